What follows belongs to an exercise in optimizing a design on an open flow for small area and few clock cycles; a production flow would make more cautious choices.
RTL that was checked went through simulation tests only; none was proved equivalent to the original.
The runs stand in the order in which they began. Some may have run side by side, so a run need not build on the results above it, and the first need not be the original design.
The series may have gaps, and a smaller design here may also do less where the tests do not look.
The RTL of runs 4, 5 and 26 was laid out without a check of its function.
Power is estimated from default activity; no workload was simulated.

[flow/run.sh]
#!/bin/bash
# synth_recipe.tcl (not shown) runs the flow's synth.tcl, then flattens the netlist and writes it again
# the make line also repeats each setting of config.mk as NAME=value (left out here)
make -C /OpenROAD-flow-scripts/flow DESIGN_CONFIG=/design/flow/config.mk WORK_HOME=/design/flow/orfs CLKGATE_MAP_FILE= SYNTH_SCRIPT=/design/flow/synth_recipe.tcl finish
[flow/config.mk]
export PLATFORM = sky130hd
export DESIGN_NAME = fusion_sequencer_top
export DESIGN_NICKNAME = fusion_sequencer_top
export VERILOG_FILES = /design/flow/design.v
export SDC_FILE = /design/flow/constraint.sdc
export NUM_CORES = 4
export LEC_CHECK = 0
export CAP_MARGIN = 20
export CORE_MARGIN = 2
export CORE_UTILIZATION = 40
export SLEW_MARGIN = 20
[flow/constraint.sdc]
create_clock -name core_clock -period 6.0 [get_ports {clock}]
set_input_delay 1.2000 -clock core_clock [delete_from_list [all_inputs] [get_ports {clock}]]
set_output_delay 1.2000 -clock core_clock [all_outputs]
set_load 0.01 [all_outputs]
[flow/design.v]
`default_nettype none
package fusion_pkg;
    localparam int WORD_W     = 16;
    localparam int ADDR_W     = 12;
    localparam int NUM_BRICKS = 8;
    localparam int BRICK_W    = 5;
    localparam int PROD_W     = 16;
    localparam logic [7:0] END_MARK = 8'hFF;
    localparam logic [3:0] PREC_2 = 4'b0010;
    localparam logic [3:0] PREC_4 = 4'b0100;
    localparam logic [3:0] PREC_8 = 4'b1000;
    localparam int CTRL_W = 11;
endpackage
`default_nettype wire
`timescale 1ns/1ns
`default_nettype none
module set_controller
(
    input  logic                             clock,
    input  logic                             reset,
    input  logic                             go_i,
    input  logic [fusion_pkg::WORD_W-1:0]    input_word_i,
    output logic [fusion_pkg::ADDR_W-1:0]    read_addr_o,
    output logic                             cfg_load_o,
    output logic                             tag_valid_o,
    output logic                             tag_last_o,
    output logic                             run_start_o,
    output logic                             finish_o
);
    localparam logic [2:0] ST_IDLE = 3'd0;
    localparam logic [2:0] ST_HDR0 = 3'd1;
    localparam logic [2:0] ST_HDR1 = 3'd2;
    localparam logic [2:0] ST_DATA = 3'd3;
    localparam logic [2:0] ST_DONE = 3'd4;
    logic [2:0]                    state_q;
    logic [fusion_pkg::ADDR_W-1:0] addr_q;
    logic [7:0]                    m_q;
    logic [3:0]                    k_q;
    logic [3:0]                    word_cnt_q;
    logic [7:0]                    out_cnt_q;
    logic                          hdr1_here_q;
    logic                          tag_valid_q;
    logic                          tag_last_q;
    logic [3:0]                    k_cur;
    logic                          last_word;
    logic                          last_output;
    assign k_cur       = hdr1_here_q ? input_word_i[11:8] : k_q;
    assign last_word   = (word_cnt_q == k_cur - 4'd1);
    assign last_output = (out_cnt_q == m_q - 8'd1);
    assign cfg_load_o  = hdr1_here_q;
    assign run_start_o = (state_q == ST_IDLE) && go_i;
    assign finish_o    = (state_q == ST_DONE);
    assign read_addr_o = addr_q;
    assign tag_valid_o = tag_valid_q;
    assign tag_last_o  = tag_last_q;
    always_ff @(posedge clock)
    begin
        if (reset)
        begin
            state_q     <= ST_IDLE;
            addr_q      <= '0;
            m_q         <= '0;
            k_q         <= '0;
            word_cnt_q  <= '0;
            out_cnt_q   <= '0;
            hdr1_here_q <= 1'b0;
            tag_valid_q <= 1'b0;
            tag_last_q  <= 1'b0;
        end
        else if (!go_i)
        begin
            state_q     <= ST_IDLE;
            addr_q      <= '0;
            word_cnt_q  <= '0;
            out_cnt_q   <= '0;
            hdr1_here_q <= 1'b0;
            tag_valid_q <= 1'b0;
            tag_last_q  <= 1'b0;
        end
        else
        begin
            hdr1_here_q <= 1'b0;
            tag_valid_q <= (state_q == ST_DATA);
            tag_last_q  <= (state_q == ST_DATA) && last_word;
            if (hdr1_here_q)
            begin
                k_q <= input_word_i[11:8];
            end
            case (state_q)
                ST_IDLE:
                begin
                    state_q <= ST_HDR0;
                end
                ST_HDR0:
                begin
                    addr_q  <= addr_q + 1'b1;
                    state_q <= ST_HDR1;
                end
                ST_HDR1:
                begin
                    addr_q <= addr_q + 1'b1;
                    m_q    <= input_word_i[7:0];
                    if (input_word_i[7:0] == fusion_pkg::END_MARK)
                        state_q <= ST_DONE;
                    else if (input_word_i[7:0] == 8'd0)
                        state_q <= ST_HDR0;
                    else
                    begin
                        state_q     <= ST_DATA;
                        hdr1_here_q <= 1'b1;
                    end
                end
                ST_DATA:
                begin
                    addr_q <= addr_q + 1'b1;
                    if (last_word)
                    begin
                        word_cnt_q <= '0;
                        if (last_output)
                        begin
                            out_cnt_q <= '0;
                            state_q   <= ST_HDR0;
                        end
                        else
                            out_cnt_q <= out_cnt_q + 8'd1;
                    end
                    else
                        word_cnt_q <= word_cnt_q + 4'd1;
                end
                default:
                begin
                    state_q <= ST_DONE;
                end
            endcase
        end
    end
endmodule
`default_nettype wire
`timescale 1ns/1ns
`default_nettype none
module brick_config
(
    input  logic                                                    clock,
    input  logic                                                    reset,
    input  logic                                                    cfg_load_i,
    input  logic [fusion_pkg::WORD_W-1:0]                           input_word_i,
    output logic [3:0]                                              prec_o,
    output logic [fusion_pkg::NUM_BRICKS*fusion_pkg::CTRL_W-1:0]    brick_ctrl_o
);
    logic [3:0] prec_q;
    always_ff @(posedge clock)
    begin
        if (reset)
            prec_q <= fusion_pkg::PREC_2;
        else if (cfg_load_i)
            prec_q <= input_word_i[3:0];
    end
    assign prec_o = prec_q;
    for (genvar i = 0; i < fusion_pkg::NUM_BRICKS; i++)
    begin : g_ctrl
        localparam logic [1:0] PAIR = i % 4;
        localparam logic       HI   = (i >= 4);
        logic       enable;
        logic [1:0] in_slice;
        logic       in_signed;
        logic       w_signed;
        logic [1:0] w_slice;
        logic [3:0] shift;
        always_comb
        begin
            enable    = 1'b0;
            in_slice  = 2'b00;
            in_signed = 1'b0;
            w_signed  = 1'b0;
            w_slice   = 2'b00;
            shift     = 4'b0000;
            case (prec_q)
                fusion_pkg::PREC_2:
                begin
                    enable    = 1'b1;
                    in_slice  = PAIR;
                    w_slice   = PAIR;
                    in_signed = 1'b1;
                    w_signed  = 1'b1;
                end
                fusion_pkg::PREC_4:
                begin
                    enable    = (i < fusion_pkg::NUM_BRICKS / 2);
                    in_slice  = PAIR;
                    w_slice   = PAIR;
                    in_signed = 1'b1;
                    w_signed  = 1'b1;
                end
                fusion_pkg::PREC_8:
                begin
                    enable    = 1'b1;
                    in_slice  = {HI, PAIR[1]};
                    w_slice   = {HI, PAIR[0]};
                    in_signed = PAIR[1];
                    w_signed  = PAIR[0];
                    shift     = {PAIR[1] & PAIR[0], PAIR[1] ^ PAIR[0], 2'b00};
                end
                default:
                begin
                    enable = 1'b0;
                end
            endcase
        end
        assign brick_ctrl_o[i*fusion_pkg::CTRL_W +: fusion_pkg::CTRL_W] =
            {enable, in_slice, in_signed, w_signed, w_slice, shift};
    end
endmodule
`default_nettype wire
`timescale 1ns/1ns
`default_nettype none
module brick_array
(
    input  logic                                                    clock,
    input  logic                                                    reset,
    input  logic [3:0]                                              prec_i,
    input  logic [fusion_pkg::NUM_BRICKS*fusion_pkg::CTRL_W-1:0]    brick_ctrl_i,
    input  logic [fusion_pkg::WORD_W-1:0]                           input_word_i,
    input  logic [fusion_pkg::WORD_W-1:0]                           weight_word_i,
    input  logic                                                    tag_valid_i,
    input  logic                                                    tag_last_i,
    output logic [fusion_pkg::NUM_BRICKS*fusion_pkg::PROD_W-1:0]    products_o,
    output logic                                                    tag_valid_o,
    output logic                                                    tag_last_o
);
    localparam int BW = fusion_pkg::BRICK_W;
    localparam int PW = fusion_pkg::PROD_W;
    logic [1:0] tag1_q;
    logic [1:0] tag2_q;
    for (genvar i = 0; i < fusion_pkg::NUM_BRICKS; i++)
    begin : g_brick
        localparam int BYTE_SEL = (i >= fusion_pkg::NUM_BRICKS / 2) ? 1 : 0;
        logic                   enable;
        logic [1:0]             in_slice;
        logic                   in_signed;
        logic                   w_signed;
        logic [1:0]             w_slice;
        logic [3:0]             shift;
        logic [3:0]             in_nibble;
        logic [3:0]             w_nibble;
        logic [1:0]             in_lane;
        logic [1:0]             w_lane;
        logic signed [BW-1:0]   in_op;
        logic signed [BW-1:0]   w_op;
        logic signed [2*BW-1:0] mult;
        logic [PW-1:0]          prod_q;
        logic [PW-1:0]          shift_q;
        assign {enable, in_slice, in_signed, w_signed, w_slice, shift} =
            brick_ctrl_i[i*fusion_pkg::CTRL_W +: fusion_pkg::CTRL_W];
        assign in_nibble = input_word_i[{in_slice, 2'b00} +: 4];
        assign w_nibble  = weight_word_i[{w_slice, 2'b00} +: 4];
        assign in_lane   = input_word_i[{BYTE_SEL[0], in_slice, 1'b0} +: 2];
        assign w_lane    = weight_word_i[{BYTE_SEL[0], w_slice, 1'b0} +: 2];
        assign in_op = (prec_i == fusion_pkg::PREC_2) ? {{(BW-2){in_signed & in_lane[1]}}, in_lane}
                                                      : {in_signed & in_nibble[3], in_nibble};
        assign w_op  = (prec_i == fusion_pkg::PREC_2) ? {{(BW-2){w_signed & w_lane[1]}}, w_lane}
                                                      : {w_signed & w_nibble[3], w_nibble};
        assign mult  = in_op * w_op;
        always_ff @(posedge clock)
        begin
            if (enable)
                prod_q <= {{(PW-2*BW){mult[2*BW-1]}}, mult};
            else
                prod_q <= '0;
            shift_q <= prod_q << shift;
        end
        assign products_o[i*PW +: PW] = shift_q;
    end
    always_ff @(posedge clock)
    begin
        if (reset)
        begin
            tag1_q <= '0;
            tag2_q <= '0;
        end
        else
        begin
            tag1_q <= {tag_valid_i, tag_last_i};
            tag2_q <= tag1_q;
        end
    end
    assign tag_valid_o = tag2_q[1];
    assign tag_last_o  = tag2_q[0];
endmodule
`default_nettype wire
`timescale 1ns/1ns
`default_nettype none
module output_accumulator
(
    input  logic                                                    clock,
    input  logic                                                    reset,
    input  logic                                                    run_start_i,
    input  logic [fusion_pkg::NUM_BRICKS*fusion_pkg::PROD_W-1:0]    products_i,
    input  logic                                                    tag_valid_i,
    input  logic                                                    tag_last_i,
    output logic [fusion_pkg::ADDR_W-1:0]                           out_addr_o,
    output logic [fusion_pkg::WORD_W-1:0]                           out_data_o,
    output logic                                                    out_write_o
);
    localparam int PW = fusion_pkg::PROD_W;
    logic [fusion_pkg::WORD_W-1:0] lane_sum;
    logic [fusion_pkg::WORD_W-1:0] acc_q;
    logic [fusion_pkg::WORD_W-1:0] data_q;
    logic [fusion_pkg::ADDR_W-1:0] addr_q;
    logic                          write_q;
    always_comb
    begin
        lane_sum = '0;
        for (int i = 0; i < fusion_pkg::NUM_BRICKS; i++)
            lane_sum = lane_sum + products_i[i*PW +: PW];
    end
    always_ff @(posedge clock)
    begin
        if (reset)
        begin
            acc_q   <= '0;
            addr_q  <= '0;
            write_q <= 1'b0;
        end
        else
        begin
            write_q <= tag_valid_i && tag_last_i;
            if (run_start_i)
                acc_q <= '0;
            else if (tag_valid_i && tag_last_i)
                acc_q <= '0;
            else if (tag_valid_i)
                acc_q <= acc_q + lane_sum;
            if (run_start_i)
                addr_q <= '0;
            else if (write_q)
                addr_q <= addr_q + 1'b1;
        end
    end
    always_ff @(posedge clock)
    begin
        if (tag_valid_i && tag_last_i)
            data_q <= acc_q + lane_sum;
    end
    assign out_addr_o  = addr_q;
    assign out_data_o  = data_q;
    assign out_write_o = write_q;
endmodule
`default_nettype wire
`timescale 1ns/1ns
`default_nettype none
module fusion_sequencer_top
(
    input  logic        clock,
    input  logic        reset,
    input  logic        go_i,
    input  logic [15:0] input_word_i,
    input  logic [15:0] weight_word_i,
    output logic [11:0] input_addr_o,
    output logic [11:0] weight_addr_o,
    output logic [11:0] out_addr_o,
    output logic [15:0] out_data_o,
    output logic        out_write_o,
    output logic        finish_o
);
    localparam int NB = fusion_pkg::NUM_BRICKS;
    logic [fusion_pkg::ADDR_W-1:0]            read_addr;
    logic                                     cfg_load;
    logic                                     run_start;
    logic                                     word_valid;
    logic                                     word_last;
    logic                                     prod_valid;
    logic                                     prod_last;
    logic [3:0]                               prec;
    logic [NB*fusion_pkg::CTRL_W-1:0]         brick_ctrl;
    logic [NB*fusion_pkg::PROD_W-1:0]         products;
    assign input_addr_o  = read_addr;
    assign weight_addr_o = read_addr;
    set_controller set_controller_inst (
        .clock        (clock),
        .reset        (reset),
        .go_i         (go_i),
        .input_word_i (input_word_i),
        .read_addr_o  (read_addr),
        .cfg_load_o   (cfg_load),
        .tag_valid_o  (word_valid),
        .tag_last_o   (word_last),
        .run_start_o  (run_start),
        .finish_o     (finish_o)
    );
    brick_config brick_config_inst (
        .clock        (clock),
        .reset        (reset),
        .cfg_load_i   (cfg_load),
        .input_word_i (input_word_i),
        .prec_o       (prec),
        .brick_ctrl_o (brick_ctrl)
    );
    brick_array brick_array_inst (
        .clock         (clock),
        .reset         (reset),
        .prec_i        (prec),
        .brick_ctrl_i  (brick_ctrl),
        .input_word_i  (input_word_i),
        .weight_word_i (weight_word_i),
        .tag_valid_i   (word_valid),
        .tag_last_i    (word_last),
        .products_o    (products),
        .tag_valid_o   (prod_valid),
        .tag_last_o    (prod_last)
    );
    output_accumulator output_accumulator_inst (
        .clock       (clock),
        .reset       (reset),
        .run_start_i (run_start),
        .products_i  (products),
        .tag_valid_i (prod_valid),
        .tag_last_i  (prod_last),
        .out_addr_o  (out_addr_o),
        .out_data_o  (out_data_o),
        .out_write_o (out_write_o)
    );
endmodule
`default_nettype wire
==> results.sh, run 1 <==
export IMPL_status="finished clean"
export IMPL_layout_commonest_cell="inv_1"
export IMPL_fp_row_count=82
export IMPL_synth_fp_nets=2627
export IMPL_crit_path_end_kind="flop"
export IMPL_yosys_most_used_dff="dfxtp_1"
export IMPL_period_minus_slack_ps=5630
export IMPL_n_antenna_cell=0
export IMPL_cp_arrival_ps=6080
export IMPL_synth_top_area_share_pct=26.1
export IMPL_syn_area_per_cell_um2=9.27
export IMPL_vias=14600
export IMPL_crit_start="brick_config_inst.prec_q[1]"
export IMPL_synth_edf_count=16
export IMPL_slew_viol_final=0
export IMPL_ys_ff_latch=283
export IMPL_grt_pass1_vias=15200
export IMPL_final_nets=2737
export IMPL_r2r_setup_slack_ps=370
export IMPL_final_cells=3016
export IMPL_cts_hold_buf=0
export IMPL_crit_required_ps=6450
export IMPL_grt_util_all_layers_pct=19.4
export IMPL_wirelength_mm=50.3
export IMPL_dp_hpwl_mm=41.4
export IMPL_clkSinkCount=283
export IMPL_drtPass1Iterations=6
export IMPL_clock_latency_ps=590
export IMPL_ys_top_cells_by_area="dfxtp_1 (26%), fa_1 (24%), ha_1 (8.5%)"
export IMPL_antenna_found_initial=1
export IMPL_ctsResizeCount=0
export IMPL_initial_core_util_pct=40.7
export IMPL_synth_area_um2=20500
export IMPL_report_final_setup_viol=0
export IMPL_final_cell_mix="inv_1 (318), dfxtp_1 (267), fa_1 (241)"
export IMPL_netlist_top_cell_by_area="dfxtp_1"
export IMPL_setup_tns_ps=0
export IMPL_routed_via_density=4.85
export IMPL_cp_max_fo=50
export IMPL_crit_type="reg -> reg"
export IMPL_max_freq_mhz=178
export IMPL_grt_overflow=0
export IMPL_port_buffer_count=88
export IMPL_ff2ff_path_depth=21
export IMPL_clockRootBuffer="clkbuf_16"
export IMPL_fp_dieH_um=230
export IMPL_ant_nets=0
export IMPL_cap_violations=0
export IMPL_whs_ps=326
export IMPL_cts_inserted_buffers=30
export IMPL_min_from="brick_array_inst.g_brick[4].prod_q[0]"
export IMPL_utilization_pct=46.5
export IMPL_drive_gt1_share_pct=6.40
export IMPL_synthArstFlopShare_pct=0
export IMPL_cts_tree="done"
export IMPL_drc=0
export IMPL_cts_clk_slew_worst_paths_ps=60
export IMPL_io_pins=89
export IMPL_grt_pass1_wl_mm=81.4
export IMPL_gp_congestion=0.924
export IMPL_r2r_start="brick_config_inst.prec_q[1]"
export IMPL_netlist_instances=2212
export IMPL_ys_warn_count=4
export IMPL_cts_max_level=1
export IMPL_die_area_um2=53100
export IMPL_hold_depth=0
export IMPL_cts_max_path_buffers=3
export IMPL_slew_headroom_pct=25.8
export IMPL_postCtsSetupBuffers=0
export IMPL_core_um2=50400
export IMPL_grt_max_degree=62
export IMPL_dpl_cell_count=2962
export IMPL_wl_per_cell_um=16.7
export IMPL_hold_class="reg -> reg"
export IMPL_skew_ps=32.2
export IMPL_synth_seq_area_share_pct=28.4
export IMPL_netlist_cell_type_count=61
export IMPL_fin_crit_sh_pct=93.9
export IMPL_hold_viol=0
export IMPL_first_iter_violations=872
export IMPL_syn_to_final_growth_pct=14.3
export IMPL_reg2reg_to="brick_array_inst.g_brick[2].prod_q[9]"
export IMPL_die_w_um=230
export IMPL_hold_path_endpoint="brick_array_inst.g_brick[4].shift_q[0]"
export IMPL_rsz0062_at_grt="false"
export IMPL_setup_worst_path_start_class="flop"
export IMPL_tightest_slew_ps=1110
-- worst max-delay path by stage --
stage	end	slack, ps
final	brick_array_inst.g_brick[2].prod_q[9]	370
after global routing	brick_array_inst.g_brick[2].prod_q[9]	4
after CTS	brick_array_inst.g_brick[2].prod_q[9]	390
after detailed placement	brick_array_inst.g_brick[2].prod_q[9]	110
after global placement	brick_array_inst.g_brick[4].prod_q[8]	170
after floorplan	brick_array_inst.g_brick[2].prod_q[9]	680
-- state kept, by name, summed over array words and instances, names as in the netlist, 8 cells and up --
name                              cells
brick_array_inst.g_brick.prod_q      80
brick_array_inst.g_brick.shift_q    108
output_accumulator_inst.acc_q        16
output_accumulator_inst.addr_q       12
output_accumulator_inst.data_q       16
set_controller_inst.addr_q           12
set_controller_inst.m_q               8
set_controller_inst.out_cnt_q         8
-- cell usage after synthesis (all sizes together) (32+ instances only) --
| master | count |
|---|---|
| fa | 241 |
| nor3 | 32 |
| a21o | 37 |
| clkbuf | 50 |
| inv | 319 |
| and2 | 82 |
| ha | 139 |
| o21ai | 42 |
| nor2 | 224 |
| buf | 35 |
| xnor2 | 99 |
| nor2b | 39 |
| mux2i | 40 |
| nand2 | 238 |
| a21oi | 61 |
| dfxtp | 267 |
| xor2 | 43 |
-- cell families after synthesis --
| logic type | after synthesis | synth area share (%) |
|---|---|---|
| xor+xnor | 142 | 6.07 |
| flops | 283 | 28.4 |
| mux | 40 | 1.95 |
| fa+ha+maj | 380 | 32.0 |
| compound gates | 218 | 6.82 |
| buf+inv | 404 | 7.74 |
| simple gates | 745 | 17.0 |
-- layer usage --
metal	wire (um)	global-route usage, %
met4	1230	4.94
met5	0	0
met2	23600	32.7
met1	23500	26.7
met3	2040	1.99
-- critical path, stage by stage, from the launching register on --
cell      delay (ps)
dfxtp_1          640
inv_1            250
a211oi_4         300
buf_12           300
o22a_1           220
a21oi_1           90
or3_1            510
or2_1            300
nor2_1           190
ha_1             280
inv_1            110
fa_1             440
fa_1             550
inv_1             40
ha_1             310
nor2b_1          150
o21ai_0          150
nand2b_1         110
a21o_1           180
a21oi_1          170
xnor2_1          130
nor2_1            50
-- final cells by class --
cell class	instances	area, um^2
multi-input cells	1525	13100
flip-flops and latches	283	5830
fillers	4815	26900
clock inverters	14	135
inverters	319	1200
clock buffers	40	850
repair buffers	163	1470
well taps	672	841
-- metrics by stage --
stage | setup WS (ps) | cell area, um^2
finish | 369 | 23400
floorplan | 685 | 20500
global placement | 172 | 22500
CTS | 385 | 23400
global route | 3.87 | 23400
detailed placement | 107 | 22500
Testbench counts, summed over its fixed seeds: cycles 26,353.
Power of run 1 is not shown: default switching activity piles up to over one toggle a cycle in this logic, so the estimate is an artifact.
==> run 2: changes to the inputs <==
==> flow/design.v (replaced) <==
`default_nettype none
package fusion_pkg;
    localparam int WORD_W = 16;
    localparam int ADDR_W = 12;
    localparam logic [7:0] END_MARK = 8'hFF;
    localparam logic [1:0] PH_HDR0 = 2'd0;
    localparam logic [1:0] PH_HDR1 = 2'd1;
    localparam logic [1:0] PH_DATA = 2'd2;
    localparam logic [1:0] PH_DONE = 2'd3;
endpackage
`default_nettype wire
`timescale 1ns/1ns
`default_nettype none
module set_controller
(
    input  logic                             clock,
    input  logic                             reset,
    input  logic                             go_i,
    input  logic [fusion_pkg::WORD_W-1:0]    input_word_i,
    output logic [fusion_pkg::ADDR_W-1:0]    read_addr_o,
    output logic                             cfg_load_o,
    output logic                             data_o,
    output logic                             last_o,
    output logic                             finish_o
);
    logic                          run_q;
    logic [1:0]                    phase_q;
    logic [fusion_pkg::ADDR_W-1:0] addr_q;
    logic [7:0]                    m_cnt_q;
    logic [3:0]                    k_q;
    logic [3:0]                    k_cnt_q;
    logic                          clear;
    logic                          last_word;
    logic                          last_output;
    logic                          end_mark;
    assign clear       = reset || !go_i;
    assign end_mark    = (input_word_i[7:0] == fusion_pkg::END_MARK);
    assign last_word   = (k_cnt_q == 4'd0);
    assign last_output = (m_cnt_q == 8'd1);
    assign read_addr_o = addr_q;
    assign cfg_load_o  = run_q && (phase_q == fusion_pkg::PH_HDR1);
    assign data_o      = run_q && (phase_q == fusion_pkg::PH_DATA);
    assign last_o      = last_word;
    assign finish_o    = run_q && ((phase_q == fusion_pkg::PH_DONE) ||
                                   ((phase_q == fusion_pkg::PH_HDR0) && end_mark));
    always_ff @(posedge clock)
    begin
        if (clear)
        begin
            run_q   <= 1'b0;
            phase_q <= fusion_pkg::PH_HDR0;
            addr_q  <= '0;
        end
        else
        begin
            run_q  <= 1'b1;
            addr_q <= addr_q + 1'b1;
            if (run_q)
            begin
                case (phase_q)
                    fusion_pkg::PH_HDR0:
                        phase_q <= end_mark ? fusion_pkg::PH_DONE : fusion_pkg::PH_HDR1;
                    fusion_pkg::PH_HDR1:
                        phase_q <= (m_cnt_q == 8'd0) ? fusion_pkg::PH_HDR0 : fusion_pkg::PH_DATA;
                    fusion_pkg::PH_DATA:
                        if (last_word && last_output)
                            phase_q <= fusion_pkg::PH_HDR0;
                    default:
                        phase_q <= fusion_pkg::PH_DONE;
                endcase
            end
        end
    end
    always_ff @(posedge clock)
    begin
        if (phase_q == fusion_pkg::PH_HDR0)
            m_cnt_q <= input_word_i[7:0];
        else if ((phase_q == fusion_pkg::PH_DATA) && last_word)
            m_cnt_q <= m_cnt_q - 8'd1;
        if (phase_q == fusion_pkg::PH_HDR1)
        begin
            k_q     <= input_word_i[11:8] - 4'd1;
            k_cnt_q <= input_word_i[11:8] - 4'd1;
        end
        else if (phase_q == fusion_pkg::PH_DATA)
            k_cnt_q <= last_word ? k_q : k_cnt_q - 4'd1;
    end
endmodule
`default_nettype wire
`timescale 1ns/1ns
`default_nettype none
module brick_config
(
    input  logic                             clock,
    input  logic                             cfg_load_i,
    input  logic [fusion_pkg::WORD_W-1:0]    input_word_i,
    output logic                             p8_o,
    output logic                             p4_o
);
    always_ff @(posedge clock)
    begin
        if (cfg_load_i)
        begin
            p8_o <= input_word_i[3];
            p4_o <= input_word_i[2];
        end
    end
endmodule
`default_nettype wire
`timescale 1ns/1ns
`default_nettype none
module brick_array
(
    input  logic [15:0] a,
    input  logic [15:0] b,
    input  logic [15:0] acc,
    input  logic        p8,
    input  logic        p4,
    output logic [15:0] sum
);
    wire p2  = ~(p8 | p4);
    wire p84 = p8 | p4;
    wire p42 = ~p8;
    wire p82 = ~p4;
    wire ga_0_g842 = a[0];
    wire pp0 = ga_0_g842 & b[0];
    wire pp1 = (ga_0_g842 & b[1]) ^ p2;
    wire ga_0_g84 = a[0] & p84;
    wire pp2 = ga_0_g84 & b[2];
    wire pp3 = (ga_0_g84 & b[3]) ^ p4;
    wire ga_0_g8 = a[0] & p8;
    wire pp4 = ga_0_g8 & b[4];
    wire pp5 = ga_0_g8 & b[5];
    wire pp6 = ga_0_g8 & b[6];
    wire pp7 = ~(ga_0_g8 & b[7]);
    wire ga_1_g842 = a[1];
    wire pp8 = (ga_1_g842 & b[0]) ^ p2;
    wire pp9 = ga_1_g842 & b[1];
    wire ga_1_g84 = a[1] & p84;
    wire pp10 = ga_1_g84 & b[2];
    wire pp11 = (ga_1_g84 & b[3]) ^ p4;
    wire ga_1_g8 = a[1] & p8;
    wire pp12 = ga_1_g8 & b[4];
    wire pp13 = ga_1_g8 & b[5];
    wire pp14 = ga_1_g8 & b[6];
    wire pp15 = ~(ga_1_g8 & b[7]);
    wire ga_2_g84 = a[2] & p84;
    wire pp16 = ga_2_g84 & b[0];
    wire pp17 = ga_2_g84 & b[1];
    wire ga_2_g2 = a[2] & p2;
    wire pp18 = ga_2_g2 & b[2];
    wire pp19 = ga_2_g84 & b[2];
    wire pp20 = ~(ga_2_g2 & b[3]);
    wire pp21 = (ga_2_g84 & b[3]) ^ p4;
    wire ga_2_g8 = a[2] & p8;
    wire pp22 = ga_2_g8 & b[4];
    wire pp23 = ga_2_g8 & b[5];
    wire pp24 = ga_2_g8 & b[6];
    wire pp25 = ~(ga_2_g8 & b[7]);
    wire ga_3_g84 = a[3] & p84;
    wire pp26 = (ga_3_g84 & b[0]) ^ p4;
    wire pp27 = (ga_3_g84 & b[1]) ^ p4;
    wire ga_3_g2 = a[3] & p2;
    wire pp28 = ~(ga_3_g2 & b[2]);
    wire pp29 = (ga_3_g84 & b[2]) ^ p4;
    wire pp30 = ga_3_g2 & b[3];
    wire pp31 = ga_3_g84 & b[3];
    wire ga_3_g8 = a[3] & p8;
    wire pp32 = ga_3_g8 & b[4];
    wire pp33 = ga_3_g8 & b[5];
    wire pp34 = ga_3_g8 & b[6];
    wire pp35 = ~(ga_3_g8 & b[7]);
    wire ga_4_g8 = a[4] & p8;
    wire pp36 = ga_4_g8 & b[0];
    wire pp37 = ga_4_g8 & b[1];
    wire pp38 = ga_4_g8 & b[2];
    wire pp39 = ga_4_g8 & b[3];
    wire ga_4_g42 = a[4] & p42;
    wire pp40 = ga_4_g42 & b[4];
    wire pp41 = ga_4_g8 & b[4];
    wire pp42 = (ga_4_g42 & b[5]) ^ p2;
    wire pp43 = ga_4_g8 & b[5];
    wire ga_4_g4 = a[4] & p4;
    wire pp44 = ga_4_g4 & b[6];
    wire pp45 = ga_4_g8 & b[6];
    wire pp46 = ~(ga_4_g4 & b[7]);
    wire pp47 = ~(ga_4_g8 & b[7]);
    wire ga_5_g8 = a[5] & p8;
    wire pp48 = ga_5_g8 & b[0];
    wire pp49 = ga_5_g8 & b[1];
    wire pp50 = ga_5_g8 & b[2];
    wire pp51 = ga_5_g8 & b[3];
    wire ga_5_g42 = a[5] & p42;
    wire pp52 = (ga_5_g42 & b[4]) ^ p2;
    wire pp53 = ga_5_g8 & b[4];
    wire pp54 = ga_5_g42 & b[5];
    wire pp55 = ga_5_g8 & b[5];
    wire ga_5_g4 = a[5] & p4;
    wire pp56 = ga_5_g4 & b[6];
    wire pp57 = ga_5_g8 & b[6];
    wire pp58 = ~(ga_5_g4 & b[7]);
    wire pp59 = ~(ga_5_g8 & b[7]);
    wire ga_6_g8 = a[6] & p8;
    wire pp60 = ga_6_g8 & b[0];
    wire pp61 = ga_6_g8 & b[1];
    wire pp62 = ga_6_g8 & b[2];
    wire pp63 = ga_6_g8 & b[3];
    wire ga_6_g4 = a[6] & p4;
    wire pp64 = ga_6_g4 & b[4];
    wire pp65 = ga_6_g8 & b[4];
    wire pp66 = ga_6_g4 & b[5];
    wire pp67 = ga_6_g8 & b[5];
    wire ga_6_g2 = a[6] & p2;
    wire pp68 = ga_6_g2 & b[6];
    wire pp69 = ga_6_g4 & b[6];
    wire pp70 = ga_6_g8 & b[6];
    wire pp71 = ~(ga_6_g2 & b[7]);
    wire pp72 = ~(ga_6_g4 & b[7]);
    wire pp73 = ~(ga_6_g8 & b[7]);
    wire ga_7_g8 = a[7] & p8;
    wire pp74 = ~(ga_7_g8 & b[0]);
    wire pp75 = ~(ga_7_g8 & b[1]);
    wire pp76 = ~(ga_7_g8 & b[2]);
    wire pp77 = ~(ga_7_g8 & b[3]);
    wire ga_7_g4 = a[7] & p4;
    wire pp78 = ~(ga_7_g4 & b[4]);
    wire pp79 = ~(ga_7_g8 & b[4]);
    wire pp80 = ~(ga_7_g4 & b[5]);
    wire pp81 = ~(ga_7_g8 & b[5]);
    wire ga_7_g2 = a[7] & p2;
    wire pp82 = ~(ga_7_g2 & b[6]);
    wire pp83 = ~(ga_7_g4 & b[6]);
    wire pp84 = ~(ga_7_g8 & b[6]);
    wire pp85 = ga_7_g2 & b[7];
    wire pp86 = ga_7_g4 & b[7];
    wire pp87 = ga_7_g8 & b[7];
    wire ga_8_g842 = a[8];
    wire pp88 = ga_8_g842 & b[8];
    wire pp89 = (ga_8_g842 & b[9]) ^ p2;
    wire ga_8_g84 = a[8] & p84;
    wire pp90 = ga_8_g84 & b[10];
    wire pp91 = (ga_8_g84 & b[11]) ^ p4;
    wire ga_8_g8 = a[8] & p8;
    wire pp92 = ga_8_g8 & b[12];
    wire pp93 = ga_8_g8 & b[13];
    wire pp94 = ga_8_g8 & b[14];
    wire pp95 = ~(ga_8_g8 & b[15]);
    wire ga_9_g842 = a[9];
    wire pp96 = (ga_9_g842 & b[8]) ^ p2;
    wire pp97 = ga_9_g842 & b[9];
    wire ga_9_g84 = a[9] & p84;
    wire pp98 = ga_9_g84 & b[10];
    wire pp99 = (ga_9_g84 & b[11]) ^ p4;
    wire ga_9_g8 = a[9] & p8;
    wire pp100 = ga_9_g8 & b[12];
    wire pp101 = ga_9_g8 & b[13];
    wire pp102 = ga_9_g8 & b[14];
    wire pp103 = ~(ga_9_g8 & b[15]);
    wire ga_10_g84 = a[10] & p84;
    wire pp104 = ga_10_g84 & b[8];
    wire pp105 = ga_10_g84 & b[9];
    wire ga_10_g2 = a[10] & p2;
    wire pp106 = ga_10_g2 & b[10];
    wire pp107 = ga_10_g84 & b[10];
    wire pp108 = ~(ga_10_g2 & b[11]);
    wire pp109 = (ga_10_g84 & b[11]) ^ p4;
    wire ga_10_g8 = a[10] & p8;
    wire pp110 = ga_10_g8 & b[12];
    wire pp111 = ga_10_g8 & b[13];
    wire pp112 = ga_10_g8 & b[14];
    wire pp113 = ~(ga_10_g8 & b[15]);
    wire ga_11_g84 = a[11] & p84;
    wire pp114 = (ga_11_g84 & b[8]) ^ p4;
    wire pp115 = (ga_11_g84 & b[9]) ^ p4;
    wire ga_11_g2 = a[11] & p2;
    wire pp116 = ~(ga_11_g2 & b[10]);
    wire pp117 = (ga_11_g84 & b[10]) ^ p4;
    wire pp118 = ga_11_g2 & b[11];
    wire pp119 = ga_11_g84 & b[11];
    wire ga_11_g8 = a[11] & p8;
    wire pp120 = ga_11_g8 & b[12];
    wire pp121 = ga_11_g8 & b[13];
    wire pp122 = ga_11_g8 & b[14];
    wire pp123 = ~(ga_11_g8 & b[15]);
    wire ga_12_g8 = a[12] & p8;
    wire pp124 = ga_12_g8 & b[8];
    wire pp125 = ga_12_g8 & b[9];
    wire pp126 = ga_12_g8 & b[10];
    wire pp127 = ga_12_g8 & b[11];
    wire ga_12_g42 = a[12] & p42;
    wire pp128 = ga_12_g42 & b[12];
    wire pp129 = ga_12_g8 & b[12];
    wire pp130 = (ga_12_g42 & b[13]) ^ p2;
    wire pp131 = ga_12_g8 & b[13];
    wire ga_12_g4 = a[12] & p4;
    wire pp132 = ga_12_g4 & b[14];
    wire pp133 = ga_12_g8 & b[14];
    wire pp134 = ~(ga_12_g4 & b[15]);
    wire pp135 = ~(ga_12_g8 & b[15]);
    wire ga_13_g8 = a[13] & p8;
    wire pp136 = ga_13_g8 & b[8];
    wire pp137 = ga_13_g8 & b[9];
    wire pp138 = ga_13_g8 & b[10];
    wire pp139 = ga_13_g8 & b[11];
    wire ga_13_g42 = a[13] & p42;
    wire pp140 = (ga_13_g42 & b[12]) ^ p2;
    wire pp141 = ga_13_g8 & b[12];
    wire pp142 = ga_13_g42 & b[13];
    wire pp143 = ga_13_g8 & b[13];
    wire ga_13_g4 = a[13] & p4;
    wire pp144 = ga_13_g4 & b[14];
    wire pp145 = ga_13_g8 & b[14];
    wire pp146 = ~(ga_13_g4 & b[15]);
    wire pp147 = ~(ga_13_g8 & b[15]);
    wire ga_14_g8 = a[14] & p8;
    wire pp148 = ga_14_g8 & b[8];
    wire pp149 = ga_14_g8 & b[9];
    wire pp150 = ga_14_g8 & b[10];
    wire pp151 = ga_14_g8 & b[11];
    wire ga_14_g4 = a[14] & p4;
    wire pp152 = ga_14_g4 & b[12];
    wire pp153 = ga_14_g8 & b[12];
    wire pp154 = ga_14_g4 & b[13];
    wire pp155 = ga_14_g8 & b[13];
    wire ga_14_g2 = a[14] & p2;
    wire pp156 = ga_14_g2 & b[14];
    wire pp157 = ga_14_g4 & b[14];
    wire pp158 = ga_14_g8 & b[14];
    wire pp159 = ~(ga_14_g2 & b[15]);
    wire pp160 = ~(ga_14_g4 & b[15]);
    wire pp161 = ~(ga_14_g8 & b[15]);
    wire ga_15_g8 = a[15] & p8;
    wire pp162 = ~(ga_15_g8 & b[8]);
    wire pp163 = ~(ga_15_g8 & b[9]);
    wire pp164 = ~(ga_15_g8 & b[10]);
    wire pp165 = ~(ga_15_g8 & b[11]);
    wire ga_15_g4 = a[15] & p4;
    wire pp166 = ~(ga_15_g4 & b[12]);
    wire pp167 = ~(ga_15_g8 & b[12]);
    wire pp168 = ~(ga_15_g4 & b[13]);
    wire pp169 = ~(ga_15_g8 & b[13]);
    wire ga_15_g2 = a[15] & p2;
    wire pp170 = ~(ga_15_g2 & b[14]);
    wire pp171 = ~(ga_15_g4 & b[14]);
    wire pp172 = ~(ga_15_g8 & b[14]);
    wire pp173 = ga_15_g2 & b[15];
    wire pp174 = ga_15_g4 & b[15];
    wire pp175 = ga_15_g8 & b[15];
    wire k4 = p84;
    wire k5 = p4;
    wire k8 = p82;
    wire s0 = acc[0] ^ pp0 ^ pp18;
    wire c0 = (acc[0] & pp0) | (acc[0] & pp18) | (pp0 & pp18);
    wire s1 = pp40 ^ pp68 ^ pp88;
    wire c1 = (pp40 & pp68) | (pp40 & pp88) | (pp68 & pp88);
    wire s2 = pp106 ^ pp128 ^ pp156;
    wire c2 = (pp106 & pp128) | (pp106 & pp156) | (pp128 & pp156);
    wire s3 = s0 ^ s1 ^ s2;
    wire c3 = (s0 & s1) | (s0 & s2) | (s1 & s2);
    wire s4 = acc[1] ^ pp20 ^ pp28;
    wire c4 = (acc[1] & pp20) | (acc[1] & pp28) | (pp20 & pp28);
    wire s5 = pp71 ^ pp82 ^ pp108;
    wire c5 = (pp71 & pp82) | (pp71 & pp108) | (pp82 & pp108);
    wire s6 = pp116 ^ pp159 ^ pp170;
    wire c6 = (pp116 & pp159) | (pp116 & pp170) | (pp159 & pp170);
    wire s7 = pp1 ^ pp8 ^ pp42;
    wire c7 = (pp1 & pp8) | (pp1 & pp42) | (pp8 & pp42);
    wire s8 = pp52 ^ pp89 ^ pp96;
    wire c8 = (pp52 & pp89) | (pp52 & pp96) | (pp89 & pp96);
    wire s9 = pp130 ^ pp140 ^ c0;
    wire c9 = (pp130 & pp140) | (pp130 & c0) | (pp140 & c0);
    wire s10 = c1 ^ c2 ^ s4;
    wire c10 = (c1 & c2) | (c1 & s4) | (c2 & s4);
    wire s11 = s5 ^ s6 ^ s7;
    wire c11 = (s5 & s6) | (s5 & s7) | (s6 & s7);
    wire s12 = s8 ^ c3 ^ s9;
    wire c12 = (s8 & c3) | (s8 & s9) | (c3 & s9);
    wire s13 = s10 ^ s11 ^ s12;
    wire c13 = (s10 & s11) | (s10 & s12) | (s11 & s12);
    wire s14 = acc[2] ^ pp2 ^ pp9;
    wire c14 = (acc[2] & pp2) | (acc[2] & pp9) | (pp2 & pp9);
    wire s15 = pp16 ^ pp30 ^ pp44;
    wire c15 = (pp16 & pp30) | (pp16 & pp44) | (pp30 & pp44);
    wire s16 = pp54 ^ pp64 ^ pp85;
    wire c16 = (pp54 & pp64) | (pp54 & pp85) | (pp64 & pp85);
    wire s17 = pp90 ^ pp97 ^ pp104;
    wire c17 = (pp90 & pp97) | (pp90 & pp104) | (pp97 & pp104);
    wire s18 = pp118 ^ pp132 ^ pp142;
    wire c18 = (pp118 & pp132) | (pp118 & pp142) | (pp132 & pp142);
    wire s19 = pp152 ^ pp173 ^ c4;
    wire c19 = (pp152 & pp173) | (pp152 & c4) | (pp173 & c4);
    wire s20 = c5 ^ c6 ^ s14;
    wire c20 = (c5 & c6) | (c5 & s14) | (c6 & s14);
    wire s21 = s15 ^ s16 ^ s17;
    wire c21 = (s15 & s16) | (s15 & s17) | (s16 & s17);
    wire s22 = s18 ^ c7 ^ c8;
    wire c22 = (s18 & c7) | (s18 & c8) | (c7 & c8);
    wire s23 = c9 ^ c10 ^ s19;
    wire c23 = (c9 & c10) | (c9 & s19) | (c10 & s19);
    wire s24 = s20 ^ s21 ^ c11;
    wire c24 = (s20 & s21) | (s20 & c11) | (s21 & c11);
    wire s25 = s22 ^ c12 ^ s23;
    wire c25 = (s22 & c12) | (s22 & s23) | (c12 & s23);
    wire s26 = s24 ^ c13 ^ s25;
    wire c26 = (s24 & c13) | (s24 & s25) | (c13 & s25);
    wire s27 = acc[3] ^ pp10 ^ pp17;
    wire c27 = (acc[3] & pp10) | (acc[3] & pp17) | (pp10 & pp17);
    wire s28 = pp46 ^ pp56 ^ pp66;
    wire c28 = (pp46 & pp56) | (pp46 & pp66) | (pp56 & pp66);
    wire s29 = pp78 ^ pp98 ^ pp105;
    wire c29 = (pp78 & pp98) | (pp78 & pp105) | (pp98 & pp105);
    wire s30 = pp134 ^ pp144 ^ pp154;
    wire c30 = (pp134 & pp144) | (pp134 & pp154) | (pp144 & pp154);
    wire s31 = pp166 ^ pp3 ^ pp26;
    wire c31 = (pp166 & pp3) | (pp166 & pp26) | (pp3 & pp26);
    wire s32 = pp91 ^ pp114 ^ c14;
    wire c32 = (pp91 & pp114) | (pp91 & c14) | (pp114 & c14);
    wire s33 = c15 ^ c16 ^ c17;
    wire c33 = (c15 & c16) | (c15 & c17) | (c16 & c17);
    wire s34 = c18 ^ s27 ^ s28;
    wire c34 = (c18 & s27) | (c18 & s28) | (s27 & s28);
    wire s35 = s29 ^ s30 ^ s31;
    wire c35 = (s29 & s30) | (s29 & s31) | (s30 & s31);
    wire s36 = c19 ^ c20 ^ c21;
    wire c36 = (c19 & c20) | (c19 & c21) | (c20 & c21);
    wire s37 = s32 ^ s33 ^ s34;
    wire c37 = (s32 & s33) | (s32 & s34) | (s33 & s34);
    wire s38 = c22 ^ s35 ^ c23;
    wire c38 = (c22 & s35) | (c22 & c23) | (s35 & c23);
    wire s39 = s36 ^ s37 ^ c24;
    wire c39 = (s36 & s37) | (s36 & c24) | (s37 & c24);
    wire s40 = c25 ^ s38 ^ s39;
    wire c40 = (c25 & s38) | (c25 & s39) | (s38 & s39);
    wire s41 = k4 ^ acc[4] ^ pp4;
    wire c41 = (k4 & acc[4]) | (k4 & pp4) | (acc[4] & pp4);
    wire s42 = pp19 ^ pp36 ^ pp58;
    wire c42 = (pp19 & pp36) | (pp19 & pp58) | (pp36 & pp58);
    wire s43 = pp69 ^ pp80 ^ pp92;
    wire c43 = (pp69 & pp80) | (pp69 & pp92) | (pp80 & pp92);
    wire s44 = pp107 ^ pp124 ^ pp146;
    wire c44 = (pp107 & pp124) | (pp107 & pp146) | (pp124 & pp146);
    wire s45 = pp157 ^ pp168 ^ pp11;
    wire c45 = (pp157 & pp168) | (pp157 & pp11) | (pp168 & pp11);
    wire s46 = pp27 ^ pp99 ^ pp115;
    wire c46 = (pp27 & pp99) | (pp27 & pp115) | (pp99 & pp115);
    wire s47 = c27 ^ c28 ^ c29;
    wire c47 = (c27 & c28) | (c27 & c29) | (c28 & c29);
    wire s48 = c30 ^ s41 ^ s42;
    wire c48 = (c30 & s41) | (c30 & s42) | (s41 & s42);
    wire s49 = s43 ^ s44 ^ c31;
    wire c49 = (s43 & s44) | (s43 & c31) | (s44 & c31);
    wire s50 = s45 ^ s46 ^ c32;
    wire c50 = (s45 & s46) | (s45 & c32) | (s46 & c32);
    wire s51 = c33 ^ c34 ^ s47;
    wire c51 = (c33 & c34) | (c33 & s47) | (c34 & s47);
    wire s52 = s48 ^ c35 ^ s49;
    wire c52 = (s48 & c35) | (s48 & s49) | (c35 & s49);
    wire s53 = c36 ^ s50 ^ c37;
    wire c53 = (c36 & s50) | (c36 & c37) | (s50 & c37);
    wire s54 = s51 ^ s52 ^ c38;
    wire c54 = (s51 & s52) | (s51 & c38) | (s52 & c38);
    wire s55 = s53 ^ c39 ^ s54;
    wire c55 = (s53 & c39) | (s53 & s54) | (c39 & s54);
    wire s56 = k5 ^ acc[5] ^ pp5;
    wire c56 = (k5 & acc[5]) | (k5 & pp5) | (acc[5] & pp5);
    wire s57 = pp12 ^ pp37 ^ pp48;
    wire c57 = (pp12 & pp37) | (pp12 & pp48) | (pp37 & pp48);
    wire s58 = pp72 ^ pp83 ^ pp93;
    wire c58 = (pp72 & pp83) | (pp72 & pp93) | (pp83 & pp93);
    wire s59 = pp100 ^ pp125 ^ pp136;
    wire c59 = (pp100 & pp125) | (pp100 & pp136) | (pp125 & pp136);
    wire s60 = pp160 ^ pp171 ^ pp21;
    wire c60 = (pp160 & pp171) | (pp160 & pp21) | (pp171 & pp21);
    wire s61 = pp29 ^ pp109 ^ pp117;
    wire c61 = (pp29 & pp109) | (pp29 & pp117) | (pp109 & pp117);
    wire s62 = c41 ^ c42 ^ c43;
    wire c62 = (c41 & c42) | (c41 & c43) | (c42 & c43);
    wire s63 = c44 ^ s56 ^ s57;
    wire c63 = (c44 & s56) | (c44 & s57) | (s56 & s57);
    wire s64 = s58 ^ s59 ^ c45;
    wire c64 = (s58 & s59) | (s58 & c45) | (s59 & c45);
    wire s65 = c46 ^ s60 ^ s61;
    wire c65 = (c46 & s60) | (c46 & s61) | (s60 & s61);
    wire s66 = c47 ^ c48 ^ s62;
    wire c66 = (c47 & c48) | (c47 & s62) | (c48 & s62);
    wire s67 = s63 ^ c49 ^ s64;
    wire c67 = (s63 & c49) | (s63 & s64) | (c49 & s64);
    wire s68 = c50 ^ s65 ^ c51;
    wire c68 = (c50 & s65) | (c50 & c51) | (s65 & c51);
    wire s69 = s66 ^ c52 ^ s67;
    wire c69 = (s66 & c52) | (s66 & s67) | (c52 & s67);
    wire s70 = c53 ^ s68 ^ c54;
    wire c70 = (c53 & s68) | (c53 & c54) | (s68 & c54);
    wire s71 = s69 ^ c55 ^ s70;
    wire c71 = (s69 & c55) | (s69 & s70) | (c55 & s70);
    wire s72 = acc[6] ^ pp6 ^ pp13;
    wire c72 = (acc[6] & pp6) | (acc[6] & pp13) | (pp6 & pp13);
    wire s73 = pp22 ^ pp31 ^ pp38;
    wire c73 = (pp22 & pp31) | (pp22 & pp38) | (pp31 & pp38);
    wire s74 = pp49 ^ pp60 ^ pp86;
    wire c74 = (pp49 & pp60) | (pp49 & pp86) | (pp60 & pp86);
    wire s75 = pp94 ^ pp101 ^ pp110;
    wire c75 = (pp94 & pp101) | (pp94 & pp110) | (pp101 & pp110);
    wire s76 = pp119 ^ pp126 ^ pp137;
    wire c76 = (pp119 & pp126) | (pp119 & pp137) | (pp126 & pp137);
    wire s77 = pp148 ^ pp174 ^ c56;
    wire c77 = (pp148 & pp174) | (pp148 & c56) | (pp174 & c56);
    wire s78 = c57 ^ c58 ^ c59;
    wire c78 = (c57 & c58) | (c57 & c59) | (c58 & c59);
    wire s79 = s72 ^ s73 ^ s74;
    wire c79 = (s72 & s73) | (s72 & s74) | (s73 & s74);
    wire s80 = s75 ^ s76 ^ c60;
    wire c80 = (s75 & s76) | (s75 & c60) | (s76 & c60);
    wire s81 = c61 ^ c62 ^ c63;
    wire c81 = (c61 & c62) | (c61 & c63) | (c62 & c63);
    wire s82 = s77 ^ s78 ^ s79;
    wire c82 = (s77 & s78) | (s77 & s79) | (s78 & s79);
    wire s83 = c64 ^ c65 ^ s80;
    wire c83 = (c64 & c65) | (c64 & s80) | (c65 & s80);
    wire s84 = c66 ^ s81 ^ s82;
    wire c84 = (c66 & s81) | (c66 & s82) | (s81 & s82);
    wire s85 = c67 ^ s83 ^ c68;
    wire c85 = (c67 & s83) | (c67 & c68) | (s83 & c68);
    wire s86 = s84 ^ c69 ^ s85;
    wire c86 = (s84 & c69) | (s84 & s85) | (c69 & s85);
    wire s87 = c70 ^ s86 ^ c71;
    wire c87 = (c70 & s86) | (c70 & c71) | (s86 & c71);
    wire s88 = acc[7] ^ pp7 ^ pp14;
    wire c88 = (acc[7] & pp7) | (acc[7] & pp14) | (pp7 & pp14);
    wire s89 = pp23 ^ pp32 ^ pp39;
    wire c89 = (pp23 & pp32) | (pp23 & pp39) | (pp32 & pp39);
    wire s90 = pp50 ^ pp61 ^ pp74;
    wire c90 = (pp50 & pp61) | (pp50 & pp74) | (pp61 & pp74);
    wire s91 = pp95 ^ pp102 ^ pp111;
    wire c91 = (pp95 & pp102) | (pp95 & pp111) | (pp102 & pp111);
    wire s92 = pp120 ^ pp127 ^ pp138;
    wire c92 = (pp120 & pp127) | (pp120 & pp138) | (pp127 & pp138);
    wire s93 = pp149 ^ pp162 ^ c72;
    wire c93 = (pp149 & pp162) | (pp149 & c72) | (pp162 & c72);
    wire s94 = c73 ^ c74 ^ c75;
    wire c94 = (c73 & c74) | (c73 & c75) | (c74 & c75);
    wire s95 = c76 ^ s88 ^ s89;
    wire c95 = (c76 & s88) | (c76 & s89) | (s88 & s89);
    wire s96 = s90 ^ s91 ^ s92;
    wire c96 = (s90 & s91) | (s90 & s92) | (s91 & s92);
    wire s97 = c77 ^ c78 ^ c79;
    wire c97 = (c77 & c78) | (c77 & c79) | (c78 & c79);
    wire s98 = s93 ^ s94 ^ s95;
    wire c98 = (s93 & s94) | (s93 & s95) | (s94 & s95);
    wire s99 = s96 ^ c80 ^ c81;
    wire c99 = (s96 & c80) | (s96 & c81) | (c80 & c81);
    wire s100 = c82 ^ s97 ^ s98;
    wire c100 = (c82 & s97) | (c82 & s98) | (s97 & s98);
    wire s101 = c83 ^ s99 ^ c84;
    wire c101 = (c83 & s99) | (c83 & c84) | (s99 & c84);
    wire s102 = s100 ^ c85 ^ s101;
    wire c102 = (s100 & c85) | (s100 & s101) | (c85 & s101);
    wire s103 = c86 ^ s102 ^ c87;
    wire c103 = (c86 & s102) | (c86 & c87) | (s102 & c87);
    wire s104 = k8 ^ acc[8] ^ pp15;
    wire c104 = (k8 & acc[8]) | (k8 & pp15) | (acc[8] & pp15);
    wire s105 = pp24 ^ pp33 ^ pp41;
    wire c105 = (pp24 & pp33) | (pp24 & pp41) | (pp33 & pp41);
    wire s106 = pp51 ^ pp62 ^ pp75;
    wire c106 = (pp51 & pp62) | (pp51 & pp75) | (pp62 & pp75);
    wire s107 = pp103 ^ pp112 ^ pp121;
    wire c107 = (pp103 & pp112) | (pp103 & pp121) | (pp112 & pp121);
    wire s108 = pp129 ^ pp139 ^ pp150;
    wire c108 = (pp129 & pp139) | (pp129 & pp150) | (pp139 & pp150);
    wire s109 = pp163 ^ c88 ^ c89;
    wire c109 = (pp163 & c88) | (pp163 & c89) | (c88 & c89);
    wire s110 = c90 ^ c91 ^ c92;
    wire c110 = (c90 & c91) | (c90 & c92) | (c91 & c92);
    wire s111 = s104 ^ s105 ^ s106;
    wire c111 = (s104 & s105) | (s104 & s106) | (s105 & s106);
    wire s112 = s107 ^ s108 ^ c93;
    wire c112 = (s107 & s108) | (s107 & c93) | (s108 & c93);
    wire s113 = c94 ^ c95 ^ c96;
    wire c113 = (c94 & c95) | (c94 & c96) | (c95 & c96);
    wire s114 = s109 ^ s110 ^ s111;
    wire c114 = (s109 & s110) | (s109 & s111) | (s110 & s111);
    wire s115 = c97 ^ s112 ^ c98;
    wire c115 = (c97 & s112) | (c97 & c98) | (s112 & c98);
    wire s116 = s113 ^ s114 ^ c99;
    wire c116 = (s113 & s114) | (s113 & c99) | (s114 & c99);
    wire s117 = c100 ^ s115 ^ s116;
    wire c117 = (c100 & s115) | (c100 & s116) | (s115 & s116);
    wire s118 = c101 ^ s117 ^ c102;
    wire c118 = (c101 & s117) | (c101 & c102) | (s117 & c102);
    wire s119 = acc[9] ^ pp25 ^ pp34;
    wire c119 = (acc[9] & pp25) | (acc[9] & pp34) | (pp25 & pp34);
    wire s120 = pp43 ^ pp53 ^ pp63;
    wire c120 = (pp43 & pp53) | (pp43 & pp63) | (pp53 & pp63);
    wire s121 = pp76 ^ pp113 ^ pp122;
    wire c121 = (pp76 & pp113) | (pp76 & pp122) | (pp113 & pp122);
    wire s122 = pp131 ^ pp141 ^ pp151;
    wire c122 = (pp131 & pp141) | (pp131 & pp151) | (pp141 & pp151);
    wire s123 = pp164 ^ c104 ^ c105;
    wire c123 = (pp164 & c104) | (pp164 & c105) | (c104 & c105);
    wire s124 = c106 ^ c107 ^ c108;
    wire c124 = (c106 & c107) | (c106 & c108) | (c107 & c108);
    wire s125 = s119 ^ s120 ^ s121;
    wire c125 = (s119 & s120) | (s119 & s121) | (s120 & s121);
    wire s126 = s122 ^ c109 ^ c110;
    wire c126 = (s122 & c109) | (s122 & c110) | (c109 & c110);
    wire s127 = c111 ^ s123 ^ s124;
    wire c127 = (c111 & s123) | (c111 & s124) | (s123 & s124);
    wire s128 = s125 ^ c112 ^ c113;
    wire c128 = (s125 & c112) | (s125 & c113) | (c112 & c113);
    wire s129 = s126 ^ c114 ^ s127;
    wire c129 = (s126 & c114) | (s126 & s127) | (c114 & s127);
    wire s130 = c115 ^ s128 ^ s129;
    wire c130 = (c115 & s128) | (c115 & s129) | (s128 & s129);
    wire s131 = c116 ^ s130 ^ c117;
    wire c131 = (c116 & s130) | (c116 & c117) | (s130 & c117);
    wire s132 = acc[10] ^ pp35 ^ pp45;
    wire c132 = (acc[10] & pp35) | (acc[10] & pp45) | (pp35 & pp45);
    wire s133 = pp55 ^ pp65 ^ pp77;
    wire c133 = (pp55 & pp65) | (pp55 & pp77) | (pp65 & pp77);
    wire s134 = pp123 ^ pp133 ^ pp143;
    wire c134 = (pp123 & pp133) | (pp123 & pp143) | (pp133 & pp143);
    wire s135 = pp153 ^ pp165 ^ c119;
    wire c135 = (pp153 & pp165) | (pp153 & c119) | (pp165 & c119);
    wire s136 = c120 ^ c121 ^ c122;
    wire c136 = (c120 & c121) | (c120 & c122) | (c121 & c122);
    wire s137 = s132 ^ s133 ^ s134;
    wire c137 = (s132 & s133) | (s132 & s134) | (s133 & s134);
    wire s138 = c123 ^ c124 ^ c125;
    wire c138 = (c123 & c124) | (c123 & c125) | (c124 & c125);
    wire s139 = s135 ^ s136 ^ s137;
    wire c139 = (s135 & s136) | (s135 & s137) | (s136 & s137);
    wire s140 = c126 ^ c127 ^ s138;
    wire c140 = (c126 & c127) | (c126 & s138) | (c127 & s138);
    wire s141 = s139 ^ c128 ^ c129;
    wire c141 = (s139 & c128) | (s139 & c129) | (c128 & c129);
    wire s142 = s140 ^ c130 ^ s141;
    wire c142 = (s140 & c130) | (s140 & s141) | (c130 & s141);
    wire s143 = acc[11] ^ pp47 ^ pp57;
    wire c143 = (acc[11] & pp47) | (acc[11] & pp57) | (pp47 & pp57);
    wire s144 = pp67 ^ pp79 ^ pp135;
    wire c144 = (pp67 & pp79) | (pp67 & pp135) | (pp79 & pp135);
    wire s145 = pp145 ^ pp155 ^ pp167;
    wire c145 = (pp145 & pp155) | (pp145 & pp167) | (pp155 & pp167);
    wire s146 = c132 ^ c133 ^ c134;
    wire c146 = (c132 & c133) | (c132 & c134) | (c133 & c134);
    wire s147 = s143 ^ s144 ^ s145;
    wire c147 = (s143 & s144) | (s143 & s145) | (s144 & s145);
    wire s148 = c135 ^ c136 ^ c137;
    wire c148 = (c135 & c136) | (c135 & c137) | (c136 & c137);
    wire s149 = s146 ^ s147 ^ c138;
    wire c149 = (s146 & s147) | (s146 & c138) | (s147 & c138);
    wire s150 = c139 ^ s148 ^ c140;
    wire c150 = (c139 & s148) | (c139 & c140) | (s148 & c140);
    wire s151 = s149 ^ c141 ^ s150;
    wire c151 = (s149 & c141) | (s149 & s150) | (c141 & s150);
    wire s152 = acc[12] ^ pp59 ^ pp70;
    wire c152 = (acc[12] & pp59) | (acc[12] & pp70) | (pp59 & pp70);
    wire s153 = pp81 ^ pp147 ^ pp158;
    wire c153 = (pp81 & pp147) | (pp81 & pp158) | (pp147 & pp158);
    wire s154 = pp169 ^ c143 ^ c144;
    wire c154 = (pp169 & c143) | (pp169 & c144) | (c143 & c144);
    wire s155 = c145 ^ s152 ^ s153;
    wire c155 = (c145 & s152) | (c145 & s153) | (s152 & s153);
    wire s156 = c146 ^ c147 ^ s154;
    wire c156 = (c146 & c147) | (c146 & s154) | (c147 & s154);
    wire s157 = s155 ^ c148 ^ s156;
    wire c157 = (s155 & c148) | (s155 & s156) | (c148 & s156);
    wire s158 = c149 ^ s157 ^ c150;
    wire c158 = (c149 & s157) | (c149 & c150) | (s157 & c150);
    wire s159 = acc[13] ^ pp73 ^ pp84;
    wire c159 = (acc[13] & pp73) | (acc[13] & pp84) | (pp73 & pp84);
    wire s160 = pp161 ^ pp172 ^ c152;
    wire c160 = (pp161 & pp172) | (pp161 & c152) | (pp172 & c152);
    wire s161 = c153 ^ s159 ^ c154;
    wire c161 = (c153 & s159) | (c153 & c154) | (s159 & c154);
    wire s162 = c155 ^ s160 ^ c156;
    wire c162 = (c155 & s160) | (c155 & c156) | (s160 & c156);
    wire s163 = s161 ^ c157 ^ s162;
    wire c163 = (s161 & c157) | (s161 & s162) | (c157 & s162);
    wire s164 = acc[14] ^ pp87 ^ pp175;
    wire c164 = (acc[14] & pp87) | (acc[14] & pp175) | (pp87 & pp175);
    wire s165 = c159 ^ s164 ^ c160;
    wire c165 = (c159 & s164) | (c159 & c160) | (s164 & c160);
    wire s166 = c161 ^ s165 ^ c162;
    wire c166 = (c161 & s165) | (c161 & c162) | (s165 & c162);
    wire s167 = acc[15] ^ c164 ^ c165;
    wire [15:0] row0 = {c166, c163, c158, c151, c142, c131, c118, c103, s103, s87, s71, c40, c26, s26, s13, s3};
    wire [15:0] row1 = {s167, s166, s163, s158, s151, s142, s131, s118, 1'b0, 1'b0, 1'b0, s55, s40, 1'b0, 1'b0, 1'b0};
    assign sum = row0 + row1;
endmodule
`default_nettype wire
`timescale 1ns/1ns
`default_nettype none
module output_accumulator
(
    input  logic                             clock,
    input  logic                             reset,
    input  logic                             go_i,
    input  logic                             data_i,
    input  logic                             last_i,
    input  logic [fusion_pkg::WORD_W-1:0]    sum_i,
    output logic [fusion_pkg::WORD_W-1:0]    acc_o,
    output logic [fusion_pkg::ADDR_W-1:0]    out_addr_o,
    output logic [fusion_pkg::WORD_W-1:0]    out_data_o,
    output logic                             out_write_o
);
    logic [fusion_pkg::WORD_W-1:0] acc_q;
    logic [fusion_pkg::ADDR_W-1:0] addr_q;
    logic                          write_q;
    logic                          cont_q;
    assign acc_o = cont_q ? acc_q : '0;
    always_ff @(posedge clock)
    begin
        acc_q  <= sum_i;
        cont_q <= data_i && !last_i;
        if (reset || !go_i)
        begin
            addr_q  <= '0;
            write_q <= 1'b0;
        end
        else
        begin
            write_q <= data_i && last_i;
            addr_q  <= addr_q + {11'd0, write_q};
        end
    end
    assign out_addr_o  = addr_q;
    assign out_data_o  = acc_q;
    assign out_write_o = write_q;
endmodule
`default_nettype wire
`timescale 1ns/1ns
`default_nettype none
module fusion_sequencer_top
(
    input  logic        clock,
    input  logic        reset,
    input  logic        go_i,
    input  logic [15:0] input_word_i,
    input  logic [15:0] weight_word_i,
    output logic [11:0] input_addr_o,
    output logic [11:0] weight_addr_o,
    output logic [11:0] out_addr_o,
    output logic [15:0] out_data_o,
    output logic        out_write_o,
    output logic        finish_o
);
    logic [fusion_pkg::ADDR_W-1:0] read_addr;
    logic                          cfg_load;
    logic                          data;
    logic                          last;
    logic                          p8;
    logic                          p4;
    logic [fusion_pkg::WORD_W-1:0] acc;
    logic [fusion_pkg::WORD_W-1:0] sum;
    assign input_addr_o  = read_addr;
    assign weight_addr_o = read_addr;
    set_controller set_controller_inst (
        .clock        (clock),
        .reset        (reset),
        .go_i         (go_i),
        .input_word_i (input_word_i),
        .read_addr_o  (read_addr),
        .cfg_load_o   (cfg_load),
        .data_o       (data),
        .last_o       (last),
        .finish_o     (finish_o)
    );
    brick_config brick_config_inst (
        .clock        (clock),
        .cfg_load_i   (cfg_load),
        .input_word_i (input_word_i),
        .p8_o         (p8),
        .p4_o         (p4)
    );
    brick_array brick_array_inst (
        .a   (input_word_i),
        .b   (weight_word_i),
        .acc (acc),
        .p8  (p8),
        .p4  (p4),
        .sum (sum)
    );
    output_accumulator output_accumulator_inst (
        .clock       (clock),
        .reset       (reset),
        .go_i        (go_i),
        .data_i      (data),
        .last_i      (last),
        .sum_i       (sum),
        .acc_o       (acc),
        .out_addr_o  (out_addr_o),
        .out_data_o  (out_data_o),
        .out_write_o (out_write_o)
    );
endmodule
`default_nettype wire
==> run 2 against run 1 <==
The layout now fails its checks (negative setup slack). Clock skew down 19 ps. Global-route usage grew 4.5 points. Flip-flop and latch count decreased by 220. Worst setup slack got worse by 440 ps. Design area shrank 52%. Utilization rose by 7.6 points. First-iteration DRC count fell by 50%. Sequential share of layout area shrank 12 points. Highest routed layer unchanged.
==> results.sh, run 2 <==
export IMPL_status="failed layout checks"
export IMPL_failed_checks="negative setup slack"
export IMPL_ys_warn_count=3
export IMPL_fp_dieH_um=149
export IMPL_drc=0
export IMPL_drtPass1Iterations=5
export IMPL_fin_crit_sh_pct=101
export IMPL_ff2ff_path_depth=19
export IMPL_max_freq_mhz=165
export IMPL_top_regs="output_accumulator_inst.acc_q (16), output_accumulator_inst.addr_q (12), set_controller_inst.addr_q (12)"
export IMPL_wl_per_cell_um=18.5
export IMPL_pwr_share_clk_pct=11.9
export IMPL_port_buffer_count=88
export IMPL_nFillCells=1902
export IMPL_crit_required_ps=6270
export IMPL_io_pins=89
export IMPL_die_w_um=149
export IMPL_cts_hold_buf=0
export IMPL_netlist_instances=896
export IMPL_final_cell_mix="inv_1 (144), fa_1 (134), buf_4 (123)"
export IMPL_dpl_cell_count=1302
export IMPL_hold_viol=0
export IMPL_whs_ps=497
export IMPL_power_frac_comb_pct=75.0
export IMPL_period_minus_slack_ps=6080
export IMPL_cp_arrival_ps=6350
export IMPL_gp_congestion=0.883
export IMPL_p_leak_uw=0.00526
export IMPL_clockRootBuffer="clkbuf_16"
export IMPL_cap_violations=0
export IMPL_grt_pass1_vias=7412
export IMPL_slowest_stage="fa_2"
export IMPL_hold_class="reg -> reg"
export IMPL_clkSinkCount=63
export IMPL_slew_headroom_pct=60.9
export IMPL_synthTopCellsByCount="fa_1 (168), inv_1 (163), and3_1 (91), nand3_1 (65), nand2_1 (63)"
export IMPL_first_iter_violations=439
export IMPL_yosysMostFrequentCell="fa_1"
export IMPL_final_nets=1304
export IMPL_ant_nets=0
export IMPL_dp_hpwl_mm=18.9
export IMPL_grt_overflow=0
export IMPL_cts_max_path_buffers=2
export IMPL_cts_clk_slew_worst_paths_ps=70
export IMPL_synth_area_um2=8440
export IMPL_sw_frac_of_total_pct=41.4
export IMPL_ys_top_cells_by_area="fa_1 (40%), dfxtp_1 (11%), inv_1 (7.2%)"
export IMPL_utilization_pct=54.2
export IMPL_cts_max_level=3
export IMPL_n_antenna_cell=0
export IMPL_initial_core_util_pct=40.4
export IMPL_yosys_most_used_dff="dfxtp_1"
export IMPL_top_register="output_accumulator_inst.acc_q"
export IMPL_syn_area_per_cell_um2=9.42
export IMPL_synth_top_area_share_pct=39.8
export IMPL_setup_worst_path_start_class="input pin"
export IMPL_r2r_start="brick_config_inst.p4_o"
export IMPL_crit_path_end_kind="flop"
export IMPL_die_area_um2=22300
export IMPL_report_final_setup_viol=3
export IMPL_drive_gt1_share_pct=28.7
export IMPL_wirelength_mm=25.1
export IMPL_syn_to_final_growth_pct=34.0
export IMPL_cp_max_fo=7
export IMPL_netlist_top_cell_by_area="fa_1"
export IMPL_max_stage_delay_ps=480
export IMPL_pwr_density_cell_nw_per_um2=406
export IMPL_routed_via_density=5.14
export IMPL_tightest_slew_ps=585
export IMPL_hold_path_endpoint="set_controller_inst.addr_q[0]"
export IMPL_netlist_cell_type_count=46
export IMPL_rsz0062_at_grt="true"
export IMPL_crit_type="in -> reg"
export IMPL_synth_fp_nets=1121
export IMPL_intPower_uw=2690
export IMPL_ys_ff_latch=63
export IMPL_hold_depth=1
export IMPL_cts_tree="done"
export IMPL_p_switching_uw=1900
export IMPL_place_area_um2=10400
export IMPL_synth_seq_area_share_pct=17.1
export IMPL_grt_pass1_wl_mm=40.0
export IMPL_slew_viol_final=0
export IMPL_skew_ps=13.4
export IMPL_grt_max_degree=69
export IMPL_crit_top_cell="fa_2"
export IMPL_fin_ws_ps=-76.0
export IMPL_vias=6988
export IMPL_layout_commonest_cell="inv_1"
export IMPL_grt_util_all_layers_pct=23.9
export IMPL_antenna_found_initial=0
export IMPL_clock_latency_ps=360
export IMPL_min_from="set_controller_inst.addr_q[0]"
export IMPL_fp_row_count=53
export IMPL_core_um2=20900
export IMPL_synthArstFlopShare_pct=0
export IMPL_reg2reg_to="output_accumulator_inst.acc_q[15]"
export IMPL_r2r_setup_slack_ps=70
export IMPL_final_area_um2=11300
export IMPL_synth_edf_count=18
export IMPL_final_cells=1359
export IMPL_seqPwrFrac_pct=13.1
export IMPL_worstPathCellList="buf_2 > nand3_2 > fa_2 > fa_2 > fa_2 > fa_2 > fa_2 > fa_2 > fa_2 > fa_2 > inv_2 > fa_2 > inv_2 > ha_4 > and3b_2 > and3_4 > o311a_4 > o22ai_4 > xnor2_1"
export IMPL_ir_drop_mv=0.634
export IMPL_largest_reg_flops=16
export IMPL_cts_inserted_buffers=9
==> run 2: changes by cell type after synthesis, sizes merged, moves of 42 or more <==
cell / delta
inv: -156
xnor2: -72
nand3: +42
ha: -117
nor2: -186
dfxtp: -222
nand2: -175
fa: -73
and2: -62
and3: +75
a21oi: -46
==> run 2: power by group through the flow <==
| stage | Clock [uW] | Sequential (uW) | Combinational, uW |
|---|---|---|---|
| global placement | 0 | 619 | 3030 |
| detailed placement | 0 | 615 | 3060 |
| floorplan | 0 | 620 | 1860 |
| CTS | 565 | 608 | 3190 |
| global route | 577 | 612 | 3840 |
| finish | 547 | 603 | 3450 |
==> run 2: worst max-delay path by stage <==
stage / cells past startpoint / slack (ps) / start / endpoint
after floorplan: 19 / -40 / input_word_i[1] / output_accumulator_inst.acc_q[15]
after global placement: 17 / -790 / input_word_i[5] / output_accumulator_inst.acc_q[14]
after detailed placement: 19 / -830 / weight_word_i[3] / output_accumulator_inst.acc_q[15]
after CTS: 21 / -50 / weight_word_i[7] / output_accumulator_inst.acc_q[12]
after global routing: 22 / -190 / input_word_i[9] / output_accumulator_inst.acc_q[15]
final: 19 / -80 / weight_word_i[3] / output_accumulator_inst.acc_q[15]
==> run 2: per-stage QoR <==
| step | power (uW) | TNS, ps | setup slack [ps] |
|---|---|---|---|
| after detailed placement | 3670 | -5570 | -829 |
| after global placement | 3650 | -5280 | -788 |
| final | 4600 | -171 | -76.0 |
| after global routing | 5030 | -643 | -194 |
| after CTS | 4370 | -85.1 | -48.4 |
| after floorplan | 2480 | -84.8 | -38.1 |
==> run 2: layout make-up <==
class	count	area [um^2]	area share, %
clock buffer	9	225	1.99
clock inverter	7	75.1	0.664
inverter	163	612	5.41
multi-input combinational	607	6520	57.6
sequential	63	1440	12.7
tap	275	344	3.04
timing repair buffer	235	2090	18.5
==> run 2: timing repair <==
item                       CTS  global route
setup buffers               33            15
pin swaps                   52            47
setup endpoints to repair    8             6
gates cloned                 1             0
gates resized for setup    183            72
==> run 2: logic make-up after synthesis <==
logic type | after synthesis | share of synthesized area, %
AND/OR/NAND/NOR | 312 | 19.4
multiplexers | 15 | 1.85
AO/OA/AOI/OAI | 47 | 3.56
adder cells (fa/ha/maj) | 190 | 43.1
XOR/XNOR | 43 | 4.46
flip-flops | 63 | 17.1
buffers and inverters | 226 | 10.6
==> run 2: worst max-delay path, delay by kind of cell <==
family,cells,cell delay [ps]
fa+ha+maj,10,3680
simple gates,3,520
compound gates,2,500
xor+xnor,1,130
buf+inv,3,320
==> run 2: routing by layer <==
layer	GRT usage (%)	part of all wire (%)	vias up
met2	39.4	49	282
met1	30.5	40	3469
met4	11.0	4.2	0
met5	0	0	-
met3	4.65	7.0	77
li1	-	-	3160
Testbench counts for the RTL of run 2, summed over its fixed seeds: cycles 26,114.
==> run 3: changes to the inputs <==
==> flow/design.v (replaced) <==
`default_nettype none
package fusion_pkg;
    localparam int WORD_W = 16;
    localparam int ADDR_W = 12;
    localparam logic [7:0] END_MARK = 8'hFF;
    localparam logic [1:0] PH_HDR0 = 2'd0;
    localparam logic [1:0] PH_HDR1 = 2'd1;
    localparam logic [1:0] PH_DATA = 2'd2;
    localparam logic [1:0] PH_DONE = 2'd3;
endpackage
`default_nettype wire
`timescale 1ns/1ns
`default_nettype none
module set_controller
(
    input  logic                             clock,
    input  logic                             reset,
    input  logic                             go_i,
    input  logic [fusion_pkg::WORD_W-1:0]    input_word_i,
    output logic [fusion_pkg::ADDR_W-1:0]    read_addr_o,
    output logic                             cfg_load_o,
    output logic                             data_o,
    output logic                             last_o,
    output logic                             finish_o
);
    logic                          run_q;
    logic [1:0]                    phase_q;
    logic [fusion_pkg::ADDR_W-1:0] addr_q;
    logic [7:0]                    m_cnt_q;
    logic [3:0]                    k_q;
    logic [3:0]                    k_cnt_q;
    logic                          clear;
    logic                          last_word;
    logic                          last_output;
    logic                          end_mark;
    assign clear       = reset || !go_i;
    assign end_mark    = (input_word_i[7:0] == fusion_pkg::END_MARK);
    assign last_word   = (k_cnt_q == 4'd0);
    assign last_output = (m_cnt_q == 8'd1);
    assign read_addr_o = addr_q;
    assign cfg_load_o  = run_q && (phase_q == fusion_pkg::PH_HDR1);
    assign data_o      = run_q && (phase_q == fusion_pkg::PH_DATA);
    assign last_o      = last_word;
    assign finish_o    = run_q && ((phase_q == fusion_pkg::PH_DONE) ||
                                   ((phase_q == fusion_pkg::PH_HDR0) && end_mark));
    always_ff @(posedge clock)
    begin
        if (clear)
        begin
            run_q   <= 1'b0;
            phase_q <= fusion_pkg::PH_HDR0;
            addr_q  <= '0;
        end
        else
        begin
            run_q  <= 1'b1;
            addr_q <= addr_q + 1'b1;
            if (run_q)
            begin
                case (phase_q)
                    fusion_pkg::PH_HDR0:
                        phase_q <= end_mark ? fusion_pkg::PH_DONE : fusion_pkg::PH_HDR1;
                    fusion_pkg::PH_HDR1:
                        phase_q <= (m_cnt_q == 8'd0) ? fusion_pkg::PH_HDR0 : fusion_pkg::PH_DATA;
                    fusion_pkg::PH_DATA:
                        if (last_word && last_output)
                            phase_q <= fusion_pkg::PH_HDR0;
                    default:
                        phase_q <= fusion_pkg::PH_DONE;
                endcase
            end
        end
    end
    always_ff @(posedge clock)
    begin
        if (phase_q == fusion_pkg::PH_HDR0)
            m_cnt_q <= input_word_i[7:0];
        else if ((phase_q == fusion_pkg::PH_DATA) && last_word)
            m_cnt_q <= m_cnt_q - 8'd1;
        if (phase_q == fusion_pkg::PH_HDR1)
        begin
            k_q     <= input_word_i[11:8] - 4'd1;
            k_cnt_q <= input_word_i[11:8] - 4'd1;
        end
        else if (phase_q == fusion_pkg::PH_DATA)
            k_cnt_q <= last_word ? k_q : k_cnt_q - 4'd1;
    end
endmodule
`default_nettype wire
`timescale 1ns/1ns
`default_nettype none
module brick_config
(
    input  logic                             clock,
    input  logic                             cfg_load_i,
    input  logic [fusion_pkg::WORD_W-1:0]    input_word_i,
    output logic                             p8_o,
    output logic                             p4_o
);
    always_ff @(posedge clock)
    begin
        if (cfg_load_i)
        begin
            p8_o <= input_word_i[3];
            p4_o <= input_word_i[2];
        end
    end
endmodule
`default_nettype wire
`timescale 1ns/1ns
`default_nettype none
module brick_array
(
    input  logic [15:0] a,
    input  logic [15:0] b,
    input  logic [15:0] acc_s,
    input  logic [15:0] acc_c,
    input  logic        p8,
    input  logic        p4,
    output logic [15:0] sum_s,
    output logic [15:0] sum_c
);
    wire p2  = ~(p8 | p4);
    wire p84 = p8 | p4;
    wire p42 = ~p8;
    wire p82 = ~p4;
    wire ga_0_g842 = a[0];
    wire pp0 = ga_0_g842 & b[0];
    wire pp1 = (ga_0_g842 & b[1]) ^ p2;
    wire ga_0_g84 = a[0] & p84;
    wire pp2 = ga_0_g84 & b[2];
    wire pp3 = (ga_0_g84 & b[3]) ^ p4;
    wire ga_0_g8 = a[0] & p8;
    wire pp4 = ga_0_g8 & b[4];
    wire pp5 = ga_0_g8 & b[5];
    wire pp6 = ga_0_g8 & b[6];
    wire pp7 = ~ga_0_g8 | ~b[7];
    wire ga_1_g842 = a[1];
    wire pp8 = (ga_1_g842 & b[0]) ^ p2;
    wire pp9 = ga_1_g842 & b[1];
    wire ga_1_g84 = a[1] & p84;
    wire pp10 = ga_1_g84 & b[2];
    wire pp11 = (ga_1_g84 & b[3]) ^ p4;
    wire ga_1_g8 = a[1] & p8;
    wire pp12 = ga_1_g8 & b[4];
    wire pp13 = ga_1_g8 & b[5];
    wire pp14 = ga_1_g8 & b[6];
    wire pp15 = ~ga_1_g8 | ~b[7];
    wire ga_2_g84 = a[2] & p84;
    wire pp16 = ga_2_g84 & b[0];
    wire pp17 = ga_2_g84 & b[1];
    wire ga_2_g2 = a[2] & p2;
    wire pp18 = ga_2_g2 & b[2];
    wire pp19 = ga_2_g84 & b[2];
    wire pp20 = ~ga_2_g2 | ~b[3];
    wire pp21 = (ga_2_g84 & b[3]) ^ p4;
    wire ga_2_g8 = a[2] & p8;
    wire pp22 = ga_2_g8 & b[4];
    wire pp23 = ga_2_g8 & b[5];
    wire pp24 = ga_2_g8 & b[6];
    wire pp25 = ~ga_2_g8 | ~b[7];
    wire ga_3_g84 = a[3] & p84;
    wire pp26 = (ga_3_g84 & b[0]) ^ p4;
    wire pp27 = (ga_3_g84 & b[1]) ^ p4;
    wire ga_3_g2 = a[3] & p2;
    wire pp28 = ~ga_3_g2 | ~b[2];
    wire pp29 = (ga_3_g84 & b[2]) ^ p4;
    wire pp30 = ga_3_g2 & b[3];
    wire pp31 = ga_3_g84 & b[3];
    wire ga_3_g8 = a[3] & p8;
    wire pp32 = ga_3_g8 & b[4];
    wire pp33 = ga_3_g8 & b[5];
    wire pp34 = ga_3_g8 & b[6];
    wire pp35 = ~ga_3_g8 | ~b[7];
    wire ga_4_g8 = a[4] & p8;
    wire pp36 = ga_4_g8 & b[0];
    wire pp37 = ga_4_g8 & b[1];
    wire pp38 = ga_4_g8 & b[2];
    wire pp39 = ga_4_g8 & b[3];
    wire ga_4_g42 = a[4] & p42;
    wire pp40 = ga_4_g42 & b[4];
    wire pp41 = ga_4_g8 & b[4];
    wire pp42 = (ga_4_g42 & b[5]) ^ p2;
    wire pp43 = ga_4_g8 & b[5];
    wire ga_4_g4 = a[4] & p4;
    wire pp44 = ga_4_g4 & b[6];
    wire pp45 = ga_4_g8 & b[6];
    wire pp46 = ~ga_4_g4 | ~b[7];
    wire pp47 = ~ga_4_g8 | ~b[7];
    wire ga_5_g8 = a[5] & p8;
    wire pp48 = ga_5_g8 & b[0];
    wire pp49 = ga_5_g8 & b[1];
    wire pp50 = ga_5_g8 & b[2];
    wire pp51 = ga_5_g8 & b[3];
    wire ga_5_g42 = a[5] & p42;
    wire pp52 = (ga_5_g42 & b[4]) ^ p2;
    wire pp53 = ga_5_g8 & b[4];
    wire pp54 = ga_5_g42 & b[5];
    wire pp55 = ga_5_g8 & b[5];
    wire ga_5_g4 = a[5] & p4;
    wire pp56 = ga_5_g4 & b[6];
    wire pp57 = ga_5_g8 & b[6];
    wire pp58 = ~ga_5_g4 | ~b[7];
    wire pp59 = ~ga_5_g8 | ~b[7];
    wire ga_6_g8 = a[6] & p8;
    wire pp60 = ga_6_g8 & b[0];
    wire pp61 = ga_6_g8 & b[1];
    wire pp62 = ga_6_g8 & b[2];
    wire pp63 = ga_6_g8 & b[3];
    wire ga_6_g4 = a[6] & p4;
    wire pp64 = ga_6_g4 & b[4];
    wire pp65 = ga_6_g8 & b[4];
    wire pp66 = ga_6_g4 & b[5];
    wire pp67 = ga_6_g8 & b[5];
    wire ga_6_g2 = a[6] & p2;
    wire pp68 = ga_6_g2 & b[6];
    wire pp69 = ga_6_g4 & b[6];
    wire pp70 = ga_6_g8 & b[6];
    wire pp71 = ~ga_6_g2 | ~b[7];
    wire pp72 = ~ga_6_g4 | ~b[7];
    wire pp73 = ~ga_6_g8 | ~b[7];
    wire ga_7_g8 = a[7] & p8;
    wire pp74 = ~ga_7_g8 | ~b[0];
    wire pp75 = ~ga_7_g8 | ~b[1];
    wire pp76 = ~ga_7_g8 | ~b[2];
    wire pp77 = ~ga_7_g8 | ~b[3];
    wire ga_7_g4 = a[7] & p4;
    wire pp78 = ~ga_7_g4 | ~b[4];
    wire pp79 = ~ga_7_g8 | ~b[4];
    wire pp80 = ~ga_7_g4 | ~b[5];
    wire pp81 = ~ga_7_g8 | ~b[5];
    wire ga_7_g2 = a[7] & p2;
    wire pp82 = ~ga_7_g2 | ~b[6];
    wire pp83 = ~ga_7_g4 | ~b[6];
    wire pp84 = ~ga_7_g8 | ~b[6];
    wire pp85 = ga_7_g2 & b[7];
    wire pp86 = ga_7_g4 & b[7];
    wire pp87 = ga_7_g8 & b[7];
    wire ga_8_g842 = a[8];
    wire pp88 = ga_8_g842 & b[8];
    wire pp89 = (ga_8_g842 & b[9]) ^ p2;
    wire ga_8_g84 = a[8] & p84;
    wire pp90 = ga_8_g84 & b[10];
    wire pp91 = (ga_8_g84 & b[11]) ^ p4;
    wire ga_8_g8 = a[8] & p8;
    wire pp92 = ga_8_g8 & b[12];
    wire pp93 = ga_8_g8 & b[13];
    wire pp94 = ga_8_g8 & b[14];
    wire pp95 = ~ga_8_g8 | ~b[15];
    wire ga_9_g842 = a[9];
    wire pp96 = (ga_9_g842 & b[8]) ^ p2;
    wire pp97 = ga_9_g842 & b[9];
    wire ga_9_g84 = a[9] & p84;
    wire pp98 = ga_9_g84 & b[10];
    wire pp99 = (ga_9_g84 & b[11]) ^ p4;
    wire ga_9_g8 = a[9] & p8;
    wire pp100 = ga_9_g8 & b[12];
    wire pp101 = ga_9_g8 & b[13];
    wire pp102 = ga_9_g8 & b[14];
    wire pp103 = ~ga_9_g8 | ~b[15];
    wire ga_10_g84 = a[10] & p84;
    wire pp104 = ga_10_g84 & b[8];
    wire pp105 = ga_10_g84 & b[9];
    wire ga_10_g2 = a[10] & p2;
    wire pp106 = ga_10_g2 & b[10];
    wire pp107 = ga_10_g84 & b[10];
    wire pp108 = ~ga_10_g2 | ~b[11];
    wire pp109 = (ga_10_g84 & b[11]) ^ p4;
    wire ga_10_g8 = a[10] & p8;
    wire pp110 = ga_10_g8 & b[12];
    wire pp111 = ga_10_g8 & b[13];
    wire pp112 = ga_10_g8 & b[14];
    wire pp113 = ~ga_10_g8 | ~b[15];
    wire ga_11_g84 = a[11] & p84;
    wire pp114 = (ga_11_g84 & b[8]) ^ p4;
    wire pp115 = (ga_11_g84 & b[9]) ^ p4;
    wire ga_11_g2 = a[11] & p2;
    wire pp116 = ~ga_11_g2 | ~b[10];
    wire pp117 = (ga_11_g84 & b[10]) ^ p4;
    wire pp118 = ga_11_g2 & b[11];
    wire pp119 = ga_11_g84 & b[11];
    wire ga_11_g8 = a[11] & p8;
    wire pp120 = ga_11_g8 & b[12];
    wire pp121 = ga_11_g8 & b[13];
    wire pp122 = ga_11_g8 & b[14];
    wire pp123 = ~ga_11_g8 | ~b[15];
    wire ga_12_g8 = a[12] & p8;
    wire pp124 = ga_12_g8 & b[8];
    wire pp125 = ga_12_g8 & b[9];
    wire pp126 = ga_12_g8 & b[10];
    wire pp127 = ga_12_g8 & b[11];
    wire ga_12_g42 = a[12] & p42;
    wire pp128 = ga_12_g42 & b[12];
    wire pp129 = ga_12_g8 & b[12];
    wire pp130 = (ga_12_g42 & b[13]) ^ p2;
    wire pp131 = ga_12_g8 & b[13];
    wire ga_12_g4 = a[12] & p4;
    wire pp132 = ga_12_g4 & b[14];
    wire pp133 = ga_12_g8 & b[14];
    wire pp134 = ~ga_12_g4 | ~b[15];
    wire pp135 = ~ga_12_g8 | ~b[15];
    wire ga_13_g8 = a[13] & p8;
    wire pp136 = ga_13_g8 & b[8];
    wire pp137 = ga_13_g8 & b[9];
    wire pp138 = ga_13_g8 & b[10];
    wire pp139 = ga_13_g8 & b[11];
    wire ga_13_g42 = a[13] & p42;
    wire pp140 = (ga_13_g42 & b[12]) ^ p2;
    wire pp141 = ga_13_g8 & b[12];
    wire pp142 = ga_13_g42 & b[13];
    wire pp143 = ga_13_g8 & b[13];
    wire ga_13_g4 = a[13] & p4;
    wire pp144 = ga_13_g4 & b[14];
    wire pp145 = ga_13_g8 & b[14];
    wire pp146 = ~ga_13_g4 | ~b[15];
    wire pp147 = ~ga_13_g8 | ~b[15];
    wire ga_14_g8 = a[14] & p8;
    wire pp148 = ga_14_g8 & b[8];
    wire pp149 = ga_14_g8 & b[9];
    wire pp150 = ga_14_g8 & b[10];
    wire pp151 = ga_14_g8 & b[11];
    wire ga_14_g4 = a[14] & p4;
    wire pp152 = ga_14_g4 & b[12];
    wire pp153 = ga_14_g8 & b[12];
    wire pp154 = ga_14_g4 & b[13];
    wire pp155 = ga_14_g8 & b[13];
    wire ga_14_g2 = a[14] & p2;
    wire pp156 = ga_14_g2 & b[14];
    wire pp157 = ga_14_g4 & b[14];
    wire pp158 = ga_14_g8 & b[14];
    wire pp159 = ~ga_14_g2 | ~b[15];
    wire pp160 = ~ga_14_g4 | ~b[15];
    wire pp161 = ~ga_14_g8 | ~b[15];
    wire ga_15_g8 = a[15] & p8;
    wire pp162 = ~ga_15_g8 | ~b[8];
    wire pp163 = ~ga_15_g8 | ~b[9];
    wire pp164 = ~ga_15_g8 | ~b[10];
    wire pp165 = ~ga_15_g8 | ~b[11];
    wire ga_15_g4 = a[15] & p4;
    wire pp166 = ~ga_15_g4 | ~b[12];
    wire pp167 = ~ga_15_g8 | ~b[12];
    wire pp168 = ~ga_15_g4 | ~b[13];
    wire pp169 = ~ga_15_g8 | ~b[13];
    wire ga_15_g2 = a[15] & p2;
    wire pp170 = ~ga_15_g2 | ~b[14];
    wire pp171 = ~ga_15_g4 | ~b[14];
    wire pp172 = ~ga_15_g8 | ~b[14];
    wire pp173 = ga_15_g2 & b[15];
    wire pp174 = ga_15_g4 & b[15];
    wire pp175 = ga_15_g8 & b[15];
    wire k4 = p84;
    wire k5 = p4;
    wire k8 = p82;
    wire s0 = acc_s[0] ^ acc_c[0] ^ pp0;
    wire c0 = (acc_s[0] & acc_c[0]) | (acc_s[0] & pp0) | (acc_c[0] & pp0);
    wire s1 = pp18 ^ pp40 ^ pp68;
    wire c1 = (pp18 & pp40) | (pp18 & pp68) | (pp40 & pp68);
    wire s2 = pp88 ^ pp106 ^ pp128;
    wire c2 = (pp88 & pp106) | (pp88 & pp128) | (pp106 & pp128);
    wire s3 = pp156 ^ s0 ^ s1;
    wire c3 = (pp156 & s0) | (pp156 & s1) | (s0 & s1);
    wire s4 = acc_s[1] ^ acc_c[1] ^ pp20;
    wire c4 = (acc_s[1] & acc_c[1]) | (acc_s[1] & pp20) | (acc_c[1] & pp20);
    wire s5 = pp28 ^ pp71 ^ pp82;
    wire c5 = (pp28 & pp71) | (pp28 & pp82) | (pp71 & pp82);
    wire s6 = pp108 ^ pp116 ^ pp159;
    wire c6 = (pp108 & pp116) | (pp108 & pp159) | (pp116 & pp159);
    wire s7 = pp170 ^ pp1 ^ pp8;
    wire c7 = (pp170 & pp1) | (pp170 & pp8) | (pp1 & pp8);
    wire s8 = pp42 ^ pp52 ^ pp89;
    wire c8 = (pp42 & pp52) | (pp42 & pp89) | (pp52 & pp89);
    wire s9 = pp96 ^ pp130 ^ pp140;
    wire c9 = (pp96 & pp130) | (pp96 & pp140) | (pp130 & pp140);
    wire s10 = c0 ^ c1 ^ c2;
    wire c10 = (c0 & c1) | (c0 & c2) | (c1 & c2);
    wire s11 = s4 ^ s5 ^ s6;
    wire c11 = (s4 & s5) | (s4 & s6) | (s5 & s6);
    wire s12 = s7 ^ s8 ^ s9;
    wire c12 = (s7 & s8) | (s7 & s9) | (s8 & s9);
    wire s13 = c3 ^ s10 ^ s11;
    wire c13 = (c3 & s10) | (c3 & s11) | (s10 & s11);
    wire s14 = acc_s[2] ^ acc_c[2] ^ pp2;
    wire c14 = (acc_s[2] & acc_c[2]) | (acc_s[2] & pp2) | (acc_c[2] & pp2);
    wire s15 = pp9 ^ pp16 ^ pp30;
    wire c15 = (pp9 & pp16) | (pp9 & pp30) | (pp16 & pp30);
    wire s16 = pp44 ^ pp54 ^ pp64;
    wire c16 = (pp44 & pp54) | (pp44 & pp64) | (pp54 & pp64);
    wire s17 = pp85 ^ pp90 ^ pp97;
    wire c17 = (pp85 & pp90) | (pp85 & pp97) | (pp90 & pp97);
    wire s18 = pp104 ^ pp118 ^ pp132;
    wire c18 = (pp104 & pp118) | (pp104 & pp132) | (pp118 & pp132);
    wire s19 = pp142 ^ pp152 ^ pp173;
    wire c19 = (pp142 & pp152) | (pp142 & pp173) | (pp152 & pp173);
    wire s20 = c4 ^ c5 ^ c6;
    wire c20 = (c4 & c5) | (c4 & c6) | (c5 & c6);
    wire s21 = s14 ^ s15 ^ s16;
    wire c21 = (s14 & s15) | (s14 & s16) | (s15 & s16);
    wire s22 = s17 ^ s18 ^ s19;
    wire c22 = (s17 & s18) | (s17 & s19) | (s18 & s19);
    wire s23 = c7 ^ c8 ^ c9;
    wire c23 = (c7 & c8) | (c7 & c9) | (c8 & c9);
    wire s24 = c10 ^ c11 ^ s20;
    wire c24 = (c10 & c11) | (c10 & s20) | (c11 & s20);
    wire s25 = s21 ^ s22 ^ c12;
    wire c25 = (s21 & s22) | (s21 & c12) | (s22 & c12);
    wire s26 = s23 ^ c13 ^ s24;
    wire c26 = (s23 & c13) | (s23 & s24) | (c13 & s24);
    wire s27 = acc_s[3] ^ acc_c[3] ^ pp10;
    wire c27 = (acc_s[3] & acc_c[3]) | (acc_s[3] & pp10) | (acc_c[3] & pp10);
    wire s28 = pp17 ^ pp46 ^ pp56;
    wire c28 = (pp17 & pp46) | (pp17 & pp56) | (pp46 & pp56);
    wire s29 = pp66 ^ pp78 ^ pp98;
    wire c29 = (pp66 & pp78) | (pp66 & pp98) | (pp78 & pp98);
    wire s30 = pp105 ^ pp134 ^ pp144;
    wire c30 = (pp105 & pp134) | (pp105 & pp144) | (pp134 & pp144);
    wire s31 = pp154 ^ pp166 ^ pp3;
    wire c31 = (pp154 & pp166) | (pp154 & pp3) | (pp166 & pp3);
    wire s32 = pp26 ^ pp91 ^ pp114;
    wire c32 = (pp26 & pp91) | (pp26 & pp114) | (pp91 & pp114);
    wire s33 = c14 ^ c15 ^ c16;
    wire c33 = (c14 & c15) | (c14 & c16) | (c15 & c16);
    wire s34 = c17 ^ c18 ^ c19;
    wire c34 = (c17 & c18) | (c17 & c19) | (c18 & c19);
    wire s35 = s27 ^ s28 ^ s29;
    wire c35 = (s27 & s28) | (s27 & s29) | (s28 & s29);
    wire s36 = s30 ^ s31 ^ s32;
    wire c36 = (s30 & s31) | (s30 & s32) | (s31 & s32);
    wire s37 = c20 ^ c21 ^ c22;
    wire c37 = (c20 & c21) | (c20 & c22) | (c21 & c22);
    wire s38 = s33 ^ s34 ^ c23;
    wire c38 = (s33 & s34) | (s33 & c23) | (s34 & c23);
    wire s39 = s35 ^ s36 ^ c24;
    wire c39 = (s35 & s36) | (s35 & c24) | (s36 & c24);
    wire s40 = s37 ^ c25 ^ s38;
    wire c40 = (s37 & c25) | (s37 & s38) | (c25 & s38);
    wire s41 = c26 ^ s39 ^ s40;
    wire c41 = (c26 & s39) | (c26 & s40) | (s39 & s40);
    wire s42 = acc_s[4] ^ acc_c[4] ^ k4;
    wire c42 = (acc_s[4] & acc_c[4]) | (acc_s[4] & k4) | (acc_c[4] & k4);
    wire s43 = pp4 ^ pp19 ^ pp36;
    wire c43 = (pp4 & pp19) | (pp4 & pp36) | (pp19 & pp36);
    wire s44 = pp58 ^ pp69 ^ pp80;
    wire c44 = (pp58 & pp69) | (pp58 & pp80) | (pp69 & pp80);
    wire s45 = pp92 ^ pp107 ^ pp124;
    wire c45 = (pp92 & pp107) | (pp92 & pp124) | (pp107 & pp124);
    wire s46 = pp146 ^ pp157 ^ pp168;
    wire c46 = (pp146 & pp157) | (pp146 & pp168) | (pp157 & pp168);
    wire s47 = pp11 ^ pp27 ^ pp99;
    wire c47 = (pp11 & pp27) | (pp11 & pp99) | (pp27 & pp99);
    wire s48 = pp115 ^ s42 ^ c27;
    wire c48 = (pp115 & s42) | (pp115 & c27) | (s42 & c27);
    wire s49 = c28 ^ c29 ^ c30;
    wire c49 = (c28 & c29) | (c28 & c30) | (c29 & c30);
    wire s50 = s43 ^ s44 ^ s45;
    wire c50 = (s43 & s44) | (s43 & s45) | (s44 & s45);
    wire s51 = s46 ^ c31 ^ c32;
    wire c51 = (s46 & c31) | (s46 & c32) | (c31 & c32);
    wire s52 = s47 ^ c33 ^ c34;
    wire c52 = (s47 & c33) | (s47 & c34) | (c33 & c34);
    wire s53 = c35 ^ s48 ^ s49;
    wire c53 = (c35 & s48) | (c35 & s49) | (s48 & s49);
    wire s54 = s50 ^ c36 ^ s51;
    wire c54 = (s50 & c36) | (s50 & s51) | (c36 & s51);
    wire s55 = c37 ^ s52 ^ c38;
    wire c55 = (c37 & s52) | (c37 & c38) | (s52 & c38);
    wire s56 = s53 ^ s54 ^ c39;
    wire c56 = (s53 & s54) | (s53 & c39) | (s54 & c39);
    wire s57 = c40 ^ s55 ^ s56;
    wire c57 = (c40 & s55) | (c40 & s56) | (s55 & s56);
    wire s58 = acc_s[5] ^ acc_c[5] ^ k5;
    wire c58 = (acc_s[5] & acc_c[5]) | (acc_s[5] & k5) | (acc_c[5] & k5);
    wire s59 = pp5 ^ pp12 ^ pp37;
    wire c59 = (pp5 & pp12) | (pp5 & pp37) | (pp12 & pp37);
    wire s60 = pp48 ^ pp72 ^ pp83;
    wire c60 = (pp48 & pp72) | (pp48 & pp83) | (pp72 & pp83);
    wire s61 = pp93 ^ pp100 ^ pp125;
    wire c61 = (pp93 & pp100) | (pp93 & pp125) | (pp100 & pp125);
    wire s62 = pp136 ^ pp160 ^ pp171;
    wire c62 = (pp136 & pp160) | (pp136 & pp171) | (pp160 & pp171);
    wire s63 = pp21 ^ pp29 ^ pp109;
    wire c63 = (pp21 & pp29) | (pp21 & pp109) | (pp29 & pp109);
    wire s64 = pp117 ^ c42 ^ s58;
    wire c64 = (pp117 & c42) | (pp117 & s58) | (c42 & s58);
    wire s65 = c43 ^ c44 ^ c45;
    wire c65 = (c43 & c44) | (c43 & c45) | (c44 & c45);
    wire s66 = c46 ^ s59 ^ s60;
    wire c66 = (c46 & s59) | (c46 & s60) | (s59 & s60);
    wire s67 = s61 ^ s62 ^ c47;
    wire c67 = (s61 & s62) | (s61 & c47) | (s62 & c47);
    wire s68 = s63 ^ s64 ^ c48;
    wire c68 = (s63 & s64) | (s63 & c48) | (s64 & c48);
    wire s69 = c49 ^ c50 ^ s65;
    wire c69 = (c49 & c50) | (c49 & s65) | (c50 & s65);
    wire s70 = c51 ^ s66 ^ s67;
    wire c70 = (c51 & s66) | (c51 & s67) | (s66 & s67);
    wire s71 = c52 ^ c53 ^ s68;
    wire c71 = (c52 & c53) | (c52 & s68) | (c53 & s68);
    wire s72 = s69 ^ c54 ^ s70;
    wire c72 = (s69 & c54) | (s69 & s70) | (c54 & s70);
    wire s73 = c55 ^ s71 ^ s72;
    wire c73 = (c55 & s71) | (c55 & s72) | (s71 & s72);
    wire s74 = c56 ^ s73 ^ c57;
    wire c74 = (c56 & s73) | (c56 & c57) | (s73 & c57);
    wire s75 = acc_s[6] ^ acc_c[6] ^ pp6;
    wire c75 = (acc_s[6] & acc_c[6]) | (acc_s[6] & pp6) | (acc_c[6] & pp6);
    wire s76 = pp13 ^ pp22 ^ pp31;
    wire c76 = (pp13 & pp22) | (pp13 & pp31) | (pp22 & pp31);
    wire s77 = pp38 ^ pp49 ^ pp60;
    wire c77 = (pp38 & pp49) | (pp38 & pp60) | (pp49 & pp60);
    wire s78 = pp86 ^ pp94 ^ pp101;
    wire c78 = (pp86 & pp94) | (pp86 & pp101) | (pp94 & pp101);
    wire s79 = pp110 ^ pp119 ^ pp126;
    wire c79 = (pp110 & pp119) | (pp110 & pp126) | (pp119 & pp126);
    wire s80 = pp137 ^ pp148 ^ pp174;
    wire c80 = (pp137 & pp148) | (pp137 & pp174) | (pp148 & pp174);
    wire s81 = c58 ^ c59 ^ c60;
    wire c81 = (c58 & c59) | (c58 & c60) | (c59 & c60);
    wire s82 = c61 ^ c62 ^ s75;
    wire c82 = (c61 & c62) | (c61 & s75) | (c62 & s75);
    wire s83 = s76 ^ s77 ^ s78;
    wire c83 = (s76 & s77) | (s76 & s78) | (s77 & s78);
    wire s84 = s79 ^ s80 ^ c63;
    wire c84 = (s79 & s80) | (s79 & c63) | (s80 & c63);
    wire s85 = c64 ^ c65 ^ c66;
    wire c85 = (c64 & c65) | (c64 & c66) | (c65 & c66);
    wire s86 = s81 ^ c67 ^ s82;
    wire c86 = (s81 & c67) | (s81 & s82) | (c67 & s82);
    wire s87 = s83 ^ s84 ^ c68;
    wire c87 = (s83 & s84) | (s83 & c68) | (s84 & c68);
    wire s88 = c69 ^ s85 ^ c70;
    wire c88 = (c69 & s85) | (c69 & c70) | (s85 & c70);
    wire s89 = s86 ^ c71 ^ s87;
    wire c89 = (s86 & c71) | (s86 & s87) | (c71 & s87);
    wire s90 = c72 ^ s88 ^ s89;
    wire c90 = (c72 & s88) | (c72 & s89) | (s88 & s89);
    wire s91 = c73 ^ s90 ^ c74;
    wire c91 = (c73 & s90) | (c73 & c74) | (s90 & c74);
    wire s92 = acc_s[7] ^ acc_c[7] ^ pp7;
    wire c92 = (acc_s[7] & acc_c[7]) | (acc_s[7] & pp7) | (acc_c[7] & pp7);
    wire s93 = pp14 ^ pp23 ^ pp32;
    wire c93 = (pp14 & pp23) | (pp14 & pp32) | (pp23 & pp32);
    wire s94 = pp39 ^ pp50 ^ pp61;
    wire c94 = (pp39 & pp50) | (pp39 & pp61) | (pp50 & pp61);
    wire s95 = pp74 ^ pp95 ^ pp102;
    wire c95 = (pp74 & pp95) | (pp74 & pp102) | (pp95 & pp102);
    wire s96 = pp111 ^ pp120 ^ pp127;
    wire c96 = (pp111 & pp120) | (pp111 & pp127) | (pp120 & pp127);
    wire s97 = pp138 ^ pp149 ^ pp162;
    wire c97 = (pp138 & pp149) | (pp138 & pp162) | (pp149 & pp162);
    wire s98 = c75 ^ c76 ^ c77;
    wire c98 = (c75 & c76) | (c75 & c77) | (c76 & c77);
    wire s99 = c78 ^ c79 ^ c80;
    wire c99 = (c78 & c79) | (c78 & c80) | (c79 & c80);
    wire s100 = s92 ^ s93 ^ s94;
    wire c100 = (s92 & s93) | (s92 & s94) | (s93 & s94);
    wire s101 = s95 ^ s96 ^ s97;
    wire c101 = (s95 & s96) | (s95 & s97) | (s96 & s97);
    wire s102 = c81 ^ c82 ^ c83;
    wire c102 = (c81 & c82) | (c81 & c83) | (c82 & c83);
    wire s103 = s98 ^ s99 ^ c84;
    wire c103 = (s98 & s99) | (s98 & c84) | (s99 & c84);
    wire s104 = s100 ^ s101 ^ c85;
    wire c104 = (s100 & s101) | (s100 & c85) | (s101 & c85);
    wire s105 = c86 ^ s102 ^ s103;
    wire c105 = (c86 & s102) | (c86 & s103) | (s102 & s103);
    wire s106 = c87 ^ s104 ^ c88;
    wire c106 = (c87 & s104) | (c87 & c88) | (s104 & c88);
    wire s107 = s105 ^ c89 ^ s106;
    wire c107 = (s105 & c89) | (s105 & s106) | (c89 & s106);
    wire s108 = c90 ^ s107 ^ c91;
    wire c108 = (c90 & s107) | (c90 & c91) | (s107 & c91);
    wire s109 = acc_s[8] ^ acc_c[8] ^ k8;
    wire c109 = (acc_s[8] & acc_c[8]) | (acc_s[8] & k8) | (acc_c[8] & k8);
    wire s110 = pp15 ^ pp24 ^ pp33;
    wire c110 = (pp15 & pp24) | (pp15 & pp33) | (pp24 & pp33);
    wire s111 = pp41 ^ pp51 ^ pp62;
    wire c111 = (pp41 & pp51) | (pp41 & pp62) | (pp51 & pp62);
    wire s112 = pp75 ^ pp103 ^ pp112;
    wire c112 = (pp75 & pp103) | (pp75 & pp112) | (pp103 & pp112);
    wire s113 = pp121 ^ pp129 ^ pp139;
    wire c113 = (pp121 & pp129) | (pp121 & pp139) | (pp129 & pp139);
    wire s114 = pp150 ^ pp163 ^ s109;
    wire c114 = (pp150 & pp163) | (pp150 & s109) | (pp163 & s109);
    wire s115 = c92 ^ c93 ^ c94;
    wire c115 = (c92 & c93) | (c92 & c94) | (c93 & c94);
    wire s116 = c95 ^ c96 ^ c97;
    wire c116 = (c95 & c96) | (c95 & c97) | (c96 & c97);
    wire s117 = s110 ^ s111 ^ s112;
    wire c117 = (s110 & s111) | (s110 & s112) | (s111 & s112);
    wire s118 = s113 ^ s114 ^ c98;
    wire c118 = (s113 & s114) | (s113 & c98) | (s114 & c98);
    wire s119 = c99 ^ c100 ^ c101;
    wire c119 = (c99 & c100) | (c99 & c101) | (c100 & c101);
    wire s120 = s115 ^ s116 ^ s117;
    wire c120 = (s115 & s116) | (s115 & s117) | (s116 & s117);
    wire s121 = c102 ^ s118 ^ c103;
    wire c121 = (c102 & s118) | (c102 & c103) | (s118 & c103);
    wire s122 = s119 ^ s120 ^ c104;
    wire c122 = (s119 & s120) | (s119 & c104) | (s120 & c104);
    wire s123 = c105 ^ s121 ^ s122;
    wire c123 = (c105 & s121) | (c105 & s122) | (s121 & s122);
    wire s124 = c106 ^ s123 ^ c107;
    wire c124 = (c106 & s123) | (c106 & c107) | (s123 & c107);
    wire s125 = acc_s[9] ^ acc_c[9] ^ pp25;
    wire c125 = (acc_s[9] & acc_c[9]) | (acc_s[9] & pp25) | (acc_c[9] & pp25);
    wire s126 = pp34 ^ pp43 ^ pp53;
    wire c126 = (pp34 & pp43) | (pp34 & pp53) | (pp43 & pp53);
    wire s127 = pp63 ^ pp76 ^ pp113;
    wire c127 = (pp63 & pp76) | (pp63 & pp113) | (pp76 & pp113);
    wire s128 = pp122 ^ pp131 ^ pp141;
    wire c128 = (pp122 & pp131) | (pp122 & pp141) | (pp131 & pp141);
    wire s129 = pp151 ^ pp164 ^ c109;
    wire c129 = (pp151 & pp164) | (pp151 & c109) | (pp164 & c109);
    wire s130 = c110 ^ c111 ^ c112;
    wire c130 = (c110 & c111) | (c110 & c112) | (c111 & c112);
    wire s131 = c113 ^ s125 ^ s126;
    wire c131 = (c113 & s125) | (c113 & s126) | (s125 & s126);
    wire s132 = s127 ^ s128 ^ c114;
    wire c132 = (s127 & s128) | (s127 & c114) | (s128 & c114);
    wire s133 = s129 ^ c115 ^ c116;
    wire c133 = (s129 & c115) | (s129 & c116) | (c115 & c116);
    wire s134 = c117 ^ s130 ^ s131;
    wire c134 = (c117 & s130) | (c117 & s131) | (s130 & s131);
    wire s135 = s132 ^ c118 ^ c119;
    wire c135 = (s132 & c118) | (s132 & c119) | (c118 & c119);
    wire s136 = s133 ^ c120 ^ s134;
    wire c136 = (s133 & c120) | (s133 & s134) | (c120 & s134);
    wire s137 = c121 ^ s135 ^ s136;
    wire c137 = (c121 & s135) | (c121 & s136) | (s135 & s136);
    wire s138 = c122 ^ s137 ^ c123;
    wire c138 = (c122 & s137) | (c122 & c123) | (s137 & c123);
    wire s139 = acc_s[10] ^ acc_c[10] ^ pp35;
    wire c139 = (acc_s[10] & acc_c[10]) | (acc_s[10] & pp35) | (acc_c[10] & pp35);
    wire s140 = pp45 ^ pp55 ^ pp65;
    wire c140 = (pp45 & pp55) | (pp45 & pp65) | (pp55 & pp65);
    wire s141 = pp77 ^ pp123 ^ pp133;
    wire c141 = (pp77 & pp123) | (pp77 & pp133) | (pp123 & pp133);
    wire s142 = pp143 ^ pp153 ^ pp165;
    wire c142 = (pp143 & pp153) | (pp143 & pp165) | (pp153 & pp165);
    wire s143 = c125 ^ c126 ^ c127;
    wire c143 = (c125 & c126) | (c125 & c127) | (c126 & c127);
    wire s144 = c128 ^ s139 ^ s140;
    wire c144 = (c128 & s139) | (c128 & s140) | (s139 & s140);
    wire s145 = s141 ^ s142 ^ c129;
    wire c145 = (s141 & s142) | (s141 & c129) | (s142 & c129);
    wire s146 = c130 ^ c131 ^ s143;
    wire c146 = (c130 & c131) | (c130 & s143) | (c131 & s143);
    wire s147 = s144 ^ c132 ^ s145;
    wire c147 = (s144 & c132) | (s144 & s145) | (c132 & s145);
    wire s148 = c133 ^ c134 ^ s146;
    wire c148 = (c133 & c134) | (c133 & s146) | (c134 & s146);
    wire s149 = s147 ^ c135 ^ c136;
    wire c149 = (s147 & c135) | (s147 & c136) | (c135 & c136);
    wire s150 = s148 ^ c137 ^ s149;
    wire c150 = (s148 & c137) | (s148 & s149) | (c137 & s149);
    wire s151 = acc_s[11] ^ acc_c[11] ^ pp47;
    wire c151 = (acc_s[11] & acc_c[11]) | (acc_s[11] & pp47) | (acc_c[11] & pp47);
    wire s152 = pp57 ^ pp67 ^ pp79;
    wire c152 = (pp57 & pp67) | (pp57 & pp79) | (pp67 & pp79);
    wire s153 = pp135 ^ pp145 ^ pp155;
    wire c153 = (pp135 & pp145) | (pp135 & pp155) | (pp145 & pp155);
    wire s154 = pp167 ^ c139 ^ c140;
    wire c154 = (pp167 & c139) | (pp167 & c140) | (c139 & c140);
    wire s155 = c141 ^ c142 ^ s151;
    wire c155 = (c141 & c142) | (c141 & s151) | (c142 & s151);
    wire s156 = s152 ^ s153 ^ c143;
    wire c156 = (s152 & s153) | (s152 & c143) | (s153 & c143);
    wire s157 = c144 ^ s154 ^ c145;
    wire c157 = (c144 & s154) | (c144 & c145) | (s154 & c145);
    wire s158 = s155 ^ c146 ^ s156;
    wire c158 = (s155 & c146) | (s155 & s156) | (c146 & s156);
    wire s159 = c147 ^ s157 ^ c148;
    wire c159 = (c147 & s157) | (c147 & c148) | (s157 & c148);
    wire s160 = s158 ^ c149 ^ s159;
    wire c160 = (s158 & c149) | (s158 & s159) | (c149 & s159);
    wire s161 = acc_s[12] ^ acc_c[12] ^ pp59;
    wire c161 = (acc_s[12] & acc_c[12]) | (acc_s[12] & pp59) | (acc_c[12] & pp59);
    wire s162 = pp70 ^ pp81 ^ pp147;
    wire c162 = (pp70 & pp81) | (pp70 & pp147) | (pp81 & pp147);
    wire s163 = pp158 ^ pp169 ^ c151;
    wire c163 = (pp158 & pp169) | (pp158 & c151) | (pp169 & c151);
    wire s164 = c152 ^ c153 ^ s161;
    wire c164 = (c152 & c153) | (c152 & s161) | (c153 & s161);
    wire s165 = s162 ^ c154 ^ c155;
    wire c165 = (s162 & c154) | (s162 & c155) | (c154 & c155);
    wire s166 = s163 ^ s164 ^ c156;
    wire c166 = (s163 & s164) | (s163 & c156) | (s164 & c156);
    wire s167 = c157 ^ s165 ^ c158;
    wire c167 = (c157 & s165) | (c157 & c158) | (s165 & c158);
    wire s168 = s166 ^ c159 ^ s167;
    wire c168 = (s166 & c159) | (s166 & s167) | (c159 & s167);
    wire s169 = acc_s[13] ^ acc_c[13] ^ pp73;
    wire c169 = (acc_s[13] & acc_c[13]) | (acc_s[13] & pp73) | (acc_c[13] & pp73);
    wire s170 = pp84 ^ pp161 ^ pp172;
    wire c170 = (pp84 & pp161) | (pp84 & pp172) | (pp161 & pp172);
    wire s171 = c161 ^ c162 ^ s169;
    wire c171 = (c161 & c162) | (c161 & s169) | (c162 & s169);
    wire s172 = s170 ^ c163 ^ c164;
    wire c172 = (s170 & c163) | (s170 & c164) | (c163 & c164);
    wire s173 = s171 ^ c165 ^ s172;
    wire c173 = (s171 & c165) | (s171 & s172) | (c165 & s172);
    wire s174 = c166 ^ s173 ^ c167;
    wire c174 = (c166 & s173) | (c166 & c167) | (s173 & c167);
    wire s175 = acc_s[14] ^ acc_c[14] ^ pp87;
    wire c175 = (acc_s[14] & acc_c[14]) | (acc_s[14] & pp87) | (acc_c[14] & pp87);
    wire s176 = pp175 ^ c169 ^ c170;
    wire c176 = (pp175 & c169) | (pp175 & c170) | (c169 & c170);
    wire s177 = s175 ^ c171 ^ s176;
    wire c177 = (s175 & c171) | (s175 & s176) | (c171 & s176);
    wire s178 = c172 ^ s177 ^ c173;
    wire c178 = (c172 & s177) | (c172 & c173) | (s177 & c173);
    wire s179 = acc_s[15] ^ acc_c[15] ^ c175;
    wire s180 = c176 ^ s179 ^ c177;
    assign sum_s = {c178, c174, c168, c160, c150, c138, c124, c108, s108, s91, s74, c41, s41, s25, s12, s2};
    assign sum_c = {s180, s178, s174, s168, s160, s150, s138, s124, 1'b0, 1'b0, 1'b0, s57, 1'b0, s26, s13, s3};
endmodule
`default_nettype wire
`timescale 1ns/1ns
`default_nettype none
module output_accumulator
(
    input  logic                             clock,
    input  logic                             reset,
    input  logic                             go_i,
    input  logic                             data_i,
    input  logic                             last_i,
    input  logic [fusion_pkg::WORD_W-1:0]    sum_s_i,
    input  logic [fusion_pkg::WORD_W-1:0]    sum_c_i,
    output logic [fusion_pkg::WORD_W-1:0]    acc_s_o,
    output logic [fusion_pkg::WORD_W-1:0]    acc_c_o,
    output logic [fusion_pkg::ADDR_W-1:0]    out_addr_o,
    output logic [fusion_pkg::WORD_W-1:0]    out_data_o,
    output logic                             out_write_o
);
    logic [fusion_pkg::WORD_W-1:0] acc_s_q;
    logic [fusion_pkg::WORD_W-1:0] acc_c_q;
    logic [fusion_pkg::ADDR_W-1:0] addr_q;
    logic                          write_q;
    logic                          cont_q;
    assign acc_s_o = cont_q ? acc_s_q : '0;
    assign acc_c_o = cont_q ? acc_c_q : '0;
    always_ff @(posedge clock)
    begin
        acc_s_q <= sum_s_i;
        acc_c_q <= sum_c_i;
        cont_q  <= data_i && !last_i;
        if (reset || !go_i)
        begin
            addr_q  <= '0;
            write_q <= 1'b0;
        end
        else
        begin
            write_q <= data_i && last_i;
            addr_q  <= addr_q + {11'd0, write_q};
        end
    end
    assign out_addr_o  = addr_q;
    assign out_data_o  = acc_s_q + acc_c_q;
    assign out_write_o = write_q;
endmodule
`default_nettype wire
`timescale 1ns/1ns
`default_nettype none
module fusion_sequencer_top
(
    input  logic        clock,
    input  logic        reset,
    input  logic        go_i,
    input  logic [15:0] input_word_i,
    input  logic [15:0] weight_word_i,
    output logic [11:0] input_addr_o,
    output logic [11:0] weight_addr_o,
    output logic [11:0] out_addr_o,
    output logic [15:0] out_data_o,
    output logic        out_write_o,
    output logic        finish_o
);
    logic [fusion_pkg::ADDR_W-1:0] read_addr;
    logic                          cfg_load;
    logic                          data;
    logic                          last;
    logic                          p8;
    logic                          p4;
    logic [fusion_pkg::WORD_W-1:0] acc_s;
    logic [fusion_pkg::WORD_W-1:0] acc_c;
    logic [fusion_pkg::WORD_W-1:0] sum_s;
    logic [fusion_pkg::WORD_W-1:0] sum_c;
    assign input_addr_o  = read_addr;
    assign weight_addr_o = read_addr;
    set_controller set_controller_inst (
        .clock        (clock),
        .reset        (reset),
        .go_i         (go_i),
        .input_word_i (input_word_i),
        .read_addr_o  (read_addr),
        .cfg_load_o   (cfg_load),
        .data_o       (data),
        .last_o       (last),
        .finish_o     (finish_o)
    );
    brick_config brick_config_inst (
        .clock        (clock),
        .cfg_load_i   (cfg_load),
        .input_word_i (input_word_i),
        .p8_o         (p8),
        .p4_o         (p4)
    );
    brick_array brick_array_inst (
        .a     (input_word_i),
        .b     (weight_word_i),
        .acc_s (acc_s),
        .acc_c (acc_c),
        .p8    (p8),
        .p4    (p4),
        .sum_s (sum_s),
        .sum_c (sum_c)
    );
    output_accumulator output_accumulator_inst (
        .clock       (clock),
        .reset       (reset),
        .go_i        (go_i),
        .data_i      (data),
        .last_i      (last),
        .sum_s_i     (sum_s),
        .sum_c_i     (sum_c),
        .acc_s_o     (acc_s),
        .acc_c_o     (acc_c),
        .out_addr_o  (out_addr_o),
        .out_data_o  (out_data_o),
        .out_write_o (out_write_o)
    );
endmodule
`default_nettype wire
==> flow/flow/run.sh (new file) <==
#!/bin/bash
# The standard layout, except that Yosys's generic synthesis skips its quick
# ABC pass (synth -noabc), so that extract_fa still sees the adder tree as
# written and maps it to full adders without inverters between them. The
# technology-mapping ABC pass later in the script runs as usual.
set -euo pipefail
sed 's/yosys synth -nofsm -noshare /yosys synth -nofsm -noshare -noabc /' synth_recipe.tcl > flow_synth.tcl
grep -q -- '-noabc' flow_synth.tcl
sed "s#SYNTH_SCRIPT=[^ ]*#SYNTH_SCRIPT=$PWD/flow_synth.tcl#" standard.sh > flow_standard.sh
bash flow_standard.sh > flow_standard.log 2>&1
==> flow/standard.sh (new file) <==
#!/bin/bash
# synth_recipe.tcl (not shown) runs the flow's synth.tcl, then flattens the netlist and writes it again
# the make line also repeats each setting of config.mk as NAME=value (left out here)
make -C /OpenROAD-flow-scripts/flow DESIGN_CONFIG=/design/flow/config.mk WORK_HOME=/design/flow/orfs CLKGATE_MAP_FILE= SYNTH_SCRIPT=/design/flow/synth_recipe.tcl "${@:-finish}"
removed: flow/run.sh
==> run 3 against run 2 <==
Global-route usage is 2.5 points lower. Final cell count is 14% lower. Design area down 10%. First-iteration DRC count is 1.1% higher. Critical path type unchanged. Clock skew rose by 1.1 ps. Now clean on timing, DRC and antenna. Critical path depth shrank 8.
==> results.sh, run 3 <==
export IMPL_ir_drop_mv=0.276
export IMPL_crit_family="adder cells"
export IMPL_clock_latency_ps=360
export IMPL_core_um2=20900
export IMPL_fin_crit_sh_pct=97.1
export IMPL_final_area_um2=10200
export IMPL_ys_ff_latch=75
export IMPL_fin_ws_ps=172
export IMPL_synthTopCellsByCount="fa_1 (176), and3_1 (100), nand2_1 (65), dfxtp_1 (57), clkbuf_1 (50)"
export IMPL_p_leak_uw=0.00445
export IMPL_rsz0062_at_grt="false"
export IMPL_netlist_cell_type_count=47
export IMPL_cts_max_level=3
export IMPL_final_cell_mix="fa_1 (176), and3_1 (100), clkdlybuf4s50_1 (83)"
export IMPL_synth_fp_nets=1026
export IMPL_pwr_density_cell_nw_per_um2=292
export IMPL_initial_core_util_pct=40.6
export IMPL_netlist_top_cell_by_area="fa_1"
export IMPL_sw_frac_of_total_pct=38.9
export IMPL_crit_required_ps=6250
export IMPL_syn_area_per_cell_um2=10.8
export IMPL_path_depth=11
export IMPL_hold_viol=0
export IMPL_max_freq_mhz=172
export IMPL_r2r_start="brick_config_inst.p8_o"
export IMPL_postCtsSetupBuffers=0
export IMPL_cp_arrival_ps=6080
export IMPL_intPower_uw=1810
export IMPL_n_antenna_cell=0
export IMPL_drtPass1Iterations=5
export IMPL_p_total_uw=2970
export IMPL_antenna_found_initial=0
export IMPL_slew_headroom_pct=52.5
export IMPL_layout_commonest_cell="fa_1"
export IMPL_ant_nets=0
export IMPL_pwr_share_clk_pct=18.5
export IMPL_synth_edf_count=18
export IMPL_tightest_slew_ps=713
export IMPL_drive_gt1_share_pct=11.0
export IMPL_synth_top_area_share_pct=41.5
export IMPL_wirelength_mm=22.4
export IMPL_synthArstFlopShare_pct=0
export IMPL_ys_top_cells_by_area="fa_1 (42%), dfxtp_1 (13%), and3_1 (7.4%)"
export IMPL_grt_overflow=0
export IMPL_port_buffer_count=88
export IMPL_cp_max_fo=2
export IMPL_power_frac_comb_pct=57.2
export IMPL_worstPathCellList="clkdlybuf4s50_1 > nand3_1 > fa_1 > fa_1 > fa_1 > fa_1 > fa_1 > fa_1 > fa_1 > fa_1 > fa_1"
export IMPL_multi_input_comb_area_um2=6440
export IMPL_hold_class="reg -> reg"
export IMPL_report_final_setup_viol=0
export IMPL_final_seq_area_um2=1680
export IMPL_crit_path_end_kind="flop"
export IMPL_clkSinkCount=75
export IMPL_drc=0
export IMPL_crit_type="in -> reg"
export IMPL_r2r_setup_slack_ps=620
export IMPL_grt_max_degree=93
export IMPL_routed_via_density=5.30
export IMPL_dp_hpwl_mm=18.4
export IMPL_setup_worst_path_start_class="input pin"
export IMPL_syn_to_final_growth_pct=19.8
export IMPL_yosys_most_used_dff="dfxtp_1"
export IMPL_crit_top_cell="fa_1"
export IMPL_skew_ps=14.5
export IMPL_cts_clk_slew_worst_paths_ps=70
export IMPL_largest_reg_flops=16
export IMPL_synth_seq_area_share_pct=19.8
export IMPL_final_nets=1119
export IMPL_cts_tree="done"
export IMPL_cts_max_path_buffers=2
export IMPL_die_w_um=150
export IMPL_fp_dieH_um=150
export IMPL_cp_endpoint="output_accumulator_inst.acc_s_q[7]"
export IMPL_first_iter_violations=444
export IMPL_synth_area_um2=8490
export IMPL_cts_inserted_buffers=9
export IMPL_place_area_um2=9860
export IMPL_seqPwrFrac_pct=24.3
export IMPL_reg2reg_to="output_accumulator_inst.acc_s_q[7]"
export IMPL_place_ws_ps=-264
export IMPL_nFillCells=1953
export IMPL_top_register="output_accumulator_inst.acc_s_q"
export IMPL_wl_per_cell_um=19.3
export IMPL_max_stage_delay_ps=530
export IMPL_io_pins=89
export IMPL_crit_start="input_word_i[14]"
export IMPL_ff2ff_path_depth=12
export IMPL_fp_row_count=53
export IMPL_period_minus_slack_ps=5830
export IMPL_die_area_um2=22400
export IMPL_p_switching_uw=1150
export IMPL_utilization_pct=48.7
export IMPL_grt_util_all_layers_pct=21.4
export IMPL_netlist_instances=789
export IMPL_gp_congestion=0.922
export IMPL_status="finished clean"
export IMPL_clockRootBuffer="clkbuf_16"
export IMPL_slew_viol_final=0
export IMPL_grt_pass1_wl_mm=35.7
export IMPL_yosysMostFrequentCell="fa_1"
export IMPL_slowest_stage="clkdlybuf4s50_1"
export IMPL_ys_warn_count=3
export IMPL_cap_violations=0
export IMPL_vias=6156
export IMPL_critical_path_buf_inv_count=1
export IMPL_grt_pass1_vias=6430
-- run 3: how the worst min path moves through the flow --
stage | start | to | slack [ps] | depth (start not counted)
after floorplan | set_controller_inst.run_q | output_accumulator_inst.cont_q | 440 | 2
after global placement | set_controller_inst.addr_q[0] | set_controller_inst.addr_q[0] | 480 | 1
after detailed placement | set_controller_inst.addr_q[0] | set_controller_inst.addr_q[0] | 490 | 1
after CTS | set_controller_inst.addr_q[0] | set_controller_inst.addr_q[0] | 500 | 1
after global routing | set_controller_inst.phase_q[0] | set_controller_inst.phase_q[0] | 540 | 2
final | set_controller_inst.addr_q[0] | set_controller_inst.addr_q[0] | 500 | 1
-- run 3: logic make-up after synthesis --
logic type	Yosys count	synth area share (%)
buffers and inverters	82	4.25
XOR/XNOR	52	5.37
AO/OA/AOI/OAI	43	3.45
adder cells (fa/ha/maj)	202	45.4
flip-flops	75	19.8
multiplexers	14	1.83
AND/OR/NAND/NOR	321	19.9
-- run 3: metal layers --
metal | global-route usage (%) | vias up | part of all wire, %
met1 | 28.3 | 3122 | 42
met3 | 4.63 | 48 | 6.1
li1 | - | 2788 | -
met4 | 7.69 | 0 | 3.0
met2 | 34.9 | 198 | 49
met5 | 0 | - | 0
-- run 3: final cells by class --
class	instances	share of cell area, %
Clock buffer	9	2.22
Clock inverter	7	0.603
Inverter	15	0.554
Multi-Input combinational cell	632	63.4
Sequential cell	75	16.5
Tap cell	275	3.39
Timing Repair Buffer	149	13.3
-- run 3: through the flow --
stage | hold slack, ps | TNS (ps) | std cells
4_1_cts | 504 | 0 | 1162
3_5_place_dp | 488 | -455 | 1146
6_report | 498 | 0 | 1162
5_1_grt | 541 | 0 | 1162
3_3_place_gp | 478 | -387 | 1146
2_1_floorplan | 445 | 0 | 789
-- run 3: power groups by stage --
stage / registers, uW / clock network, uW / logic (uW)
2_1_floorplan: 697 / 0 / 1100
3_3_place_gp: 731 / 0 / 1700
3_5_place_dp: 729 / 0 / 1730
4_1_cts: 720 / 558 / 1740
5_1_grt: 735 / 579 / 1940
6_report: 720 / 548 / 1700
-- run 3: repair_timing --
action / CTS / global route
endpoints found under the hold margin: 0 / 0
resized for setup: 0 / 5
setup endpoints to repair: 0 / 2
hold buffers: 0 / 0
Testbench counts for the RTL of run 3, summed over its fixed seeds: cycles 26,114.
==> run 4: changes to the inputs <==
==> flow/design.v (replaced) <==
`default_nettype none
package fusion_pkg;
    localparam int WORD_W = 16;
    localparam int ADDR_W = 12;
    localparam logic [7:0] END_MARK = 8'hFF;
    localparam logic [1:0] PH_HDR0 = 2'd0;
    localparam logic [1:0] PH_HDR1 = 2'd1;
    localparam logic [1:0] PH_DATA = 2'd2;
    localparam logic [1:0] PH_DONE = 2'd3;
endpackage
`default_nettype wire
`timescale 1ns/1ns
`default_nettype none
module set_controller
(
    input  logic                             clock,
    input  logic                             reset,
    input  logic                             go_i,
    input  logic [fusion_pkg::WORD_W-1:0]    input_word_i,
    output logic [fusion_pkg::ADDR_W-1:0]    read_addr_o,
    output logic                             cfg_load_o,
    output logic                             data_o,
    output logic                             last_o,
    output logic                             finish_o
);
    logic                          run_q;
    logic [1:0]                    phase_q;
    logic [fusion_pkg::ADDR_W-1:0] addr_q;
    logic [7:0]                    m_cnt_q;
    logic [3:0]                    k_q;
    logic [3:0]                    k_cnt_q;
    logic                          clear;
    logic                          last_word;
    logic                          last_output;
    logic                          end_mark;
    assign clear       = reset || !go_i;
    assign end_mark    = (input_word_i[7:0] == fusion_pkg::END_MARK);
    assign last_word   = (k_cnt_q == 4'd0);
    assign last_output = (m_cnt_q == 8'd1);
    assign read_addr_o = addr_q;
    assign cfg_load_o  = run_q && (phase_q == fusion_pkg::PH_HDR1);
    assign data_o      = run_q && (phase_q == fusion_pkg::PH_DATA);
    assign last_o      = last_word;
    assign finish_o    = run_q && ((phase_q == fusion_pkg::PH_DONE) ||
                                   ((phase_q == fusion_pkg::PH_HDR0) && end_mark));
    always_ff @(posedge clock)
    begin
        if (clear)
        begin
            run_q   <= 1'b0;
            phase_q <= fusion_pkg::PH_HDR0;
            addr_q  <= '0;
        end
        else
        begin
            run_q  <= 1'b1;
            addr_q <= addr_q + 1'b1;
            if (run_q)
            begin
                case (phase_q)
                    fusion_pkg::PH_HDR0:
                        phase_q <= end_mark ? fusion_pkg::PH_DONE : fusion_pkg::PH_HDR1;
                    fusion_pkg::PH_HDR1:
                        phase_q <= (m_cnt_q == 8'd0) ? fusion_pkg::PH_HDR0 : fusion_pkg::PH_DATA;
                    fusion_pkg::PH_DATA:
                        if (last_word && last_output)
                            phase_q <= fusion_pkg::PH_HDR0;
                    default:
                        phase_q <= fusion_pkg::PH_DONE;
                endcase
            end
        end
    end
    always_ff @(posedge clock)
    begin
        if (phase_q == fusion_pkg::PH_HDR0)
            m_cnt_q <= input_word_i[7:0];
        else if ((phase_q == fusion_pkg::PH_DATA) && last_word)
            m_cnt_q <= m_cnt_q - 8'd1;
        if (phase_q == fusion_pkg::PH_HDR1)
        begin
            k_q     <= input_word_i[11:8] - 4'd1;
            k_cnt_q <= input_word_i[11:8] - 4'd1;
        end
        else if (phase_q == fusion_pkg::PH_DATA)
            k_cnt_q <= last_word ? k_q : k_cnt_q - 4'd1;
    end
endmodule
`default_nettype wire
`timescale 1ns/1ns
`default_nettype none
module brick_config
(
    input  logic                             clock,
    input  logic                             cfg_load_i,
    input  logic [fusion_pkg::WORD_W-1:0]    input_word_i,
    output logic                             p8_o,
    output logic                             p4_o
);
    always_ff @(posedge clock)
    begin
        if (cfg_load_i)
        begin
            p8_o <= input_word_i[3];
            p4_o <= input_word_i[2];
        end
    end
endmodule
`default_nettype wire
`timescale 1ns/1ns
`default_nettype none
module brick_array
(
    input  logic [15:0] a,
    input  logic [15:0] b,
    input  logic [15:0] acc_s,
    input  logic [15:0] acc_c,
    input  logic        p8,
    input  logic        p4,
    output logic [15:0] sum_s,
    output logic [15:0] sum_c
);
    wire p2  = ~(p8 | p4);
    wire p84 = p8 | p4;
    wire p42 = ~p8;
    wire p82 = ~p4;
    wire ga_0_g842 = a[0];
    wire pp0 = ga_0_g842 & b[0];
    wire pp1 = (ga_0_g842 & b[1]) ^ p2;
    wire ga_0_g84 = a[0] & p84;
    wire pp2 = ga_0_g84 & b[2];
    wire pp3 = (ga_0_g84 & b[3]) ^ p4;
    wire ga_0_g8 = a[0] & p8;
    wire pp4 = ga_0_g8 & b[4];
    wire pp5 = ga_0_g8 & b[5];
    wire pp6 = ga_0_g8 & b[6];
    wire pp7 = ~ga_0_g8 | ~b[7];
    wire ga_1_g842 = a[1];
    wire pp8 = (ga_1_g842 & b[0]) ^ p2;
    wire pp9 = ga_1_g842 & b[1];
    wire ga_1_g84 = a[1] & p84;
    wire pp10 = ga_1_g84 & b[2];
    wire pp11 = (ga_1_g84 & b[3]) ^ p4;
    wire ga_1_g8 = a[1] & p8;
    wire pp12 = ga_1_g8 & b[4];
    wire pp13 = ga_1_g8 & b[5];
    wire pp14 = ga_1_g8 & b[6];
    wire pp15 = ~ga_1_g8 | ~b[7];
    wire ga_2_g84 = a[2] & p84;
    wire pp16 = ga_2_g84 & b[0];
    wire pp17 = ga_2_g84 & b[1];
    wire ga_2_g2 = a[2] & p2;
    wire pp18 = ga_2_g2 & b[2];
    wire pp19 = ga_2_g84 & b[2];
    wire pp20 = ~ga_2_g2 | ~b[3];
    wire pp21 = (ga_2_g84 & b[3]) ^ p4;
    wire ga_2_g8 = a[2] & p8;
    wire pp22 = ga_2_g8 & b[4];
    wire pp23 = ga_2_g8 & b[5];
    wire pp24 = ga_2_g8 & b[6];
    wire pp25 = ~ga_2_g8 | ~b[7];
    wire ga_3_g84 = a[3] & p84;
    wire pp26 = (ga_3_g84 & b[0]) ^ p4;
    wire pp27 = (ga_3_g84 & b[1]) ^ p4;
    wire ga_3_g2 = a[3] & p2;
    wire pp28 = ~ga_3_g2 | ~b[2];
    wire pp29 = (ga_3_g84 & b[2]) ^ p4;
    wire pp30 = ga_3_g2 & b[3];
    wire pp31 = ga_3_g84 & b[3];
    wire ga_3_g8 = a[3] & p8;
    wire pp32 = ga_3_g8 & b[4];
    wire pp33 = ga_3_g8 & b[5];
    wire pp34 = ga_3_g8 & b[6];
    wire pp35 = ~ga_3_g8 | ~b[7];
    wire ga_4_g8 = a[4] & p8;
    wire pp36 = ga_4_g8 & b[0];
    wire pp37 = ga_4_g8 & b[1];
    wire pp38 = ga_4_g8 & b[2];
    wire pp39 = ga_4_g8 & b[3];
    wire ga_4_g42 = a[4] & p42;
    wire pp40 = ga_4_g42 & b[4];
    wire pp41 = ga_4_g8 & b[4];
    wire pp42 = (ga_4_g42 & b[5]) ^ p2;
    wire pp43 = ga_4_g8 & b[5];
    wire ga_4_g4 = a[4] & p4;
    wire pp44 = ga_4_g4 & b[6];
    wire pp45 = ga_4_g8 & b[6];
    wire pp46 = ~ga_4_g4 | ~b[7];
    wire pp47 = ~ga_4_g8 | ~b[7];
    wire ga_5_g8 = a[5] & p8;
    wire pp48 = ga_5_g8 & b[0];
    wire pp49 = ga_5_g8 & b[1];
    wire pp50 = ga_5_g8 & b[2];
    wire pp51 = ga_5_g8 & b[3];
    wire ga_5_g42 = a[5] & p42;
    wire pp52 = (ga_5_g42 & b[4]) ^ p2;
    wire pp53 = ga_5_g8 & b[4];
    wire pp54 = ga_5_g42 & b[5];
    wire pp55 = ga_5_g8 & b[5];
    wire ga_5_g4 = a[5] & p4;
    wire pp56 = ga_5_g4 & b[6];
    wire pp57 = ga_5_g8 & b[6];
    wire pp58 = ~ga_5_g4 | ~b[7];
    wire pp59 = ~ga_5_g8 | ~b[7];
    wire ga_6_g8 = a[6] & p8;
    wire pp60 = ga_6_g8 & b[0];
    wire pp61 = ga_6_g8 & b[1];
    wire pp62 = ga_6_g8 & b[2];
    wire pp63 = ga_6_g8 & b[3];
    wire ga_6_g4 = a[6] & p4;
    wire pp64 = ga_6_g4 & b[4];
    wire pp65 = ga_6_g8 & b[4];
    wire pp66 = ga_6_g4 & b[5];
    wire pp67 = ga_6_g8 & b[5];
    wire ga_6_g2 = a[6] & p2;
    wire pp68 = ga_6_g2 & b[6];
    wire pp69 = ga_6_g4 & b[6];
    wire pp70 = ga_6_g8 & b[6];
    wire pp71 = ~ga_6_g2 | ~b[7];
    wire pp72 = ~ga_6_g4 | ~b[7];
    wire pp73 = ~ga_6_g8 | ~b[7];
    wire ga_7_g8 = a[7] & p8;
    wire pp74 = ~ga_7_g8 | ~b[0];
    wire pp75 = ~ga_7_g8 | ~b[1];
    wire pp76 = ~ga_7_g8 | ~b[2];
    wire pp77 = ~ga_7_g8 | ~b[3];
    wire ga_7_g4 = a[7] & p4;
    wire pp78 = ~ga_7_g4 | ~b[4];
    wire pp79 = ~ga_7_g8 | ~b[4];
    wire pp80 = ~ga_7_g4 | ~b[5];
    wire pp81 = ~ga_7_g8 | ~b[5];
    wire ga_7_g2 = a[7] & p2;
    wire pp82 = ~ga_7_g2 | ~b[6];
    wire pp83 = ~ga_7_g4 | ~b[6];
    wire pp84 = ~ga_7_g8 | ~b[6];
    wire pp85 = ga_7_g2 & b[7];
    wire pp86 = ga_7_g4 & b[7];
    wire pp87 = ga_7_g8 & b[7];
    wire ga_8_g842 = a[8];
    wire pp88 = ga_8_g842 & b[8];
    wire pp89 = (ga_8_g842 & b[9]) ^ p2;
    wire ga_8_g84 = a[8] & p84;
    wire pp90 = ga_8_g84 & b[10];
    wire pp91 = (ga_8_g84 & b[11]) ^ p4;
    wire ga_8_g8 = a[8] & p8;
    wire pp92 = ga_8_g8 & b[12];
    wire pp93 = ga_8_g8 & b[13];
    wire pp94 = ga_8_g8 & b[14];
    wire pp95 = ~ga_8_g8 | ~b[15];
    wire ga_9_g842 = a[9];
    wire pp96 = (ga_9_g842 & b[8]) ^ p2;
    wire pp97 = ga_9_g842 & b[9];
    wire ga_9_g84 = a[9] & p84;
    wire pp98 = ga_9_g84 & b[10];
    wire pp99 = (ga_9_g84 & b[11]) ^ p4;
    wire ga_9_g8 = a[9] & p8;
    wire pp100 = ga_9_g8 & b[12];
    wire pp101 = ga_9_g8 & b[13];
    wire pp102 = ga_9_g8 & b[14];
    wire pp103 = ~ga_9_g8 | ~b[15];
    wire ga_10_g84 = a[10] & p84;
    wire pp104 = ga_10_g84 & b[8];
    wire pp105 = ga_10_g84 & b[9];
    wire ga_10_g2 = a[10] & p2;
    wire pp106 = ga_10_g2 & b[10];
    wire pp107 = ga_10_g84 & b[10];
    wire pp108 = ~ga_10_g2 | ~b[11];
    wire pp109 = (ga_10_g84 & b[11]) ^ p4;
    wire ga_10_g8 = a[10] & p8;
    wire pp110 = ga_10_g8 & b[12];
    wire pp111 = ga_10_g8 & b[13];
    wire pp112 = ga_10_g8 & b[14];
    wire pp113 = ~ga_10_g8 | ~b[15];
    wire ga_11_g84 = a[11] & p84;
    wire pp114 = (ga_11_g84 & b[8]) ^ p4;
    wire pp115 = (ga_11_g84 & b[9]) ^ p4;
    wire ga_11_g2 = a[11] & p2;
    wire pp116 = ~ga_11_g2 | ~b[10];
    wire pp117 = (ga_11_g84 & b[10]) ^ p4;
    wire pp118 = ga_11_g2 & b[11];
    wire pp119 = ga_11_g84 & b[11];
    wire ga_11_g8 = a[11] & p8;
    wire pp120 = ga_11_g8 & b[12];
    wire pp121 = ga_11_g8 & b[13];
    wire pp122 = ga_11_g8 & b[14];
    wire pp123 = ~ga_11_g8 | ~b[15];
    wire ga_12_g8 = a[12] & p8;
    wire pp124 = ga_12_g8 & b[8];
    wire pp125 = ga_12_g8 & b[9];
    wire pp126 = ga_12_g8 & b[10];
    wire pp127 = ga_12_g8 & b[11];
    wire ga_12_g42 = a[12] & p42;
    wire pp128 = ga_12_g42 & b[12];
    wire pp129 = ga_12_g8 & b[12];
    wire pp130 = (ga_12_g42 & b[13]) ^ p2;
    wire pp131 = ga_12_g8 & b[13];
    wire ga_12_g4 = a[12] & p4;
    wire pp132 = ga_12_g4 & b[14];
    wire pp133 = ga_12_g8 & b[14];
    wire pp134 = ~ga_12_g4 | ~b[15];
    wire pp135 = ~ga_12_g8 | ~b[15];
    wire ga_13_g8 = a[13] & p8;
    wire pp136 = ga_13_g8 & b[8];
    wire pp137 = ga_13_g8 & b[9];
    wire pp138 = ga_13_g8 & b[10];
    wire pp139 = ga_13_g8 & b[11];
    wire ga_13_g42 = a[13] & p42;
    wire pp140 = (ga_13_g42 & b[12]) ^ p2;
    wire pp141 = ga_13_g8 & b[12];
    wire pp142 = ga_13_g42 & b[13];
    wire pp143 = ga_13_g8 & b[13];
    wire ga_13_g4 = a[13] & p4;
    wire pp144 = ga_13_g4 & b[14];
    wire pp145 = ga_13_g8 & b[14];
    wire pp146 = ~ga_13_g4 | ~b[15];
    wire pp147 = ~ga_13_g8 | ~b[15];
    wire ga_14_g8 = a[14] & p8;
    wire pp148 = ga_14_g8 & b[8];
    wire pp149 = ga_14_g8 & b[9];
    wire pp150 = ga_14_g8 & b[10];
    wire pp151 = ga_14_g8 & b[11];
    wire ga_14_g4 = a[14] & p4;
    wire pp152 = ga_14_g4 & b[12];
    wire pp153 = ga_14_g8 & b[12];
    wire pp154 = ga_14_g4 & b[13];
    wire pp155 = ga_14_g8 & b[13];
    wire ga_14_g2 = a[14] & p2;
    wire pp156 = ga_14_g2 & b[14];
    wire pp157 = ga_14_g4 & b[14];
    wire pp158 = ga_14_g8 & b[14];
    wire pp159 = ~ga_14_g2 | ~b[15];
    wire pp160 = ~ga_14_g4 | ~b[15];
    wire pp161 = ~ga_14_g8 | ~b[15];
    wire ga_15_g8 = a[15] & p8;
    wire pp162 = ~ga_15_g8 | ~b[8];
    wire pp163 = ~ga_15_g8 | ~b[9];
    wire pp164 = ~ga_15_g8 | ~b[10];
    wire pp165 = ~ga_15_g8 | ~b[11];
    wire ga_15_g4 = a[15] & p4;
    wire pp166 = ~ga_15_g4 | ~b[12];
    wire pp167 = ~ga_15_g8 | ~b[12];
    wire pp168 = ~ga_15_g4 | ~b[13];
    wire pp169 = ~ga_15_g8 | ~b[13];
    wire ga_15_g2 = a[15] & p2;
    wire pp170 = ~ga_15_g2 | ~b[14];
    wire pp171 = ~ga_15_g4 | ~b[14];
    wire pp172 = ~ga_15_g8 | ~b[14];
    wire pp173 = ga_15_g2 & b[15];
    wire pp174 = ga_15_g4 & b[15];
    wire pp175 = ga_15_g8 & b[15];
    wire k4 = p84;
    wire k5 = p4;
    wire k8 = p82;
    wire s0 = acc_s[1] ^ acc_c[1] ^ pp20;
    wire c0 = (acc_s[1] & acc_c[1]) | (acc_s[1] & pp20) | (acc_c[1] & pp20);
    wire s1 = pp28 ^ pp71 ^ pp82;
    wire c1 = (pp28 & pp71) | (pp28 & pp82) | (pp71 & pp82);
    wire hs0 = pp108 ^ pp116;
    wire hc0 = pp108 & pp116;
    wire s2 = acc_s[2] ^ acc_c[2] ^ pp2;
    wire c2 = (acc_s[2] & acc_c[2]) | (acc_s[2] & pp2) | (acc_c[2] & pp2);
    wire s3 = pp9 ^ pp16 ^ pp30;
    wire c3 = (pp9 & pp16) | (pp9 & pp30) | (pp16 & pp30);
    wire s4 = pp44 ^ pp54 ^ pp64;
    wire c4 = (pp44 & pp54) | (pp44 & pp64) | (pp54 & pp64);
    wire s5 = pp85 ^ pp90 ^ pp97;
    wire c5 = (pp85 & pp90) | (pp85 & pp97) | (pp90 & pp97);
    wire s6 = acc_s[3] ^ acc_c[3] ^ pp10;
    wire c6 = (acc_s[3] & acc_c[3]) | (acc_s[3] & pp10) | (acc_c[3] & pp10);
    wire s7 = pp17 ^ pp46 ^ pp56;
    wire c7 = (pp17 & pp46) | (pp17 & pp56) | (pp46 & pp56);
    wire s8 = pp66 ^ pp78 ^ pp98;
    wire c8 = (pp66 & pp78) | (pp66 & pp98) | (pp78 & pp98);
    wire s9 = pp105 ^ pp134 ^ pp144;
    wire c9 = (pp105 & pp134) | (pp105 & pp144) | (pp134 & pp144);
    wire hs1 = pp154 ^ pp166;
    wire hc1 = pp154 & pp166;
    wire s10 = acc_s[4] ^ acc_c[4] ^ k4;
    wire c10 = (acc_s[4] & acc_c[4]) | (acc_s[4] & k4) | (acc_c[4] & k4);
    wire s11 = pp4 ^ pp19 ^ pp36;
    wire c11 = (pp4 & pp19) | (pp4 & pp36) | (pp19 & pp36);
    wire s12 = pp58 ^ pp69 ^ pp80;
    wire c12 = (pp58 & pp69) | (pp58 & pp80) | (pp69 & pp80);
    wire s13 = pp92 ^ pp107 ^ pp124;
    wire c13 = (pp92 & pp107) | (pp92 & pp124) | (pp107 & pp124);
    wire s14 = pp146 ^ pp157 ^ pp168;
    wire c14 = (pp146 & pp157) | (pp146 & pp168) | (pp157 & pp168);
    wire hs2 = pp11 ^ pp27;
    wire hc2 = pp11 & pp27;
    wire s15 = acc_s[5] ^ acc_c[5] ^ k5;
    wire c15 = (acc_s[5] & acc_c[5]) | (acc_s[5] & k5) | (acc_c[5] & k5);
    wire s16 = pp5 ^ pp12 ^ pp37;
    wire c16 = (pp5 & pp12) | (pp5 & pp37) | (pp12 & pp37);
    wire s17 = pp48 ^ pp72 ^ pp83;
    wire c17 = (pp48 & pp72) | (pp48 & pp83) | (pp72 & pp83);
    wire s18 = pp93 ^ pp100 ^ pp125;
    wire c18 = (pp93 & pp100) | (pp93 & pp125) | (pp100 & pp125);
    wire s19 = pp136 ^ pp160 ^ pp171;
    wire c19 = (pp136 & pp160) | (pp136 & pp171) | (pp160 & pp171);
    wire s20 = pp21 ^ pp29 ^ pp109;
    wire c20 = (pp21 & pp29) | (pp21 & pp109) | (pp29 & pp109);
    wire s21 = acc_s[6] ^ acc_c[6] ^ pp6;
    wire c21 = (acc_s[6] & acc_c[6]) | (acc_s[6] & pp6) | (acc_c[6] & pp6);
    wire s22 = pp13 ^ pp22 ^ pp31;
    wire c22 = (pp13 & pp22) | (pp13 & pp31) | (pp22 & pp31);
    wire s23 = pp38 ^ pp49 ^ pp60;
    wire c23 = (pp38 & pp49) | (pp38 & pp60) | (pp49 & pp60);
    wire s24 = pp86 ^ pp94 ^ pp101;
    wire c24 = (pp86 & pp94) | (pp86 & pp101) | (pp94 & pp101);
    wire s25 = pp110 ^ pp119 ^ pp126;
    wire c25 = (pp110 & pp119) | (pp110 & pp126) | (pp119 & pp126);
    wire hs3 = pp137 ^ pp148;
    wire hc3 = pp137 & pp148;
    wire s26 = acc_s[7] ^ acc_c[7] ^ pp7;
    wire c26 = (acc_s[7] & acc_c[7]) | (acc_s[7] & pp7) | (acc_c[7] & pp7);
    wire s27 = pp14 ^ pp23 ^ pp32;
    wire c27 = (pp14 & pp23) | (pp14 & pp32) | (pp23 & pp32);
    wire s28 = pp39 ^ pp50 ^ pp61;
    wire c28 = (pp39 & pp50) | (pp39 & pp61) | (pp50 & pp61);
    wire s29 = pp74 ^ pp95 ^ pp102;
    wire c29 = (pp74 & pp95) | (pp74 & pp102) | (pp95 & pp102);
    wire s30 = pp111 ^ pp120 ^ pp127;
    wire c30 = (pp111 & pp120) | (pp111 & pp127) | (pp120 & pp127);
    wire hs4 = pp138 ^ pp149;
    wire hc4 = pp138 & pp149;
    wire s31 = acc_s[8] ^ acc_c[8] ^ k8;
    wire c31 = (acc_s[8] & acc_c[8]) | (acc_s[8] & k8) | (acc_c[8] & k8);
    wire s32 = pp15 ^ pp24 ^ pp33;
    wire c32 = (pp15 & pp24) | (pp15 & pp33) | (pp24 & pp33);
    wire s33 = pp41 ^ pp51 ^ pp62;
    wire c33 = (pp41 & pp51) | (pp41 & pp62) | (pp51 & pp62);
    wire s34 = pp75 ^ pp103 ^ pp112;
    wire c34 = (pp75 & pp103) | (pp75 & pp112) | (pp103 & pp112);
    wire s35 = pp121 ^ pp129 ^ pp139;
    wire c35 = (pp121 & pp129) | (pp121 & pp139) | (pp129 & pp139);
    wire s36 = acc_s[9] ^ acc_c[9] ^ pp25;
    wire c36 = (acc_s[9] & acc_c[9]) | (acc_s[9] & pp25) | (acc_c[9] & pp25);
    wire s37 = pp34 ^ pp43 ^ pp53;
    wire c37 = (pp34 & pp43) | (pp34 & pp53) | (pp43 & pp53);
    wire s38 = pp63 ^ pp76 ^ pp113;
    wire c38 = (pp63 & pp76) | (pp63 & pp113) | (pp76 & pp113);
    wire s39 = acc_s[10] ^ acc_c[10] ^ pp35;
    wire c39 = (acc_s[10] & acc_c[10]) | (acc_s[10] & pp35) | (acc_c[10] & pp35);
    wire hs5 = acc_s[0] ^ acc_c[0];
    wire hc5 = acc_s[0] & acc_c[0];
    wire s40 = pp159 ^ pp170 ^ pp1;
    wire c40 = (pp159 & pp170) | (pp159 & pp1) | (pp170 & pp1);
    wire s41 = pp8 ^ pp42 ^ pp52;
    wire c41 = (pp8 & pp42) | (pp8 & pp52) | (pp42 & pp52);
    wire hs6 = pp89 ^ pp96;
    wire hc6 = pp89 & pp96;
    wire s42 = pp104 ^ pp118 ^ pp132;
    wire c42 = (pp104 & pp118) | (pp104 & pp132) | (pp118 & pp132);
    wire s43 = pp142 ^ pp152 ^ pp173;
    wire c43 = (pp142 & pp152) | (pp142 & pp173) | (pp152 & pp173);
    wire s44 = hc0 ^ c0 ^ c1;
    wire c44 = (hc0 & c0) | (hc0 & c1) | (c0 & c1);
    wire hs7 = s2 ^ s3;
    wire hc7 = s2 & s3;
    wire s45 = pp3 ^ pp26 ^ pp91;
    wire c45 = (pp3 & pp26) | (pp3 & pp91) | (pp26 & pp91);
    wire s46 = pp114 ^ hs1 ^ c2;
    wire c46 = (pp114 & hs1) | (pp114 & c2) | (hs1 & c2);
    wire s47 = c3 ^ c4 ^ c5;
    wire c47 = (c3 & c4) | (c3 & c5) | (c4 & c5);
    wire s48 = s6 ^ s7 ^ s8;
    wire c48 = (s6 & s7) | (s6 & s8) | (s7 & s8);
    wire s49 = pp99 ^ pp115 ^ hc1;
    wire c49 = (pp99 & pp115) | (pp99 & hc1) | (pp115 & hc1);
    wire s50 = s10 ^ c6 ^ c7;
    wire c50 = (s10 & c6) | (s10 & c7) | (c6 & c7);
    wire s51 = c8 ^ c9 ^ hs2;
    wire c51 = (c8 & c9) | (c8 & hs2) | (c9 & hs2);
    wire s52 = s11 ^ s12 ^ s13;
    wire c52 = (s11 & s12) | (s11 & s13) | (s12 & s13);
    wire s53 = c10 ^ pp117 ^ s15;
    wire c53 = (c10 & pp117) | (c10 & s15) | (pp117 & s15);
    wire s54 = hc2 ^ c11 ^ c12;
    wire c54 = (hc2 & c11) | (hc2 & c12) | (c11 & c12);
    wire s55 = c13 ^ c14 ^ s16;
    wire c55 = (c13 & c14) | (c13 & s16) | (c14 & s16);
    wire s56 = s17 ^ s18 ^ s19;
    wire c56 = (s17 & s18) | (s17 & s19) | (s18 & s19);
    wire s57 = pp174 ^ c15 ^ hs3;
    wire c57 = (pp174 & c15) | (pp174 & hs3) | (c15 & hs3);
    wire s58 = c16 ^ c17 ^ c18;
    wire c58 = (c16 & c17) | (c16 & c18) | (c17 & c18);
    wire s59 = c19 ^ s21 ^ s22;
    wire c59 = (c19 & s21) | (c19 & s22) | (s21 & s22);
    wire s60 = s23 ^ s24 ^ s25;
    wire c60 = (s23 & s24) | (s23 & s25) | (s24 & s25);
    wire s61 = pp162 ^ hc3 ^ hs4;
    wire c61 = (pp162 & hc3) | (pp162 & hs4) | (hc3 & hs4);
    wire s62 = c21 ^ c22 ^ c23;
    wire c62 = (c21 & c22) | (c21 & c23) | (c22 & c23);
    wire s63 = c24 ^ c25 ^ s26;
    wire c63 = (c24 & c25) | (c24 & s26) | (c25 & s26);
    wire s64 = s27 ^ s28 ^ s29;
    wire c64 = (s27 & s28) | (s27 & s29) | (s28 & s29);
    wire s65 = pp150 ^ pp163 ^ hc4;
    wire c65 = (pp150 & pp163) | (pp150 & hc4) | (pp163 & hc4);
    wire s66 = s31 ^ c26 ^ c27;
    wire c66 = (s31 & c26) | (s31 & c27) | (c26 & c27);
    wire s67 = c28 ^ c29 ^ c30;
    wire c67 = (c28 & c29) | (c28 & c30) | (c29 & c30);
    wire s68 = s32 ^ s33 ^ s34;
    wire c68 = (s32 & s33) | (s32 & s34) | (s33 & s34);
    wire s69 = pp122 ^ pp131 ^ pp141;
    wire c69 = (pp122 & pp131) | (pp122 & pp141) | (pp131 & pp141);
    wire s70 = pp151 ^ pp164 ^ c31;
    wire c70 = (pp151 & pp164) | (pp151 & c31) | (pp164 & c31);
    wire s71 = c32 ^ c33 ^ c34;
    wire c71 = (c32 & c33) | (c32 & c34) | (c33 & c34);
    wire s72 = c35 ^ s36 ^ s37;
    wire c72 = (c35 & s36) | (c35 & s37) | (s36 & s37);
    wire s73 = pp45 ^ pp55 ^ pp65;
    wire c73 = (pp45 & pp55) | (pp45 & pp65) | (pp55 & pp65);
    wire s74 = pp77 ^ pp123 ^ pp133;
    wire c74 = (pp77 & pp123) | (pp77 & pp133) | (pp123 & pp133);
    wire s75 = pp143 ^ pp153 ^ pp165;
    wire c75 = (pp143 & pp153) | (pp143 & pp165) | (pp153 & pp165);
    wire s76 = c36 ^ c37 ^ c38;
    wire c76 = (c36 & c37) | (c36 & c38) | (c37 & c38);
    wire s77 = acc_s[11] ^ acc_c[11] ^ pp47;
    wire c77 = (acc_s[11] & acc_c[11]) | (acc_s[11] & pp47) | (acc_c[11] & pp47);
    wire s78 = pp57 ^ pp67 ^ pp79;
    wire c78 = (pp57 & pp67) | (pp57 & pp79) | (pp67 & pp79);
    wire s79 = pp135 ^ pp145 ^ pp155;
    wire c79 = (pp135 & pp145) | (pp135 & pp155) | (pp145 & pp155);
    wire s80 = acc_s[12] ^ acc_c[12] ^ pp59;
    wire c80 = (acc_s[12] & acc_c[12]) | (acc_s[12] & pp59) | (acc_c[12] & pp59);
    wire s81 = hs5 ^ pp0 ^ pp18;
    wire c81 = (hs5 & pp0) | (hs5 & pp18) | (pp0 & pp18);
    wire hs8 = pp40 ^ pp68;
    wire hc8 = pp40 & pp68;
    wire s82 = hc5 ^ pp130 ^ pp140;
    wire c82 = (hc5 & pp130) | (hc5 & pp140) | (pp130 & pp140);
    wire s83 = hs0 ^ hs6 ^ s0;
    wire c83 = (hs0 & hs6) | (hs0 & s0) | (hs6 & s0);
    wire hs9 = s1 ^ s40;
    wire hc9 = s1 & s40;
    wire s84 = hc6 ^ s42 ^ s43;
    wire c84 = (hc6 & s42) | (hc6 & s43) | (s42 & s43);
    wire s85 = s4 ^ s5 ^ c40;
    wire c85 = (s4 & s5) | (s4 & c40) | (s5 & c40);
    wire s86 = c41 ^ hs7 ^ s44;
    wire c86 = (c41 & hs7) | (c41 & s44) | (hs7 & s44);
    wire s87 = c42 ^ c43 ^ s9;
    wire c87 = (c42 & c43) | (c42 & s9) | (c43 & s9);
    wire s88 = s45 ^ hc7 ^ c44;
    wire c88 = (s45 & hc7) | (s45 & c44) | (hc7 & c44);
    wire s89 = s46 ^ s47 ^ s48;
    wire c89 = (s46 & s47) | (s46 & s48) | (s47 & s48);
    wire s90 = s14 ^ c45 ^ s49;
    wire c90 = (s14 & c45) | (s14 & s49) | (c45 & s49);
    wire s91 = c46 ^ c47 ^ c48;
    wire c91 = (c46 & c47) | (c46 & c48) | (c47 & c48);
    wire s92 = s50 ^ s51 ^ s52;
    wire c92 = (s50 & s51) | (s50 & s52) | (s51 & s52);
    wire s93 = c49 ^ s20 ^ s53;
    wire c93 = (c49 & s20) | (c49 & s53) | (s20 & s53);
    wire s94 = c50 ^ c51 ^ c52;
    wire c94 = (c50 & c51) | (c50 & c52) | (c51 & c52);
    wire s95 = s54 ^ s55 ^ s56;
    wire c95 = (s54 & s55) | (s54 & s56) | (s55 & s56);
    wire s96 = c20 ^ c53 ^ c54;
    wire c96 = (c20 & c53) | (c20 & c54) | (c53 & c54);
    wire s97 = s57 ^ c55 ^ c56;
    wire c97 = (s57 & c55) | (s57 & c56) | (c55 & c56);
    wire s98 = s58 ^ s59 ^ s60;
    wire c98 = (s58 & s59) | (s58 & s60) | (s59 & s60);
    wire s99 = s30 ^ c57 ^ c58;
    wire c99 = (s30 & c57) | (s30 & c58) | (c57 & c58);
    wire s100 = s61 ^ c59 ^ c60;
    wire c100 = (s61 & c59) | (s61 & c60) | (c59 & c60);
    wire s101 = s62 ^ s63 ^ s64;
    wire c101 = (s62 & s63) | (s62 & s64) | (s63 & s64);
    wire s102 = s35 ^ s65 ^ c61;
    wire c102 = (s35 & s65) | (s35 & c61) | (s65 & c61);
    wire s103 = c62 ^ c63 ^ c64;
    wire c103 = (c62 & c63) | (c62 & c64) | (c63 & c64);
    wire s104 = s66 ^ s67 ^ s68;
    wire c104 = (s66 & s67) | (s66 & s68) | (s67 & s68);
    wire s105 = s69 ^ s38 ^ c65;
    wire c105 = (s69 & s38) | (s69 & c65) | (s38 & c65);
    wire s106 = s70 ^ c66 ^ c67;
    wire c106 = (s70 & c66) | (s70 & c67) | (c66 & c67);
    wire s107 = c68 ^ s71 ^ s72;
    wire c107 = (c68 & s71) | (c68 & s72) | (s71 & s72);
    wire s108 = c69 ^ s73 ^ s74;
    wire c108 = (c69 & s73) | (c69 & s74) | (s73 & s74);
    wire s109 = s75 ^ s39 ^ c70;
    wire c109 = (s75 & s39) | (s75 & c70) | (s39 & c70);
    wire s110 = c71 ^ c72 ^ s76;
    wire c110 = (c71 & c72) | (c71 & s76) | (c72 & s76);
    wire s111 = pp167 ^ c73 ^ c74;
    wire c111 = (pp167 & c73) | (pp167 & c74) | (c73 & c74);
    wire s112 = c75 ^ c39 ^ s77;
    wire c112 = (c75 & c39) | (c75 & s77) | (c39 & s77);
    wire s113 = s78 ^ s79 ^ c76;
    wire c113 = (s78 & s79) | (s78 & c76) | (s79 & c76);
    wire s114 = pp70 ^ pp81 ^ pp147;
    wire c114 = (pp70 & pp81) | (pp70 & pp147) | (pp81 & pp147);
    wire s115 = pp158 ^ pp169 ^ c77;
    wire c115 = (pp158 & pp169) | (pp158 & c77) | (pp169 & c77);
    wire s116 = c78 ^ c79 ^ s80;
    wire c116 = (c78 & c79) | (c78 & s80) | (c79 & s80);
    wire s117 = acc_s[13] ^ acc_c[13] ^ pp73;
    wire c117 = (acc_s[13] & acc_c[13]) | (acc_s[13] & pp73) | (acc_c[13] & pp73);
    wire s118 = pp84 ^ pp161 ^ pp172;
    wire c118 = (pp84 & pp161) | (pp84 & pp172) | (pp161 & pp172);
    wire s119 = pp88 ^ pp106 ^ pp128;
    wire c119 = (pp88 & pp106) | (pp88 & pp128) | (pp106 & pp128);
    wire s120 = hc8 ^ c81 ^ s82;
    wire c120 = (hc8 & c81) | (hc8 & s82) | (c81 & s82);
    wire hs10 = s41 ^ hs9;
    wire hc10 = s41 & hs9;
    wire s121 = c82 ^ hc9 ^ c83;
    wire c121 = (c82 & hc9) | (c82 & c83) | (hc9 & c83);
    wire s122 = s84 ^ s85 ^ s86;
    wire c122 = (s84 & s85) | (s84 & s86) | (s85 & s86);
    wire s123 = c84 ^ c85 ^ s87;
    wire c123 = (c84 & c85) | (c84 & s87) | (c85 & s87);
    wire s124 = c86 ^ s88 ^ s89;
    wire c124 = (c86 & s88) | (c86 & s89) | (s88 & s89);
    wire s125 = c87 ^ s90 ^ c88;
    wire c125 = (c87 & s90) | (c87 & c88) | (s90 & c88);
    wire s126 = c89 ^ s91 ^ s92;
    wire c126 = (c89 & s91) | (c89 & s92) | (s91 & s92);
    wire s127 = c90 ^ s93 ^ c91;
    wire c127 = (c90 & s93) | (c90 & c91) | (s93 & c91);
    wire s128 = c92 ^ s94 ^ s95;
    wire c128 = (c92 & s94) | (c92 & s95) | (s94 & s95);
    wire s129 = c93 ^ c94 ^ s96;
    wire c129 = (c93 & c94) | (c93 & s96) | (c94 & s96);
    wire s130 = c95 ^ s97 ^ s98;
    wire c130 = (c95 & s97) | (c95 & s98) | (s97 & s98);
    wire s131 = c96 ^ c97 ^ s99;
    wire c131 = (c96 & c97) | (c96 & s99) | (c97 & s99);
    wire s132 = c98 ^ s100 ^ s101;
    wire c132 = (c98 & s100) | (c98 & s101) | (s100 & s101);
    wire s133 = c99 ^ s102 ^ c100;
    wire c133 = (c99 & s102) | (c99 & c100) | (s102 & c100);
    wire s134 = c101 ^ s103 ^ s104;
    wire c134 = (c101 & s103) | (c101 & s104) | (s103 & s104);
    wire s135 = c102 ^ s105 ^ c103;
    wire c135 = (c102 & s105) | (c102 & c103) | (s105 & c103);
    wire s136 = s106 ^ c104 ^ s107;
    wire c136 = (s106 & c104) | (s106 & s107) | (c104 & s107);
    wire s137 = c105 ^ s108 ^ s109;
    wire c137 = (c105 & s108) | (c105 & s109) | (s108 & s109);
    wire s138 = c106 ^ c107 ^ s110;
    wire c138 = (c106 & c107) | (c106 & s110) | (c107 & s110);
    wire s139 = c108 ^ s111 ^ c109;
    wire c139 = (c108 & s111) | (c108 & c109) | (s111 & c109);
    wire s140 = s112 ^ c110 ^ s113;
    wire c140 = (s112 & c110) | (s112 & s113) | (c110 & s113);
    wire s141 = s114 ^ c111 ^ c112;
    wire c141 = (s114 & c111) | (s114 & c112) | (c111 & c112);
    wire s142 = s115 ^ s116 ^ c113;
    wire c142 = (s115 & s116) | (s115 & c113) | (s116 & c113);
    wire s143 = c114 ^ c80 ^ s117;
    wire c143 = (c114 & c80) | (c114 & s117) | (c80 & s117);
    wire s144 = s118 ^ c115 ^ c116;
    wire c144 = (s118 & c115) | (s118 & c116) | (c115 & c116);
    wire s145 = acc_s[14] ^ acc_c[14] ^ pp87;
    wire c145 = (acc_s[14] & acc_c[14]) | (acc_s[14] & pp87) | (acc_c[14] & pp87);
    wire s146 = pp175 ^ c117 ^ c118;
    wire c146 = (pp175 & c117) | (pp175 & c118) | (c117 & c118);
    wire hs11 = pp156 ^ hs8;
    wire hc11 = pp156 & hs8;
    wire s147 = c119 ^ s83 ^ s120;
    wire c147 = (c119 & s83) | (c119 & s120) | (s83 & s120);
    wire s148 = c120 ^ hc10 ^ s121;
    wire c148 = (c120 & hc10) | (c120 & s121) | (hc10 & s121);
    wire s149 = c121 ^ s123 ^ c122;
    wire c149 = (c121 & s123) | (c121 & c122) | (s123 & c122);
    wire s150 = c123 ^ s125 ^ c124;
    wire c150 = (c123 & s125) | (c123 & c124) | (s125 & c124);
    wire s151 = c125 ^ s127 ^ c126;
    wire c151 = (c125 & s127) | (c125 & c126) | (s127 & c126);
    wire s152 = c127 ^ s129 ^ c128;
    wire c152 = (c127 & s129) | (c127 & c128) | (s129 & c128);
    wire s153 = c129 ^ s131 ^ c130;
    wire c153 = (c129 & s131) | (c129 & c130) | (s131 & c130);
    wire s154 = c131 ^ s133 ^ c132;
    wire c154 = (c131 & s133) | (c131 & c132) | (s133 & c132);
    wire s155 = c133 ^ s135 ^ c134;
    wire c155 = (c133 & s135) | (c133 & c134) | (s135 & c134);
    wire s156 = s137 ^ c135 ^ c136;
    wire c156 = (s137 & c135) | (s137 & c136) | (c135 & c136);
    wire s157 = c137 ^ s139 ^ c138;
    wire c157 = (c137 & s139) | (c137 & c138) | (s139 & c138);
    wire s158 = c139 ^ s141 ^ c140;
    wire c158 = (c139 & s141) | (c139 & c140) | (s141 & c140);
    wire s159 = s143 ^ c141 ^ s144;
    wire c159 = (s143 & c141) | (s143 & s144) | (c141 & s144);
    wire s160 = s145 ^ c143 ^ s146;
    wire c160 = (s145 & c143) | (s145 & s146) | (c143 & s146);
    wire s161 = acc_s[15] ^ acc_c[15] ^ c145;
    wire hs12 = s119 ^ s81;
    wire hc12 = s119 & s81;
    wire s162 = hc11 ^ hs10 ^ s147;
    wire c162 = (hc11 & hs10) | (hc11 & s147) | (hs10 & s147);
    wire s163 = c147 ^ s148 ^ s122;
    wire c163 = (c147 & s148) | (c147 & s122) | (s148 & s122);
    wire s164 = c148 ^ s124 ^ s149;
    wire c164 = (c148 & s124) | (c148 & s149) | (s124 & s149);
    wire s165 = s126 ^ c149 ^ s150;
    wire c165 = (s126 & c149) | (s126 & s150) | (c149 & s150);
    wire s166 = s128 ^ c150 ^ s151;
    wire c166 = (s128 & c150) | (s128 & s151) | (c150 & s151);
    wire s167 = s130 ^ c151 ^ s152;
    wire c167 = (s130 & c151) | (s130 & s152) | (c151 & s152);
    wire s168 = s132 ^ c152 ^ s153;
    wire c168 = (s132 & c152) | (s132 & s153) | (c152 & s153);
    wire s169 = s134 ^ c153 ^ s154;
    wire c169 = (s134 & c153) | (s134 & s154) | (c153 & s154);
    wire s170 = s136 ^ c154 ^ s155;
    wire c170 = (s136 & c154) | (s136 & s155) | (c154 & s155);
    wire s171 = s138 ^ c155 ^ s156;
    wire c171 = (s138 & c155) | (s138 & s156) | (c155 & s156);
    wire s172 = s140 ^ c156 ^ s157;
    wire c172 = (s140 & c156) | (s140 & s157) | (c156 & s157);
    wire s173 = s142 ^ c157 ^ s158;
    wire c173 = (s142 & c157) | (s142 & s158) | (c157 & s158);
    wire s174 = c142 ^ s159 ^ c158;
    wire c174 = (c142 & s159) | (c142 & c158) | (s159 & c158);
    wire s175 = c144 ^ s160 ^ c159;
    wire c175 = (c144 & s160) | (c144 & c159) | (s160 & c159);
    wire s176 = c146 ^ s161 ^ c160;
    assign sum_s = {c175, c174, c173, c172, c171, c170, c169, c168, c167, c166, c165, c164, c163, c162, hc12, hs12};
    assign sum_c = {s176, s175, s174, s173, s172, s171, s170, s169, s168, s167, s166, s165, s164, s163, s162, hs11};
endmodule
`default_nettype wire
`timescale 1ns/1ns
`default_nettype none
module output_accumulator
(
    input  logic                             clock,
    input  logic                             reset,
    input  logic                             go_i,
    input  logic                             data_i,
    input  logic                             last_i,
    input  logic [fusion_pkg::WORD_W-1:0]    sum_s_i,
    input  logic [fusion_pkg::WORD_W-1:0]    sum_c_i,
    output logic [fusion_pkg::WORD_W-1:0]    acc_s_o,
    output logic [fusion_pkg::WORD_W-1:0]    acc_c_o,
    output logic [fusion_pkg::ADDR_W-1:0]    out_addr_o,
    output logic [fusion_pkg::WORD_W-1:0]    out_data_o,
    output logic                             out_write_o
);
    logic [fusion_pkg::WORD_W-1:0] acc_s_q;
    logic [fusion_pkg::WORD_W-1:0] acc_c_q;
    logic [fusion_pkg::ADDR_W-1:0] addr_q;
    logic                          write_q;
    logic                          cont_q;
    assign acc_s_o = cont_q ? acc_s_q : '0;
    assign acc_c_o = cont_q ? acc_c_q : '0;
    always_ff @(posedge clock)
    begin
        acc_s_q <= sum_s_i;
        acc_c_q <= sum_c_i;
        cont_q  <= data_i && !last_i;
        if (reset || !go_i)
        begin
            addr_q  <= '0;
            write_q <= 1'b0;
        end
        else
        begin
            write_q <= data_i && last_i;
            addr_q  <= addr_q + {11'd0, write_q};
        end
    end
    assign out_addr_o  = addr_q;
    assign out_data_o  = acc_s_q + acc_c_q;
    assign out_write_o = write_q;
endmodule
`default_nettype wire
`timescale 1ns/1ns
`default_nettype none
module fusion_sequencer_top
(
    input  logic        clock,
    input  logic        reset,
    input  logic        go_i,
    input  logic [15:0] input_word_i,
    input  logic [15:0] weight_word_i,
    output logic [11:0] input_addr_o,
    output logic [11:0] weight_addr_o,
    output logic [11:0] out_addr_o,
    output logic [15:0] out_data_o,
    output logic        out_write_o,
    output logic        finish_o
);
    logic [fusion_pkg::ADDR_W-1:0] read_addr;
    logic                          cfg_load;
    logic                          data;
    logic                          last;
    logic                          p8;
    logic                          p4;
    logic [fusion_pkg::WORD_W-1:0] acc_s;
    logic [fusion_pkg::WORD_W-1:0] acc_c;
    logic [fusion_pkg::WORD_W-1:0] sum_s;
    logic [fusion_pkg::WORD_W-1:0] sum_c;
    assign input_addr_o  = read_addr;
    assign weight_addr_o = read_addr;
    set_controller set_controller_inst (
        .clock        (clock),
        .reset        (reset),
        .go_i         (go_i),
        .input_word_i (input_word_i),
        .read_addr_o  (read_addr),
        .cfg_load_o   (cfg_load),
        .data_o       (data),
        .last_o       (last),
        .finish_o     (finish_o)
    );
    brick_config brick_config_inst (
        .clock        (clock),
        .cfg_load_i   (cfg_load),
        .input_word_i (input_word_i),
        .p8_o         (p8),
        .p4_o         (p4)
    );
    brick_array brick_array_inst (
        .a     (input_word_i),
        .b     (weight_word_i),
        .acc_s (acc_s),
        .acc_c (acc_c),
        .p8    (p8),
        .p4    (p4),
        .sum_s (sum_s),
        .sum_c (sum_c)
    );
    output_accumulator output_accumulator_inst (
        .clock       (clock),
        .reset       (reset),
        .go_i        (go_i),
        .data_i      (data),
        .last_i      (last),
        .sum_s_i     (sum_s),
        .sum_c_i     (sum_c),
        .acc_s_o     (acc_s),
        .acc_c_o     (acc_c),
        .out_addr_o  (out_addr_o),
        .out_data_o  (out_data_o),
        .out_write_o (out_write_o)
    );
endmodule
`default_nettype wire
==> run 4 against run 3 <==
Critical path type unchanged. Clock power down 0.9%. Clock skew shrank 5.8 ps. Combinational power grew 15%. Synthesized cell count up 9.0%. Die area rose by 6.0%. Clock-buffer cell count grew 2.
==> results.sh, run 4 <==
export IMPL_clockRootBuffer="clkbuf_16"
export IMPL_rsz0062_at_grt="false"
export IMPL_wirelength_mm=24.1
export IMPL_crit_type="in -> reg"
export IMPL_ys_ff_latch=79
export IMPL_cts_max_path_buffers=2
export IMPL_dp_hpwl_mm=18.8
export IMPL_ys_top_cells_by_area="fa_1 (39%), dfxtp_1 (14%), and3_1 (7.1%)"
export IMPL_setup_worst_path_start_class="input pin"
export IMPL_nFillCells=2055
export IMPL_final_nets=1160
export IMPL_postCtsSetupBuffers=0
export IMPL_cap_violations=0
export IMPL_slowest_stage="clkdlybuf4s50_1"
export IMPL_core_um2=22000
export IMPL_worstPathCellList="clkdlybuf4s50_1 > and2_1 > nand2_1 > fa_1 > fa_1 > fa_1 > fa_1 > fa_1 > fa_1"
export IMPL_routed_via_density=5.50
export IMPL_netlist_top_cell_by_area="fa_1"
export IMPL_grt_pass1_vias=6906
export IMPL_antenna_found_initial=0
export IMPL_synth_fp_nets=1110
export IMPL_wl_per_cell_um=20.1
export IMPL_whs_ps=500
export IMPL_io_pins=89
export IMPL_drtPass1Iterations=5
export IMPL_cts_inserted_buffers=9
export IMPL_die_w_um=154
export IMPL_yosysMostFrequentCell="fa_1"
export IMPL_layout_commonest_cell="fa_1"
export IMPL_r2r_start="brick_config_inst.p8_o"
export IMPL_reg2reg_to="output_accumulator_inst.acc_c_q[9]"
export IMPL_fin_crit_sh_pct=86.5
export IMPL_die_area_um2=23700
export IMPL_yosys_most_used_dff="dfxtp_1"
export IMPL_max_stage_delay_ps=770
export IMPL_clkSinkCount=79
export IMPL_synth_top_area_share_pct=39.1
export IMPL_dpl_cell_count=1179
export IMPL_cts_clk_slew_worst_paths_ps=70
export IMPL_netlist_cell_type_count=53
export IMPL_cp_arrival_ps=5430
export IMPL_synthTopCellsByCount="fa_1 (176), and3_1 (102), nand2_1 (71), dfxtp_1 (61), clkbuf_1 (54)"
export IMPL_slew_headroom_pct=36.1
export IMPL_grt_pass1_wl_mm=38.8
export IMPL_drc=0
export IMPL_port_buffer_count=88
export IMPL_synth_edf_count=18
export IMPL_period_minus_slack_ps=5190
export IMPL_crit_path_end_kind="flop"
export IMPL_synthArstFlopShare_pct=0
export IMPL_fp_dieH_um=154
export IMPL_drive_gt1_share_pct=6.56
export IMPL_ctsResizeCount=0
export IMPL_ff2ff_path_depth=9
export IMPL_hold_viol=0
export IMPL_slew_viol_final=0
export IMPL_cts_tree="done"
export IMPL_clock_latency_ps=350
export IMPL_gp_congestion=0.861
export IMPL_crit_required_ps=6230
export IMPL_skew_ps=8.68
export IMPL_status="finished clean"
export IMPL_synth_seq_area_share_pct=19.6
export IMPL_cts_max_level=3
export IMPL_syn_to_final_growth_pct=15.2
export IMPL_vias=6573
export IMPL_cts_hold_buf=0
export IMPL_ir_drop_mv=0.390
export IMPL_netlist_instances=860
export IMPL_initial_core_util_pct=41.0
export IMPL_tightest_slew_ps=957
export IMPL_ant_nets=0
export IMPL_synth_area_um2=9010
export IMPL_final_cells=1196
export IMPL_max_freq_mhz=193
export IMPL_hold_class="reg -> reg"
export IMPL_top_regs="output_accumulator_inst.acc_c_q (16), output_accumulator_inst.acc_s_q (16)"
export IMPL_crit_top_cell="fa_1"
export IMPL_multi_input_comb_area_um2=6870
export IMPL_report_final_setup_viol=0
export IMPL_setup_tns_ps=0
export IMPL_pwr_density_cell_nw_per_um2=312
export IMPL_final_seq_area_um2=1760
export IMPL_cp_max_fo=10
export IMPL_ys_warn_count=3
export IMPL_final_cell_mix="fa_1 (176), and3_1 (102), clkdlybuf4s50_1 (88)"
export IMPL_fp_row_count=54
export IMPL_cp_endpoint="output_accumulator_inst.acc_c_q[9]"
export IMPL_grt_overflow=0
export IMPL_grt_max_degree=94
export IMPL_first_iter_violations=459
export IMPL_syn_area_per_cell_um2=10.5
export IMPL_r2r_setup_slack_ps=1440
export IMPL_p_leak_uw=0.00452
export IMPL_grt_util_all_layers_pct=21.3
export IMPL_crit_start="input_word_i[7]"
export IMPL_utilization_pct=47.2
run 4: changes by cell type after synthesis, sizes merged, moves of 5 or more:
cell	before	now
nand2	65	71
o21ai	11	20
nand3	48	42
and2	34	40
a21o	4	9
inv	15	20
xnor2	31	25
a21oi	12	24
ha	26	39
run 4: where the power goes:
| group | internal (uW) | switching (uW) |
|---|---|---|
| clock network | 296 | 247 |
| registers | 673 | 65.0 |
| logic | 966 | 986 |
| total | 1940 | 1300 |
run 4: metrics by stage:
stage | setup slack (ps) | area, um^2 | power, uW
after floorplan | 1120 | 9010 | 2000
after global placement | 496 | 10100 | 2700
after detailed placement | 451 | 10100 | 2720
after CTS | 828 | 10400 | 3280
after global routing | 708 | 10400 | 3530
final | 809 | 10400 | 3230
run 4: worst min-delay path by stage:
stage	start	to	slack [ps]	cells past startpoint
2_1_floorplan	set_controller_inst.run_q	output_accumulator_inst.cont_q	450	2
3_3_place_gp	set_controller_inst.addr_q[0]	set_controller_inst.addr_q[0]	480	1
3_5_place_dp	set_controller_inst.addr_q[0]	set_controller_inst.addr_q[0]	490	1
4_1_cts	output_accumulator_inst.addr_q[6]	output_accumulator_inst.addr_q[6]	500	2
5_1_grt	set_controller_inst.addr_q[0]	set_controller_inst.addr_q[0]	540	1
6_report	output_accumulator_inst.addr_q[6]	output_accumulator_inst.addr_q[6]	500	2
run 4: layer usage:
| layer | vias to the layer above | routed length [um] | GRT usage, % |
|---|---|---|---|
| met5 | - | 0 | 0 |
| met4 | 0 | 559 | 5.92 |
| met3 | 42 | 1670 | 4.54 |
| met2 | 245 | 11600 | 33.9 |
| met1 | 3316 | 10300 | 29.7 |
| li1 | 2970 | - | - |
run 4: cells by family after synthesis:
family	share of synthesized area, %
and+or+nand+nor	20.1
adders and majority gates	44.5
buffers and inverters	4.25
DFF	19.6
AOI/OAI and AO/OA	5.57
xor gates and xnor gates	4.18
muxes	1.85
run 4: layout make-up:
| class | instances | area share (%) |
|---|---|---|
| inverters | 20 | 0.724 |
| multi-input cells | 691 | 66.2 |
| well taps | 280 | 3.38 |
| flip-flops and latches | 79 | 17.0 |
| clock inverters | 5 | 0.374 |
| clock buffers | 11 | 2.34 |
| diodes | 1 | 0.0241 |
| repair buffers | 109 | 10.0 |
run 4: critical path, delay by kind of cell:
| family | cells | cell delay, ps |
|---|---|---|
| fa+ha+maj | 6 | 3000 |
| buf+inv | 1 | 770 |
| simple gates | 2 | 460 |
==> run 5: changes to the inputs <==
--- a/flow/flow/run.sh
+++ b/flow/flow/run.sh
@@ -8,3 +8,5 @@
 grep -q -- '-noabc' flow_synth.tcl
 sed "s#SYNTH_SCRIPT=[^ ]*#SYNTH_SCRIPT=$PWD/flow_synth.tcl#" standard.sh > flow_standard.sh
+# Port buffers: a plain buf_2 on each input and output port
+export BUFFER_PORTS_ARGS="-buffer_cell sky130_fd_sc_hd__buf_2"
 bash flow_standard.sh > flow_standard.log 2>&1
==> run 5 against run 4 <==
Still clean. Final cell count is 1.3% lower. Via count is 0.79% lower. Clock skew is 1.5 ps higher. Clock-buffer cell count is 1 lower. Area after synthesis unchanged. Global-route usage shrank 0.60 points. Worst hold slack worse by 6.2 ps. Flip-flop and latch count unchanged. Maximum frequency increased by 9.4%. Clock power is essentially flat. Worst setup slack improved by 440 ps. Combinational power is 11% lower. Critical path type is now reg -> reg. Largest cell class unchanged.
==> results.sh, run 5 <==
export IMPL_grt_pass1_wl_mm=37.7
export IMPL_clock_latency_ps=350
export IMPL_status="finished clean"
export IMPL_io_pins=89
export IMPL_fin_crit_sh_pct=79.1
export IMPL_cts_inserted_buffers=9
export IMPL_netlist_instances=860
export IMPL_grt_overflow=0
export IMPL_crit_type="reg -> reg"
export IMPL_netlist_cell_type_count=53
export IMPL_drtPass1Iterations=5
export IMPL_dp_hpwl_mm=18.3
export IMPL_ys_ff_latch=79
export IMPL_slew_headroom_pct=37.8
export IMPL_synth_edf_count=18
export IMPL_synthArstFlopShare_pct=0
export IMPL_tightest_slew_ps=931
export IMPL_intPower_uw=1750
export IMPL_cts_clk_slew_worst_paths_ps=70
export IMPL_layout_commonest_cell="fa_1"
export IMPL_clockRootBuffer="clkbuf_16"
export IMPL_die_w_um=154
export IMPL_wirelength_mm=23.5
export IMPL_met2_length_mm=11.4
export IMPL_cp_max_fo=32
export IMPL_syn_to_final_growth_pct=9.00
export IMPL_ctsResizeCount=0
export IMPL_wl_per_cell_um=19.9
export IMPL_port_buffer_count=88
export IMPL_multi_input_comb_area_um2=6870
export IMPL_yosysMostFrequentCell="fa_1"
export IMPL_initial_core_util_pct=41.0
export IMPL_period_minus_slack_ps=4750
export IMPL_setup_tns_ps=0
export IMPL_rsz0062_at_grt="false"
export IMPL_p_total_uw=3030
export IMPL_ir_drop_mv=0.267
export IMPL_fp_dieH_um=154
export IMPL_crit_required_ps=6230
export IMPL_core_um2=22000
export IMPL_pwr_share_clk_pct=18.0
export IMPL_slew_viol_final=0
export IMPL_first_iter_violations=577
export IMPL_fp_row_count=54
export IMPL_cp_arrival_ps=4980
export IMPL_p_leak_uw=0.00454
export IMPL_ant_nets=0
export IMPL_report_final_setup_viol=0
export IMPL_drc=0
export IMPL_crit_path_end_kind="flop"
export IMPL_nFillCells=2119
export IMPL_setup_worst_path_start_class="flop"
export IMPL_grt_util_all_layers_pct=20.7
export IMPL_cts_max_level=3
export IMPL_sw_frac_of_total_pct=42.2
export IMPL_grt_max_degree=41
export IMPL_final_seq_area_um2=1760
export IMPL_cts_tree="done"
export IMPL_gp_congestion=0.893
export IMPL_hold_class="reg -> reg"
export IMPL_power_frac_comb_pct=57.6
export IMPL_synthTopCellsByCount="fa_1 (176), and3_1 (102), nand2_1 (71), dfxtp_1 (61), clkbuf_1 (54)"
export IMPL_synth_fp_nets=1110
export IMPL_pwr_density_cell_nw_per_um2=308
export IMPL_vias=6521
export IMPL_drt_met1_wl_mm=10.0
export IMPL_antenna_found_initial=0
export IMPL_p_switching_uw=1280
export IMPL_netlist_top_cell_by_area="fa_1"
export IMPL_ys_warn_count=3
export IMPL_synth_seq_area_share_pct=19.6
export IMPL_final_nets=1144
export IMPL_wl_met3_mm=1.55
export IMPL_clkSinkCount=79
export IMPL_syn_area_per_cell_um2=10.5
export IMPL_cts_hold_buf=0
export IMPL_cts_max_path_buffers=2
export IMPL_seqPwrFrac_pct=24.4
export IMPL_skew_ps=10.2
export IMPL_ys_top_cells_by_area="fa_1 (39%), dfxtp_1 (14%), and3_1 (7.1%)"
export IMPL_postCtsSetupBuffers=0
export IMPL_drive_gt1_share_pct=14.8
export IMPL_dr_max_layer_used="met4"
export IMPL_final_cell_mix="fa_1 (176), and3_1 (102), buf_2 (88)"
export IMPL_die_area_um2=23700
export IMPL_grt_pass1_vias=6793
export IMPL_cap_violations=0
export IMPL_hold_viol=0
export IMPL_yosys_most_used_dff="dfxtp_1"
export IMPL_routed_via_density=5.53
export IMPL_max_freq_mhz=211
export IMPL_synth_area_um2=9010
export IMPL_synth_top_area_share_pct=39.1
export IMPL_top_regs="output_accumulator_inst.acc_c_q (16), output_accumulator_inst.acc_s_q (16)"
-- run 5: power by group through the flow --
| stage | Combinational [uW] | Clock (uW) | Sequential [uW] |
|---|---|---|---|
| detailed placement | 1780 | 0 | 748 |
| floorplan | 1280 | 0 | 727 |
| finish | 1740 | 545 | 738 |
| global route | 1990 | 581 | 753 |
| CTS | 1790 | 560 | 739 |
| global placement | 1750 | 0 | 747 |
-- run 5: path summary, 6_finish.rpt --
| check | to | slack, ps | depth (start not counted) | start |
|---|---|---|---|---|
| max | output_accumulator_inst.acc_c_q[9] | 1250 | 9 | brick_config_inst.p8_o |
| max reg2reg | output_accumulator_inst.acc_c_q[9] | 1250 | 9 | brick_config_inst.p8_o |
| min reg2reg | output_accumulator_inst.addr_q[7] | 490 | 2 | output_accumulator_inst.addr_q[7] |
| min | output_accumulator_inst.addr_q[7] | 490 | 2 | output_accumulator_inst.addr_q[7] |
-- run 5: layout make-up --
class / instances / share of cell area, %
Antenna cell: 1 / 0.0255
Clock buffer: 10 / 2.43
Clock inverter: 6 / 0.497
Inverter: 20 / 0.764
Multi-Input combinational cell: 691 / 69.9
Sequential cell: 79 / 17.9
Tap cell: 280 / 3.57
Timing Repair Buffer: 93 / 4.87
-- run 5: per-stage QoR --
stage / hold slack (ps) / util, % / worst slack (ps) / instance area (um^2) / std cells
after global placement: 476 / 43.4 / 1090 / 9530 / 1163
after detailed placement: 484 / 43.4 / 1000 / 9530 / 1163
after global routing: 542 / 44.7 / 1020 / 9820 / 1179
after CTS: 497 / 44.7 / 1250 / 9820 / 1179
after floorplan: 452 / - / 1120 / 9010 / 860
final: 494 / 44.7 / 1250 / 9820 / 1180
-- run 5: per-layer routing --
| layer | GRT usage [%] | vias to the layer above |
|---|---|---|
| met1 | 29.2 | 3300 |
| met3 | 3.44 | 40 |
| met5 | 0 | - |
| met2 | 33.0 | 252 |
| met4 | 6.45 | 0 |
| li1 | - | 2929 |
-- run 5: worst max-delay path, stage by stage, from the launching register on --
cell      delay, ps
edfxtp_1        790
buf_4           380
and2_1          350
nand2_1         110
fa_1            480
fa_1            540
fa_1            520
fa_1            450
fa_1            500
fa_1            480
-- run 5: cell families (layout without fill, tap and decap cells) --
logic type      Yosys count  count (layout)  share of synthesized area [%]
flops                    79              79                           19.6
fa+ha+maj               215             215                           44.5
simple gates            342             342                           20.1
xor+xnor                 43              43                           4.18
buf+inv                  90             129                           4.25
other cells               0               1                              0
mux                      15              15                           1.85
compound gates           76              76                           5.57
==> run 6: changes to the inputs <==
==> flow/design.v (replaced) <==
`default_nettype none
package fusion_pkg;
    localparam int WORD_W = 16;
    localparam int ADDR_W = 12;
    localparam logic [7:0] END_MARK = 8'hFF;
    localparam logic [1:0] PH_HDR0 = 2'd0;
    localparam logic [1:0] PH_HDR1 = 2'd1;
    localparam logic [1:0] PH_DATA = 2'd2;
    localparam logic [1:0] PH_DONE = 2'd3;
endpackage
`default_nettype wire
`timescale 1ns/1ns
`default_nettype none
module set_controller
(
    input  logic                             clock,
    input  logic                             reset,
    input  logic                             go_i,
    input  logic [fusion_pkg::WORD_W-1:0]    input_word_i,
    output logic [fusion_pkg::ADDR_W-1:0]    read_addr_o,
    output logic                             cfg_load_o,
    output logic                             data_o,
    output logic                             last_o,
    output logic                             finish_o
);
    logic                          run_q;
    logic [1:0]                    phase_q;
    logic [fusion_pkg::ADDR_W-1:0] addr_q;
    logic [7:0]                    m_cnt_q;
    logic [3:0]                    k_q;
    logic [3:0]                    k_cnt_q;
    logic                          clear;
    logic                          last_word;
    logic                          last_output;
    logic                          end_mark;
    assign clear       = reset || !go_i;
    assign end_mark    = (input_word_i[7:0] == fusion_pkg::END_MARK);
    assign last_word   = (k_cnt_q == 4'd0);
    assign last_output = (m_cnt_q == 8'd1);
    assign read_addr_o = addr_q;
    assign cfg_load_o  = run_q && (phase_q == fusion_pkg::PH_HDR1);
    assign data_o      = run_q && (phase_q == fusion_pkg::PH_DATA);
    assign last_o      = last_word;
    assign finish_o    = run_q && ((phase_q == fusion_pkg::PH_DONE) ||
                                   ((phase_q == fusion_pkg::PH_HDR0) && end_mark));
    always_ff @(posedge clock)
    begin
        if (clear)
        begin
            run_q   <= 1'b0;
            phase_q <= fusion_pkg::PH_HDR0;
            addr_q  <= '0;
        end
        else
        begin
            run_q  <= 1'b1;
            addr_q <= addr_q + 1'b1;
            if (run_q)
            begin
                case (phase_q)
                    fusion_pkg::PH_HDR0:
                        phase_q <= end_mark ? fusion_pkg::PH_DONE : fusion_pkg::PH_HDR1;
                    fusion_pkg::PH_HDR1:
                        phase_q <= (m_cnt_q == 8'd0) ? fusion_pkg::PH_HDR0 : fusion_pkg::PH_DATA;
                    fusion_pkg::PH_DATA:
                        if (last_word && last_output)
                            phase_q <= fusion_pkg::PH_HDR0;
                    default:
                        phase_q <= fusion_pkg::PH_DONE;
                endcase
            end
        end
    end
    always_ff @(posedge clock)
    begin
        if (phase_q == fusion_pkg::PH_HDR0)
            m_cnt_q <= input_word_i[7:0];
        else if ((phase_q == fusion_pkg::PH_DATA) && last_word)
            m_cnt_q <= m_cnt_q - 8'd1;
        if (phase_q == fusion_pkg::PH_HDR1)
        begin
            k_q     <= input_word_i[11:8] - 4'd1;
            k_cnt_q <= input_word_i[11:8] - 4'd1;
        end
        else if (phase_q == fusion_pkg::PH_DATA)
            k_cnt_q <= last_word ? k_q : k_cnt_q - 4'd1;
    end
endmodule
`default_nettype wire
`timescale 1ns/1ns
`default_nettype none
module brick_config
(
    input  logic                             clock,
    input  logic                             cfg_load_i,
    input  logic [fusion_pkg::WORD_W-1:0]    input_word_i,
    output logic                             p8_o,
    output logic                             p4_o
);
    always_ff @(posedge clock)
    begin
        if (cfg_load_i)
        begin
            p8_o <= input_word_i[3];
            p4_o <= input_word_i[2];
        end
    end
endmodule
`default_nettype wire
`timescale 1ns/1ns
`default_nettype none
module brick_array
(
    input  logic [15:0] a,
    input  logic [15:0] b,
    input  logic [15:0] acc,
    input  logic        p8,
    input  logic        p4,
    output logic [15:0] sum
);
    wire p2  = ~(p8 | p4);
    wire p84 = p8 | p4;
    wire p42 = ~p8;
    wire p82 = ~p4;
    wire ga_0_g842 = a[0];
    wire pp0 = ga_0_g842 & b[0];
    wire pp1 = (ga_0_g842 & b[1]) ^ p2;
    wire ga_0_g84 = a[0] & p84;
    wire pp2 = ga_0_g84 & b[2];
    wire pp3 = (ga_0_g84 & b[3]) ^ p4;
    wire ga_0_g8 = a[0] & p8;
    wire pp4 = ga_0_g8 & b[4];
    wire pp5 = ga_0_g8 & b[5];
    wire pp6 = ga_0_g8 & b[6];
    wire pp7 = ~ga_0_g8 | ~b[7];
    wire ga_1_g842 = a[1];
    wire pp8 = (ga_1_g842 & b[0]) ^ p2;
    wire pp9 = ga_1_g842 & b[1];
    wire ga_1_g84 = a[1] & p84;
    wire pp10 = ga_1_g84 & b[2];
    wire pp11 = (ga_1_g84 & b[3]) ^ p4;
    wire ga_1_g8 = a[1] & p8;
    wire pp12 = ga_1_g8 & b[4];
    wire pp13 = ga_1_g8 & b[5];
    wire pp14 = ga_1_g8 & b[6];
    wire pp15 = ~ga_1_g8 | ~b[7];
    wire ga_2_g84 = a[2] & p84;
    wire pp16 = ga_2_g84 & b[0];
    wire pp17 = ga_2_g84 & b[1];
    wire ga_2_g2 = a[2] & p2;
    wire pp18 = ga_2_g2 & b[2];
    wire pp19 = ga_2_g84 & b[2];
    wire pp20 = ~ga_2_g2 | ~b[3];
    wire pp21 = (ga_2_g84 & b[3]) ^ p4;
    wire ga_2_g8 = a[2] & p8;
    wire pp22 = ga_2_g8 & b[4];
    wire pp23 = ga_2_g8 & b[5];
    wire pp24 = ga_2_g8 & b[6];
    wire pp25 = ~ga_2_g8 | ~b[7];
    wire ga_3_g84 = a[3] & p84;
    wire pp26 = (ga_3_g84 & b[0]) ^ p4;
    wire pp27 = (ga_3_g84 & b[1]) ^ p4;
    wire ga_3_g2 = a[3] & p2;
    wire pp28 = ~ga_3_g2 | ~b[2];
    wire pp29 = (ga_3_g84 & b[2]) ^ p4;
    wire pp30 = ga_3_g2 & b[3];
    wire pp31 = ga_3_g84 & b[3];
    wire ga_3_g8 = a[3] & p8;
    wire pp32 = ga_3_g8 & b[4];
    wire pp33 = ga_3_g8 & b[5];
    wire pp34 = ga_3_g8 & b[6];
    wire pp35 = ~ga_3_g8 | ~b[7];
    wire ga_4_g8 = a[4] & p8;
    wire pp36 = ga_4_g8 & b[0];
    wire pp37 = ga_4_g8 & b[1];
    wire pp38 = ga_4_g8 & b[2];
    wire pp39 = ga_4_g8 & b[3];
    wire ga_4_g42 = a[4] & p42;
    wire pp40 = ga_4_g42 & b[4];
    wire pp41 = ga_4_g8 & b[4];
    wire pp42 = (ga_4_g42 & b[5]) ^ p2;
    wire pp43 = ga_4_g8 & b[5];
    wire ga_4_g4 = a[4] & p4;
    wire pp44 = ga_4_g4 & b[6];
    wire pp45 = ga_4_g8 & b[6];
    wire pp46 = ~ga_4_g4 | ~b[7];
    wire pp47 = ~ga_4_g8 | ~b[7];
    wire ga_5_g8 = a[5] & p8;
    wire pp48 = ga_5_g8 & b[0];
    wire pp49 = ga_5_g8 & b[1];
    wire pp50 = ga_5_g8 & b[2];
    wire pp51 = ga_5_g8 & b[3];
    wire ga_5_g42 = a[5] & p42;
    wire pp52 = (ga_5_g42 & b[4]) ^ p2;
    wire pp53 = ga_5_g8 & b[4];
    wire pp54 = ga_5_g42 & b[5];
    wire pp55 = ga_5_g8 & b[5];
    wire ga_5_g4 = a[5] & p4;
    wire pp56 = ga_5_g4 & b[6];
    wire pp57 = ga_5_g8 & b[6];
    wire pp58 = ~ga_5_g4 | ~b[7];
    wire pp59 = ~ga_5_g8 | ~b[7];
    wire ga_6_g8 = a[6] & p8;
    wire pp60 = ga_6_g8 & b[0];
    wire pp61 = ga_6_g8 & b[1];
    wire pp62 = ga_6_g8 & b[2];
    wire pp63 = ga_6_g8 & b[3];
    wire ga_6_g4 = a[6] & p4;
    wire pp64 = ga_6_g4 & b[4];
    wire pp65 = ga_6_g8 & b[4];
    wire pp66 = ga_6_g4 & b[5];
    wire pp67 = ga_6_g8 & b[5];
    wire ga_6_g2 = a[6] & p2;
    wire pp68 = ga_6_g2 & b[6];
    wire pp69 = ga_6_g4 & b[6];
    wire pp70 = ga_6_g8 & b[6];
    wire pp71 = ~ga_6_g2 | ~b[7];
    wire pp72 = ~ga_6_g4 | ~b[7];
    wire pp73 = ~ga_6_g8 | ~b[7];
    wire ga_7_g8 = a[7] & p8;
    wire pp74 = ~ga_7_g8 | ~b[0];
    wire pp75 = ~ga_7_g8 | ~b[1];
    wire pp76 = ~ga_7_g8 | ~b[2];
    wire pp77 = ~ga_7_g8 | ~b[3];
    wire ga_7_g4 = a[7] & p4;
    wire pp78 = ~ga_7_g4 | ~b[4];
    wire pp79 = ~ga_7_g8 | ~b[4];
    wire pp80 = ~ga_7_g4 | ~b[5];
    wire pp81 = ~ga_7_g8 | ~b[5];
    wire ga_7_g2 = a[7] & p2;
    wire pp82 = ~ga_7_g2 | ~b[6];
    wire pp83 = ~ga_7_g4 | ~b[6];
    wire pp84 = ~ga_7_g8 | ~b[6];
    wire pp85 = ga_7_g2 & b[7];
    wire pp86 = ga_7_g4 & b[7];
    wire pp87 = ga_7_g8 & b[7];
    wire ga_8_g842 = a[8];
    wire pp88 = ga_8_g842 & b[8];
    wire pp89 = (ga_8_g842 & b[9]) ^ p2;
    wire ga_8_g84 = a[8] & p84;
    wire pp90 = ga_8_g84 & b[10];
    wire pp91 = (ga_8_g84 & b[11]) ^ p4;
    wire ga_8_g8 = a[8] & p8;
    wire pp92 = ga_8_g8 & b[12];
    wire pp93 = ga_8_g8 & b[13];
    wire pp94 = ga_8_g8 & b[14];
    wire pp95 = ~ga_8_g8 | ~b[15];
    wire ga_9_g842 = a[9];
    wire pp96 = (ga_9_g842 & b[8]) ^ p2;
    wire pp97 = ga_9_g842 & b[9];
    wire ga_9_g84 = a[9] & p84;
    wire pp98 = ga_9_g84 & b[10];
    wire pp99 = (ga_9_g84 & b[11]) ^ p4;
    wire ga_9_g8 = a[9] & p8;
    wire pp100 = ga_9_g8 & b[12];
    wire pp101 = ga_9_g8 & b[13];
    wire pp102 = ga_9_g8 & b[14];
    wire pp103 = ~ga_9_g8 | ~b[15];
    wire ga_10_g84 = a[10] & p84;
    wire pp104 = ga_10_g84 & b[8];
    wire pp105 = ga_10_g84 & b[9];
    wire ga_10_g2 = a[10] & p2;
    wire pp106 = ga_10_g2 & b[10];
    wire pp107 = ga_10_g84 & b[10];
    wire pp108 = ~ga_10_g2 | ~b[11];
    wire pp109 = (ga_10_g84 & b[11]) ^ p4;
    wire ga_10_g8 = a[10] & p8;
    wire pp110 = ga_10_g8 & b[12];
    wire pp111 = ga_10_g8 & b[13];
    wire pp112 = ga_10_g8 & b[14];
    wire pp113 = ~ga_10_g8 | ~b[15];
    wire ga_11_g84 = a[11] & p84;
    wire pp114 = (ga_11_g84 & b[8]) ^ p4;
    wire pp115 = (ga_11_g84 & b[9]) ^ p4;
    wire ga_11_g2 = a[11] & p2;
    wire pp116 = ~ga_11_g2 | ~b[10];
    wire pp117 = (ga_11_g84 & b[10]) ^ p4;
    wire pp118 = ga_11_g2 & b[11];
    wire pp119 = ga_11_g84 & b[11];
    wire ga_11_g8 = a[11] & p8;
    wire pp120 = ga_11_g8 & b[12];
    wire pp121 = ga_11_g8 & b[13];
    wire pp122 = ga_11_g8 & b[14];
    wire pp123 = ~ga_11_g8 | ~b[15];
    wire ga_12_g8 = a[12] & p8;
    wire pp124 = ga_12_g8 & b[8];
    wire pp125 = ga_12_g8 & b[9];
    wire pp126 = ga_12_g8 & b[10];
    wire pp127 = ga_12_g8 & b[11];
    wire ga_12_g42 = a[12] & p42;
    wire pp128 = ga_12_g42 & b[12];
    wire pp129 = ga_12_g8 & b[12];
    wire pp130 = (ga_12_g42 & b[13]) ^ p2;
    wire pp131 = ga_12_g8 & b[13];
    wire ga_12_g4 = a[12] & p4;
    wire pp132 = ga_12_g4 & b[14];
    wire pp133 = ga_12_g8 & b[14];
    wire pp134 = ~ga_12_g4 | ~b[15];
    wire pp135 = ~ga_12_g8 | ~b[15];
    wire ga_13_g8 = a[13] & p8;
    wire pp136 = ga_13_g8 & b[8];
    wire pp137 = ga_13_g8 & b[9];
    wire pp138 = ga_13_g8 & b[10];
    wire pp139 = ga_13_g8 & b[11];
    wire ga_13_g42 = a[13] & p42;
    wire pp140 = (ga_13_g42 & b[12]) ^ p2;
    wire pp141 = ga_13_g8 & b[12];
    wire pp142 = ga_13_g42 & b[13];
    wire pp143 = ga_13_g8 & b[13];
    wire ga_13_g4 = a[13] & p4;
    wire pp144 = ga_13_g4 & b[14];
    wire pp145 = ga_13_g8 & b[14];
    wire pp146 = ~ga_13_g4 | ~b[15];
    wire pp147 = ~ga_13_g8 | ~b[15];
    wire ga_14_g8 = a[14] & p8;
    wire pp148 = ga_14_g8 & b[8];
    wire pp149 = ga_14_g8 & b[9];
    wire pp150 = ga_14_g8 & b[10];
    wire pp151 = ga_14_g8 & b[11];
    wire ga_14_g4 = a[14] & p4;
    wire pp152 = ga_14_g4 & b[12];
    wire pp153 = ga_14_g8 & b[12];
    wire pp154 = ga_14_g4 & b[13];
    wire pp155 = ga_14_g8 & b[13];
    wire ga_14_g2 = a[14] & p2;
    wire pp156 = ga_14_g2 & b[14];
    wire pp157 = ga_14_g4 & b[14];
    wire pp158 = ga_14_g8 & b[14];
    wire pp159 = ~ga_14_g2 | ~b[15];
    wire pp160 = ~ga_14_g4 | ~b[15];
    wire pp161 = ~ga_14_g8 | ~b[15];
    wire ga_15_g8 = a[15] & p8;
    wire pp162 = ~ga_15_g8 | ~b[8];
    wire pp163 = ~ga_15_g8 | ~b[9];
    wire pp164 = ~ga_15_g8 | ~b[10];
    wire pp165 = ~ga_15_g8 | ~b[11];
    wire ga_15_g4 = a[15] & p4;
    wire pp166 = ~ga_15_g4 | ~b[12];
    wire pp167 = ~ga_15_g8 | ~b[12];
    wire pp168 = ~ga_15_g4 | ~b[13];
    wire pp169 = ~ga_15_g8 | ~b[13];
    wire ga_15_g2 = a[15] & p2;
    wire pp170 = ~ga_15_g2 | ~b[14];
    wire pp171 = ~ga_15_g4 | ~b[14];
    wire pp172 = ~ga_15_g8 | ~b[14];
    wire pp173 = ga_15_g2 & b[15];
    wire pp174 = ga_15_g4 & b[15];
    wire pp175 = ga_15_g8 & b[15];
    wire k4 = p84;
    wire k5 = p4;
    wire k8 = p82;
    wire s0 = acc[1] ^ pp20 ^ pp28;
    wire c0 = (acc[1] & pp20) | (acc[1] & pp28) | (pp20 & pp28);
    wire s1 = pp71 ^ pp82 ^ pp108;
    wire c1 = (pp71 & pp82) | (pp71 & pp108) | (pp82 & pp108);
    wire s2 = acc[2] ^ pp2 ^ pp9;
    wire c2 = (acc[2] & pp2) | (acc[2] & pp9) | (pp2 & pp9);
    wire s3 = pp16 ^ pp30 ^ pp44;
    wire c3 = (pp16 & pp30) | (pp16 & pp44) | (pp30 & pp44);
    wire s4 = pp54 ^ pp64 ^ pp85;
    wire c4 = (pp54 & pp64) | (pp54 & pp85) | (pp64 & pp85);
    wire s5 = acc[3] ^ pp10 ^ pp17;
    wire c5 = (acc[3] & pp10) | (acc[3] & pp17) | (pp10 & pp17);
    wire s6 = pp46 ^ pp56 ^ pp66;
    wire c6 = (pp46 & pp56) | (pp46 & pp66) | (pp56 & pp66);
    wire s7 = pp78 ^ pp98 ^ pp105;
    wire c7 = (pp78 & pp98) | (pp78 & pp105) | (pp98 & pp105);
    wire hs0 = pp134 ^ pp144;
    wire hc0 = pp134 & pp144;
    wire s8 = acc[4] ^ k4 ^ pp4;
    wire c8 = (acc[4] & k4) | (acc[4] & pp4) | (k4 & pp4);
    wire s9 = pp19 ^ pp36 ^ pp58;
    wire c9 = (pp19 & pp36) | (pp19 & pp58) | (pp36 & pp58);
    wire s10 = pp69 ^ pp80 ^ pp92;
    wire c10 = (pp69 & pp80) | (pp69 & pp92) | (pp80 & pp92);
    wire s11 = pp107 ^ pp124 ^ pp146;
    wire c11 = (pp107 & pp124) | (pp107 & pp146) | (pp124 & pp146);
    wire hs1 = pp157 ^ pp168;
    wire hc1 = pp157 & pp168;
    wire s12 = acc[5] ^ k5 ^ pp5;
    wire c12 = (acc[5] & k5) | (acc[5] & pp5) | (k5 & pp5);
    wire s13 = pp12 ^ pp37 ^ pp48;
    wire c13 = (pp12 & pp37) | (pp12 & pp48) | (pp37 & pp48);
    wire s14 = pp72 ^ pp83 ^ pp93;
    wire c14 = (pp72 & pp83) | (pp72 & pp93) | (pp83 & pp93);
    wire s15 = pp100 ^ pp125 ^ pp136;
    wire c15 = (pp100 & pp125) | (pp100 & pp136) | (pp125 & pp136);
    wire s16 = pp160 ^ pp171 ^ pp21;
    wire c16 = (pp160 & pp171) | (pp160 & pp21) | (pp171 & pp21);
    wire s17 = acc[6] ^ pp6 ^ pp13;
    wire c17 = (acc[6] & pp6) | (acc[6] & pp13) | (pp6 & pp13);
    wire s18 = pp22 ^ pp31 ^ pp38;
    wire c18 = (pp22 & pp31) | (pp22 & pp38) | (pp31 & pp38);
    wire s19 = pp49 ^ pp60 ^ pp86;
    wire c19 = (pp49 & pp60) | (pp49 & pp86) | (pp60 & pp86);
    wire s20 = pp94 ^ pp101 ^ pp110;
    wire c20 = (pp94 & pp101) | (pp94 & pp110) | (pp101 & pp110);
    wire hs2 = pp119 ^ pp126;
    wire hc2 = pp119 & pp126;
    wire s21 = acc[7] ^ pp7 ^ pp14;
    wire c21 = (acc[7] & pp7) | (acc[7] & pp14) | (pp7 & pp14);
    wire s22 = pp23 ^ pp32 ^ pp39;
    wire c22 = (pp23 & pp32) | (pp23 & pp39) | (pp32 & pp39);
    wire s23 = pp50 ^ pp61 ^ pp74;
    wire c23 = (pp50 & pp61) | (pp50 & pp74) | (pp61 & pp74);
    wire s24 = pp95 ^ pp102 ^ pp111;
    wire c24 = (pp95 & pp102) | (pp95 & pp111) | (pp102 & pp111);
    wire hs3 = pp120 ^ pp127;
    wire hc3 = pp120 & pp127;
    wire s25 = acc[8] ^ k8 ^ pp15;
    wire c25 = (acc[8] & k8) | (acc[8] & pp15) | (k8 & pp15);
    wire s26 = pp24 ^ pp33 ^ pp41;
    wire c26 = (pp24 & pp33) | (pp24 & pp41) | (pp33 & pp41);
    wire s27 = pp51 ^ pp62 ^ pp75;
    wire c27 = (pp51 & pp62) | (pp51 & pp75) | (pp62 & pp75);
    wire s28 = pp103 ^ pp112 ^ pp121;
    wire c28 = (pp103 & pp112) | (pp103 & pp121) | (pp112 & pp121);
    wire s29 = acc[9] ^ pp25 ^ pp34;
    wire c29 = (acc[9] & pp25) | (acc[9] & pp34) | (pp25 & pp34);
    wire s30 = pp43 ^ pp53 ^ pp63;
    wire c30 = (pp43 & pp53) | (pp43 & pp63) | (pp53 & pp63);
    wire s31 = pp116 ^ pp159 ^ pp170;
    wire c31 = (pp116 & pp159) | (pp116 & pp170) | (pp159 & pp170);
    wire s32 = pp1 ^ pp8 ^ pp42;
    wire c32 = (pp1 & pp8) | (pp1 & pp42) | (pp8 & pp42);
    wire s33 = pp90 ^ pp97 ^ pp104;
    wire c33 = (pp90 & pp97) | (pp90 & pp104) | (pp97 & pp104);
    wire s34 = pp118 ^ pp132 ^ pp142;
    wire c34 = (pp118 & pp132) | (pp118 & pp142) | (pp132 & pp142);
    wire s35 = pp152 ^ pp173 ^ c0;
    wire c35 = (pp152 & pp173) | (pp152 & c0) | (pp173 & c0);
    wire s36 = pp154 ^ pp166 ^ pp3;
    wire c36 = (pp154 & pp166) | (pp154 & pp3) | (pp166 & pp3);
    wire s37 = pp26 ^ pp91 ^ pp114;
    wire c37 = (pp26 & pp91) | (pp26 & pp114) | (pp91 & pp114);
    wire s38 = hs0 ^ c2 ^ c3;
    wire c38 = (hs0 & c2) | (hs0 & c3) | (c2 & c3);
    wire hs4 = c4 ^ s5;
    wire hc4 = c4 & s5;
    wire s39 = pp11 ^ pp27 ^ pp99;
    wire c39 = (pp11 & pp27) | (pp11 & pp99) | (pp27 & pp99);
    wire s40 = pp115 ^ hc0 ^ hs1;
    wire c40 = (pp115 & hc0) | (pp115 & hs1) | (hc0 & hs1);
    wire s41 = c5 ^ c6 ^ c7;
    wire c41 = (c5 & c6) | (c5 & c7) | (c6 & c7);
    wire s42 = s8 ^ s9 ^ s10;
    wire c42 = (s8 & s9) | (s8 & s10) | (s9 & s10);
    wire s43 = pp29 ^ pp109 ^ pp117;
    wire c43 = (pp29 & pp109) | (pp29 & pp117) | (pp109 & pp117);
    wire s44 = hc1 ^ c8 ^ c9;
    wire c44 = (hc1 & c8) | (hc1 & c9) | (c8 & c9);
    wire s45 = c10 ^ c11 ^ s12;
    wire c45 = (c10 & c11) | (c10 & s12) | (c11 & s12);
    wire s46 = s13 ^ s14 ^ s15;
    wire c46 = (s13 & s14) | (s13 & s15) | (s14 & s15);
    wire s47 = pp137 ^ pp148 ^ pp174;
    wire c47 = (pp137 & pp148) | (pp137 & pp174) | (pp148 & pp174);
    wire s48 = hs2 ^ c12 ^ c13;
    wire c48 = (hs2 & c12) | (hs2 & c13) | (c12 & c13);
    wire s49 = c14 ^ c15 ^ s17;
    wire c49 = (c14 & c15) | (c14 & s17) | (c15 & s17);
    wire s50 = s18 ^ s19 ^ s20;
    wire c50 = (s18 & s19) | (s18 & s20) | (s19 & s20);
    wire s51 = pp138 ^ pp149 ^ pp162;
    wire c51 = (pp138 & pp149) | (pp138 & pp162) | (pp149 & pp162);
    wire s52 = hc2 ^ hs3 ^ c17;
    wire c52 = (hc2 & hs3) | (hc2 & c17) | (hs3 & c17);
    wire s53 = c18 ^ c19 ^ c20;
    wire c53 = (c18 & c19) | (c18 & c20) | (c19 & c20);
    wire s54 = s21 ^ s22 ^ s23;
    wire c54 = (s21 & s22) | (s21 & s23) | (s22 & s23);
    wire s55 = pp129 ^ pp139 ^ pp150;
    wire c55 = (pp129 & pp139) | (pp129 & pp150) | (pp139 & pp150);
    wire s56 = pp163 ^ hc3 ^ c21;
    wire c56 = (pp163 & hc3) | (pp163 & c21) | (hc3 & c21);
    wire s57 = c22 ^ c23 ^ c24;
    wire c57 = (c22 & c23) | (c22 & c24) | (c23 & c24);
    wire s58 = s25 ^ s26 ^ s27;
    wire c58 = (s25 & s26) | (s25 & s27) | (s26 & s27);
    wire s59 = pp76 ^ pp113 ^ pp122;
    wire c59 = (pp76 & pp113) | (pp76 & pp122) | (pp113 & pp122);
    wire s60 = pp131 ^ pp141 ^ pp151;
    wire c60 = (pp131 & pp141) | (pp131 & pp151) | (pp141 & pp151);
    wire s61 = pp164 ^ c25 ^ c26;
    wire c61 = (pp164 & c25) | (pp164 & c26) | (c25 & c26);
    wire s62 = c27 ^ c28 ^ s29;
    wire c62 = (c27 & c28) | (c27 & s29) | (c28 & s29);
    wire s63 = acc[10] ^ pp35 ^ pp45;
    wire c63 = (acc[10] & pp35) | (acc[10] & pp45) | (pp35 & pp45);
    wire s64 = pp55 ^ pp65 ^ pp77;
    wire c64 = (pp55 & pp65) | (pp55 & pp77) | (pp65 & pp77);
    wire s65 = pp123 ^ pp133 ^ pp143;
    wire c65 = (pp123 & pp133) | (pp123 & pp143) | (pp133 & pp143);
    wire s66 = pp153 ^ pp165 ^ c29;
    wire c66 = (pp153 & pp165) | (pp153 & c29) | (pp165 & c29);
    wire s67 = acc[11] ^ pp47 ^ pp57;
    wire c67 = (acc[11] & pp47) | (acc[11] & pp57) | (pp47 & pp57);
    wire s68 = pp67 ^ pp79 ^ pp135;
    wire c68 = (pp67 & pp79) | (pp67 & pp135) | (pp79 & pp135);
    wire s69 = acc[0] ^ pp0 ^ pp18;
    wire c69 = (acc[0] & pp0) | (acc[0] & pp18) | (pp0 & pp18);
    wire hs5 = pp40 ^ pp68;
    wire hc5 = pp40 & pp68;
    wire s70 = pp52 ^ pp89 ^ pp96;
    wire c70 = (pp52 & pp89) | (pp52 & pp96) | (pp89 & pp96);
    wire s71 = pp130 ^ pp140 ^ s31;
    wire c71 = (pp130 & pp140) | (pp130 & s31) | (pp140 & s31);
    wire hs6 = s0 ^ s1;
    wire hc6 = s0 & s1;
    wire s72 = c31 ^ c1 ^ s33;
    wire c72 = (c31 & c1) | (c31 & s33) | (c1 & s33);
    wire s73 = s34 ^ s2 ^ s3;
    wire c73 = (s34 & s2) | (s34 & s3) | (s2 & s3);
    wire s74 = s4 ^ c32 ^ s35;
    wire c74 = (s4 & c32) | (s4 & s35) | (c32 & s35);
    wire s75 = c33 ^ c34 ^ s6;
    wire c75 = (c33 & c34) | (c33 & s6) | (c34 & s6);
    wire s76 = s7 ^ s36 ^ s37;
    wire c76 = (s7 & s36) | (s7 & s37) | (s36 & s37);
    wire s77 = c35 ^ hs4 ^ s38;
    wire c77 = (c35 & hs4) | (c35 & s38) | (hs4 & s38);
    wire s78 = s11 ^ c36 ^ c37;
    wire c78 = (s11 & c36) | (s11 & c37) | (c36 & c37);
    wire s79 = s39 ^ hc4 ^ c38;
    wire c79 = (s39 & hc4) | (s39 & c38) | (hc4 & c38);
    wire s80 = s40 ^ s41 ^ s42;
    wire c80 = (s40 & s41) | (s40 & s42) | (s41 & s42);
    wire s81 = c39 ^ s43 ^ s16;
    wire c81 = (c39 & s43) | (c39 & s16) | (s43 & s16);
    wire s82 = c40 ^ c41 ^ c42;
    wire c82 = (c40 & c41) | (c40 & c42) | (c41 & c42);
    wire s83 = s44 ^ s45 ^ s46;
    wire c83 = (s44 & s45) | (s44 & s46) | (s45 & s46);
    wire s84 = s47 ^ c43 ^ c16;
    wire c84 = (s47 & c43) | (s47 & c16) | (c43 & c16);
    wire s85 = c44 ^ c45 ^ c46;
    wire c85 = (c44 & c45) | (c44 & c46) | (c45 & c46);
    wire s86 = s48 ^ s49 ^ s50;
    wire c86 = (s48 & s49) | (s48 & s50) | (s49 & s50);
    wire s87 = c47 ^ s51 ^ s24;
    wire c87 = (c47 & s51) | (c47 & s24) | (s51 & s24);
    wire s88 = c48 ^ c49 ^ c50;
    wire c88 = (c48 & c49) | (c48 & c50) | (c49 & c50);
    wire s89 = s52 ^ s53 ^ s54;
    wire c89 = (s52 & s53) | (s52 & s54) | (s53 & s54);
    wire s90 = c51 ^ s55 ^ s28;
    wire c90 = (c51 & s55) | (c51 & s28) | (s55 & s28);
    wire s91 = c52 ^ c53 ^ c54;
    wire c91 = (c52 & c53) | (c52 & c54) | (c53 & c54);
    wire s92 = s56 ^ s57 ^ s58;
    wire c92 = (s56 & s57) | (s56 & s58) | (s57 & s58);
    wire s93 = c55 ^ s59 ^ s60;
    wire c93 = (c55 & s59) | (c55 & s60) | (s59 & s60);
    wire s94 = s30 ^ c56 ^ c57;
    wire c94 = (s30 & c56) | (s30 & c57) | (c56 & c57);
    wire s95 = c58 ^ s61 ^ s62;
    wire c95 = (c58 & s61) | (c58 & s62) | (s61 & s62);
    wire s96 = c59 ^ c60 ^ c30;
    wire c96 = (c59 & c60) | (c59 & c30) | (c60 & c30);
    wire s97 = s63 ^ s64 ^ s65;
    wire c97 = (s63 & s64) | (s63 & s65) | (s64 & s65);
    wire s98 = c61 ^ c62 ^ s66;
    wire c98 = (c61 & c62) | (c61 & s66) | (c62 & s66);
    wire s99 = pp145 ^ pp155 ^ pp167;
    wire c99 = (pp145 & pp155) | (pp145 & pp167) | (pp155 & pp167);
    wire s100 = c63 ^ c64 ^ c65;
    wire c100 = (c63 & c64) | (c63 & c65) | (c64 & c65);
    wire s101 = s67 ^ s68 ^ c66;
    wire c101 = (s67 & s68) | (s67 & c66) | (s68 & c66);
    wire s102 = acc[12] ^ pp59 ^ pp70;
    wire c102 = (acc[12] & pp59) | (acc[12] & pp70) | (pp59 & pp70);
    wire s103 = pp81 ^ pp147 ^ pp158;
    wire c103 = (pp81 & pp147) | (pp81 & pp158) | (pp147 & pp158);
    wire s104 = pp169 ^ c67 ^ c68;
    wire c104 = (pp169 & c67) | (pp169 & c68) | (c67 & c68);
    wire s105 = acc[13] ^ pp73 ^ pp84;
    wire c105 = (acc[13] & pp73) | (acc[13] & pp84) | (pp73 & pp84);
    wire s106 = pp88 ^ pp106 ^ pp128;
    wire c106 = (pp88 & pp106) | (pp88 & pp128) | (pp106 & pp128);
    wire s107 = hc5 ^ c69 ^ s70;
    wire c107 = (hc5 & c69) | (hc5 & s70) | (c69 & s70);
    wire hs7 = s32 ^ hs6;
    wire hc7 = s32 & hs6;
    wire s108 = c70 ^ hc6 ^ c71;
    wire c108 = (c70 & hc6) | (c70 & c71) | (hc6 & c71);
    wire s109 = s72 ^ s73 ^ s74;
    wire c109 = (s72 & s73) | (s72 & s74) | (s73 & s74);
    wire s110 = c72 ^ c73 ^ s75;
    wire c110 = (c72 & c73) | (c72 & s75) | (c73 & s75);
    wire s111 = s76 ^ c74 ^ s77;
    wire c111 = (s76 & c74) | (s76 & s77) | (c74 & s77);
    wire s112 = c75 ^ c76 ^ s78;
    wire c112 = (c75 & c76) | (c75 & s78) | (c76 & s78);
    wire s113 = c77 ^ s79 ^ s80;
    wire c113 = (c77 & s79) | (c77 & s80) | (s79 & s80);
    wire s114 = c78 ^ s81 ^ c79;
    wire c114 = (c78 & s81) | (c78 & c79) | (s81 & c79);
    wire s115 = c80 ^ s82 ^ s83;
    wire c115 = (c80 & s82) | (c80 & s83) | (s82 & s83);
    wire s116 = c81 ^ s84 ^ c82;
    wire c116 = (c81 & s84) | (c81 & c82) | (s84 & c82);
    wire s117 = c83 ^ s85 ^ s86;
    wire c117 = (c83 & s85) | (c83 & s86) | (s85 & s86);
    wire s118 = c84 ^ s87 ^ c85;
    wire c118 = (c84 & s87) | (c84 & c85) | (s87 & c85);
    wire s119 = c86 ^ s88 ^ s89;
    wire c119 = (c86 & s88) | (c86 & s89) | (s88 & s89);
    wire s120 = c87 ^ s90 ^ c88;
    wire c120 = (c87 & s90) | (c87 & c88) | (s90 & c88);
    wire s121 = c89 ^ s91 ^ s92;
    wire c121 = (c89 & s91) | (c89 & s92) | (s91 & s92);
    wire s122 = c90 ^ s93 ^ c91;
    wire c122 = (c90 & s93) | (c90 & c91) | (s93 & c91);
    wire s123 = s94 ^ c92 ^ s95;
    wire c123 = (s94 & c92) | (s94 & s95) | (c92 & s95);
    wire s124 = c93 ^ s96 ^ s97;
    wire c124 = (c93 & s96) | (c93 & s97) | (s96 & s97);
    wire s125 = c94 ^ c95 ^ s98;
    wire c125 = (c94 & c95) | (c94 & s98) | (c95 & s98);
    wire s126 = s99 ^ c96 ^ c97;
    wire c126 = (s99 & c96) | (s99 & c97) | (c96 & c97);
    wire s127 = s100 ^ c98 ^ s101;
    wire c127 = (s100 & c98) | (s100 & s101) | (c98 & s101);
    wire s128 = c99 ^ s102 ^ s103;
    wire c128 = (c99 & s102) | (c99 & s103) | (s102 & s103);
    wire s129 = c100 ^ s104 ^ c101;
    wire c129 = (c100 & s104) | (c100 & c101) | (s104 & c101);
    wire s130 = pp161 ^ pp172 ^ c102;
    wire c130 = (pp161 & pp172) | (pp161 & c102) | (pp172 & c102);
    wire s131 = c103 ^ s105 ^ c104;
    wire c131 = (c103 & s105) | (c103 & c104) | (s105 & c104);
    wire s132 = acc[14] ^ pp87 ^ pp175;
    wire c132 = (acc[14] & pp87) | (acc[14] & pp175) | (pp87 & pp175);
    wire hs8 = pp156 ^ hs5;
    wire hc8 = pp156 & hs5;
    wire s133 = c106 ^ s71 ^ hs7;
    wire c133 = (c106 & s71) | (c106 & hs7) | (s71 & hs7);
    wire s134 = hc7 ^ c107 ^ s108;
    wire c134 = (hc7 & c107) | (hc7 & s108) | (c107 & s108);
    wire s135 = c108 ^ s110 ^ c109;
    wire c135 = (c108 & s110) | (c108 & c109) | (s110 & c109);
    wire s136 = c110 ^ s112 ^ c111;
    wire c136 = (c110 & s112) | (c110 & c111) | (s112 & c111);
    wire s137 = c112 ^ s114 ^ c113;
    wire c137 = (c112 & s114) | (c112 & c113) | (s114 & c113);
    wire s138 = c114 ^ s116 ^ c115;
    wire c138 = (c114 & s116) | (c114 & c115) | (s116 & c115);
    wire s139 = c116 ^ s118 ^ c117;
    wire c139 = (c116 & s118) | (c116 & c117) | (s118 & c117);
    wire s140 = c118 ^ s120 ^ c119;
    wire c140 = (c118 & s120) | (c118 & c119) | (s120 & c119);
    wire s141 = c120 ^ s122 ^ c121;
    wire c141 = (c120 & s122) | (c120 & c121) | (s122 & c121);
    wire s142 = s124 ^ c122 ^ c123;
    wire c142 = (s124 & c122) | (s124 & c123) | (c122 & c123);
    wire s143 = c124 ^ s126 ^ c125;
    wire c143 = (c124 & s126) | (c124 & c125) | (s126 & c125);
    wire s144 = s128 ^ c126 ^ c127;
    wire c144 = (s128 & c126) | (s128 & c127) | (c126 & c127);
    wire s145 = c128 ^ s130 ^ s131;
    wire c145 = (c128 & s130) | (c128 & s131) | (s130 & s131);
    wire s146 = c105 ^ s132 ^ c130;
    wire c146 = (c105 & s132) | (c105 & c130) | (s132 & c130);
    wire hs9 = s106 ^ s69;
    wire hc9 = s106 & s69;
    wire s147 = hc8 ^ s107 ^ s133;
    wire c147 = (hc8 & s107) | (hc8 & s133) | (s107 & s133);
    wire s148 = c133 ^ s134 ^ s109;
    wire c148 = (c133 & s134) | (c133 & s109) | (s134 & s109);
    wire s149 = c134 ^ s111 ^ s135;
    wire c149 = (c134 & s111) | (c134 & s135) | (s111 & s135);
    wire s150 = s113 ^ c135 ^ s136;
    wire c150 = (s113 & c135) | (s113 & s136) | (c135 & s136);
    wire s151 = s115 ^ c136 ^ s137;
    wire c151 = (s115 & c136) | (s115 & s137) | (c136 & s137);
    wire s152 = s117 ^ c137 ^ s138;
    wire c152 = (s117 & c137) | (s117 & s138) | (c137 & s138);
    wire s153 = s119 ^ c138 ^ s139;
    wire c153 = (s119 & c138) | (s119 & s139) | (c138 & s139);
    wire s154 = s121 ^ c139 ^ s140;
    wire c154 = (s121 & c139) | (s121 & s140) | (c139 & s140);
    wire s155 = s123 ^ c140 ^ s141;
    wire c155 = (s123 & c140) | (s123 & s141) | (c140 & s141);
    wire s156 = s125 ^ c141 ^ s142;
    wire c156 = (s125 & c141) | (s125 & s142) | (c141 & s142);
    wire s157 = s127 ^ c142 ^ s143;
    wire c157 = (s127 & c142) | (s127 & s143) | (c142 & s143);
    wire s158 = s129 ^ c143 ^ s144;
    wire c158 = (s129 & c143) | (s129 & s144) | (c143 & s144);
    wire s159 = c129 ^ s145 ^ c144;
    wire c159 = (c129 & s145) | (c129 & c144) | (s145 & c144);
    wire s160 = c131 ^ s146 ^ c145;
    wire c160 = (c131 & s146) | (c131 & c145) | (s146 & c145);
    wire s161 = acc[15] ^ c132 ^ c146;
    wire [15:0] row0 = {c160, c159, c158, c157, c156, c155, c154, c153, c152, c151, c150, c149, c148, c147, hc9, hs9};
    wire [15:0] row1 = {s161, s160, s159, s158, s157, s156, s155, s154, s153, s152, s151, s150, s149, s148, s147, hs8};
    assign sum = row0 + row1;
endmodule
`default_nettype wire
`timescale 1ns/1ns
`default_nettype none
module output_accumulator
(
    input  logic                             clock,
    input  logic                             reset,
    input  logic                             go_i,
    input  logic                             data_i,
    input  logic                             last_i,
    input  logic [fusion_pkg::WORD_W-1:0]    sum_i,
    output logic [fusion_pkg::WORD_W-1:0]    acc_o,
    output logic [fusion_pkg::ADDR_W-1:0]    out_addr_o,
    output logic [fusion_pkg::WORD_W-1:0]    out_data_o,
    output logic                             out_write_o
);
    logic [fusion_pkg::WORD_W-1:0] acc_q;
    logic [fusion_pkg::ADDR_W-1:0] addr_q;
    logic                          write_q;
    logic                          cont_q;
    assign acc_o = cont_q ? acc_q : '0;
    always_ff @(posedge clock)
    begin
        acc_q  <= sum_i;
        cont_q <= data_i && !last_i;
        if (reset || !go_i)
        begin
            addr_q  <= '0;
            write_q <= 1'b0;
        end
        else
        begin
            write_q <= data_i && last_i;
            addr_q  <= addr_q + {11'd0, write_q};
        end
    end
    assign out_addr_o  = addr_q;
    assign out_data_o  = acc_q;
    assign out_write_o = write_q;
endmodule
`default_nettype wire
`timescale 1ns/1ns
`default_nettype none
module fusion_sequencer_top
(
    input  logic        clock,
    input  logic        reset,
    input  logic        go_i,
    input  logic [15:0] input_word_i,
    input  logic [15:0] weight_word_i,
    output logic [11:0] input_addr_o,
    output logic [11:0] weight_addr_o,
    output logic [11:0] out_addr_o,
    output logic [15:0] out_data_o,
    output logic        out_write_o,
    output logic        finish_o
);
    logic [fusion_pkg::ADDR_W-1:0] read_addr;
    logic                          cfg_load;
    logic                          data;
    logic                          last;
    logic                          p8;
    logic                          p4;
    logic [fusion_pkg::WORD_W-1:0] acc;
    logic [fusion_pkg::WORD_W-1:0] sum;
    assign input_addr_o  = read_addr;
    assign weight_addr_o = read_addr;
    set_controller set_controller_inst (
        .clock        (clock),
        .reset        (reset),
        .go_i         (go_i),
        .input_word_i (input_word_i),
        .read_addr_o  (read_addr),
        .cfg_load_o   (cfg_load),
        .data_o       (data),
        .last_o       (last),
        .finish_o     (finish_o)
    );
    brick_config brick_config_inst (
        .clock        (clock),
        .cfg_load_i   (cfg_load),
        .input_word_i (input_word_i),
        .p8_o         (p8),
        .p4_o         (p4)
    );
    brick_array brick_array_inst (
        .a   (input_word_i),
        .b   (weight_word_i),
        .acc (acc),
        .p8  (p8),
        .p4  (p4),
        .sum (sum)
    );
    output_accumulator output_accumulator_inst (
        .clock       (clock),
        .reset       (reset),
        .go_i        (go_i),
        .data_i      (data),
        .last_i      (last),
        .sum_i       (sum),
        .acc_o       (acc),
        .out_addr_o  (out_addr_o),
        .out_data_o  (out_data_o),
        .out_write_o (out_write_o)
    );
endmodule
`default_nettype wire
==> run 6 against run 5 <==
Global-route usage is 0.60 points higher. Final cell count shrank 1.3%. Wire length is 6.7% lower. Sequential power decreased by 19%. Still clean. Design area decreased by 3.3%. Sequential share of layout area decreased by 2.8 points. Worst hold slack worse by 25 ps. Worst setup slack got worse by 1000 ps.
==> results.sh, run 6 <==
export IMPL_status="finished clean"
export IMPL_skew_ps=8.16
export IMPL_yosysMostFrequentCell="fa_1"
export IMPL_crit_family="adder cells"
export IMPL_drive_gt1_share_pct=21.7
export IMPL_final_cell_mix="fa_1 (162), and3_1 (104), buf_2 (87)"
export IMPL_netlist_top_cell_by_area="fa_1"
export IMPL_cap_violations=0
export IMPL_grt_overflow=0
export IMPL_max_stage_delay_ps=530
export IMPL_synth_area_um2=8160
export IMPL_io_pins=89
export IMPL_setup_worst_path_start_class="input pin"
export IMPL_grt_pass1_wl_mm=35.5
export IMPL_worstPathCellList="clkbuf_4 > buf_4 > and3_1 > fa_1 > fa_1 > fa_1 > fa_1 > fa_1 > fa_1 > ha_1 > and3_1 > a221oi_2 > buf_4 > o211ai_1 > a31oi_1 > xnor2_1"
export IMPL_die_area_um2=21600
export IMPL_top_regs="output_accumulator_inst.acc_q (16), output_accumulator_inst.addr_q (12), set_controller_inst.addr_q (12)"
export IMPL_period_minus_slack_ps=5780
export IMPL_grt_max_degree=94
export IMPL_ys_top_cells_by_area="fa_1 (40%), dfxtp_1 (11%), and3_1 (8.0%)"
export IMPL_report_final_setup_viol=0
export IMPL_routed_via_density=5.34
export IMPL_whs_ps=469
export IMPL_synth_edf_count=18
export IMPL_cts_clk_slew_worst_paths_ps=60
export IMPL_drtPass1Iterations=7
export IMPL_grt_pass1_vias=6538
export IMPL_crit_type="in -> reg"
export IMPL_nFillCells=1880
export IMPL_yosys_most_used_dff="dfxtp_1"
export IMPL_wirelength_mm=22.0
export IMPL_clockRootBuffer="clkbuf_16"
export IMPL_initial_core_util_pct=40.6
export IMPL_synthTopCellsByCount="fa_1 (162), and3_1 (104), nand2_1 (66), clkbuf_1 (45), dfxtp_1 (45)"
export IMPL_synth_top_area_share_pct=39.7
export IMPL_cp_arrival_ps=6050
export IMPL_drc=0
export IMPL_p_leak_uw=0.00445
export IMPL_syn_area_per_cell_um2=10.4
export IMPL_die_w_um=147
export IMPL_synthArstFlopShare_pct=0
export IMPL_antenna_found_initial=1
export IMPL_place_ws_ps=-154
export IMPL_fp_row_count=52
export IMPL_layout_commonest_cell="fa_1"
export IMPL_ctsResizeCount=0
export IMPL_rsz0062_at_grt="true"
export IMPL_max_freq_mhz=173
export IMPL_critical_path_buf_inv_count=3
export IMPL_crit_top_cell="fa_1"
export IMPL_final_nets=1122
export IMPL_vias=6220
export IMPL_postCtsSetupBuffers=0
export IMPL_multi_input_comb_area_um2=6360
export IMPL_dp_hpwl_mm=18.2
export IMPL_cts_tree="done"
export IMPL_syn_to_final_growth_pct=16.3
export IMPL_cts_inserted_buffers=9
export IMPL_first_iter_violations=375
export IMPL_slowest_stage="fa_1"
export IMPL_hold_viol=0
export IMPL_ant_nets=0
export IMPL_core_um2=20100
export IMPL_cts_max_level=3
export IMPL_netlist_cell_type_count=47
export IMPL_ys_ff_latch=63
export IMPL_netlist_instances=786
export IMPL_final_area_um2=9490
export IMPL_cts_hold_buf=0
export IMPL_hold_class="reg -> reg"
export IMPL_place_area_um2=9220
export IMPL_fin_crit_sh_pct=96.4
export IMPL_ys_warn_count=3
export IMPL_crit_required_ps=6270
export IMPL_fp_dieH_um=147
export IMPL_clock_latency_ps=340
export IMPL_cts_max_path_buffers=2
export IMPL_synth_seq_area_share_pct=17.7
export IMPL_top_register="output_accumulator_inst.acc_q"
export IMPL_p_total_uw=3960
export IMPL_crit_path_end_kind="flop"
export IMPL_largest_reg_flops=16
export IMPL_slew_headroom_pct=56.2
export IMPL_ir_drop_mv=0.497
export IMPL_gp_congestion=0.854
export IMPL_cp_max_fo=13
export IMPL_clkSinkCount=63
export IMPL_port_buffer_count=88
export IMPL_wl_per_cell_um=18.9
export IMPL_tightest_slew_ps=656
export IMPL_synth_fp_nets=1019
export IMPL_grt_util_all_layers_pct=21.3
export IMPL_final_seq_area_um2=1440
export IMPL_slew_viol_final=0
export IMPL_fin_ws_ps=216
export IMPL_pwr_density_cell_nw_per_um2=417
-- run 6: cell count changes in the layout (fill, tap and decap cells not counted), sizes merged, moves of 5 or more --
cell   delta
buf      +62
nor2      -8
and2     -15
nand2     -5
dfxtp    -16
fa       -14
-- run 6: path summary, 6_finish.rpt --
path | slack, ps | from | to | cells after the start
max | 220 | weight_word_i[6] | output_accumulator_inst.acc_q[14] | 16
min | 470 | set_controller_inst.addr_q[0] | set_controller_inst.addr_q[0] | 1
max reg2reg | 410 | brick_config_inst.p8_o | output_accumulator_inst.acc_q[14] | 16
min reg2reg | 470 | set_controller_inst.addr_q[0] | set_controller_inst.addr_q[0] | 1
-- run 6: final cells by class --
type	count	area share (%)
Antenna cell	1	0.0264
Clock buffer	9	2.37
Clock inverter	7	0.488
Inverter	20	0.791
Multi-Input combinational cell	639	67.0
Sequential cell	63	15.2
Tap cell	270	3.56
Timing Repair Buffer	156	10.6
-- run 6: power breakdown --
part	internal (uW)	switching, uW	leakage (uW)	total, uW
Sequential	551	46.5	0.000544	598
Clock	280	213	0.000132	493
Combinational	1420	1450	0.00377	2870
-- run 6: per-layer routing --
metal / share of wire (%) / vias up / track usage, %
met4: 2.8 / 0 / 7.09
li1: - / 2827 / -
met1: 44 / 3160 / 30.0
met2: 48 / 203 / 34.2
met5: 0 / - / 0
met3: 5.0 / 30 / 3.01
-- run 6: kinds of logic after synthesis --
group                      synth area share [%]
adders and majority gates                  45.2
muxes                                      2.05
DFF                                        17.7
AOI/OAI and AO/OA                          5.84
and+or+nand+nor                            19.7
buffers and inverters                      4.41
xor gates and xnor gates                   5.10
-- run 6: metrics by stage --
step,cells,setup TNS (ps),utilization (%)
6_report,1165,0,47.2
5_1_grt,1165,0,47.2
4_1_cts,1164,0,47.2
3_5_place_dp,1148,-475,45.8
3_3_place_gp,1148,-196,45.8
2_1_floorplan,786,0,-
Testbench counts for the RTL of run 6, summed over its fixed seeds: cycles 26,114.
==> run 7: changes to the inputs <==
--- a/flow/config.mk
+++ b/flow/config.mk
@@ -6,4 +6,5 @@
 export NUM_CORES = 4
 export LEC_CHECK = 0
+export ABC_AREA = 1
 export CAP_MARGIN = 20
 export CORE_MARGIN = 2
==> run 7 against run 6 <==
Sequential share of layout area down 0.070 points. Worst hold slack better by 2.5 ps. Critical path type unchanged. Utilization down 0.24 points. Via count up 9.2%. Largest power group unchanged.
==> results.sh, run 7 <==
export IMPL_seqPwrFrac_pct=14.3
export IMPL_reg2reg_to="output_accumulator_inst.acc_q[15]"
export IMPL_netlist_cell_type_count=35
export IMPL_largest_reg_flops=16
export IMPL_gp_congestion=0.951
export IMPL_ir_drop_mv=0.441
export IMPL_fin_crit_sh_pct=94.7
export IMPL_grt_max_degree=18
export IMPL_clock_latency_ps=340
export IMPL_path_depth=18
export IMPL_port_buffer_count=88
export IMPL_routed_via_density=5.06
export IMPL_grt_overflow=0
export IMPL_die_area_um2=21900
export IMPL_max_stage_delay_ps=580
export IMPL_pwr_share_clk_pct=15.3
export IMPL_drive_gt1_share_pct=14.4
export IMPL_max_freq_mhz=176
export IMPL_fin_ws_ps=321
export IMPL_dpl_cell_count=1326
export IMPL_die_w_um=148
export IMPL_drtPass1Iterations=5
export IMPL_skew_ps=9.12
export IMPL_ys_top_cells_by_area="fa_1 (39%), dfxtp_1 (11%), nand2_1 (8.5%)"
export IMPL_synth_edf_count=18
export IMPL_worstPathCellList="buf_2 > clkinvlp_4 > nor2_1 > fa_1 > fa_1 > fa_1 > fa_1 > fa_1 > fa_1 > ha_1 > nand2_1 > inv_1 > a21oi_1 > nand2_1 > nand2_1 > nand2_1 > nand2_1 > nand2_1"
export IMPL_netlist_instances=958
export IMPL_grt_pass1_vias=6832
export IMPL_synthArstFlopShare_pct=0
export IMPL_crit_path_end_kind="flop"
export IMPL_core_um2=20300
export IMPL_report_final_setup_viol=0
export IMPL_top_regs="output_accumulator_inst.acc_q (16), output_accumulator_inst.addr_q (12), set_controller_inst.addr_q (12)"
export IMPL_top_register="output_accumulator_inst.acc_q"
export IMPL_slew_headroom_pct=59.1
export IMPL_grt_util_all_layers_pct=23.1
export IMPL_crit_start="weight_word_i[5]"
export IMPL_power_frac_comb_pct=70.4
export IMPL_ant_nets=0
export IMPL_n_antenna_cell=0
export IMPL_initial_core_util_pct=40.8
export IMPL_period_minus_slack_ps=5680
export IMPL_syn_area_per_cell_um2=8.65
export IMPL_hold_class="reg -> reg"
export IMPL_cts_clk_slew_worst_paths_ps=60
export IMPL_place_ws_ps=-111
export IMPL_crit_type="in -> reg"
export IMPL_synthTopCellsByCount="nand2_1 (188), fa_1 (162), nor2_1 (137), inv_1 (126), nand3_1 (74)"
export IMPL_slew_viol_final=0
export IMPL_dp_hpwl_mm=20.8
export IMPL_crit_family="adder cells"
export IMPL_synth_area_um2=8280
export IMPL_rsz0062_at_grt="false"
export IMPL_wirelength_mm=24.2
export IMPL_r2r_setup_slack_ps=440
export IMPL_ys_warn_count=3
export IMPL_layout_commonest_cell="nand2_1"
export IMPL_p_leak_uw=0.00462
export IMPL_cts_inserted_buffers=9
export IMPL_cts_tree="done"
export IMPL_yosysMostFrequentCell="nand2_1"
export IMPL_cts_max_level=3
export IMPL_clkSinkCount=63
export IMPL_wl_per_cell_um=18.0
export IMPL_r2r_start="brick_config_inst.p8_o"
export IMPL_netlist_top_cell_by_area="fa_1"
export IMPL_tightest_slew_ps=613
export IMPL_setup_worst_path_start_class="input pin"
export IMPL_vias=6791
export IMPL_slowest_stage="fa_1"
export IMPL_final_cells=1343
export IMPL_clockRootBuffer="clkbuf_16"
export IMPL_yosys_most_used_dff="dfxtp_1"
export IMPL_cp_arrival_ps=5930
export IMPL_pwr_density_cell_nw_per_um2=429
export IMPL_critical_path_buf_inv_count=3
export IMPL_syn_to_final_growth_pct=15.1
export IMPL_status="finished clean"
export IMPL_cp_max_fo=7
export IMPL_p_total_uw=4090
export IMPL_final_cell_mix="nand2_1 (188), fa_1 (162), nor2_1 (137)"
export IMPL_synth_top_area_share_pct=39.1
export IMPL_crit_required_ps=6250
export IMPL_hold_viol=0
export IMPL_sw_frac_of_total_pct=49.6
export IMPL_io_pins=89
export IMPL_antenna_found_initial=0
export IMPL_first_iter_violations=543
export IMPL_grt_pass1_wl_mm=38.2
export IMPL_ys_ff_latch=63
export IMPL_synth_fp_nets=1191
export IMPL_drc=0
export IMPL_fp_row_count=52
export IMPL_p_switching_uw=2030
export IMPL_cp_endpoint="output_accumulator_inst.acc_q[15]"
export IMPL_fp_dieH_um=148
export IMPL_cap_violations=0
export IMPL_ff2ff_path_depth=18
export IMPL_final_nets=1301
export IMPL_synth_seq_area_share_pct=17.4
export IMPL_intPower_uw=2060
export IMPL_cts_max_path_buffers=2
==> run 7: metal layers <==
| metal | up-vias | share of wire [%] | GRT usage, % |
|---|---|---|---|
| met5 | - | 0 | 0 |
| met3 | 36 | 7.7 | 4.63 |
| li1 | 3198 | - | - |
| met1 | 3305 | 44 | 33.3 |
| met2 | 252 | 46 | 35.7 |
| met4 | 0 | 2.3 | 6.00 |
==> run 7: final cells by class <==
cell class / count / area (um^2)
Fill cell: 2019 / 10800
Multi-Input combinational cell: 733 / 6170
Sequential cell: 63 / 1440
Timing Repair Buffer: 129 / 746
Inverter: 132 / 499
Tap cell: 270 / 338
Clock buffer: 10 / 250
Clock inverter: 6 / 95.1
==> run 7: cell families after synthesis <==
kind of cell	synth area share, %
and+or+nand+nor	22.5
adders and majority gates	44.6
buffers and inverters	8.14
DFF	17.4
AOI/OAI and AO/OA	3.70
xor gates and xnor gates	3.70
==> run 7: worst min-delay path by stage <==
stage / slack [ps] / to / cells after the start / from
floorplan: 470 / output_accumulator_inst.cont_q / 2 / set_controller_inst.run_q
global placement: 460 / set_controller_inst.addr_q[0] / 1 / set_controller_inst.addr_q[0]
detailed placement: 460 / set_controller_inst.addr_q[11] / 2 / set_controller_inst.addr_q[11]
CTS: 470 / set_controller_inst.addr_q[11] / 2 / set_controller_inst.addr_q[11]
global route: 510 / set_controller_inst.addr_q[11] / 2 / set_controller_inst.addr_q[11]
finish: 470 / set_controller_inst.addr_q[11] / 2 / set_controller_inst.addr_q[11]
==> run 7: worst register-to-register path, delay by kind of cell (launching register included) <==
family | cells | cell delay [ps]
buf+inv | 2 | 390
flops | 1 | 720
fa+ha+maj | 7 | 3340
simple gates | 8 | 870
compound gates | 1 | 140
==> run 7: power by group through the flow <==
stage	combinational, uW	clock, uW	sequential, uW
6_report	2880	625	587
5_1_grt	3290	653	594
4_1_cts	2880	633	587
3_5_place_dp	2860	0	593
3_3_place_gp	2840	0	595
2_1_floorplan	2060	0	615
==> run 7: what timing repair did <==
item,4_1_cts,5_1_grt
resized for setup,0,1
setup endpoints to repair,0,2
hold buffers,0,0
setup buffers,0,0
==> run 7: through the flow <==
stage | area (um^2) | utilization [%] | setup TNS [ps] | hold slack (ps)
after floorplan | 8280 | - | 0 | 471
after global placement | 9180 | 45.2 | -79.3 | 456
after detailed placement | 9180 | 45.2 | -319 | 463
after CTS | 9530 | 46.9 | 0 | 474
after global routing | 9540 | 47.0 | 0 | 511
final | 9540 | 47.0 | 0 | 471
==> run 8: changes to the inputs <==
--- a/flow/config.mk
+++ b/flow/config.mk
@@ -6,7 +6,6 @@
 export NUM_CORES = 4
 export LEC_CHECK = 0
-export ABC_AREA = 1
 export CAP_MARGIN = 20
 export CORE_MARGIN = 2
-export CORE_UTILIZATION = 40
+export CORE_UTILIZATION = 60
 export SLEW_MARGIN = 20
==> run 8 against run 7 <==
Still clean on timing, DRC and antenna. Maximum frequency is 1.1% lower. Worst setup slack worse by 64 ps. Flip-flop and latch count stayed put. Power is 4.2% lower. Clock power is 12% lower. Critical path type unchanged. Sequential share of layout area is 0.55 points higher. Largest power group unchanged.
==> results.sh, run 8 <==
export IMPL_status="finished clean"
export IMPL_clkSinkCount=63
export IMPL_grt_max_degree=94
export IMPL_crit_path_end_kind="flop"
export IMPL_hold_class="reg -> reg"
export IMPL_ir_drop_mv=0.515
export IMPL_netlist_top_cell_by_area="fa_1"
export IMPL_setup_worst_path_start_class="input pin"
export IMPL_wl_per_cell_um=21.0
export IMPL_final_cells=1048
export IMPL_power_frac_comb_pct=70.8
export IMPL_grt_pass1_vias=6762
export IMPL_pwr_density_cell_nw_per_um2=426
export IMPL_n_antenna_cell=0
export IMPL_cts_max_level=3
export IMPL_final_nets=1100
export IMPL_dp_hpwl_mm=17.6
export IMPL_sw_frac_of_total_pct=44.4
export IMPL_routed_via_density=6.09
export IMPL_cts_max_path_buffers=2
export IMPL_ys_warn_count=3
export IMPL_setup_tns_ps=0
export IMPL_slew_headroom_pct=32.5
export IMPL_die_w_um=121
export IMPL_skew_ps=14.3
export IMPL_p_switching_uw=1740
export IMPL_top_regs="output_accumulator_inst.acc_q (16), output_accumulator_inst.addr_q (12), set_controller_inst.addr_q (12)"
export IMPL_crit_required_ps=6260
export IMPL_cap_violations=0
export IMPL_io_pins=89
export IMPL_yosysMostFrequentCell="fa_1"
export IMPL_slew_viol_final=0
export IMPL_crit_type="in -> reg"
export IMPL_first_iter_violations=585
export IMPL_synth_area_um2=8160
export IMPL_cts_tree="done"
export IMPL_wirelength_mm=22.0
export IMPL_seqPwrFrac_pct=15.2
export IMPL_gp_congestion=0.975
export IMPL_use_met2_pct=53.2
export IMPL_yosys_most_used_dff="dfxtp_1"
export IMPL_fin_crit_sh_pct=95.7
export IMPL_ant_nets=0
export IMPL_syn_to_final_growth_pct=12.7
export IMPL_drive_gt1_share_pct=20.0
export IMPL_pwr_share_clk_pct=14.0
export IMPL_hold_viol=0
export IMPL_fp_dieH_um=121
export IMPL_p_leak_uw=0.00434
export IMPL_cp_max_fo=10
export IMPL_port_buffer_count=88
export IMPL_synthArstFlopShare_pct=0
export IMPL_grt_util_all_layers_pct=32.5
export IMPL_grt_overflow=0
export IMPL_netlist_cell_type_count=47
export IMPL_antenna_found_initial=0
export IMPL_netlist_instances=786
export IMPL_rsz0062_at_grt="false"
export IMPL_cp_arrival_ps=6000
export IMPL_ys_top_cells_by_area="fa_1 (40%), dfxtp_1 (11%), and3_1 (8.0%)"
export IMPL_grt_busiest_layer="met2"
export IMPL_drc=0
export IMPL_intPower_uw=2180
export IMPL_period_minus_slack_ps=5740
export IMPL_report_final_setup_viol=0
export IMPL_synth_seq_area_share_pct=17.7
export IMPL_clock_latency_ps=350
export IMPL_grt_pass1_wl_mm=35.4
export IMPL_ys_ff_latch=63
export IMPL_cts_clk_slew_worst_paths_ps=70
export IMPL_die_area_um2=14600
export IMPL_fp_row_count=42
export IMPL_layout_commonest_cell="fa_1"
export IMPL_cts_inserted_buffers=9
export IMPL_dpl_cell_count=1032
export IMPL_grtUsageMet1_pct=43.6
export IMPL_cts_hold_buf=0
export IMPL_synthTopCellsByCount="fa_1 (162), and3_1 (104), nand2_1 (66), clkbuf_1 (45), dfxtp_1 (45)"
export IMPL_core_um2=13200
export IMPL_vias=6381
export IMPL_synth_fp_nets=1019
export IMPL_drtPass1Iterations=5
export IMPL_grt_util_met3_pct=5.85
export IMPL_tightest_slew_ps=1010
export IMPL_syn_area_per_cell_um2=10.4
export IMPL_initial_core_util_pct=61.6
export IMPL_synth_edf_count=18
export IMPL_synth_top_area_share_pct=39.7
export IMPL_final_cell_mix="fa_1 (162), and3_1 (104), buf_2 (88)"
export IMPL_top_register="output_accumulator_inst.acc_q"
export IMPL_clockRootBuffer="clkbuf_16"
export IMPL_max_freq_mhz=174
export IMPL_largest_reg_flops=16
[run 8: what timing repair did]
item | 4_1_cts | 5_1_grt
hold endpoints to repair | 0 | 0
setup buffers | 0 | 0
gates resized for setup | 0 | 2
endpoints found under the setup margin | 0 | 3
[run 8: worst paths after layout]
path / start / endpoint / slack, ps / cells past startpoint
worst min-delay path: set_controller_inst.addr_q[0] / set_controller_inst.addr_q[0] / 480 / 1
worst min register to register: set_controller_inst.addr_q[0] / set_controller_inst.addr_q[0] / 480 / 1
worst max register to register: brick_config_inst.p8_o / output_accumulator_inst.acc_q[15] / 440 / 15
worst max-delay path: weight_word_i[7] / output_accumulator_inst.acc_q[15] / 260 / 14
[run 8: layer usage]
metal / up-vias / wire length (um)
li1: 2795 / -
met5: - / 0
met3: 68 / 1940
met1: 3204 / 8380
met4: 0 / 789
met2: 314 / 10900
[run 8: power groups by stage]
stage                     sequential (uW)  clock [uW]  combinational [uW]
after floorplan                       618           0                1940
after global placement                601           0                2650
after detailed placement              603           0                2740
after CTS                             597         555                2770
after global routing                  605         572                3150
final                                 597         547                2780
[run 8: final cells by class]
cell class / instances / area [um^2]
tap: 176 / 220
sequential: 63 / 1440
fill: 1060 / 4040
clock buffer: 9 / 225
clock inverter: 7 / 72.6
multi-input combinational: 639 / 6370
timing repair buffer: 134 / 798
inverter: 20 / 75.1
[run 8: cells by family (layout without fill, tap and decap cells)]
logic type | Yosys count | after routing | synth area share, %
AOI/OAI and AO/OA | 76 | 76 | 5.84
xor gates and xnor gates | 46 | 46 | 5.10
adders and majority gates | 198 | 198 | 45.2
buffers and inverters | 84 | 170 | 4.41
DFF | 63 | 63 | 17.7
muxes | 15 | 15 | 2.05
and+or+nand+nor | 304 | 304 | 19.7
[run 8: critical path: stages]
cell and delay, ps:
buf_2 220, nand3_1 150, fa_1 580, fa_1 450
fa_1 520, fa_1 480, fa_1 500, fa_1 490
ha_1 340, o21a_1 210, o2111ai_1 230, o211ai_1 220
and2_1 190, a211oi_1 210
[run 8: metrics by stage]
step           power, uW  utilization [%]  area [um^2]  hold WS (ps)  worst slack [ps]
6_report            3920             69.5         9200           483               257
5_1_grt             4330             69.5         9200           528              7.48
4_1_cts             3920             69.4         9200           494               276
3_5_place_dp        3340             67.2         8900           477             -77.5
3_3_place_gp        3250             67.2         8900           457             -12.8
2_1_floorplan       2550                -         8170           469              32.2
==> run 9: changes to the inputs <==
--- a/flow/flow/run.sh
+++ b/flow/flow/run.sh
@@ -8,5 +8,5 @@
 grep -q -- '-noabc' flow_synth.tcl
 sed "s#SYNTH_SCRIPT=[^ ]*#SYNTH_SCRIPT=$PWD/flow_synth.tcl#" standard.sh > flow_standard.sh
-# Port buffers: a plain buf_2 on each input and output port
-export BUFFER_PORTS_ARGS="-buffer_cell sky130_fd_sc_hd__buf_2"
+# Port buffers: a plain buf_1 on each input and output port
+export BUFFER_PORTS_ARGS="-buffer_cell sky130_fd_sc_hd__buf_1"
 bash flow_standard.sh > flow_standard.log 2>&1
--- a/flow/config.mk
+++ b/flow/config.mk
@@ -8,4 +8,4 @@
 export CAP_MARGIN = 20
 export CORE_MARGIN = 2
-export CORE_UTILIZATION = 60
+export CORE_UTILIZATION = 40
 export SLEW_MARGIN = 20
==> run 9 against run 8 <==
Still clean on timing, DRC and antenna. Clock power is 2% lower. Via count is 1.6% lower. Maximum frequency is 0.96% lower. Synthesized cell count stayed put.
==> results.sh, run 9 <==
export IMPL_status="finished clean"
export IMPL_ys_top_cells_by_area="fa_1 (40%), dfxtp_1 (11%), and3_1 (8.0%)"
export IMPL_cts_max_path_buffers=2
export IMPL_ys_ff_latch=63
export IMPL_cp_max_fo=5
export IMPL_critical_path_buf_inv_count=2
export IMPL_synth_edf_count=18
export IMPL_fin_crit_sh_pct=96.7
export IMPL_postCtsSetupBuffers=0
export IMPL_wirelength_mm=22.1
export IMPL_routed_via_density=5.29
export IMPL_crit_type="in -> reg"
export IMPL_fp_row_count=52
export IMPL_first_iter_violations=428
export IMPL_ant_nets=0
export IMPL_sw_frac_of_total_pct=42.4
export IMPL_core_um2=20100
export IMPL_crit_top_cell="fa_1"
export IMPL_final_cell_mix="fa_1 (162), and3_1 (104), buf_4 (90)"
export IMPL_wl_per_cell_um=18.6
export IMPL_synth_top_area_share_pct=39.7
export IMPL_cap_violations=0
export IMPL_report_final_setup_viol=0
export IMPL_setup_worst_path_start_class="input pin"
export IMPL_intPower_uw=2420
export IMPL_netlist_cell_type_count=47
export IMPL_clockRootBuffer="clkbuf_16"
export IMPL_hold_viol=0
export IMPL_p_switching_uw=1780
export IMPL_grt_overflow=0
export IMPL_crit_required_ps=6270
export IMPL_pwr_density_cell_nw_per_um2=439
export IMPL_synthTopCellsByCount="fa_1 (162), and3_1 (104), nand2_1 (66), clkbuf_1 (45), dfxtp_1 (45)"
export IMPL_cts_max_level=3
export IMPL_seqPwrFrac_pct=14.2
export IMPL_syn_area_per_cell_um2=10.4
export IMPL_syn_to_final_growth_pct=17.1
export IMPL_dp_hpwl_mm=18.5
export IMPL_tightest_slew_ps=618
export IMPL_p_total_uw=4200
export IMPL_port_buffer_count=88
export IMPL_top_register="output_accumulator_inst.acc_q"
export IMPL_max_freq_mhz=172
export IMPL_period_minus_slack_ps=5800
export IMPL_crit_path_end_kind="flop"
export IMPL_drive_gt1_share_pct=15.0
export IMPL_largest_reg_flops=16
export IMPL_hold_class="reg -> reg"
export IMPL_io_pins=89
export IMPL_clock_latency_ps=340
export IMPL_netlist_top_cell_by_area="fa_1"
export IMPL_ir_drop_mv=0.506
export IMPL_slowest_stage="fa_1"
export IMPL_cts_tree="done"
export IMPL_ctsResizeCount=0
export IMPL_cp_arrival_ps=6070
export IMPL_vias=6280
export IMPL_grt_pass1_wl_mm=36.1
export IMPL_yosysMostFrequentCell="fa_1"
export IMPL_gp_congestion=0.881
export IMPL_synth_seq_area_share_pct=17.7
export IMPL_top_regs="output_accumulator_inst.acc_q (16), output_accumulator_inst.addr_q (12), set_controller_inst.addr_q (12)"
export IMPL_layout_commonest_cell="fa_1"
export IMPL_die_w_um=147
export IMPL_ys_warn_count=3
export IMPL_crit_family="adder cells"
export IMPL_final_nets=1145
export IMPL_n_antenna_cell=0
export IMPL_initial_core_util_pct=40.6
export IMPL_yosys_most_used_dff="dfxtp_1"
export IMPL_slew_viol_final=0
export IMPL_synth_fp_nets=1019
export IMPL_worstPathCellList="buf_1 > and3_1 > fa_1 > fa_1 > fa_1 > fa_1 > fa_1 > fa_1 > ha_4 > and3_1 > a221oi_2 > buf_4 > o211ai_1 > a31oi_1 > xnor2_1"
export IMPL_drc=0
export IMPL_rsz0062_at_grt="false"
export IMPL_fp_dieH_um=147
export IMPL_die_area_um2=21600
export IMPL_cts_inserted_buffers=9
export IMPL_cts_hold_buf=0
export IMPL_grt_util_all_layers_pct=21.7
export IMPL_antenna_found_initial=0
export IMPL_synthArstFlopShare_pct=0
export IMPL_drtPass1Iterations=5
export IMPL_pwr_share_clk_pct=12.7
export IMPL_synth_area_um2=8160
export IMPL_skew_ps=9.66
export IMPL_netlist_instances=786
export IMPL_setup_tns_ps=0
export IMPL_grt_max_degree=94
export IMPL_power_frac_comb_pct=73.0
export IMPL_cts_clk_slew_worst_paths_ps=60
export IMPL_max_stage_delay_ps=610
export IMPL_slew_headroom_pct=58.7
export IMPL_grt_pass1_vias=6670
export IMPL_p_leak_uw=0.00428
export IMPL_clkSinkCount=63
-- run 9: path summary, 6_finish.rpt --
check                                start  cells past startpoint                                 to  slack (ps)
max                        input_word_i[8]                     15  output_accumulator_inst.acc_q[14]         200
min          set_controller_inst.addr_q[0]                      1      set_controller_inst.addr_q[0]         470
max reg2reg         brick_config_inst.p8_o                     16  output_accumulator_inst.acc_q[14]         430
min reg2reg  set_controller_inst.addr_q[0]                      1      set_controller_inst.addr_q[0]         470
-- run 9: stage by stage --
| step | setup WS (ps) | hold slack, ps | instances | utilization [%] | area, um^2 |
|---|---|---|---|---|---|
| floorplan | 32.2 | 469 | 786 | - | 8170 |
| global placement | -148 | 460 | 1171 | 46.0 | 9240 |
| detailed placement | -251 | 464 | 1171 | 46.0 | 9240 |
| CTS | 99.3 | 477 | 1187 | 47.4 | 9540 |
| global route | 3.30 | 518 | 1187 | 47.6 | 9560 |
| finish | 201 | 470 | 1187 | 47.6 | 9560 |
-- run 9: power groups by stage --
stage	combinational, uW	clock (uW)	sequential [uW]
after global placement	2960	0	607
after CTS	3020	547	599
final	3060	535	597
after detailed placement	2990	0	605
after floorplan	1940	0	618
after global routing	3470	562	608
-- run 9: metal layers --
metal	vias to the layer above	share of wire, %	global-route usage, %
met1	3171	43	30.1
met5	-	0	0
li1	2884	-	-
met2	191	49	35.4
met3	34	4.9	2.48
met4	0	3.1	8.01
-- run 9: cell families after synthesis --
group                    after synthesis  share of synthesized area, %
AO/OA/AOI/OAI                         76                          5.84
XOR/XNOR                              46                          5.10
adder cells (fa/ha/maj)              198                          45.2
buffers and inverters                 84                          4.41
flip-flops                            63                          17.7
multiplexers                          15                          2.05
AND/OR/NAND/NOR                      304                          19.7
-- run 9: area by class of cell --
class | count | area [um^2]
clock buffer | 9 | 225
clock inverter | 7 | 71.3
fill | 1906 | 10500
inverter | 20 | 75.1
multi-input combinational | 639 | 6370
sequential | 63 | 1440
tap | 270 | 338
timing repair buffer | 179 | 1040
==> run 10: changes to the inputs <==
--- a/flow/flow/run.sh
+++ b/flow/flow/run.sh
@@ -8,5 +8,5 @@
 grep -q -- '-noabc' flow_synth.tcl
 sed "s#SYNTH_SCRIPT=[^ ]*#SYNTH_SCRIPT=$PWD/flow_synth.tcl#" standard.sh > flow_standard.sh
-# Port buffers: a plain buf_1 on each input and output port
-export BUFFER_PORTS_ARGS="-buffer_cell sky130_fd_sc_hd__buf_1"
+# Port buffers: a plain buf_2 on each input and output port
+export BUFFER_PORTS_ARGS="-buffer_cell sky130_fd_sc_hd__buf_2"
 bash flow_standard.sh > flow_standard.log 2>&1
--- a/flow/config.mk
+++ b/flow/config.mk
@@ -8,4 +8,4 @@
 export CAP_MARGIN = 20
 export CORE_MARGIN = 2
-export CORE_UTILIZATION = 40
+export CORE_UTILIZATION = 70
 export SLEW_MARGIN = 20
==> run 10 against run 9 <==
Die area decreased by 42%. Largest power group unchanged. Largest cell class unchanged. Highest routed layer unchanged. Register-to-register slack improved by 70 ps. Via count grew 2.3%. Still clean on timing, DRC and antenna. Final cell count down 15%. Critical path depth is the same. Critical path type unchanged. Critical endpoint unchanged. Flip-flop and latch count unchanged.
==> results.sh, run 10 <==
export IMPL_report_final_setup_viol=0
export IMPL_netlist_instances=786
export IMPL_cts_clk_slew_worst_paths_ps=60
export IMPL_netlist_top_cell_by_area="fa_1"
export IMPL_place_area_um2=8820
export IMPL_skew_ps=7.00
export IMPL_port_buffer_count=88
export IMPL_antenna_found_initial=0
export IMPL_status="finished clean"
export IMPL_clock_latency_ps=340
export IMPL_grt_overflow=0
export IMPL_gp_congestion=1.05
export IMPL_slew_viol_final=0
export IMPL_wl_per_cell_um=21.3
export IMPL_yosys_most_used_dff="dfxtp_1"
export IMPL_die_w_um=112
export IMPL_synth_edf_count=18
export IMPL_worstPathCellList="buf_2 > nand3_1 > fa_1 > fa_1 > fa_1 > fa_1 > fa_1 > fa_1 > ha_1 > and3_1 > a221oi_2 > buf_4 > o211ai_1 > a31oi_1 > xnor2_1"
export IMPL_yosysMostFrequentCell="fa_1"
export IMPL_utilization_pct=80.1
export IMPL_routed_via_density=6.36
export IMPL_dpl_cell_count=994
export IMPL_grt_pass1_wl_mm=34.7
export IMPL_initial_core_util_pct=71.5
export IMPL_final_area_um2=9150
export IMPL_n_antenna_cell=0
export IMPL_cap_violations=0
export IMPL_synth_seq_area_share_pct=17.7
export IMPL_drc=0
export IMPL_first_iter_violations=642
export IMPL_cts_max_path_buffers=2
export IMPL_ant_nets=0
export IMPL_final_nets=1095
export IMPL_max_freq_mhz=174
export IMPL_postCtsSetupBuffers=0
export IMPL_slew_headroom_pct=33.8
export IMPL_layout_commonest_cell="fa_1"
export IMPL_cts_tree="done"
export IMPL_clkSinkCount=63
export IMPL_io_pins=89
export IMPL_hold_viol=0
export IMPL_cp_arrival_ps=6020
export IMPL_tightest_slew_ps=993
export IMPL_pwr_density_cell_nw_per_um2=431
export IMPL_drtPass1Iterations=5
export IMPL_ctsResizeCount=0
export IMPL_synthTopCellsByCount="fa_1 (162), and3_1 (104), nand2_1 (66), clkbuf_1 (45), dfxtp_1 (45)"
export IMPL_drive_gt1_share_pct=19.3
export IMPL_setup_tns_ps=0
export IMPL_top_register="output_accumulator_inst.acc_q"
export IMPL_grt_max_degree=94
export IMPL_grt_util_all_layers_pct=36.3
export IMPL_crit_type="in -> reg"
export IMPL_synth_fp_nets=1019
export IMPL_clockRootBuffer="clkbuf_16"
export IMPL_crit_required_ps=6270
export IMPL_ys_top_cells_by_area="fa_1 (40%), dfxtp_1 (11%), and3_1 (8.0%)"
export IMPL_slowest_stage="fa_1"
export IMPL_die_area_um2=12500
export IMPL_syn_to_final_growth_pct=12.1
export IMPL_setup_worst_path_start_class="input pin"
export IMPL_p_leak_uw=0.00433
export IMPL_ys_warn_count=3
export IMPL_crit_path_end_kind="flop"
export IMPL_largest_reg_flops=16
export IMPL_whs_ps=492
export IMPL_synthArstFlopShare_pct=0
export IMPL_cts_inserted_buffers=9
export IMPL_cts_hold_buf=0
export IMPL_vias=6427
export IMPL_fp_dieH_um=112
export IMPL_rsz0062_at_grt="false"
export IMPL_cp_max_fo=8
export IMPL_final_cell_mix="fa_1 (162), and3_1 (104), buf_2 (88)"
export IMPL_synth_top_area_share_pct=39.7
export IMPL_dp_hpwl_mm=17.1
export IMPL_max_stage_delay_ps=590
export IMPL_core_um2=11400
export IMPL_fp_row_count=39
export IMPL_ys_ff_latch=63
export IMPL_fin_crit_sh_pct=95.8
export IMPL_ir_drop_mv=0.749
export IMPL_syn_area_per_cell_um2=10.4
export IMPL_cts_max_level=3
export IMPL_synth_area_um2=8160
export IMPL_crit_top_cell="fa_1"
export IMPL_period_minus_slack_ps=5750
export IMPL_grt_pass1_vias=6760
export IMPL_hold_class="reg -> reg"
export IMPL_netlist_cell_type_count=47
export IMPL_top_regs="output_accumulator_inst.acc_q (16), output_accumulator_inst.addr_q (12), set_controller_inst.addr_q (12)"
export IMPL_final_cells=1010
export IMPL_wirelength_mm=21.5
[run 10: final timing paths]
| path | from | end | slack [ps] | cells after the start |
|---|---|---|---|---|
| setup / recovery | weight_word_i[7] | output_accumulator_inst.acc_q[14] | 250 | 15 |
| hold / removal | set_controller_inst.addr_q[0] | set_controller_inst.addr_q[0] | 490 | 1 |
| setup reg to reg | brick_config_inst.p8_o | output_accumulator_inst.acc_q[14] | 500 | 16 |
| hold reg to reg | set_controller_inst.addr_q[0] | set_controller_inst.addr_q[0] | 490 | 1 |
[run 10: worst max-delay path: cells and delay by family]
kind | cells | cell delay, ps
adders and majority gates | 7 | 3380
AOI/OAI and AO/OA | 3 | 550
buffers and inverters | 2 | 390
and+or+nand+nor | 2 | 350
xor gates and xnor gates | 1 | 130
[run 10: power breakdown]
group          internal [uW]  switching [uW]
logic                   1310            1460
clock network            377             207
registers                551            44.8
total                   2240            1710
[run 10: layout make-up]
type                            count  area [um^2]
Fill cell                         741         2270
Sequential cell                    63         1440
Clock inverter                      6         91.3
Timing Repair Buffer              129          761
Inverter                           20         75.1
Multi-Input combinational cell    639         6360
Clock buffer                       10          239
Tap cell                          143          179
[run 10: cells by family (layout without fill, tap and decap cells)]
group           after synthesis  in the layout  synth area share, %
compound gates               76             76                 5.84
xor+xnor                     46             46                 5.10
fa+ha+maj                   198            198                 45.2
buf+inv                      84            165                 4.41
flops                        63             63                 17.7
mux                          15             15                 2.05
simple gates                304            304                 19.7
[run 10: routing by layer]
layer	up-vias	GRT usage, %	share of wire (%)	routed length (um)
met1	3202	47.0	36	7810
met2	364	59.0	49	10500
li1	2785	-	-	-
met3	76	8.93	10	2140
met4	0	16.0	4.9	1060
met5	-	0	0	0
[run 10: per-stage QoR]
stage          total power (uW)  setup slack, ps
2_1_floorplan              2550             32.2
3_3_place_gp               3200             9.64
3_5_place_dp               3320            -72.7
4_1_cts                    3940              267
5_1_grt                    4290             74.6
6_report                   3950              255
==> run 11: changes to the inputs <==
--- a/flow/flow/run.sh
+++ b/flow/flow/run.sh
@@ -10,3 +10,5 @@
 # Port buffers: a plain buf_2 on each input and output port
 export BUFFER_PORTS_ARGS="-buffer_cell sky130_fd_sc_hd__buf_2"
+# Clock tree: smaller clock buffers and larger sink clusters
+export CTS_ARGS="-sink_clustering_enable -repair_clock_nets -buf_list {sky130_fd_sc_hd__clkbuf_4 sky130_fd_sc_hd__clkbuf_8} -sink_clustering_size 30 -sink_clustering_max_diameter 100 -dont_use_dummy_load"
 bash flow_standard.sh > flow_standard.log 2>&1
==> run 11 against run 10 <==
Still clean. Worst hold slack improved by 5.1 ps. Worst setup slack improved by 40 ps. Wire length fell by 2.9%. Sequential power barely moved. Flip-flop and latch count did not move. Register-to-register slack barely moved. Critical path type unchanged.
==> results.sh, run 11 <==
export IMPL_status="finished clean"
export IMPL_ys_top_cells_by_area="fa_1 (40%), dfxtp_1 (11%), and3_1 (8.0%)"
export IMPL_netlist_instances=786
export IMPL_critical_path_buf_inv_count=2
export IMPL_crit_start="weight_word_i[7]"
export IMPL_ys_warn_count=3
export IMPL_yosys_most_used_dff="dfxtp_1"
export IMPL_fin_ws_ps=295
export IMPL_period_minus_slack_ps=5710
export IMPL_ant_nets=0
export IMPL_fp_row_count=39
export IMPL_drc=0
export IMPL_first_iter_violations=547
export IMPL_crit_required_ps=6280
export IMPL_synthAdderAreaFrac_pct=45.2
export IMPL_fp_dieH_um=112
export IMPL_rsz0062_at_grt="false"
export IMPL_synth_comb_area_leader="adder cells"
export IMPL_top_regs="output_accumulator_inst.acc_q (16), output_accumulator_inst.addr_q (12), set_controller_inst.addr_q (12)"
export IMPL_final_nets=1095
export IMPL_clockRootBuffer="clkbuf_8"
export IMPL_place_ws_ps=-72.7
export IMPL_slowest_stage="fa_1"
export IMPL_final_cell_mix="fa_1 (162), and3_1 (104), buf_2 (88)"
export IMPL_slew_headroom_pct=34.8
export IMPL_synthTopCellsByCount="fa_1 (162), and3_1 (104), nand2_1 (66), clkbuf_1 (45), dfxtp_1 (45)"
export IMPL_syn_area_per_cell_um2=10.4
export IMPL_r2r_setup_slack_ps=510
export IMPL_grt_util_all_layers_pct=35.7
export IMPL_tightest_slew_ps=978
export IMPL_cap_violations=0
export IMPL_routed_via_density=6.32
export IMPL_max_freq_mhz=175
export IMPL_cp_arrival_ps=5990
export IMPL_synth_top_area_share_pct=39.7
export IMPL_io_pins=89
export IMPL_ys_ff_latch=63
export IMPL_synth_xor_area_share_pct=5.10
export IMPL_fin_crit_sh_pct=95.1
export IMPL_postCtsSetupBuffers=0
export IMPL_report_final_setup_viol=0
export IMPL_dp_hpwl_mm=17.1
export IMPL_ir_drop_mv=0.749
export IMPL_pwr_density_cell_nw_per_um2=403
export IMPL_cts_inserted_buffers=9
export IMPL_cts_tree="done"
export IMPL_clkSinkCount=63
export IMPL_final_cells=1003
export IMPL_hold_class="reg -> reg"
export IMPL_cts_hold_buf=0
export IMPL_hold_depth=1
export IMPL_synth_area_um2=8160
export IMPL_ff2ff_path_depth=16
export IMPL_synth_seq_area_share_pct=17.7
export IMPL_ctsResizeCount=0
export IMPL_drtPass1Iterations=6
export IMPL_cts_max_path_buffers=2
export IMPL_path_depth=15
export IMPL_cts_max_level=3
export IMPL_grt_overflow=0
export IMPL_r2r_start="brick_config_inst.p8_o"
export IMPL_netlist_top_cell_by_area="fa_1"
export IMPL_cp_endpoint="output_accumulator_inst.acc_q[14]"
export IMPL_setup_worst_path_start_class="input pin"
export IMPL_skew_ps=21.8
export IMPL_top_register="output_accumulator_inst.acc_q"
export IMPL_syn_to_final_growth_pct=9.53
export IMPL_vias=6336
export IMPL_slew_viol_final=0
export IMPL_gp_congestion=1.05
export IMPL_p_leak_uw=0.00424
export IMPL_max_stage_delay_ps=590
export IMPL_wirelength_mm=20.9
export IMPL_crit_path_end_kind="flop"
export IMPL_die_w_um=112
export IMPL_antenna_found_initial=0
export IMPL_synth_edf_count=18
export IMPL_n_antenna_cell=0
export IMPL_grt_pass1_vias=6660
export IMPL_netlist_cell_type_count=47
export IMPL_grt_pass1_wl_mm=34.1
export IMPL_yosys_area_share_simple_pct=19.7
export IMPL_clock_latency_ps=360
export IMPL_layout_commonest_cell="fa_1"
export IMPL_worstPathCellList="buf_2 > nand3_1 > fa_1 > fa_1 > fa_1 > fa_1 > fa_1 > fa_1 > ha_1 > and3_1 > a221oi_2 > buf_4 > o211ai_1 > a31oi_1 > xnor2_1"
export IMPL_wl_per_cell_um=20.8
export IMPL_cp_max_fo=8
export IMPL_synth_fp_nets=1019
export IMPL_die_area_um2=12500
export IMPL_yosysMostFrequentCell="fa_1"
export IMPL_largest_reg_flops=16
export IMPL_setup_tns_ps=0
export IMPL_hold_viol=0
export IMPL_core_um2=11400
export IMPL_crit_family="adder cells"
export IMPL_synth_compound_area_share_pct=5.84
export IMPL_muxShareOfSynthArea_pct=2.05
export IMPL_crit_top_cell="fa_1"
export IMPL_grt_max_degree=94
export IMPL_reg2reg_to="output_accumulator_inst.acc_q[14]"
export IMPL_drive_gt1_share_pct=18.6
export IMPL_port_buffer_count=88
export IMPL_cts_clk_slew_worst_paths_ps=80
export IMPL_dpl_cell_count=994
export IMPL_initial_core_util_pct=71.5
export IMPL_synthArstFlopShare_pct=0
export IMPL_crit_type="in -> reg"
-- run 11: cell count changes in the layout (fill, tap and decap cells not counted), sizes merged --
cell | previous run | this run
clkbuf | 10 | 9
bufinv | 2 | 0
clkinv | 1 | 0
inv | 22 | 20
clkinvlp | 1 | 0
-- run 11: per-layer routing --
metal  vias to the layer above  track usage, %  share of wire (%)
li1                       2773               -                  -
met1                      3131            46.7                 36
met2                       353            57.1                 48
met3                        79            8.66                 10
met4                         0            16.3                5.2
met5                         -               0                  0
-- run 11: cells by family (layout without fill, tap and decap cells) --
logic type / count (synthesis) / in the layout
xor gates and xnor gates: 46 / 46
muxes: 15 / 15
DFF: 63 / 63
buffers and inverters: 84 / 158
AOI/OAI and AO/OA: 76 / 76
adders and majority gates: 198 / 198
and+or+nand+nor: 304 / 304
-- run 11: where the power goes --
group | leakage [uW] | internal [uW] | switching [uW]
clock | 0.0000647 | 133 | 155
sequential | 0.000544 | 551 | 43.1
combinational | 0.00363 | 1300 | 1430
total | 0.00424 | 1980 | 1620
-- run 11: worst reg2reg max path, stage by stage (launching register included) --
cell and delay (ps):
edfxtp_1 420, nor2_1 160, inv_1 210, and3_1 270, fa_1 460, fa_1 500
fa_1 550, fa_1 460, fa_1 490, fa_1 490, ha_1 330, and3_1 200
a221oi_2 260, buf_4 190, o211ai_1 100, a31oi_1 200, xnor2_1 130
-- run 11: worst min path at each step --
stage	start	to	slack [ps]
2_1_floorplan	set_controller_inst.run_q	output_accumulator_inst.cont_q	470
5_1_grt	set_controller_inst.addr_q[0]	set_controller_inst.addr_q[0]	540
6_report	set_controller_inst.addr_q[0]	set_controller_inst.addr_q[0]	500
4_1_cts	set_controller_inst.addr_q[0]	set_controller_inst.addr_q[0]	490
3_5_place_dp	set_controller_inst.addr_q[0]	set_controller_inst.addr_q[0]	470
3_3_place_gp	set_controller_inst.addr_q[0]	set_controller_inst.addr_q[0]	450
-- run 11: through the flow --
stage	hold WS [ps]	total power [uW]	utilization, %	area [um^2]
3_3_place_gp	448	3200	77.2	8820
6_report	497	3610	78.3	8940
2_1_floorplan	469	2550	-	8170
4_1_cts	494	3620	78.3	8940
3_5_place_dp	474	3320	77.2	8820
5_1_grt	539	3970	78.3	8940
-- run 11: area by class of cell --
class	instances	area, um^2
clock buffer	9	124
inverter	20	75.1
tap	143	179
multi-input combinational	639	6360
fill	775	2480
timing repair buffer	129	761
sequential	63	1440
==> run 12: changes to the inputs <==
--- a/flow/flow/run.sh
+++ b/flow/flow/run.sh
@@ -11,4 +11,4 @@
 export BUFFER_PORTS_ARGS="-buffer_cell sky130_fd_sc_hd__buf_2"
 # Clock tree: smaller clock buffers and larger sink clusters
-export CTS_ARGS="-sink_clustering_enable -repair_clock_nets -buf_list {sky130_fd_sc_hd__clkbuf_4 sky130_fd_sc_hd__clkbuf_8} -sink_clustering_size 30 -sink_clustering_max_diameter 100 -dont_use_dummy_load"
+export CTS_ARGS="-sink_clustering_enable -repair_clock_nets -buf_list {sky130_fd_sc_hd__clkbuf_8} -sink_clustering_size 40 -sink_clustering_max_diameter 150 -dont_use_dummy_load"
 bash flow_standard.sh > flow_standard.log 2>&1
==> run 12 against run 11 <==
Combinational power about the same. Sequential share of layout area unchanged. Clock-buffer cell count unchanged. Highest routed layer unchanged. Largest power group unchanged. Largest cell class unchanged. Via count unchanged.
==> results.sh, run 12 <==
export IMPL_worstPathCellList="buf_2 > nand3_1 > fa_1 > fa_1 > fa_1 > fa_1 > fa_1 > fa_1 > ha_1 > and3_1 > a221oi_2 > buf_4 > o211ai_1 > a31oi_1 > xnor2_1"
export IMPL_synth_edf_count=18
export IMPL_die_area_um2=12500
export IMPL_ys_ff_latch=63
export IMPL_clockRootBuffer="clkbuf_8"
export IMPL_top_register="output_accumulator_inst.acc_q"
export IMPL_dp_hpwl_mm=17.1
export IMPL_initial_core_util_pct=71.5
export IMPL_final_cell_mix="fa_1 (162), and3_1 (104), buf_2 (88)"
export IMPL_cts_tree="done"
export IMPL_synthArstFlopShare_pct=0
export IMPL_routed_via_density=6.32
export IMPL_synthTopCellsByCount="fa_1 (162), and3_1 (104), nand2_1 (66), clkbuf_1 (45), dfxtp_1 (45)"
export IMPL_crit_family="adder cells"
export IMPL_synth_top_area_share_pct=39.7
export IMPL_postCtsSetupBuffers=0
export IMPL_ys_top_cells_by_area="fa_1 (40%), dfxtp_1 (11%), and3_1 (8.0%)"
export IMPL_netlist_cell_type_count=47
export IMPL_layout_commonest_cell="fa_1"
export IMPL_rsz0062_at_grt="false"
export IMPL_setup_tns_ps=0
export IMPL_fin_crit_sh_pct=95.1
export IMPL_gp_congestion=1.05
export IMPL_report_final_setup_viol=0
export IMPL_nFillCells=775
export IMPL_ctsResizeCount=0
export IMPL_crit_top_cell="fa_1"
export IMPL_hold_viol=0
export IMPL_pwr_density_cell_nw_per_um2=403
export IMPL_first_iter_violations=547
export IMPL_setup_worst_path_start_class="input pin"
export IMPL_skew_ps=21.8
export IMPL_grtUsageMet1_pct=46.7
export IMPL_port_buffer_count=88
export IMPL_synth_seq_area_share_pct=17.7
export IMPL_grt_util_met3_pct=8.66
export IMPL_die_w_um=112
export IMPL_crit_path_end_kind="flop"
export IMPL_clkSinkCount=63
export IMPL_core_um2=11400
export IMPL_hold_class="reg -> reg"
export IMPL_grt_util_all_layers_pct=35.7
export IMPL_drtPass1Iterations=6
export IMPL_grt_pass1_vias=6660
export IMPL_use_met2_pct=57.1
export IMPL_drive_gt1_share_pct=18.6
export IMPL_tightest_slew_ps=978
export IMPL_antenna_found_initial=0
export IMPL_largest_reg_flops=16
export IMPL_synth_fp_nets=1019
export IMPL_cp_max_fo=8
export IMPL_ant_nets=0
export IMPL_yosysMostFrequentCell="fa_1"
export IMPL_cp_arrival_ps=5990
export IMPL_wirelength_mm=20.9
export IMPL_slew_headroom_pct=34.8
export IMPL_crit_required_ps=6280
export IMPL_fp_dieH_um=112
export IMPL_cts_max_level=3
export IMPL_top_regs="output_accumulator_inst.acc_q (16), output_accumulator_inst.addr_q (12), set_controller_inst.addr_q (12)"
export IMPL_clock_latency_ps=360
export IMPL_syn_to_final_growth_pct=9.53
export IMPL_vias=6336
export IMPL_yosys_most_used_dff="dfxtp_1"
export IMPL_cts_clk_slew_worst_paths_ps=80
export IMPL_fp_row_count=39
export IMPL_slew_viol_final=0
export IMPL_critical_path_buf_inv_count=2
export IMPL_cts_inserted_buffers=9
export IMPL_cts_hold_buf=0
export IMPL_cap_violations=0
export IMPL_wl_per_cell_um=20.8
export IMPL_n_antenna_cell=0
export IMPL_period_minus_slack_ps=5710
export IMPL_whs_ps=497
export IMPL_slowest_stage="fa_1"
export IMPL_ir_drop_mv=0.749
export IMPL_syn_area_per_cell_um2=10.4
export IMPL_status="finished clean"
export IMPL_crit_type="in -> reg"
export IMPL_netlist_instances=786
export IMPL_grt_busiest_layer="met2"
export IMPL_drc=0
export IMPL_final_nets=1095
export IMPL_max_stage_delay_ps=590
export IMPL_max_freq_mhz=175
export IMPL_ys_warn_count=3
export IMPL_p_leak_uw=0.00424
export IMPL_grt_max_degree=94
export IMPL_grt_pass1_wl_mm=34.1
export IMPL_grt_overflow=0
export IMPL_synth_area_um2=8160
export IMPL_netlist_top_cell_by_area="fa_1"
export IMPL_io_pins=89
export IMPL_cts_max_path_buffers=2
[run 12: cell counts in the layout (fill, tap and decap cells not counted)]
Identical to the previous run, type by type.
[run 12: where the power goes]
group          switching [uW]  internal, uW  total, uW
registers                43.1           551        594
logic                    1430          1300       2720
clock network             155           133        288
[run 12: path summary, 6_finish.rpt]
check | cells past startpoint | start | end | slack, ps
setup / recovery | 15 | weight_word_i[7] | output_accumulator_inst.acc_q[14] | 290
hold / removal | 1 | set_controller_inst.addr_q[0] | set_controller_inst.addr_q[0] | 500
hold reg to reg | 1 | set_controller_inst.addr_q[0] | set_controller_inst.addr_q[0] | 500
setup reg to reg | 16 | brick_config_inst.p8_o | output_accumulator_inst.acc_q[14] | 510
[run 12: metrics by stage]
| stage | power (uW) | utilization (%) | instance area, um^2 | cells | worst slack, ps |
|---|---|---|---|---|---|
| global placement | 3200 | 77.2 | 8820 | 994 | 9.64 |
| detailed placement | 3320 | 77.2 | 8820 | 994 | -72.7 |
| floorplan | 2550 | - | 8170 | 786 | 32.2 |
| global route | 3970 | 78.3 | 8940 | 1003 | 104 |
| CTS | 3620 | 78.3 | 8940 | 1003 | 304 |
| finish | 3610 | 78.3 | 8940 | 1003 | 295 |
[run 12: cell families (layout without fill, tap and decap cells)]
| family | after synthesis | in the layout | synth area share [%] |
|---|---|---|---|
| muxes | 15 | 15 | 2.05 |
| AOI/OAI and AO/OA | 76 | 76 | 5.84 |
| adders and majority gates | 198 | 198 | 45.2 |
| and+or+nand+nor | 304 | 304 | 19.7 |
| DFF | 63 | 63 | 17.7 |
| xor gates and xnor gates | 46 | 46 | 5.10 |
| buffers and inverters | 84 | 158 | 4.41 |
[run 12: per-layer routing]
metal / vias up / wire, um
li1: 2773 / -
met1: 3131 / 7560
met2: 353 / 10000
met3: 79 / 2180
met4: 0 / 1090
met5: - / 0
[run 12: final cells by class]
type / count / area (um^2) / share of cell area (%)
Sequential cell: 63 / 1440 / 16.1
Multi-Input combinational cell: 639 / 6360 / 71.1
Inverter: 20 / 75.1 / 0.840
Timing Repair Buffer: 129 / 761 / 8.51
Tap cell: 143 / 179 / 2.00
Clock buffer: 9 / 124 / 1.39
==> run 13: changes to the inputs <==
--- a/flow/design.v
+++ b/flow/design.v
@@ -79,9 +79,8 @@
             m_cnt_q <= m_cnt_q - 8'd1;
         if (phase_q == fusion_pkg::PH_HDR1)
-        begin
-            k_q     <= input_word_i[11:8] - 4'd1;
+            k_q <= input_word_i[11:8] - 4'd1;
+        if (phase_q == fusion_pkg::PH_HDR1)
             k_cnt_q <= input_word_i[11:8] - 4'd1;
-        end
-        else if (phase_q == fusion_pkg::PH_DATA)
+        else
             k_cnt_q <= last_word ? k_q : k_cnt_q - 4'd1;
     end
--- a/flow/flow/run.sh
+++ b/flow/flow/run.sh
@@ -10,5 +10,5 @@
 # Port buffers: a plain buf_2 on each input and output port
 export BUFFER_PORTS_ARGS="-buffer_cell sky130_fd_sc_hd__buf_2"
-# Clock tree: smaller clock buffers and larger sink clusters
-export CTS_ARGS="-sink_clustering_enable -repair_clock_nets -buf_list {sky130_fd_sc_hd__clkbuf_8} -sink_clustering_size 40 -sink_clustering_max_diameter 150 -dont_use_dummy_load"
+# Clock tree: small clock buffers, no dummy loads
+export CTS_ARGS="-sink_clustering_enable -repair_clock_nets -buf_list {sky130_fd_sc_hd__clkbuf_4} -dont_use_dummy_load"
 bash flow_standard.sh > flow_standard.log 2>&1
==> run 13 against run 12 <==
Critical endpoint is now output_accumulator_inst.acc_q[15]. Via count grew 1.5%. Critical path type unchanged. Sequential power grew 2%. Worst setup slack lost 67 ps. Maximum frequency shrank 1.2%. Combinational power grew 12%. First-iteration DRC count grew 15%. Global-route usage grew 0.35 points. Power grew 7.2%.
==> results.sh, run 13 <==
export IMPL_status="finished clean"
export IMPL_p_switching_uw=1730
export IMPL_cp_arrival_ps=6160
export IMPL_cts_tree="done"
export IMPL_setup_worst_path_start_class="input pin"
export IMPL_min_from="set_controller_inst.run_q"
export IMPL_cap_violations=0
export IMPL_hold_viol=0
export IMPL_dp_hpwl_mm=17.5
export IMPL_syn_to_final_growth_pct=13.4
export IMPL_synthTopCellsByCount="fa_1 (162), and3_1 (104), nand2_1 (63), nor2_1 (50), dfxtp_1 (49)"
export IMPL_power_frac_comb_pct=78.7
export IMPL_drtPass1Iterations=6
export IMPL_synth_edf_count=14
export IMPL_routed_via_density=6.13
export IMPL_yosys_most_used_dff="dfxtp_1"
export IMPL_syn_area_per_cell_um2=10.3
export IMPL_grt_overflow=0
export IMPL_ys_ff_latch=63
export IMPL_fp_row_count=39
export IMPL_hold_class="reg -> reg"
export IMPL_cp_max_fo=13
export IMPL_cts_max_level=3
export IMPL_r2r_setup_slack_ps=310
export IMPL_die_w_um=112
export IMPL_initial_core_util_pct=71.2
export IMPL_whs_ps=504
export IMPL_synth_seq_area_share_pct=17.3
export IMPL_critical_path_buf_inv_count=1
export IMPL_synth_top_area_share_pct=40.0
export IMPL_top_register="output_accumulator_inst.acc_q"
export IMPL_ant_nets=0
export IMPL_period_minus_slack_ps=5770
export IMPL_max_stage_delay_ps=540
export IMPL_synthArstFlopShare_pct=0
export IMPL_slew_headroom_pct=37.9
export IMPL_sw_frac_of_total_pct=44.6
export IMPL_gp_congestion=1.04
export IMPL_cts_max_path_buffers=2
export IMPL_first_iter_violations=631
export IMPL_ys_top_cells_by_area="fa_1 (40%), dfxtp_1 (12%), and3_1 (8.0%)"
export IMPL_rsz0062_at_grt="false"
export IMPL_netlist_top_cell_by_area="fa_1"
export IMPL_final_nets=1139
export IMPL_top_regs="output_accumulator_inst.acc_q (16), output_accumulator_inst.addr_q (12), set_controller_inst.addr_q (12)"
export IMPL_pwr_share_clk_pct=5.7
export IMPL_ff2ff_path_depth=16
export IMPL_tightest_slew_ps=932
export IMPL_grt_max_degree=44
export IMPL_skew_ps=14.7
export IMPL_pwr_density_cell_nw_per_um2=421
export IMPL_clockRootBuffer="clkbuf_4"
export IMPL_synth_fp_nets=1019
export IMPL_place_ws_ps=-214
export IMPL_grt_pass1_wl_mm=34.4
export IMPL_crit_path_end_kind="flop"
export IMPL_wl_per_cell_um=20.1
export IMPL_clock_latency_ps=460
export IMPL_vias=6428
export IMPL_antenna_found_initial=1
export IMPL_netlist_cell_type_count=44
export IMPL_port_buffer_count=88
export IMPL_ir_drop_mv=0.818
export IMPL_netlist_instances=786
export IMPL_ctsResizeCount=0
export IMPL_crit_required_ps=6390
export IMPL_clkSinkCount=63
export IMPL_slew_viol_final=0
export IMPL_crit_type="in -> reg"
export IMPL_report_final_setup_viol=0
export IMPL_reg2reg_to="output_accumulator_inst.acc_q[15]"
export IMPL_p_total_uw=3870
export IMPL_core_um2=11400
export IMPL_final_cell_mix="fa_1 (162), and3_1 (104), buf_2 (88)"
export IMPL_postCtsSetupBuffers=0
export IMPL_yosysMostFrequentCell="fa_1"
export IMPL_drc=0
export IMPL_worstPathCellList="buf_2 > and3_1 > fa_1 > fa_1 > fa_1 > fa_1 > fa_1 > fa_1 > ha_1 > o21a_1 > o21a_1 > a211oi_2 > o211ai_1 > a21oi_2 > xnor2_1"
export IMPL_ys_warn_count=3
export IMPL_die_area_um2=12400
export IMPL_crit_top_cell="fa_1"
export IMPL_synth_area_um2=8100
export IMPL_fin_ws_ps=228
export IMPL_cts_hold_buf=0
export IMPL_intPower_uw=2140
export IMPL_hold_depth=2
export IMPL_max_freq_mhz=173
export IMPL_fp_dieH_um=112
export IMPL_grt_util_all_layers_pct=36.0
export IMPL_layout_commonest_cell="fa_1"
export IMPL_io_pins=89
export IMPL_drive_gt1_share_pct=22.7
export IMPL_hold_path_endpoint="output_accumulator_inst.cont_q"
export IMPL_grt_pass1_vias=6700
export IMPL_wirelength_mm=21.0
export IMPL_cts_clk_slew_worst_paths_ps=100
export IMPL_slowest_stage="fa_1"
export IMPL_cts_inserted_buffers=9
export IMPL_fin_crit_sh_pct=96.2
export IMPL_largest_reg_flops=16
export IMPL_crit_family="adder cells"
export IMPL_p_leak_uw=0.00440
export IMPL_r2r_start="brick_config_inst.p4_o"
export IMPL_seqPwrFrac_pct=15.6
export IMPL_utilization_pct=80.8
## run 13: cell count changes after synthesis, moves of 4 or more
cell | previous run | this run
a21o_1 | 9 | 5
a21oi_1 | 27 | 21
dfxtp_1 | 45 | 49
edfxtp_1 | 18 | 14
inv_1 | 20 | 25
nand3_1 | 40 | 45
nor2_1 | 41 | 50
o21ai_0 | 19 | 13
xnor2_1 | 27 | 34
## run 13: cells by family (layout without fill, tap and decap cells)
logic type	count (synthesis)	in the layout	synth area share, %
mux	15	15	2.05
other cells	0	1	0
simple gates	308	308	19.6
buf+inv	89	207	4.68
compound gates	64	64	5.47
flops	63	63	17.3
xor+xnor	49	49	5.30
fa+ha+maj	198	198	45.6
## run 13: final cells by class
class | instances | area, um^2
Clock buffer | 9 | 67.6
Antenna cell | 1 | 2.50
Multi-Input combinational cell | 634 | 6320
Sequential cell | 63 | 1400
Fill cell | 719 | 2190
Tap cell | 143 | 179
Timing Repair Buffer | 173 | 1120
Inverter | 25 | 93.8
## run 13: how the worst max path moves through the flow
stage	startpoint	endpoint	cells after the start
4_1_cts	brick_config_inst.p4_o	output_accumulator_inst.acc_q[15]	15
6_report	weight_word_i[6]	output_accumulator_inst.acc_q[15]	15
5_1_grt	weight_word_i[6]	output_accumulator_inst.acc_q[15]	15
3_5_place_dp	weight_word_i[12]	output_accumulator_inst.acc_q[15]	15
2_1_floorplan	weight_word_i[7]	output_accumulator_inst.acc_q[15]	15
3_3_place_gp	weight_word_i[12]	output_accumulator_inst.acc_q[15]	15
## run 13: worst reg2reg max path, cell delays in order, from the launching register on
cell	delay, ps
edfxtp_1	450
nor2_1	170
inv_1	220
and3_1	280
fa_1	450
fa_1	600
fa_1	470
fa_1	460
fa_1	490
fa_1	490
ha_1	360
o21a_1	200
o21a_1	190
a211oi_2	320
o211ai_1	190
a21oi_2	170
xnor2_1	120
## run 13: power by group through the flow
stage / logic (uW) / registers [uW] / clock network [uW]
2_1_floorplan: 2090 / 630 / 0
3_3_place_gp: 2930 / 608 / 0
3_5_place_dp: 3020 / 612 / 0
4_1_cts: 3050 / 605 / 226
5_1_grt: 3410 / 615 / 240
6_report: 3040 / 604 / 219
## run 13: through the flow
step	instances	instance area, um^2	TNS [ps]
final	1048	9180	0
after CTS	1047	9180	0
after global placement	1038	9110	-425
after floorplan	786	8100	0
after global routing	1048	9180	0
after detailed placement	1038	9110	-809
## run 13: per-layer routing
layer / wire length [um] / global-route usage [%] / vias to the layer above
li1: - / - / 2837
met1: 7720 / 46.9 / 3141
met2: 10300 / 57.5 / 346
met3: 1700 / 6.59 / 104
met4: 1300 / 20.7 / 0
met5: 0 / 0 / -
Testbench counts for the RTL of run 13, summed over its fixed seeds: cycles 26,114.
==> run 14: changes to the inputs <==
--- a/flow/config.mk
+++ b/flow/config.mk
@@ -9,3 +9,5 @@
 export CORE_MARGIN = 2
 export CORE_UTILIZATION = 70
+export GPL_ROUTABILITY_DRIVEN = 0
+export GPL_TIMING_DRIVEN = 0
 export SLEW_MARGIN = 20
==> run 14 against run 13 <==
Sequential power about the same. Via count up 1.2%. Clock skew up 15 ps. Flip-flop and latch count unchanged. Sequential share of layout area up 0.56 points. Maximum frequency down 0.64%.
==> results.sh, run 14 <==
export IMPL_status="finished clean"
export IMPL_fp_dieH_um=112
export IMPL_netlist_top_cell_by_area="fa_1"
export IMPL_place_area_um2=8690
export IMPL_syn_area_per_cell_um2=10.3
export IMPL_ant_nets=0
export IMPL_top_regs="output_accumulator_inst.acc_q (16), output_accumulator_inst.addr_q (12), set_controller_inst.addr_q (12)"
export IMPL_die_w_um=112
export IMPL_ys_top_cells_by_area="fa_1 (40%), dfxtp_1 (12%), and3_1 (8.0%)"
export IMPL_skew_ps=30.2
export IMPL_final_nets=1103
export IMPL_routed_via_density=6.42
export IMPL_period_minus_slack_ps=5810
export IMPL_synthArstFlopShare_pct=0
export IMPL_p_leak_uw=0.00415
export IMPL_clkSinkCount=63
export IMPL_synthTopCellsByCount="fa_1 (162), and3_1 (104), nand2_1 (63), nor2_1 (50), dfxtp_1 (49)"
export IMPL_tightest_slew_ps=602
export IMPL_synth_edf_count=14
export IMPL_synth_seq_area_share_pct=17.3
export IMPL_slew_headroom_pct=59.9
export IMPL_grt_overflow=0
export IMPL_grt_util_met3_pct=8.33
export IMPL_largest_reg_flops=16
export IMPL_yosys_most_used_dff="dfxtp_1"
export IMPL_setup_worst_path_start_class="input pin"
export IMPL_grt_pass1_wl_mm=34.7
export IMPL_grt_max_degree=15
export IMPL_p_total_uw=3760
export IMPL_cts_max_path_buffers=2
export IMPL_cts_inserted_buffers=9
export IMPL_ir_drop_mv=0.711
export IMPL_fin_crit_sh_pct=96.8
export IMPL_drc=0
export IMPL_netlist_instances=786
export IMPL_cp_max_fo=10
export IMPL_worstPathCellList="buf_2 > clkbuf_4 > and3_1 > fa_1 > fa_1 > fa_1 > fa_1 > fa_1 > fa_1 > ha_2 > o21a_1 > o21a_1 > a211oi_4 > o211ai_1 > a21oi_2 > xnor2_1"
export IMPL_ys_warn_count=3
export IMPL_cp_arrival_ps=6180
export IMPL_crit_top_cell="fa_1"
export IMPL_crit_required_ps=6370
export IMPL_synth_area_um2=8100
export IMPL_crit_family="adder cells"
export IMPL_layout_commonest_cell="fa_1"
export IMPL_die_area_um2=12400
export IMPL_crit_path_end_kind="flop"
export IMPL_grt_busiest_layer="met2"
export IMPL_first_iter_violations=882
export IMPL_netlist_cell_type_count=44
export IMPL_max_freq_mhz=172
export IMPL_grt_util_all_layers_pct=36.5
export IMPL_vias=6508
export IMPL_crit_type="in -> reg"
export IMPL_slowest_stage="fa_1"
export IMPL_hold_viol=0
export IMPL_use_met2_pct=56.1
export IMPL_cts_tree="done"
export IMPL_syn_to_final_growth_pct=9.31
export IMPL_pwr_density_cell_nw_per_um2=424
export IMPL_port_buffer_count=81
export IMPL_antenna_found_initial=2
export IMPL_clock_latency_ps=450
export IMPL_drtPass1Iterations=9
export IMPL_wirelength_mm=21.6
export IMPL_core_um2=11400
export IMPL_top_register="output_accumulator_inst.acc_q"
export IMPL_dpl_cell_count=1010
export IMPL_initial_core_util_pct=71.2
export IMPL_slew_viol_final=0
export IMPL_drive_gt1_share_pct=18.1
export IMPL_grt_pass1_vias=6836
export IMPL_report_final_setup_viol=0
export IMPL_ys_ff_latch=63
export IMPL_final_cells=1014
export IMPL_critical_path_buf_inv_count=2
export IMPL_whs_ps=474
export IMPL_final_cell_mix="fa_1 (162), and3_1 (104), buf_2 (81)"
export IMPL_rsz0062_at_grt="false"
export IMPL_hold_class="reg -> reg"
export IMPL_grtUsageMet1_pct=47.6
export IMPL_utilization_pct=77.9
export IMPL_cts_max_level=3
export IMPL_fp_row_count=39
export IMPL_dp_hpwl_mm=17.3
export IMPL_yosysMostFrequentCell="fa_1"
export IMPL_wl_per_cell_um=21.3
export IMPL_cap_violations=0
export IMPL_max_stage_delay_ps=570
export IMPL_synth_fp_nets=1019
export IMPL_io_pins=89
export IMPL_clockRootBuffer="clkbuf_4"
export IMPL_cts_clk_slew_worst_paths_ps=110
export IMPL_final_area_um2=8850
export IMPL_synth_top_area_share_pct=40.0
==> run 14: worst reg2reg max path, stage by stage, from the launching register on <==
cell and delay [ps]:
edfxtp_1 480, clkbuf_2 220, clkbuf_1 230, and3_1 240, fa_1 570, fa_1 470, fa_1 520, fa_1 440
fa_1 470, fa_1 570, ha_2 320, o21a_1 130, o21a_1 220, a211oi_4 340, o211ai_1 160, a21oi_2 160
xnor2_1 120
==> run 14: through the flow <==
step / setup WS, ps / setup TNS (ps)
4_1_cts: 0.142 / 0
5_1_grt: 21.4 / 0
3_3_place_gp: -776 / -5110
3_5_place_dp: -807 / -5600
2_1_floorplan: 1.30 / 0
6_report: 190 / 0
==> run 14: cells by family (layout without fill, tap and decap cells) <==
kind of cell	Yosys count	after routing	synth area share (%)
compound gates	64	64	5.47
xor+xnor	49	49	5.30
fa+ha+maj	198	198	45.6
buf+inv	89	171	4.68
flops	63	63	17.3
mux	15	15	2.05
other cells	0	3	0
simple gates	308	308	19.6
==> run 14: layout make-up <==
type                    instances  area [um^2]
multi-input cells             634         6380
fillers                       785         2510
flip-flops and latches         63         1400
repair buffers                 83          423
plain buffers                  54          304
well taps                     143          179
inverters                      25         93.8
clock buffers                   9         67.6
diodes                          3         7.51
==> run 14: routing by layer <==
layer	part of all wire, %	vias to the layer above
met4	7.2	0
met5	0	-
li1	-	2760
met2	47	480
met1	35	3127
met3	11	141
==> run 14: what timing repair did <==
action                     in CTS  in global routing
setup endpoints to repair       7                  7
setup buffers                   0                  2
pin swaps                       0                  9
hold buffers                    0                  0
resized for setup              13                 51
==> run 14: worst paths after layout <==
kind                                  start                           endpoint  slack, ps  cells past startpoint
hold reg to reg   set_controller_inst.run_q    output_accumulator_inst.write_q        470                      2
setup / recovery           weight_word_i[5]  output_accumulator_inst.acc_q[15]        190                     16
setup reg to reg     brick_config_inst.p8_o  output_accumulator_inst.acc_q[15]        270                     16
hold / removal    set_controller_inst.run_q    output_accumulator_inst.write_q        470                      2
==> run 14: report_power, final <==
| part | switching, uW | total, uW | internal, uW | leakage, uW |
|---|---|---|---|---|
| combinational | 1600 | 2930 | 1330 | 0.00357 |
| clock | 153 | 222 | 69.5 | 0.0000414 |
| sequential | 45.9 | 601 | 555 | 0.000541 |
| total | 1800 | 3760 | 1950 | 0.00415 |
==> run 15: changes to the inputs <==
==> flow/flow/run.sh (replaced) <==
#!/bin/bash
# The standard layout, with these changes:
# - Yosys's generic synthesis skips its quick ABC pass (synth -noabc), so that
#   extract_fa still sees the adder tree as written and maps it to full
#   adders without inverters between them; the technology-mapping ABC pass
#   later in the script runs as usual.
# - Port buffers come from flow/ports.tcl, run before global placement
#   (global placement is not timing driven, so nothing removes them).
# - Clock tree synthesis uses clkbuf_8 clock buffers and no dummy loads.
set -euo pipefail
sed 's/yosys synth -nofsm -noshare /yosys synth -nofsm -noshare -noabc /' synth_recipe.tcl > flow_synth.tcl
grep -q -- '-noabc' flow_synth.tcl
sed "s#SYNTH_SCRIPT=[^ ]*#SYNTH_SCRIPT=$PWD/flow_synth.tcl#" standard.sh > flow_standard.sh
export DONT_BUFFER_PORTS=1
export PRE_GLOBAL_PLACE_TCL="$PWD/flow/ports.tcl"
export CTS_ARGS="-sink_clustering_enable -repair_clock_nets -buf_list {sky130_fd_sc_hd__clkbuf_8} -dont_use_dummy_load"
bash flow_standard.sh > flow_standard.log 2>&1
==> flow/flow/ports.tcl (new file) <==
# Synthesis buffers go, as the standard flow removes them before placement.
remove_buffers

# Port buffers, one per port as the standard flow places them: a buffer
# sized for the fanout on each input, the smallest buffer on each output
# (its load is the 0.01 pF port load).
buffer_ports -inputs -buffer_cell sky130_fd_sc_hd__buf_2
buffer_ports -outputs -buffer_cell sky130_fd_sc_hd__buf_1
==> run 15 against run 14 <==
Final cell count down 3.7%. Non-clock buffer count down 37. Combinational power down 2%. Critical path type unchanged.
==> results.sh, run 15 <==
export IMPL_status="finished clean"
export IMPL_wirelength_mm=21.5
export IMPL_yosysMostFrequentCell="fa_1"
export IMPL_period_minus_slack_ps=5830
export IMPL_power_frac_comb_pct=76.0
export IMPL_nFillCells=775
export IMPL_report_final_setup_viol=0
export IMPL_whs_ps=504
export IMPL_crit_type="in -> reg"
export IMPL_pwr_density_cell_nw_per_um2=433
export IMPL_grt_pass1_vias=6622
export IMPL_final_area_um2=8770
export IMPL_drc=0
export IMPL_dpl_cell_count=957
export IMPL_core_um2=11400
export IMPL_synth_seq_area_share_pct=17.3
export IMPL_ff2ff_path_depth=18
export IMPL_layout_commonest_cell="fa_1"
export IMPL_n_antenna_cell=0
export IMPL_cap_violations=0
export IMPL_r2r_start="brick_config_inst.p4_o"
export IMPL_crit_top_cell="fa_1"
export IMPL_port_buffer_count=88
export IMPL_io_pins=89
export IMPL_grt_max_degree=34
export IMPL_first_iter_violations=538
export IMPL_synth_top_area_share_pct=40.0
export IMPL_crit_required_ps=6290
export IMPL_synth_edf_count=14
export IMPL_max_freq_mhz=172
export IMPL_cts_max_level=3
export IMPL_place_ws_ps=-965
export IMPL_fp_row_count=39
export IMPL_ys_ff_latch=63
export IMPL_largest_reg_flops=16
export IMPL_p_switching_uw=1800
export IMPL_place_area_um2=8440
export IMPL_die_area_um2=12400
export IMPL_antenna_found_initial=0
export IMPL_dp_hpwl_mm=16.0
export IMPL_die_w_um=112
export IMPL_final_seq_area_um2=1400
export IMPL_r2r_setup_slack_ps=240
export IMPL_netlist_instances=786
export IMPL_slew_viol_final=0
export IMPL_tightest_slew_ps=915
export IMPL_synth_area_um2=8100
export IMPL_skew_ps=22.6
export IMPL_cp_max_fo=10
export IMPL_sw_frac_of_total_pct=47.5
export IMPL_cts_hold_buf=0
export IMPL_cp_arrival_ps=6120
export IMPL_clockRootBuffer="clkbuf_8"
export IMPL_reg2reg_to="output_accumulator_inst.acc_q[15]"
export IMPL_cts_inserted_buffers=9
export IMPL_netlist_cell_type_count=44
export IMPL_clock_latency_ps=360
export IMPL_syn_to_final_growth_pct=8.22
export IMPL_final_nets=1068
export IMPL_ant_nets=0
export IMPL_slowest_stage="fa_1"
export IMPL_final_cell_mix="fa_1 (158), and3_1 (103), nand2_1 (63)"
export IMPL_pwr_share_clk_pct=8.0
export IMPL_drive_gt1_share_pct=11.2
export IMPL_seqPwrFrac_pct=15.9
export IMPL_ir_drop_mv=0.688
export IMPL_hold_path_endpoint="set_controller_inst.addr_q[0]"
export IMPL_fp_dieH_um=112
export IMPL_cts_tree="done"
export IMPL_setup_worst_path_start_class="input pin"
export IMPL_p_leak_uw=0.00388
export IMPL_top_regs="output_accumulator_inst.acc_q (16), output_accumulator_inst.addr_q (12), set_controller_inst.addr_q (12)"
export IMPL_grt_util_all_layers_pct=36.0
export IMPL_setup_tns_ps=0
export IMPL_grt_pass1_wl_mm=34.1
export IMPL_initial_core_util_pct=71.2
export IMPL_drtPass1Iterations=5
export IMPL_multi_input_comb_area_um2=6400
export IMPL_vias=6273
export IMPL_fin_ws_ps=172
export IMPL_final_cells=976
export IMPL_ys_top_cells_by_area="fa_1 (40%), dfxtp_1 (12%), and3_1 (8.0%)"
export IMPL_routed_via_density=6.43
export IMPL_synthTopCellsByCount="fa_1 (162), and3_1 (104), nand2_1 (63), nor2_1 (50), dfxtp_1 (49)"
export IMPL_synthArstFlopShare_pct=0
export IMPL_max_stage_delay_ps=590
export IMPL_crit_path_end_kind="flop"
export IMPL_cts_clk_slew_worst_paths_ps=80
export IMPL_hold_viol=0
export IMPL_syn_area_per_cell_um2=10.3
export IMPL_clkSinkCount=63
export IMPL_hold_class="reg -> reg"
export IMPL_top_register="output_accumulator_inst.acc_q"
export IMPL_fin_crit_sh_pct=97.1
export IMPL_intPower_uw=1990
export IMPL_wl_per_cell_um=22.0
export IMPL_cts_max_path_buffers=2
export IMPL_min_from="set_controller_inst.addr_q[0]"
export IMPL_slew_headroom_pct=39.0
export IMPL_worstPathCellList="buf_4 > and2_4 > nand2_1 > fa_1 > fa_1 > fa_1 > fa_1 > fa_1 > fa_1 > ha_1 > nand2_1 > a2bb2oi_1 > o311a_4 > nand2_1 > a21oi_1 > xnor2_1"
export IMPL_ys_warn_count=3
export IMPL_yosys_most_used_dff="dfxtp_1"
export IMPL_rsz0062_at_grt="false"
export IMPL_synth_fp_nets=1019
export IMPL_hold_depth=1
export IMPL_grt_overflow=0
export IMPL_netlist_top_cell_by_area="fa_1"
## run 15: cell type report
type                            instances  area share (%)
Tap cell                              143            2.04
Sequential cell                        63            16.0
Timing Repair Buffer                  100            6.34
Timing Repair inverter                  1          0.0856
Multi-Input combinational cell        635            73.0
Clock buffer                            9            1.41
Inverter                               25            1.11
## run 15: logic make-up after synthesis
| logic type | after synthesis | share of synthesized area, % |
|---|---|---|
| AOI/OAI and AO/OA | 64 | 5.47 |
| xor gates and xnor gates | 49 | 5.30 |
| adders and majority gates | 198 | 45.6 |
| buffers and inverters | 89 | 4.68 |
| DFF | 63 | 17.3 |
| muxes | 15 | 2.05 |
| and+or+nand+nor | 308 | 19.6 |
## run 15: power groups by stage
stage / clock network (uW) / logic (uW) / registers, uW
floorplan: 0 / 2090 / 630
global route: 321 / 3210 / 614
finish: 305 / 2880 / 604
CTS: 306 / 2680 / 604
detailed placement: 0 / 2640 / 613
global placement: 0 / 2570 / 607
## run 15: what timing repair did
action / 4_1_cts / 5_1_grt
setup buffers: 4 / 4
pin swaps: 1 / 13
endpoints found under the setup margin: 11 / 5
gates resized for setup: 9 / 25
cloned: 2 / 0
## run 15: per-layer routing
layer  share of wire (%)  track usage [%]  vias up  wire length [um]
met4                 5.5             18.8        0              1190
met3                 9.1             8.49      102              1960
met2                  49             58.0      336             10500
met1                  36             46.0     3147              7850
met5                   0                0        -                 0
li1                    -                -     2688                 -
## run 15: critical path: cells and delay by family
family / cells / cell delay (ps)
xor gates and xnor gates: 1 / 150
buffers and inverters: 1 / 210
adders and majority gates: 7 / 3440
AOI/OAI and AO/OA: 3 / 600
and+or+nand+nor: 4 / 500
## run 15: worst max-delay path by stage
stage | from | end | slack [ps] | depth (start not counted)
after CTS | weight_word_i[5] | output_accumulator_inst.acc_q[15] | 7 | 15
after detailed placement | brick_config_inst.p4_o | output_accumulator_inst.acc_q[15] | -970 | 17
after floorplan | weight_word_i[7] | output_accumulator_inst.acc_q[15] | 1 | 15
after global placement | brick_config_inst.p8_o | output_accumulator_inst.acc_q[15] | -1950 | 16
final | input_word_i[7] | output_accumulator_inst.acc_q[14] | 170 | 16
after global routing | brick_config_inst.p4_o | output_accumulator_inst.acc_q[15] | 5 | 18
## run 15: metrics by stage
step           power (uW)  utilization (%)
2_1_floorplan        2720                -
3_3_place_gp         3180             73.6
3_5_place_dp         3250             74.2
4_1_cts              3590             75.9
5_1_grt              4140             77.1
6_report             3790             77.1
==> run 16: changes to the inputs <==
--- a/flow/flow/run.sh
+++ b/flow/flow/run.sh
@@ -7,5 +7,5 @@
 # - Port buffers come from flow/ports.tcl, run before global placement
 #   (global placement is not timing driven, so nothing removes them).
-# - Clock tree synthesis uses clkbuf_8 clock buffers and no dummy loads.
+# - Clock tree synthesis uses clkbuf_4 clock buffers and no dummy loads.
 set -euo pipefail
 sed 's/yosys synth -nofsm -noshare /yosys synth -nofsm -noshare -noabc /' synth_recipe.tcl > flow_synth.tcl
@@ -14,4 +14,4 @@
 export DONT_BUFFER_PORTS=1
 export PRE_GLOBAL_PLACE_TCL="$PWD/flow/ports.tcl"
-export CTS_ARGS="-sink_clustering_enable -repair_clock_nets -buf_list {sky130_fd_sc_hd__clkbuf_8} -dont_use_dummy_load"
+export CTS_ARGS="-sink_clustering_enable -repair_clock_nets -buf_list {sky130_fd_sc_hd__clkbuf_4} -dont_use_dummy_load"
 bash flow_standard.sh > flow_standard.log 2>&1
--- a/flow/flow/ports.tcl
+++ b/flow/flow/ports.tcl
@@ -5,4 +5,4 @@
 # sized for the fanout on each input, the smallest buffer on each output
 # (its load is the 0.01 pF port load).
-buffer_ports -inputs -buffer_cell sky130_fd_sc_hd__buf_2
+buffer_ports -inputs -buffer_cell sky130_fd_sc_hd__buf_4
 buffer_ports -outputs -buffer_cell sky130_fd_sc_hd__buf_1
==> run 16 against run 15 <==
Combinational power fell by 6%. Worst setup slack improved by 16 ps. Final cell count rose by 0.10%. Largest cell class unchanged. Sequential power barely moved. Design area fell by 0.66%. Highest routed layer unchanged. Critical endpoint unchanged. Still clean. Global-route usage is 0.75 points lower.
==> results.sh, run 16 <==
export IMPL_synthAdderAreaFrac_pct=45.6
export IMPL_netlist_top_cell_by_area="fa_1"
export IMPL_utilization_pct=76.6
export IMPL_crit_type="in -> reg"
export IMPL_initial_core_util_pct=71.2
export IMPL_fp_dieH_um=112
export IMPL_final_cell_mix="fa_1 (162), and3_1 (104), nand2_1 (63)"
export IMPL_ys_top_cells_by_area="fa_1 (40%), dfxtp_1 (12%), and3_1 (8.0%)"
export IMPL_hold_viol=0
export IMPL_yosys_most_used_dff="dfxtp_1"
export IMPL_synthTopCellsByCount="fa_1 (162), and3_1 (104), nand2_1 (63), nor2_1 (50), dfxtp_1 (49)"
export IMPL_dp_hpwl_mm=15.8
export IMPL_core_um2=11400
export IMPL_drive_gt1_share_pct=10.2
export IMPL_top_register="output_accumulator_inst.acc_q"
export IMPL_syn_to_final_growth_pct=7.51
export IMPL_crit_required_ps=6350
export IMPL_grt_util_all_layers_pct=35.3
export IMPL_vias=6272
export IMPL_wirelength_mm=20.8
export IMPL_synth_compound_area_share_pct=5.47
export IMPL_clock_latency_ps=440
export IMPL_fin_crit_sh_pct=96.9
export IMPL_r2r_setup_slack_ps=210
export IMPL_top_regs="output_accumulator_inst.acc_q (16), output_accumulator_inst.addr_q (12), set_controller_inst.addr_q (12)"
export IMPL_io_pins=89
export IMPL_ys_warn_count=3
export IMPL_r2r_start="brick_config_inst.p8_o"
export IMPL_synth_fp_nets=1019
export IMPL_status="finished clean"
export IMPL_cts_clk_slew_worst_paths_ps=100
export IMPL_largest_reg_flops=16
export IMPL_hold_path_endpoint="output_accumulator_inst.cont_q"
export IMPL_report_final_setup_viol=0
export IMPL_first_iter_violations=558
export IMPL_ir_drop_mv=0.678
export IMPL_min_from="set_controller_inst.run_q"
export IMPL_cp_max_fo=10
export IMPL_hold_depth=2
export IMPL_antenna_found_initial=0
export IMPL_cap_violations=0
export IMPL_netlist_cell_type_count=44
export IMPL_port_buffer_count=88
export IMPL_cts_inserted_buffers=9
export IMPL_synthArstFlopShare_pct=0
export IMPL_muxShareOfSynthArea_pct=2.05
export IMPL_layout_commonest_cell="fa_1"
export IMPL_pwr_density_cell_nw_per_um2=406
export IMPL_max_stage_delay_ps=550
export IMPL_slowest_stage="fa_1"
export IMPL_synth_xor_area_share_pct=5.30
export IMPL_synth_comb_area_leader="adder cells"
export IMPL_crit_top_cell="fa_1"
export IMPL_skew_ps=31.5
export IMPL_slew_viol_final=0
export IMPL_place_area_um2=8540
export IMPL_netlist_instances=786
export IMPL_cts_max_path_buffers=2
export IMPL_final_area_um2=8710
export IMPL_grt_overflow=0
export IMPL_grt_pass1_vias=6648
export IMPL_cts_tree="done"
export IMPL_fp_row_count=39
export IMPL_die_area_um2=12400
export IMPL_drtPass1Iterations=5
export IMPL_max_freq_mhz=172
export IMPL_cts_max_level=3
export IMPL_setup_tns_ps=0
export IMPL_die_w_um=112
export IMPL_synth_edf_count=14
export IMPL_wl_per_cell_um=21.3
export IMPL_yosysMostFrequentCell="fa_1"
export IMPL_p_leak_uw=0.00389
export IMPL_routed_via_density=6.42
export IMPL_fin_ws_ps=189
export IMPL_slew_headroom_pct=40.3
export IMPL_final_nets=1069
export IMPL_crit_path_end_kind="flop"
export IMPL_tightest_slew_ps=896
export IMPL_reg2reg_to="output_accumulator_inst.acc_q[15]"
export IMPL_n_antenna_cell=0
export IMPL_place_ws_ps=-742
export IMPL_clkSinkCount=63
export IMPL_ff2ff_path_depth=17
export IMPL_grt_pass1_wl_mm=33.7
export IMPL_drc=0
export IMPL_ant_nets=0
export IMPL_ys_ff_latch=63
export IMPL_period_minus_slack_ps=5810
export IMPL_grt_max_degree=35
export IMPL_hold_class="reg -> reg"
export IMPL_yosys_area_share_simple_pct=19.6
export IMPL_syn_area_per_cell_um2=10.3
export IMPL_worstPathCellList="buf_4 > and2_2 > nand2_1 > fa_1 > fa_1 > fa_1 > fa_1 > fa_1 > fa_1 > ha_1 > nand2_1 > a2bb2oi_1 > o311a_4 > nand2_1 > a21oi_1 > xnor2_1"
export IMPL_setup_worst_path_start_class="input pin"
export IMPL_clockRootBuffer="clkbuf_4"
export IMPL_synth_seq_area_share_pct=17.3
export IMPL_cp_arrival_ps=6170
export IMPL_synth_area_um2=8100
export IMPL_synth_top_area_share_pct=40.0
## run 16: cell counts after synthesis
Identical to the previous run, type by type.
## run 16: cell type report
type | instances | area, um^2
clock buffer | 9 | 67.6
fill | 806 | 2660
inverter | 25 | 97.6
multi-input combinational | 635 | 6350
sequential | 63 | 1400
tap | 143 | 179
timing repair buffer | 102 | 616
## run 16: how the worst max path moves through the flow
| stage | start | end | slack (ps) | cells past startpoint |
|---|---|---|---|---|
| 3_3_place_gp | brick_config_inst.p8_o | output_accumulator_inst.acc_q[15] | -1900 | 16 |
| 5_1_grt | brick_config_inst.p8_o | output_accumulator_inst.acc_q[15] | -20 | 17 |
| 4_1_cts | input_word_i[7] | output_accumulator_inst.acc_q[14] | 80 | 16 |
| 2_1_floorplan | weight_word_i[7] | output_accumulator_inst.acc_q[15] | 1 | 15 |
| 3_5_place_dp | brick_config_inst.p4_o | output_accumulator_inst.acc_q[15] | -740 | 16 |
| 6_report | input_word_i[7] | output_accumulator_inst.acc_q[14] | 190 | 16 |
## run 16: report_power, final
part	internal, uW	switching [uW]	total, uW
combinational	1230	1490	2720
sequential	555	47.7	603
clock	69.5	146	215
total	1850	1690	3540
## run 16: per-stage QoR
step / total power (uW) / hold slack, ps / instances
6_report: 3540 / 481 / 977
5_1_grt: 3900 / 506 / 977
4_1_cts: 3500 / 484 / 972
3_5_place_dp: 3260 / 481 / 957
3_3_place_gp: 3180 / 465 / 953
2_1_floorplan: 2720 / 450 / 786
## run 16: cells by family after synthesis
logic type | count (synthesis)
simple gates | 308
fa+ha+maj | 198
buf+inv | 89
compound gates | 64
flops | 63
xor+xnor | 49
mux | 15
## run 16: critical path: cells and delay by family
| family | cells | cell delay (ps) |
|---|---|---|
| XOR/XNOR | 1 | 140 |
| buffers and inverters | 1 | 220 |
| AO/OA/AOI/OAI | 3 | 600 |
| adder cells (fa/ha/maj) | 7 | 3420 |
| AND/OR/NAND/NOR | 4 | 580 |
## run 16: metal layers
layer,track usage [%],vias up,part of all wire [%]
li1,-,2697,-
met1,46.3,3092,37
met2,56.3,392,49
met3,7.19,91,8.6
met4,18.4,0,5.5
met5,0,-,0
## run 16: what timing repair did
item / CTS / global route
setup buffers: 5 / 5
hold buffers: 0 / 0
gates cloned: 1 / 0
pin swaps: 1 / 2
gates resized for setup: 1 / 5
setup endpoints to repair: 11 / 4
==> run 17: changes to the inputs <==
--- a/flow/flow/run.sh
+++ b/flow/flow/run.sh
@@ -4,5 +4,5 @@
 #   extract_fa still sees the adder tree as written and maps it to full
 #   adders without inverters between them; the technology-mapping ABC pass
-#   later in the script runs as usual.
+#   later in the script runs flow/abc.script, an area-oriented mapping.
 # - Port buffers come from flow/ports.tcl, run before global placement
 #   (global placement is not timing driven, so nothing removes them).
@@ -11,4 +11,15 @@
 sed 's/yosys synth -nofsm -noshare /yosys synth -nofsm -noshare -noabc /' synth_recipe.tcl > flow_synth.tcl
 grep -q -- '-noabc' flow_synth.tcl
+# The technology-mapping ABC pass runs flow/abc.script, an area-oriented
+# mapping, in place of ORFS's delay-oriented script
+cat > flow_abc.tcl <<EOF2
+proc abc {args} {
+  set i [lsearch \$args -script]
+  lset args [expr {\$i + 1}] $PWD/flow/abc.script
+  yosys abc {*}\$args
+}
+EOF2
+cat flow_abc.tcl flow_synth.tcl > flow_synth2.tcl
+mv flow_synth2.tcl flow_synth.tcl
 sed "s#SYNTH_SCRIPT=[^ ]*#SYNTH_SCRIPT=$PWD/flow_synth.tcl#" standard.sh > flow_standard.sh
 export DONT_BUFFER_PORTS=1
==> flow/flow/abc.script (new file) <==
strash
dch
amap
topo
stime -c
==> run 17 against run 16 <==
Non-clock buffer count fell by 7. Still clean. Final cell count is 7.0% higher. Wire length up 2.8%. Critical path depth grew 1. Utilization grew 2.5 points. Clock skew is 16 ps higher. Combinational power rose by 3%. Die area shrank 5.0%. Flip-flop and latch count is the same. Design area decreased by 2.0%. Power up 1.9%. Largest cell class unchanged. Worst hold slack lost 28 ps.
==> results.sh, run 17 <==
export IMPL_status="finished clean"
export IMPL_cts_inserted_buffers=9
export IMPL_r2r_start="brick_config_inst.p8_o"
export IMPL_synthArstFlopShare_pct=0
export IMPL_ant_nets=0
export IMPL_synth_compound_area_share_pct=9.34
export IMPL_yosys_area_share_simple_pct=20.0
export IMPL_cts_hold_buf=0
export IMPL_synth_comb_area_leader="adder cells"
export IMPL_grt_max_degree=35
export IMPL_fin_ws_ps=66.7
export IMPL_synthAdderAreaFrac_pct=48.1
export IMPL_pwr_share_clk_pct=6.1
export IMPL_cp_max_fo=10
export IMPL_final_nets=1140
export IMPL_ys_top_cells_by_area="fa_1 (42%), dfxtp_1 (13%), nor2_1 (7.5%)"
export IMPL_grt_pass1_vias=6500
export IMPL_fp_row_count=38
export IMPL_synth_area_um2=7680
export IMPL_wirelength_mm=21.4
export IMPL_io_pins=89
export IMPL_reg2reg_to="output_accumulator_inst.acc_q[15]"
export IMPL_wl_per_cell_um=20.4
export IMPL_multi_input_comb_area_um2=6090
export IMPL_nFillCells=752
export IMPL_slew_viol_final=0
export IMPL_ys_warn_count=3
export IMPL_vias=6614
export IMPL_grt_pass1_wl_mm=33.1
export IMPL_cp_arrival_ps=6240
export IMPL_synthTopCellsByCount="fa_1 (162), nor2_1 (153), nand2_1 (65), clkinv_1 (64), nand3_1 (53)"
export IMPL_r2r_setup_slack_ps=140
export IMPL_drive_gt1_share_pct=10.1
export IMPL_initial_core_util_pct=71.1
export IMPL_first_iter_violations=762
export IMPL_cts_max_path_buffers=2
export IMPL_place_ws_ps=-783
export IMPL_die_area_um2=11800
export IMPL_clockRootBuffer="clkbuf_4"
export IMPL_synth_edf_count=14
export IMPL_period_minus_slack_ps=5930
export IMPL_netlist_instances=812
export IMPL_final_cell_mix="fa_1 (162), nor2_1 (146), nand2_1 (59)"
export IMPL_top_regs="output_accumulator_inst.acc_q (16), output_accumulator_inst.addr_q (12), set_controller_inst.addr_q (12)"
export IMPL_intPower_uw=1710
export IMPL_slew_headroom_pct=52.3
export IMPL_grt_overflow=0
export IMPL_ys_ff_latch=63
export IMPL_cts_clk_slew_worst_paths_ps=110
export IMPL_fp_dieH_um=109
export IMPL_netlist_top_cell_by_area="fa_1"
export IMPL_hold_viol=0
export IMPL_crit_start="weight_word_i[12]"
export IMPL_max_freq_mhz=169
export IMPL_crit_type="in -> reg"
export IMPL_yosys_most_used_dff="dfxtp_1"
export IMPL_crit_required_ps=6300
export IMPL_clock_latency_ps=440
export IMPL_synth_top_area_share_pct=42.2
export IMPL_synth_xor_area_share_pct=0
export IMPL_power_frac_comb_pct=77.3
export IMPL_cap_violations=0
export IMPL_seqPwrFrac_pct=16.5
export IMPL_top_register="output_accumulator_inst.acc_q"
export IMPL_synth_seq_area_share_pct=18.3
export IMPL_ff2ff_path_depth=19
export IMPL_p_leak_uw=0.00337
export IMPL_netlist_cell_type_count=31
export IMPL_tightest_slew_ps=711
export IMPL_synth_fp_nets=1045
export IMPL_cts_max_level=3
export IMPL_muxShareOfSynthArea_pct=0
export IMPL_place_area_um2=8270
export IMPL_syn_area_per_cell_um2=9.45
export IMPL_ir_drop_mv=0.703
export IMPL_fin_crit_sh_pct=98.9
export IMPL_routed_via_density=6.33
export IMPL_report_final_setup_viol=0
export IMPL_setup_tns_ps=0
export IMPL_p_switching_uw=1890
export IMPL_layout_commonest_cell="fa_1"
export IMPL_drc=0
export IMPL_syn_to_final_growth_pct=11.2
export IMPL_die_w_um=109
export IMPL_final_area_um2=8540
export IMPL_largest_reg_flops=16
export IMPL_grt_util_all_layers_pct=38.4
export IMPL_cp_endpoint="output_accumulator_inst.acc_q[15]"
export IMPL_clkSinkCount=63
export IMPL_port_buffer_count=88
export IMPL_skew_ps=47.9
export IMPL_hold_class="reg -> reg"
export IMPL_sw_frac_of_total_pct=52.5
export IMPL_antenna_found_initial=0
export IMPL_drtPass1Iterations=7
export IMPL_n_antenna_cell=0
export IMPL_cts_tree="done"
export IMPL_core_um2=10800
export IMPL_setup_worst_path_start_class="input pin"
export IMPL_final_seq_area_um2=1400
export IMPL_yosysMostFrequentCell="fa_1"
export IMPL_dp_hpwl_mm=17.0
export IMPL_pwr_density_cell_nw_per_um2=423
export IMPL_crit_path_end_kind="flop"
## run 17: cell count changes in the layout (fill, tap and decap cells not counted), sizes merged, moves of 25 or more
cell | previous run | this run
a21oi | 24 | 49
and3 | 104 | 10
clkinv | 0 | 57
nor2 | 51 | 154
nor3 | 7 | 41
o21ai | 15 | 44
xnor2 | 34 | 0
## run 17: per-layer routing
| metal | vias to the layer above | routed length [um] | part of all wire (%) | GRT usage, % |
|---|---|---|---|---|
| li1 | 2913 | - | - | - |
| met1 | 3120 | 7800 | 37 | 51.8 |
| met2 | 450 | 9720 | 46 | 57.7 |
| met3 | 131 | 2480 | 12 | 9.68 |
| met4 | 0 | 1350 | 6.3 | 20.5 |
| met5 | - | 0 | 0 | 0 |
## run 17: worst min-delay path by stage
stage	start	to	slack (ps)	depth (start not counted)
final	output_accumulator_inst.addr_q[11]	output_accumulator_inst.addr_q[11]	450	1
after global routing	output_accumulator_inst.addr_q[11]	output_accumulator_inst.addr_q[11]	480	1
after CTS	output_accumulator_inst.addr_q[11]	output_accumulator_inst.addr_q[11]	450	1
after detailed placement	output_accumulator_inst.addr_q[11]	output_accumulator_inst.addr_q[11]	440	1
after global placement	output_accumulator_inst.addr_q[11]	output_accumulator_inst.addr_q[11]	430	1
after floorplan	set_controller_inst.run_q	output_accumulator_inst.cont_q	450	2
## run 17: kinds of logic (layout without fill, tap and decap cells)
group,Yosys count,in the layout
buf+inv,76,168
flops,63,63
fa+ha+maj,198,198
compound gates,125,125
simple gates,350,351
## run 17: power by group through the flow
| stage | Combinational (uW) | Clock [uW] | Sequential [uW] |
|---|---|---|---|
| floorplan | 1830 | 0 | 622 |
| global placement | 2350 | 0 | 602 |
| detailed placement | 2440 | 0 | 604 |
| CTS | 2550 | 224 | 595 |
| global route | 3140 | 244 | 606 |
| finish | 2790 | 221 | 597 |
## run 17: worst max-delay path, cell delays in order
cell,delay [ps]
buf_4,110
clkinv_2,190
nor2_4,200
fa_1,470
fa_1,540
fa_1,520
fa_1,480
fa_1,500
fa_1,490
ha_1,390
a21oi_2,210
o21a_1,190
o31ai_4,100
nor3b_4,170
o32a_1,320
nor2_1,110
a21oi_1,40
## run 17: area by class of cell
| type | count | area share, % |
|---|---|---|
| tap | 140 | 2.05 |
| multi-input combinational | 674 | 71.3 |
| inverter | 64 | 3.21 |
| timing repair buffer | 95 | 6.24 |
| clock buffer | 9 | 0.791 |
| sequential | 63 | 16.4 |
## run 17: timing repair
item | in CTS | in global routing
setup buffers | 5 | 0
setup endpoints to repair | 12 | 7
resized for setup | 12 | 33
pin swaps | 1 | 2
cloned | 1 | 0
endpoints found under the hold margin | 0 | 0
## run 17: per-stage QoR
step | hold slack, ps | total power (uW) | util (%) | cells
final | 453 | 3610 | 79.1 | 1045
after global routing | 476 | 3990 | 79.1 | 1045
after CTS | 453 | 3370 | 78.0 | 1045
after detailed placement | 437 | 3050 | 76.6 | 1030
after global placement | 433 | 2960 | 76.4 | 1028
after floorplan | 447 | 2450 | - | 812
==> run 18: changes to the inputs <==
==> flow/flow/abc.script (replaced) <==
&get -n
&st
&dch
&nf -a
&put
topo
stime -c
==> run 18 against run 17 <==
Maximum frequency grew 2.8%. Worst setup slack better by 160 ps. Worst hold slack improved by 38 ps. Critical path type unchanged. Largest power group unchanged.
==> results.sh, run 18 <==
export IMPL_core_um2=10800
export IMPL_clockRootBuffer="clkbuf_4"
export IMPL_routed_via_density=6.69
export IMPL_top_register="output_accumulator_inst.acc_q"
export IMPL_max_stage_delay_ps=560
export IMPL_antenna_found_initial=0
export IMPL_ant_nets=0
export IMPL_setup_worst_path_start_class="input pin"
export IMPL_tightest_slew_ps=828
export IMPL_synth_area_um2=7770
export IMPL_critical_path_buf_inv_count=1
export IMPL_report_final_setup_viol=0
export IMPL_max_freq_mhz=173
export IMPL_crit_required_ps=6360
export IMPL_slew_headroom_pct=44.7
export IMPL_synth_seq_area_share_pct=18.0
export IMPL_synth_edf_count=14
export IMPL_muxShareOfSynthArea_pct=0
export IMPL_utilization_pct=79.3
export IMPL_crit_type="in -> reg"
export IMPL_whs_ps=490
export IMPL_synthArstFlopShare_pct=0
export IMPL_crit_path_end_kind="flop"
export IMPL_wirelength_mm=21.1
export IMPL_dp_hpwl_mm=15.7
export IMPL_status="finished clean"
export IMPL_cts_inserted_buffers=9
export IMPL_nFillCells=740
export IMPL_fin_ws_ps=227
export IMPL_cts_max_path_buffers=2
export IMPL_io_pins=89
export IMPL_grt_max_degree=34
export IMPL_clock_latency_ps=440
export IMPL_synth_fp_nets=945
export IMPL_slew_viol_final=0
export IMPL_ys_top_cells_by_area="fa_1 (42%), dfxtp_1 (13%), and3_1 (9.2%)"
export IMPL_pwr_density_cell_nw_per_um2=436
export IMPL_ys_ff_latch=63
export IMPL_synth_compound_area_share_pct=5.81
export IMPL_drc=0
export IMPL_hold_class="reg -> reg"
export IMPL_drtPass1Iterations=6
export IMPL_grt_util_all_layers_pct=38.4
export IMPL_dpl_cell_count=933
export IMPL_place_ws_ps=-463
export IMPL_largest_reg_flops=16
export IMPL_slowest_stage="fa_1"
export IMPL_layout_commonest_cell="fa_1"
export IMPL_port_buffer_count=88
export IMPL_vias=6330
export IMPL_synth_comb_area_leader="adder cells"
export IMPL_die_area_um2=12000
export IMPL_drive_gt1_share_pct=8.07
export IMPL_synth_top_area_share_pct=41.7
export IMPL_synth_xor_area_share_pct=5.97
export IMPL_grt_overflow=0
export IMPL_p_leak_uw=0.00372
export IMPL_cts_clk_slew_worst_paths_ps=120
export IMPL_final_cell_mix="fa_1 (162), and3_1 (109), buf_1 (54)"
export IMPL_cp_max_fo=10
export IMPL_final_cells=946
export IMPL_setup_tns_ps=0
export IMPL_skew_ps=32.9
export IMPL_initial_core_util_pct=71.7
export IMPL_yosys_most_used_dff="dfxtp_1"
export IMPL_fin_crit_sh_pct=96.2
export IMPL_cap_violations=0
export IMPL_cp_arrival_ps=6130
export IMPL_ir_drop_mv=0.687
export IMPL_yosys_area_share_simple_pct=20.9
export IMPL_die_w_um=109
export IMPL_grt_pass1_wl_mm=33.6
export IMPL_wl_per_cell_um=22.3
export IMPL_syn_to_final_growth_pct=10.6
export IMPL_final_nets=1040
export IMPL_yosysMostFrequentCell="fa_1"
export IMPL_grt_pass1_vias=6560
export IMPL_cts_tree="done"
export IMPL_worstPathCellList="buf_4 > and2_4 > nand2_1 > fa_1 > fa_1 > fa_1 > fa_1 > fa_1 > fa_1 > ha_1 > nand4_1 > or3_1 > o21ai_1 > xor2_1"
export IMPL_cts_max_level=3
export IMPL_hold_viol=0
export IMPL_crit_top_cell="fa_1"
export IMPL_syn_area_per_cell_um2=10.9
export IMPL_fp_dieH_um=109
export IMPL_fp_row_count=38
export IMPL_period_minus_slack_ps=5770
export IMPL_clkSinkCount=63
export IMPL_ys_warn_count=3
export IMPL_first_iter_violations=650
export IMPL_netlist_top_cell_by_area="fa_1"
export IMPL_top_regs="output_accumulator_inst.acc_q (16), output_accumulator_inst.addr_q (12), set_controller_inst.addr_q (12)"
export IMPL_crit_family="adder cells"
export IMPL_netlist_cell_type_count=39
export IMPL_synthAdderAreaFrac_pct=47.5
export IMPL_synthTopCellsByCount="fa_1 (162), and3_1 (114), dfxtp_1 (49), nand3_1 (48), nand2_1 (45)"
export IMPL_netlist_instances=712
-- run 18: cell types whose count changed after synthesis, sizes merged, moves of 7 or more --
cell    before  now
xnor2        0   39
nor3        41   11
and2         1   24
nor2       153   23
nand2       65   45
a211oi       9    2
nand4        0    7
clkinv      64   14
and3        10  114
nor2b       19    3
a21oi       49   32
o21ai       44   23
xor2         0   14
-- run 18: metrics by stage --
step / power, uW / cell area [um^2]
after CTS: 3710 / 8570
after global routing: 4110 / 8590
after global placement: 3350 / 8410
after detailed placement: 3450 / 8490
final: 3740 / 8600
after floorplan: 2770 / 7860
-- run 18: cell families after synthesis --
logic type	Yosys count
compound gates	78
xor+xnor	53
fa+ha+maj	198
buf+inv	26
flops	63
simple gates	294
-- run 18: power by group --
part	switching, uW	internal (uW)	leakage (uW)
sequential	49.4	564	0.000541
clock	141	69.5	0.0000414
combinational	1650	1270	0.00313
-- run 18: worst register-to-register path: stages (launching register included) --
cell and delay (ps):
edfxtp_1 550, buf_16 240, nor2_4 170, clkinv_4 210
and3_4 250, fa_1 460, fa_1 580, fa_1 460
fa_1 460, fa_1 530, fa_1 460, ha_4 320
nand2_1 50, a21oi_1 250, o21ai_1 190, o31ai_1 300
xor2_1 210
-- run 18: final timing paths --
kind	from	endpoint	slack [ps]	cells after the start
setup / recovery	input_word_i[7]	output_accumulator_inst.acc_q[14]	230	14
hold / removal	set_controller_inst.addr_q[0]	set_controller_inst.addr_q[0]	490	1
setup reg to reg	brick_config_inst.p8_o	output_accumulator_inst.acc_q[12]	240	16
hold reg to reg	set_controller_inst.addr_q[0]	set_controller_inst.addr_q[0]	490	1
-- run 18: what timing repair did --
item / CTS / global route
setup buffers: 0 / 2
pin swaps: 1 / 1
endpoints found under the setup margin: 8 / 8
hold buffers: 0 / 0
gates cloned: 1 / 0
hold endpoints to repair: 0 / 0
gates resized for setup: 2 / 2
-- run 18: per-layer routing --
| metal | vias up | GRT usage [%] | share of wire, % |
|---|---|---|---|
| met1 | 3058 | 48.2 | 34 |
| met4 | 0 | 22.0 | 6.0 |
| met2 | 469 | 59.0 | 48 |
| met5 | - | 0 | 0 |
| li1 | 2668 | - | - |
| met3 | 135 | 12.1 | 12 |
-- run 18: layout make-up --
cell class | instances | area (um^2) | area share [%]
repair buffers | 95 | 561 | 6.52
flip-flops and latches | 63 | 1400 | 16.3
inverters | 14 | 57.6 | 0.670
clock buffers | 9 | 67.6 | 0.786
well taps | 140 | 175 | 2.04
diodes | 1 | 2.50 | 0.0291
multi-input cells | 624 | 6330 | 73.7
==> run 19: changes to the inputs <==
==> flow/flow/abc.script (replaced) <==
&get -n
&st
&dch
&nf -R 30
&put
topo
stime -c
==> run 19 against run 18 <==
Clock-buffer cell count stayed put. Maximum frequency is 0.20% higher. Highest routed layer unchanged. Die area is 0.51% lower. Largest power group unchanged. Still clean on timing, DRC and antenna. Combinational power is 3% lower.
==> results.sh, run 19 <==
export IMPL_status="finished clean"
export IMPL_report_final_setup_viol=0
export IMPL_wl_per_cell_um=21.7
export IMPL_p_switching_uw=1760
export IMPL_cts_hold_buf=0
export IMPL_die_area_um2=11900
export IMPL_first_iter_violations=662
export IMPL_fp_dieH_um=109
export IMPL_io_pins=89
export IMPL_drc=0
export IMPL_final_nets=1043
export IMPL_synth_seq_area_share_pct=18.1
export IMPL_netlist_instances=711
export IMPL_intPower_uw=1890
export IMPL_top_regs="output_accumulator_inst.acc_q (16), output_accumulator_inst.addr_q (12), set_controller_inst.addr_q (12)"
export IMPL_slew_headroom_pct=49.0
export IMPL_ys_top_cells_by_area="fa_1 (42%), dfxtp_1 (13%), and3_1 (8.9%)"
export IMPL_netlist_cell_type_count=37
export IMPL_crit_family="adder cells"
export IMPL_hold_viol=0
export IMPL_fin_ws_ps=239
export IMPL_seqPwrFrac_pct=16.7
export IMPL_ir_drop_mv=0.727
export IMPL_synthArstFlopShare_pct=0
export IMPL_final_cell_mix="fa_1 (161), and3_1 (104), buf_1 (54)"
export IMPL_slowest_stage="fa_1"
export IMPL_grt_pass1_vias=6321
export IMPL_synth_top_area_share_pct=41.9
export IMPL_critical_path_buf_inv_count=1
export IMPL_setup_worst_path_start_class="input pin"
export IMPL_antenna_found_initial=0
export IMPL_rsz0062_at_grt="false"
export IMPL_synth_area_um2=7730
export IMPL_r2r_setup_slack_ps=300
export IMPL_crit_start="input_word_i[7]"
export IMPL_pwr_share_clk_pct=5.8
export IMPL_p_leak_uw=0.00370
export IMPL_power_frac_comb_pct=77.5
export IMPL_initial_core_util_pct=71.7
export IMPL_ys_warn_count=3
export IMPL_period_minus_slack_ps=5760
export IMPL_grt_overflow=0
export IMPL_cap_violations=0
export IMPL_sw_frac_of_total_pct=48.1
export IMPL_grt_max_degree=28
export IMPL_cts_inserted_buffers=9
export IMPL_nFillCells=730
export IMPL_grt_pass1_wl_mm=32.0
export IMPL_cts_tree="done"
export IMPL_cts_max_level=3
export IMPL_ant_nets=0
export IMPL_crit_path_end_kind="flop"
export IMPL_drtPass1Iterations=5
export IMPL_crit_type="in -> reg"
export IMPL_synth_edf_count=14
export IMPL_cp_endpoint="output_accumulator_inst.acc_q[15]"
export IMPL_syn_area_per_cell_um2=10.9
export IMPL_drive_gt1_share_pct=8.91
export IMPL_dp_hpwl_mm=15.3
export IMPL_largest_reg_flops=16
export IMPL_clkSinkCount=63
export IMPL_synth_fp_nets=944
export IMPL_cp_arrival_ps=6120
export IMPL_crit_top_cell="fa_1"
export IMPL_vias=6225
export IMPL_pwr_density_cell_nw_per_um2=425
export IMPL_slew_viol_final=0
export IMPL_wirelength_mm=20.6
export IMPL_top_register="output_accumulator_inst.acc_q"
export IMPL_fp_row_count=38
export IMPL_core_um2=10800
export IMPL_fin_crit_sh_pct=96.0
export IMPL_worstPathCellList="buf_4 > and2_2 > nand2_1 > fa_1 > fa_1 > fa_1 > fa_1 > fa_1 > fa_1 > ha_1 > a21oi_1 > o21ai_0 > or2_0 > o22ai_1 > xnor2_1"
export IMPL_path_depth=15
export IMPL_routed_via_density=6.57
export IMPL_synthTopCellsByCount="fa_1 (162), and3_1 (110), nand3_1 (50), dfxtp_1 (49), nand2_1 (49)"
export IMPL_tightest_slew_ps=765
export IMPL_ff2ff_path_depth=17
export IMPL_reg2reg_to="output_accumulator_inst.acc_q[12]"
export IMPL_n_antenna_cell=0
export IMPL_cts_max_path_buffers=2
export IMPL_whs_ps=470
export IMPL_port_buffer_count=88
export IMPL_setup_tns_ps=0
export IMPL_layout_commonest_cell="fa_1"
export IMPL_cts_clk_slew_worst_paths_ps=130
export IMPL_yosysMostFrequentCell="fa_1"
export IMPL_max_stage_delay_ps=530
export IMPL_clockRootBuffer="clkbuf_4"
export IMPL_ys_ff_latch=63
export IMPL_yosys_most_used_dff="dfxtp_1"
export IMPL_cp_max_fo=10
export IMPL_max_freq_mhz=174
export IMPL_crit_required_ps=6360
export IMPL_place_ws_ps=-402
export IMPL_netlist_top_cell_by_area="fa_1"
export IMPL_grt_util_all_layers_pct=37.1
export IMPL_skew_ps=47.8
export IMPL_syn_to_final_growth_pct=10.9
export IMPL_p_total_uw=3650
export IMPL_clock_latency_ps=460
export IMPL_r2r_start="brick_config_inst.p8_o"
export IMPL_hold_class="reg -> reg"
export IMPL_die_w_um=109
run 19: cells by family (layout without fill, tap and decap cells):
logic type / count (synthesis) / in the layout / share of synthesized area [%]
xor gates and xnor gates: 55 / 55 / 6.23
adders and majority gates: 198 / 198 / 47.8
buffers and inverters: 27 / 123 / 1.89
AOI/OAI and AO/OA: 69 / 69 / 4.98
and+or+nand+nor: 299 / 300 / 21.0
DFF: 63 / 63 / 18.1
run 19: per-layer routing:
| layer | GRT usage (%) | wire (um) | vias to the layer above |
|---|---|---|---|
| li1 | - | - | 2652 |
| met1 | 47.3 | 7450 | 3065 |
| met4 | 23.6 | 1310 | 0 |
| met2 | 57.7 | 9580 | 403 |
| met3 | 8.01 | 2220 | 105 |
| met5 | 0 | 0 | - |
run 19: how the worst min path moves through the flow:
stage | startpoint | to | slack, ps | cells past startpoint
global route | set_controller_inst.run_q | output_accumulator_inst.cont_q | 500 | 2
global placement | output_accumulator_inst.addr_q[11] | output_accumulator_inst.addr_q[11] | 440 | 1
floorplan | set_controller_inst.run_q | output_accumulator_inst.cont_q | 440 | 2
detailed placement | output_accumulator_inst.addr_q[11] | output_accumulator_inst.addr_q[11] | 450 | 1
CTS | output_accumulator_inst.addr_q[11] | output_accumulator_inst.addr_q[11] | 470 | 1
finish | output_accumulator_inst.addr_q[11] | output_accumulator_inst.addr_q[11] | 470 | 1
run 19: stage by stage:
stage                     utilization, %  area (um^2)  cells
final                               79.5         8580    948
after global routing                79.5         8580    948
after CTS                           79.2         8540    944
after detailed placement            78.3         8450    932
after global placement              77.6         8380    927
after floorplan                        -         7840    711
run 19: layout make-up:
type | count | area (um^2) | area share (%)
multi-input cells | 622 | 6300 | 73.4
flip-flops and latches | 63 | 1400 | 16.3
repair buffers | 99 | 578 | 6.74
well taps | 140 | 175 | 2.04
clock buffers | 9 | 67.6 | 0.788
inverters | 15 | 61.3 | 0.715
run 19: worst reg2reg max path, cell delays in order (launching register included):
cell and delay (ps):
edfxtp_1 420, buf_8 190, nor2_4 230, buf_4 200
nand3_1 110, fa_1 430, fa_1 520, fa_1 520
fa_1 460, fa_1 520, fa_1 500, ha_1 390
nand3_1 150, a21oi_2 250, o21ai_1 150, or3_1 320
o211ai_1 130, xor2_1 180
run 19: power groups by stage:
stage               clock network, uW  logic [uW]  registers, uW
CTS                               218        2790            609
finish                            211        2830            610
floorplan                           0        2100            640
global route                      231        3140            621
global placement                    0        2680            616
detailed placement                  0        2760            619
run 19: repair_timing:
action | in CTS | in global routing
cloned | 1 | 0
pin swaps | 1 | 1
resized for setup | 0 | 2
setup buffers | 2 | 4
setup endpoints to repair | 8 | 5
==> run 20: changes to the inputs <==
--- a/flow/flow/run.sh
+++ b/flow/flow/run.sh
@@ -7,5 +7,5 @@
 # - Port buffers come from flow/ports.tcl, run before global placement
 #   (global placement is not timing driven, so nothing removes them).
-# - Clock tree synthesis uses clkbuf_4 clock buffers and no dummy loads.
+# - Clock tree synthesis uses clkbuf_8 clock buffers and no dummy loads.
 set -euo pipefail
 sed 's/yosys synth -nofsm -noshare /yosys synth -nofsm -noshare -noabc /' synth_recipe.tcl > flow_synth.tcl
@@ -25,4 +25,4 @@
 export DONT_BUFFER_PORTS=1
 export PRE_GLOBAL_PLACE_TCL="$PWD/flow/ports.tcl"
-export CTS_ARGS="-sink_clustering_enable -repair_clock_nets -buf_list {sky130_fd_sc_hd__clkbuf_4} -dont_use_dummy_load"
+export CTS_ARGS="-sink_clustering_enable -repair_clock_nets -buf_list {sky130_fd_sc_hd__clkbuf_8} -dont_use_dummy_load"
 bash flow_standard.sh > flow_standard.log 2>&1
--- a/flow/flow/ports.tcl
+++ b/flow/flow/ports.tcl
@@ -5,4 +5,4 @@
 # sized for the fanout on each input, the smallest buffer on each output
 # (its load is the 0.01 pF port load).
-buffer_ports -inputs -buffer_cell sky130_fd_sc_hd__buf_4
+buffer_ports -inputs -buffer_cell sky130_fd_sc_hd__buf_2
 buffer_ports -outputs -buffer_cell sky130_fd_sc_hd__buf_1
==> run 20 against run 19 <==
Maximum frequency is 1.5% lower. Design area increased by 0.25%. Clock skew down 14 ps. Sequential power rose by 0.7%. Final cell count down 0.21%. Sequential share of layout area barely moved. Flip-flop and latch count unchanged. Largest cell class unchanged.
==> results.sh, run 20 <==
export IMPL_synth_comb_area_leader="adder cells"
export IMPL_die_area_um2=11900
export IMPL_whs_ps=479
export IMPL_ys_top_cells_by_area="fa_1 (42%), dfxtp_1 (13%), and3_1 (8.9%)"
export IMPL_port_buffer_count=88
export IMPL_setup_worst_path_start_class="input pin"
export IMPL_grt_util_all_layers_pct=37.3
export IMPL_pwr_density_cell_nw_per_um2=450
export IMPL_fp_dieH_um=109
export IMPL_netlist_instances=711
export IMPL_final_cells=946
export IMPL_yosys_most_used_dff="dfxtp_1"
export IMPL_slew_headroom_pct=46.4
export IMPL_reg2reg_to="output_accumulator_inst.acc_q[12]"
export IMPL_drc=0
export IMPL_status="finished clean"
export IMPL_clkSinkCount=63
export IMPL_crit_type="in -> reg"
export IMPL_dp_hpwl_mm=15.2
export IMPL_p_leak_uw=0.00370
export IMPL_ir_drop_mv=0.780
export IMPL_antenna_found_initial=0
export IMPL_layout_commonest_cell="fa_1"
export IMPL_final_nets=1041
export IMPL_netlist_cell_type_count=37
export IMPL_ant_nets=0
export IMPL_utilization_pct=79.7
export IMPL_syn_to_final_growth_pct=11.2
export IMPL_ys_warn_count=3
export IMPL_fp_row_count=38
export IMPL_vias=6223
export IMPL_wirelength_mm=20.4
export IMPL_synth_compound_area_share_pct=4.98
export IMPL_cts_max_path_buffers=2
export IMPL_critical_path_buf_inv_count=1
export IMPL_core_um2=10800
export IMPL_crit_start="weight_word_i[2]"
export IMPL_top_regs="output_accumulator_inst.acc_q (16), output_accumulator_inst.addr_q (12), set_controller_inst.addr_q (12)"
export IMPL_cts_clk_slew_worst_paths_ps=60
export IMPL_crit_family="adder cells"
export IMPL_first_iter_violations=513
export IMPL_muxShareOfSynthArea_pct=0
export IMPL_r2r_setup_slack_ps=240
export IMPL_n_antenna_cell=0
export IMPL_synth_edf_count=14
export IMPL_initial_core_util_pct=71.7
export IMPL_synthTopCellsByCount="fa_1 (162), and3_1 (110), nand3_1 (50), dfxtp_1 (49), nand2_1 (49)"
export IMPL_drive_gt1_share_pct=9.80
export IMPL_cts_tree="done"
export IMPL_largest_reg_flops=16
export IMPL_max_stage_delay_ps=530
export IMPL_syn_area_per_cell_um2=10.9
export IMPL_cts_max_level=3
export IMPL_routed_via_density=6.58
export IMPL_top_register="output_accumulator_inst.acc_q"
export IMPL_synth_fp_nets=944
export IMPL_wl_per_cell_um=21.5
export IMPL_synth_seq_area_share_pct=18.1
export IMPL_place_ws_ps=-584
export IMPL_cp_arrival_ps=6130
export IMPL_die_w_um=109
export IMPL_report_final_setup_viol=0
export IMPL_fin_crit_sh_pct=97.5
export IMPL_crit_path_end_kind="flop"
export IMPL_crit_top_cell="fa_1"
export IMPL_cap_violations=0
export IMPL_synthAdderAreaFrac_pct=47.8
export IMPL_dpl_cell_count=932
export IMPL_tightest_slew_ps=802
export IMPL_cts_hold_buf=0
export IMPL_clock_latency_ps=370
export IMPL_hold_class="reg -> reg"
export IMPL_cts_inserted_buffers=9
export IMPL_synth_area_um2=7730
export IMPL_final_cell_mix="fa_1 (161), and3_1 (104), buf_1 (54)"
export IMPL_grt_overflow=0
export IMPL_synth_xor_area_share_pct=6.23
export IMPL_cp_endpoint="output_accumulator_inst.acc_q[12]"
export IMPL_crit_required_ps=6280
export IMPL_yosys_area_share_simple_pct=21.0
export IMPL_period_minus_slack_ps=5850
export IMPL_clockRootBuffer="clkbuf_8"
export IMPL_hold_viol=0
export IMPL_max_freq_mhz=171
export IMPL_ys_ff_latch=63
export IMPL_netlist_top_cell_by_area="fa_1"
export IMPL_skew_ps=33.5
export IMPL_synthArstFlopShare_pct=0
export IMPL_grt_pass1_wl_mm=32.6
export IMPL_r2r_start="brick_config_inst.p8_o"
export IMPL_ff2ff_path_depth=18
export IMPL_drtPass1Iterations=5
export IMPL_io_pins=89
export IMPL_path_depth=15
export IMPL_worstPathCellList="buf_2 > nand3_1 > fa_1 > fa_1 > fa_1 > fa_1 > fa_1 > fa_1 > ha_1 > nand3_1 > a21oi_2 > o21ai_1 > or3_1 > o211ai_1 > xor2_1"
export IMPL_slowest_stage="fa_1"
export IMPL_grt_max_degree=36
export IMPL_grt_pass1_vias=6408
export IMPL_yosysMostFrequentCell="fa_1"
export IMPL_cp_max_fo=10
export IMPL_synth_top_area_share_pct=41.9
export IMPL_slew_viol_final=0
export IMPL_fin_ws_ps=148
[run 20: cell counts after synthesis]
Identical to the previous run, type by type.
[run 20: how the worst min path moves through the flow]
stage,from,end,slack (ps),cells past startpoint
after global routing,set_controller_inst.run_q,output_accumulator_inst.cont_q,500,2
after floorplan,set_controller_inst.run_q,output_accumulator_inst.cont_q,440,2
after detailed placement,set_controller_inst.run_q,output_accumulator_inst.cont_q,460,2
final,set_controller_inst.run_q,output_accumulator_inst.cont_q,480,2
after global placement,output_accumulator_inst.addr_q[11],output_accumulator_inst.addr_q[11],440,1
after CTS,output_accumulator_inst.addr_q[11],output_accumulator_inst.addr_q[11],480,1
[run 20: worst min-delay path, stage by stage (launching register included)]
cell	delay [ps]
dfxtp_1	340
nand2_1	70
nor2_1	30
[run 20: final cells by class]
class | count | area, um^2
clock buffer | 9 | 124
fill | 689 | 2190
tap | 140 | 175
inverter | 15 | 61.3
sequential | 63 | 1400
timing repair buffer | 97 | 498
multi-input combinational | 622 | 6340
[run 20: metal layers]
layer	GRT usage (%)	vias up	wire (um)	share of wire, %
met5	0	-	0	0
li1	-	2654	-	-
met2	58.7	405	9800	48
met1	48.9	3085	7550	37
met4	19.0	0	957	4.7
met3	8.61	79	2070	10
[run 20: cells by family (layout without fill, tap and decap cells)]
family	after synthesis	after routing
and+or+nand+nor	299	300
adders and majority gates	198	198
AOI/OAI and AO/OA	69	69
DFF	63	63
xor gates and xnor gates	55	55
buffers and inverters	27	121
[run 20: stage by stage]
step	TNS, ps	area [um^2]	total power [uW]
4_1_cts	0	8510	3710
6_report	0	8600	3870
5_1_grt	-16.1	8600	4230
3_3_place_gp	-7770	8290	3300
2_1_floorplan	-6.18	7840	2740
3_5_place_dp	-3140	8380	3400
[run 20: power breakdown]
| part | total, uW | switching (uW) | internal (uW) |
|---|---|---|---|
| clock network | 288 | 155 | 133 |
| registers | 614 | 48.5 | 565 |
| logic | 2970 | 1660 | 1310 |
| total | 3870 | 1860 | 2010 |
[run 20: repair_timing]
item                       4_1_cts  5_1_grt
pin swaps                        1        1
setup buffers                    0        4
cloned                           1        0
gates resized for setup          3       13
setup endpoints to repair        7        7
==> run 21: changes to the inputs <==
--- a/flow/flow/ports.tcl
+++ b/flow/flow/ports.tcl
@@ -5,4 +5,4 @@
 # sized for the fanout on each input, the smallest buffer on each output
 # (its load is the 0.01 pF port load).
-buffer_ports -inputs -buffer_cell sky130_fd_sc_hd__buf_2
+buffer_ports -inputs -buffer_cell sky130_fd_sc_hd__buf_1
 buffer_ports -outputs -buffer_cell sky130_fd_sc_hd__buf_1
--- a/flow/config.mk
+++ b/flow/config.mk
@@ -8,5 +8,5 @@
 export CAP_MARGIN = 20
 export CORE_MARGIN = 2
-export CORE_UTILIZATION = 70
+export CORE_UTILIZATION = 65
 export GPL_ROUTABILITY_DRIVEN = 0
 export GPL_TIMING_DRIVEN = 0
==> run 21 against run 20 <==
Clock skew fell by 8.4 ps. Clock-buffer cell count is the same. Clock power about the same. Non-clock buffer count down 2. Area after synthesis did not move. Sequential share of layout area up 0.095 points. First-iteration DRC count grew 16%. Sequential power about the same. Final cell count is 0.11% higher. Die area is 7.4% higher. Power decreased by 2.5%. Worst setup slack worse by 1.8 ps. Largest power group unchanged. Highest routed layer unchanged.
==> results.sh, run 21 <==
export IMPL_status="finished clean"
export IMPL_netlist_instances=711
export IMPL_slew_headroom_pct=48.0
export IMPL_crit_start="weight_word_i[6]"
export IMPL_grtUsageMet1_pct=46.5
export IMPL_syn_area_per_cell_um2=10.9
export IMPL_synth_edf_count=14
export IMPL_die_area_um2=12800
export IMPL_ys_ff_latch=63
export IMPL_layout_commonest_cell="fa_1"
export IMPL_clkSinkCount=63
export IMPL_nFillCells=832
export IMPL_final_nets=1039
export IMPL_cts_inserted_buffers=9
export IMPL_grt_pass1_wl_mm=32.9
export IMPL_reg2reg_to="output_accumulator_inst.acc_q[12]"
export IMPL_ys_warn_count=3
export IMPL_cp_max_fo=14
export IMPL_grt_pass1_vias=6268
export IMPL_vias=6090
export IMPL_synthTopCellsByCount="fa_1 (162), and3_1 (110), nand3_1 (50), dfxtp_1 (49), nand2_1 (49)"
export IMPL_place_area_um2=8330
export IMPL_setup_worst_path_start_class="input pin"
export IMPL_pwr_density_cell_nw_per_um2=442
export IMPL_largest_reg_flops=16
export IMPL_drc=0
export IMPL_wirelength_mm=20.8
export IMPL_drive_gt1_share_pct=8.21
export IMPL_report_final_setup_viol=0
export IMPL_cts_max_path_buffers=2
export IMPL_cts_max_level=3
export IMPL_p_leak_uw=0.00367
export IMPL_max_freq_mhz=171
export IMPL_tightest_slew_ps=778
export IMPL_fp_row_count=39
export IMPL_r2r_start="brick_config_inst.p8_o"
export IMPL_cts_hold_buf=0
export IMPL_clock_latency_ps=370
export IMPL_yosys_area_share_simple_pct=21.0
export IMPL_grt_util_all_layers_pct=34.3
export IMPL_netlist_top_cell_by_area="fa_1"
export IMPL_fp_dieH_um=113
export IMPL_crit_path_end_kind="flop"
export IMPL_top_regs="output_accumulator_inst.acc_q (16), output_accumulator_inst.addr_q (12), set_controller_inst.addr_q (12)"
export IMPL_wl_per_cell_um=21.9
export IMPL_synthAdderAreaFrac_pct=47.8
export IMPL_period_minus_slack_ps=5850
export IMPL_cts_clk_slew_worst_paths_ps=80
export IMPL_r2r_setup_slack_ps=300
export IMPL_synth_xor_area_share_pct=6.23
export IMPL_core_um2=11500
export IMPL_grt_util_met3_pct=9.43
export IMPL_synthArstFlopShare_pct=0
export IMPL_initial_core_util_pct=67.2
export IMPL_top_register="output_accumulator_inst.acc_q"
export IMPL_intPower_uw=1970
export IMPL_ff2ff_path_depth=16
export IMPL_hold_class="reg -> reg"
export IMPL_power_frac_comb_pct=76.2
export IMPL_cts_tree="done"
export IMPL_ant_nets=0
export IMPL_skew_ps=25.1
export IMPL_use_met2_pct=53.7
export IMPL_hold_viol=0
export IMPL_rsz0062_at_grt="false"
export IMPL_grt_max_degree=38
export IMPL_sw_frac_of_total_pct=47.7
export IMPL_utilization_pct=74.3
export IMPL_dp_hpwl_mm=15.4
export IMPL_p_switching_uw=1800
export IMPL_multi_input_comb_area_um2=6310
export IMPL_die_w_um=113
export IMPL_final_seq_area_um2=1400
export IMPL_ir_drop_mv=0.680
export IMPL_synth_fp_nets=944
export IMPL_crit_type="in -> reg"
export IMPL_drtPass1Iterations=16
export IMPL_crit_required_ps=6240
export IMPL_yosys_most_used_dff="dfxtp_1"
export IMPL_synth_comb_area_leader="adder cells"
export IMPL_yosysMostFrequentCell="fa_1"
export IMPL_place_ws_ps=-887
export IMPL_first_iter_violations=593
export IMPL_cap_violations=0
export IMPL_clockRootBuffer="clkbuf_8"
export IMPL_synth_compound_area_share_pct=4.98
export IMPL_pwr_share_clk_pct=7.6
export IMPL_fin_crit_sh_pct=97.6
export IMPL_routed_via_density=6.43
export IMPL_syn_to_final_growth_pct=10.6
export IMPL_io_pins=89
export IMPL_antenna_found_initial=0
export IMPL_port_buffer_count=88
export IMPL_grt_busiest_layer="met2"
export IMPL_fin_ws_ps=147
export IMPL_final_area_um2=8550
export IMPL_synth_area_um2=7730
export IMPL_cp_arrival_ps=6100
export IMPL_grt_overflow=0
export IMPL_cp_endpoint="output_accumulator_inst.acc_q[15]"
export IMPL_n_antenna_cell=0
export IMPL_synth_seq_area_share_pct=18.1
export IMPL_final_cell_mix="fa_1 (161), and3_1 (104), buf_1 (59)"
export IMPL_slew_viol_final=0
export IMPL_seqPwrFrac_pct=16.2
export IMPL_synth_top_area_share_pct=41.9
export IMPL_ys_top_cells_by_area="fa_1 (42%), dfxtp_1 (13%), and3_1 (8.9%)"
export IMPL_netlist_cell_type_count=37
export IMPL_muxShareOfSynthArea_pct=0
[run 21: worst min path at each step]
stage | startpoint | to | slack [ps] | cells after the start
detailed placement | set_controller_inst.addr_q[0] | set_controller_inst.addr_q[0] | 470 | 1
CTS | set_controller_inst.addr_q[0] | set_controller_inst.addr_q[0] | 490 | 1
global route | output_accumulator_inst.addr_q[11] | output_accumulator_inst.addr_q[11] | 510 | 1
global placement | output_accumulator_inst.addr_q[11] | output_accumulator_inst.addr_q[11] | 440 | 1
finish | output_accumulator_inst.addr_q[11] | output_accumulator_inst.addr_q[11] | 480 | 1
floorplan | set_controller_inst.run_q | output_accumulator_inst.cont_q | 440 | 2
[run 21: what timing repair did]
item	in CTS	in global routing
resized for setup	25	17
pin swaps	1	1
cloned	1	0
endpoints found under the setup margin	7	6
setup buffers	2	1
[run 21: logic make-up after synthesis]
logic type,count (synthesis)
compound gates,69
flops,63
fa+ha+maj,198
xor+xnor,55
simple gates,299
buf+inv,27
[run 21: cell type report]
cell class,count,area share [%]
Clock buffer,9,1.45
Tap cell,143,2.09
Sequential cell,63,16.4
Timing Repair Buffer,95,5.55
Inverter,15,0.717
Multi-Input combinational cell,622,73.8
[run 21: power groups by stage]
stage / sequential, uW / clock, uW / combinational (uW)
2_1_floorplan: 640 / 0 / 2100
3_3_place_gp: 616 / 0 / 2690
3_5_place_dp: 618 / 0 / 2780
4_1_cts: 611 / 295 / 2800
5_1_grt: 622 / 311 / 3190
6_report: 612 / 288 / 2880
[run 21: critical path, stage by stage]
cell and delay (ps):
buf_2 330, nand3_1 170, fa_1 540, fa_1 540
fa_1 530, fa_1 460, fa_1 530, fa_1 450
ha_4 320, nand2_1 110, o21ai_0 230, a21oi_2 90
nor3_1 320, o22ai_2 140, xnor2_1 150
[run 21: through the flow]
step	hold slack, ps	std cells	power [uW]	TNS, ps
floorplan	437	711	2740	-6.18
global placement	435	930	3310	-8210
detailed placement	466	934	3400	-6040
CTS	486	946	3710	0
global route	506	947	4130	0
finish	477	947	3780	0
[run 21: layer usage]
metal  vias up  part of all wire [%]
li1       2642                     -
met5         -                     0
met3        66                    11
met2       374                    48
met4         0                   3.2
met1      3008                    38
==> run 22: changes to the inputs <==
--- a/flow/config.mk
+++ b/flow/config.mk
@@ -8,5 +8,5 @@
 export CAP_MARGIN = 20
 export CORE_MARGIN = 2
-export CORE_UTILIZATION = 65
+export CORE_UTILIZATION = 75
 export GPL_ROUTABILITY_DRIVEN = 0
 export GPL_TIMING_DRIVEN = 0
==> run 22 against run 21 <==
Largest cell class unchanged. Critical endpoint unchanged. Maximum frequency is 0.30% higher. Still clean. Register-to-register slack got worse by 40 ps. Flip-flop and latch count stayed put. Wire length grew 1.4%. Utilization increased by 10 points. Critical path depth stayed put. Sequential power about the same. Critical path type unchanged. Die area fell by 13%. Clock power about the same. Combinational power rose by 5%.
==> results.sh, run 22 <==
export IMPL_place_ws_ps=-808
export IMPL_final_seq_area_um2=1400
export IMPL_report_final_setup_viol=0
export IMPL_synthTopCellsByCount="fa_1 (162), and3_1 (110), nand3_1 (50), dfxtp_1 (49), nand2_1 (49)"
export IMPL_grt_pass1_vias=6711
export IMPL_whs_ps=461
export IMPL_clockRootBuffer="clkbuf_8"
export IMPL_place_area_um2=8320
export IMPL_largest_reg_flops=16
export IMPL_cp_endpoint="output_accumulator_inst.acc_q[15]"
export IMPL_utilization_pct=84.2
export IMPL_synthAdderAreaFrac_pct=47.8
export IMPL_setup_worst_path_start_class="input pin"
export IMPL_synth_compound_area_share_pct=4.98
export IMPL_final_area_um2=8580
export IMPL_crit_family="adder cells"
export IMPL_io_pins=89
export IMPL_dp_hpwl_mm=15.4
export IMPL_crit_top_cell="fa_1"
export IMPL_final_cell_mix="fa_1 (161), and3_1 (104), buf_1 (59)"
export IMPL_top_register="output_accumulator_inst.acc_q"
export IMPL_ir_drop_mv=0.727
export IMPL_r2r_start="brick_config_inst.p8_o"
export IMPL_synth_fp_nets=944
export IMPL_first_iter_violations=638
export IMPL_netlist_top_cell_by_area="fa_1"
export IMPL_fin_ws_ps=164
export IMPL_wirelength_mm=21.1
export IMPL_n_antenna_cell=0
export IMPL_pwr_density_cell_nw_per_um2=458
export IMPL_skew_ps=18.4
export IMPL_muxShareOfSynthArea_pct=0
export IMPL_p_leak_uw=0.00367
export IMPL_drc=0
export IMPL_cp_max_fo=12
export IMPL_hold_viol=0
export IMPL_cap_violations=0
export IMPL_synth_area_um2=7730
export IMPL_layout_commonest_cell="fa_1"
export IMPL_netlist_cell_type_count=37
export IMPL_synthArstFlopShare_pct=0
export IMPL_grt_util_all_layers_pct=40.2
export IMPL_worstPathCellList="clkbuf_2 > and3_1 > fa_1 > fa_1 > fa_1 > fa_1 > fa_1 > fa_1 > ha_4 > nand2_1 > o21ai_0 > a21oi_2 > nor3_1 > o22ai_1 > xnor2_1"
export IMPL_syn_area_per_cell_um2=10.9
export IMPL_die_w_um=106
export IMPL_port_buffer_count=88
export IMPL_grt_max_degree=36
export IMPL_clock_latency_ps=360
export IMPL_status="finished clean"
export IMPL_clkSinkCount=63
export IMPL_synth_edf_count=14
export IMPL_fin_crit_sh_pct=97.3
export IMPL_top_regs="output_accumulator_inst.acc_q (16), output_accumulator_inst.addr_q (12), set_controller_inst.addr_q (12)"
export IMPL_netlist_instances=711
export IMPL_tightest_slew_ps=775
export IMPL_die_area_um2=11100
export IMPL_final_nets=1040
export IMPL_crit_required_ps=6230
export IMPL_r2r_setup_slack_ps=260
export IMPL_ff2ff_path_depth=16
export IMPL_slew_viol_final=0
export IMPL_vias=6258
export IMPL_slew_headroom_pct=48.3
export IMPL_crit_path_end_kind="flop"
export IMPL_grt_pass1_wl_mm=33.7
export IMPL_synth_seq_area_share_pct=18.1
export IMPL_p_total_uw=3930
export IMPL_drtPass1Iterations=5
export IMPL_yosys_area_share_simple_pct=21.0
export IMPL_hold_class="reg -> reg"
export IMPL_crit_start="weight_word_i[13]"
export IMPL_ys_top_cells_by_area="fa_1 (42%), dfxtp_1 (13%), and3_1 (8.9%)"
export IMPL_slowest_stage="fa_1"
export IMPL_grt_overflow=0
export IMPL_cp_arrival_ps=6070
export IMPL_reg2reg_to="output_accumulator_inst.acc_q[12]"
export IMPL_drive_gt1_share_pct=8.82
export IMPL_fp_dieH_um=106
export IMPL_period_minus_slack_ps=5840
export IMPL_cts_inserted_buffers=9
export IMPL_ys_ff_latch=63
export IMPL_critical_path_buf_inv_count=1
export IMPL_routed_via_density=6.65
export IMPL_crit_type="in -> reg"
export IMPL_cts_max_level=3
export IMPL_cts_tree="done"
export IMPL_path_depth=15
export IMPL_synth_top_area_share_pct=41.9
export IMPL_ys_warn_count=3
export IMPL_wl_per_cell_um=22.4
export IMPL_cts_clk_slew_worst_paths_ps=60
export IMPL_max_stage_delay_ps=560
export IMPL_yosys_most_used_dff="dfxtp_1"
export IMPL_ant_nets=0
export IMPL_nFillCells=628
export IMPL_multi_input_comb_area_um2=6340
export IMPL_fp_row_count=37
export IMPL_max_freq_mhz=171
export IMPL_initial_core_util_pct=75.9
export IMPL_antenna_found_initial=0
export IMPL_syn_to_final_growth_pct=10.9
export IMPL_synth_xor_area_share_pct=6.23
export IMPL_synth_comb_area_leader="adder cells"
export IMPL_cts_max_path_buffers=2
export IMPL_yosysMostFrequentCell="fa_1"
export IMPL_core_um2=10200
==> run 22: report_power, final <==
| group | total, uW | switching [uW] | internal [uW] |
|---|---|---|---|
| combinational | 3030 | 1670 | 1360 |
| clock | 290 | 156 | 134 |
| sequential | 615 | 50.0 | 565 |
| total | 3930 | 1880 | 2060 |
==> run 22: tightest hold or removal path, cell delays in order, from the launching register on <==
cell	delay, ps
dfxtp_1	330
nand2_1	60
nor2_1	30
==> run 22: worst min-delay path by stage <==
stage                                               to                                from  slack (ps)  cells past startpoint
global placement    output_accumulator_inst.addr_q[11]  output_accumulator_inst.addr_q[11]         440                      1
finish                  output_accumulator_inst.cont_q           set_controller_inst.run_q         460                      2
floorplan               output_accumulator_inst.cont_q           set_controller_inst.run_q         440                      2
global route        output_accumulator_inst.addr_q[11]  output_accumulator_inst.addr_q[11]         490                      1
CTS                     output_accumulator_inst.cont_q           set_controller_inst.run_q         460                      2
detailed placement  output_accumulator_inst.addr_q[11]  output_accumulator_inst.addr_q[11]         450                      1
==> run 22: stage by stage <==
stage	cells	setup TNS, ps
after global placement	923	-7380
after detailed placement	928	-5300
after CTS	938	0
after global routing	941	-7.68
final	941	0
after floorplan	711	-6.18
==> run 22: final cells by class <==
cell class              instances  area share, %
multi-input cells             622           73.9
flip-flops and latches         63           16.3
repair buffers                 96           5.56
well taps                     136           1.98
clock buffers                   9           1.44
inverters                      15          0.744
==> run 22: cells by family after synthesis <==
logic type / count (synthesis)
AOI/OAI and AO/OA: 69
adders and majority gates: 198
and+or+nand+nor: 299
DFF: 63
xor gates and xnor gates: 55
buffers and inverters: 27
==> run 22: per-layer routing <==
metal / global-route usage [%] / part of all wire [%] / vias to the layer above
met4: 20.1 / 5.6 / 0
li1: - / - / 2655
met5: 0 / 0 / -
met1: 53.3 / 35 / 3069
met3: 8.66 / 12 / 96
met2: 63.7 / 48 / 438
==> run 22: what timing repair did <==
item	CTS	global route
setup buffers	0	3
gates resized for setup	22	25
gates cloned	1	0
hold buffers	0	0
pin swaps	1	2
endpoints found under the setup margin	7	6
==> run 23: changes to the inputs <==
--- a/flow/config.mk
+++ b/flow/config.mk
@@ -8,5 +8,5 @@
 export CAP_MARGIN = 20
 export CORE_MARGIN = 2
-export CORE_UTILIZATION = 75
+export CORE_UTILIZATION = 70
 export GPL_ROUTABILITY_DRIVEN = 0
 export GPL_TIMING_DRIVEN = 0
==> run 23 against run 22 <==
Still clean. Clock power decreased by 2%. First-iteration DRC count decreased by 7.8%. Sequential share of layout area about the same. Non-clock buffer count increased by 4. Largest cell class unchanged. Power decreased by 3.9%. Synthesized cell count unchanged.
==> results.sh, run 23 <==
export IMPL_status="finished clean"
export IMPL_worstPathCellList="clkbuf_4 > and2_4 > nand2_1 > fa_1 > fa_1 > fa_1 > fa_1 > fa_1 > fa_1 > ha_1 > a21oi_2 > o21ai_0 > or2_0 > o22ai_1 > xnor2_1"
export IMPL_final_seq_area_um2=1400
export IMPL_cp_max_fo=10
export IMPL_fin_crit_sh_pct=97.4
export IMPL_report_final_setup_viol=0
export IMPL_synth_edf_count=14
export IMPL_multi_input_comb_area_um2=6310
export IMPL_clockRootBuffer="clkbuf_8"
export IMPL_port_buffer_count=88
export IMPL_die_w_um=109
export IMPL_cp_arrival_ps=6110
export IMPL_tightest_slew_ps=765
export IMPL_synth_top_area_share_pct=41.9
export IMPL_p_total_uw=3780
export IMPL_syn_to_final_growth_pct=11.1
export IMPL_ff2ff_path_depth=17
export IMPL_ant_nets=0
export IMPL_dpl_cell_count=932
export IMPL_syn_area_per_cell_um2=10.9
export IMPL_vias=6195
export IMPL_final_nets=1044
export IMPL_ir_drop_mv=0.747
export IMPL_crit_path_end_kind="flop"
export IMPL_ys_ff_latch=63
export IMPL_cts_tree="done"
export IMPL_initial_core_util_pct=71.7
export IMPL_synth_fp_nets=944
export IMPL_max_freq_mhz=171
export IMPL_crit_top_cell="fa_1"
export IMPL_synth_comb_area_leader="adder cells"
export IMPL_core_um2=10800
export IMPL_netlist_instances=711
export IMPL_wirelength_mm=20.7
export IMPL_wl_per_cell_um=21.8
export IMPL_die_area_um2=11900
export IMPL_hold_viol=0
export IMPL_crit_type="in -> reg"
export IMPL_slew_headroom_pct=48.9
export IMPL_place_ws_ps=-827
export IMPL_first_iter_violations=588
export IMPL_netlist_top_cell_by_area="fa_1"
export IMPL_clkSinkCount=63
export IMPL_cts_max_level=3
export IMPL_top_regs="output_accumulator_inst.acc_q (16), output_accumulator_inst.addr_q (12), set_controller_inst.addr_q (12)"
export IMPL_yosys_area_share_simple_pct=21.0
export IMPL_synthTopCellsByCount="fa_1 (162), and3_1 (110), nand3_1 (50), dfxtp_1 (49), nand2_1 (49)"
export IMPL_n_antenna_cell=0
export IMPL_grt_pass1_vias=6400
export IMPL_hold_depth=1
export IMPL_grt_busiest_layer="met2"
export IMPL_grt_max_degree=34
export IMPL_grt_pass1_wl_mm=32.6
export IMPL_synthAdderAreaFrac_pct=47.8
export IMPL_synth_seq_area_share_pct=18.1
export IMPL_use_met2_pct=57.7
export IMPL_nFillCells=704
export IMPL_grt_util_all_layers_pct=37.7
export IMPL_dp_hpwl_mm=15.4
export IMPL_slowest_stage="fa_1"
export IMPL_largest_reg_flops=16
export IMPL_skew_ps=27.0
export IMPL_hold_class="reg -> reg"
export IMPL_synthArstFlopShare_pct=0
export IMPL_drc=0
export IMPL_fp_dieH_um=109
export IMPL_ys_warn_count=3
export IMPL_drtPass1Iterations=6
export IMPL_final_cell_mix="fa_1 (161), and3_1 (104), buf_1 (59)"
export IMPL_period_minus_slack_ps=5840
export IMPL_cts_clk_slew_worst_paths_ps=70
export IMPL_synth_area_um2=7730
export IMPL_crit_required_ps=6260
export IMPL_grtUsageMet1_pct=48.2
export IMPL_cap_violations=0
export IMPL_yosys_most_used_dff="dfxtp_1"
export IMPL_ys_top_cells_by_area="fa_1 (42%), dfxtp_1 (13%), and3_1 (8.9%)"
export IMPL_routed_via_density=6.53
export IMPL_setup_worst_path_start_class="input pin"
export IMPL_cts_hold_buf=0
export IMPL_top_register="output_accumulator_inst.acc_q"
export IMPL_grt_overflow=0
export IMPL_pwr_density_cell_nw_per_um2=440
export IMPL_slew_viol_final=0
export IMPL_max_stage_delay_ps=540
export IMPL_drive_gt1_share_pct=8.90
export IMPL_netlist_cell_type_count=37
export IMPL_p_leak_uw=0.00370
export IMPL_cts_inserted_buffers=9
export IMPL_synth_xor_area_share_pct=6.23
export IMPL_cts_max_path_buffers=2
export IMPL_muxShareOfSynthArea_pct=0
export IMPL_antenna_found_initial=0
export IMPL_final_cells=949
export IMPL_fp_row_count=38
export IMPL_grt_util_met3_pct=9.86
export IMPL_layout_commonest_cell="fa_1"
export IMPL_fin_ws_ps=155
export IMPL_yosysMostFrequentCell="fa_1"
export IMPL_synth_compound_area_share_pct=4.98
export IMPL_io_pins=89
export IMPL_clock_latency_ps=360
==> run 23: cell count changes in the layout (fill, tap and decap cells not counted), moves of 2 or more <==
| cell | delta |
|---|---|
| a21oi_1 | +3 |
| a21oi_2 | -3 |
| buf_4 | +4 |
| buf_8 | -2 |
| ha_4 | -2 |
==> run 23: logic make-up (layout without fill, tap and decap cells) <==
kind of cell | Yosys count | count (layout)
buf+inv | 27 | 124
simple gates | 299 | 300
compound gates | 69 | 69
xor+xnor | 55 | 55
fa+ha+maj | 198 | 198
flops | 63 | 63
==> run 23: where the power goes <==
group / leakage (uW) / total [uW] / internal [uW] / switching (uW)
combinational: 0.00309 / 2880 / 1280 / 1600
sequential: 0.000541 / 610 / 565 / 45.5
clock: 0.0000647 / 285 / 133 / 152
total: 0.00370 / 3780 / 1980 / 1800
==> run 23: layout make-up <==
type	instances	area share [%]
multi-input combinational	622	73.5
sequential	63	16.3
timing repair buffer	100	6.00
tap	140	2.04
clock buffer	9	1.44
inverter	15	0.714
==> run 23: critical path: cells and delay by family <==
kind / cells / cell delay (ps)
compound gates: 3 / 490
buf+inv: 1 / 220
fa+ha+maj: 7 / 3440
xor+xnor: 1 / 160
simple gates: 3 / 580
==> run 23: repair_timing <==
action | in CTS | in global routing
pin swaps | 1 | 2
gates resized for setup | 23 | 19
setup buffers | 1 | 6
setup endpoints to repair | 8 | 6
gates cloned | 1 | 0
==> run 23: stage by stage <==
step	setup TNS [ps]	hold WS [ps]	utilization [%]	area (um^2)
floorplan	-6.18	437	-	7840
global placement	-8100	437	76.5	8250
detailed placement	-5470	448	77.2	8340
CTS	0	459	78.8	8500
global route	-10.8	496	79.6	8590
finish	0	465	79.6	8590
==> run 23: routing by layer <==
metal / share of wire (%) / vias to the layer above
li1: - / 2656
met1: 36 / 3030
met2: 47 / 402
met3: 11 / 107
met4: 5.9 / 0
met5: 0 / -
==> run 23: worst paths after layout <==
kind,from,endpoint,slack (ps)
setup / recovery,input_word_i[7],output_accumulator_inst.acc_q[14],160
hold / removal,output_accumulator_inst.addr_q[11],output_accumulator_inst.addr_q[11],460
setup reg to reg,brick_config_inst.p4_o,output_accumulator_inst.acc_q[12],240
hold reg to reg,output_accumulator_inst.addr_q[11],output_accumulator_inst.addr_q[11],460
==> run 24: changes to the inputs <==
==> flow/design.v (replaced) <==
`default_nettype none
package fusion_pkg;
    localparam int WORD_W = 16;
    localparam int ADDR_W = 12;
    localparam logic [7:0] END_MARK = 8'hFF;
    localparam logic [1:0] PH_HDR0 = 2'd0;
    localparam logic [1:0] PH_HDR1 = 2'd1;
    localparam logic [1:0] PH_DATA = 2'd2;
    localparam logic [1:0] PH_DONE = 2'd3;
endpackage
`default_nettype wire
`timescale 1ns/1ns
`default_nettype none
module set_controller
(
    input  logic                             clock,
    input  logic                             reset,
    input  logic                             go_i,
    input  logic [fusion_pkg::WORD_W-1:0]    input_word_i,
    output logic [fusion_pkg::ADDR_W-1:0]    read_addr_o,
    output logic                             cfg_load_o,
    output logic                             data_o,
    output logic                             last_o,
    output logic                             finish_o
);
    logic                          run_q;
    logic [1:0]                    phase_q;
    logic [fusion_pkg::ADDR_W-1:0] addr_q;
    logic [7:0]                    m_cnt_q;
    logic [3:0]                    k_q;
    logic [3:0]                    k_cnt_q;
    logic                          clear;
    logic                          last_word;
    logic                          last_output;
    logic                          end_mark;
    assign clear       = reset || !go_i;
    assign end_mark    = (input_word_i[7:0] == fusion_pkg::END_MARK);
    assign last_word   = (k_cnt_q == 4'd0);
    assign last_output = (m_cnt_q == 8'd1);
    assign read_addr_o = addr_q;
    assign cfg_load_o  = run_q && (phase_q == fusion_pkg::PH_HDR1);
    assign data_o      = run_q && (phase_q == fusion_pkg::PH_DATA);
    assign last_o      = last_word;
    assign finish_o    = run_q && ((phase_q == fusion_pkg::PH_DONE) ||
                                   ((phase_q == fusion_pkg::PH_HDR0) && end_mark));
    always_ff @(posedge clock)
    begin
        if (clear)
        begin
            run_q   <= 1'b0;
            phase_q <= fusion_pkg::PH_HDR0;
            addr_q  <= '0;
        end
        else
        begin
            run_q  <= 1'b1;
            addr_q <= addr_q + 1'b1;
            if (run_q)
            begin
                case (phase_q)
                    fusion_pkg::PH_HDR0:
                        phase_q <= end_mark ? fusion_pkg::PH_DONE : fusion_pkg::PH_HDR1;
                    fusion_pkg::PH_HDR1:
                        phase_q <= (m_cnt_q == 8'd0) ? fusion_pkg::PH_HDR0 : fusion_pkg::PH_DATA;
                    fusion_pkg::PH_DATA:
                        if (last_word && last_output)
                            phase_q <= fusion_pkg::PH_HDR0;
                    default:
                        phase_q <= fusion_pkg::PH_DONE;
                endcase
            end
        end
    end
    always_ff @(posedge clock)
    begin
        if (phase_q == fusion_pkg::PH_HDR0)
            m_cnt_q <= input_word_i[7:0];
        else if ((phase_q == fusion_pkg::PH_DATA) && last_word)
            m_cnt_q <= m_cnt_q - 8'd1;
        if (phase_q == fusion_pkg::PH_HDR1)
            k_q <= input_word_i[11:8] - 4'd1;
        if (phase_q == fusion_pkg::PH_HDR1)
            k_cnt_q <= input_word_i[11:8] - 4'd1;
        else
            k_cnt_q <= last_word ? k_q : k_cnt_q - 4'd1;
    end
endmodule
`default_nettype wire
`timescale 1ns/1ns
`default_nettype none
module brick_config
(
    input  logic                             clock,
    input  logic                             cfg_load_i,
    input  logic [fusion_pkg::WORD_W-1:0]    input_word_i,
    output logic                             p8_o,
    output logic                             p4_o
);
    always_ff @(posedge clock)
    begin
        if (cfg_load_i)
        begin
            p8_o <= input_word_i[3];
            p4_o <= input_word_i[2];
        end
    end
endmodule
`default_nettype wire
`timescale 1ns/1ns
`default_nettype none
module brick_array
(
    input  logic [15:0] a,
    input  logic [15:0] b,
    input  logic [15:0] acc,
    input  logic        p8,
    input  logic        p4,
    output logic [15:0] sum
);
    wire p2  = ~(p8 | p4);
    wire p84 = p8 | p4;
    wire p42 = ~p8;
    wire p82 = ~p4;
    wire ga_0_g842 = a[0];
    wire pp0 = ga_0_g842 & b[0];
    wire pp1 = (ga_0_g842 & b[1]) ^ p2;
    wire ga_0_g84 = a[0] & p84;
    wire pp2 = ga_0_g84 & b[2];
    wire pp3 = (ga_0_g84 & b[3]) ^ p4;
    wire ga_0_g8 = a[0] & p8;
    wire pp4 = ga_0_g8 & b[4];
    wire pp5 = ga_0_g8 & b[5];
    wire pp6 = ga_0_g8 & b[6];
    wire pp7 = ~ga_0_g8 | ~b[7];
    wire ga_1_g842 = a[1];
    wire pp8 = (ga_1_g842 & b[0]) ^ p2;
    wire pp9 = ga_1_g842 & b[1];
    wire ga_1_g84 = a[1] & p84;
    wire pp10 = ga_1_g84 & b[2];
    wire pp11 = (ga_1_g84 & b[3]) ^ p4;
    wire ga_1_g8 = a[1] & p8;
    wire pp12 = ga_1_g8 & b[4];
    wire pp13 = ga_1_g8 & b[5];
    wire pp14 = ga_1_g8 & b[6];
    wire pp15 = ~ga_1_g8 | ~b[7];
    wire ga_2_g84 = a[2] & p84;
    wire pp16 = ga_2_g84 & b[0];
    wire pp17 = ga_2_g84 & b[1];
    wire ga_2_g2 = a[2] & p2;
    wire pp18 = ga_2_g2 & b[2];
    wire pp19 = ga_2_g84 & b[2];
    wire pp20 = ~ga_2_g2 | ~b[3];
    wire pp21 = (ga_2_g84 & b[3]) ^ p4;
    wire ga_2_g8 = a[2] & p8;
    wire pp22 = ga_2_g8 & b[4];
    wire pp23 = ga_2_g8 & b[5];
    wire pp24 = ga_2_g8 & b[6];
    wire pp25 = ~ga_2_g8 | ~b[7];
    wire ga_3_g84 = a[3] & p84;
    wire pp26 = (ga_3_g84 & b[0]) ^ p4;
    wire pp27 = (ga_3_g84 & b[1]) ^ p4;
    wire ga_3_g2 = a[3] & p2;
    wire pp28 = ~ga_3_g2 | ~b[2];
    wire pp29 = (ga_3_g84 & b[2]) ^ p4;
    wire pp30 = ga_3_g2 & b[3];
    wire pp31 = ga_3_g84 & b[3];
    wire ga_3_g8 = a[3] & p8;
    wire pp32 = ga_3_g8 & b[4];
    wire pp33 = ga_3_g8 & b[5];
    wire pp34 = ga_3_g8 & b[6];
    wire pp35 = ~ga_3_g8 | ~b[7];
    wire ga_4_g8 = a[4] & p8;
    wire pp36 = ga_4_g8 & b[0];
    wire pp37 = ga_4_g8 & b[1];
    wire pp38 = ga_4_g8 & b[2];
    wire pp39 = ga_4_g8 & b[3];
    wire ga_4_g42 = a[4] & p42;
    wire pp40 = ga_4_g42 & b[4];
    wire pp41 = ga_4_g8 & b[4];
    wire pp42 = (ga_4_g42 & b[5]) ^ p2;
    wire pp43 = ga_4_g8 & b[5];
    wire ga_4_g4 = a[4] & p4;
    wire pp44 = ga_4_g4 & b[6];
    wire pp45 = ga_4_g8 & b[6];
    wire pp46 = ~ga_4_g4 | ~b[7];
    wire pp47 = ~ga_4_g8 | ~b[7];
    wire ga_5_g8 = a[5] & p8;
    wire pp48 = ga_5_g8 & b[0];
    wire pp49 = ga_5_g8 & b[1];
    wire pp50 = ga_5_g8 & b[2];
    wire pp51 = ga_5_g8 & b[3];
    wire ga_5_g42 = a[5] & p42;
    wire pp52 = (ga_5_g42 & b[4]) ^ p2;
    wire pp53 = ga_5_g8 & b[4];
    wire pp54 = ga_5_g42 & b[5];
    wire pp55 = ga_5_g8 & b[5];
    wire ga_5_g4 = a[5] & p4;
    wire pp56 = ga_5_g4 & b[6];
    wire pp57 = ga_5_g8 & b[6];
    wire pp58 = ~ga_5_g4 | ~b[7];
    wire pp59 = ~ga_5_g8 | ~b[7];
    wire ga_6_g8 = a[6] & p8;
    wire pp60 = ga_6_g8 & b[0];
    wire pp61 = ga_6_g8 & b[1];
    wire pp62 = ga_6_g8 & b[2];
    wire pp63 = ga_6_g8 & b[3];
    wire ga_6_g4 = a[6] & p4;
    wire pp64 = ga_6_g4 & b[4];
    wire pp65 = ga_6_g8 & b[4];
    wire pp66 = ga_6_g4 & b[5];
    wire pp67 = ga_6_g8 & b[5];
    wire ga_6_g2 = a[6] & p2;
    wire pp68 = ga_6_g2 & b[6];
    wire pp69 = ga_6_g4 & b[6];
    wire pp70 = ga_6_g8 & b[6];
    wire pp71 = ~ga_6_g2 | ~b[7];
    wire pp72 = ~ga_6_g4 | ~b[7];
    wire pp73 = ~ga_6_g8 | ~b[7];
    wire ga_7_g8 = a[7] & p8;
    wire pp74 = ~ga_7_g8 | ~b[0];
    wire pp75 = ~ga_7_g8 | ~b[1];
    wire pp76 = ~ga_7_g8 | ~b[2];
    wire pp77 = ~ga_7_g8 | ~b[3];
    wire ga_7_g4 = a[7] & p4;
    wire pp78 = ~ga_7_g4 | ~b[4];
    wire pp79 = ~ga_7_g8 | ~b[4];
    wire pp80 = ~ga_7_g4 | ~b[5];
    wire pp81 = ~ga_7_g8 | ~b[5];
    wire ga_7_g2 = a[7] & p2;
    wire pp82 = ~ga_7_g2 | ~b[6];
    wire pp83 = ~ga_7_g4 | ~b[6];
    wire pp84 = ~ga_7_g8 | ~b[6];
    wire pp85 = ga_7_g2 & b[7];
    wire pp86 = ga_7_g4 & b[7];
    wire pp87 = ga_7_g8 & b[7];
    wire ga_8_g842 = a[8];
    wire pp88 = ga_8_g842 & b[8];
    wire pp89 = (ga_8_g842 & b[9]) ^ p2;
    wire ga_8_g84 = a[8] & p84;
    wire pp90 = ga_8_g84 & b[10];
    wire pp91 = (ga_8_g84 & b[11]) ^ p4;
    wire ga_8_g8 = a[8] & p8;
    wire pp92 = ga_8_g8 & b[12];
    wire pp93 = ga_8_g8 & b[13];
    wire pp94 = ga_8_g8 & b[14];
    wire pp95 = ~ga_8_g8 | ~b[15];
    wire ga_9_g842 = a[9];
    wire pp96 = (ga_9_g842 & b[8]) ^ p2;
    wire pp97 = ga_9_g842 & b[9];
    wire ga_9_g84 = a[9] & p84;
    wire pp98 = ga_9_g84 & b[10];
    wire pp99 = (ga_9_g84 & b[11]) ^ p4;
    wire ga_9_g8 = a[9] & p8;
    wire pp100 = ga_9_g8 & b[12];
    wire pp101 = ga_9_g8 & b[13];
    wire pp102 = ga_9_g8 & b[14];
    wire pp103 = ~ga_9_g8 | ~b[15];
    wire ga_10_g84 = a[10] & p84;
    wire pp104 = ga_10_g84 & b[8];
    wire pp105 = ga_10_g84 & b[9];
    wire ga_10_g2 = a[10] & p2;
    wire pp106 = ga_10_g2 & b[10];
    wire pp107 = ga_10_g84 & b[10];
    wire pp108 = ~ga_10_g2 | ~b[11];
    wire pp109 = (ga_10_g84 & b[11]) ^ p4;
    wire ga_10_g8 = a[10] & p8;
    wire pp110 = ga_10_g8 & b[12];
    wire pp111 = ga_10_g8 & b[13];
    wire pp112 = ga_10_g8 & b[14];
    wire pp113 = ~ga_10_g8 | ~b[15];
    wire ga_11_g84 = a[11] & p84;
    wire pp114 = (ga_11_g84 & b[8]) ^ p4;
    wire pp115 = (ga_11_g84 & b[9]) ^ p4;
    wire ga_11_g2 = a[11] & p2;
    wire pp116 = ~ga_11_g2 | ~b[10];
    wire pp117 = (ga_11_g84 & b[10]) ^ p4;
    wire pp118 = ga_11_g2 & b[11];
    wire pp119 = ga_11_g84 & b[11];
    wire ga_11_g8 = a[11] & p8;
    wire pp120 = ga_11_g8 & b[12];
    wire pp121 = ga_11_g8 & b[13];
    wire pp122 = ga_11_g8 & b[14];
    wire pp123 = ~ga_11_g8 | ~b[15];
    wire ga_12_g8 = a[12] & p8;
    wire pp124 = ga_12_g8 & b[8];
    wire pp125 = ga_12_g8 & b[9];
    wire pp126 = ga_12_g8 & b[10];
    wire pp127 = ga_12_g8 & b[11];
    wire ga_12_g42 = a[12] & p42;
    wire pp128 = ga_12_g42 & b[12];
    wire pp129 = ga_12_g8 & b[12];
    wire pp130 = (ga_12_g42 & b[13]) ^ p2;
    wire pp131 = ga_12_g8 & b[13];
    wire ga_12_g4 = a[12] & p4;
    wire pp132 = ga_12_g4 & b[14];
    wire pp133 = ga_12_g8 & b[14];
    wire pp134 = ~ga_12_g4 | ~b[15];
    wire pp135 = ~ga_12_g8 | ~b[15];
    wire ga_13_g8 = a[13] & p8;
    wire pp136 = ga_13_g8 & b[8];
    wire pp137 = ga_13_g8 & b[9];
    wire pp138 = ga_13_g8 & b[10];
    wire pp139 = ga_13_g8 & b[11];
    wire ga_13_g42 = a[13] & p42;
    wire pp140 = (ga_13_g42 & b[12]) ^ p2;
    wire pp141 = ga_13_g8 & b[12];
    wire pp142 = ga_13_g42 & b[13];
    wire pp143 = ga_13_g8 & b[13];
    wire ga_13_g4 = a[13] & p4;
    wire pp144 = ga_13_g4 & b[14];
    wire pp145 = ga_13_g8 & b[14];
    wire pp146 = ~ga_13_g4 | ~b[15];
    wire pp147 = ~ga_13_g8 | ~b[15];
    wire ga_14_g8 = a[14] & p8;
    wire pp148 = ga_14_g8 & b[8];
    wire pp149 = ga_14_g8 & b[9];
    wire pp150 = ga_14_g8 & b[10];
    wire pp151 = ga_14_g8 & b[11];
    wire ga_14_g4 = a[14] & p4;
    wire pp152 = ga_14_g4 & b[12];
    wire pp153 = ga_14_g8 & b[12];
    wire pp154 = ga_14_g4 & b[13];
    wire pp155 = ga_14_g8 & b[13];
    wire ga_14_g2 = a[14] & p2;
    wire pp156 = ga_14_g2 & b[14];
    wire pp157 = ga_14_g4 & b[14];
    wire pp158 = ga_14_g8 & b[14];
    wire pp159 = ~ga_14_g2 | ~b[15];
    wire pp160 = ~ga_14_g4 | ~b[15];
    wire pp161 = ~ga_14_g8 | ~b[15];
    wire ga_15_g8 = a[15] & p8;
    wire pp162 = ~ga_15_g8 | ~b[8];
    wire pp163 = ~ga_15_g8 | ~b[9];
    wire pp164 = ~ga_15_g8 | ~b[10];
    wire pp165 = ~ga_15_g8 | ~b[11];
    wire ga_15_g4 = a[15] & p4;
    wire pp166 = ~ga_15_g4 | ~b[12];
    wire pp167 = ~ga_15_g8 | ~b[12];
    wire pp168 = ~ga_15_g4 | ~b[13];
    wire pp169 = ~ga_15_g8 | ~b[13];
    wire ga_15_g2 = a[15] & p2;
    wire pp170 = ~ga_15_g2 | ~b[14];
    wire pp171 = ~ga_15_g4 | ~b[14];
    wire pp172 = ~ga_15_g8 | ~b[14];
    wire pp173 = ga_15_g2 & b[15];
    wire pp174 = ga_15_g4 & b[15];
    wire pp175 = ga_15_g8 & b[15];
    wire k4 = p84;
    wire k5 = p4;
    wire k8 = p82;
    wire s0 = acc[1] ^ pp20 ^ pp28;
    wire c0 = (acc[1] & pp20) | (acc[1] & pp28) | (pp20 & pp28);
    wire s1 = pp71 ^ pp82 ^ pp108;
    wire c1 = (pp71 & pp82) | (pp71 & pp108) | (pp82 & pp108);
    wire s2 = acc[2] ^ pp2 ^ pp9;
    wire c2 = (acc[2] & pp2) | (acc[2] & pp9) | (pp2 & pp9);
    wire s3 = pp16 ^ pp30 ^ pp44;
    wire c3 = (pp16 & pp30) | (pp16 & pp44) | (pp30 & pp44);
    wire s4 = pp54 ^ pp64 ^ pp85;
    wire c4 = (pp54 & pp64) | (pp54 & pp85) | (pp64 & pp85);
    wire s5 = acc[3] ^ pp10 ^ pp17;
    wire c5 = (acc[3] & pp10) | (acc[3] & pp17) | (pp10 & pp17);
    wire s6 = pp46 ^ pp56 ^ pp66;
    wire c6 = (pp46 & pp56) | (pp46 & pp66) | (pp56 & pp66);
    wire s7 = pp78 ^ pp98 ^ pp105;
    wire c7 = (pp78 & pp98) | (pp78 & pp105) | (pp98 & pp105);
    wire s8 = pp134 ^ pp144 ^ pp154;
    wire c8 = (pp134 & pp144) | (pp134 & pp154) | (pp144 & pp154);
    wire s9 = acc[4] ^ k4 ^ pp4;
    wire c9 = (acc[4] & k4) | (acc[4] & pp4) | (k4 & pp4);
    wire s10 = pp19 ^ pp36 ^ pp58;
    wire c10 = (pp19 & pp36) | (pp19 & pp58) | (pp36 & pp58);
    wire s11 = pp69 ^ pp80 ^ pp92;
    wire c11 = (pp69 & pp80) | (pp69 & pp92) | (pp80 & pp92);
    wire s12 = pp107 ^ pp124 ^ pp146;
    wire c12 = (pp107 & pp124) | (pp107 & pp146) | (pp124 & pp146);
    wire s13 = pp157 ^ pp168 ^ pp11;
    wire c13 = (pp157 & pp168) | (pp157 & pp11) | (pp168 & pp11);
    wire s14 = acc[5] ^ k5 ^ pp5;
    wire c14 = (acc[5] & k5) | (acc[5] & pp5) | (k5 & pp5);
    wire s15 = pp12 ^ pp37 ^ pp48;
    wire c15 = (pp12 & pp37) | (pp12 & pp48) | (pp37 & pp48);
    wire s16 = pp72 ^ pp83 ^ pp93;
    wire c16 = (pp72 & pp83) | (pp72 & pp93) | (pp83 & pp93);
    wire s17 = pp100 ^ pp125 ^ pp136;
    wire c17 = (pp100 & pp125) | (pp100 & pp136) | (pp125 & pp136);
    wire s18 = pp160 ^ pp171 ^ pp21;
    wire c18 = (pp160 & pp171) | (pp160 & pp21) | (pp171 & pp21);
    wire s19 = acc[6] ^ pp6 ^ pp13;
    wire c19 = (acc[6] & pp6) | (acc[6] & pp13) | (pp6 & pp13);
    wire s20 = pp22 ^ pp31 ^ pp38;
    wire c20 = (pp22 & pp31) | (pp22 & pp38) | (pp31 & pp38);
    wire s21 = pp49 ^ pp60 ^ pp86;
    wire c21 = (pp49 & pp60) | (pp49 & pp86) | (pp60 & pp86);
    wire s22 = pp94 ^ pp101 ^ pp110;
    wire c22 = (pp94 & pp101) | (pp94 & pp110) | (pp101 & pp110);
    wire s23 = pp119 ^ pp126 ^ pp137;
    wire c23 = (pp119 & pp126) | (pp119 & pp137) | (pp126 & pp137);
    wire s24 = acc[7] ^ pp7 ^ pp14;
    wire c24 = (acc[7] & pp7) | (acc[7] & pp14) | (pp7 & pp14);
    wire s25 = pp23 ^ pp32 ^ pp39;
    wire c25 = (pp23 & pp32) | (pp23 & pp39) | (pp32 & pp39);
    wire s26 = pp50 ^ pp61 ^ pp74;
    wire c26 = (pp50 & pp61) | (pp50 & pp74) | (pp61 & pp74);
    wire s27 = pp95 ^ pp102 ^ pp111;
    wire c27 = (pp95 & pp102) | (pp95 & pp111) | (pp102 & pp111);
    wire s28 = pp120 ^ pp127 ^ pp138;
    wire c28 = (pp120 & pp127) | (pp120 & pp138) | (pp127 & pp138);
    wire s29 = acc[8] ^ k8 ^ pp15;
    wire c29 = (acc[8] & k8) | (acc[8] & pp15) | (k8 & pp15);
    wire s30 = pp24 ^ pp33 ^ pp41;
    wire c30 = (pp24 & pp33) | (pp24 & pp41) | (pp33 & pp41);
    wire s31 = pp51 ^ pp62 ^ pp75;
    wire c31 = (pp51 & pp62) | (pp51 & pp75) | (pp62 & pp75);
    wire s32 = pp103 ^ pp112 ^ pp121;
    wire c32 = (pp103 & pp112) | (pp103 & pp121) | (pp112 & pp121);
    wire s33 = acc[9] ^ pp25 ^ pp34;
    wire c33 = (acc[9] & pp25) | (acc[9] & pp34) | (pp25 & pp34);
    wire s34 = pp43 ^ pp53 ^ pp63;
    wire c34 = (pp43 & pp53) | (pp43 & pp63) | (pp53 & pp63);
    wire s35 = pp116 ^ pp159 ^ pp170;
    wire c35 = (pp116 & pp159) | (pp116 & pp170) | (pp159 & pp170);
    wire s36 = pp1 ^ pp8 ^ pp42;
    wire c36 = (pp1 & pp8) | (pp1 & pp42) | (pp8 & pp42);
    wire s37 = pp90 ^ pp97 ^ pp104;
    wire c37 = (pp90 & pp97) | (pp90 & pp104) | (pp97 & pp104);
    wire s38 = pp118 ^ pp132 ^ pp142;
    wire c38 = (pp118 & pp132) | (pp118 & pp142) | (pp132 & pp142);
    wire s39 = pp152 ^ pp173 ^ c0;
    wire c39 = (pp152 & pp173) | (pp152 & c0) | (pp173 & c0);
    wire s40 = pp166 ^ pp3 ^ pp26;
    wire c40 = (pp166 & pp3) | (pp166 & pp26) | (pp3 & pp26);
    wire s41 = pp91 ^ pp114 ^ c2;
    wire c41 = (pp91 & pp114) | (pp91 & c2) | (pp114 & c2);
    wire s42 = c3 ^ c4 ^ s5;
    wire c42 = (c3 & c4) | (c3 & s5) | (c4 & s5);
    wire s43 = pp27 ^ pp99 ^ pp115;
    wire c43 = (pp27 & pp99) | (pp27 & pp115) | (pp99 & pp115);
    wire s44 = c5 ^ c6 ^ c7;
    wire c44 = (c5 & c6) | (c5 & c7) | (c6 & c7);
    wire s45 = c8 ^ s9 ^ s10;
    wire c45 = (c8 & s9) | (c8 & s10) | (s9 & s10);
    wire s46 = pp29 ^ pp109 ^ pp117;
    wire c46 = (pp29 & pp109) | (pp29 & pp117) | (pp109 & pp117);
    wire s47 = c9 ^ c10 ^ c11;
    wire c47 = (c9 & c10) | (c9 & c11) | (c10 & c11);
    wire s48 = c12 ^ s14 ^ s15;
    wire c48 = (c12 & s14) | (c12 & s15) | (s14 & s15);
    wire s49 = s16 ^ s17 ^ c13;
    wire c49 = (s16 & s17) | (s16 & c13) | (s17 & c13);
    wire s50 = pp148 ^ pp174 ^ c14;
    wire c50 = (pp148 & pp174) | (pp148 & c14) | (pp174 & c14);
    wire s51 = c15 ^ c16 ^ c17;
    wire c51 = (c15 & c16) | (c15 & c17) | (c16 & c17);
    wire s52 = s19 ^ s20 ^ s21;
    wire c52 = (s19 & s20) | (s19 & s21) | (s20 & s21);
    wire s53 = s22 ^ s23 ^ c18;
    wire c53 = (s22 & s23) | (s22 & c18) | (s23 & c18);
    wire s54 = pp149 ^ pp162 ^ c19;
    wire c54 = (pp149 & pp162) | (pp149 & c19) | (pp162 & c19);
    wire s55 = c20 ^ c21 ^ c22;
    wire c55 = (c20 & c21) | (c20 & c22) | (c21 & c22);
    wire s56 = c23 ^ s24 ^ s25;
    wire c56 = (c23 & s24) | (c23 & s25) | (s24 & s25);
    wire s57 = s26 ^ s27 ^ s28;
    wire c57 = (s26 & s27) | (s26 & s28) | (s27 & s28);
    wire s58 = pp129 ^ pp139 ^ pp150;
    wire c58 = (pp129 & pp139) | (pp129 & pp150) | (pp139 & pp150);
    wire s59 = pp163 ^ c24 ^ c25;
    wire c59 = (pp163 & c24) | (pp163 & c25) | (c24 & c25);
    wire s60 = c26 ^ c27 ^ c28;
    wire c60 = (c26 & c27) | (c26 & c28) | (c27 & c28);
    wire s61 = s29 ^ s30 ^ s31;
    wire c61 = (s29 & s30) | (s29 & s31) | (s30 & s31);
    wire s62 = pp76 ^ pp113 ^ pp122;
    wire c62 = (pp76 & pp113) | (pp76 & pp122) | (pp113 & pp122);
    wire s63 = pp131 ^ pp141 ^ pp151;
    wire c63 = (pp131 & pp141) | (pp131 & pp151) | (pp141 & pp151);
    wire s64 = pp164 ^ c29 ^ c30;
    wire c64 = (pp164 & c29) | (pp164 & c30) | (c29 & c30);
    wire s65 = c31 ^ c32 ^ s33;
    wire c65 = (c31 & c32) | (c31 & s33) | (c32 & s33);
    wire s66 = acc[10] ^ pp35 ^ pp45;
    wire c66 = (acc[10] & pp35) | (acc[10] & pp45) | (pp35 & pp45);
    wire s67 = pp55 ^ pp65 ^ pp77;
    wire c67 = (pp55 & pp65) | (pp55 & pp77) | (pp65 & pp77);
    wire s68 = pp123 ^ pp133 ^ pp143;
    wire c68 = (pp123 & pp133) | (pp123 & pp143) | (pp133 & pp143);
    wire s69 = pp153 ^ pp165 ^ c33;
    wire c69 = (pp153 & pp165) | (pp153 & c33) | (pp165 & c33);
    wire s70 = acc[11] ^ pp47 ^ pp57;
    wire c70 = (acc[11] & pp47) | (acc[11] & pp57) | (pp47 & pp57);
    wire s71 = pp67 ^ pp79 ^ pp135;
    wire c71 = (pp67 & pp79) | (pp67 & pp135) | (pp79 & pp135);
    wire s72 = acc[0] ^ pp0 ^ pp18;
    wire c72 = (acc[0] & pp0) | (acc[0] & pp18) | (pp0 & pp18);
    wire s73 = pp40 ^ pp68 ^ pp88;
    wire c73 = (pp40 & pp68) | (pp40 & pp88) | (pp68 & pp88);
    wire s74 = pp52 ^ pp89 ^ pp96;
    wire c74 = (pp52 & pp89) | (pp52 & pp96) | (pp89 & pp96);
    wire s75 = pp130 ^ pp140 ^ s35;
    wire c75 = (pp130 & pp140) | (pp130 & s35) | (pp140 & s35);
    wire s76 = s0 ^ s1 ^ s36;
    wire c76 = (s0 & s1) | (s0 & s36) | (s1 & s36);
    wire s77 = c35 ^ c1 ^ s37;
    wire c77 = (c35 & c1) | (c35 & s37) | (c1 & s37);
    wire s78 = s38 ^ s2 ^ s3;
    wire c78 = (s38 & s2) | (s38 & s3) | (s2 & s3);
    wire s79 = s4 ^ c36 ^ s39;
    wire c79 = (s4 & c36) | (s4 & s39) | (c36 & s39);
    wire s80 = c37 ^ c38 ^ s6;
    wire c80 = (c37 & c38) | (c37 & s6) | (c38 & s6);
    wire s81 = s7 ^ s8 ^ s40;
    wire c81 = (s7 & s8) | (s7 & s40) | (s8 & s40);
    wire s82 = c39 ^ s41 ^ s42;
    wire c82 = (c39 & s41) | (c39 & s42) | (s41 & s42);
    wire s83 = s11 ^ s12 ^ c40;
    wire c83 = (s11 & s12) | (s11 & c40) | (s12 & c40);
    wire s84 = s43 ^ s13 ^ c41;
    wire c84 = (s43 & s13) | (s43 & c41) | (s13 & c41);
    wire s85 = c42 ^ s44 ^ s45;
    wire c85 = (c42 & s44) | (c42 & s45) | (s44 & s45);
    wire s86 = c43 ^ s46 ^ s18;
    wire c86 = (c43 & s46) | (c43 & s18) | (s46 & s18);
    wire s87 = c44 ^ c45 ^ s47;
    wire c87 = (c44 & c45) | (c44 & s47) | (c45 & s47);
    wire hs0 = s48 ^ s49;
    wire hc0 = s48 & s49;
    wire s88 = c46 ^ c47 ^ c48;
    wire c88 = (c46 & c47) | (c46 & c48) | (c47 & c48);
    wire s89 = s50 ^ s51 ^ c49;
    wire c89 = (s50 & s51) | (s50 & c49) | (s51 & c49);
    wire hs1 = s52 ^ s53;
    wire hc1 = s52 & s53;
    wire s90 = c50 ^ c51 ^ c52;
    wire c90 = (c50 & c51) | (c50 & c52) | (c51 & c52);
    wire s91 = s54 ^ s55 ^ c53;
    wire c91 = (s54 & s55) | (s54 & c53) | (s55 & c53);
    wire hs2 = s56 ^ s57;
    wire hc2 = s56 & s57;
    wire s92 = s58 ^ s32 ^ c54;
    wire c92 = (s58 & s32) | (s58 & c54) | (s32 & c54);
    wire s93 = c55 ^ c56 ^ c57;
    wire c93 = (c55 & c56) | (c55 & c57) | (c56 & c57);
    wire s94 = s59 ^ s60 ^ s61;
    wire c94 = (s59 & s60) | (s59 & s61) | (s60 & s61);
    wire s95 = c58 ^ s62 ^ s63;
    wire c95 = (c58 & s62) | (c58 & s63) | (s62 & s63);
    wire s96 = s34 ^ c59 ^ c60;
    wire c96 = (s34 & c59) | (s34 & c60) | (c59 & c60);
    wire s97 = c61 ^ s64 ^ s65;
    wire c97 = (c61 & s64) | (c61 & s65) | (s64 & s65);
    wire s98 = c62 ^ c63 ^ c34;
    wire c98 = (c62 & c63) | (c62 & c34) | (c63 & c34);
    wire s99 = s66 ^ s67 ^ s68;
    wire c99 = (s66 & s67) | (s66 & s68) | (s67 & s68);
    wire s100 = c64 ^ c65 ^ s69;
    wire c100 = (c64 & c65) | (c64 & s69) | (c65 & s69);
    wire s101 = pp145 ^ pp155 ^ pp167;
    wire c101 = (pp145 & pp155) | (pp145 & pp167) | (pp155 & pp167);
    wire s102 = c66 ^ c67 ^ c68;
    wire c102 = (c66 & c67) | (c66 & c68) | (c67 & c68);
    wire s103 = s70 ^ s71 ^ c69;
    wire c103 = (s70 & s71) | (s70 & c69) | (s71 & c69);
    wire s104 = acc[12] ^ pp59 ^ pp70;
    wire c104 = (acc[12] & pp59) | (acc[12] & pp70) | (pp59 & pp70);
    wire s105 = pp81 ^ pp147 ^ pp158;
    wire c105 = (pp81 & pp147) | (pp81 & pp158) | (pp147 & pp158);
    wire s106 = pp169 ^ c70 ^ c71;
    wire c106 = (pp169 & c70) | (pp169 & c71) | (c70 & c71);
    wire s107 = acc[13] ^ pp73 ^ pp84;
    wire c107 = (acc[13] & pp73) | (acc[13] & pp84) | (pp73 & pp84);
    wire s108 = pp106 ^ pp128 ^ pp156;
    wire c108 = (pp106 & pp128) | (pp106 & pp156) | (pp128 & pp156);
    wire s109 = c72 ^ c73 ^ s74;
    wire c109 = (c72 & c73) | (c72 & s74) | (c73 & s74);
    wire s110 = c74 ^ c75 ^ s77;
    wire c110 = (c74 & c75) | (c74 & s77) | (c75 & s77);
    wire s111 = s78 ^ c76 ^ s79;
    wire c111 = (s78 & c76) | (s78 & s79) | (c76 & s79);
    wire s112 = c77 ^ c78 ^ s80;
    wire c112 = (c77 & c78) | (c77 & s80) | (c78 & s80);
    wire s113 = s81 ^ c79 ^ s82;
    wire c113 = (s81 & c79) | (s81 & s82) | (c79 & s82);
    wire s114 = c80 ^ c81 ^ s83;
    wire c114 = (c80 & c81) | (c80 & s83) | (c81 & s83);
    wire s115 = s84 ^ c82 ^ s85;
    wire c115 = (s84 & c82) | (s84 & s85) | (c82 & s85);
    wire s116 = c83 ^ s86 ^ c84;
    wire c116 = (c83 & s86) | (c83 & c84) | (s86 & c84);
    wire s117 = hs0 ^ c85 ^ s87;
    wire c117 = (hs0 & c85) | (hs0 & s87) | (c85 & s87);
    wire s118 = c86 ^ hc0 ^ c87;
    wire c118 = (c86 & hc0) | (c86 & c87) | (hc0 & c87);
    wire s119 = hs1 ^ s88 ^ s89;
    wire c119 = (hs1 & s88) | (hs1 & s89) | (s88 & s89);
    wire s120 = hc1 ^ c88 ^ hs2;
    wire c120 = (hc1 & c88) | (hc1 & hs2) | (c88 & hs2);
    wire s121 = c89 ^ s90 ^ s91;
    wire c121 = (c89 & s90) | (c89 & s91) | (s90 & s91);
    wire s122 = hc2 ^ c90 ^ s92;
    wire c122 = (hc2 & c90) | (hc2 & s92) | (c90 & s92);
    wire s123 = c91 ^ s93 ^ s94;
    wire c123 = (c91 & s93) | (c91 & s94) | (s93 & s94);
    wire s124 = s95 ^ c92 ^ c93;
    wire c124 = (s95 & c92) | (s95 & c93) | (c92 & c93);
    wire s125 = s96 ^ c94 ^ s97;
    wire c125 = (s96 & c94) | (s96 & s97) | (c94 & s97);
    wire s126 = c95 ^ s98 ^ s99;
    wire c126 = (c95 & s98) | (c95 & s99) | (s98 & s99);
    wire s127 = c96 ^ c97 ^ s100;
    wire c127 = (c96 & c97) | (c96 & s100) | (c97 & s100);
    wire s128 = s101 ^ c98 ^ c99;
    wire c128 = (s101 & c98) | (s101 & c99) | (c98 & c99);
    wire s129 = s102 ^ c100 ^ s103;
    wire c129 = (s102 & c100) | (s102 & s103) | (c100 & s103);
    wire s130 = c101 ^ s104 ^ s105;
    wire c130 = (c101 & s104) | (c101 & s105) | (s104 & s105);
    wire s131 = c102 ^ s106 ^ c103;
    wire c131 = (c102 & s106) | (c102 & c103) | (s106 & c103);
    wire s132 = pp161 ^ pp172 ^ c104;
    wire c132 = (pp161 & pp172) | (pp161 & c104) | (pp172 & c104);
    wire s133 = c105 ^ s107 ^ c106;
    wire c133 = (c105 & s107) | (c105 & c106) | (s107 & c106);
    wire s134 = acc[14] ^ pp87 ^ pp175;
    wire c134 = (acc[14] & pp87) | (acc[14] & pp175) | (pp87 & pp175);
    wire s135 = c108 ^ s75 ^ s109;
    wire c135 = (c108 & s75) | (c108 & s109) | (s75 & s109);
    wire s136 = c109 ^ s110 ^ s111;
    wire c136 = (c109 & s110) | (c109 & s111) | (s110 & s111);
    wire s137 = c110 ^ s112 ^ c111;
    wire c137 = (c110 & s112) | (c110 & c111) | (s112 & c111);
    wire s138 = c112 ^ s114 ^ c113;
    wire c138 = (c112 & s114) | (c112 & c113) | (s114 & c113);
    wire s139 = c114 ^ s116 ^ c115;
    wire c139 = (c114 & s116) | (c114 & c115) | (s116 & c115);
    wire s140 = c116 ^ c117 ^ s118;
    wire c140 = (c116 & c117) | (c116 & s118) | (c117 & s118);
    wire s141 = c118 ^ s120 ^ c119;
    wire c141 = (c118 & s120) | (c118 & c119) | (s120 & c119);
    wire s142 = c120 ^ s122 ^ c121;
    wire c142 = (c120 & s122) | (c120 & c121) | (s122 & c121);
    wire s143 = c122 ^ s124 ^ c123;
    wire c143 = (c122 & s124) | (c122 & c123) | (s124 & c123);
    wire s144 = s126 ^ c124 ^ c125;
    wire c144 = (s126 & c124) | (s126 & c125) | (c124 & c125);
    wire s145 = c126 ^ s128 ^ c127;
    wire c145 = (c126 & s128) | (c126 & c127) | (s128 & c127);
    wire s146 = s130 ^ c128 ^ c129;
    wire c146 = (s130 & c128) | (s130 & c129) | (c128 & c129);
    wire s147 = c130 ^ s132 ^ s133;
    wire c147 = (c130 & s132) | (c130 & s133) | (s132 & s133);
    wire s148 = c107 ^ s134 ^ c132;
    wire c148 = (c107 & s134) | (c107 & c132) | (s134 & c132);
    wire s149 = s108 ^ s72 ^ s73;
    wire c149 = (s108 & s72) | (s108 & s73) | (s72 & s73);
    wire hs3 = s76 ^ s135;
    wire hc3 = s76 & s135;
    wire hs4 = c135 ^ s136;
    wire hc4 = c135 & s136;
    wire s150 = s113 ^ c136 ^ s137;
    wire c150 = (s113 & c136) | (s113 & s137) | (c136 & s137);
    wire s151 = s115 ^ c137 ^ s138;
    wire c151 = (s115 & c137) | (s115 & s138) | (c137 & s138);
    wire s152 = s117 ^ c138 ^ s139;
    wire c152 = (s117 & c138) | (s117 & s139) | (c138 & s139);
    wire s153 = s119 ^ c139 ^ s140;
    wire c153 = (s119 & c139) | (s119 & s140) | (c139 & s140);
    wire s154 = s121 ^ c140 ^ s141;
    wire c154 = (s121 & c140) | (s121 & s141) | (c140 & s141);
    wire s155 = s123 ^ c141 ^ s142;
    wire c155 = (s123 & c141) | (s123 & s142) | (c141 & s142);
    wire s156 = s125 ^ c142 ^ s143;
    wire c156 = (s125 & c142) | (s125 & s143) | (c142 & s143);
    wire s157 = s127 ^ c143 ^ s144;
    wire c157 = (s127 & c143) | (s127 & s144) | (c143 & s144);
    wire s158 = s129 ^ c144 ^ s145;
    wire c158 = (s129 & c144) | (s129 & s145) | (c144 & s145);
    wire s159 = s131 ^ c145 ^ s146;
    wire c159 = (s131 & c145) | (s131 & s146) | (c145 & s146);
    wire s160 = c131 ^ s147 ^ c146;
    wire c160 = (c131 & s147) | (c131 & c146) | (s147 & c146);
    wire s161 = c133 ^ s148 ^ c147;
    wire c161 = (c133 & s148) | (c133 & c147) | (s148 & c147);
    wire s162 = acc[15] ^ c134 ^ c148;
    wire [15:0] row0 = {c161, c160, c159, c158, c157, c156, c155, c154, c153, c152, c151, c150, hc4, hc3, c149, s149};
    wire [15:0] row1 = {s162, s161, s160, s159, s158, s157, s156, s155, s154, s153, s152, s151, s150, hs4, hs3, 1'b0};
    assign sum = row0 + row1;
endmodule
`default_nettype wire
`timescale 1ns/1ns
`default_nettype none
module output_accumulator
(
    input  logic                             clock,
    input  logic                             reset,
    input  logic                             go_i,
    input  logic                             data_i,
    input  logic                             last_i,
    input  logic [fusion_pkg::WORD_W-1:0]    sum_i,
    output logic [fusion_pkg::WORD_W-1:0]    acc_o,
    output logic [fusion_pkg::ADDR_W-1:0]    out_addr_o,
    output logic [fusion_pkg::WORD_W-1:0]    out_data_o,
    output logic                             out_write_o
);
    logic [fusion_pkg::WORD_W-1:0] acc_q;
    logic [fusion_pkg::ADDR_W-1:0] addr_q;
    logic                          write_q;
    logic                          cont_q;
    assign acc_o = cont_q ? acc_q : '0;
    always_ff @(posedge clock)
    begin
        acc_q  <= sum_i;
        cont_q <= data_i && !last_i;
        if (reset || !go_i)
        begin
            addr_q  <= '0;
            write_q <= 1'b0;
        end
        else
        begin
            write_q <= data_i && last_i;
            addr_q  <= addr_q + {11'd0, write_q};
        end
    end
    assign out_addr_o  = addr_q;
    assign out_data_o  = acc_q;
    assign out_write_o = write_q;
endmodule
`default_nettype wire
`timescale 1ns/1ns
`default_nettype none
module fusion_sequencer_top
(
    input  logic        clock,
    input  logic        reset,
    input  logic        go_i,
    input  logic [15:0] input_word_i,
    input  logic [15:0] weight_word_i,
    output logic [11:0] input_addr_o,
    output logic [11:0] weight_addr_o,
    output logic [11:0] out_addr_o,
    output logic [15:0] out_data_o,
    output logic        out_write_o,
    output logic        finish_o
);
    logic [fusion_pkg::ADDR_W-1:0] read_addr;
    logic                          cfg_load;
    logic                          data;
    logic                          last;
    logic                          p8;
    logic                          p4;
    logic [fusion_pkg::WORD_W-1:0] acc;
    logic [fusion_pkg::WORD_W-1:0] sum;
    assign input_addr_o  = read_addr;
    assign weight_addr_o = read_addr;
    set_controller set_controller_inst (
        .clock        (clock),
        .reset        (reset),
        .go_i         (go_i),
        .input_word_i (input_word_i),
        .read_addr_o  (read_addr),
        .cfg_load_o   (cfg_load),
        .data_o       (data),
        .last_o       (last),
        .finish_o     (finish_o)
    );
    brick_config brick_config_inst (
        .clock        (clock),
        .cfg_load_i   (cfg_load),
        .input_word_i (input_word_i),
        .p8_o         (p8),
        .p4_o         (p4)
    );
    brick_array brick_array_inst (
        .a   (input_word_i),
        .b   (weight_word_i),
        .acc (acc),
        .p8  (p8),
        .p4  (p4),
        .sum (sum)
    );
    output_accumulator output_accumulator_inst (
        .clock       (clock),
        .reset       (reset),
        .go_i        (go_i),
        .data_i      (data),
        .last_i      (last),
        .sum_i       (sum),
        .acc_o       (acc),
        .out_addr_o  (out_addr_o),
        .out_data_o  (out_data_o),
        .out_write_o (out_write_o)
    );
endmodule
`default_nettype wire
==> run 24 against run 23 <==
Still clean. Synthesized cell count fell by 0.84%. Critical path depth rose by 1. Area after synthesis shrank 0.92%. Wire length shrank 0.44%. Clock-buffer cell count is the same. First-iteration DRC count increased by 10%. Final cell count down 0.63%. Clock power up 2%. Worst setup slack better by 6.0 ps. Global-route usage decreased by 0.33 points. Flip-flop and latch count unchanged. Register-to-register slack lost 60 ps. Highest routed layer unchanged.
==> results.sh, run 24 <==
export IMPL_grt_util_all_layers_pct=37.3
export IMPL_vias=6155
export IMPL_period_minus_slack_ps=5840
export IMPL_crit_top_cell="fa_1"
export IMPL_cp_arrival_ps=6080
export IMPL_hold_depth=2
export IMPL_synth_area_um2=7660
export IMPL_n_antenna_cell=0
export IMPL_max_freq_mhz=171
export IMPL_io_pins=89
export IMPL_ys_ff_latch=63
export IMPL_grt_util_met3_pct=8.13
export IMPL_ys_warn_count=3
export IMPL_synthAdderAreaFrac_pct=47.5
export IMPL_final_nets=1033
export IMPL_fp_dieH_um=109
export IMPL_utilization_pct=79.7
export IMPL_muxShareOfSynthArea_pct=0
export IMPL_netlist_instances=705
export IMPL_p_leak_uw=0.00362
export IMPL_yosys_area_share_simple_pct=21.8
export IMPL_drtPass1Iterations=7
export IMPL_ant_nets=0
export IMPL_setup_tns_ps=0
export IMPL_dp_hpwl_mm=15.2
export IMPL_use_met2_pct=59.8
export IMPL_drc=0
export IMPL_yosysMostFrequentCell="fa_1"
export IMPL_grt_busiest_layer="met2"
export IMPL_clockRootBuffer="clkbuf_8"
export IMPL_worstPathCellList="buf_1 > and3_1 > fa_1 > clkinv_1 > fa_1 > fa_1 > fa_1 > fa_1 > fa_1 > ha_1 > a21oi_2 > o21ai_0 > a21oi_1 > o211ai_1 > a21o_1 > xor2_1"
export IMPL_synth_compound_area_share_pct=4.43
export IMPL_synthArstFlopShare_pct=0
export IMPL_p_total_uw=3790
export IMPL_initial_core_util_pct=71.3
export IMPL_slew_viol_final=0
export IMPL_cp_max_fo=9
export IMPL_grt_max_degree=36
export IMPL_reg2reg_to="output_accumulator_inst.acc_q[13]"
export IMPL_slew_headroom_pct=47.7
export IMPL_synth_edf_count=14
export IMPL_crit_family="adder cells"
export IMPL_hold_viol=0
export IMPL_grt_pass1_wl_mm=32.3
export IMPL_netlist_top_cell_by_area="fa_1"
export IMPL_port_buffer_count=88
export IMPL_grtUsageMet1_pct=48.8
export IMPL_top_regs="output_accumulator_inst.acc_q (16), output_accumulator_inst.addr_q (12), set_controller_inst.addr_q (12)"
export IMPL_cts_clk_slew_worst_paths_ps=70
export IMPL_final_seq_area_um2=1400
export IMPL_cts_inserted_buffers=9
export IMPL_cts_max_level=3
export IMPL_synth_fp_nets=933
export IMPL_crit_type="in -> reg"
export IMPL_fp_row_count=38
export IMPL_synth_comb_area_leader="adder cells"
export IMPL_hold_path_endpoint="output_accumulator_inst.write_q"
export IMPL_report_final_setup_viol=0
export IMPL_r2r_start="brick_config_inst.p8_o"
export IMPL_top_register="output_accumulator_inst.acc_q"
export IMPL_ff2ff_path_depth=18
export IMPL_largest_reg_flops=16
export IMPL_synth_seq_area_share_pct=18.3
export IMPL_layout_commonest_cell="fa_1"
export IMPL_routed_via_density=6.53
export IMPL_drive_gt1_share_pct=9.46
export IMPL_setup_worst_path_start_class="input pin"
export IMPL_ir_drop_mv=0.696
export IMPL_nFillCells=729
export IMPL_antenna_found_initial=0
export IMPL_ys_top_cells_by_area="fa_1 (43%), dfxtp_1 (13%), and3_1 (8.8%)"
export IMPL_cts_tree="done"
export IMPL_crit_required_ps=6240
export IMPL_max_stage_delay_ps=540
export IMPL_r2r_setup_slack_ps=180
export IMPL_synthTopCellsByCount="fa_1 (163), and3_1 (108), nand2_1 (52), nand3_1 (52), dfxtp_1 (49)"
export IMPL_wirelength_mm=20.6
export IMPL_tightest_slew_ps=784
export IMPL_cap_violations=0
export IMPL_first_iter_violations=649
export IMPL_multi_input_comb_area_um2=6290
export IMPL_wl_per_cell_um=21.8
export IMPL_synth_xor_area_share_pct=6.17
export IMPL_min_from="set_controller_inst.run_q"
export IMPL_syn_to_final_growth_pct=11.8
export IMPL_yosys_most_used_dff="dfxtp_1"
export IMPL_clock_latency_ps=370
export IMPL_netlist_cell_type_count=35
export IMPL_grt_pass1_vias=6230
export IMPL_hold_class="reg -> reg"
export IMPL_rsz0062_at_grt="false"
export IMPL_final_cell_mix="fa_1 (159), and3_1 (99), buf_1 (62)"
export IMPL_fin_crit_sh_pct=97.3
export IMPL_crit_path_end_kind="flop"
export IMPL_grt_overflow=0
export IMPL_slowest_stage="fa_1"
export IMPL_die_area_um2=11800
export IMPL_syn_area_per_cell_um2=10.9
export IMPL_clkSinkCount=63
export IMPL_skew_ps=27.0
export IMPL_cts_max_path_buffers=2
export IMPL_status="finished clean"
export IMPL_synth_top_area_share_pct=42.6
export IMPL_critical_path_buf_inv_count=2
export IMPL_pwr_density_cell_nw_per_um2=442
export IMPL_die_w_um=109
export IMPL_core_um2=10700
[run 24: cell types whose count changed after synthesis, sizes merged, moves of 3 or more]
cell	before	now
a21oi	29	26
a31oi	5	2
and4	4	1
ha	36	30
nand2	49	52
o21ai	22	19
xnor2	42	37
xor2	13	17
[run 24: cell families (layout without fill, tap and decap cells)]
family          count (synthesis)  count (layout)
buf+inv                        26             123
fa+ha+maj                     193             193
simple gates                  309             310
xor+xnor                       54              54
flops                          63              63
compound gates                 60              60
[run 24: metal layers]
layer | routed length, um | vias to the layer above
met3 | 2030 | 92
li1 | - | 2633
met4 | 1030 | 0
met2 | 10000 | 380
met1 | 7510 | 3050
met5 | 0 | -
[run 24: worst min-delay path: stages (launching register included)]
cell	delay [ps]
dfxtp_1	330
nand2_1	80
nor2_1	60
[run 24: final cells by class]
class / count / share of cell area, %
well taps: 140 / 2.05
flip-flops and latches: 63 / 16.4
repair buffers: 100 / 6.05
clock buffers: 9 / 1.45
multi-input cells: 617 / 73.4
inverters: 14 / 0.672
[run 24: stage by stage]
step           worst slack [ps]  instances  hold slack (ps)  cell area (um^2)
2_1_floorplan             -7.05        705              447              7810
6_report                    161        943              497              8560
4_1_cts                    15.7        935              484              8460
3_5_place_dp               -837        925              464              8310
5_1_grt                    5.17        943              523              8560
3_3_place_gp               -841        921              451              8220
[run 24: where the power goes]
part / internal (uW) / switching (uW) / total [uW] / leakage, uW
clock network: 134 / 159 / 292 / 0.0000647
logic: 1340 / 1540 / 2880 / 0.00302
registers: 567 / 49.2 / 616 / 0.000541
[run 24: what timing repair did]
action,CTS,global route
resized for setup,12,28
pin swaps,1,2
hold buffers,0,0
setup buffers,0,8
endpoints found under the setup margin,7,6
cloned,1,0
[run 24: worst max-delay path by stage]
stage,from,end,slack [ps],depth (start not counted)
floorplan,brick_config_inst.p8_o,output_accumulator_inst.acc_q[13],-7,16
finish,input_word_i[1],output_accumulator_inst.acc_q[14],160,16
global route,input_word_i[1],output_accumulator_inst.acc_q[14],5,16
global placement,brick_config_inst.p8_o,output_accumulator_inst.acc_q[14],-840,15
detailed placement,input_word_i[7],output_accumulator_inst.acc_q[14],-840,16
CTS,weight_word_i[7],output_accumulator_inst.acc_q[14],20,16
Testbench counts for the RTL of run 24, summed over its fixed seeds: cycles 26,114.
==> run 25: changes to the inputs <==
--- a/flow/flow/run.sh
+++ b/flow/flow/run.sh
@@ -23,4 +23,7 @@
 mv flow_synth2.tcl flow_synth.tcl
 sed "s#SYNTH_SCRIPT=[^ ]*#SYNTH_SCRIPT=$PWD/flow_synth.tcl#" standard.sh > flow_standard.sh
+# Adders use Yosys's own Brent-Kung carry network, not ORFS's Kogge-Stone
+# extra map (any non-empty SYNTH_OPERATIONS_ARGS replaces it)
+export SYNTH_OPERATIONS_ARGS=-nofsm
 export DONT_BUFFER_PORTS=1
 export PRE_GLOBAL_PLACE_TCL="$PWD/flow/ports.tcl"
==> run 25 against run 24 <==
Still clean on timing, DRC and antenna. Clock power decreased by 2%. Wire length decreased by 1.4%. Clock-buffer cell count unchanged. Worst hold slack got worse by 12 ps. Critical path depth decreased by 1. Via count decreased by 6.0%. Global-route usage increased by 0.93 points. First-iteration DRC count decreased by 19%. Maximum frequency decreased by 1.4%. Die area decreased by 1.2%. Flip-flop and latch count unchanged. Critical path type unchanged.
==> results.sh, run 25 <==
export IMPL_status="finished clean"
export IMPL_fin_crit_sh_pct=98.7
export IMPL_synth_xor_area_share_pct=5.21
export IMPL_final_nets=1005
export IMPL_grt_util_all_layers_pct=38.3
export IMPL_grt_max_degree=39
export IMPL_die_area_um2=11700
export IMPL_drtPass1Iterations=6
export IMPL_vias=5788
export IMPL_tightest_slew_ps=793
export IMPL_initial_core_util_pct=72.7
export IMPL_hold_viol=0
export IMPL_cp_arrival_ps=6170
export IMPL_place_area_um2=8220
export IMPL_ff2ff_path_depth=16
export IMPL_final_area_um2=8570
export IMPL_synth_edf_count=14
export IMPL_cts_max_level=3
export IMPL_ys_top_cells_by_area="fa_1 (45%), dfxtp_1 (13%), and3_1 (9.1%)"
export IMPL_report_final_setup_viol=0
export IMPL_skew_ps=17.8
export IMPL_r2r_setup_slack_ps=170
export IMPL_max_stage_delay_ps=580
export IMPL_syn_to_final_growth_pct=13.2
export IMPL_grt_pass1_wl_mm=32.6
export IMPL_crit_path_end_kind="flop"
export IMPL_reg2reg_to="output_accumulator_inst.acc_q[13]"
export IMPL_worstPathCellList="clkbuf_4 > and2_1 > fa_1 > fa_1 > fa_1 > fa_2 > fa_1 > fa_1 > ha_4 > and3_4 > a211oi_4 > o31a_1 > buf_4 > o31ai_4 > fa_2"
export IMPL_netlist_top_cell_by_area="fa_1"
export IMPL_yosys_most_used_dff="dfxtp_1"
export IMPL_r2r_start="brick_config_inst.p8_o"
export IMPL_antenna_found_initial=1
export IMPL_routed_via_density=6.49
export IMPL_wirelength_mm=20.3
export IMPL_hold_class="reg -> reg"
export IMPL_cts_hold_buf=0
export IMPL_clockRootBuffer="clkbuf_8"
export IMPL_die_w_um=108
export IMPL_crit_type="in -> reg"
export IMPL_nFillCells=629
export IMPL_crit_start="input_word_i[1]"
export IMPL_path_depth=15
export IMPL_synth_area_um2=7570
export IMPL_drive_gt1_share_pct=13.1
export IMPL_grt_overflow=0
export IMPL_top_register="output_accumulator_inst.acc_q"
export IMPL_cts_max_path_buffers=2
export IMPL_netlist_cell_type_count=31
export IMPL_synthAdderAreaFrac_pct=52.0
export IMPL_synth_seq_area_share_pct=18.5
export IMPL_yosysMostFrequentCell="fa_1"
export IMPL_yosys_area_share_simple_pct=19.4
export IMPL_dpl_cell_count=871
export IMPL_clock_latency_ps=370
export IMPL_top_regs="output_accumulator_inst.acc_q (16), output_accumulator_inst.addr_q (12), set_controller_inst.addr_q (12)"
export IMPL_synthTopCellsByCount="fa_1 (169), and3_1 (110), dfxtp_1 (49), nand3_1 (46), ha_1 (44)"
export IMPL_pwr_density_cell_nw_per_um2=396
export IMPL_cp_endpoint="output_accumulator_inst.acc_q[13]"
export IMPL_cap_violations=0
export IMPL_crit_family="adder cells"
export IMPL_critical_path_buf_inv_count=2
export IMPL_crit_top_cell="fa_1"
export IMPL_synth_fp_nets=902
export IMPL_synth_compound_area_share_pct=2.66
export IMPL_io_pins=89
export IMPL_clkSinkCount=63
export IMPL_drc=0
export IMPL_core_um2=10400
export IMPL_fp_row_count=37
export IMPL_synth_top_area_share_pct=44.7
export IMPL_ys_warn_count=3
export IMPL_syn_area_per_cell_um2=11.6
export IMPL_netlist_instances=654
export IMPL_slowest_stage="fa_1"
export IMPL_ir_drop_mv=0.809
export IMPL_cp_max_fo=10
export IMPL_setup_worst_path_start_class="input pin"
export IMPL_slew_headroom_pct=47.1
export IMPL_cts_clk_slew_worst_paths_ps=70
export IMPL_ys_ff_latch=63
export IMPL_grt_pass1_vias=6343
export IMPL_max_freq_mhz=169
export IMPL_wl_per_cell_um=22.7
export IMPL_layout_commonest_cell="fa_1"
export IMPL_final_seq_area_um2=1400
export IMPL_fp_dieH_um=108
export IMPL_port_buffer_count=88
export IMPL_first_iter_violations=525
export IMPL_slew_viol_final=0
export IMPL_setup_tns_ps=0
export IMPL_ant_nets=0
export IMPL_final_cell_mix="fa_1 (153), and3_1 (100), buf_1 (57)"
export IMPL_synthArstFlopShare_pct=0
export IMPL_period_minus_slack_ps=5920
export IMPL_cts_tree="done"
export IMPL_crit_required_ps=6240
export IMPL_final_cells=892
export IMPL_cts_inserted_buffers=9
export IMPL_largest_reg_flops=16
export IMPL_synth_comb_area_leader="adder cells"
export IMPL_p_leak_uw=0.00376
export IMPL_muxShareOfSynthArea_pct=0
export IMPL_multi_input_comb_area_um2=6210
export IMPL_dp_hpwl_mm=14.8
export IMPL_rsz0062_at_grt="true"
export IMPL_min_from="set_controller_inst.addr_q[0]"
[run 25: metrics by stage]
step           power [uW]  setup slack [ps]  util, %  hold slack (ps)
2_1_floorplan        2280              -366        -              454
3_3_place_gp         2720             -1290     78.0              439
3_5_place_dp         2860             -1080     78.9              480
4_1_cts              3330             0.823     81.6              496
5_1_grt              3760             -27.5     82.3              544
6_report             3400              76.9     82.3              486
[run 25: cells by family (layout without fill, tap and decap cells)]
| kind of cell | count (synthesis) | in the layout |
|---|---|---|
| buffers and inverters | 34 | 134 |
| flip-flops | 63 | 63 |
| XOR/XNOR | 45 | 45 |
| AND/OR/NAND/NOR | 265 | 266 |
| adder cells (fa/ha/maj) | 213 | 213 |
| AO/OA/AOI/OAI | 34 | 34 |
| other | 0 | 1 |
[run 25: power breakdown]
part	internal (uW)	switching [uW]	leakage [uW]
registers	564	43.2	0.000541
clock network	133	153	0.0000647
logic	1160	1340	0.00315
[run 25: worst register-to-register path, stage by stage, from the launching register on]
cell and delay [ps]:
edfxtp_1 450, buf_4 190, buf_8 150, buf_16 170, and3_1 210, fa_1 480
fa_1 540, fa_1 480, fa_1 480, fa_1 560, fa_1 460, ha_4 310
nand2_1 60, o31a_1 290, buf_4 170, o31ai_4 230, fa_2 480
[run 25: worst min-delay path by stage]
stage / end / slack, ps / cells past startpoint
CTS: set_controller_inst.addr_q[0] / 500 / 1
global route: set_controller_inst.addr_q[0] / 540 / 1
finish: set_controller_inst.addr_q[0] / 490 / 1
detailed placement: set_controller_inst.addr_q[0] / 480 / 1
floorplan: output_accumulator_inst.cont_q / 450 / 2
global placement: set_controller_inst.addr_q[0] / 440 / 1
[run 25: routing by layer]
layer | global-route usage [%] | vias to the layer above | wire [um]
met1 | 48.9 | 2884 | 7380
li1 | - | 2422 | -
met5 | 0 | - | 0
met3 | 10.1 | 96 | 2060
met4 | 18.2 | 0 | 929
met2 | 61.5 | 386 | 9920
[run 25: area by class of cell]
class                           count  area share (%)
Multi-Input combinational cell    558            72.4
Sequential cell                    63            16.4
Timing Repair Buffer              103            6.72
Tap cell                          136            1.99
Clock buffer                        9            1.45
Inverter                           22            1.04
Antenna cell                        1          0.0292
[run 25: what timing repair did]
item                                    in CTS  in global routing
gates cloned                                 1                  0
setup buffers                                8                  2
gates resized for setup                     52                 18
endpoints found under the setup margin      11                  6
pin swaps                                    3                  7
==> run 26: changes to the inputs <==
--- a/flow/design.v
+++ b/flow/design.v
@@ -116,5 +116,6 @@
     input  logic        p8,
     input  logic        p4,
-    output logic [15:0] sum
+    output logic [15:0] row0,
+    output logic [15:0] row1
 );
     wire p2  = ~(p8 | p4);
@@ -684,7 +685,6 @@
     wire c161 = (c133 & s148) | (c133 & c147) | (s148 & c147);
     wire s162 = acc[15] ^ c134 ^ c148;
-    wire [15:0] row0 = {c161, c160, c159, c158, c157, c156, c155, c154, c153, c152, c151, c150, hc4, hc3, c149, s149};
-    wire [15:0] row1 = {s162, s161, s160, s159, s158, s157, s156, s155, s154, s153, s152, s151, s150, hs4, hs3, 1'b0};
-    assign sum = row0 + row1;
+    assign row0 = {c161, c160, c159, c158, c157, c156, c155, c154, c153, c152, c151, c150, hc4, hc3, c149, s149};
+    assign row1 = {s162, s161, s160, s159, s158, s157, s156, s155, s154, s153, s152, s151, s150, hs4, hs3, 1'b0};
 endmodule
 `default_nettype wire
@@ -698,5 +698,6 @@
     input  logic                             data_i,
     input  logic                             last_i,
-    input  logic [fusion_pkg::WORD_W-1:0]    sum_i,
+    input  logic [fusion_pkg::WORD_W-1:0]    row0_i,
+    input  logic [fusion_pkg::WORD_W-1:0]    row1_i,
     output logic [fusion_pkg::WORD_W-1:0]    acc_o,
     output logic [fusion_pkg::ADDR_W-1:0]    out_addr_o,
@@ -705,12 +706,18 @@
 );
     logic [fusion_pkg::WORD_W-1:0] acc_q;
+    logic                          carry_q;
     logic [fusion_pkg::ADDR_W-1:0] addr_q;
     logic                          write_q;
     logic                          cont_q;
+    logic [8:0]                    sum_lo;
+    logic [7:0]                    sum_hi;
     assign acc_o = cont_q ? acc_q : '0;
+    assign sum_lo = {1'b0, row0_i[7:0]} + {1'b0, row1_i[7:0]};
+    assign sum_hi = row0_i[15:8] + row1_i[15:8] + {7'd0, cont_q && carry_q};
     always_ff @(posedge clock)
     begin
-        acc_q  <= sum_i;
-        cont_q <= data_i && !last_i;
+        acc_q   <= {sum_hi, sum_lo[7:0]};
+        carry_q <= sum_lo[8];
+        cont_q  <= data_i && !last_i;
         if (reset || !go_i)
         begin
@@ -725,5 +732,5 @@
     end
     assign out_addr_o  = addr_q;
-    assign out_data_o  = acc_q;
+    assign out_data_o  = {acc_q[15:8] + {7'd0, carry_q}, acc_q[7:0]};
     assign out_write_o = write_q;
 endmodule
@@ -752,5 +759,6 @@
     logic                          p4;
     logic [fusion_pkg::WORD_W-1:0] acc;
-    logic [fusion_pkg::WORD_W-1:0] sum;
+    logic [fusion_pkg::WORD_W-1:0] row0;
+    logic [fusion_pkg::WORD_W-1:0] row1;
     assign input_addr_o  = read_addr;
     assign weight_addr_o = read_addr;
@@ -779,5 +787,6 @@
         .p8  (p8),
         .p4  (p4),
-        .sum (sum)
+        .row0 (row0),
+        .row1 (row1)
     );
     output_accumulator output_accumulator_inst (
@@ -787,5 +796,6 @@
         .data_i      (data),
         .last_i      (last),
-        .sum_i       (sum),
+        .row0_i      (row0),
+        .row1_i      (row1),
         .acc_o       (acc),
         .out_addr_o  (out_addr_o),
==> run 26 against run 25 <==
Largest power group unchanged. Non-clock buffer count up 2. Sequential power up 2%. Critical endpoint is now output_accumulator_inst.acc_q[15]. Critical path type unchanged. Still clean. Utilization down 0.12 points.
==> results.sh, run 26 <==
export IMPL_status="finished clean"
export IMPL_r2r_setup_slack_ps=180
export IMPL_port_buffer_count=88
export IMPL_synth_top_area_share_pct=44.5
export IMPL_ant_nets=0
export IMPL_synth_seq_area_share_pct=18.5
export IMPL_fp_dieH_um=109
export IMPL_layout_commonest_cell="fa_1"
export IMPL_crit_required_ps=6230
export IMPL_n_antenna_cell=0
export IMPL_ir_drop_mv=0.535
export IMPL_clkSinkCount=64
export IMPL_drtPass1Iterations=5
export IMPL_final_seq_area_um2=1420
export IMPL_cts_inserted_buffers=9
export IMPL_synth_fp_nets=912
export IMPL_reg2reg_to="output_accumulator_inst.acc_q[15]"
export IMPL_slew_viol_final=0
export IMPL_setup_worst_path_start_class="input pin"
export IMPL_wirelength_mm=20.3
export IMPL_wl_per_cell_um=22.6
export IMPL_fin_crit_sh_pct=97.7
export IMPL_crit_start="weight_word_i[6]"
export IMPL_clockRootBuffer="clkbuf_8"
export IMPL_synth_area_um2=7690
export IMPL_die_area_um2=11800
export IMPL_crit_path_end_kind="flop"
export IMPL_cts_max_level=3
export IMPL_grt_pass1_wl_mm=31.8
export IMPL_yosysMostFrequentCell="fa_1"
export IMPL_cts_max_path_buffers=2
export IMPL_skew_ps=20.1
export IMPL_dp_hpwl_mm=14.4
export IMPL_cts_clk_slew_worst_paths_ps=70
export IMPL_cp_arrival_ps=6100
export IMPL_cts_tree="done"
export IMPL_drt_met1_wl_mm=7.12
export IMPL_core_um2=10800
export IMPL_max_freq_mhz=171
export IMPL_p_leak_uw=0.00385
export IMPL_syn_to_final_growth_pct=15.3
export IMPL_met2_length_mm=9.80
export IMPL_tightest_slew_ps=737
export IMPL_ys_warn_count=3
export IMPL_ys_top_cells_by_area="fa_1 (45%), dfxtp_1 (13%), and3_1 (9.0%)"
export IMPL_synthArstFlopShare_pct=0
export IMPL_netlist_instances=661
export IMPL_vias=5811
export IMPL_top_regs="output_accumulator_inst.acc_q (16), output_accumulator_inst.addr_q (12), set_controller_inst.addr_q (12)"
export IMPL_cp_max_fo=14
export IMPL_cap_violations=0
export IMPL_nFillCells=608
export IMPL_dr_max_layer_used="met4"
export IMPL_yosys_most_used_dff="dfxtp_1"
export IMPL_grt_pass1_vias=6260
export IMPL_ys_ff_latch=64
export IMPL_final_cell_mix="fa_1 (140), and3_1 (90), buf_1 (56)"
export IMPL_ff2ff_path_depth=20
export IMPL_pwr_density_cell_nw_per_um2=312
export IMPL_top_register="output_accumulator_inst.acc_q"
export IMPL_drive_gt1_share_pct=16.6
export IMPL_die_w_um=109
export IMPL_hold_viol=0
export IMPL_final_nets=1010
export IMPL_clock_latency_ps=360
export IMPL_grt_overflow=0
export IMPL_netlist_top_cell_by_area="fa_1"
export IMPL_period_minus_slack_ps=5860
export IMPL_hold_class="reg -> reg"
export IMPL_initial_core_util_pct=71.3
export IMPL_first_iter_violations=584
export IMPL_crit_type="in -> reg"
export IMPL_multi_input_comb_area_um2=6300
export IMPL_synthTopCellsByCount="fa_1 (171), and3_1 (111), nand3_1 (51), dfxtp_1 (50), ha_1 (45)"
export IMPL_netlist_cell_type_count=28
export IMPL_grt_util_all_layers_pct=37.0
export IMPL_grt_max_degree=33
export IMPL_place_ws_ps=-1120
export IMPL_io_pins=89
export IMPL_largest_reg_flops=16
export IMPL_synth_edf_count=14
export IMPL_antenna_found_initial=0
export IMPL_routed_via_density=6.48
export IMPL_drc=0
export IMPL_r2r_start="brick_config_inst.p8_o"
export IMPL_p_total_uw=2770
export IMPL_report_final_setup_viol=0
export IMPL_cp_endpoint="output_accumulator_inst.acc_q[15]"
export IMPL_wl_met3_mm=2.25
export IMPL_fin_ws_ps=137
export IMPL_syn_area_per_cell_um2=11.6
export IMPL_slew_headroom_pct=50.6
export IMPL_fp_row_count=38
[run 26: cell count changes after synthesis, sizes merged, moves of 2 or more]
| cell | delta |
|---|---|
| a211oi | -2 |
| buf | +8 |
| clkinv | -2 |
| fa | +2 |
| nand2 | -4 |
| nand3 | +5 |
| nor3b | +2 |
| o21ai | -3 |
[run 26: stage by stage]
stage	std cells	instance area [um^2]	setup TNS, ps	util, %	hold WS [ps]
6_report	897	8860	0	82.1	466
5_1_grt	897	8860	-37.3	82.1	506
4_1_cts	895	8790	0	81.4	474
3_5_place_dp	874	8210	-5710	76.1	457
3_3_place_gp	869	8130	-10430	75.4	438
2_1_floorplan	661	7780	-1830	-	445
[run 26: power breakdown]
group,switching [uW],internal (uW)
Clock,156,133
Combinational,982,877
Sequential,51.9,566
Total,1190,1580
[run 26: worst max-delay path, stage by stage]
cell and delay (ps):
buf_6 150, and3_1 210, fa_1 500, fa_1 460
fa_1 520, fa_1 470, fa_1 500, fa_1 490
ha_1 360, a21oi_1 180, nand2_2 90, nand3_2 80
nand2_2 60, fa_2 360, xnor2_2 160, xnor2_2 160
xnor2_1 130
[run 26: cell type report]
class	count	area share (%)
inverter	20	0.988
tap	140	1.98
clock buffer	9	1.40
timing repair inverter	1	0.0988
multi-input combinational	558	71.0
sequential	64	16.0
timing repair buffer	105	8.45
[run 26: cell families after synthesis]
group,share of synthesized area [%]
AOI/OAI and AO/OA,1.97
DFF,18.5
and+or+nand+nor,19.4
adders and majority gates,51.8
buffers and inverters,2.93
muxes,0.130
xor gates and xnor gates,5.24
[run 26: worst min-delay path by stage]
stage / cells after the start / end / startpoint
global route: 1 / set_controller_inst.addr_q[0] / set_controller_inst.addr_q[0]
CTS: 1 / set_controller_inst.addr_q[0] / set_controller_inst.addr_q[0]
finish: 1 / set_controller_inst.addr_q[0] / set_controller_inst.addr_q[0]
detailed placement: 1 / set_controller_inst.addr_q[0] / set_controller_inst.addr_q[0]
floorplan: 2 / output_accumulator_inst.cont_q / set_controller_inst.run_q
global placement: 1 / set_controller_inst.addr_q[0] / set_controller_inst.addr_q[0]
[run 26: per-layer routing]
| layer | GRT usage [%] | vias to the layer above |
|---|---|---|
| met5 | 0 | - |
| li1 | - | 2411 |
| met4 | 21.6 | 0 |
| met2 | 58.6 | 406 |
| met1 | 46.2 | 2880 |
| met3 | 9.56 | 114 |
[run 26: timing repair]
| item | CTS | global route |
|---|---|---|
| hold buffers | 0 | 0 |
| endpoints found under the setup margin | 10 | 1 |
| resized for setup | 126 | 19 |
| cloned | 2 | 0 |
| setup buffers | 10 | 2 |
| pin swaps | 33 | 24 |
==> run 27: changes to the inputs <==
==> flow/design.v: back to that of run 24 <==
--- a/flow/flow/run.sh
+++ b/flow/flow/run.sh
@@ -4,5 +4,7 @@
 #   extract_fa still sees the adder tree as written and maps it to full
 #   adders without inverters between them; the technology-mapping ABC pass
-#   later in the script runs flow/abc.script, an area-oriented mapping.
+#   later in the script runs flow/abc.script, a mapping that may trade up to
+#   30% of ABC's own delay estimate for area (it sees only the logic between
+#   the adders, flip-flops and ports, which has slack).
 # - Port buffers come from flow/ports.tcl, run before global placement
 #   (global placement is not timing driven, so nothing removes them).
@@ -11,6 +13,6 @@
 sed 's/yosys synth -nofsm -noshare /yosys synth -nofsm -noshare -noabc /' synth_recipe.tcl > flow_synth.tcl
 grep -q -- '-noabc' flow_synth.tcl
-# The technology-mapping ABC pass runs flow/abc.script, an area-oriented
-# mapping, in place of ORFS's delay-oriented script
+# The technology-mapping ABC pass runs flow/abc.script in place of ORFS's
+# delay-oriented script
 cat > flow_abc.tcl <<EOF2
 proc abc {args} {
@@ -23,7 +25,4 @@
 mv flow_synth2.tcl flow_synth.tcl
 sed "s#SYNTH_SCRIPT=[^ ]*#SYNTH_SCRIPT=$PWD/flow_synth.tcl#" standard.sh > flow_standard.sh
-# Adders use Yosys's own Brent-Kung carry network, not ORFS's Kogge-Stone
-# extra map (any non-empty SYNTH_OPERATIONS_ARGS replaces it)
-export SYNTH_OPERATIONS_ARGS=-nofsm
 export DONT_BUFFER_PORTS=1
 export PRE_GLOBAL_PLACE_TCL="$PWD/flow/ports.tcl"
==> flow/flow/ports.tcl (replaced) <==
# Synthesis buffers go, as the standard flow removes them before placement.
remove_buffers

# Port buffers, one per port as the standard flow places them, started at
# the smallest buffer; later repair resizes the ones that need more drive.
buffer_ports -inputs -buffer_cell sky130_fd_sc_hd__buf_1
buffer_ports -outputs -buffer_cell sky130_fd_sc_hd__buf_1
==> run 27 against run 26 <==
Clock skew is 6.8 ps higher. Sequential power barely moved. Final cell count rose by 5.1%. Worst setup slack gained 25 ps. Power up 37%. First-iteration DRC count up 11%. Flip-flop and latch count down 1. Worst hold slack improved by 31 ps. Register-to-register slack hardly changed. Design area fell by 3.4%. Critical path type unchanged. Critical endpoint is now output_accumulator_inst.acc_q[14].
==> results.sh, run 27 <==
export IMPL_netlist_top_cell_by_area="fa_1"
export IMPL_syn_to_final_growth_pct=11.8
export IMPL_synth_seq_area_share_pct=18.3
export IMPL_ys_ff_latch=63
export IMPL_final_nets=1033
export IMPL_cts_max_path_buffers=2
export IMPL_cts_max_level=3
export IMPL_synthTopCellsByCount="fa_1 (163), and3_1 (108), nand2_1 (52), nand3_1 (52), dfxtp_1 (49)"
export IMPL_final_seq_area_um2=1400
export IMPL_slowest_stage="fa_1"
export IMPL_synth_edf_count=14
export IMPL_grt_util_all_layers_pct=37.3
export IMPL_largest_reg_flops=16
export IMPL_core_um2=10700
export IMPL_crit_start="input_word_i[1]"
export IMPL_drtPass1Iterations=7
export IMPL_slew_viol_final=0
export IMPL_ir_drop_mv=0.696
export IMPL_rsz0062_at_grt="false"
export IMPL_clock_latency_ps=370
export IMPL_die_w_um=109
export IMPL_reg2reg_to="output_accumulator_inst.acc_q[13]"
export IMPL_synth_top_area_share_pct=42.6
export IMPL_drc=0
export IMPL_cp_endpoint="output_accumulator_inst.acc_q[14]"
export IMPL_top_regs="output_accumulator_inst.acc_q (16), output_accumulator_inst.addr_q (12), set_controller_inst.addr_q (12)"
export IMPL_routed_via_density=6.53
export IMPL_fp_dieH_um=109
export IMPL_die_area_um2=11800
export IMPL_slew_headroom_pct=47.7
export IMPL_nFillCells=729
export IMPL_yosys_most_used_dff="dfxtp_1"
export IMPL_max_freq_mhz=171
export IMPL_top_register="output_accumulator_inst.acc_q"
export IMPL_syn_area_per_cell_um2=10.9
export IMPL_synthArstFlopShare_pct=0
export IMPL_setup_worst_path_start_class="input pin"
export IMPL_synth_fp_nets=933
export IMPL_r2r_start="brick_config_inst.p8_o"
export IMPL_final_area_um2=8560
export IMPL_grt_pass1_wl_mm=32.3
export IMPL_hold_class="reg -> reg"
export IMPL_hold_viol=0
export IMPL_antenna_found_initial=0
export IMPL_grt_overflow=0
export IMPL_ff2ff_path_depth=18
export IMPL_fin_crit_sh_pct=97.3
export IMPL_wirelength_mm=20.6
export IMPL_io_pins=89
export IMPL_synth_area_um2=7660
export IMPL_port_buffer_count=88
export IMPL_crit_path_end_kind="flop"
export IMPL_tightest_slew_ps=784
export IMPL_pwr_share_clk_pct=7.7
export IMPL_crit_required_ps=6240
export IMPL_multi_input_comb_area_um2=6290
export IMPL_drive_gt1_share_pct=9.46
export IMPL_p_switching_uw=1750
export IMPL_initial_core_util_pct=71.3
export IMPL_p_leak_uw=0.00362
export IMPL_final_cell_mix="fa_1 (159), and3_1 (99), buf_1 (62)"
export IMPL_period_minus_slack_ps=5840
export IMPL_crit_type="in -> reg"
export IMPL_grt_pass1_vias=6230
export IMPL_crit_top_cell="fa_1"
export IMPL_vias=6155
export IMPL_first_iter_violations=649
export IMPL_ys_warn_count=3
export IMPL_layout_commonest_cell="fa_1"
export IMPL_utilization_pct=79.7
export IMPL_pwr_density_cell_nw_per_um2=442
export IMPL_intPower_uw=2040
export IMPL_clkSinkCount=63
export IMPL_status="finished clean"
export IMPL_n_antenna_cell=0
export IMPL_wl_per_cell_um=21.8
export IMPL_report_final_setup_viol=0
export IMPL_netlist_instances=705
export IMPL_clockRootBuffer="clkbuf_8"
export IMPL_cp_arrival_ps=6080
export IMPL_ant_nets=0
export IMPL_power_frac_comb_pct=76.0
export IMPL_cap_violations=0
export IMPL_r2r_setup_slack_ps=180
export IMPL_worstPathCellList="buf_1 > and3_1 > fa_1 > clkinv_1 > fa_1 > fa_1 > fa_1 > fa_1 > fa_1 > ha_1 > a21oi_2 > o21ai_0 > a21oi_1 > o211ai_1 > a21o_1 > xor2_1"
export IMPL_ys_top_cells_by_area="fa_1 (43%), dfxtp_1 (13%), and3_1 (8.8%)"
export IMPL_cts_inserted_buffers=9
export IMPL_cts_tree="done"
export IMPL_cts_clk_slew_worst_paths_ps=70
export IMPL_max_stage_delay_ps=540
export IMPL_p_total_uw=3790
export IMPL_skew_ps=27.0
export IMPL_dp_hpwl_mm=15.2
export IMPL_netlist_cell_type_count=35
export IMPL_grt_max_degree=36
export IMPL_cp_max_fo=9
export IMPL_place_area_um2=8310
export IMPL_fp_row_count=38
export IMPL_seqPwrFrac_pct=16.3
export IMPL_sw_frac_of_total_pct=46.1
export IMPL_yosysMostFrequentCell="fa_1"
run 27: per-layer routing:
layer / vias to the layer above / wire length [um] / track usage (%)
met5: - / 0 / 0
met4: 0 / 1030 / 18.3
met3: 92 / 2030 / 8.13
met2: 380 / 10000 / 59.8
met1: 3050 / 7510 / 48.8
li1: 2633 / - / -
run 27: cell families (layout without fill, tap and decap cells):
kind of cell	count (synthesis)	in the layout	synth area share (%)
AO/OA/AOI/OAI	60	60	4.43
XOR/XNOR	54	54	6.17
adder cells (fa/ha/maj)	193	193	47.5
buffers and inverters	26	123	1.86
flip-flops	63	63	18.3
AND/OR/NAND/NOR	309	310	21.8
run 27: cell type report:
class	instances	share of cell area, %
Clock buffer	9	1.45
Inverter	14	0.672
Multi-Input combinational cell	617	73.4
Sequential cell	63	16.4
Tap cell	140	2.05
Timing Repair Buffer	100	6.05
run 27: through the flow:
stage	hold slack, ps	setup TNS [ps]	worst slack [ps]	std cells
2_1_floorplan	447	-7.05	-7.05	705
3_3_place_gp	451	-6290	-841	921
3_5_place_dp	464	-4930	-837	925
4_1_cts	484	0	15.7	935
5_1_grt	523	0	5.17	943
6_report	497	0	161	943
run 27: worst min path at each step:
stage | startpoint | end | depth (start not counted)
2_1_floorplan | set_controller_inst.run_q | output_accumulator_inst.cont_q | 2
3_3_place_gp | set_controller_inst.addr_q[0] | set_controller_inst.addr_q[0] | 1
3_5_place_dp | set_controller_inst.addr_q[0] | set_controller_inst.addr_q[0] | 1
4_1_cts | set_controller_inst.addr_q[0] | set_controller_inst.addr_q[0] | 1
5_1_grt | set_controller_inst.run_q | output_accumulator_inst.write_q | 2
6_report | set_controller_inst.run_q | output_accumulator_inst.write_q | 2
run 27: worst max-delay path, delay by kind of cell:
| family | cells | cell delay [ps] |
|---|---|---|
| AO/OA/AOI/OAI | 5 | 710 |
| XOR/XNOR | 1 | 140 |
| buffers and inverters | 2 | 490 |
| AND/OR/NAND/NOR | 1 | 280 |
| adder cells (fa/ha/maj) | 7 | 3220 |
run 27: power by group through the flow:
stage	combinational [uW]	sequential, uW	clock (uW)
finish	2880	616	292
global route	3230	627	310
CTS	2830	615	294
detailed placement	2780	623	0
global placement	2700	618	0
floorplan	2170	642	0
run 27: what timing repair did:
action / CTS / global route
resized for setup: 12 / 28
setup buffers: 0 / 8
hold buffers: 0 / 0
setup endpoints to repair: 7 / 6
hold endpoints to repair: 0 / 0
cloned: 1 / 0
pin swaps: 1 / 2
Testbench counts for the RTL of run 27, summed over its fixed seeds: cycles 26,114.

==> re-timing with driven ports <==
No port has a modelled driver above. Below, the same layouts with a new extraction and two added sets of constraints.
Step 1 sets driving cells, clkbuf_16 on the clock port and buf_2 on the other inputs (assumed; they add their load-dependent delay and slew).
Step 2 adds t to the input delays and takes it off the output delays; t is the mean of the earliest and latest rising clock arrival at the registers after step 1. Input paths then give back, and output paths get back, about the clock's delay inside the block.
a / b / c = no drivers / after step 1 / after step 2; a / b = the first two.
run	t, ns	setup slack, ns	worst hold slack (ns)	worst setup path after step 2	slew at the worst register clock pin (ns)
run 1	0.628	0.369 / 0.369 / 0.035	0.326 / 0.326 / 0.326	input to register	0.07 / 0.07
run 2	0.391	-0.076 / -0.067 / -0.458	0.497 / 0.497 / 0.497	input to register	0.07 / 0.07
run 3	0.405	0.172 / 0.196 / -0.210	0.498 / 0.498 / 0.498	input to register	0.07 / 0.07
run 4	0.395	0.809 / 0.830 / 0.435	0.500 / 0.500 / 0.500	input to register	0.07 / 0.07
run 5	0.394	1.253 / 1.253 / 1.006	0.494 / 0.494 / 0.494	input to register	0.07 / 0.07
run 6	0.379	0.216 / 0.238 / -0.140	0.469 / 0.469 / 0.469	input to register	0.06 / 0.06
run 7	0.387	0.321 / 0.325 / -0.062	0.471 / 0.471 / 0.471	input to register	0.07 / 0.07
run 8	0.385	0.257 / 0.271 / -0.114	0.483 / 0.483 / 0.483	input to register	0.07 / 0.07
run 9	0.378	0.201 / 0.215 / -0.163	0.470 / 0.470 / 0.470	input to register	0.06 / 0.06
run 10	0.384	0.255 / 0.280 / -0.104	0.492 / 0.492 / 0.492	input to register	0.06 / 0.06
run 11	0.389	0.295 / 0.310 / -0.079	0.497 / 0.497 / 0.497	input to register	0.08 / 0.08
run 12	0.389	0.295 / 0.310 / -0.079	0.497 / 0.497 / 0.497	input to register	0.08 / 0.08
run 13	0.489	0.228 / 0.248 / -0.241	0.504 / 0.504 / 0.504	input to register	0.10 / 0.10
run 14	0.474	0.190 / 0.190 / -0.284	0.474 / 0.474 / 0.474	input to register	0.12 / 0.12
run 15	0.391	0.172 / 0.178 / -0.212	0.504 / 0.504 / 0.504	input to register	0.08 / 0.08
run 16	0.455	0.189 / 0.195 / -0.260	0.481 / 0.481 / 0.481	input to register	0.11 / 0.11
run 17	0.453	0.067 / 0.069 / -0.384	0.453 / 0.453 / 0.453	input to register	0.12 / 0.12
run 18	0.450	0.227 / 0.235 / -0.215	0.490 / 0.490 / 0.490	input to register	0.12 / 0.12
run 19	0.467	0.239 / 0.251 / -0.216	0.470 / 0.470 / 0.470	input to register	0.13 / 0.13
run 20	0.389	0.148 / 0.159 / -0.230	0.479 / 0.479 / 0.479	input to register	0.09 / 0.09
run 21	0.399	0.147 / 0.163 / -0.237	0.477 / 0.477 / 0.477	input to register	0.08 / 0.08
run 22	0.383	0.164 / 0.178 / -0.205	0.461 / 0.461 / 0.461	input to register	0.08 / 0.08
run 23	0.381	0.155 / 0.171 / -0.210	0.465 / 0.465 / 0.465	input to register	0.07 / 0.07
run 24	0.390	0.161 / 0.172 / -0.218	0.497 / 0.497 / 0.497	input to register	0.09 / 0.09
run 25	0.398	0.077 / 0.090 / -0.308	0.486 / 0.486 / 0.486	input to register	0.07 / 0.07
run 26	0.380	0.137 / 0.131 / -0.249	0.466 / 0.466 / 0.466	input to register	0.07 / 0.07
run 27	0.390	0.161 / 0.172 / -0.218	0.497 / 0.497 / 0.497	input to register	0.09 / 0.09
Met with ideal ports but missed after step 2: setup timing in 23 of these runs. For run 14, which loses most, drivers alone change the setup slack by 0.000 ns; drivers and shift together by -0.474 ns.
